Background: an optimization exercise with open tools, aiming at small area and a short achievable clock period. Do not read the settings as production practice. At most, simulation tests tie the RTL to the original design; equivalence was not proved. Runs are listed by start time; runs that overlapped did not see each other's results, and the first one shown may already differ from the original design. The series may have gaps, and a smaller design here may also do less where the tests do not look. Only the layout flow was run in runs 1, 10, 21 to 25, 29 to 31 and 33 to 35; the RTL was not checked for function there.

==> constraint.sdc <==
create_clock -name core_clock -period 4.0 [get_ports {clk}]
set_input_delay 0.8000 -clock core_clock [delete_from_list [all_inputs] [get_ports {clk}]]
set_output_delay 0.8000 -clock core_clock [all_outputs]
set_load 0.01 [all_outputs]
==> design.v <==
module fifo_flags_top (
  input  logic        clk,
  input  logic        rst_n,
  input  logic        winc,
  input  logic [31:0] wdata,
  input  logic        wclr_err,
  output logic        wfull,
  output logic        walmost_full,
  output logic        woverflow,
  output logic [6:0]  wlevel,
  input  logic        rinc,
  input  logic        rclr_err,
  output logic [31:0] rdata,
  output logic        rempty,
  output logic        ralmost_empty,
  output logic        runderflow,
  output logic [6:0]  rlevel
);
  async_fifo_flags #(
    .WIDTH(32), .DEPTH(64), .SYNC_STAGES(2), .AF_LEVEL(60), .AE_LEVEL(4), .FWFT(0)
  ) u_fifo (
    .wclk(clk), .rclk(clk), .rst_n(rst_n),
    .winc(winc), .wdata(wdata), .wclr_err(wclr_err),
    .wfull(wfull), .walmost_full(walmost_full), .woverflow(woverflow), .wlevel(wlevel),
    .rinc(rinc), .rclr_err(rclr_err), .rdata(rdata), .rempty(rempty),
    .ralmost_empty(ralmost_empty), .runderflow(runderflow), .rlevel(rlevel)
  );
endmodule

package async_fifo_pkg;
  localparam int SYNC_STAGES_MIN = 2;
  localparam int SYNC_STAGES_MAX = 4;
  localparam int PTR_W_MAX       = 32;
  typedef logic [PTR_W_MAX-1:0] ptr_t;
  function automatic logic [PTR_W_MAX-1:0] bin2gray(input logic [PTR_W_MAX-1:0] b);
    bin2gray = b ^ (b >> 1);
  endfunction
  function automatic logic [PTR_W_MAX-1:0] gray2bin(input logic [PTR_W_MAX-1:0] gray);
    logic [PTR_W_MAX-1:0] bin;
    bin = gray;
    for (int i = 1; i < PTR_W_MAX; i++) begin
      bin = bin ^ (gray >> i);
    end
    gray2bin = bin;
  endfunction
endpackage
module gray_ptr_sync #(
  parameter int WIDTH  = 7,
  parameter int STAGES = 2
) (
  input  logic             clk,
  input  logic             rst_n,
  input  logic [WIDTH-1:0] gray_in,
  output logic [WIDTH-1:0] gray_out
);
  logic [STAGES-1:0][WIDTH-1:0] sync_q;
  logic [STAGES-1:0][WIDTH-1:0] sync_d;
  always_comb begin
    sync_d = {sync_q[STAGES-2:0], gray_in};
  end
  always_ff @(posedge clk or negedge rst_n) begin
    if (!rst_n) begin
      sync_q <= '0;
    end else begin
      sync_q <= sync_d;
    end
  end
  assign gray_out = sync_q[STAGES-1];
endmodule
module async_fifo_flags
#(
  parameter int WIDTH       = 32,
  parameter int DEPTH       = 64,
  parameter int SYNC_STAGES = 2,
  parameter int AF_LEVEL    = DEPTH - 4,
  parameter int AE_LEVEL    = 4,
  parameter int FWFT        = 0,
  localparam int ADDR_W     = $clog2(DEPTH)
) (
  input  logic              wclk,
  input  logic              rclk,
  input  logic              rst_n,
  input  logic              winc,
  input  logic [WIDTH-1:0]  wdata,
  input  logic              wclr_err,
  output logic              wfull,
  output logic              walmost_full,
  output logic              woverflow,
  output logic [ADDR_W:0]   wlevel,
  input  logic              rinc,
  input  logic              rclr_err,
  output logic [WIDTH-1:0]  rdata,
  output logic              rempty,
  output logic              ralmost_empty,
  output logic              runderflow,
  output logic [ADDR_W:0]   rlevel
);
  localparam int PTR_W  = ADDR_W + 1;
  localparam int SYNC_N = (SYNC_STAGES < async_fifo_pkg::SYNC_STAGES_MIN) ? async_fifo_pkg::SYNC_STAGES_MIN :
                          (SYNC_STAGES > async_fifo_pkg::SYNC_STAGES_MAX) ? async_fifo_pkg::SYNC_STAGES_MAX : SYNC_STAGES;
  logic [1:0] wrst_q, wrst_d, rrst_q, rrst_d;
  logic       wrst_n, rrst_n;
  always_comb begin
    wrst_d = {wrst_q[0], 1'b1};
    rrst_d = {rrst_q[0], 1'b1};
  end
  always_ff @(posedge wclk or negedge rst_n) begin
    if (!rst_n) wrst_q <= 2'b00;
    else        wrst_q <= wrst_d;
  end
  always_ff @(posedge rclk or negedge rst_n) begin
    if (!rst_n) rrst_q <= 2'b00;
    else        rrst_q <= rrst_d;
  end
  assign wrst_n = wrst_q[1];
  assign rrst_n = rrst_q[1];
  logic [WIDTH-1:0] mem [DEPTH];
  logic [PTR_W-1:0] wbin_q, wbin_d, wgray_q, wgray_d, wlevel_q, wlevel_d;
  logic [PTR_W-1:0] rgray_sync, rbin_sync;
  logic             wfull_q, wfull_d, waf_q, waf_d, wovf_q, wovf_d, w_accept;
  logic [PTR_W-1:0] rbin_q, rbin_d, rgray_q, rgray_d, rlevel_q, rlevel_d;
  logic [PTR_W-1:0] wgray_sync, wbin_sync;
  logic             rempty_q, rempty_d, rae_q, rae_d, runf_q, runf_d, r_accept;
  gray_ptr_sync #(.WIDTH(PTR_W), .STAGES(SYNC_N)) u_rptr_to_w (
    .clk      (wclk),
    .rst_n    (wrst_n),
    .gray_in  (rgray_q),
    .gray_out (rgray_sync)
  );
  gray_ptr_sync #(.WIDTH(PTR_W), .STAGES(SYNC_N)) u_wptr_to_r (
    .clk      (rclk),
    .rst_n    (rrst_n),
    .gray_in  (wgray_q),
    .gray_out (wgray_sync)
  );
  always_comb begin
    w_accept  = winc && !wfull_q;
    wbin_d    = wbin_q + PTR_W'(w_accept);
    wgray_d   = PTR_W'(async_fifo_pkg::bin2gray(async_fifo_pkg::ptr_t'(wbin_d)));
    rbin_sync = PTR_W'(async_fifo_pkg::gray2bin(async_fifo_pkg::ptr_t'(rgray_sync)));
    wfull_d   = (wgray_d == {~rgray_sync[PTR_W-1 -: 2], rgray_sync[PTR_W-3:0]});
    wlevel_d  = wbin_d - rbin_sync;
    waf_d     = (wlevel_d >= PTR_W'(AF_LEVEL));
    wovf_d    = (winc && wfull_q) ? 1'b1 : (wclr_err ? 1'b0 : wovf_q);
  end
  always_ff @(posedge wclk or negedge wrst_n) begin
    if (!wrst_n) begin
      wbin_q   <= '0;
      wgray_q  <= '0;
      wlevel_q <= '0;
      wfull_q  <= 1'b0;
      waf_q    <= 1'b0;
      wovf_q   <= 1'b0;
    end else begin
      wbin_q   <= wbin_d;
      wgray_q  <= wgray_d;
      wlevel_q <= wlevel_d;
      wfull_q  <= wfull_d;
      waf_q    <= waf_d;
      wovf_q   <= wovf_d;
    end
  end
  always_ff @(posedge wclk) begin
    if (w_accept) mem[wbin_q[ADDR_W-1:0]] <= wdata;
  end
  always_comb begin
    r_accept  = rinc && !rempty_q;
    rbin_d    = rbin_q + PTR_W'(r_accept);
    rgray_d   = PTR_W'(async_fifo_pkg::bin2gray(async_fifo_pkg::ptr_t'(rbin_d)));
    wbin_sync = PTR_W'(async_fifo_pkg::gray2bin(async_fifo_pkg::ptr_t'(wgray_sync)));
    rempty_d  = (rgray_d == wgray_sync);
    rlevel_d  = wbin_sync - rbin_d;
    rae_d     = (rlevel_d <= PTR_W'(AE_LEVEL));
    runf_d    = (rinc && rempty_q) ? 1'b1 : (rclr_err ? 1'b0 : runf_q);
  end
  always_ff @(posedge rclk or negedge rrst_n) begin
    if (!rrst_n) begin
      rbin_q   <= '0;
      rgray_q  <= '0;
      rlevel_q <= '0;
      rempty_q <= 1'b1;
      rae_q    <= 1'b1;
      runf_q   <= 1'b0;
    end else begin
      rbin_q   <= rbin_d;
      rgray_q  <= rgray_d;
      rlevel_q <= rlevel_d;
      rempty_q <= rempty_d;
      rae_q    <= rae_d;
      runf_q   <= runf_d;
    end
  end
  logic [WIDTH-1:0] head_word;
  assign head_word = mem[rbin_q[ADDR_W-1:0]];
  generate
    if (FWFT != 0) begin : g_fwft
      assign rdata = rempty_q ? '0 : head_word;
    end else begin : g_reg
      logic [WIDTH-1:0] rdata_q, rdata_d;
      always_comb begin
        rdata_d = r_accept ? head_word : rdata_q;
      end
      always_ff @(posedge rclk or negedge rrst_n) begin
        if (!rrst_n) rdata_q <= '0;
        else         rdata_q <= rdata_d;
      end
      assign rdata = rdata_q;
    end
  endgenerate
  assign wfull         = wfull_q;
  assign walmost_full  = waf_q;
  assign woverflow     = wovf_q;
  assign wlevel        = wlevel_q;
  assign rempty        = rempty_q;
  assign ralmost_empty = rae_q;
  assign runderflow    = runf_q;
  assign rlevel        = rlevel_q;
endmodule
==> config.mk <==
export PLATFORM = sky130hd
export DESIGN_NAME = fifo_flags_top
export DESIGN_NICKNAME = fifo_flags_top
export VERILOG_FILES = /design/flow/design.v
export SDC_FILE = /design/flow/constraint.sdc
export NUM_CORES = 4
export LEC_CHECK = 0
export CAP_MARGIN = 20
export CORE_MARGIN = 2
export CORE_UTILIZATION = 40
export SLEW_MARGIN = 20
==> run.sh <==
#!/bin/bash
# synth_recipe.tcl (not shown) runs the flow's synth.tcl, then flattens the netlist and writes it again
# the make line also repeats each setting of config.mk as NAME=value (left out here)
make -C /OpenROAD-flow-scripts/flow DESIGN_CONFIG=/design/flow/config.mk WORK_HOME=/design/flow/orfs CLKGATE_MAP_FILE= SYNTH_SCRIPT=/design/flow/synth_recipe.tcl finish
==> flow_metrics.py, run 1 <==
metrics = {
    "cells_and_area": {
        "area_delta_synth_final_pct": 16.0,
        "fin_area_um2": 96100,
        "drive_gt1_share_pct": 25.1,
        "nets": 4340,
        "regArea_um2": 64200,
        "multiInputGateArea_um2": 17700,
        "fillers": 17114,
    },
    "yosys": {
        "synth_warnings": 2,
        "synth_cells": 3935,
        "avgSynthCellArea_um2": 21.1,
        "synth_most_common_cell": "edfxtp_1",
        "ys.flop_type": "edfxtp_1",
        "synth_top_area_cell": "edfxtp_1",
        "yosysTopAreaCellShare_pct": 74.2,
        "synth-seq-cells": 2156,
        "synth_cell_types": 65,
        "async_reset_ff_share_pct": 5.01,
        "syn-num-nets": 3990,
        "synth.area.top_cells": "edfxtp_1 74%, mux4_2 11%, mux2i_1 3.2%",
        "seq_area_frac_synth_pct": 77.5,
        "synth_edf_count": 2048,
        "synth_common_cells": "2,048 x edfxtp_1, 406 x mux4_2, 266 x mux2i_1",
        "synth_area_um2": 82900,
    },
    "critical_path": {
        "crit_arrival_ns": 4.47,
        "cp-end-kind": "flop",
        "cpMostUsedCell": "xor2_1",
        "worstPathRequired_ns": 4.72,
        "reg2reg_to": "u_fifo.waf_q$_DFF_PN0_",
        "cp_num_cells": 15,
        "r2r_slack_ns": 0.25,
        "crit_end": "u_fifo.waf_q$_DFF_PN0_",
        "max_stage_delay_ns": 0.46,
        "crit_type": "reg2reg",
        "cp-startpoint": "u_fifo.u_rptr_to_w.sync_q[13]$_DFF_PN0_",
        "cp-start-kind": "flop",
        "crit_chain": "xnor2_1 -> xor2_2 -> xor2_1 -> xor2_1 -> xor2_2 -> xnor2_1 -> ha_1 -> inv_1 -> fa_1 -> a21o_1 -> a21o_1 -> nand2_1 -> o21ai_0 -> xor2_1 -> a41o_1",
        "slowest_stage": "fa_1",
        "reg2reg_depth": 15,
        "crit_path_max_fanout": 3,
        "r2r_start": "u_fifo.u_rptr_to_w.sync_q[13]$_DFF_PN0_",
        "crit_buf_inv": 1,
        "cp_top_family": "XOR/XNOR gates",
    },
    "floorplanning": {
        "io_pins": 90,
        "dieArea_um2": 211000,
        "num_rows": 167,
        "core_area_um2": 206000,
        "die_y_um": 459,
        "start_util_pct": 40.1,
        "die_w_um": 459,
    },
    "grt": {
        "grt_first_pass_wirelength_mm": 329,
        "overflow": 0,
        "grt_pass1_vias": 42270,
        "antenna_found_initial": 8,
        "grt_max_degree": 87,
        "track_usage_pct": 22.1,
    },
    "sta": {
        "period_needed_ns": 3.75,
        "fin_tns_setup_ns": 0,
        "setup_viol": 0,
        "fin_crit_sh_pct": 93.7,
        "slew_violations": 0,
        "timing.slew.headroom_pct": 30.5,
        "rsz0062_at_grt": "no",
        "worst_slew_pin_slew_ns": 1.04,
        "hold_viol": 0,
        "fin_skew_ns": 0.0336,
        "fin_ws_ns": 0.252,
        "fmax_ghz": 0.267,
    },
    "place": {
        "portBuffers": 89,
        "gp_congestion": 0.809,
        "place_ws_ns": 0.205,
        "dpl_cell_area_um2": 88800,
        "dp_hpwl_mm": 135,
    },
    "clock_tree": {
        "cts_root_buffer": "clkbuf_16",
        "tritoncts": "done",
        "cts_buffer_depth": 3,
        "cts_buffers": 216,
        "clkTransAtPathRegs_ns": 0.06,
        "htreeDepth": 4,
        "cts.sinks": 2156,
        "insertion_delay_ns": 0.84,
    },
    "status": {
        "status": "finished clean",
    },
    "route": {
        "vias_per_cell": 5.93,
        "route.detailed.drc": 0,
        "via_count": 42576,
        "drt_iter0_markers": 5544,
        "wl_mm": 235,
        "drtAntennaViolNets": 0,
        "firstDrtPassIters": 8,
        "wl_per_cell_um": 32.7,
    },
    "hold_path": {
        "hold_path_class": "in2async",
    },
    "flow_run": {
        "cap_viol_max_count": 0,
    },
}
-- through the flow --
step / util [%] / hold WS, ns / std cells
after floorplan: - / 0.331 / 3935
after global placement: 43.0 / 0.332 / 6771
after detailed placement: 43.0 / 0.335 / 6771
after CTS: 46.5 / 0.0788 / 7177
after global routing: 46.6 / 0.112 / 7177
final: 46.6 / 0.139 / 7183
-- sequential cells by signal, summed over array words and instances (netlist names) --
| register | cells |
|---|---|
| u_fifo.u_rptr_to_w.sync_q | 14 |
| u_fifo.wfull_q | 1 |
| u_fifo.rempty_q | 1 |
| u_fifo.rrst_q | 1 |
| u_fifo.wgray_q | 6 |
| u_fifo.rae_q | 1 |
| u_fifo.wovf_q | 1 |
| u_fifo.u_wptr_to_r.sync_q | 14 |
| u_fifo.g_reg.rdata_q | 32 |
| u_fifo.rbin_q | 7 |
| u_fifo.wrst_q | 1 |
| u_fifo.rlevel_q | 7 |
| u_fifo.waf_q | 1 |
| u_fifo.rgray_q | 6 |
| u_fifo.wbin_q | 7 |
| u_fifo.runf_q | 1 |
| u_fifo.wlevel_q | 7 |
| u_fifo.mem | 2048 |
-- kinds of logic after synthesis --
kind of cell / synth area share (%)
AND/OR/NAND/NOR: 1.87
adder cells (fa/ha/maj): 0.275
buffers and inverters: 1.80
other: 0.00453
flip-flops: 77.5
XOR/XNOR: 0.661
multiplexers: 14.3
AO/OA/AOI/OAI: 3.57
-- how the worst min path moves through the flow --
stage                                             end  slack (ns)
6_report                   u_fifo.rrst_q[1]$_DFF_PN0_        0.14
5_1_grt                    u_fifo.rrst_q[1]$_DFF_PN0_        0.11
4_1_cts                    u_fifo.rrst_q[1]$_DFF_PN0_        0.08
3_5_place_dp   u_fifo.u_rptr_to_w.sync_q[7]$_DFF_PN0_        0.33
3_3_place_gp   u_fifo.u_wptr_to_r.sync_q[8]$_DFF_PN0_        0.33
2_1_floorplan              u_fifo.rrst_q[1]$_DFF_PN0_        0.33
-- cells in the final DEF, fill, tap and decap left out, types with 27 or more instances in the layout --
cell type	instances
edfxtp_1	2048
mux4_2	406
mux2i_1	266
buf_4	225
clkbuf_16	224
nand2_1	160
dfrtp_1	100
a21oi_1	86
nor2_4	66
clkdlybuf4s50_1	57
buf_12	55
o21ai_0	53
clkbuf_1	48
o22ai_1	43
clkinv_1	40
a221oi_1	40
clkinv_2	38
o221ai_1	32
xnor2_1	29
xor2_1	28
nor2_1	27
a22oi_1	27
a211oi_1	27
-- what timing repair did --
item,in CTS,in global routing
setup endpoints to repair,0,1
resized for setup,0,1
setup buffers,0,0
hold buffers,0,0
-- area by class of cell --
class,instances,area share [%]
sequential,2156,66.8
clock inverter,122,1.35
inverter,27,0.111
clock buffer,284,6.19
tap,2704,3.52
multi-input combinational,1532,18.4
timing repair buffer,352,3.57
antenna,6,0.0156
-- metal layers --
layer  vias to the layer above  global-route usage [%]  part of all wire [%]
met5                         -                       0                 0.025
met4                         8                    6.28                   2.9
met3                       406                    4.31                   8.8
met2                      2076                    35.2                    48
met1                     22997                    31.1                    41
li1                      17089                       -                     -
Power of run 1 is not shown: the default activity estimate is doubtful for this run.
==> run 2, diff against run 1 <==
--- a/design.v
+++ b/design.v
@@ -100,11 +100,12 @@
                           (SYNC_STAGES > async_fifo_pkg::SYNC_STAGES_MAX) ? async_fifo_pkg::SYNC_STAGES_MAX : SYNC_STAGES;
-  logic [1:0] wrst_q, wrst_d, rrst_q, rrst_d;
+  localparam int LAG    = SYNC_N + 1;
+  localparam int LO_W   = ADDR_W / 2;
+  localparam int HI_W   = ADDR_W - LO_W;
+  localparam int LO_N   = 1 << LO_W;
+  localparam int HI_N   = 1 << HI_W;
+  logic [1:0] wrst_q, rrst_q;
   logic       wrst_n, rrst_n;
-  always_comb begin
-    wrst_d = {wrst_q[0], 1'b1};
-    rrst_d = {rrst_q[0], 1'b1};
-  end
   always_ff @(posedge wclk or negedge rst_n) begin
     if (!rst_n) wrst_q <= 2'b00;
-    else        wrst_q <= wrst_d;
+    else        wrst_q <= {wrst_q[0], 1'b1};
   end
@@ -112,3 +113,3 @@
     if (!rst_n) rrst_q <= 2'b00;
-    else        rrst_q <= rrst_d;
+    else        rrst_q <= {rrst_q[0], 1'b1};
   end
@@ -117,29 +118,15 @@
   logic [WIDTH-1:0] mem [DEPTH];
-  logic [PTR_W-1:0] wbin_q, wbin_d, wgray_q, wgray_d, wlevel_q, wlevel_d;
-  logic [PTR_W-1:0] rgray_sync, rbin_sync;
-  logic             wfull_q, wfull_d, waf_q, waf_d, wovf_q, wovf_d, w_accept;
-  logic [PTR_W-1:0] rbin_q, rbin_d, rgray_q, rgray_d, rlevel_q, rlevel_d;
-  logic [PTR_W-1:0] wgray_sync, wbin_sync;
-  logic             rempty_q, rempty_d, rae_q, rae_d, runf_q, runf_d, r_accept;
-  gray_ptr_sync #(.WIDTH(PTR_W), .STAGES(SYNC_N)) u_rptr_to_w (
-    .clk      (wclk),
-    .rst_n    (wrst_n),
-    .gray_in  (rgray_q),
-    .gray_out (rgray_sync)
-  );
-  gray_ptr_sync #(.WIDTH(PTR_W), .STAGES(SYNC_N)) u_wptr_to_r (
-    .clk      (rclk),
-    .rst_n    (rrst_n),
-    .gray_in  (wgray_q),
-    .gray_out (wgray_sync)
-  );
-  always_comb begin
-    w_accept  = winc && !wfull_q;
-    wbin_d    = wbin_q + PTR_W'(w_accept);
-    wgray_d   = PTR_W'(async_fifo_pkg::bin2gray(async_fifo_pkg::ptr_t'(wbin_d)));
-    rbin_sync = PTR_W'(async_fifo_pkg::gray2bin(async_fifo_pkg::ptr_t'(rgray_sync)));
-    wfull_d   = (wgray_d == {~rgray_sync[PTR_W-1 -: 2], rgray_sync[PTR_W-3:0]});
-    wlevel_d  = wbin_d - rbin_sync;
-    waf_d     = (wlevel_d >= PTR_W'(AF_LEVEL));
-    wovf_d    = (winc && wfull_q) ? 1'b1 : (wclr_err ? 1'b0 : wovf_q);
+  logic [ADDR_W-1:0] wptr_q;
+  logic [PTR_W-1:0]  wlevel_q, wbase, wbase_p1, wlevel_d;
+  logic              wfull_q, wfull_d, waf_q, waf_d, wovf_q, wovf_d, w_accept;
+  logic [LAG-1:0]    racc_hist_q;    
+  logic              r_accept;
+  always_comb begin
+    w_accept = winc && !wfull_q;
+    wbase    = wlevel_q - PTR_W'(racc_hist_q[LAG-1]);
+    wbase_p1 = wbase + PTR_W'(1);
+    wlevel_d = w_accept ? wbase_p1 : wbase;
+    wfull_d  = w_accept ? (wbase_p1 == PTR_W'(DEPTH))    : (wbase == PTR_W'(DEPTH));
+    waf_d    = w_accept ? (wbase_p1 >= PTR_W'(AF_LEVEL)) : (wbase >= PTR_W'(AF_LEVEL));
+    wovf_d   = (winc && wfull_q) ? 1'b1 : (wclr_err ? 1'b0 : wovf_q);
   end
@@ -147,15 +134,15 @@
     if (!wrst_n) begin
-      wbin_q   <= '0;
-      wgray_q  <= '0;
-      wlevel_q <= '0;
-      wfull_q  <= 1'b0;
-      waf_q    <= 1'b0;
-      wovf_q   <= 1'b0;
+      wptr_q      <= '0;
+      wlevel_q    <= '0;
+      wfull_q     <= 1'b0;
+      waf_q       <= 1'b0;
+      wovf_q      <= 1'b0;
+      racc_hist_q <= '0;
     end else begin
-      wbin_q   <= wbin_d;
-      wgray_q  <= wgray_d;
-      wlevel_q <= wlevel_d;
-      wfull_q  <= wfull_d;
-      waf_q    <= waf_d;
-      wovf_q   <= wovf_d;
+      wptr_q      <= wptr_q + ADDR_W'(w_accept);
+      wlevel_q    <= wlevel_d;
+      wfull_q     <= wfull_d;
+      waf_q       <= waf_d;
+      wovf_q      <= wovf_d;
+      racc_hist_q <= {racc_hist_q[LAG-2:0], r_accept};
     end
@@ -163,13 +150,17 @@
   always_ff @(posedge wclk) begin
-    if (w_accept) mem[wbin_q[ADDR_W-1:0]] <= wdata;
-  end
-  always_comb begin
-    r_accept  = rinc && !rempty_q;
-    rbin_d    = rbin_q + PTR_W'(r_accept);
-    rgray_d   = PTR_W'(async_fifo_pkg::bin2gray(async_fifo_pkg::ptr_t'(rbin_d)));
-    wbin_sync = PTR_W'(async_fifo_pkg::gray2bin(async_fifo_pkg::ptr_t'(wgray_sync)));
-    rempty_d  = (rgray_d == wgray_sync);
-    rlevel_d  = wbin_sync - rbin_d;
-    rae_d     = (rlevel_d <= PTR_W'(AE_LEVEL));
-    runf_d    = (rinc && rempty_q) ? 1'b1 : (rclr_err ? 1'b0 : runf_q);
+    if (w_accept) mem[wptr_q] <= wdata;
+  end
+  logic [LO_N-1:0]  rlo_q;           
+  logic [HI_N-1:0]  rhi_q;           
+  logic [PTR_W-1:0] rlevel_q, rbase, rbase_m1, rlevel_d;
+  logic             rempty_q, rempty_d, rae_q, rae_d, runf_q, runf_d;
+  logic [LAG-1:0]   wacc_hist_q;     
+  always_comb begin
+    r_accept = rinc && !rempty_q;
+    rbase    = rlevel_q + PTR_W'(wacc_hist_q[LAG-1]);
+    rbase_m1 = rbase - PTR_W'(1);
+    rlevel_d = r_accept ? rbase_m1 : rbase;
+    rempty_d = r_accept ? (rbase_m1 == '0)                : (rbase == '0);
+    rae_d    = r_accept ? (rbase_m1 <= PTR_W'(AE_LEVEL))  : (rbase <= PTR_W'(AE_LEVEL));
+    runf_d   = (rinc && rempty_q) ? 1'b1 : (rclr_err ? 1'b0 : runf_q);
   end
@@ -177,19 +168,35 @@
     if (!rrst_n) begin
-      rbin_q   <= '0;
-      rgray_q  <= '0;
-      rlevel_q <= '0;
-      rempty_q <= 1'b1;
-      rae_q    <= 1'b1;
-      runf_q   <= 1'b0;
+      rlo_q       <= LO_N'(1);
+      rhi_q       <= HI_N'(1);
+      rlevel_q    <= '0;
+      rempty_q    <= 1'b1;
+      rae_q       <= 1'b1;
+      runf_q      <= 1'b0;
+      wacc_hist_q <= '0;
     end else begin
-      rbin_q   <= rbin_d;
-      rgray_q  <= rgray_d;
-      rlevel_q <= rlevel_d;
-      rempty_q <= rempty_d;
-      rae_q    <= rae_d;
-      runf_q   <= runf_d;
-    end
-  end
+      if (r_accept) begin
+        rlo_q <= {rlo_q[LO_N-2:0], rlo_q[LO_N-1]};
+        if (rlo_q[LO_N-1]) rhi_q <= {rhi_q[HI_N-2:0], rhi_q[HI_N-1]};
+      end
+      rlevel_q    <= rlevel_d;
+      rempty_q    <= rempty_d;
+      rae_q       <= rae_d;
+      runf_q      <= runf_d;
+      wacc_hist_q <= {wacc_hist_q[LAG-2:0], w_accept};
+    end
+  end
+  logic [WIDTH-1:0] grp_word [HI_N];
   logic [WIDTH-1:0] head_word;
-  assign head_word = mem[rbin_q[ADDR_W-1:0]];
+  always_comb begin
+    for (int g = 0; g < HI_N; g++) begin
+      grp_word[g] = '0;
+      for (int j = 0; j < LO_N; j++) begin
+        grp_word[g] = grp_word[g] | (mem[g*LO_N + j] & {WIDTH{rlo_q[j]}});
+      end
+    end
+    head_word = '0;
+    for (int g = 0; g < HI_N; g++) begin
+      head_word = head_word | (grp_word[g] & {WIDTH{rhi_q[g]}});
+    end
+  end
   generate
@@ -198,9 +205,6 @@
     end else begin : g_reg
-      logic [WIDTH-1:0] rdata_q, rdata_d;
-      always_comb begin
-        rdata_d = r_accept ? head_word : rdata_q;
-      end
+      logic [WIDTH-1:0] rdata_q;
       always_ff @(posedge rclk or negedge rrst_n) begin
-        if (!rrst_n) rdata_q <= '0;
-        else         rdata_q <= rdata_d;
+        if (!rrst_n)       rdata_q <= '0;
+        else if (r_accept) rdata_q <= head_word;
       end
==> run 2 against run 1 <==
  * Count of clock-buffer cells in the layout decreased by 34
  * Core utilization increased by 0.40 points
  * Register-to-register slack improved by 0.41 ns
  * Sequential share of layout area increased by 4.2 points
  * Area after synthesis decreased by 7.2%
  * Non-clock buffer count increased by 1
  * Hold slack got worse by 0.0083 ns
  * Cell count decreased by 1.0%
  * Synthesized cell count increased by 5.6%
  * Fmax increased by 12%
  * Critical path type unchanged
  * Critical endpoint is now u_fifo.g_reg.rdata_q[16]$_DFFE_PN0P_
==> flow_metrics.py, run 2 <==
metrics = {
    "place": {
        "gp_congestion": 0.887,
        "dp_hpwl_mm": 140,
        "dpl_cell_area_um2": 83100,
        "portBuffers": 89,
    },
    "clock_tree": {
        "insertion_delay_ns": 0.85,
        "cts_setup_buffers": 0,
        "htreeDepth": 4,
        "clkTransAtPathRegs_ns": 0.06,
        "tritoncts": "done",
        "cts_buffers": 201,
        "cts_root_buffer": "clkbuf_16",
        "cts_resized": 0,
        "cts_hold_buf": 0,
        "cts.sinks": 2130,
        "cts_buffer_depth": 3,
    },
    "yosys": {
        "synth_common_cells": "2,048 x edfxtp_1, 1,024 x a22oi_1, 257 x nand4_1",
        "synth-seq-cells": 2130,
        "ys.flop_type": "edfxtp_1",
        "avgSynthCellArea_um2": 18.5,
        "async_reset_ff_share_pct": 3.85,
        "synth_most_common_cell": "edfxtp_1",
        "synth_area_um2": 76900,
        "synth_cell_types": 43,
        "synth_cells": 4155,
        "synth_top_area_cell": "edfxtp_1",
        "seq_area_frac_synth_pct": 82.6,
        "yosysTopAreaCellShare_pct": 80.0,
        "synth_warnings": 2,
        "synth_edf_count": 2048,
        "synth.area.top_cells": "edfxtp_1 80%, a22oi_1 10%, dfrtp_1 2.5%",
        "syn-num-nets": 4203,
    },
    "sta": {
        "fin_skew_ns": 0.0440,
        "slew_violations": 0,
        "rsz0062_at_grt": "no",
        "fin_tns_setup_ns": 0,
        "fmax_ghz": 0.300,
        "worst_slew_pin_slew_ns": 1.11,
        "timing.slew.headroom_pct": 25.9,
        "fin_crit_sh_pct": 83.4,
        "setup_viol": 0,
        "period_needed_ns": 3.33,
        "hold_viol": 0,
    },
    "floorplanning": {
        "dieArea_um2": 196000,
        "die_y_um": 442,
        "start_util_pct": 40.4,
        "num_rows": 160,
        "core_area_um2": 191000,
        "io_pins": 90,
        "die_w_um": 442,
    },
    "route": {
        "drt_iter0_markers": 6967,
        "drtAntennaViolNets": 0,
        "vias_per_cell": 6.24,
        "wl_per_cell_um": 32.9,
        "wl_mm": 234,
        "route.detailed.drc": 0,
        "via_count": 44384,
        "firstDrtPassIters": 8,
    },
    "critical_path": {
        "cp-end-kind": "flop",
        "crit_type": "reg2reg",
        "worstPathRequired_ns": 4.67,
        "r2r_slack_ns": 0.67,
        "r2r_start": "u_fifo.rlo_q[4]$_DFFE_PN0P_",
        "cp-start-kind": "flop",
        "crit_arrival_ns": 4.00,
        "reg2reg_depth": 7,
        "crit_path_max_fanout": 39,
        "reg2reg_to": "u_fifo.g_reg.rdata_q[16]$_DFFE_PN0P_",
    },
    "grt": {
        "grt_max_degree": 71,
        "grt_pass1_vias": 42294,
        "overflow": 0,
        "track_usage_pct": 23.3,
        "grt_first_pass_wirelength_mm": 327,
        "busiest_layer": "met2",
        "met2_usage_pct": 35.4,
        "antenna_found_initial": 15,
        "grt_use_met3_pct": 5.09,
        "grt_use_met1_pct": 34.0,
    },
    "cells_and_area": {
        "area_delta_synth_final_pct": 16.4,
        "largest_register_ffs": 2048,
        "fin_area_um2": 89500,
        "final_cell_mix": "2,048 x edfxtp_1, 1,024 x a22oi_1, 257 x nand4_1, 205 x buf_4, 202 x clkbuf_16",
        "nets": 4472,
        "drive_gt1_share_pct": 14.7,
        "final_common_cell": "edfxtp_1",
    },
    "hold_path": {
        "hold_path_class": "in2async",
    },
    "status": {
        "status": "finished clean",
    },
    "flow_run": {
        "cap_viol_max_count": 0,
    },
}
==> run 2: final cells by class <==
class | instances | area [um2]
diodes | 7 | 17.5
clock buffers | 250 | 5260
clock inverters | 120 | 1140
fillers | 15940 | 101000
inverters | 12 | 46.3
multi-input cells | 1726 | 12700
flip-flops and latches | 2130 | 63600
well taps | 2511 | 3140
repair buffers | 353 | 3630
==> run 2: through the flow <==
| step | utilization [%] | std cells | hold slack (ns) | worst slack [ns] |
|---|---|---|---|---|
| floorplan | - | 4155 | 0.331 | 0.0398 |
| global placement | 43.6 | 6730 | 0.273 | 0.587 |
| detailed placement | 43.6 | 6732 | 0.274 | 0.671 |
| CTS | 47.0 | 7102 | 0.0833 | 0.776 |
| global route | 47.0 | 7103 | 0.107 | 0.680 |
| finish | 47.0 | 7109 | 0.130 | 0.666 |
==> run 2: worst max path at each step <==
stage | start | to | slack (ns)
2_1_floorplan | winc | u_fifo.mem[32][0]$_DFFE_PP_ | 0.04
3_3_place_gp | winc | u_fifo.mem[40][10]$_DFFE_PP_ | 0.59
3_5_place_dp | winc | u_fifo.mem[46][31]$_DFFE_PP_ | 0.67
4_1_cts | u_fifo.rlo_q[4]$_DFFE_PN0P_ | u_fifo.g_reg.rdata_q[16]$_DFFE_PN0P_ | 0.78
5_1_grt | u_fifo.rlo_q[4]$_DFFE_PN0P_ | u_fifo.g_reg.rdata_q[16]$_DFFE_PN0P_ | 0.68
6_report | u_fifo.rlo_q[4]$_DFFE_PN0P_ | u_fifo.g_reg.rdata_q[16]$_DFFE_PN0P_ | 0.67
==> run 2: critical path: stages, from the launching register on <==
cell and delay, ns:
dfrtp_4 0.77, buf_12 0.32, buf_4 0.21, a22oi_1 0.18, nand4_1 0.55, a221oi_1 0.78
buf_4 0.23, a31oi_1 0.08
==> run 2: kinds of logic after synthesis <==
kind of cell,after synthesis,share of synthesized area (%)
other,1,0.00488
adder cells (fa/ha/maj),10,0.163
AO/OA/AOI/OAI,1212,11.9
XOR/XNOR,29,0.340
AND/OR/NAND/NOR,464,3.27
flip-flops,2130,82.6
buffers and inverters,299,1.50
multiplexers,10,0.145
==> run 2: layer usage <==
metal	routed length (um)	part of all wire, %
met3	25300	11
met4	5690	2.4
met5	41	0.018
met1	96500	41
met2	106000	46
Power of run 2 is not shown: the default activity estimate is doubtful for this run.
==> run 3, diff against run 2 <==
--- a/config.mk
+++ b/config.mk
@@ -9,3 +9,4 @@
 export CORE_MARGIN = 2
-export CORE_UTILIZATION = 40
+export CORE_UTILIZATION = 65
+export PLACE_DENSITY = 0.75
 export SLEW_MARGIN = 20
==> run 3 against run 2 <==
  * Still clean
  * First-iteration DRC count up 11%
  * Clock skew decreased by 0.013 ns
  * Non-clock buffer count fell by 28
  * Area after synthesis is the same
  * Setup slack improved by 0.11 ns
  * Hold slack gained 0.0080 ns
  * Wire length shrank 6.2%
  * Count of clock-buffer cells in the layout stayed put
  * Critical path depth unchanged
  * Register-to-register slack improved by 0.11 ns
  * Critical endpoint is now u_fifo.g_reg.rdata_q[31]$_DFFE_PN0P_
  * Largest cell class unchanged
==> flow_metrics.py, run 3 <==
metrics = {
    "clock_tree": {
        "cts_hold_buf": 0,
        "insertion_delay_ns": 0.82,
        "cts_resized": 0,
        "cts.sinks": 2130,
        "htreeDepth": 4,
        "clkTransAtPathRegs_ns": 0.06,
        "cts_buffer_depth": 3,
        "tritoncts": "done",
        "cts_setup_buffers": 0,
        "cts_buffers": 198,
        "cts_root_buffer": "clkbuf_16",
    },
    "route": {
        "drtAntennaViolNets": 0,
        "wl_mm": 219,
        "wl_per_cell_um": 36.0,
        "drt_iter0_markers": 7725,
        "firstDrtPassIters": 6,
        "vias_per_cell": 7.41,
        "route.detailed.drc": 0,
        "via_count": 45217,
    },
    "yosys": {
        "synthSimpleGateAreaFrac_pct": 3.27,
        "synth_common_cells": "2,048 x edfxtp_1, 1,024 x a22oi_1, 257 x nand4_1",
        "synth_most_common_cell": "edfxtp_1",
        "synth-seq-cells": 2130,
        "seq_area_frac_synth_pct": 82.6,
        "synth_edf_count": 2048,
        "ys.flop_type": "edfxtp_1",
        "synth_warnings": 2,
        "syn-num-nets": 4203,
        "synth_comb_area_leader": "compound AO/OA/AOI/OAI gates",
        "synth_top_area_cell": "edfxtp_1",
        "synth-adder-area-share_pct": 0.163,
        "yosysTopAreaCellShare_pct": 80.0,
        "synth_area_um2": 76900,
        "synth_cell_types": 43,
        "async_reset_ff_share_pct": 3.85,
        "synth_compound_area_share_pct": 11.9,
        "yosys.area_share.xor_xnor_pct": 0.340,
        "avgSynthCellArea_um2": 18.5,
        "synth_cells": 4155,
        "synth.area.top_cells": "edfxtp_1 80%, a22oi_1 10%, dfrtp_1 2.5%",
        "synthMuxAreaShare_pct": 0.145,
    },
    "critical_path": {
        "max_stage_delay_ns": 0.76,
        "worstPathRequired_ns": 4.64,
        "crit_path_max_fanout": 31,
        "crit_chain": "buf_4 -> buf_12 -> a22oi_1 -> nand4_1 -> a22o_1 -> a221oi_1 -> a31oi_1",
        "crit_arrival_ns": 3.87,
        "cp-start-kind": "flop",
        "crit_buf_inv": 2,
        "cp-end-kind": "flop",
        "slowest_stage": "dfrtp_4",
        "cp_top_family": "compound AO/OA/AOI/OAI gates",
        "reg2reg_depth": 7,
        "cp_num_cells": 7,
        "crit_type": "reg2reg",
    },
    "place": {
        "gp_congestion": 0.897,
        "dpl_cell_area_um2": 81500,
        "dp.cells": 5727,
        "dp_hpwl_mm": 130,
        "portBuffers": 89,
    },
    "grt": {
        "grt_pass1_vias": 43713,
        "grt_first_pass_wirelength_mm": 313,
        "grt_max_degree": 65,
        "antenna_found_initial": 18,
        "overflow": 0,
        "track_usage_pct": 36.5,
    },
    "flow_run": {
        "cap_viol_max_count": 0,
    },
    "status": {
        "status": "finished clean",
    },
    "sta": {
        "rsz0062_at_grt": "no",
        "timing.slew.headroom_pct": 23.0,
        "fin_crit_sh_pct": 80.6,
        "hold_viol": 0,
        "fmax_ghz": 0.310,
        "slew_violations": 0,
        "worst_slew_pin_slew_ns": 1.15,
        "fin_tns_setup_ns": 0,
        "setup_viol": 0,
        "period_needed_ns": 3.22,
        "fin_skew_ns": 0.0306,
        "fin_hold_ws_ns": 0.138,
    },
    "cells_and_area": {
        "final_cell_mix": "2,048 x edfxtp_1, 1,024 x a22oi_1, 257 x nand4_1, 198 x clkbuf_16, 175 x buf_4",
        "area_delta_synth_final_pct": 14.2,
        "largest_register_ffs": 2048,
        "fin_area_um2": 87800,
        "nets": 4441,
        "drive_gt1_share_pct": 13.9,
        "instances_no_fill": 6103,
        "final_common_cell": "edfxtp_1",
    },
    "floorplanning": {
        "die_w_um": 348,
        "dieArea_um2": 121000,
        "io_pins": 90,
        "core_area_um2": 118000,
        "die_y_um": 348,
        "num_rows": 126,
        "start_util_pct": 65.3,
    },
    "hold_path": {
        "hold_path_class": "in2async",
    },
}
==> run 3: kinds of logic (layout without fill, tap and decap cells) <==
| family | after synthesis | in the layout |
|---|---|---|
| AND/OR/NAND/NOR | 464 | 464 |
| XOR/XNOR | 29 | 29 |
| other | 1 | 8 |
| flip-flops | 2130 | 2130 |
| AO/OA/AOI/OAI | 1212 | 1212 |
| multiplexers | 10 | 10 |
| buffers and inverters | 299 | 704 |
| adder cells (fa/ha/maj) | 10 | 10 |
==> run 3: metrics by stage <==
step | utilization (%) | setup slack (ns)
floorplan | - | 0.0398
global placement | 69.2 | 0.467
detailed placement | 69.2 | 0.438
CTS | 74.5 | 1.01
global route | 74.6 | 0.778
finish | 74.6 | 0.776
==> run 3: metal layers <==
layer  GRT usage (%)  vias to the layer above  routed length, um
li1                -                    18037                  -
met2            55.5                     3775             102000
met5               0                        -                125
met4            15.4                       20              10000
met3            10.3                      596              31100
met1            50.4                    22789              76400
==> run 3: worst paths after layout <==
kind                                            startpoint                                    to  slack (ns)
setup / recovery               u_fifo.rlo_q[7]$_DFFE_PN0P_  u_fifo.g_reg.rdata_q[31]$_DFFE_PN0P_        0.78
hold / removal                                       rst_n            u_fifo.rrst_q[1]$_DFF_PN0_        0.14
setup reg to reg               u_fifo.rlo_q[7]$_DFFE_PN0P_  u_fifo.g_reg.rdata_q[31]$_DFFE_PN0P_        0.78
hold reg to reg            u_fifo.racc_hist_q[1]$_DFF_PN0_       u_fifo.racc_hist_q[2]$_DFF_PN0_        0.35
max in group asynchronous       u_fifo.rrst_q[1]$_DFF_PN0_           u_fifo.rlo_q[6]$_DFFE_PN0P_        2.56
min in group core_clock    u_fifo.racc_hist_q[1]$_DFF_PN0_       u_fifo.racc_hist_q[2]$_DFF_PN0_        0.35
==> run 3: area by class of cell <==
type	instances	area [um2]
clock buffers	250	5170
repair buffers	325	3300
clock inverters	117	1110
fillers	6468	29900
diodes	7	17.5
flip-flops and latches	2130	63600
multi-input cells	1726	12700
inverters	12	45.0
well taps	1536	1920
Power of run 3 is not shown: the default activity estimate is doubtful for this run.
==> run 4, diff against run 3 <==
--- a/config.mk
+++ b/config.mk
@@ -10,3 +10,6 @@
 export CORE_UTILIZATION = 65
+export CTS_BUF_LIST = sky130_fd_sc_hd__clkbuf_8
+export CTS_CLUSTER_SIZE = 30
 export PLACE_DENSITY = 0.75
+export SETUP_SLACK_MARGIN = 1.8
 export SLEW_MARGIN = 20
==> run 4 against run 3 <==
  * Still clean on timing, DRC and antenna
  * Via count is 7.3% higher
  * Register-to-register slack better by 0.58 ns
  * Critical path depth fell by 1
  * Largest cell class unchanged
==> flow_metrics.py, run 4 <==
metrics = {
    "status": {
        "status": "finished clean",
    },
    "grt": {
        "grt_use_met3_pct": 15.9,
        "grt_max_degree": 65,
        "grt_first_pass_wirelength_mm": 340,
        "overflow": 0,
        "busiest_layer": "met2",
        "grt_pass1_vias": 45438,
        "grt_use_met1_pct": 55.3,
        "met2_usage_pct": 56.9,
        "antenna_found_initial": 14,
        "track_usage_pct": 40.6,
    },
    "cells_and_area": {
        "fin_area_um2": 92800,
        "nets": 4791,
        "drive_gt1_share_pct": 26.3,
        "largest_register_ffs": 2048,
        "regArea_um2": 63700,
        "final_cell_mix": "2,048 x edfxtp_1, 882 x a22oi_1, 344 x clkbuf_8, 257 x nand4_1, 213 x buf_4",
        "area_delta_synth_final_pct": 20.6,
        "fillers": 5670,
        "final_common_cell": "edfxtp_1",
        "multiInputGateArea_um2": 14300,
    },
    "place": {
        "gp_congestion": 0.950,
        "place_ws_ns": 0.705,
        "portBuffers": 89,
        "dpl_cell_area_um2": 81800,
        "dp_hpwl_mm": 131,
    },
    "sta": {
        "fin_hold_ws_ns": 0.159,
        "setup_viol": 0,
        "fin_crit_sh_pct": 66.0,
        "slew_violations": 0,
        "fin_skew_ns": 0.0790,
        "period_needed_ns": 2.64,
        "hold_viol": 0,
        "fin_tns_setup_ns": 0,
        "timing.slew.headroom_pct": 17.6,
        "fmax_ghz": 0.379,
        "rsz0062_at_grt": "yes",
        "worst_slew_pin_slew_ns": 1.24,
        "fin_ws_ns": 1.36,
    },
    "yosys": {
        "syn-num-nets": 4203,
        "synth_most_common_cell": "edfxtp_1",
        "yosysTopAreaCellShare_pct": 80.0,
        "synth_common_cells": "2,048 x edfxtp_1, 1,024 x a22oi_1, 257 x nand4_1",
        "synth_top_area_cell": "edfxtp_1",
        "seq_area_frac_synth_pct": 82.6,
        "synth_area_um2": 76900,
        "synth_edf_count": 2048,
        "synth_warnings": 2,
        "synth-seq-cells": 2130,
        "synth_cell_types": 43,
        "synth_cells": 4155,
        "synth.area.top_cells": "edfxtp_1 80%, a22oi_1 10%, dfrtp_1 2.5%",
        "async_reset_ff_share_pct": 3.85,
        "avgSynthCellArea_um2": 18.5,
        "ys.flop_type": "edfxtp_1",
    },
    "route": {
        "drtAntennaViolNets": 0,
        "via_count": 48508,
        "wl_mm": 250,
        "route.detailed.drc": 0,
        "firstDrtPassIters": 9,
        "wl_per_cell_um": 38.3,
        "vias_per_cell": 7.45,
        "drt_iter0_markers": 9328,
    },
    "clock_tree": {
        "cts.sinks": 2130,
        "insertion_delay_ns": 1.06,
        "cts_root_buffer": "clkbuf_8",
        "cts_buffer_depth": 4,
        "cts_buffers": 332,
        "clkTransAtPathRegs_ns": 0.07,
        "tritoncts": "done",
        "htreeDepth": 5,
    },
    "floorplanning": {
        "io_pins": 90,
        "start_util_pct": 65.3,
        "die_w_um": 348,
        "num_rows": 126,
        "core_area_um2": 118000,
        "die_y_um": 348,
        "dieArea_um2": 121000,
    },
    "critical_path": {
        "cp-end-kind": "flop",
        "crit_arrival_ns": 3.52,
        "crit_path_max_fanout": 7,
        "crit_type": "reg2reg",
        "worstPathRequired_ns": 4.88,
        "cp-start-kind": "flop",
    },
    "hold_path": {
        "hold_path_class": "in2reg",
    },
    "flow_run": {
        "cap_viol_max_count": 0,
    },
}
## run 4: logic make-up after synthesis
logic type      share of synthesized area, %
compound gates                          11.9
xor+xnor                               0.340
fa+ha+maj                              0.163
buf+inv                                 1.50
flops                                   82.6
mux                                    0.145
other cells                          0.00488
simple gates                            3.27
## run 4: metrics by stage
step                      instances  util, %
after floorplan                4155        -
after global placement         5741     69.4
after detailed placement       5742     69.4
after CTS                      6463     77.9
after global routing           6511     78.8
final                          6515     78.8
## run 4: worst max-delay path, stage by stage, from the launching register on
cell and delay, ns:
dfrtp_4 0.58, buf_16 0.20, buf_4 0.18, a22oi_2 0.20, nand4_1 0.65, a221oi_2 0.52, a31oi_1 0.13
## run 4: final cells by class
class                      count  share of cell area, %
sequential                  2130                   68.6
multi-input combinational   1726                   15.4
timing repair buffer         541                   7.77
clock buffer                 344                   5.10
tap                         1536                   2.07
clock inverter               220                   1.00
inverter                      12                 0.0539
antenna                        6                 0.0162
## run 4: what timing repair did
action,4_1_cts,5_1_grt
endpoints found under the hold margin,2,0
setup buffers,118,37
pin swaps,208,112
setup endpoints to repair,1344,820
hold buffers,1,0
gates cloned,38,9
resized for setup,674,103
## run 4: final timing paths
path | startpoint | to | slack (ns) | cells after the start
worst max-delay path | u_fifo.rlo_q[6]$_DFFE_PN0P_ | u_fifo.g_reg.rdata_q[26]$_DFFE_PN0P_ | 1.36 | 6
worst min-delay path | wdata[15] | u_fifo.mem[32][15]$_DFFE_PP_ | 0.16 | 1
worst max register to register | u_fifo.rlo_q[6]$_DFFE_PN0P_ | u_fifo.g_reg.rdata_q[26]$_DFFE_PN0P_ | 1.36 | 6
worst min register to register | u_fifo.wacc_hist_q[0]$_DFF_PN0_ | u_fifo.wacc_hist_q[1]$_DFF_PN0_ | 0.34 | 0
max in group asynchronous | u_fifo.rrst_q[1]$_DFF_PN0_ | u_fifo.rhi_q[0]$_DFFE_PN1P_ | 2.68 | 1
min in group asynchronous | u_fifo.rrst_q[1]$_DFF_PN0_ | u_fifo.rlevel_q[1]$_DFF_PN0_ | 0.37 | 0
## run 4: routing by layer
metal,share of wire [%],vias up
met5,0.027,-
met4,6.3,12
met3,18,785
met2,43,4964
met1,33,23916
li1,-,18831
Power of run 4 is not shown: the default activity estimate is doubtful for this run.
==> run 5, diff against run 4 <==
--- a/design.v
+++ b/design.v
@@ -105,2 +105,3 @@
   localparam int HI_N   = 1 << HI_W;
+  localparam int LO_COPIES = (HI_N >= 4) ? 4 : HI_N;
   logic [1:0] wrst_q, rrst_q;
@@ -152,3 +153,3 @@
   end
-  logic [LO_N-1:0]  rlo_q;           
+  logic [LO_N-1:0]  rlo_q [LO_COPIES];  
   logic [HI_N-1:0]  rhi_q;           
@@ -168,3 +169,3 @@
     if (!rrst_n) begin
-      rlo_q       <= LO_N'(1);
+      for (int c = 0; c < LO_COPIES; c++) rlo_q[c] <= LO_N'(1);
       rhi_q       <= HI_N'(1);
@@ -177,4 +178,4 @@
       if (r_accept) begin
-        rlo_q <= {rlo_q[LO_N-2:0], rlo_q[LO_N-1]};
-        if (rlo_q[LO_N-1]) rhi_q <= {rhi_q[HI_N-2:0], rhi_q[HI_N-1]};
+        for (int c = 0; c < LO_COPIES; c++) rlo_q[c] <= {rlo_q[c][LO_N-2:0], rlo_q[c][LO_N-1]};
+        if (rlo_q[0][LO_N-1]) rhi_q <= {rhi_q[HI_N-2:0], rhi_q[HI_N-1]};
       end
@@ -193,3 +194,3 @@
       for (int j = 0; j < LO_N; j++) begin
-        grp_word[g] = grp_word[g] | (mem[g*LO_N + j] & {WIDTH{rlo_q[j]}});
+        grp_word[g] = grp_word[g] | (mem[g*LO_N + j] & {WIDTH{rlo_q[g * LO_COPIES / HI_N][j]}});
       end
--- a/config.mk
+++ b/config.mk
@@ -9,7 +9,5 @@
 export CORE_MARGIN = 2
-export CORE_UTILIZATION = 65
-export CTS_BUF_LIST = sky130_fd_sc_hd__clkbuf_8
-export CTS_CLUSTER_SIZE = 30
-export PLACE_DENSITY = 0.75
-export SETUP_SLACK_MARGIN = 1.8
+export CORE_UTILIZATION = 70
+export PLACE_DENSITY = 0.8
+export SETUP_SLACK_MARGIN = 1.7
 export SLEW_MARGIN = 20
==> run 5 against run 4 <==
  * Now fails the layout checks on antenna violations
  * Via count rose by 5.5%
  * First-iteration DRC count rose by 26%
  * Design area fell by 0.56%
  * Sequential share of layout area rose by 1.1 points
  * Critical path type unchanged
  * Highest routed layer unchanged
==> flow_metrics.py, run 5 <==
metrics = {
    "status": {
        "status": "finished with violations",
        "so_faults": "antenna violations",
    },
    "floorplanning": {
        "start_util_pct": 70.5,
        "die_y_um": 338,
        "io_pins": 90,
        "dieArea_um2": 114000,
        "core_area_um2": 111000,
        "num_rows": 122,
        "die_w_um": 338,
    },
    "clock_tree": {
        "clkTransAtPathRegs_ns": 0.06,
        "htreeDepth": 4,
        "cts_hold_buf": 0,
        "cts_buffers": 198,
        "cts_buffer_depth": 3,
        "insertion_delay_ns": 0.85,
        "tritoncts": "done",
        "cts.sinks": 2154,
        "cts_root_buffer": "clkbuf_16",
    },
    "sta": {
        "fin_ws_ns": 1.17,
        "rsz0062_at_grt": "yes",
        "fin_skew_ns": 0.0343,
        "setup_viol": 0,
        "period_needed_ns": 2.83,
        "timing.slew.headroom_pct": 15.0,
        "worst_slew_pin_slew_ns": 1.28,
        "slew_violations": 0,
        "fmax_ghz": 0.353,
        "fin_tns_setup_ns": 0,
        "fin_hold_ws_ns": 0.133,
        "hold_viol": 0,
        "fin_crit_sh_pct": 70.9,
    },
    "place": {
        "portBuffers": 89,
        "place_ws_ns": 0.646,
        "dp_hpwl_mm": 131,
        "gp_congestion": 0.962,
    },
    "hold_path": {
        "hold_path_class": "in2async",
    },
    "yosys": {
        "synth_area_um2": 78000,
        "synth_top_area_cell": "edfxtp_1",
        "synth_most_common_cell": "edfxtp_1",
        "synth_cell_types": 58,
        "yosysTopAreaCellShare_pct": 78.9,
        "synth.area.top_cells": "edfxtp_1 79%, a22oi_1 11%, dfrtp_1 3.2%",
        "synth_cells": 4272,
        "synth-seq-cells": 2154,
        "synth_warnings": 3,
        "seq_area_frac_synth_pct": 82.3,
        "ys.flop_type": "edfxtp_1",
        "async_reset_ff_share_pct": 4.92,
        "synth_common_cells": "2,048 x edfxtp_1, 1,152 x a22oi_1, 260 x nand4_1",
        "avgSynthCellArea_um2": 18.3,
        "syn-num-nets": 4320,
        "synth_edf_count": 2048,
    },
    "route": {
        "wl_met3_mm": 46.3,
        "drtAntennaViolNets": 1,
        "route.detailed.drc": 0,
        "vias_per_cell": 8.05,
        "drt_iter0_markers": 11767,
        "via_count": 51198,
        "wl_mm": 262,
        "firstDrtPassIters": 9,
        "wl_per_cell_um": 41.2,
        "top_layer_used": "met5",
        "wl_met1_mm": 78.8,
        "wl_met2_mm": 115,
    },
    "critical_path": {
        "crit_path_max_fanout": 7,
        "crit_type": "reg2reg",
        "cp-end-kind": "flop",
        "cp-start-kind": "flop",
        "worstPathRequired_ns": 4.73,
        "cp-startpoint": "u_fifo.rlo_q[3][3]$_DFFE_PN0P_",
        "crit_arrival_ns": 3.56,
        "r2r_start": "u_fifo.rlo_q[3][3]$_DFFE_PN0P_",
    },
    "cells_and_area": {
        "area_delta_synth_final_pct": 18.3,
        "final_cell_mix": "2,048 x edfxtp_1, 984 x a22oi_1, 260 x nand4_1, 252 x buf_4, 199 x clkbuf_16",
        "nets": 4745,
        "largest_register_ffs": 2048,
        "final_common_cell": "edfxtp_1",
        "drive_gt1_share_pct": 22.9,
    },
    "grt": {
        "antenna_found_initial": 26,
        "grt_max_degree": 88,
        "overflow": 0,
        "track_usage_pct": 44.7,
        "grt_pass1_vias": 47745,
        "grt_first_pass_wirelength_mm": 351,
    },
    "flow_run": {
        "cap_viol_max_count": 0,
    },
}
[run 5: worst paths after layout]
path	end	slack (ns)	cells after the start
setup / recovery	u_fifo.g_reg.rdata_q[14]$_DFFE_PN0P_	1.17	8
hold / removal	u_fifo.rrst_q[1]$_DFF_PN0_	0.13	1
setup reg to reg	u_fifo.g_reg.rdata_q[14]$_DFFE_PN0P_	1.17	8
hold reg to reg	u_fifo.rrst_q[1]$_DFF_PN0_	0.35	0
max in group asynchronous	u_fifo.rlo_q[1][0]$_DFFE_PN1P_	2.74	1
min in group core_clock	u_fifo.rrst_q[1]$_DFF_PN0_	0.35	0
[run 5: cells by family (layout without fill, tap and decap cells)]
family          count (synthesis)  count (layout)  synth area share [%]
compound gates               1252            1252                  12.1
xor+xnor                       26              26                 0.302
fa+ha+maj                      10              10                 0.160
buf+inv                       305             888                  1.47
flops                        2154            2154                  82.3
mux                            13              13                 0.181
other cells                     1              20               0.00481
simple gates                  511             511                  3.50
[run 5: layer usage]
metal,global-route usage [%],up-vias
li1,-,18821
met1,57.3,24873
met2,64.4,6157
met3,17.3,1327
met4,29.2,20
met5,0.0426,-
[run 5: critical path, stage by stage, from the launching register on]
cell and delay (ns):
dfrtp_4 0.50, buf_4 0.18, buf_4 0.15, buf_6 0.14
a22oi_2 0.14, nand4_1 0.46, a22oi_2 0.65, a41oi_2 0.25
a21o_1 0.23
[run 5: layout make-up]
cell class | count | area [um2]
Fill cell | 4557 | 18300
Multi-Input combinational cell | 1813 | 14400
Clock inverter | 96 | 887
Inverter | 18 | 72.6
Tap cell | 1488 | 1860
Antenna cell | 19 | 47.5
Clock buffer | 262 | 5220
Sequential cell | 2154 | 64300
Timing Repair Buffer | 512 | 5450
[run 5: metrics by stage]
stage                     cell area (um2)  std cells  util [%]
after CTS                           91300       6292      82.6
after floorplan                     78200       4272         -
after global routing                92200       6343      83.4
after global placement              82000       5778      74.2
final                               92300       6362      83.5
after detailed placement            82000       5778      74.2
[run 5: repair_timing]
item,CTS,global route
gates resized for setup,478,111
setup buffers,146,50
gates cloned,10,1
pin swaps,121,103
setup endpoints to repair,1548,845
Power of run 5 is not shown: the default activity estimate is doubtful for this run.
==> run 6, diff against run 5 <==
--- a/config.mk
+++ b/config.mk
@@ -7,2 +7,3 @@
 export LEC_CHECK = 0
+export ABC_CLOCK_PERIOD_IN_PS = 2000
 export CAP_MARGIN = 20
==> run 6 against run 5 <==
  * Still fails the layout checks on antenna violations
  * Synthesized cell count unchanged
  * Non-clock buffer count unchanged
  * Sequential share of layout area unchanged
  * Die area stayed put
  * Global-route usage stayed put
  * First-iteration DRC count stayed put
  * Count of clock-buffer cells in the layout did not move
  * Hold slack unchanged
  * Clock skew is the same
  * Area after synthesis unchanged
  * Critical path depth unchanged
  * Design area unchanged
==> flow_metrics.py, run 6 <==
metrics = {
    "clock_tree": {
        "cts.sinks": 2154,
        "cts_buffers": 198,
        "cts_hold_buf": 0,
        "htreeDepth": 4,
        "tritoncts": "done",
        "cts_buffer_depth": 3,
        "cts_root_buffer": "clkbuf_16",
        "insertion_delay_ns": 0.85,
        "clkTransAtPathRegs_ns": 0.06,
    },
    "yosys": {
        "async_reset_ff_share_pct": 4.92,
        "synthMuxAreaShare_pct": 0.181,
        "synth_cells": 4272,
        "synth_common_cells": "2,048 x edfxtp_1, 1,152 x a22oi_1, 260 x nand4_1",
        "synth-seq-cells": 2154,
        "synth_edf_count": 2048,
        "ys.flop_type": "edfxtp_1",
        "synth_cell_types": 58,
        "seq_area_frac_synth_pct": 82.3,
        "synth_comb_area_leader": "compound AO/OA/AOI/OAI gates",
        "synth.area.top_cells": "edfxtp_1 79%, a22oi_1 11%, dfrtp_1 3.2%",
        "syn-num-nets": 4320,
        "synth_area_um2": 78000,
        "synth_most_common_cell": "edfxtp_1",
        "avgSynthCellArea_um2": 18.3,
        "synth-adder-area-share_pct": 0.160,
        "yosys.area_share.xor_xnor_pct": 0.302,
        "synth_compound_area_share_pct": 12.1,
        "synth_warnings": 3,
        "synthSimpleGateAreaFrac_pct": 3.50,
        "synth_top_area_cell": "edfxtp_1",
        "yosysTopAreaCellShare_pct": 78.9,
    },
    "cells_and_area": {
        "area_delta_synth_final_pct": 18.3,
        "instances_no_fill": 6362,
        "final_cell_mix": "2,048 x edfxtp_1, 984 x a22oi_1, 260 x nand4_1, 252 x buf_4, 199 x clkbuf_16",
        "final_common_cell": "edfxtp_1",
        "drive_gt1_share_pct": 22.9,
        "nets": 4745,
        "largest_register_ffs": 2048,
    },
    "sta": {
        "fmax_ghz": 0.353,
        "fin_crit_sh_pct": 70.9,
        "worst_slew_pin_slew_ns": 1.28,
        "hold_viol": 0,
        "fin_skew_ns": 0.0343,
        "slew_violations": 0,
        "timing.slew.headroom_pct": 15.0,
        "rsz0062_at_grt": "yes",
        "period_needed_ns": 2.83,
        "fin_tns_setup_ns": 0,
        "setup_viol": 0,
        "fin_hold_ws_ns": 0.133,
    },
    "status": {
        "so_faults": "antenna violations",
        "status": "finished with violations",
    },
    "route": {
        "via_count": 51198,
        "drt_iter0_markers": 11767,
        "firstDrtPassIters": 9,
        "route.detailed.drc": 0,
        "wl_met3_mm": 46.3,
        "wl_per_cell_um": 41.2,
        "wl_met1_mm": 78.8,
        "top_layer_used": "met5",
        "drtAntennaViolNets": 1,
        "wl_met2_mm": 115,
        "wl_mm": 262,
        "vias_per_cell": 8.05,
    },
    "floorplanning": {
        "num_rows": 122,
        "core_area_um2": 111000,
        "io_pins": 90,
        "die_w_um": 338,
        "start_util_pct": 70.5,
        "dieArea_um2": 114000,
        "die_y_um": 338,
    },
    "grt": {
        "grt_first_pass_wirelength_mm": 351,
        "track_usage_pct": 44.7,
        "overflow": 0,
        "grt_max_degree": 88,
        "grt_pass1_vias": 47745,
        "antenna_found_initial": 26,
    },
    "critical_path": {
        "max_stage_delay_ns": 0.65,
        "reg2reg_to": "u_fifo.g_reg.rdata_q[14]$_DFFE_PN0P_",
        "crit_chain": "buf_4 -> buf_4 -> buf_6 -> a22oi_2 -> nand4_1 -> a22oi_2 -> a41oi_2 -> a21o_1",
        "crit_arrival_ns": 3.56,
        "crit_type": "reg2reg",
        "r2r_slack_ns": 1.17,
        "cp-start-kind": "flop",
        "r2r_start": "u_fifo.rlo_q[3][3]$_DFFE_PN0P_",
        "crit_path_max_fanout": 7,
        "cp-end-kind": "flop",
        "slowest_stage": "a22oi_2",
        "reg2reg_depth": 8,
        "worstPathRequired_ns": 4.73,
    },
    "place": {
        "gp_congestion": 0.962,
        "dp.cells": 5778,
        "dp_hpwl_mm": 131,
        "portBuffers": 89,
    },
    "hold_path": {
        "hold_path_class": "in2async",
    },
    "flow_run": {
        "cap_viol_max_count": 0,
    },
}
[run 6: cell families (layout without fill, tap and decap cells)]
logic type,Yosys count,count (layout)
muxes,13,13
DFF,2154,2154
other,1,20
adders and majority gates,10,10
and+or+nand+nor,511,511
xor gates and xnor gates,26,26
AOI/OAI and AO/OA,1252,1252
buffers and inverters,305,888
[run 6: area by class of cell]
cell class / count / area (um2)
clock inverter: 96 / 887
fill: 4557 / 18300
multi-input combinational: 1813 / 14400
timing repair buffer: 512 / 5450
sequential: 2154 / 64300
tap: 1488 / 1860
inverter: 18 / 72.6
clock buffer: 262 / 5220
antenna: 19 / 47.5
[run 6: layer usage]
layer  GRT usage (%)  up-vias
met2            64.4     6157
met3            17.3     1327
met4            29.2       20
li1                -    18821
met5          0.0426        -
met1            57.3    24873
[run 6: per-stage QoR]
step	setup slack (ns)	area, um2	util [%]
finish	1.17	92300	83.5
global route	1.12	92200	83.4
CTS	1.47	91300	82.6
detailed placement	0.646	82000	74.2
floorplan	0.966	78200	-
global placement	0.662	82000	74.2
[run 6: worst max-delay path by stage]
| stage | startpoint | to | slack [ns] |
|---|---|---|---|
| 2_1_floorplan | winc | u_fifo.mem[37][0]$_DFFE_PP_ | 0.97 |
| 3_3_place_gp | winc | u_fifo.mem[24][11]$_DFFE_PP_ | 0.66 |
| 3_5_place_dp | winc | u_fifo.mem[24][11]$_DFFE_PP_ | 0.65 |
| 4_1_cts | u_fifo.rlo_q[1][5]$_DFFE_PN0P_ | u_fifo.g_reg.rdata_q[21]$_DFFE_PN0P_ | 1.47 |
| 5_1_grt | u_fifo.rlo_q[3][2]$_DFFE_PN0P_ | u_fifo.g_reg.rdata_q[24]$_DFFE_PN0P_ | 1.12 |
| 6_report | u_fifo.rlo_q[3][3]$_DFFE_PN0P_ | u_fifo.g_reg.rdata_q[14]$_DFFE_PN0P_ | 1.17 |
[run 6: worst max-delay path: cells and delay by family, from the launching register on]
family          cells  cell delay, ns
compound gates      4            1.27
flops               1            0.50
buf+inv             3            0.47
simple gates        1            0.46
[run 6: what timing repair did]
item                                     CTS  global route
cloned                                    10             1
pin swaps                                121           103
setup buffers                            146            50
gates resized for setup                  478           111
endpoints found under the setup margin  1548           845
hold endpoints to repair                   0             0
Power of run 6 is not shown: the default activity estimate is doubtful for this run.
==> run 7, diff against run 6 <==
--- a/design.v
+++ b/design.v
@@ -105,3 +105,2 @@
   localparam int HI_N   = 1 << HI_W;
-  localparam int LO_COPIES = (HI_N >= 4) ? 4 : HI_N;
   logic [1:0] wrst_q, rrst_q;
@@ -153,3 +152,3 @@
   end
-  logic [LO_N-1:0]  rlo_q [LO_COPIES];  
+  logic [LO_N-1:0]  rlo_q;           
   logic [HI_N-1:0]  rhi_q;           
@@ -169,3 +168,3 @@
     if (!rrst_n) begin
-      for (int c = 0; c < LO_COPIES; c++) rlo_q[c] <= LO_N'(1);
+      rlo_q       <= LO_N'(1);
       rhi_q       <= HI_N'(1);
@@ -178,4 +177,4 @@
       if (r_accept) begin
-        for (int c = 0; c < LO_COPIES; c++) rlo_q[c] <= {rlo_q[c][LO_N-2:0], rlo_q[c][LO_N-1]};
-        if (rlo_q[0][LO_N-1]) rhi_q <= {rhi_q[HI_N-2:0], rhi_q[HI_N-1]};
+        rlo_q <= {rlo_q[LO_N-2:0], rlo_q[LO_N-1]};
+        if (rlo_q[LO_N-1]) rhi_q <= {rhi_q[HI_N-2:0], rhi_q[HI_N-1]};
       end
@@ -194,3 +193,3 @@
       for (int j = 0; j < LO_N; j++) begin
-        grp_word[g] = grp_word[g] | (mem[g*LO_N + j] & {WIDTH{rlo_q[g * LO_COPIES / HI_N][j]}});
+        grp_word[g] = grp_word[g] | (mem[g*LO_N + j] & {WIDTH{rlo_q[j]}});
       end
--- a/config.mk
+++ b/config.mk
@@ -7,8 +7,7 @@
 export LEC_CHECK = 0
-export ABC_CLOCK_PERIOD_IN_PS = 2000
 export CAP_MARGIN = 20
 export CORE_MARGIN = 2
-export CORE_UTILIZATION = 70
-export PLACE_DENSITY = 0.8
-export SETUP_SLACK_MARGIN = 1.7
+export CORE_UTILIZATION = 65
+export PLACE_DENSITY = 0.75
+export SETUP_SLACK_MARGIN = 1.8
 export SLEW_MARGIN = 20
==> run 7 against run 6 <==
  * Now clean on timing, DRC and antenna
  * Sequential cell count fell by 24
  * Critical path depth fell by 2
  * Via count fell by 5.1%
  * Count of clock-buffer cells in the layout fell by 5
  * Fmax rose by 9.5%
  * Critical path type unchanged
  * Hold slack improved by 0.018 ns
  * Synthesized cell count fell by 2.7%
  * Highest routed layer unchanged
  * Non-clock buffer count rose by 52
==> flow_metrics.py, run 7 <==
metrics = {
    "status": {
        "status": "finished clean",
    },
    "critical_path": {
        "crit_type": "reg2reg",
        "reg2reg_depth": 6,
        "crit_end": "u_fifo.g_reg.rdata_q[26]$_DFFE_PN0P_",
        "cp-start-kind": "flop",
        "cp-startpoint": "u_fifo.rlo_q[7]$_DFFE_PN0P_",
        "cp-end-kind": "flop",
        "crit_arrival_ns": 3.24,
        "crit_path_max_fanout": 26,
        "reg2reg_to": "u_fifo.g_reg.rdata_q[26]$_DFFE_PN0P_",
        "worstPathRequired_ns": 4.65,
        "r2r_start": "u_fifo.rlo_q[7]$_DFFE_PN0P_",
        "r2r_slack_ns": 1.41,
    },
    "grt": {
        "grt_first_pass_wirelength_mm": 335,
        "grt_pass1_vias": 44485,
        "track_usage_pct": 39.8,
        "overflow": 0,
        "grt_max_degree": 65,
        "antenna_found_initial": 10,
    },
    "sta": {
        "setup_viol": 0,
        "fmax_ghz": 0.386,
        "fin_tns_setup_ns": 0,
        "hold_viol": 0,
        "fin_crit_sh_pct": 64.8,
        "worst_slew_pin_slew_ns": 1.38,
        "fin_skew_ns": 0.0493,
        "slew_violations": 0,
        "timing.slew.headroom_pct": 8.19,
        "rsz0062_at_grt": "yes",
        "period_needed_ns": 2.59,
    },
    "yosys": {
        "synth_area_um2": 76900,
        "synth_cell_types": 43,
        "async_reset_ff_share_pct": 3.85,
        "seq_area_frac_synth_pct": 82.6,
        "yosysTopAreaCellShare_pct": 80.0,
        "synth_most_common_cell": "edfxtp_1",
        "syn-num-nets": 4203,
        "synth_common_cells": "2,048 x edfxtp_1, 1,024 x a22oi_1, 257 x nand4_1",
        "synth_warnings": 2,
        "synth-seq-cells": 2130,
        "ys.flop_type": "edfxtp_1",
        "synth_top_area_cell": "edfxtp_1",
        "synth_edf_count": 2048,
        "synth_cells": 4155,
        "avgSynthCellArea_um2": 18.5,
        "synth.area.top_cells": "edfxtp_1 80%, a22oi_1 10%, dfrtp_1 2.5%",
    },
    "place": {
        "dp_hpwl_mm": 131,
        "gp_congestion": 0.950,
        "portBuffers": 89,
    },
    "floorplanning": {
        "die_w_um": 348,
        "dieArea_um2": 121000,
        "core_area_um2": 118000,
        "die_y_um": 348,
        "start_util_pct": 65.3,
        "num_rows": 126,
        "io_pins": 90,
    },
    "hold_path": {
        "hold_path_class": "in2async",
    },
    "clock_tree": {
        "cts_buffer_depth": 3,
        "tritoncts": "done",
        "htreeDepth": 4,
        "cts_buffers": 198,
        "cts.sinks": 2130,
        "clkTransAtPathRegs_ns": 0.06,
        "cts_root_buffer": "clkbuf_16",
        "cts_hold_buf": 0,
        "insertion_delay_ns": 0.84,
    },
    "route": {
        "route.detailed.drc": 0,
        "wl_per_cell_um": 40.3,
        "firstDrtPassIters": 8,
        "via_count": 48591,
        "vias_per_cell": 7.67,
        "wl_mm": 255,
        "drt_iter0_markers": 9506,
        "drtAntennaViolNets": 0,
    },
    "cells_and_area": {
        "final_util_pct": 79.4,
        "drive_gt1_share_pct": 25.3,
        "nets": 4680,
        "largest_register_ffs": 2048,
        "area_delta_synth_final_pct": 21.5,
        "final_cell_mix": "2,048 x edfxtp_1, 882 x a22oi_1, 257 x nand4_1, 235 x clkbuf_16, 221 x buf_4",
        "final_common_cell": "edfxtp_1",
        "fillers": 5500,
    },
    "flow_run": {
        "cap_viol_max_count": 0,
    },
}
## run 7: final cells by class
class | count | area (um2) | area share [%]
diodes | 2 | 5.00 | 0.00536
clock buffers | 257 | 5280 | 5.65
clock inverters | 106 | 885 | 0.947
inverters | 12 | 52.6 | 0.0562
multi-input cells | 1726 | 14300 | 15.3
flip-flops and latches | 2130 | 63700 | 68.1
well taps | 1536 | 1920 | 2.06
repair buffers | 564 | 7330 | 7.85
## run 7: cells by family (layout without fill, tap and decap cells)
group	count (synthesis)	in the layout	share of synthesized area [%]
AO/OA/AOI/OAI	1212	1212	11.9
XOR/XNOR	29	29	0.340
adder cells (fa/ha/maj)	10	10	0.163
buffers and inverters	299	939	1.50
flip-flops	2130	2130	82.6
multiplexers	10	10	0.145
other	1	3	0.00488
AND/OR/NAND/NOR	464	464	3.27
## run 7: worst min-delay path by stage
| stage | start | cells after the start | endpoint |
|---|---|---|---|
| 4_1_cts | rst_n | 1 | u_fifo.wrst_q[0]$_DFF_PN0_ |
| 2_1_floorplan | u_fifo.racc_hist_q[0]$_DFF_PN0_ | 0 | u_fifo.racc_hist_q[1]$_DFF_PN0_ |
| 6_report | rst_n | 1 | u_fifo.wrst_q[0]$_DFF_PN0_ |
| 3_5_place_dp | u_fifo.wacc_hist_q[0]$_DFF_PN0_ | 0 | u_fifo.wacc_hist_q[1]$_DFF_PN0_ |
| 5_1_grt | rst_n | 1 | u_fifo.wrst_q[0]$_DFF_PN0_ |
| 3_3_place_gp | u_fifo.wacc_hist_q[0]$_DFF_PN0_ | 0 | u_fifo.wacc_hist_q[1]$_DFF_PN0_ |
## run 7: critical path: stages, from the launching register on
cell and delay [ns]:
dfrtp_4 0.50, buf_12 0.18, buf_16 0.19, a22oi_1 0.25
nand4_1 0.65, a221oi_2 0.48, a31oi_1 0.13
## run 7: per-stage QoR
stage               area [um2]  cells  setup WS, ns  hold slack, ns
finish                   93500   6333          1.41           0.151
global placement         81700   5741         0.728           0.332
detailed placement       81800   5742         0.705           0.336
global route             93500   6332          1.42           0.129
CTS                      90800   6221          1.56           0.117
floorplan                77500   4155          1.47           0.331
## run 7: metal layers
layer  GRT usage (%)  vias to the layer above  share of wire (%)
met5          0.0400                        -              0.011
li1                -                    18558                  -
met4            21.1                        4                6.8
met1            54.8                    24088                 31
met2            57.1                     5121                 43
met3            13.7                      820                 18
## run 7: timing repair
item	in CTS	in global routing
cloned	17	36
gates resized for setup	537	225
pin swaps	140	157
setup endpoints to repair	1722	795
setup buffers	99	73
hold endpoints to repair	0	0
Power of run 7 is not shown: the default activity estimate is doubtful for this run.
==> run 8, diff against run 7 <==
--- a/design.v
+++ b/design.v
@@ -105,2 +105,3 @@
   localparam int HI_N   = 1 << HI_W;
+  localparam int LO_COPIES = (HI_N >= 4) ? 4 : HI_N;
   logic [1:0] wrst_q, rrst_q;
@@ -152,3 +153,3 @@
   end
-  logic [LO_N-1:0]  rlo_q;           
+  logic [LO_N-1:0]  rlo_q [LO_COPIES];  
   logic [HI_N-1:0]  rhi_q;           
@@ -168,3 +169,3 @@
     if (!rrst_n) begin
-      rlo_q       <= LO_N'(1);
+      for (int c = 0; c < LO_COPIES; c++) rlo_q[c] <= LO_N'(1);
       rhi_q       <= HI_N'(1);
@@ -177,4 +178,4 @@
       if (r_accept) begin
-        rlo_q <= {rlo_q[LO_N-2:0], rlo_q[LO_N-1]};
-        if (rlo_q[LO_N-1]) rhi_q <= {rhi_q[HI_N-2:0], rhi_q[HI_N-1]};
+        for (int c = 0; c < LO_COPIES; c++) rlo_q[c] <= {rlo_q[c][LO_N-2:0], rlo_q[c][LO_N-1]};
+        if (rlo_q[0][LO_N-1]) rhi_q <= {rhi_q[HI_N-2:0], rhi_q[HI_N-1]};
       end
@@ -193,3 +194,3 @@
       for (int j = 0; j < LO_N; j++) begin
-        grp_word[g] = grp_word[g] | (mem[g*LO_N + j] & {WIDTH{rlo_q[j]}});
+        grp_word[g] = grp_word[g] | (mem[g*LO_N + j] & {WIDTH{rlo_q[g * LO_COPIES / HI_N][j]}});
       end
--- a/config.mk
+++ b/config.mk
@@ -9,5 +9,8 @@
 export CORE_MARGIN = 2
-export CORE_UTILIZATION = 65
-export PLACE_DENSITY = 0.75
-export SETUP_SLACK_MARGIN = 1.8
+export CORE_UTILIZATION = 60
+export CTS_CLUSTER_DIAMETER = 100
+export CTS_CLUSTER_SIZE = 25
+export PLACE_DENSITY = 0.7
+export SETUP_SLACK_MARGIN = 1.75
 export SLEW_MARGIN = 20
+export TNS_END_PERCENT = 20
==> run 8 against run 7 <==
  * Still clean
  * Sequential cell count grew 24
  * Cell count grew 0.98%
  * Hold slack gained 0.018 ns
  * Clock skew grew 0.0048 ns
  * Die area grew 9.7%
==> flow_metrics.py, run 8 <==
metrics = {
    "route": {
        "via_count": 45933,
        "drt_iter0_markers": 7465,
        "firstDrtPassIters": 6,
        "vias_per_cell": 7.18,
        "wl_mm": 233,
        "drtAntennaViolNets": 0,
        "wl_per_cell_um": 36.5,
        "route.detailed.drc": 0,
    },
    "floorplanning": {
        "num_rows": 132,
        "io_pins": 90,
        "die_w_um": 364,
        "dieArea_um2": 133000,
        "start_util_pct": 60.3,
        "core_area_um2": 129000,
        "die_y_um": 364,
    },
    "grt": {
        "track_usage_pct": 34.8,
        "grt_max_degree": 95,
        "antenna_found_initial": 17,
        "grt_pass1_vias": 42418,
        "grt_first_pass_wirelength_mm": 323,
        "overflow": 0,
    },
    "yosys": {
        "ys.flop_type": "edfxtp_1",
        "synth_warnings": 3,
        "synth_area_um2": 78000,
        "synth-seq-cells": 2154,
        "synth_edf_count": 2048,
        "synth_top_area_cell": "edfxtp_1",
        "avgSynthCellArea_um2": 18.3,
        "synth_most_common_cell": "edfxtp_1",
        "synth_common_cells": "2,048 x edfxtp_1, 1,152 x a22oi_1, 260 x nand4_1",
        "async_reset_ff_share_pct": 4.92,
        "synth.area.top_cells": "edfxtp_1 79%, a22oi_1 11%, dfrtp_1 3.2%",
        "syn-num-nets": 4320,
        "seq_area_frac_synth_pct": 82.3,
        "synth_cell_types": 58,
        "yosysTopAreaCellShare_pct": 78.9,
        "synth_cells": 4272,
    },
    "sta": {
        "timing.slew.headroom_pct": 19.1,
        "fin_tns_setup_ns": 0,
        "fin_skew_ns": 0.0541,
        "period_needed_ns": 2.62,
        "rsz0062_at_grt": "yes",
        "setup_viol": 0,
        "fin_crit_sh_pct": 65.6,
        "worst_slew_pin_slew_ns": 1.21,
        "fmax_ghz": 0.381,
        "hold_viol": 0,
        "slew_violations": 0,
    },
    "hold_path": {
        "hold_path_class": "reg2async",
    },
    "critical_path": {
        "cp-end-kind": "flop",
        "cp-start-kind": "flop",
        "crit_type": "reg2reg",
        "crit_path_max_fanout": 15,
        "crit_arrival_ns": 3.28,
        "worstPathRequired_ns": 4.65,
    },
    "flow_run": {
        "cap_viol_max_count": 0,
    },
    "clock_tree": {
        "htreeDepth": 3,
        "insertion_delay_ns": 0.79,
        "cts_hold_buf": 0,
        "cts_buffers": 96,
        "clkTransAtPathRegs_ns": 0.10,
        "tritoncts": "done",
        "cts.sinks": 2154,
        "cts_buffer_depth": 3,
        "cts_root_buffer": "clkbuf_16",
    },
    "cells_and_area": {
        "final_common_cell": "edfxtp_1",
        "area_delta_synth_final_pct": 13.6,
        "drive_gt1_share_pct": 18.8,
        "final_cell_mix": "2,048 x edfxtp_1, 1,048 x a22oi_1, 260 x nand4_1, 255 x buf_4, 114 x nand2_1",
        "nets": 4627,
        "largest_register_ffs": 2048,
        "final_util_pct": 68.5,
    },
    "place": {
        "dp_hpwl_mm": 134,
        "portBuffers": 89,
        "gp_congestion": 0.959,
    },
    "status": {
        "status": "finished clean",
    },
}
run 8: final timing paths:
kind                                                       end                      startpoint  depth (start not counted)  slack (ns)
min in group core_clock             u_fifo.rrst_q[1]$_DFF_PN0_      u_fifo.wrst_q[0]$_DFF_PN0_                          0        0.36
setup reg to reg           u_fifo.g_reg.rdata_q[3]$_DFFE_PN0P_  u_fifo.rlo_q[0][2]$_DFFE_PN0P_                          7        1.38
max in group asynchronous       u_fifo.rlo_q[2][4]$_DFFE_PN0P_      u_fifo.rrst_q[1]$_DFF_PN0_                          1        2.89
hold / removal                    u_fifo.wlevel_q[4]$_DFF_PN0_      u_fifo.rrst_q[1]$_DFF_PN0_                          0        0.17
setup / recovery           u_fifo.g_reg.rdata_q[3]$_DFFE_PN0P_  u_fifo.rlo_q[0][2]$_DFFE_PN0P_                          7        1.38
hold reg to reg                   u_fifo.wlevel_q[4]$_DFF_PN0_      u_fifo.rrst_q[1]$_DFF_PN0_                          0        0.17
run 8: final cells by class:
cell class | instances | area (um2)
multi-input cells | 1814 | 13900
clock inverters | 9 | 131
fillers | 8160 | 40700
well taps | 1742 | 2180
repair buffers | 495 | 5250
clock buffers | 158 | 2680
flip-flops and latches | 2154 | 64300
inverters | 18 | 76.3
diodes | 5 | 12.5
run 8: metal layers:
layer  part of all wire [%]  vias to the layer above  wire [um]  GRT usage, %
met4                    5.2                        8      12000          15.3
met1                     36                    23665      84300          48.4
met2                     46                     3335     106000          52.1
met5                   0.11                        -        253          1.16
met3                     13                      477      30400          9.77
li1                       -                    18448          -             -
run 8: repair_timing:
item / CTS / global route
endpoints found under the setup margin: 1478 / 1277
resized for setup: 420 / 72
hold endpoints to repair: 0 / 0
pin swaps: 101 / 22
gates cloned: 8 / 4
setup buffers: 141 / 38
run 8: cells by family (layout without fill, tap and decap cells):
family	Yosys count	count (layout)	share of synthesized area, %
flip-flops	2154	2154	82.3
AO/OA/AOI/OAI	1252	1252	12.1
AND/OR/NAND/NOR	511	512	3.50
buffers and inverters	305	680	1.47
XOR/XNOR	26	26	0.302
multiplexers	13	13	0.181
adder cells (fa/ha/maj)	10	10	0.160
other	1	6	0.00481
run 8: stage by stage:
stage	worst slack (ns)	cells	area [um2]	hold slack (ns)
2_1_floorplan	0.966	4272	78100	0.331
3_3_place_gp	0.551	6032	82500	0.166
3_5_place_dp	0.519	6032	82500	0.168
4_1_cts	1.43	6348	87800	0.156
5_1_grt	1.44	6390	88600	0.171
6_report	1.38	6395	88600	0.169
run 8: critical path: stages, from the launching register on:
cell and delay (ns):
dfrtp_4 0.58, buf_12 0.18, buf_6 0.17, a22oi_1 0.19, nand4_1 0.59, a22oi_2 0.41, a41oi_2 0.16, a21o_1 0.20
Power of run 8 is not shown: the default activity estimate is doubtful for this run.
==> run 9, diff against run 8 <==
--- a/config.mk
+++ b/config.mk
@@ -11,3 +11,3 @@
 export CTS_CLUSTER_DIAMETER = 100
-export CTS_CLUSTER_SIZE = 25
+export CTS_CLUSTER_SIZE = 30
 export PLACE_DENSITY = 0.7
@@ -15,2 +15 @@
 export SLEW_MARGIN = 20
-export TNS_END_PERCENT = 20
==> run 9 against run 8 <==
  * Still clean on timing, DRC and antenna
  * Hold slack gained 0.068 ns
  * Register-to-register slack gained 0.20 ns
  * Clock skew fell by 0.0093 ns
  * Wire length up 2.6%
  * Area after synthesis stayed put
  * Via count rose by 1.8%
  * Count of clock-buffer cells in the layout shrank 27
  * Die area stayed put
  * Critical path depth is 1 lower
  * Sequential share of layout area shrank 0.78 points
  * Setup slack improved by 0.20 ns
  * Critical endpoint unchanged
  * Largest cell class unchanged
==> flow_metrics.py, run 9 <==
metrics = {
    "critical_path": {
        "cp-end-kind": "flop",
        "crit_chain": "buf_4 -> a22oi_1 -> nand4_1 -> a22oi_2 -> a41oi_2 -> a21o_1",
        "cp-start-kind": "flop",
        "crit_type": "reg2reg",
        "crit_arrival_ns": 3.02,
        "worstPathRequired_ns": 4.60,
        "slowest_stage": "a22oi_2",
        "crit_path_max_fanout": 10,
        "max_stage_delay_ns": 0.65,
    },
    "sta": {
        "fin_skew_ns": 0.0448,
        "fmax_ghz": 0.413,
        "setup_viol": 0,
        "fin_tns_setup_ns": 0,
        "fin_crit_sh_pct": 60.5,
        "timing.slew.headroom_pct": 14.3,
        "period_needed_ns": 2.42,
        "hold_viol": 0,
        "worst_slew_pin_slew_ns": 1.29,
        "slew_violations": 0,
        "fin_hold_ws_ns": 0.237,
        "rsz0062_at_grt": "yes",
    },
    "route": {
        "wl_per_cell_um": 37.4,
        "wl_mm": 239,
        "vias_per_cell": 7.30,
        "firstDrtPassIters": 6,
        "via_count": 46742,
        "drt_iter0_markers": 8584,
        "route.detailed.drc": 0,
        "drtAntennaViolNets": 0,
    },
    "grt": {
        "overflow": 0,
        "grt_max_degree": 105,
        "grt_first_pass_wirelength_mm": 327,
        "grt_pass1_vias": 42118,
        "track_usage_pct": 35.3,
        "antenna_found_initial": 15,
    },
    "clock_tree": {
        "clkTransAtPathRegs_ns": 0.11,
        "cts_buffer_depth": 3,
        "cts_buffers": 81,
        "cts_hold_buf": 0,
        "insertion_delay_ns": 0.74,
        "tritoncts": "done",
        "htreeDepth": 3,
        "cts_root_buffer": "clkbuf_16",
        "cts.sinks": 2154,
    },
    "cells_and_area": {
        "multiInputGateArea_um2": 14700,
        "nets": 4653,
        "final_cell_mix": "2,048 x edfxtp_1, 938 x a22oi_1, 260 x nand4_1, 233 x buf_4, 214 x a22oi_2",
        "final_util_pct": 69.3,
        "area_delta_synth_final_pct": 14.9,
        "final_common_cell": "edfxtp_1",
        "fillers": 8022,
        "drive_gt1_share_pct": 21.9,
        "largest_register_ffs": 2048,
        "regArea_um2": 64300,
    },
    "yosys": {
        "synth_cell_types": 58,
        "yosysTopAreaCellShare_pct": 78.9,
        "async_reset_ff_share_pct": 4.92,
        "synth_most_common_cell": "edfxtp_1",
        "syn-num-nets": 4320,
        "synth_common_cells": "2,048 x edfxtp_1, 1,152 x a22oi_1, 260 x nand4_1",
        "synth-seq-cells": 2154,
        "avgSynthCellArea_um2": 18.3,
        "synth_edf_count": 2048,
        "synth_top_area_cell": "edfxtp_1",
        "synth.area.top_cells": "edfxtp_1 79%, a22oi_1 11%, dfrtp_1 3.2%",
        "seq_area_frac_synth_pct": 82.3,
        "synth_cells": 4272,
        "synth_warnings": 3,
        "ys.flop_type": "edfxtp_1",
        "synth_area_um2": 78000,
    },
    "place": {
        "portBuffers": 89,
        "gp_congestion": 0.971,
        "dp_hpwl_mm": 132,
    },
    "floorplanning": {
        "core_area_um2": 129000,
        "io_pins": 90,
        "die_y_um": 364,
        "die_w_um": 364,
        "num_rows": 132,
        "start_util_pct": 60.3,
        "dieArea_um2": 133000,
    },
    "flow_run": {
        "cap_viol_max_count": 0,
    },
    "hold_path": {
        "hold_path_class": "in2async",
    },
    "status": {
        "status": "finished clean",
    },
}
-- run 9: cell counts after synthesis --
No cell type changed its count.
-- run 9: kinds of logic after synthesis --
group,count (synthesis),share of synthesized area [%]
and+or+nand+nor,511,3.50
adders and majority gates,10,0.160
AOI/OAI and AO/OA,1252,12.1
other,1,0.00481
buffers and inverters,305,1.47
muxes,13,0.181
DFF,2154,82.3
xor gates and xnor gates,26,0.302
-- run 9: repair_timing --
item | in CTS | in global routing
pin swaps | 95 | 184
resized for setup | 423 | 256
endpoints found under the setup margin | 1453 | 1055
gates cloned | 6 | 10
setup buffers | 160 | 66
-- run 9: worst paths after layout --
check,to,startpoint,slack [ns],depth (start not counted)
setup / recovery,u_fifo.g_reg.rdata_q[3]$_DFFE_PN0P_,u_fifo.rlo_q[0][6]$_DFFE_PN0P_,1.58,6
hold / removal,u_fifo.wrst_q[0]$_DFF_PN0_,rst_n,0.24,1
setup reg to reg,u_fifo.g_reg.rdata_q[3]$_DFFE_PN0P_,u_fifo.rlo_q[0][6]$_DFFE_PN0P_,1.58,6
hold reg to reg,u_fifo.rlo_q[3][2]$_DFFE_PN0P_,u_fifo.rrst_q[1]$_DFF_PN0_,0.31,1
max in group asynchronous,u_fifo.rlo_q[1][7]$_DFFE_PN0P_,u_fifo.rrst_q[1]$_DFF_PN0_,2.90,1
min in group core_clock,u_fifo.wacc_hist_q[2]$_DFF_PN0_,u_fifo.wacc_hist_q[1]$_DFF_PN0_,0.37,0
-- run 9: layout make-up --
cell class,instances,share of cell area [%]
inverter,18,0.0810
clock buffer,131,2.54
antenna,7,0.0196
multi-input combinational,1813,16.4
timing repair buffer,537,6.67
tap,1742,2.43
clock inverter,4,0.0335
sequential,2154,71.8
-- run 9: per-layer routing --
metal / wire length (um) / track usage, %
met1: 85900 / 50.8
met2: 109000 / 52.4
met3: 33600 / 8.53
met4: 11300 / 14.7
met5: 64 / 0.944
-- run 9: critical path: cells and delay by family (launching register included) --
family	cells	cell delay (ns)
AOI/OAI and AO/OA	4	1.20
and+or+nand+nor	1	0.26
DFF	1	0.58
buffers and inverters	1	0.23
-- run 9: per-stage QoR --
stage                     std cells  setup WS (ns)  instance area [um2]
after floorplan                4272          0.966                78200
after global placement         6021          0.728                82400
after CTS                      6322           1.61                87500
final                          6406           1.58                89600
after global routing           6399           1.61                89500
after detailed placement       6021          0.672                82400
Power of run 9 is not shown: the default activity estimate is doubtful for this run.
==> run 10, diff against run 9 <==
--- a/design.v
+++ b/design.v
@@ -105,3 +105,3 @@
   localparam int HI_N   = 1 << HI_W;
-  localparam int LO_COPIES = (HI_N >= 4) ? 4 : HI_N;
+  localparam int LO_COPIES = HI_N;
   logic [1:0] wrst_q, rrst_q;
@@ -189,3 +189,4 @@
   logic [WIDTH-1:0] grp_word [HI_N];
-  logic [WIDTH-1:0] head_word;
+  logic [HI_N-1:0]  rhi_pop;
+  logic [WIDTH-1:0] rdata_q, rdata_d;
   always_comb begin
@@ -197,19 +198,13 @@
     end
-    head_word = '0;
+    rhi_pop = rhi_q & {HI_N{r_accept}};
+    rdata_d = rdata_q & {WIDTH{!r_accept}};
     for (int g = 0; g < HI_N; g++) begin
-      head_word = head_word | (grp_word[g] & {WIDTH{rhi_q[g]}});
-    end
-  end
-  generate
-    if (FWFT != 0) begin : g_fwft
-      assign rdata = rempty_q ? '0 : head_word;
-    end else begin : g_reg
-      logic [WIDTH-1:0] rdata_q;
-      always_ff @(posedge rclk or negedge rrst_n) begin
-        if (!rrst_n)       rdata_q <= '0;
-        else if (r_accept) rdata_q <= head_word;
-      end
-      assign rdata = rdata_q;
-    end
-  endgenerate
+      rdata_d = rdata_d | (grp_word[g] & {WIDTH{rhi_pop[g]}});
+    end
+  end
+  always_ff @(posedge rclk or negedge rrst_n) begin
+    if (!rrst_n) rdata_q <= '0;
+    else         rdata_q <= rdata_d;
+  end
+  assign rdata = rdata_q;
   assign wfull         = wfull_q;
==> run 10 against run 9 <==
  * Still clean on timing, DRC and antenna
  * Count of clock-buffer cells in the layout up 19
  * Register-to-register slack worse by 0.16 ns
  * Design area up 0.72%
  * Highest routed layer unchanged
==> flow_metrics.py, run 10 <==
metrics = {
    "floorplanning": {
        "core_area_um2": 131000,
        "io_pins": 90,
        "die_w_um": 367,
        "die_y_um": 367,
        "dieArea_um2": 135000,
        "start_util_pct": 60.3,
        "num_rows": 133,
    },
    "yosys": {
        "synth-seq-cells": 2186,
        "ys.flop_type": "edfxtp_1",
        "synth_warnings": 3,
        "synth_cell_types": 59,
        "async_reset_ff_share_pct": 6.31,
        "synth_area_um2": 79100,
        "synth_common_cells": "2,048 x edfxtp_1, 769 x a22oi_1, 273 x clkbuf_1",
        "yosysTopAreaCellShare_pct": 77.7,
        "avgSynthCellArea_um2": 18.0,
        "seq_area_frac_synth_pct": 82.1,
        "synth_edf_count": 2048,
        "synth.area.top_cells": "edfxtp_1 78%, a22oi_1 7.3%, dfrtp_1 4.0%",
        "syn-num-nets": 4438,
        "synth_top_area_cell": "edfxtp_1",
        "synth_most_common_cell": "edfxtp_1",
        "synth_cells": 4390,
    },
    "critical_path": {
        "reg2reg_depth": 7,
        "crit_type": "reg2reg",
        "reg2reg_to": "u_fifo.rdata_q[8]$_DFF_PN0_",
        "r2r_start": "u_fifo.rlo_q[2][5]$_DFFE_PN0P_",
        "r2r_slack_ns": 1.42,
        "cp-start-kind": "flop",
        "crit_path_max_fanout": 14,
        "crit_arrival_ns": 3.20,
        "cp-end-kind": "flop",
        "worstPathRequired_ns": 4.62,
        "cp-startpoint": "u_fifo.rlo_q[2][5]$_DFFE_PN0P_",
    },
    "grt": {
        "grt_max_degree": 98,
        "track_usage_pct": 33.6,
        "grt_pass1_vias": 42905,
        "overflow": 0,
        "antenna_found_initial": 14,
        "grt_first_pass_wirelength_mm": 322,
    },
    "cells_and_area": {
        "final_common_cell": "edfxtp_1",
        "nets": 4676,
        "area_delta_synth_final_pct": 14.0,
        "fillers": 8272,
        "final_cell_mix": "2,048 x edfxtp_1, 721 x a22oi_1, 227 x buf_4, 211 x nand2_1, 132 x nand4_1",
        "instances_no_fill": 6460,
        "largest_register_ffs": 2048,
        "drive_gt1_share_pct": 20.6,
    },
    "sta": {
        "setup_viol": 0,
        "fmax_ghz": 0.388,
        "fin_tns_setup_ns": 0,
        "hold_viol": 0,
        "fin_crit_sh_pct": 64.5,
        "period_needed_ns": 2.58,
        "fin_skew_ns": 0.0590,
        "worst_slew_pin_slew_ns": 1.17,
        "rsz0062_at_grt": "yes",
        "fin_ws_ns": 1.42,
        "timing.slew.headroom_pct": 22.2,
        "slew_violations": 0,
    },
    "clock_tree": {
        "cts_buffers": 84,
        "cts_hold_buf": 0,
        "cts_root_buffer": "clkbuf_16",
        "htreeDepth": 3,
        "cts.sinks": 2186,
        "clkTransAtPathRegs_ns": 0.12,
        "insertion_delay_ns": 0.74,
        "tritoncts": "done",
        "cts_buffer_depth": 3,
    },
    "status": {
        "status": "finished clean",
    },
    "route": {
        "route.detailed.drc": 0,
        "wl_mm": 233,
        "firstDrtPassIters": 6,
        "vias_per_cell": 7.19,
        "drtAntennaViolNets": 0,
        "wl_per_cell_um": 36.0,
        "via_count": 46426,
        "drt_iter0_markers": 7665,
    },
    "flow_run": {
        "cap_viol_max_count": 0,
    },
    "place": {
        "gp_congestion": 0.962,
        "place_ws_ns": 0.510,
        "dp_hpwl_mm": 134,
        "portBuffers": 89,
        "dp.cells": 6139,
    },
    "hold_path": {
        "hold_path_class": "in2async",
    },
}
[run 10: logic make-up (layout without fill, tap and decap cells)]
logic type      Yosys count  after routing  share of synthesized area [%]
compound gates         1307           1307                           12.5
xor+xnor                 29             29                          0.330
fa+ha+maj                10             10                          0.158
buf+inv                 332            642                           1.64
flops                  2186           2186                           82.1
mux                      10             10                          0.145
other cells               1              6                        0.00474
simple gates            515            515                           3.12
[run 10: final cells by class]
type | instances | area [um2] | share of cell area, %
sequential | 2186 | 65200 | 72.3
tap | 1755 | 2200 | 2.43
antenna | 5 | 12.5 | 0.0139
timing repair inverter | 1 | 8.76 | 0.00971
multi-input combinational | 1872 | 15100 | 16.7
clock inverter | 8 | 146 | 0.162
inverter | 11 | 53.8 | 0.0596
clock buffer | 150 | 2410 | 2.68
timing repair buffer | 472 | 5100 | 5.65
[run 10: worst max-delay path by stage]
stage                                        end  depth (start not counted)
detailed placement   u_fifo.rdata_q[8]$_DFF_PN0_                          9
global placement    u_fifo.rdata_q[21]$_DFF_PN0_                          8
global route         u_fifo.rdata_q[8]$_DFF_PN0_                          7
finish               u_fifo.rdata_q[8]$_DFF_PN0_                          7
CTS                  u_fifo.rdata_q[8]$_DFF_PN0_                          7
floorplan            u_fifo.mem[15][0]$_DFFE_PP_                          5
[run 10: worst max-delay path, cell delays in order (launching register included)]
cell and delay, ns:
dfrtp_4 0.59, buf_4 0.25, a22o_1 0.22, a221oi_1 0.34, a31oi_1 0.22, a21oi_1 0.39
nand3_1 0.18, a211o_1 0.27
[run 10: what timing repair did]
action                     in CTS  in global routing
setup buffers                 101                 36
pin swaps                      61                104
gates resized for setup       572                149
setup endpoints to repair    2125                849
cloned                          8                 13
[run 10: per-layer routing]
metal | GRT usage, % | part of all wire (%) | vias to the layer above
li1 | - | - | 18615
met1 | 49.0 | 37 | 23862
met2 | 50.0 | 45 | 3533
met3 | 7.28 | 13 | 414
met5 | 0 | 0.0052 | -
met4 | 14.0 | 4.7 | 2
[run 10: through the flow]
step	cell area (um2)	util (%)	hold WS (ns)
after floorplan	79600	-	0.331
after global placement	83600	63.7	0.334
after detailed placement	83600	63.8	0.336
after CTS	88800	67.7	0.245
after global routing	90200	68.8	0.280
final	90200	68.8	0.271
Power of run 10 is not shown: the default activity estimate is doubtful for this run.
==> run 11, diff against run 10 <==
--- a/design.v
+++ b/design.v
@@ -105,3 +105,3 @@
   localparam int HI_N   = 1 << HI_W;
-  localparam int LO_COPIES = HI_N;
+  localparam int LO_COPIES = (HI_N >= 4) ? 4 : HI_N;
   logic [1:0] wrst_q, rrst_q;
@@ -189,4 +189,3 @@
   logic [WIDTH-1:0] grp_word [HI_N];
-  logic [HI_N-1:0]  rhi_pop;
-  logic [WIDTH-1:0] rdata_q, rdata_d;
+  logic [WIDTH-1:0] head_word;
   always_comb begin
@@ -198,13 +197,19 @@
     end
-    rhi_pop = rhi_q & {HI_N{r_accept}};
-    rdata_d = rdata_q & {WIDTH{!r_accept}};
+    head_word = '0;
     for (int g = 0; g < HI_N; g++) begin
-      rdata_d = rdata_d | (grp_word[g] & {WIDTH{rhi_pop[g]}});
-    end
-  end
-  always_ff @(posedge rclk or negedge rrst_n) begin
-    if (!rrst_n) rdata_q <= '0;
-    else         rdata_q <= rdata_d;
-  end
-  assign rdata = rdata_q;
+      head_word = head_word | (grp_word[g] & {WIDTH{rhi_q[g]}});
+    end
+  end
+  generate
+    if (FWFT != 0) begin : g_fwft
+      assign rdata = rempty_q ? '0 : head_word;
+    end else begin : g_reg
+      logic [WIDTH-1:0] rdata_q;
+      always_ff @(posedge rclk or negedge rrst_n) begin
+        if (!rrst_n)       rdata_q <= '0;
+        else if (r_accept) rdata_q <= head_word;
+      end
+      assign rdata = rdata_q;
+    end
+  endgenerate
   assign wfull         = wfull_q;
--- a/config.mk
+++ b/config.mk
@@ -9,6 +9,6 @@
 export CORE_MARGIN = 2
-export CORE_UTILIZATION = 60
+export CORE_UTILIZATION = 55
 export CTS_CLUSTER_DIAMETER = 100
 export CTS_CLUSTER_SIZE = 30
-export PLACE_DENSITY = 0.7
+export PLACE_DENSITY = 0.65
 export SETUP_SLACK_MARGIN = 1.75
==> run 11 against run 10 <==
  * Design area is 1.5% lower
  * Via count down 1.9%
  * First-iteration DRC count down 5.9%
  * Critical path depth unchanged
  * Critical path type unchanged
  * Critical endpoint is now u_fifo.g_reg.rdata_q[17]$_DFFE_PN0P_
  * Highest routed layer unchanged
==> flow_metrics.py, run 11 <==
metrics = {
    "grt": {
        "busiest_layer": "met2",
        "grt_pass1_vias": 42222,
        "met2_usage_pct": 48.8,
        "grt_use_met3_pct": 7.30,
        "grt_use_met1_pct": 46.1,
        "antenna_found_initial": 13,
        "grt_max_degree": 65,
        "track_usage_pct": 32.2,
        "overflow": 0,
        "grt_first_pass_wirelength_mm": 329,
    },
    "yosys": {
        "avgSynthCellArea_um2": 18.3,
        "ys.flop_type": "edfxtp_1",
        "syn-num-nets": 4320,
        "synth_warnings": 3,
        "synth_common_cells": "2,048 x edfxtp_1, 1,152 x a22oi_1, 260 x nand4_1",
        "synth-seq-cells": 2154,
        "async_reset_ff_share_pct": 4.92,
        "seq_area_frac_synth_pct": 82.3,
        "yosysTopAreaCellShare_pct": 78.9,
        "synth_cells": 4272,
        "synth_cell_types": 58,
        "synth_edf_count": 2048,
        "synth_area_um2": 78000,
        "synth_most_common_cell": "edfxtp_1",
        "synth.area.top_cells": "edfxtp_1 79%, a22oi_1 11%, dfrtp_1 3.2%",
        "synth_top_area_cell": "edfxtp_1",
    },
    "critical_path": {
        "r2r_start": "u_fifo.rlo_q[0][2]$_DFFE_PN0P_",
        "crit_path_max_fanout": 10,
        "reg2reg_to": "u_fifo.g_reg.rdata_q[17]$_DFFE_PN0P_",
        "reg2reg_depth": 7,
        "worstPathRequired_ns": 4.66,
        "crit_arrival_ns": 3.21,
        "crit_type": "reg2reg",
        "r2r_slack_ns": 1.45,
        "cp-start-kind": "flop",
        "cp-end-kind": "flop",
    },
    "sta": {
        "hold_viol": 0,
        "fmax_ghz": 0.393,
        "fin_tns_setup_ns": 0,
        "period_needed_ns": 2.55,
        "slew_violations": 0,
        "setup_viol": 0,
        "fin_skew_ns": 0.0531,
        "fin_crit_sh_pct": 63.7,
        "worst_slew_pin_slew_ns": 1.11,
        "rsz0062_at_grt": "yes",
        "timing.slew.headroom_pct": 25.9,
    },
    "place": {
        "dp_hpwl_mm": 133,
        "gp_congestion": 1.06,
        "portBuffers": 89,
    },
    "route": {
        "firstDrtPassIters": 6,
        "wl_mm": 237,
        "vias_per_cell": 7.00,
        "wl_per_cell_um": 36.4,
        "route.detailed.drc": 0,
        "drtAntennaViolNets": 0,
        "via_count": 45548,
        "drt_iter0_markers": 7215,
    },
    "cells_and_area": {
        "area_delta_synth_final_pct": 14.0,
        "final_cell_mix": "2,048 x edfxtp_1, 1,027 x a22oi_1, 260 x nand4_1, 214 x buf_4, 125 x a22oi_2",
        "drive_gt1_share_pct": 19.3,
        "final_common_cell": "edfxtp_1",
        "largest_register_ffs": 2048,
        "nets": 4607,
    },
    "floorplanning": {
        "io_pins": 90,
        "die_y_um": 381,
        "start_util_pct": 55.3,
        "dieArea_um2": 145000,
        "core_area_um2": 141000,
        "num_rows": 138,
        "die_w_um": 381,
    },
    "clock_tree": {
        "cts_buffers": 82,
        "cts_root_buffer": "clkbuf_16",
        "clkTransAtPathRegs_ns": 0.12,
        "tritoncts": "done",
        "cts_buffer_depth": 3,
        "cts.sinks": 2154,
        "htreeDepth": 3,
        "insertion_delay_ns": 0.76,
    },
    "hold_path": {
        "hold_path_class": "in2async",
    },
    "flow_run": {
        "cap_viol_max_count": 0,
    },
    "status": {
        "status": "finished clean",
    },
}
==> run 11: cell types whose count changed in the layout (fill, tap and decap cells not counted), sizes merged, moves of 28 or more <==
cell and change:
a22oi +383, a211o -28, dfrtp -28, a41oi +33
a22o -129, a221oi -160, a21o +32, nand2 -102
a31oi -130, nand3 -36, nand4 +128, a21oi -62
==> run 11: layout make-up <==
class,instances,area (um2)
Sequential cell,2154,64300
Fill cell,9783,52200
Multi-Input combinational cell,1813,14200
Timing Repair Buffer,490,5520
Tap cell,1890,2360
Clock buffer,135,2340
Inverter,18,73.8
Clock inverter,3,57.6
Antenna cell,7,17.5
==> run 11: cells by family after synthesis <==
group / Yosys count / share of synthesized area [%]
AO/OA/AOI/OAI: 1252 / 12.1
multiplexers: 13 / 0.181
XOR/XNOR: 26 / 0.302
adder cells (fa/ha/maj): 10 / 0.160
buffers and inverters: 305 / 1.47
flip-flops: 2154 / 82.3
other: 1 / 0.00481
AND/OR/NAND/NOR: 511 / 3.50
==> run 11: metal layers <==
metal  vias to the layer above  part of all wire, %
li1                      18396                    -
met1                     23742                   38
met2                      3036                   46
met3                       366                   12
met4                         8                  4.0
met5                         -                0.021
==> run 11: critical path, cell delays in order (launching register included) <==
cell and delay (ns):
dfrtp_4 0.57, buf_6 0.15, buf_12 0.14, a22oi_2 0.15, nand4_1 0.40, a22oi_2 0.61, a41oi_2 0.22, a21o_1 0.20
==> run 11: repair_timing <==
| item | in CTS | in global routing |
|---|---|---|
| setup endpoints to repair | 1114 | 833 |
| pin swaps | 106 | 73 |
| setup buffers | 146 | 37 |
| gates cloned | 9 | 0 |
| resized for setup | 458 | 105 |
| hold buffers | 0 | 0 |
==> run 11: worst max path at each step <==
stage	start	endpoint	slack (ns)	depth (start not counted)
finish	u_fifo.rlo_q[0][2]$_DFFE_PN0P_	u_fifo.g_reg.rdata_q[17]$_DFFE_PN0P_	1.45	7
global route	u_fifo.rlo_q[0][1]$_DFFE_PN0P_	u_fifo.g_reg.rdata_q[28]$_DFFE_PN0P_	1.49	8
CTS	u_fifo.rlo_q[0][6]$_DFFE_PN0P_	u_fifo.g_reg.rdata_q[2]$_DFFE_PN0P_	1.62	8
detailed placement	winc	u_fifo.mem[8][8]$_DFFE_PP_	0.62	7
global placement	winc	u_fifo.mem[8][8]$_DFFE_PP_	0.66	7
floorplan	winc	u_fifo.mem[37][0]$_DFFE_PP_	0.97	4
==> run 11: through the flow <==
step | hold slack (ns) | cells | setup slack, ns | utilization (%) | area [um2]
6_report | 0.227 | 6510 | 1.45 | 63.0 | 88900
3_5_place_dp | 0.338 | 6173 | 0.621 | 58.7 | 82800
3_3_place_gp | 0.335 | 6173 | 0.665 | 58.7 | 82800
2_1_floorplan | 0.331 | 4272 | 0.966 | - | 78200
5_1_grt | 0.216 | 6503 | 1.49 | 63.0 | 88800
4_1_cts | 0.188 | 6466 | 1.62 | 62.4 | 88100
Power of run 11 is not shown: the default activity estimate is doubtful for this run.
==> run 12, diff against run 11 <==
--- a/config.mk
+++ b/config.mk
@@ -9,6 +9,7 @@
 export CORE_MARGIN = 2
-export CORE_UTILIZATION = 55
+export CORE_UTILIZATION = 60
 export CTS_CLUSTER_DIAMETER = 100
 export CTS_CLUSTER_SIZE = 30
-export PLACE_DENSITY = 0.65
+export GPL_ROUTABILITY_DRIVEN = 0
+export PLACE_DENSITY = 0.7
 export SETUP_SLACK_MARGIN = 1.75
==> run 12 against run 11 <==
  * Via count up 2.6%
  * Core utilization increased by 6.3 points
  * Critical path depth is 1 lower
  * Hold slack improved by 0.011 ns
  * Non-clock buffer count grew 47
  * Sequential cell count stayed put
  * First-iteration DRC count is 19% higher
  * Clock skew is 0.0084 ns lower
  * Synthesized cell count stayed put
  * Fmax increased by 5.3%
==> flow_metrics.py, run 12 <==
metrics = {
    "status": {
        "status": "finished clean",
    },
    "yosys": {
        "synthMuxAreaShare_pct": 0.181,
        "synth-seq-cells": 2154,
        "synth_comb_area_leader": "compound AO/OA/AOI/OAI gates",
        "avgSynthCellArea_um2": 18.3,
        "synthSimpleGateAreaFrac_pct": 3.50,
        "async_reset_ff_share_pct": 4.92,
        "synth_most_common_cell": "edfxtp_1",
        "synth_compound_area_share_pct": 12.1,
        "synth-adder-area-share_pct": 0.160,
        "yosys.area_share.xor_xnor_pct": 0.302,
        "synth_top_area_cell": "edfxtp_1",
        "synth_common_cells": "2,048 x edfxtp_1, 1,152 x a22oi_1, 260 x nand4_1",
        "syn-num-nets": 4320,
        "synth_cell_types": 58,
        "yosysTopAreaCellShare_pct": 78.9,
        "ys.flop_type": "edfxtp_1",
        "synth_area_um2": 78000,
        "synth_warnings": 3,
        "seq_area_frac_synth_pct": 82.3,
        "synth_edf_count": 2048,
        "synth_cells": 4272,
        "synth.area.top_cells": "edfxtp_1 79%, a22oi_1 11%, dfrtp_1 3.2%",
    },
    "critical_path": {
        "crit_type": "reg2reg",
        "r2r_start": "u_fifo.rlo_q[0][6]$_DFFE_PN0P_",
        "crit_path_max_fanout": 10,
        "reg2reg_to": "u_fifo.g_reg.rdata_q[3]$_DFFE_PN0P_",
        "crit_chain": "buf_4 -> a22oi_1 -> nand4_1 -> a22oi_2 -> a41oi_2 -> a21o_1",
        "r2r_slack_ns": 1.58,
        "crit_buf_inv": 1,
        "reg2reg_depth": 6,
        "max_stage_delay_ns": 0.65,
        "slowest_stage": "a22oi_2",
        "crit_arrival_ns": 3.02,
        "cp-end-kind": "flop",
        "worstPathRequired_ns": 4.60,
        "cp-start-kind": "flop",
        "cp_top_family": "compound AO/OA/AOI/OAI gates",
    },
    "route": {
        "vias_per_cell": 7.30,
        "drt_iter0_markers": 8584,
        "drtAntennaViolNets": 0,
        "wl_per_cell_um": 37.4,
        "wl_mm": 239,
        "route.detailed.drc": 0,
        "firstDrtPassIters": 6,
        "via_count": 46742,
    },
    "place": {
        "portBuffers": 89,
        "dp_hpwl_mm": 132,
    },
    "clock_tree": {
        "tritoncts": "done",
        "cts_root_buffer": "clkbuf_16",
        "cts.sinks": 2154,
        "clkTransAtPathRegs_ns": 0.11,
        "cts_buffers": 81,
        "cts_buffer_depth": 3,
        "insertion_delay_ns": 0.74,
        "cts_hold_buf": 0,
        "htreeDepth": 3,
    },
    "floorplanning": {
        "die_y_um": 364,
        "num_rows": 132,
        "start_util_pct": 60.3,
        "dieArea_um2": 133000,
        "io_pins": 90,
        "core_area_um2": 129000,
        "die_w_um": 364,
    },
    "sta": {
        "hold_viol": 0,
        "worst_slew_pin_slew_ns": 1.29,
        "setup_viol": 0,
        "timing.slew.headroom_pct": 14.3,
        "fmax_ghz": 0.413,
        "rsz0062_at_grt": "yes",
        "slew_violations": 0,
        "fin_tns_setup_ns": 0,
        "period_needed_ns": 2.42,
        "fin_skew_ns": 0.0448,
        "fin_crit_sh_pct": 60.5,
    },
    "grt": {
        "overflow": 0,
        "antenna_found_initial": 15,
        "grt_pass1_vias": 42118,
        "track_usage_pct": 35.3,
        "grt_max_degree": 105,
        "grt_first_pass_wirelength_mm": 327,
    },
    "cells_and_area": {
        "largest_register_ffs": 2048,
        "area_delta_synth_final_pct": 14.9,
        "nets": 4653,
        "drive_gt1_share_pct": 21.9,
        "final_common_cell": "edfxtp_1",
        "final_cell_mix": "2,048 x edfxtp_1, 938 x a22oi_1, 260 x nand4_1, 233 x buf_4, 214 x a22oi_2",
    },
    "hold_path": {
        "hold_path_class": "in2async",
    },
    "flow_run": {
        "cap_viol_max_count": 0,
    },
}
[run 12: logic make-up (layout without fill, tap and decap cells)]
kind of cell    Yosys count  in the layout
fa+ha+maj                10             10
xor+xnor                 26             26
simple gates            511            511
mux                      13             13
other cells               1              8
buf+inv                 305            690
flops                  2154           2154
compound gates         1252           1252
[run 12: cell type report]
class,count,area (um2)
clock inverter,4,30.0
antenna,7,17.5
tap,1742,2180
fill,8022,39800
multi-input combinational,1813,14700
clock buffer,131,2280
sequential,2154,64300
inverter,18,72.6
timing repair buffer,537,5970
[run 12: routing by layer]
metal	up-vias	share of wire [%]	track usage [%]
met3	480	14	8.53
met1	23938	36	50.8
li1	18499	-	-
met4	10	4.7	14.7
met5	-	0.027	0.944
met2	3815	45	52.4
[run 12: stage by stage]
| stage | hold WS [ns] | setup WS [ns] | cell area, um2 | cells | utilization [%] |
|---|---|---|---|---|---|
| floorplan | 0.331 | 0.966 | 78200 | 4272 | - |
| detailed placement | 0.336 | 0.672 | 82400 | 6021 | 63.8 |
| finish | 0.237 | 1.58 | 89600 | 6406 | 69.3 |
| CTS | 0.215 | 1.61 | 87500 | 6322 | 67.7 |
| global route | 0.237 | 1.61 | 89500 | 6399 | 69.2 |
| global placement | 0.333 | 0.728 | 82400 | 6021 | 63.8 |
[run 12: what timing repair did]
item,CTS,global route
pin swaps,95,184
resized for setup,423,256
endpoints found under the setup margin,1453,1055
cloned,6,10
setup buffers,160,66
[run 12: worst max-delay path by stage]
stage                                   start                              endpoint  cells after the start
2_1_floorplan                            winc           u_fifo.mem[37][0]$_DFFE_PP_                      4
3_3_place_gp                             winc          u_fifo.mem[12][11]$_DFFE_PP_                      7
3_5_place_dp                             winc          u_fifo.mem[12][11]$_DFFE_PP_                      7
4_1_cts        u_fifo.rlo_q[3][1]$_DFFE_PN0P_  u_fifo.g_reg.rdata_q[24]$_DFFE_PN0P_                      6
5_1_grt          u_fifo.rlevel_q[0]$_DFF_PN0_             u_fifo.rempty_q$_DFF_PN1_                     10
6_report       u_fifo.rlo_q[0][6]$_DFFE_PN0P_   u_fifo.g_reg.rdata_q[3]$_DFFE_PN0P_                      6
Power of run 12 is not shown: the default activity estimate is doubtful for this run.
==> run 13, diff against run 12 <==
--- a/config.mk
+++ b/config.mk
@@ -12,5 +12,4 @@
 export CTS_CLUSTER_SIZE = 30
-export GPL_ROUTABILITY_DRIVEN = 0
 export PLACE_DENSITY = 0.7
-export SETUP_SLACK_MARGIN = 1.75
+export SETUP_SLACK_MARGIN = 1.5
 export SLEW_MARGIN = 20
==> run 13 against run 12 <==
  * Still clean on timing, DRC and antenna
  * Register-to-register slack got worse by 0.20 ns
  * Hold slack got worse by 0.017 ns
  * Die area did not move
  * Setup slack got worse by 0.20 ns
  * Non-clock buffer count fell by 105
  * Design area fell by 3.2%
  * Critical path type unchanged
==> flow_metrics.py, run 13 <==
metrics = {
    "cells_and_area": {
        "final_common_cell": "edfxtp_1",
        "final_cell_mix": "2,048 x edfxtp_1, 1,089 x a22oi_1, 269 x buf_4, 260 x nand4_1, 115 x nand2_1",
        "area_delta_synth_final_pct": 11.2,
        "largest_register_ffs": 2048,
        "fillers": 8426,
        "drive_gt1_share_pct": 15.6,
        "nets": 4550,
    },
    "route": {
        "route.detailed.drc": 0,
        "drtAntennaViolNets": 0,
        "vias_per_cell": 7.20,
        "wl_mm": 230,
        "via_count": 45357,
        "wl_per_cell_um": 36.4,
        "drt_iter0_markers": 7581,
        "firstDrtPassIters": 10,
    },
    "clock_tree": {
        "cts_buffers": 83,
        "cts_root_buffer": "clkbuf_16",
        "clkTransAtPathRegs_ns": 0.12,
        "tritoncts": "done",
        "htreeDepth": 3,
        "cts.sinks": 2154,
        "insertion_delay_ns": 0.75,
        "cts_buffer_depth": 3,
    },
    "floorplanning": {
        "core_area_um2": 129000,
        "die_w_um": 364,
        "dieArea_um2": 133000,
        "start_util_pct": 60.3,
        "io_pins": 90,
        "die_y_um": 364,
        "num_rows": 132,
    },
    "critical_path": {
        "crit_chain": "buf_4 -> a22oi_1 -> a41oi_1 -> a21o_1",
        "crit_type": "reg2reg",
        "worstPathRequired_ns": 4.68,
        "cp-end-kind": "flop",
        "max_stage_delay_ns": 1.16,
        "reg2reg_depth": 4,
        "cp-start-kind": "flop",
        "crit_path_max_fanout": 18,
        "reg2reg_to": "u_fifo.g_reg.rdata_q[15]$_DFFE_PN0P_",
        "crit_arrival_ns": 3.30,
        "slowest_stage": "dfrtp_1",
        "r2r_slack_ns": 1.38,
        "cp_top_family": "flip-flops",
        "crit_buf_inv": 1,
        "r2r_start": "u_fifo.rhi_q[4]$_DFFE_PN0P_",
    },
    "grt": {
        "busiest_layer": "met2",
        "grt_pass1_vias": 41892,
        "grt_use_met3_pct": 8.79,
        "met2_usage_pct": 51.5,
        "grt_first_pass_wirelength_mm": 315,
        "grt_max_degree": 77,
        "overflow": 0,
        "antenna_found_initial": 13,
        "track_usage_pct": 33.8,
        "grt_use_met1_pct": 47.8,
    },
    "status": {
        "status": "finished clean",
    },
    "yosys": {
        "syn-num-nets": 4320,
        "synth.area.top_cells": "edfxtp_1 79%, a22oi_1 11%, dfrtp_1 3.2%",
        "synthMuxAreaShare_pct": 0.181,
        "synth_cells": 4272,
        "synth_area_um2": 78000,
        "ys.flop_type": "edfxtp_1",
        "synth-adder-area-share_pct": 0.160,
        "synth-seq-cells": 2154,
        "synth_most_common_cell": "edfxtp_1",
        "synthSimpleGateAreaFrac_pct": 3.50,
        "async_reset_ff_share_pct": 4.92,
        "yosys.area_share.xor_xnor_pct": 0.302,
        "synth_common_cells": "2,048 x edfxtp_1, 1,152 x a22oi_1, 260 x nand4_1",
        "synth_top_area_cell": "edfxtp_1",
        "synth_comb_area_leader": "compound AO/OA/AOI/OAI gates",
        "yosysTopAreaCellShare_pct": 78.9,
        "synth_cell_types": 58,
        "synth_warnings": 3,
        "synth_compound_area_share_pct": 12.1,
        "synth_edf_count": 2048,
        "avgSynthCellArea_um2": 18.3,
        "seq_area_frac_synth_pct": 82.3,
    },
    "sta": {
        "period_needed_ns": 2.62,
        "fin_hold_ws_ns": 0.220,
        "rsz0062_at_grt": "yes",
        "slew_violations": 0,
        "worst_slew_pin_slew_ns": 1.28,
        "fmax_ghz": 0.381,
        "fin_skew_ns": 0.0445,
        "timing.slew.headroom_pct": 14.8,
        "setup_viol": 0,
        "fin_crit_sh_pct": 65.6,
        "fin_tns_setup_ns": 0,
        "hold_viol": 0,
    },
    "hold_path": {
        "hold_path_class": "reg2async",
    },
    "place": {
        "gp_congestion": 0.982,
        "dp_hpwl_mm": 135,
        "portBuffers": 89,
    },
    "flow_run": {
        "cap_viol_max_count": 0,
    },
}
## run 13: cell types whose count changed in the layout (fill, tap and decap cells not counted), moves of 10 or more
cell             delta
dfrtp_1            +10
a41oi_2            -11
a41oi_1            +15
a22oi_1           +151
buf_8              -14
buf_4              +36
dlygate4sd2_1      +16
clkbuf_16          -10
clkdlybuf4s50_1    +13
buf_12             -54
buf_6              -62
buf_2              -26
a22oi_2           -151
## run 13: cell families after synthesis
| group | count (synthesis) |
|---|---|
| multiplexers | 13 |
| AND/OR/NAND/NOR | 511 |
| XOR/XNOR | 26 |
| AO/OA/AOI/OAI | 1252 |
| other | 1 |
| adder cells (fa/ha/maj) | 10 |
| flip-flops | 2154 |
| buffers and inverters | 305 |
## run 13: how the worst max path moves through the flow
stage / start / endpoint / cells after the start
4_1_cts: u_fifo.rlo_q[0][3]$_DFFE_PN0P_ / u_fifo.g_reg.rdata_q[3]$_DFFE_PN0P_ / 6
3_3_place_gp: winc / u_fifo.mem[20][21]$_DFFE_PP_ / 7
6_report: u_fifo.rhi_q[4]$_DFFE_PN0P_ / u_fifo.g_reg.rdata_q[15]$_DFFE_PN0P_ / 4
3_5_place_dp: winc / u_fifo.mem[28][31]$_DFFE_PP_ / 7
2_1_floorplan: winc / u_fifo.mem[60][0]$_DFFE_PP_ / 4
5_1_grt: u_fifo.rlo_q[3][6]$_DFFE_PN0P_ / u_fifo.g_reg.rdata_q[26]$_DFFE_PN0P_ / 6
## run 13: worst reg2reg max path, cell delays in order (launching register included)
cell and delay (ns):
dfrtp_1 1.16, buf_4 0.54, a22oi_1 0.13, a41oi_1 0.59, a21o_1 0.14
## run 13: cell type report
cell class                 count  area, um2  share of cell area (%)
multi-input combinational   1813      13600                    15.7
clock inverter                11        130                   0.150
antenna                        2       5.00                 0.00577
timing repair buffer         432       4060                    4.68
sequential                  2154      64300                    74.2
tap                         1742       2180                    2.51
clock buffer                 131       2280                    2.63
inverter                      18       73.8                  0.0852
## run 13: through the flow
step	setup slack [ns]	util (%)	instance area [um2]	std cells
2_1_floorplan	0.951	-	78100	4272
3_3_place_gp	0.715	63.6	82300	6034
3_5_place_dp	0.684	63.6	82300	6034
4_1_cts	1.42	66.2	85600	6220
5_1_grt	1.45	67.0	86700	6301
6_report	1.38	67.0	86700	6303
## run 13: timing repair
item                       in CTS  in global routing
setup buffers                  44                 81
setup endpoints to repair     505                662
resized for setup             152                 58
pin swaps                      18                 30
hold buffers                    0                  0
## run 13: routing by layer
metal	wire, um	vias to the layer above
met5	328	-
met4	9340	16
met3	30200	381
met2	106000	3312
met1	83900	23374
li1	-	18274
Power of run 13 is not shown: the default activity estimate is doubtful for this run.
==> run 14, diff against run 13 <==
--- a/design.v
+++ b/design.v
@@ -105,3 +105,2 @@
   localparam int HI_N   = 1 << HI_W;
-  localparam int LO_COPIES = (HI_N >= 4) ? 4 : HI_N;
   logic [1:0] wrst_q, rrst_q;
@@ -153,3 +152,3 @@
   end
-  logic [LO_N-1:0]  rlo_q [LO_COPIES];  
+  logic [LO_N-1:0]  rlo_q;           
   logic [HI_N-1:0]  rhi_q;           
@@ -169,3 +168,3 @@
     if (!rrst_n) begin
-      for (int c = 0; c < LO_COPIES; c++) rlo_q[c] <= LO_N'(1);
+      rlo_q       <= LO_N'(1);
       rhi_q       <= HI_N'(1);
@@ -178,4 +177,4 @@
       if (r_accept) begin
-        for (int c = 0; c < LO_COPIES; c++) rlo_q[c] <= {rlo_q[c][LO_N-2:0], rlo_q[c][LO_N-1]};
-        if (rlo_q[0][LO_N-1]) rhi_q <= {rhi_q[HI_N-2:0], rhi_q[HI_N-1]};
+        rlo_q <= {rlo_q[LO_N-2:0], rlo_q[LO_N-1]};
+        if (rlo_q[LO_N-1]) rhi_q <= {rhi_q[HI_N-2:0], rhi_q[HI_N-1]};
       end
@@ -194,3 +193,3 @@
       for (int j = 0; j < LO_N; j++) begin
-        grp_word[g] = grp_word[g] | (mem[g*LO_N + j] & {WIDTH{rlo_q[g * LO_COPIES / HI_N][j]}});
+        grp_word[g] = grp_word[g] | (mem[g*LO_N + j] & {WIDTH{rlo_q[j]}});
       end
--- a/config.mk
+++ b/config.mk
@@ -13,3 +13,3 @@
 export PLACE_DENSITY = 0.7
-export SETUP_SLACK_MARGIN = 1.5
+export SETUP_SLACK_MARGIN = 1.75
 export SLEW_MARGIN = 20
==> run 14 against run 13 <==
  * Critical endpoint unchanged
  * Count of clock-buffer cells in the layout down 18
  * Global-route usage up 0.39 points
  * Hold slack got worse by 0.0080 ns
  * Still clean
  * Sequential share of layout area is 1.9 points lower
  * First-iteration DRC count up 9.3%
  * Sequential cell count down 24
  * Fmax rose by 1.0%
  * Die area is 1.4% lower
  * Highest routed layer unchanged
  * Via count shrank 0.69%
==> flow_metrics.py, run 14 <==
metrics = {
    "critical_path": {
        "crit_path_max_fanout": 8,
        "cp-end-kind": "flop",
        "cp-start-kind": "flop",
        "r2r_slack_ns": 1.40,
        "worstPathRequired_ns": 4.61,
        "crit_type": "reg2reg",
        "crit_arrival_ns": 3.20,
    },
    "place": {
        "gp_congestion": 0.886,
        "portBuffers": 89,
        "dp_hpwl_mm": 129,
    },
    "sta": {
        "fin_hold_ws_ns": 0.213,
        "rsz0062_at_grt": "yes",
        "slew_violations": 0,
        "worst_slew_pin_slew_ns": 1.27,
        "period_needed_ns": 2.60,
        "fin_tns_setup_ns": 0,
        "hold_viol": 0,
        "setup_viol": 0,
        "timing.slew.headroom_pct": 15.6,
        "fin_crit_sh_pct": 64.9,
        "fmax_ghz": 0.385,
        "fin_skew_ns": 0.0270,
    },
    "clock_tree": {
        "tritoncts": "done",
        "htreeDepth": 3,
        "cts_buffer_depth": 3,
        "cts.sinks": 2130,
        "clkTransAtPathRegs_ns": 0.11,
        "insertion_delay_ns": 0.75,
        "cts_hold_buf": 0,
        "cts_root_buffer": "clkbuf_16",
        "cts_buffers": 81,
    },
    "grt": {
        "overflow": 0,
        "antenna_found_initial": 10,
        "grt_pass1_vias": 41594,
        "grt_max_degree": 65,
        "grt_first_pass_wirelength_mm": 315,
        "track_usage_pct": 34.2,
    },
    "floorplanning": {
        "io_pins": 90,
        "core_area_um2": 127000,
        "die_y_um": 362,
        "num_rows": 131,
        "dieArea_um2": 131000,
        "start_util_pct": 60.4,
        "die_w_um": 362,
    },
    "yosys": {
        "synth_area_um2": 76900,
        "async_reset_ff_share_pct": 3.85,
        "synth_top_area_cell": "edfxtp_1",
        "yosysTopAreaCellShare_pct": 80.0,
        "synth_cells": 4155,
        "syn-num-nets": 4203,
        "synth-seq-cells": 2130,
        "ys.flop_type": "edfxtp_1",
        "synth.area.top_cells": "edfxtp_1 80%, a22oi_1 10%, dfrtp_1 2.5%",
        "synth_most_common_cell": "edfxtp_1",
        "synth_cell_types": 43,
        "avgSynthCellArea_um2": 18.5,
        "synth_warnings": 2,
        "seq_area_frac_synth_pct": 82.6,
        "synth_common_cells": "2,048 x edfxtp_1, 1,024 x a22oi_1, 257 x nand4_1",
        "synth_edf_count": 2048,
    },
    "route": {
        "wl_per_cell_um": 38.0,
        "drtAntennaViolNets": 0,
        "firstDrtPassIters": 6,
        "vias_per_cell": 7.33,
        "via_count": 45044,
        "wl_mm": 234,
        "drt_iter0_markers": 8288,
        "route.detailed.drc": 0,
    },
    "cells_and_area": {
        "final_common_cell": "edfxtp_1",
        "final_cell_mix": "2,048 x edfxtp_1, 932 x a22oi_1, 257 x nand4_1, 235 x buf_4, 103 x clkbuf_16",
        "nets": 4496,
        "drive_gt1_share_pct": 19.7,
        "largest_register_ffs": 2048,
        "area_delta_synth_final_pct": 14.4,
    },
    "flow_run": {
        "cap_viol_max_count": 0,
    },
    "hold_path": {
        "hold_path_class": "in2async",
    },
    "status": {
        "status": "finished clean",
    },
}
[run 14: what timing repair did]
item,CTS,global route
setup buffers,84,48
gates resized for setup,350,184
pin swaps,93,143
gates cloned,8,22
endpoints found under the setup margin,1442,582
hold endpoints to repair,0,0
[run 14: final cells by class]
type / instances / area [um2]
Antenna cell: 2 / 5.00
Clock buffer: 113 / 2190
Clock inverter: 6 / 83.8
Fill cell: 7887 / 39400
Inverter: 12 / 55.1
Multi-Input combinational cell: 1726 / 14100
Sequential cell: 2130 / 63600
Tap cell: 1662 / 2080
Timing Repair Buffer: 497 / 5840
[run 14: path summary, 6_finish.rpt]
| check | startpoint | to | depth (start not counted) |
|---|---|---|---|
| hold / removal | rst_n | u_fifo.rrst_q[1]$_DFF_PN0_ | 1 |
| min in group core_clock | u_fifo.wacc_hist_q[1]$_DFF_PN0_ | u_fifo.wacc_hist_q[2]$_DFF_PN0_ | 0 |
| max in group asynchronous | u_fifo.rrst_q[1]$_DFF_PN0_ | u_fifo.g_reg.rdata_q[5]$_DFFE_PN0P_ | 1 |
| hold reg to reg | u_fifo.wacc_hist_q[1]$_DFF_PN0_ | u_fifo.wacc_hist_q[2]$_DFF_PN0_ | 0 |
| setup reg to reg | u_fifo.rlo_q[0]$_DFFE_PN1P_ | u_fifo.g_reg.rdata_q[15]$_DFFE_PN0P_ | 7 |
| setup / recovery | u_fifo.rlo_q[0]$_DFFE_PN1P_ | u_fifo.g_reg.rdata_q[15]$_DFFE_PN0P_ | 7 |
[run 14: kinds of logic after synthesis]
group,count (synthesis),synth area share [%]
and+or+nand+nor,464,3.27
buffers and inverters,299,1.50
muxes,10,0.145
xor gates and xnor gates,29,0.340
DFF,2130,82.6
AOI/OAI and AO/OA,1212,11.9
adders and majority gates,10,0.163
other,1,0.00488
[run 14: metal layers]
layer	global-route usage [%]	routed length [um]
met1	49.6	84400
met2	52.8	109000
met3	8.36	33100
met4	8.85	7810
met5	0	58
[run 14: worst max-delay path: stages, from the launching register on]
cell and delay [ns]:
dfstp_4 0.66, buf_12 0.23, a22oi_1 0.22, nand4_1 0.39, a22o_1 0.33, a221oi_1 0.27
buf_4 0.24, a31oi_1 0.10
[run 14: per-stage QoR]
stage	utilization, %	worst slack (ns)	instances	area (um2)
final	69.1	1.40	6148	88000
after global routing	69.1	1.41	6147	88000
after CTS	67.6	1.53	6075	86100
after detailed placement	64.3	0.627	5864	81900
after global placement	64.3	0.637	5864	81900
after floorplan	-	1.47	4155	77500
Power of run 14 is not shown: the default activity estimate is doubtful for this run.
==> run 15, diff against run 14 <==
--- a/design.v
+++ b/design.v
@@ -105,2 +105,3 @@
   localparam int HI_N   = 1 << HI_W;
+  localparam int LO_COPIES = (HI_N >= 4) ? 4 : HI_N;
   logic [1:0] wrst_q, rrst_q;
@@ -152,3 +153,3 @@
   end
-  logic [LO_N-1:0]  rlo_q;           
+  logic [LO_N-1:0]  rlo_q [LO_COPIES];  
   logic [HI_N-1:0]  rhi_q;           
@@ -168,3 +169,3 @@
     if (!rrst_n) begin
-      rlo_q       <= LO_N'(1);
+      for (int c = 0; c < LO_COPIES; c++) rlo_q[c] <= LO_N'(1);
       rhi_q       <= HI_N'(1);
@@ -177,4 +178,4 @@
       if (r_accept) begin
-        rlo_q <= {rlo_q[LO_N-2:0], rlo_q[LO_N-1]};
-        if (rlo_q[LO_N-1]) rhi_q <= {rhi_q[HI_N-2:0], rhi_q[HI_N-1]};
+        for (int c = 0; c < LO_COPIES; c++) rlo_q[c] <= {rlo_q[c][LO_N-2:0], rlo_q[c][LO_N-1]};
+        if (rlo_q[0][LO_N-1]) rhi_q <= {rhi_q[HI_N-2:0], rhi_q[HI_N-1]};
       end
@@ -193,3 +194,3 @@
       for (int j = 0; j < LO_N; j++) begin
-        grp_word[g] = grp_word[g] | (mem[g*LO_N + j] & {WIDTH{rlo_q[j]}});
+        grp_word[g] = grp_word[g] | (mem[g*LO_N + j] & {WIDTH{rlo_q[g * LO_COPIES / HI_N][j]}});
       end
--- a/config.mk
+++ b/config.mk
@@ -11,5 +11,5 @@
 export CTS_CLUSTER_DIAMETER = 100
-export CTS_CLUSTER_SIZE = 30
+export CTS_CLUSTER_SIZE = 28
 export PLACE_DENSITY = 0.7
-export SETUP_SLACK_MARGIN = 1.75
+export SETUP_SLACK_MARGIN = 1.62
 export SLEW_MARGIN = 20
==> run 15 against run 14 <==
  * Still clean
  * Die area rose by 1.4%
  * Hold slack better by 0.0017 ns
  * Cell count rose by 2.1%
  * Global-route usage fell by 0.58 points
  * Non-clock buffer count is 99 lower
  * Core utilization down 2.0 points
  * Area after synthesis rose by 1.4%
  * Wire length down 2.1%
  * Critical endpoint is now u_fifo.g_reg.rdata_q[3]$_DFFE_PN0P_
==> flow_metrics.py, run 15 <==
metrics = {
    "status": {
        "status": "finished clean",
    },
    "critical_path": {
        "max_stage_delay_ns": 1.27,
        "cp-start-kind": "flop",
        "reg2reg_depth": 4,
        "slowest_stage": "dfrtp_1",
        "cp-end-kind": "flop",
        "crit_path_max_fanout": 19,
        "cp-startpoint": "u_fifo.rhi_q[1]$_DFFE_PN0P_",
        "reg2reg_to": "u_fifo.g_reg.rdata_q[3]$_DFFE_PN0P_",
        "r2r_slack_ns": 1.56,
        "crit_end": "u_fifo.g_reg.rdata_q[3]$_DFFE_PN0P_",
        "r2r_start": "u_fifo.rhi_q[1]$_DFFE_PN0P_",
        "crit_chain": "buf_4 -> a22oi_2 -> a41oi_1 -> a21o_1",
        "cp_top_family": "flip-flops",
        "crit_type": "reg2reg",
        "crit_buf_inv": 1,
        "cp_num_cells": 4,
        "worstPathRequired_ns": 4.69,
        "crit_arrival_ns": 3.13,
    },
    "yosys": {
        "synth_cells": 4272,
        "ys.flop_type": "edfxtp_1",
        "synth_most_common_cell": "edfxtp_1",
        "synth-seq-cells": 2154,
        "synth-adder-area-share_pct": 0.160,
        "synth_warnings": 3,
        "async_reset_ff_share_pct": 4.92,
        "syn-num-nets": 4320,
        "synth.area.top_cells": "edfxtp_1 79%, a22oi_1 11%, dfrtp_1 3.2%",
        "yosysTopAreaCellShare_pct": 78.9,
        "yosys.area_share.xor_xnor_pct": 0.302,
        "synth_compound_area_share_pct": 12.1,
        "synth_common_cells": "2,048 x edfxtp_1, 1,152 x a22oi_1, 260 x nand4_1",
        "seq_area_frac_synth_pct": 82.3,
        "synth_edf_count": 2048,
        "synth_comb_area_leader": "compound AO/OA/AOI/OAI gates",
        "synth_top_area_cell": "edfxtp_1",
        "synth_cell_types": 58,
        "avgSynthCellArea_um2": 18.3,
        "synthSimpleGateAreaFrac_pct": 3.50,
        "synthMuxAreaShare_pct": 0.181,
        "synth_area_um2": 78000,
    },
    "clock_tree": {
        "cts_buffers": 86,
        "cts_root_buffer": "clkbuf_16",
        "tritoncts": "done",
        "insertion_delay_ns": 0.75,
        "cts_buffer_depth": 3,
        "clkTransAtPathRegs_ns": 0.11,
        "htreeDepth": 3,
        "cts_hold_buf": 0,
        "cts.sinks": 2154,
    },
    "cells_and_area": {
        "largest_register_ffs": 2048,
        "area_delta_synth_final_pct": 11.3,
        "final_cell_mix": "2,048 x edfxtp_1, 1,083 x a22oi_1, 260 x nand4_1, 215 x buf_4, 115 x nand2_1",
        "drive_gt1_share_pct": 15.3,
        "instances_no_fill": 6277,
        "final_common_cell": "edfxtp_1",
        "nets": 4519,
    },
    "sta": {
        "period_needed_ns": 2.44,
        "timing.slew.headroom_pct": 8.67,
        "slew_violations": 0,
        "hold_viol": 0,
        "fmax_ghz": 0.410,
        "worst_slew_pin_slew_ns": 1.37,
        "setup_viol": 0,
        "fin_tns_setup_ns": 0,
        "fin_crit_sh_pct": 61.0,
        "fin_hold_ws_ns": 0.214,
        "fin_skew_ns": 0.0353,
        "rsz0062_at_grt": "yes",
    },
    "grt": {
        "grt_pass1_vias": 41232,
        "antenna_found_initial": 16,
        "overflow": 0,
        "grt_first_pass_wirelength_mm": 312,
        "grt_max_degree": 80,
        "track_usage_pct": 33.6,
    },
    "route": {
        "wl_mm": 229,
        "route.detailed.drc": 0,
        "drt_iter0_markers": 7915,
        "firstDrtPassIters": 6,
        "vias_per_cell": 7.21,
        "wl_per_cell_um": 36.5,
        "drtAntennaViolNets": 0,
        "via_count": 45279,
    },
    "place": {
        "dp_hpwl_mm": 133,
        "portBuffers": 89,
        "gp_congestion": 0.992,
        "dp.cells": 6022,
    },
    "floorplanning": {
        "die_y_um": 364,
        "die_w_um": 364,
        "start_util_pct": 60.3,
        "num_rows": 132,
        "dieArea_um2": 133000,
        "io_pins": 90,
        "core_area_um2": 129000,
    },
    "flow_run": {
        "cap_viol_max_count": 0,
    },
    "hold_path": {
        "hold_path_class": "in2async",
    },
}
run 15: layout make-up:
class	count	area (um2)
flip-flops and latches	2154	64300
fillers	8307	42500
multi-input cells	1813	13700
repair buffers	398	4010
clock buffers	140	2420
well taps	1742	2180
inverters	18	72.6
clock inverters	5	38.8
diodes	7	17.5
run 15: repair_timing:
action,in CTS,in global routing
setup buffers,44,59
hold endpoints to repair,0,0
gates resized for setup,208,59
pin swaps,19,28
endpoints found under the setup margin,772,596
run 15: per-layer routing:
layer  GRT usage (%)  part of all wire (%)  up-vias
met3            8.51                    14      372
met4            12.3                   4.3       10
met1            49.2                    37    23318
met2            49.6                    45     3362
met5               0                 0.032        -
li1                -                     -    18217
run 15: how the worst min path moves through the flow:
| stage | endpoint | cells after the start |
|---|---|---|
| final | u_fifo.rrst_q[1]$_DFF_PN0_ | 1 |
| after global routing | u_fifo.rrst_q[1]$_DFF_PN0_ | 1 |
| after CTS | u_fifo.rrst_q[1]$_DFF_PN0_ | 1 |
| after detailed placement | u_fifo.rrst_q[1]$_DFF_PN0_ | 0 |
| after global placement | u_fifo.rrst_q[1]$_DFF_PN0_ | 0 |
| after floorplan | u_fifo.rrst_q[1]$_DFF_PN0_ | 0 |
run 15: through the flow:
stage          area (um2)  setup WS (ns)  utilization (%)
2_1_floorplan       78200          0.966                -
3_3_place_gp        82400          0.440             63.7
3_5_place_dp        82400          0.425             63.7
4_1_cts             85800           1.45             66.4
5_1_grt             86800           1.57             67.1
6_report            86800           1.56             67.1
run 15: logic make-up (layout without fill, tap and decap cells):
kind of cell / after synthesis / after routing
compound gates: 1252 / 1252
fa+ha+maj: 10 / 10
flops: 2154 / 2154
xor+xnor: 26 / 26
buf+inv: 305 / 561
mux: 13 / 13
simple gates: 511 / 511
other cells: 1 / 8
Power of run 15 is not shown: the default activity estimate is doubtful for this run.
==> run 16, diff against run 15 <==
--- a/config.mk
+++ b/config.mk
@@ -9,7 +9,7 @@
 export CORE_MARGIN = 2
-export CORE_UTILIZATION = 60
+export CORE_UTILIZATION = 63
 export CTS_CLUSTER_DIAMETER = 100
-export CTS_CLUSTER_SIZE = 28
-export PLACE_DENSITY = 0.7
-export SETUP_SLACK_MARGIN = 1.62
+export CTS_CLUSTER_SIZE = 30
+export PLACE_DENSITY = 0.72
+export SETUP_SLACK_MARGIN = 1.75
 export SLEW_MARGIN = 20
==> run 16 against run 15 <==
  * Still clean
  * Non-clock buffer count up 126
  * Area after synthesis unchanged
  * Wire length up 3.3%
  * Sequential share of layout area down 1.5 points
  * Register-to-register slack better by 0.04 ns
  * Setup slack better by 0.037 ns
  * Fmax up 1.5%
  * First-iteration DRC count up 8.5%
  * Via count up 2.8%
  * Largest cell class unchanged
==> flow_metrics.py, run 16 <==
metrics = {
    "cells_and_area": {
        "largest_register_ffs": 2048,
        "final_common_cell": "edfxtp_1",
        "area_delta_synth_final_pct": 13.6,
        "fillers": 7275,
        "nets": 4640,
        "drive_gt1_share_pct": 20.2,
        "final_cell_mix": "2,048 x edfxtp_1, 1,007 x a22oi_1, 260 x nand4_1, 257 x buf_4, 145 x a22oi_2",
    },
    "sta": {
        "hold_viol": 0,
        "fin_crit_sh_pct": 60.1,
        "setup_viol": 0,
        "slew_violations": 0,
        "timing.slew.headroom_pct": 22.2,
        "rsz0062_at_grt": "yes",
        "worst_slew_pin_slew_ns": 1.17,
        "fmax_ghz": 0.416,
        "period_needed_ns": 2.40,
        "fin_skew_ns": 0.0523,
        "fin_tns_setup_ns": 0,
    },
    "clock_tree": {
        "insertion_delay_ns": 0.75,
        "tritoncts": "done",
        "cts_hold_buf": 0,
        "cts_root_buffer": "clkbuf_16",
        "clkTransAtPathRegs_ns": 0.11,
        "htreeDepth": 3,
        "cts_buffers": 81,
        "cts.sinks": 2154,
        "cts_buffer_depth": 3,
    },
    "grt": {
        "overflow": 0,
        "grt_use_met3_pct": 10.3,
        "grt_use_met1_pct": 52.4,
        "busiest_layer": "met2",
        "met2_usage_pct": 53.8,
        "grt_first_pass_wirelength_mm": 324,
        "track_usage_pct": 36.7,
        "antenna_found_initial": 13,
        "grt_max_degree": 66,
        "grt_pass1_vias": 42610,
    },
    "yosys": {
        "synth_common_cells": "2,048 x edfxtp_1, 1,152 x a22oi_1, 260 x nand4_1",
        "synth_edf_count": 2048,
        "synth-seq-cells": 2154,
        "yosysTopAreaCellShare_pct": 78.9,
        "seq_area_frac_synth_pct": 82.3,
        "synth.area.top_cells": "edfxtp_1 79%, a22oi_1 11%, dfrtp_1 3.2%",
        "synth_most_common_cell": "edfxtp_1",
        "synth_area_um2": 78000,
        "async_reset_ff_share_pct": 4.92,
        "synth_top_area_cell": "edfxtp_1",
        "synth_cells": 4272,
        "avgSynthCellArea_um2": 18.3,
        "ys.flop_type": "edfxtp_1",
        "synth_cell_types": 58,
        "syn-num-nets": 4320,
        "synth_warnings": 3,
    },
    "floorplanning": {
        "core_area_um2": 123000,
        "die_w_um": 356,
        "num_rows": 129,
        "io_pins": 90,
        "die_y_um": 356,
        "start_util_pct": 63.2,
        "dieArea_um2": 127000,
    },
    "route": {
        "wl_mm": 236,
        "firstDrtPassIters": 6,
        "drt_iter0_markers": 8591,
        "route.detailed.drc": 0,
        "vias_per_cell": 7.40,
        "wl_per_cell_um": 37.6,
        "drtAntennaViolNets": 0,
        "via_count": 46551,
    },
    "place": {
        "gp_congestion": 0.992,
        "dp_hpwl_mm": 135,
        "portBuffers": 89,
    },
    "critical_path": {
        "crit_type": "reg2reg",
        "crit_arrival_ns": 3.04,
        "crit_chain": "buf_12 -> buf_6 -> a22oi_1 -> nand4_1 -> a22oi_2 -> a41oi_1 -> a21o_1",
        "crit_path_max_fanout": 2,
        "worstPathRequired_ns": 4.64,
        "cp-start-kind": "flop",
        "slowest_stage": "dfrtp_4",
        "cp-end-kind": "flop",
        "max_stage_delay_ns": 0.52,
    },
    "hold_path": {
        "hold_path_class": "in2async",
    },
    "status": {
        "status": "finished clean",
    },
    "flow_run": {
        "cap_viol_max_count": 0,
    },
}
-- run 16: cell counts after synthesis --
No cell type changed its count.
-- run 16: what timing repair did --
action,in CTS,in global routing
setup buffers,145,67
setup endpoints to repair,1156,846
cloned,1,4
pin swaps,79,112
resized for setup,354,188
-- run 16: critical path: cells and delay by family (launching register included) --
| kind | cells | cell delay, ns |
|---|---|---|
| AOI/OAI and AO/OA | 4 | 1.22 |
| buffers and inverters | 2 | 0.28 |
| DFF | 1 | 0.52 |
| and+or+nand+nor | 1 | 0.29 |
-- run 16: final cells by class --
type | instances | area, um2 | area share [%]
repair buffers | 524 | 5540 | 6.25
diodes | 8 | 20.0 | 0.0226
multi-input cells | 1813 | 14200 | 16.1
inverters | 18 | 72.6 | 0.0819
clock buffers | 131 | 2320 | 2.62
well taps | 1637 | 2050 | 2.31
clock inverters | 3 | 21.3 | 0.0240
flip-flops and latches | 2154 | 64300 | 72.6
-- run 16: per-stage QoR --
step | cell area [um2] | std cells | hold WS [ns] | worst slack [ns] | util, %
after floorplan | 78200 | 4272 | 0.331 | 0.966 | -
after global routing | 88600 | 6282 | 0.229 | 1.63 | 71.8
final | 88600 | 6288 | 0.222 | 1.60 | 71.8
after CTS | 87000 | 6208 | 0.205 | 1.52 | 70.5
after detailed placement | 82500 | 5928 | 0.336 | 0.834 | 66.9
after global placement | 82500 | 5928 | 0.334 | 0.878 | 66.9
-- run 16: cells by family (layout without fill, tap and decap cells) --
group,after synthesis,after routing,share of synthesized area [%]
DFF,2154,2154,82.3
muxes,13,13,0.181
adders and majority gates,10,10,0.160
xor gates and xnor gates,26,26,0.302
other,1,9,0.00481
buffers and inverters,305,676,1.47
AOI/OAI and AO/OA,1252,1252,12.1
and+or+nand+nor,511,511,3.50
-- run 16: final timing paths --
| path | startpoint | endpoint | slack (ns) | cells after the start |
|---|---|---|---|---|
| setup / recovery | u_fifo.rlo_q[2][2]$_DFFE_PN0P_ | u_fifo.g_reg.rdata_q[19]$_DFFE_PN0P_ | 1.60 | 7 |
| hold / removal | rst_n | u_fifo.rrst_q[1]$_DFF_PN0_ | 0.22 | 1 |
| setup reg to reg | u_fifo.rlo_q[2][2]$_DFFE_PN0P_ | u_fifo.g_reg.rdata_q[19]$_DFFE_PN0P_ | 1.60 | 7 |
| hold reg to reg | u_fifo.wacc_hist_q[1]$_DFF_PN0_ | u_fifo.wacc_hist_q[2]$_DFF_PN0_ | 0.36 | 0 |
| max in group asynchronous | u_fifo.rrst_q[1]$_DFF_PN0_ | u_fifo.rlo_q[1][7]$_DFFE_PN0P_ | 2.59 | 1 |
| min in group core_clock | u_fifo.wacc_hist_q[1]$_DFF_PN0_ | u_fifo.wacc_hist_q[2]$_DFF_PN0_ | 0.36 | 0 |
-- run 16: metal layers --
layer | share of wire (%) | routed length [um]
met1 | 35 | 83600
met2 | 45 | 106000
met3 | 15 | 34600
met4 | 5.2 | 12300
met5 | 0.014 | 33
Power of run 16 is not shown: the default activity estimate is doubtful for this run.
==> run 17, diff against run 16 <==
--- a/design.v
+++ b/design.v
@@ -105,3 +105,3 @@
   localparam int HI_N   = 1 << HI_W;
-  localparam int LO_COPIES = (HI_N >= 4) ? 4 : HI_N;
+  localparam int LO_COPIES = HI_N;
   logic [1:0] wrst_q, rrst_q;
--- a/config.mk
+++ b/config.mk
@@ -9,6 +9,6 @@
 export CORE_MARGIN = 2
-export CORE_UTILIZATION = 63
+export CORE_UTILIZATION = 60
 export CTS_CLUSTER_DIAMETER = 100
 export CTS_CLUSTER_SIZE = 30
-export PLACE_DENSITY = 0.72
+export PLACE_DENSITY = 0.7
 export SETUP_SLACK_MARGIN = 1.75
==> run 17 against run 16 <==
  * Wire length shrank 4.3%
  * Via count shrank 1.5%
  * Cell count grew 3.4%
  * Critical path depth grew 3
  * Fmax grew 4.3%
  * Largest cell class unchanged
  * Die area grew 6.7%
  * Sequential share of layout area grew 0.96 points
  * First-iteration DRC count shrank 13%
  * Area after synthesis grew 1.7%
  * Count of clock-buffer cells in the layout grew 18
  * Sequential cell count grew 32
==> flow_metrics.py, run 17 <==
metrics = {
    "yosys": {
        "synth-seq-cells": 2186,
        "seq_area_frac_synth_pct": 81.9,
        "synth_cell_types": 59,
        "synth_most_common_cell": "edfxtp_1",
        "synth_common_cells": "2,048 x edfxtp_1, 1,152 x a22oi_1, 314 x clkbuf_1",
        "ys.flop_type": "edfxtp_1",
        "synth_edf_count": 2048,
        "synth_area_um2": 79300,
        "synth_cells": 4439,
        "synth_top_area_cell": "edfxtp_1",
        "yosysTopAreaCellShare_pct": 77.6,
        "synth_warnings": 3,
        "async_reset_ff_share_pct": 6.31,
        "synth.area.top_cells": "edfxtp_1 78%, a22oi_1 11%, dfrtp_1 4.0%",
        "syn-num-nets": 4487,
        "avgSynthCellArea_um2": 17.9,
    },
    "sta": {
        "worst_slew_pin_slew_ns": 1.18,
        "fin_hold_ws_ns": 0.208,
        "fin_skew_ns": 0.0424,
        "fin_crit_sh_pct": 57.6,
        "fin_tns_setup_ns": 0,
        "hold_viol": 0,
        "fin_ws_ns": 1.70,
        "timing.slew.headroom_pct": 21.6,
        "period_needed_ns": 2.30,
        "setup_viol": 0,
        "slew_violations": 0,
        "fmax_ghz": 0.434,
        "rsz0062_at_grt": "yes",
    },
    "grt": {
        "grt_max_degree": 65,
        "track_usage_pct": 32.9,
        "antenna_found_initial": 12,
        "grt_first_pass_wirelength_mm": 315,
        "overflow": 0,
        "grt_pass1_vias": 42878,
    },
    "cells_and_area": {
        "fillers": 8392,
        "final_cell_mix": "2,048 x edfxtp_1, 1,040 x a22oi_1, 272 x buf_4, 260 x nand4_1, 211 x nand2_1",
        "final_common_cell": "edfxtp_1",
        "area_delta_synth_final_pct": 11.7,
        "drive_gt1_share_pct": 18.6,
        "largest_register_ffs": 2048,
        "nets": 4718,
    },
    "critical_path": {
        "worstPathRequired_ns": 4.64,
        "cp-startpoint": "u_fifo.rlevel_q[0]$_DFF_PN0_",
        "reg2reg_to": "u_fifo.rempty_q$_DFF_PN1_",
        "cp-end-kind": "flop",
        "cp-start-kind": "flop",
        "crit_path_max_fanout": 5,
        "crit_arrival_ns": 2.94,
        "crit_type": "reg2reg",
        "r2r_start": "u_fifo.rlevel_q[0]$_DFF_PN0_",
        "reg2reg_depth": 10,
        "r2r_slack_ns": 1.70,
    },
    "hold_path": {
        "hold_path_class": "in2async",
    },
    "route": {
        "via_count": 45867,
        "vias_per_cell": 7.06,
        "firstDrtPassIters": 6,
        "drt_iter0_markers": 7461,
        "route.detailed.drc": 0,
        "wl_mm": 226,
        "drtAntennaViolNets": 0,
        "wl_per_cell_um": 34.8,
    },
    "clock_tree": {
        "cts.sinks": 2186,
        "cts_hold_buf": 0,
        "tritoncts": "done",
        "cts_root_buffer": "clkbuf_16",
        "clkTransAtPathRegs_ns": 0.11,
        "htreeDepth": 3,
        "insertion_delay_ns": 0.75,
        "cts_buffer_depth": 3,
        "cts_buffers": 83,
    },
    "floorplanning": {
        "start_util_pct": 60.4,
        "io_pins": 90,
        "num_rows": 133,
        "die_y_um": 368,
        "dieArea_um2": 135000,
        "core_area_um2": 131000,
        "die_w_um": 368,
    },
    "place": {
        "gp_congestion": 0.944,
        "portBuffers": 89,
        "place_ws_ns": 0.764,
        "dp_hpwl_mm": 133,
    },
    "status": {
        "status": "finished clean",
    },
    "flow_run": {
        "cap_viol_max_count": 0,
    },
}
-- run 17: cell types whose count changed in the layout (fill, tap and decap cells not counted), sizes merged, moves of 3 or more --
cell	previous run	this run
nand2	116	212
buf	493	446
dfrtp	99	127
clkbuf	136	154
dlygate4sd2	12	6
dfstp	7	11
clkdlybuf4s15	7	10
-- run 17: cell type report --
type                    instances  area [um2]  share of cell area (%)
diodes                          7        17.5                  0.0198
clock buffers                 149        2410                    2.72
clock inverters                 4        46.3                  0.0523
inverters                      18        73.8                  0.0833
multi-input cells            1910       14400                    16.3
flip-flops and latches       2186       65200                    73.6
well taps                    1755        2200                    2.48
repair buffers                471        4230                    4.77
-- run 17: cells by family (layout without fill, tap and decap cells) --
kind of cell    count (synthesis)  count (layout)  share of synthesized area (%)
flops                        2186            2186                           81.9
compound gates               1252            1252                           11.9
simple gates                  607             608                           3.90
buf+inv                       344             642                           1.63
xor+xnor                       26              26                          0.297
mux                            13              13                          0.178
fa+ha+maj                      10              10                          0.158
other cells                     1               8                        0.00473
-- run 17: what timing repair did --
item,in CTS,in global routing
setup endpoints to repair,1698,923
pin swaps,49,83
cloned,1,0
gates resized for setup,414,129
setup buffers,105,68
-- run 17: per-layer routing --
| metal | track usage [%] | up-vias | wire length [um] | part of all wire [%] |
|---|---|---|---|---|
| met5 | 0 | - | 43 | 0.019 |
| met4 | 12.7 | 6 | 10400 | 4.6 |
| met3 | 8.52 | 385 | 27600 | 12 |
| met2 | 49.2 | 3127 | 103000 | 45 |
| met1 | 47.1 | 23613 | 85400 | 38 |
| li1 | - | 18736 | - | - |
-- run 17: worst max-delay path, cell delays in order, from the launching register on --
cell,delay (ns)
dfrtp_1,0.40
buf_4,0.14
ha_4,0.16
ha_4,0.22
inv_4,0.06
ha_4,0.14
or4b_4,0.47
o31ai_4,0.09
xnor2_2,0.17
nand4_1,0.15
o31ai_2,0.21
-- run 17: worst max-delay path by stage --
stage	end	slack (ns)	depth (start not counted)
3_5_place_dp	u_fifo.mem[48][10]$_DFFE_PP_	0.76	7
6_report	u_fifo.rempty_q$_DFF_PN1_	1.70	10
5_1_grt	u_fifo.rlevel_q[6]$_DFF_PN0_	1.62	10
2_1_floorplan	u_fifo.mem[15][0]$_DFFE_PP_	1.34	4
4_1_cts	rempty	1.61	1
3_3_place_gp	u_fifo.mem[48][24]$_DFFE_PP_	0.78	7
-- run 17: per-stage QoR --
step	util [%]	std cells	area, um2
floorplan	-	4439	79600
global placement	63.5	6165	83300
detailed placement	63.5	6165	83300
CTS	66.6	6424	87400
global route	67.5	6493	88600
finish	67.5	6500	88600
Power of run 17 is not shown: the default activity estimate is doubtful for this run.
==> run 18, diff against run 17 <==
--- a/design.v
+++ b/design.v
@@ -105,3 +105,3 @@
   localparam int HI_N   = 1 << HI_W;
-  localparam int LO_COPIES = HI_N;
+  localparam int LO_COPIES = (HI_N >= 4) ? 4 : HI_N;
   logic [1:0] wrst_q, rrst_q;
--- a/config.mk
+++ b/config.mk
@@ -12,4 +12,4 @@
 export CTS_CLUSTER_SIZE = 30
-export PLACE_DENSITY = 0.7
-export SETUP_SLACK_MARGIN = 1.75
+export PLACE_DENSITY = 0.62
+export SETUP_SLACK_MARGIN = 1.8
 export SLEW_MARGIN = 20
==> run 18 against run 17 <==
  * Global-route usage rose by 3.0 points
  * First-iteration DRC count rose by 3.0%
  * Via count up 0.20%
  * Hold slack improved by 0.014 ns
  * Sequential cell count down 32
  * Still clean
  * Critical path type unchanged
  * Largest cell class unchanged
==> flow_metrics.py, run 18 <==
metrics = {
    "grt": {
        "antenna_found_initial": 11,
        "grt_max_degree": 88,
        "overflow": 0,
        "grt_first_pass_wirelength_mm": 330,
        "grt_pass1_vias": 42092,
        "track_usage_pct": 35.9,
    },
    "place": {
        "gp_congestion": 1.01,
        "place_ws_ns": 0.657,
        "dp.cells": 6047,
        "dp_hpwl_mm": 137,
        "portBuffers": 89,
    },
    "route": {
        "top_layer_used": "met5",
        "wl_met2_mm": 111,
        "wl_per_cell_um": 37.4,
        "wl_met1_mm": 93.4,
        "vias_per_cell": 7.11,
        "firstDrtPassIters": 6,
        "wl_mm": 241,
        "drt_iter0_markers": 7686,
        "drtAntennaViolNets": 0,
        "wl_met3_mm": 29.0,
        "route.detailed.drc": 0,
        "via_count": 45958,
    },
    "cells_and_area": {
        "drive_gt1_share_pct": 22.1,
        "final_util_pct": 69.5,
        "nets": 4697,
        "final_common_cell": "edfxtp_1",
        "final_cell_mix": "2,048 x edfxtp_1, 961 x a22oi_1, 294 x buf_4, 260 x nand4_1, 191 x a22oi_2",
        "area_delta_synth_final_pct": 15.2,
        "instances_no_fill": 6460,
        "largest_register_ffs": 2048,
    },
    "critical_path": {
        "cp-end-kind": "flop",
        "reg2reg_to": "u_fifo.g_reg.rdata_q[0]$_DFFE_PN0P_",
        "crit_path_max_fanout": 5,
        "reg2reg_depth": 7,
        "crit_type": "reg2reg",
        "r2r_start": "u_fifo.rlo_q[2][1]$_DFFE_PN0P_",
        "crit_arrival_ns": 3.15,
        "r2r_slack_ns": 1.48,
        "cp-start-kind": "flop",
        "worstPathRequired_ns": 4.63,
    },
    "yosys": {
        "synth_warnings": 3,
        "synth_most_common_cell": "edfxtp_1",
        "async_reset_ff_share_pct": 4.92,
        "ys.flop_type": "edfxtp_1",
        "synth_common_cells": "2,048 x edfxtp_1, 1,152 x a22oi_1, 260 x nand4_1",
        "synth_area_um2": 78000,
        "synth.area.top_cells": "edfxtp_1 79%, a22oi_1 11%, dfrtp_1 3.2%",
        "synth_cell_types": 58,
        "synth-seq-cells": 2154,
        "yosysTopAreaCellShare_pct": 78.9,
        "syn-num-nets": 4320,
        "synth_cells": 4272,
        "synth_top_area_cell": "edfxtp_1",
        "synth_edf_count": 2048,
        "seq_area_frac_synth_pct": 82.3,
        "avgSynthCellArea_um2": 18.3,
    },
    "sta": {
        "period_needed_ns": 2.52,
        "fin_tns_setup_ns": 0,
        "hold_viol": 0,
        "worst_slew_pin_slew_ns": 1.12,
        "fin_skew_ns": 0.0346,
        "fin_ws_ns": 1.48,
        "timing.slew.headroom_pct": 25.4,
        "fin_crit_sh_pct": 63.0,
        "rsz0062_at_grt": "yes",
        "fmax_ghz": 0.397,
        "slew_violations": 0,
        "setup_viol": 0,
    },
    "clock_tree": {
        "clkTransAtPathRegs_ns": 0.11,
        "tritoncts": "done",
        "insertion_delay_ns": 0.73,
        "cts_buffers": 81,
        "htreeDepth": 3,
        "cts_hold_buf": 0,
        "cts_root_buffer": "clkbuf_16",
        "cts_buffer_depth": 3,
        "cts.sinks": 2154,
    },
    "floorplanning": {
        "num_rows": 132,
        "core_area_um2": 129000,
        "die_w_um": 364,
        "io_pins": 90,
        "dieArea_um2": 133000,
        "start_util_pct": 60.3,
        "die_y_um": 364,
    },
    "flow_run": {
        "cap_viol_max_count": 0,
    },
    "status": {
        "status": "finished clean",
    },
    "hold_path": {
        "hold_path_class": "in2async",
    },
}
[run 18: cell types whose count changed after synthesis]
| cell | before | now |
|---|---|---|
| dfstp_2 | 11 | 7 |
| clkbuf_1 | 314 | 253 |
| dfrtp_1 | 127 | 99 |
| buf_1 | 9 | 31 |
| inv_1 | 17 | 18 |
| inv_2 | 1 | 0 |
| nand2_1 | 212 | 116 |
[run 18: worst max path at each step]
stage	depth (start not counted)	to	from	slack (ns)
floorplan	4	u_fifo.mem[37][0]$_DFFE_PP_	winc	0.97
global placement	7	u_fifo.mem[33][18]$_DFFE_PP_	winc	0.68
detailed placement	7	u_fifo.mem[33][23]$_DFFE_PP_	winc	0.66
CTS	6	u_fifo.g_reg.rdata_q[2]$_DFFE_PN0P_	u_fifo.rlo_q[3][2]$_DFFE_PN0P_	1.62
global route	7	u_fifo.g_reg.rdata_q[0]$_DFFE_PN0P_	u_fifo.rlo_q[2][1]$_DFFE_PN0P_	1.53
finish	7	u_fifo.g_reg.rdata_q[0]$_DFFE_PN0P_	u_fifo.rlo_q[2][1]$_DFFE_PN0P_	1.48
[run 18: final cells by class]
type | count | area (um2)
Sequential cell | 2154 | 64300
Fill cell | 8290 | 39500
Multi-Input combinational cell | 1813 | 14600
Timing Repair Buffer | 581 | 6270
Clock buffer | 147 | 2370
Tap cell | 1742 | 2180
Inverter | 18 | 77.6
Clock inverter | 3 | 47.5
Antenna cell | 2 | 5.00
[run 18: kinds of logic after synthesis]
logic type / share of synthesized area [%]
XOR/XNOR: 0.302
flip-flops: 82.3
buffers and inverters: 1.47
AO/OA/AOI/OAI: 12.1
other: 0.00481
multiplexers: 0.181
adder cells (fa/ha/maj): 0.160
AND/OR/NAND/NOR: 3.50
[run 18: routing by layer]
layer  up-vias  global-route usage (%)
met5         -                       0
met4         8                    9.97
met3       288                    8.39
met2      2922                    54.5
met1     24148                    52.9
li1      18592                       -
[run 18: what timing repair did]
action,CTS,global route
cloned,7,8
setup endpoints to repair,1825,936
gates resized for setup,454,227
setup buffers,185,61
pin swaps,138,136
[run 18: stage by stage]
step | instance area (um2) | hold WS (ns)
after floorplan | 78200 | 0.331
after global placement | 82700 | 0.333
after detailed placement | 82700 | 0.335
after CTS | 88300 | 0.191
after global routing | 89800 | 0.200
final | 89800 | 0.222
[run 18: worst max-delay path, cell delays in order (launching register included)]
cell and delay, ns:
dfrtp_4 0.54, buf_4 0.17, buf_4 0.13, a22oi_1 0.17
nand4_1 0.34, a22oi_2 0.58, a41oi_2 0.29, a21o_1 0.22
Power of run 18 is not shown: the default activity estimate is doubtful for this run.
==> run 19, diff against run 18 <==
--- a/design.v
+++ b/design.v
@@ -105,3 +105,3 @@
   localparam int HI_N   = 1 << HI_W;
-  localparam int LO_COPIES = (HI_N >= 4) ? 4 : HI_N;
+  localparam int LO_COPIES = HI_N;
   logic [1:0] wrst_q, rrst_q;
--- a/config.mk
+++ b/config.mk
@@ -11,5 +11,5 @@
 export CTS_CLUSTER_DIAMETER = 100
-export CTS_CLUSTER_SIZE = 30
-export PLACE_DENSITY = 0.62
-export SETUP_SLACK_MARGIN = 1.8
+export CTS_CLUSTER_SIZE = 28
+export PLACE_DENSITY = 0.7
+export SETUP_SLACK_MARGIN = 1.62
 export SLEW_MARGIN = 20
==> run 19 against run 18 <==
  * Critical endpoint is now u_fifo.mem[5][7]$_DFFE_PP_
  * Fmax increased by 4.4%
  * Area after synthesis increased by 1.7%
  * Synthesized cell count increased by 3.9%
  * Sequential cell count rose by 32
  * Largest cell class unchanged
==> flow_metrics.py, run 19 <==
metrics = {
    "status": {
        "status": "finished clean",
    },
    "route": {
        "route.detailed.drc": 0,
        "vias_per_cell": 7.09,
        "wl_met1_mm": 83.0,
        "wl_mm": 220,
        "via_count": 45082,
        "firstDrtPassIters": 8,
        "wl_met3_mm": 28.4,
        "wl_met2_mm": 98.7,
        "drtAntennaViolNets": 0,
        "wl_per_cell_um": 34.6,
        "drt_iter0_markers": 7301,
        "top_layer_used": "met5",
    },
    "clock_tree": {
        "tritoncts": "done",
        "cts_buffer_depth": 3,
        "cts.sinks": 2186,
        "htreeDepth": 3,
        "cts_root_buffer": "clkbuf_16",
        "cts_hold_buf": 0,
        "insertion_delay_ns": 0.75,
        "cts_buffers": 88,
        "clkTransAtPathRegs_ns": 0.11,
    },
    "sta": {
        "worst_slew_pin_slew_ns": 1.18,
        "setup_viol": 0,
        "hold_viol": 0,
        "rsz0062_at_grt": "yes",
        "period_needed_ns": 2.41,
        "fin_tns_setup_ns": 0,
        "fin_crit_sh_pct": 60.4,
        "fmax_ghz": 0.414,
        "slew_violations": 0,
        "fin_skew_ns": 0.0457,
        "timing.slew.headroom_pct": 21.3,
    },
    "place": {
        "gp_congestion": 0.933,
        "dp_hpwl_mm": 130,
        "portBuffers": 89,
    },
    "critical_path": {
        "cp-startpoint": "u_fifo.wptr_q[5]$_DFF_PN0_",
        "max_stage_delay_ns": 0.73,
        "cp-end-kind": "flop",
        "cp-start-kind": "flop",
        "slowest_stage": "or3_2",
        "r2r_start": "u_fifo.wptr_q[5]$_DFF_PN0_",
        "cp_num_cells": 3,
        "crit_buf_inv": 1,
        "crit_path_max_fanout": 32,
        "worstPathRequired_ns": 4.38,
        "crit_end": "u_fifo.mem[5][7]$_DFFE_PP_",
        "reg2reg_to": "u_fifo.mem[5][7]$_DFFE_PP_",
        "crit_type": "reg2reg",
        "reg2reg_depth": 3,
        "crit_arrival_ns": 2.79,
        "cp_top_family": "simple AND/OR/NAND/NOR gates",
        "crit_chain": "or3_2 -> nor2_4 -> buf_4",
        "r2r_slack_ns": 1.59,
    },
    "cells_and_area": {
        "final_util_pct": 66.1,
        "largest_register_ffs": 2048,
        "nets": 4574,
        "area_delta_synth_final_pct": 9.46,
        "final_cell_mix": "2,048 x edfxtp_1, 1,096 x a22oi_1, 260 x nand4_1, 210 x nand2_1, 189 x buf_4",
        "final_common_cell": "edfxtp_1",
        "drive_gt1_share_pct": 13.4,
    },
    "floorplanning": {
        "start_util_pct": 60.4,
        "core_area_um2": 131000,
        "die_w_um": 368,
        "io_pins": 90,
        "die_y_um": 368,
        "dieArea_um2": 135000,
        "num_rows": 133,
    },
    "grt": {
        "antenna_found_initial": 20,
        "track_usage_pct": 32.3,
        "grt_max_degree": 105,
        "grt_first_pass_wirelength_mm": 311,
        "overflow": 0,
        "grt_pass1_vias": 42455,
    },
    "yosys": {
        "seq_area_frac_synth_pct": 81.9,
        "async_reset_ff_share_pct": 6.31,
        "synth_cell_types": 59,
        "ys.flop_type": "edfxtp_1",
        "synth_warnings": 3,
        "synth_common_cells": "2,048 x edfxtp_1, 1,152 x a22oi_1, 314 x clkbuf_1",
        "yosysTopAreaCellShare_pct": 77.6,
        "syn-num-nets": 4487,
        "synth_most_common_cell": "edfxtp_1",
        "synth_top_area_cell": "edfxtp_1",
        "synth-seq-cells": 2186,
        "synth_area_um2": 79300,
        "synth_cells": 4439,
        "synth_edf_count": 2048,
        "avgSynthCellArea_um2": 17.9,
        "synth.area.top_cells": "edfxtp_1 78%, a22oi_1 11%, dfrtp_1 4.0%",
    },
    "hold_path": {
        "hold_path_class": "in2async",
    },
    "flow_run": {
        "cap_viol_max_count": 0,
    },
}
run 19: cell types whose count changed in the layout (fill, tap and decap cells not counted), sizes merged, moves of 2 or more:
cell           delta
buf             -268
bufbuf            -5
clkbuf           -13
clkdlybuf4s15    +16
clkinv            +2
clkinvlp          +2
dfrtp            +28
dfstp             +4
dlygate4sd2      +21
nand2            +96
run 19: area by class of cell:
type | instances | area [um2]
Clock inverter | 7 | 57.6
Antenna cell | 2 | 5.00
Clock buffer | 158 | 2530
Multi-Input combinational cell | 1909 | 14000
Tap cell | 1755 | 2200
Timing Repair Buffer | 323 | 2850
Fill cell | 8659 | 44500
Inverter | 18 | 73.8
Sequential cell | 2186 | 65100
run 19: worst min-delay path by stage:
stage	slack, ns	end	cells past startpoint
after global placement	0.33	u_fifo.racc_hist_q[2]$_DFF_PN0_	0
after floorplan	0.33	u_fifo.rrst_q[1]$_DFF_PN0_	0
final	0.22	u_fifo.rrst_q[1]$_DFF_PN0_	1
after global routing	0.20	u_fifo.rrst_q[1]$_DFF_PN0_	1
after CTS	0.17	u_fifo.rrst_q[1]$_DFF_PN0_	1
after detailed placement	0.34	u_fifo.racc_hist_q[1]$_DFF_PN0_	0
run 19: metal layers:
metal / vias to the layer above / global-route usage (%)
met5: - / 0
met4: 14 / 13.1
met3: 364 / 8.93
met2: 2976 / 47.4
met1: 23267 / 46.3
li1: 18461 / -
run 19: logic make-up after synthesis:
family | share of synthesized area [%]
AO/OA/AOI/OAI | 11.9
buffers and inverters | 1.63
multiplexers | 0.178
adder cells (fa/ha/maj) | 0.158
flip-flops | 81.9
AND/OR/NAND/NOR | 3.90
XOR/XNOR | 0.297
other | 0.00473
run 19: what timing repair did:
item,in CTS,in global routing
pin swaps,15,29
endpoints found under the setup margin,547,1034
gates resized for setup,192,100
hold endpoints to repair,0,0
setup buffers,24,29
run 19: stage by stage:
stage          cells  hold WS, ns  instance area [um2]  setup WS, ns
6_report        6358        0.217                86800          1.59
5_1_grt         6356        0.200                86800          1.53
4_1_cts         6327        0.169                86100          1.45
3_5_place_dp    6138        0.338                83000         0.663
3_3_place_gp    6138        0.333                83000         0.645
2_1_floorplan   4439        0.331                79300         0.910
Power of run 19 is not shown: the default activity estimate is doubtful for this run.
==> run 20, diff against run 19 <==
==> flow/run.sh (new file) <==
#!/bin/bash
set -euo pipefail
bash standard.sh BUFFER_PORTS_ARGS="-buffer_cell sky130_fd_sc_hd__buf_4" finish > standard_flow.log 2>&1
==> standard.sh (new file) <==
#!/bin/bash
# synth_recipe.tcl (not shown) runs the flow's synth.tcl, then flattens the netlist and writes it again
# the make line also repeats each setting of config.mk as NAME=value (left out here)
make -C /OpenROAD-flow-scripts/flow DESIGN_CONFIG=/design/flow/config.mk WORK_HOME=/design/flow/orfs CLKGATE_MAP_FILE= SYNTH_SCRIPT=/design/flow/synth_recipe.tcl "${@:-finish}"
--- a/config.mk
+++ b/config.mk
@@ -11,5 +11,5 @@
 export CTS_CLUSTER_DIAMETER = 100
-export CTS_CLUSTER_SIZE = 28
+export CTS_CLUSTER_SIZE = 30
 export PLACE_DENSITY = 0.7
-export SETUP_SLACK_MARGIN = 1.62
+export SETUP_SLACK_MARGIN = 1.75
 export SLEW_MARGIN = 20
removed: run.sh
==> run 20 against run 19 <==
  * Critical endpoint is now u_fifo.g_reg.rdata_q[3]$_DFFE_PN0P_
  * Fmax up 1.1%
  * Non-clock buffer count up 55
  * Wire length up 1.5%
  * Hold slack better by 0.047 ns
  * Register-to-register slack better by 0.03 ns
  * Sequential cell count unchanged
  * Area after synthesis unchanged
  * Global-route usage up 0.14 points
  * Core utilization up 0.59 points
==> flow_metrics.py, run 20 <==
metrics = {
    "status": {
        "status": "finished clean",
    },
    "critical_path": {
        "reg2reg_to": "u_fifo.g_reg.rdata_q[3]$_DFFE_PN0P_",
        "cp-startpoint": "u_fifo.rlo_q[3][7]$_DFFE_PN0P_",
        "worstPathRequired_ns": 4.61,
        "slowest_stage": "a22oi_2",
        "crit_chain": "buf_4 -> a22oi_1 -> nand4_1 -> a22oi_2 -> a41oi_2 -> a21o_1",
        "crit_end": "u_fifo.g_reg.rdata_q[3]$_DFFE_PN0P_",
        "cp-start-kind": "flop",
        "reg2reg_depth": 6,
        "crit_arrival_ns": 3.00,
        "crit_path_max_fanout": 19,
        "cp-end-kind": "flop",
        "crit_type": "reg2reg",
        "r2r_start": "u_fifo.rlo_q[3][7]$_DFFE_PN0P_",
        "max_stage_delay_ns": 0.52,
        "r2r_slack_ns": 1.61,
    },
    "sta": {
        "hold_viol": 0,
        "slew_violations": 0,
        "fin_tns_setup_ns": 0,
        "fin_crit_sh_pct": 59.7,
        "worst_slew_pin_slew_ns": 1.26,
        "rsz0062_at_grt": "yes",
        "period_needed_ns": 2.39,
        "fmax_ghz": 0.419,
        "fin_skew_ns": 0.0417,
        "fin_hold_ws_ns": 0.264,
        "setup_viol": 0,
        "timing.slew.headroom_pct": 16.0,
    },
    "yosys": {
        "synth.area.top_cells": "edfxtp_1 78%, a22oi_1 11%, dfrtp_1 4.0%",
        "async_reset_ff_share_pct": 6.31,
        "synth_top_area_cell": "edfxtp_1",
        "synth_cells": 4439,
        "ys.flop_type": "edfxtp_1",
        "synth_warnings": 3,
        "synth_area_um2": 79300,
        "yosysTopAreaCellShare_pct": 77.6,
        "synth_edf_count": 2048,
        "synth_most_common_cell": "edfxtp_1",
        "synth-seq-cells": 2186,
        "synth_common_cells": "2,048 x edfxtp_1, 1,152 x a22oi_1, 314 x clkbuf_1",
        "seq_area_frac_synth_pct": 81.9,
        "synth_cell_types": 59,
        "syn-num-nets": 4487,
        "avgSynthCellArea_um2": 17.9,
    },
    "floorplanning": {
        "start_util_pct": 60.4,
        "die_w_um": 368,
        "num_rows": 133,
        "core_area_um2": 131000,
        "dieArea_um2": 135000,
        "io_pins": 90,
        "die_y_um": 368,
    },
    "grt": {
        "grt_max_degree": 113,
        "antenna_found_initial": 12,
        "grt_first_pass_wirelength_mm": 312,
        "track_usage_pct": 32.4,
        "grt_pass1_vias": 42332,
        "overflow": 0,
    },
    "cells_and_area": {
        "drive_gt1_share_pct": 16.7,
        "area_delta_synth_final_pct": 10.4,
        "final_common_cell": "edfxtp_1",
        "final_util_pct": 66.7,
        "final_cell_mix": "2,048 x edfxtp_1, 1,062 x a22oi_1, 296 x buf_4, 260 x nand4_1, 209 x nand2_1",
        "nets": 4625,
        "largest_register_ffs": 2048,
    },
    "route": {
        "drtAntennaViolNets": 0,
        "firstDrtPassIters": 6,
        "vias_per_cell": 7.10,
        "drt_iter0_markers": 7264,
        "wl_mm": 223,
        "wl_per_cell_um": 34.9,
        "via_count": 45473,
        "route.detailed.drc": 0,
    },
    "clock_tree": {
        "insertion_delay_ns": 0.72,
        "htreeDepth": 3,
        "tritoncts": "done",
        "cts_buffer_depth": 3,
        "clkTransAtPathRegs_ns": 0.12,
        "cts_buffers": 83,
        "cts.sinks": 2186,
        "cts_root_buffer": "clkbuf_16",
    },
    "hold_path": {
        "hold_path_class": "in2reg",
    },
    "place": {
        "gp_congestion": 0.933,
        "portBuffers": 89,
        "dp_hpwl_mm": 126,
    },
    "flow_run": {
        "cap_viol_max_count": 0,
    },
}
-- run 20: cell counts after synthesis --
No cell type changed its count.
-- run 20: cell type report --
cell class | instances | area (um2)
Multi-Input combinational cell | 1910 | 14200
Fill cell | 8524 | 43700
Antenna cell | 1 | 2.50
Clock buffer | 152 | 2460
Inverter | 18 | 76.3
Timing Repair Buffer | 378 | 3370
Clock inverter | 3 | 41.3
Tap cell | 1755 | 2200
Sequential cell | 2186 | 65200
-- run 20: worst max-delay path, delay by kind of cell (launching register included) --
kind                   cells  cell delay (ns)
AOI/OAI and AO/OA          4             1.13
buffers and inverters      1             0.24
DFF                        1             0.50
and+or+nand+nor            1             0.39
-- run 20: what timing repair did --
action	4_1_cts	5_1_grt
pin swaps	39	63
endpoints found under the hold margin	2	0
hold buffers	1	0
setup buffers	60	66
endpoints found under the setup margin	1649	697
gates resized for setup	223	93
gates cloned	1	0
-- run 20: worst min-delay path by stage --
| stage | slack (ns) | start | to | cells past startpoint |
|---|---|---|---|---|
| 2_1_floorplan | 0.33 | u_fifo.racc_hist_q[0]$_DFF_PN0_ | u_fifo.racc_hist_q[1]$_DFF_PN0_ | 0 |
| 3_3_place_gp | 0.33 | u_fifo.racc_hist_q[0]$_DFF_PN0_ | u_fifo.racc_hist_q[1]$_DFF_PN0_ | 0 |
| 3_5_place_dp | 0.33 | u_fifo.racc_hist_q[0]$_DFF_PN0_ | u_fifo.racc_hist_q[1]$_DFF_PN0_ | 0 |
| 4_1_cts | 0.24 | wclr_err | u_fifo.wovf_q$_DFFE_PN0P_ | 2 |
| 5_1_grt | 0.27 | rclr_err | u_fifo.runf_q$_DFFE_PN0P_ | 2 |
| 6_report | 0.26 | rclr_err | u_fifo.runf_q$_DFFE_PN0P_ | 2 |
-- run 20: cell families (layout without fill, tap and decap cells) --
logic type / after synthesis / count (layout) / synth area share [%]
AO/OA/AOI/OAI: 1252 / 1252 / 11.9
buffers and inverters: 344 / 551 / 1.63
AND/OR/NAND/NOR: 607 / 608 / 3.90
adder cells (fa/ha/maj): 10 / 10 / 0.158
multiplexers: 13 / 13 / 0.178
XOR/XNOR: 26 / 26 / 0.297
other: 1 / 2 / 0.00473
flip-flops: 2186 / 2186 / 81.9
-- run 20: routing by layer --
| layer | part of all wire, % | routed length, um | vias to the layer above | GRT usage [%] |
|---|---|---|---|---|
| met5 | 0.023 | 51 | - | 0 |
| met4 | 4.3 | 9500 | 8 | 12.7 |
| li1 | - | - | 18559 | - |
| met3 | 13 | 29200 | 364 | 7.96 |
| met2 | 45 | 101000 | 3130 | 47.7 |
| met1 | 38 | 84000 | 23412 | 47.2 |
-- run 20: through the flow --
step	std cells	setup WS, ns	instance area (um2)
5_1_grt	6402	1.53	87500
3_3_place_gp	6118	0.895	82700
4_1_cts	6336	1.50	86600
3_5_place_dp	6119	1.06	82700
6_report	6403	1.61	87600
2_1_floorplan	4439	1.34	79600
Power of run 20 is not shown: the default activity estimate is doubtful for this run.
==> run 21, diff against run 20 <==
--- a/design.v
+++ b/design.v
@@ -105,3 +105,3 @@
   localparam int HI_N   = 1 << HI_W;
-  localparam int LO_COPIES = HI_N;
+  localparam int LO_COPIES = 2 * HI_N;
   logic [1:0] wrst_q, rrst_q;
@@ -194,3 +194,4 @@
       for (int j = 0; j < LO_N; j++) begin
-        grp_word[g] = grp_word[g] | (mem[g*LO_N + j] & {WIDTH{rlo_q[g * LO_COPIES / HI_N][j]}});
+        for (int b = 0; b < WIDTH; b++)
+          grp_word[g][b] = grp_word[g][b] | (mem[g*LO_N + j][b] & rlo_q[g * LO_COPIES / HI_N + (b * LO_COPIES / HI_N) / WIDTH][j]);
       end
==> run 21 against run 20 <==
  * Still clean
  * Fmax is 0.55% lower
  * Critical path depth is the same
  * Design area grew 2.2%
  * Die area up 2.9%
  * First-iteration DRC count up 11%
  * Register-to-register slack hardly changed
  * Global-route usage down 0.095 points
==> flow_metrics.py, run 21 <==
metrics = {
    "yosys": {
        "syn-num-nets": 4750,
        "seq_area_frac_synth_pct": 81.6,
        "synth-seq-cells": 2250,
        "yosysTopAreaCellShare_pct": 75.4,
        "async_reset_ff_share_pct": 8.98,
        "synth_area_um2": 81600,
        "synth_common_cells": "2,048 x edfxtp_1, 1,024 x a22oi_1, 405 x nand2_1",
        "synth_edf_count": 2048,
        "synth_warnings": 3,
        "synth_most_common_cell": "edfxtp_1",
        "avgSynthCellArea_um2": 17.4,
        "synth.area.top_cells": "edfxtp_1 75%, a22oi_1 9.4%, dfrtp_1 5.6%",
        "synth_cell_types": 53,
        "synth_cells": 4701,
        "ys.flop_type": "edfxtp_1",
        "synth_top_area_cell": "edfxtp_1",
    },
    "place": {
        "gp_congestion": 0.885,
        "portBuffers": 89,
        "dp_hpwl_mm": 132,
    },
    "critical_path": {
        "max_stage_delay_ns": 0.55,
        "cp-end-kind": "flop",
        "crit_path_max_fanout": 6,
        "crit_arrival_ns": 2.96,
        "cp-start-kind": "flop",
        "crit_chain": "buf_2 -> a22oi_1 -> nand4_1 -> a22o_1 -> a221oi_2 -> a31oi_1",
        "worstPathRequired_ns": 4.56,
        "crit_type": "reg2reg",
        "slowest_stage": "dfrtp_4",
    },
    "route": {
        "wl_mm": 229,
        "vias_per_cell": 7.05,
        "wl_per_cell_um": 34.5,
        "drt_iter0_markers": 8096,
        "firstDrtPassIters": 9,
        "route.detailed.drc": 0,
        "drtAntennaViolNets": 0,
        "via_count": 46741,
    },
    "clock_tree": {
        "tritoncts": "done",
        "clkTransAtPathRegs_ns": 0.11,
        "cts_root_buffer": "clkbuf_16",
        "cts_buffers": 86,
        "insertion_delay_ns": 0.74,
        "cts.sinks": 2250,
        "htreeDepth": 3,
        "cts_buffer_depth": 3,
    },
    "status": {
        "status": "finished clean",
    },
    "sta": {
        "setup_viol": 0,
        "timing.slew.headroom_pct": 20.6,
        "slew_violations": 0,
        "period_needed_ns": 2.40,
        "rsz0062_at_grt": "yes",
        "worst_slew_pin_slew_ns": 1.19,
        "fmax_ghz": 0.416,
        "fin_crit_sh_pct": 60.1,
        "fin_tns_setup_ns": 0,
        "fin_skew_ns": 0.0276,
        "hold_viol": 0,
    },
    "cells_and_area": {
        "final_cell_mix": "2,048 x edfxtp_1, 1,019 x a22oi_1, 405 x nand2_1, 263 x buf_4, 259 x nand4_1",
        "multiInputGateArea_um2": 14800,
        "largest_register_ffs": 2048,
        "final_common_cell": "edfxtp_1",
        "regArea_um2": 66800,
        "area_delta_synth_final_pct": 9.67,
        "fillers": 8992,
        "final_util_pct": 66.2,
        "nets": 4821,
        "drive_gt1_share_pct": 14.8,
    },
    "grt": {
        "grt_pass1_vias": 43554,
        "antenna_found_initial": 14,
        "grt_max_degree": 130,
        "overflow": 0,
        "track_usage_pct": 32.3,
        "grt_first_pass_wirelength_mm": 321,
    },
    "floorplanning": {
        "dieArea_um2": 139000,
        "start_util_pct": 60.4,
        "die_w_um": 373,
        "num_rows": 135,
        "die_y_um": 373,
        "core_area_um2": 135000,
        "io_pins": 90,
    },
    "hold_path": {
        "hold_path_class": "in2reg",
    },
    "flow_run": {
        "cap_viol_max_count": 0,
    },
}
-- run 21: changes by cell type after synthesis, sizes merged, moves of 53 or more --
cell / before / now
nand2: 212 / 405
a22o: 0 / 64
a22oi: 1152 / 1024
dfrtp: 127 / 183
a221oi: 0 / 64
buf: 12 / 65
-- run 21: final timing paths --
kind	cells past startpoint	slack, ns	endpoint	start
max	6	1.60	u_fifo.g_reg.rdata_q[21]$_DFFE_PN0P_	u_fifo.rlo_q[7][6]$_DFFE_PN0P_
min in group asynchronous	2	0.38	u_fifo.rrst_q[1]$_DFF_PN0_	rst_n
max in group asynchronous	1	2.41	u_fifo.rlo_q[12][2]$_DFFE_PN0P_	u_fifo.rrst_q[1]$_DFF_PN0_
min	2	0.26	u_fifo.wovf_q$_DFFE_PN0P_	wclr_err
min reg2reg	0	0.35	u_fifo.racc_hist_q[1]$_DFF_PN0_	u_fifo.racc_hist_q[0]$_DFF_PN0_
max reg2reg	6	1.60	u_fifo.g_reg.rdata_q[21]$_DFFE_PN0P_	u_fifo.rlo_q[7][6]$_DFFE_PN0P_
-- run 21: area by class of cell --
class | instances | share of cell area [%]
Tap cell | 1781 | 2.49
Clock inverter | 5 | 0.0825
Timing Repair Buffer | 329 | 3.39
Sequential cell | 2250 | 74.6
Multi-Input combinational cell | 2095 | 16.6
Antenna cell | 6 | 0.0168
Inverter | 10 | 0.0531
Clock buffer | 153 | 2.76
-- run 21: per-layer routing --
| layer | global-route usage [%] | vias to the layer above | routed length (um) |
|---|---|---|---|
| met5 | 0 | - | 41 |
| met4 | 11.4 | 6 | 9260 |
| met3 | 6.59 | 395 | 26700 |
| met2 | 49.8 | 3074 | 107000 |
| met1 | 46.6 | 24061 | 85900 |
| li1 | - | 19205 | - |
-- run 21: what timing repair did --
action	in CTS	in global routing
setup endpoints to repair	1802	328
hold buffers	1	0
pin swaps	23	37
cloned	0	0
resized for setup	153	105
endpoints found under the hold margin	2	0
setup buffers	27	73
-- run 21: kinds of logic (layout without fill, tap and decap cells) --
kind of cell	after synthesis	count (layout)	share of synthesized area [%]
other	1	7	0.00460
AOI/OAI and AO/OA	1218	1218	11.3
adders and majority gates	11	11	0.169
DFF	2250	2250	81.6
and+or+nand+nor	827	827	4.79
buffers and inverters	356	497	1.65
muxes	11	11	0.149
xor gates and xnor gates	27	27	0.313
-- run 21: metrics by stage --
step	hold slack, ns	area [um2]	cells	setup WS [ns]
5_1_grt	0.234	89500	6623	1.58
2_1_floorplan	0.331	81800	4701	1.02
6_report	0.257	89500	6629	1.60
3_3_place_gp	0.332	85200	6364	0.610
3_5_place_dp	0.335	85200	6364	0.623
4_1_cts	0.211	88500	6550	1.70
-- run 21: worst max-delay path, delay by kind of cell (launching register included) --
family,cells,cell delay [ns]
buffers and inverters,1,0.20
DFF,1,0.55
and+or+nand+nor,1,0.34
AOI/OAI and AO/OA,4,1.14
Power of run 21 is not shown: the default activity estimate is doubtful for this run.
==> run 22, diff against run 21 <==
--- a/design.v
+++ b/design.v
@@ -105,3 +105,3 @@
   localparam int HI_N   = 1 << HI_W;
-  localparam int LO_COPIES = 2 * HI_N;
+  localparam int LO_COPIES = HI_N;
   logic [1:0] wrst_q, rrst_q;
@@ -195,3 +195,3 @@
         for (int b = 0; b < WIDTH; b++)
-          grp_word[g][b] = grp_word[g][b] | (mem[g*LO_N + j][b] & rlo_q[g * LO_COPIES / HI_N + (b * LO_COPIES / HI_N) / WIDTH][j]);
+          grp_word[g][b] = grp_word[g][b] | (mem[g*LO_N + j][b] & rlo_q[b * LO_COPIES / WIDTH][j]);
       end
==> run.sh (new file) <==
#!/bin/bash
# synth_recipe.tcl (not shown) runs the flow's synth.tcl, then flattens the netlist and writes it again
# the make line also repeats each setting of config.mk as NAME=value (left out here)
make -C /OpenROAD-flow-scripts/flow DESIGN_CONFIG=/design/flow/config.mk WORK_HOME=/design/flow/orfs CLKGATE_MAP_FILE= SYNTH_SCRIPT=/design/flow/synth_recipe.tcl finish
removed: flow/run.sh
removed: standard.sh
==> run 22 against run 21 <==
  * Global-route usage grew 1.9 points
  * Hold slack gained 0.011 ns
  * Cell count shrank 3.3%
  * Still clean
  * Critical endpoint is now u_fifo.waf_q$_DFF_PN0_
  * Count of clock-buffer cells in the layout shrank 6
  * Sequential cell count shrank 64
  * First-iteration DRC count shrank 7.4%
  * Sequential share of layout area shrank 0.069 points
==> flow_metrics.py, run 22 <==
metrics = {
    "route": {
        "vias_per_cell": 7.29,
        "drt_iter0_markers": 7499,
        "firstDrtPassIters": 9,
        "wl_mm": 235,
        "route.detailed.drc": 0,
        "via_count": 46735,
        "wl_per_cell_um": 36.6,
        "drtAntennaViolNets": 0,
    },
    "grt": {
        "grt_max_degree": 81,
        "antenna_found_initial": 0,
        "overflow": 0,
        "grt_first_pass_wirelength_mm": 327,
        "grt_pass1_vias": 44410,
        "track_usage_pct": 34.2,
    },
    "sta": {
        "setup_viol": 0,
        "timing.slew.headroom_pct": 25.0,
        "fin_ws_ns": 1.62,
        "slew_violations": 0,
        "fin_crit_sh_pct": 59.6,
        "worst_slew_pin_slew_ns": 1.13,
        "fin_tns_setup_ns": 0,
        "fin_skew_ns": 0.0524,
        "fmax_ghz": 0.419,
        "rsz0062_at_grt": "yes",
        "hold_viol": 0,
        "period_needed_ns": 2.38,
    },
    "floorplanning": {
        "io_pins": 90,
        "core_area_um2": 131000,
        "die_y_um": 367,
        "die_w_um": 367,
        "num_rows": 133,
        "dieArea_um2": 135000,
        "start_util_pct": 60.3,
    },
    "cells_and_area": {
        "nets": 4635,
        "drive_gt1_share_pct": 14.4,
        "final_common_cell": "edfxtp_1",
        "area_delta_synth_final_pct": 10.3,
        "final_cell_mix": "2,048 x edfxtp_1, 1,120 x a22oi_1, 264 x nand4_1, 259 x buf_4, 206 x nand2_1",
        "final_util_pct": 66.6,
        "diodes": 0,
        "largest_register_ffs": 2048,
    },
    "critical_path": {
        "cp-start-kind": "flop",
        "max_stage_delay_ns": 0.44,
        "crit_type": "reg2reg",
        "crit_buf_inv": 1,
        "crit_chain": "inv_2 -> ha_4 -> ha_4 -> or3b_4 -> or4_4 -> a221oi_2 -> a21oi_1 -> a211o_1",
        "cp_top_family": "simple AND/OR/NAND/NOR gates",
        "crit_arrival_ns": 2.95,
        "worstPathRequired_ns": 4.57,
        "cpMostUsedCell": "ha_4",
        "crit_path_max_fanout": 4,
        "cp-end-kind": "flop",
        "slowest_stage": "or4_4",
    },
    "place": {
        "portBuffers": 89,
        "gp_congestion": 0.900,
        "place_ws_ns": 0.651,
        "dp_hpwl_mm": 137,
    },
    "clock_tree": {
        "cts_buffer_depth": 3,
        "cts_hold_buf": 0,
        "clkTransAtPathRegs_ns": 0.11,
        "tritoncts": "done",
        "cts_root_buffer": "clkbuf_16",
        "cts_buffers": 83,
        "insertion_delay_ns": 0.73,
        "cts.sinks": 2186,
        "htreeDepth": 3,
    },
    "yosys": {
        "synth-seq-cells": 2186,
        "synth_cells": 4423,
        "async_reset_ff_share_pct": 6.31,
        "ys.flop_type": "edfxtp_1",
        "synth_cell_types": 59,
        "synth.area.top_cells": "edfxtp_1 78%, a22oi_1 11%, dfrtp_1 4.0%",
        "synth_top_area_cell": "edfxtp_1",
        "avgSynthCellArea_um2": 17.9,
        "yosysTopAreaCellShare_pct": 77.6,
        "synth_most_common_cell": "edfxtp_1",
        "synth_common_cells": "2,048 x edfxtp_1, 1,152 x a22oi_1, 312 x clkbuf_1",
        "synth_edf_count": 2048,
        "synth_area_um2": 79200,
        "seq_area_frac_synth_pct": 82.0,
        "synth_warnings": 3,
        "syn-num-nets": 4472,
    },
    "hold_path": {
        "hold_path_class": "in2async",
    },
    "status": {
        "status": "finished clean",
    },
    "flow_run": {
        "cap_viol_max_count": 0,
    },
}
-- run 22: changes by cell type in the layout (fill, tap and decap cells not counted), moves of 30 or more --
cell / delta
a41oi_1: +32
a21o_1: +32
a22oi_1: +101
nand2_1: -199
nor2_1: -30
a22o_1: -45
a31oi_1: -30
dfrtp_2: -46
-- run 22: repair_timing --
| action | CTS | global route |
|---|---|---|
| gates resized for setup | 225 | 53 |
| gates cloned | 1 | 0 |
| setup buffers | 33 | 37 |
| setup endpoints to repair | 1194 | 271 |
| pin swaps | 16 | 24 |
-- run 22: through the flow --
step	hold slack [ns]	instances	cell area, um2
detailed placement	0.339	6185	83800
finish	0.268	6408	87400
global route	0.260	6408	87400
CTS	0.238	6371	86800
floorplan	0.331	4423	79500
global placement	0.336	6185	83800
-- run 22: path summary, 6_finish.rpt --
| check | from | end | slack [ns] | depth (start not counted) |
|---|---|---|---|---|
| worst max-delay path | u_fifo.wlevel_q[0]$_DFF_PN0_ | u_fifo.waf_q$_DFF_PN0_ | 1.62 | 8 |
| min in group core_clock | u_fifo.rrst_q[0]$_DFF_PN0_ | u_fifo.rrst_q[1]$_DFF_PN0_ | 0.36 | 0 |
| worst min register to register | u_fifo.rrst_q[1]$_DFF_PN0_ | u_fifo.wfull_q$_DFF_PN0_ | 0.31 | 0 |
| worst min-delay path | rst_n | u_fifo.rrst_q[1]$_DFF_PN0_ | 0.27 | 1 |
| max in group asynchronous | u_fifo.rrst_q[1]$_DFF_PN0_ | u_fifo.rhi_q[0]$_DFFE_PN1P_ | 2.75 | 1 |
| worst max register to register | u_fifo.wlevel_q[0]$_DFF_PN0_ | u_fifo.waf_q$_DFF_PN0_ | 1.62 | 8 |
-- run 22: logic make-up (layout without fill, tap and decap cells) --
kind of cell,Yosys count,count (layout),share of synthesized area (%)
and+or+nand+nor,607,607,3.94
other,1,1,0.00473
DFF,2186,2186,82.0
xor gates and xnor gates,24,24,0.265
AOI/OAI and AO/OA,1245,1245,11.8
muxes,10,10,0.139
adders and majority gates,11,11,0.174
buffers and inverters,339,569,1.61
-- run 22: metal layers --
layer | global-route usage, % | up-vias | part of all wire (%)
met2 | 53.8 | 3717 | 47
met3 | 6.62 | 543 | 13
met4 | 13.6 | 0 | 4.5
li1 | - | 18558 | -
met5 | 0 | - | 0
met1 | 47.9 | 23917 | 36
-- run 22: layout make-up --
type | instances | area, um2
repair buffers | 403 | 3760
multi-input cells | 1898 | 13800
inverters | 14 | 61.3
well taps | 1755 | 2200
clock buffers | 147 | 2360
flip-flops and latches | 2186 | 65100
clock inverters | 5 | 57.6
fillers | 8530 | 43900
Power of run 22 is not shown: the default activity estimate is doubtful for this run.
==> run 23, diff against run 22 <==
==> flow/run.sh (new file) <==
#!/bin/bash
set -euo pipefail
bash standard.sh BUFFER_PORTS_ARGS="-buffer_cell sky130_fd_sc_hd__buf_4" finish > standard_flow.log 2>&1
==> standard.sh (new file) <==
#!/bin/bash
# synth_recipe.tcl (not shown) runs the flow's synth.tcl, then flattens the netlist and writes it again
# the make line also repeats each setting of config.mk as NAME=value (left out here)
make -C /OpenROAD-flow-scripts/flow DESIGN_CONFIG=/design/flow/config.mk WORK_HOME=/design/flow/orfs CLKGATE_MAP_FILE= SYNTH_SCRIPT=/design/flow/synth_recipe.tcl "${@:-finish}"
removed: run.sh
==> run 23 against run 22 <==
  * Critical path depth decreased by 1
  * Non-clock buffer count increased by 83
  * Synthesized cell count unchanged
  * Clock skew decreased by 0.016 ns
  * Wire length increased by 9.1%
  * First-iteration DRC count increased by 26%
  * Global-route usage increased by 2.4 points
  * Area after synthesis unchanged
  * Hold slack got worse by 0.035 ns
  * Design area increased by 2.7%
  * Still clean on timing, DRC and antenna
  * Count of clock-buffer cells in the layout increased by 1
  * Via count increased by 3.6%
==> flow_metrics.py, run 23 <==
metrics = {
    "yosys": {
        "synth_common_cells": "2,048 x edfxtp_1, 1,152 x a22oi_1, 312 x clkbuf_1",
        "avgSynthCellArea_um2": 17.9,
        "synth_most_common_cell": "edfxtp_1",
        "yosysTopAreaCellShare_pct": 77.6,
        "ys.flop_type": "edfxtp_1",
        "synth_cell_types": 59,
        "synth_cells": 4423,
        "seq_area_frac_synth_pct": 82.0,
        "synth_edf_count": 2048,
        "synth.area.top_cells": "edfxtp_1 78%, a22oi_1 11%, dfrtp_1 4.0%",
        "synth_warnings": 3,
        "syn-num-nets": 4472,
        "synth-seq-cells": 2186,
        "synth_top_area_cell": "edfxtp_1",
        "async_reset_ff_share_pct": 6.31,
        "synth_area_um2": 79200,
    },
    "clock_tree": {
        "htreeDepth": 3,
        "cts_buffers": 83,
        "cts_buffer_depth": 3,
        "insertion_delay_ns": 0.78,
        "clkTransAtPathRegs_ns": 0.11,
        "cts_root_buffer": "clkbuf_16",
        "cts.sinks": 2186,
        "tritoncts": "done",
    },
    "route": {
        "wl_per_cell_um": 39.4,
        "drtAntennaViolNets": 0,
        "vias_per_cell": 7.45,
        "wl_mm": 256,
        "via_count": 48420,
        "route.detailed.drc": 0,
        "firstDrtPassIters": 6,
        "drt_iter0_markers": 9477,
    },
    "grt": {
        "track_usage_pct": 36.6,
        "grt_max_degree": 137,
        "grt_pass1_vias": 44783,
        "grt_first_pass_wirelength_mm": 344,
        "antenna_found_initial": 13,
        "overflow": 0,
    },
    "critical_path": {
        "r2r_slack_ns": 1.62,
        "r2r_start": "u_fifo.rlo_q[0][4]$_DFFE_PN0P_",
        "crit_path_max_fanout": 7,
        "worstPathRequired_ns": 4.65,
        "cp-start-kind": "flop",
        "crit_chain": "buf_12 -> buf_4 -> a22oi_1 -> nand4_1 -> a22oi_1 -> a41oi_2 -> a21o_1",
        "crit_arrival_ns": 3.02,
        "slowest_stage": "dfrtp_4",
        "crit_type": "reg2reg",
        "cp-startpoint": "u_fifo.rlo_q[0][4]$_DFFE_PN0P_",
        "max_stage_delay_ns": 0.56,
        "cp-end-kind": "flop",
        "cpMostUsedCell": "a22oi_1",
    },
    "sta": {
        "hold_viol": 0,
        "period_needed_ns": 2.38,
        "setup_viol": 0,
        "worst_slew_pin_slew_ns": 1.11,
        "slew_violations": 0,
        "rsz0062_at_grt": "yes",
        "fmax_ghz": 0.421,
        "fin_tns_setup_ns": 0,
        "fin_skew_ns": 0.0361,
        "timing.slew.headroom_pct": 25.8,
        "fin_crit_sh_pct": 59.4,
    },
    "cells_and_area": {
        "final_common_cell": "edfxtp_1",
        "drive_gt1_share_pct": 19.7,
        "final_cell_mix": "2,048 x edfxtp_1, 1,015 x a22oi_1, 321 x buf_4, 264 x nand4_1, 204 x nand2_1",
        "area_delta_synth_final_pct": 13.3,
        "largest_register_ffs": 2048,
        "nets": 4718,
    },
    "place": {
        "portBuffers": 89,
        "gp_congestion": 0.911,
        "dp_hpwl_mm": 143,
    },
    "hold_path": {
        "hp-start": "rclr_err",
        "hold_path_class": "in2reg",
    },
    "floorplanning": {
        "die_w_um": 367,
        "dieArea_um2": 135000,
        "num_rows": 133,
        "core_area_um2": 131000,
        "start_util_pct": 60.3,
        "io_pins": 90,
        "die_y_um": 367,
    },
    "status": {
        "status": "finished clean",
    },
    "flow_run": {
        "cap_viol_max_count": 0,
    },
}
-- run 23: cell types whose count changed in the layout (fill, tap and decap cells not counted), sizes merged --
cell,previous run,this run
diode,0,4
clkdlybuf4s50,17,0
dlygate4sd2,15,0
clkbuf,150,154
buf,339,479
dlygate4sd3,0,1
inv,16,19
clkdlybuf4s15,29,0
-- run 23: critical path: cells and delay by family, from the launching register on --
family / cells / cell delay (ns)
compound gates: 4 / 1.00
flops: 1 / 0.56
buf+inv: 2 / 0.37
simple gates: 1 / 0.33
-- run 23: worst paths after layout --
kind                                                            end  cells past startpoint
worst max-delay path            u_fifo.g_reg.rdata_q[0]$_DFFE_PN0P_                      7
worst min-delay path                      u_fifo.runf_q$_DFFE_PN0P_                      2
worst max register to register  u_fifo.g_reg.rdata_q[0]$_DFFE_PN0P_                      7
worst min register to register           u_fifo.rrst_q[1]$_DFF_PN0_                      0
max in group asynchronous               u_fifo.rhi_q[6]$_DFFE_PN0P_                      1
min in group asynchronous                u_fifo.rrst_q[1]$_DFF_PN0_                      2
-- run 23: area by class of cell --
type	count	area, um2
inverter	14	61.3
tap	1755	2200
antenna	4	10.0
multi-input combinational	1898	14600
clock inverter	8	96.3
timing repair buffer	486	5290
fill	8251	41500
clock buffer	148	2340
sequential	2186	65200
-- run 23: timing repair --
item	in CTS	in global routing
resized for setup	181	193
hold buffers	1	0
cloned	0	2
setup endpoints to repair	1712	902
pin swaps	56	125
hold endpoints to repair	2	0
setup buffers	98	76
-- run 23: stage by stage --
stage	worst slack [ns]	instances	utilization, %	hold slack (ns)	cell area, um2
final	1.62	6499	68.4	0.232	89800
after floorplan	1.33	4423	-	0.331	79500
after global placement	0.843	6162	63.6	0.334	83500
after detailed placement	0.863	6162	63.6	0.337	83500
after global routing	1.55	6495	68.3	0.218	89700
after CTS	1.45	6417	66.9	0.202	87800
-- run 23: kinds of logic (layout without fill, tap and decap cells) --
logic type                 after synthesis  in the layout  share of synthesized area [%]
AOI/OAI and AO/OA                     1245           1245                           11.8
and+or+nand+nor                        607            607                           3.94
buffers and inverters                  339            656                           1.61
DFF                                   2186           2186                           82.0
adders and majority gates               11             11                          0.174
xor gates and xnor gates                24             24                          0.265
muxes                                   10             10                          0.139
other                                    1              5                        0.00473
-- run 23: metal layers --
layer	track usage [%]	vias up	share of wire (%)
met4	13.1	10	4.0
met5	0	-	0.025
met3	11.7	572	17
met2	54.1	4477	45
met1	52.0	24627	34
li1	-	18734	-
Power of run 23 is not shown: the default activity estimate is doubtful for this run.
==> run 24, diff against run 23 <==
--- a/design.v
+++ b/design.v
@@ -119,14 +119,51 @@
   logic [WIDTH-1:0] mem [DEPTH];
+  function automatic logic ge_c(input logic [PTR_W-1:0] q, input int k);
+    logic gt, eq;
+    if (k <= 0) begin
+      ge_c = 1'b1;
+    end else if (k >= (1 << PTR_W)) begin
+      ge_c = 1'b0;
+    end else begin
+      gt = 1'b0;
+      eq = 1'b1;
+      for (int i = PTR_W - 1; i >= 0; i--) begin
+        if (((k >> i) & 1) == 1) begin
+          eq = eq & q[i];
+        end else begin
+          gt = gt | (eq & q[i]);
+          eq = eq & !q[i];
+        end
+      end
+      ge_c = gt | eq;
+    end
+  endfunction
+  localparam logic [PTR_W-1:0] LVL_MAX = '1;
   logic [ADDR_W-1:0] wptr_q;
-  logic [PTR_W-1:0]  wlevel_q, wbase, wbase_p1, wlevel_d;
+  logic [PTR_W-1:0]  wlevel_q, wlevel_d;
   logic              wfull_q, wfull_d, waf_q, waf_d, wovf_q, wovf_d, w_accept;
   logic [LAG-1:0]    racc_hist_q;    
-  logic              r_accept;
-  always_comb begin
-    w_accept = winc && !wfull_q;
-    wbase    = wlevel_q - PTR_W'(racc_hist_q[LAG-1]);
-    wbase_p1 = wbase + PTR_W'(1);
-    wlevel_d = w_accept ? wbase_p1 : wbase;
-    wfull_d  = w_accept ? (wbase_p1 == PTR_W'(DEPTH))    : (wbase == PTR_W'(DEPTH));
-    waf_d    = w_accept ? (wbase_p1 >= PTR_W'(AF_LEVEL)) : (wbase >= PTR_W'(AF_LEVEL));
+  logic              r_accept, w_pop_seen;
+  logic              wfull_dn, wfull_st, wfull_up, waf_dn, waf_st, waf_up;
+  always_comb begin
+    w_accept   = winc && !wfull_q;
+    w_pop_seen = racc_hist_q[LAG-1];
+    wfull_dn   = (wlevel_q == PTR_W'(DEPTH + 1));
+    wfull_st   = (wlevel_q == PTR_W'(DEPTH));
+    wfull_up   = (wlevel_q == PTR_W'(DEPTH - 1));
+    waf_dn     = ge_c(wlevel_q, AF_LEVEL + 1) || (wlevel_q == '0);
+    waf_st     = ge_c(wlevel_q, AF_LEVEL);
+    waf_up     = ge_c(wlevel_q, AF_LEVEL - 1) && (wlevel_q != LVL_MAX);
+    if (w_accept == w_pop_seen) begin
+      wlevel_d = wlevel_q;
+      wfull_d  = wfull_st;
+      waf_d    = waf_st;
+    end else if (w_accept) begin
+      wlevel_d = wlevel_q + PTR_W'(1);
+      wfull_d  = wfull_up;
+      waf_d    = waf_up;
+    end else begin
+      wlevel_d = wlevel_q - PTR_W'(1);
+      wfull_d  = wfull_dn;
+      waf_d    = waf_dn;
+    end
     wovf_d   = (winc && wfull_q) ? 1'b1 : (wclr_err ? 1'b0 : wovf_q);
@@ -155,12 +192,29 @@
   logic [HI_N-1:0]  rhi_q;           
-  logic [PTR_W-1:0] rlevel_q, rbase, rbase_m1, rlevel_d;
+  logic [PTR_W-1:0] rlevel_q, rlevel_d;
   logic             rempty_q, rempty_d, rae_q, rae_d, runf_q, runf_d;
   logic [LAG-1:0]   wacc_hist_q;     
-  always_comb begin
-    r_accept = rinc && !rempty_q;
-    rbase    = rlevel_q + PTR_W'(wacc_hist_q[LAG-1]);
-    rbase_m1 = rbase - PTR_W'(1);
-    rlevel_d = r_accept ? rbase_m1 : rbase;
-    rempty_d = r_accept ? (rbase_m1 == '0)                : (rbase == '0);
-    rae_d    = r_accept ? (rbase_m1 <= PTR_W'(AE_LEVEL))  : (rbase <= PTR_W'(AE_LEVEL));
+  logic             r_push_seen;
+  logic             rempty_dn, rempty_st, rempty_up, rae_dn, rae_st, rae_up;
+  always_comb begin
+    r_accept    = rinc && !rempty_q;
+    r_push_seen = wacc_hist_q[LAG-1];
+    rempty_dn   = (rlevel_q == PTR_W'(1));
+    rempty_st   = (rlevel_q == '0);
+    rempty_up   = (rlevel_q == LVL_MAX);
+    rae_dn      = !rempty_st && !ge_c(rlevel_q, AE_LEVEL + 2);
+    rae_st      = !ge_c(rlevel_q, AE_LEVEL + 1);
+    rae_up      = !ge_c(rlevel_q, AE_LEVEL) || rempty_up;
+    if (r_accept == r_push_seen) begin
+      rlevel_d = rlevel_q;
+      rempty_d = rempty_st;
+      rae_d    = rae_st;
+    end else if (r_push_seen) begin
+      rlevel_d = rlevel_q + PTR_W'(1);
+      rempty_d = rempty_up;
+      rae_d    = rae_up;
+    end else begin
+      rlevel_d = rlevel_q - PTR_W'(1);
+      rempty_d = rempty_dn;
+      rae_d    = rae_dn;
+    end
     runf_d   = (rinc && rempty_q) ? 1'b1 : (rclr_err ? 1'b0 : runf_q);
==> run.sh (new file) <==
#!/bin/bash
# synth_recipe.tcl (not shown) runs the flow's synth.tcl, then flattens the netlist and writes it again
# the make line also repeats each setting of config.mk as NAME=value (left out here)
make -C /OpenROAD-flow-scripts/flow DESIGN_CONFIG=/design/flow/config.mk WORK_HOME=/design/flow/orfs CLKGATE_MAP_FILE= SYNTH_SCRIPT=/design/flow/synth_recipe.tcl finish
removed: flow/run.sh
removed: standard.sh
==> run 24 against run 23 <==
  * Still clean on timing, DRC and antenna
  * Core utilization shrank 1.7 points
  * Clock skew shrank 0.011 ns
  * Design area down 1.2%
  * Wire length down 4.0%
  * Synthesized cell count decreased by 0.34%
  * Via count decreased by 2.0%
  * Cell count rose by 0.15%
  * Critical path depth shrank 1
  * Critical path type unchanged
  * Critical endpoint is now u_fifo.g_reg.rdata_q[4]$_DFFE_PN0P_
==> flow_metrics.py, run 24 <==
metrics = {
    "clock_tree": {
        "cts_buffer_depth": 3,
        "tritoncts": "done",
        "cts_root_buffer": "clkbuf_16",
        "cts_buffers": 83,
        "htreeDepth": 3,
        "insertion_delay_ns": 0.76,
        "cts.sinks": 2186,
        "clkTransAtPathRegs_ns": 0.11,
    },
    "sta": {
        "timing.slew.headroom_pct": 25.4,
        "rsz0062_at_grt": "yes",
        "slew_violations": 0,
        "worst_slew_pin_slew_ns": 1.12,
        "fin_skew_ns": 0.0251,
        "period_needed_ns": 2.41,
        "fin_tns_setup_ns": 0,
        "fin_crit_sh_pct": 60.4,
        "hold_viol": 0,
        "setup_viol": 0,
        "fmax_ghz": 0.414,
    },
    "critical_path": {
        "cp_top_family": "compound AO/OA/AOI/OAI gates",
        "worstPathRequired_ns": 4.67,
        "crit_chain": "buf_12 -> a22oi_1 -> nand4_1 -> a22oi_1 -> a41oi_1 -> a21o_1",
        "slowest_stage": "dfrtp_4",
        "crit_buf_inv": 1,
        "cpMostUsedCell": "a22oi_1",
        "cp-start-kind": "flop",
        "cp-end-kind": "flop",
        "cp-startpoint": "u_fifo.rlo_q[1][1]$_DFFE_PN0P_",
        "r2r_start": "u_fifo.rlo_q[1][1]$_DFFE_PN0P_",
        "crit_type": "reg2reg",
        "max_stage_delay_ns": 0.63,
        "crit_arrival_ns": 3.08,
        "crit_path_max_fanout": 6,
    },
    "route": {
        "drtAntennaViolNets": 0,
        "vias_per_cell": 7.29,
        "firstDrtPassIters": 6,
        "wl_mm": 246,
        "route.detailed.drc": 0,
        "wl_per_cell_um": 37.7,
        "drt_iter0_markers": 8856,
        "via_count": 47468,
    },
    "cells_and_area": {
        "largest_register_ffs": 2048,
        "final_common_cell": "edfxtp_1",
        "regArea_um2": 65200,
        "nets": 4722,
        "multiInputGateArea_um2": 13900,
        "final_cell_mix": "2,048 x edfxtp_1, 1,083 x a22oi_1, 323 x buf_4, 260 x nand4_1, 214 x nand2_1",
        "area_delta_synth_final_pct": 10.7,
        "fillers": 8697,
        "drive_gt1_share_pct": 16.9,
    },
    "yosys": {
        "synth_cell_types": 45,
        "async_reset_ff_share_pct": 6.31,
        "synth_warnings": 3,
        "synth_area_um2": 80100,
        "synth_common_cells": "2,048 x edfxtp_1, 1,152 x a22oi_1, 260 x nand4_1",
        "ys.flop_type": "edfxtp_1",
        "seq_area_frac_synth_pct": 81.1,
        "synth_edf_count": 2048,
        "yosysTopAreaCellShare_pct": 76.8,
        "synth_cells": 4408,
        "synth.area.top_cells": "edfxtp_1 77%, a22oi_1 11%, dfrtp_1 4.0%",
        "synth_most_common_cell": "edfxtp_1",
        "synth-seq-cells": 2186,
        "avgSynthCellArea_um2": 18.2,
        "synth_top_area_cell": "edfxtp_1",
        "syn-num-nets": 4459,
    },
    "grt": {
        "grt_pass1_vias": 43681,
        "track_usage_pct": 34.9,
        "antenna_found_initial": 8,
        "grt_max_degree": 65,
        "grt_first_pass_wirelength_mm": 333,
        "overflow": 0,
    },
    "place": {
        "dp_hpwl_mm": 141,
        "portBuffers": 89,
        "gp_congestion": 0.899,
    },
    "floorplanning": {
        "die_w_um": 369,
        "core_area_um2": 133000,
        "die_y_um": 369,
        "io_pins": 90,
        "dieArea_um2": 136000,
        "start_util_pct": 60.3,
        "num_rows": 134,
    },
    "hold_path": {
        "hold_path_class": "in2async",
    },
    "status": {
        "status": "finished clean",
    },
    "flow_run": {
        "cap_viol_max_count": 0,
    },
}
==> run 24: repair_timing <==
item / in CTS / in global routing
gates cloned: 0 / 2
hold buffers: 0 / 0
setup buffers: 80 / 60
endpoints found under the setup margin: 1403 / 622
pin swaps: 19 / 37
gates resized for setup: 280 / 89
==> run 24: path summary, 6_finish.rpt <==
check                                                       to  cells past startpoint  slack [ns]
min in group core_clock        u_fifo.wacc_hist_q[2]$_DFF_PN0_                      0        0.36
setup / recovery           u_fifo.g_reg.rdata_q[4]$_DFFE_PN0P_                      6        1.59
hold reg to reg                u_fifo.wacc_hist_q[2]$_DFF_PN0_                      0        0.36
max in group asynchronous       u_fifo.rlo_q[2][7]$_DFFE_PN0P_                      1        2.40
setup reg to reg           u_fifo.g_reg.rdata_q[4]$_DFFE_PN0P_                      6        1.59
hold / removal                      u_fifo.rrst_q[0]$_DFF_PN0_                      1        0.20
==> run 24: cell type report <==
class / count / area share (%)
sequential: 2186 / 73.5
multi-input combinational: 1886 / 15.6
timing repair buffer: 503 / 5.50
clock buffer: 149 / 2.72
tap: 1768 / 2.50
clock inverter: 5 / 0.0579
inverter: 11 / 0.0579
antenna: 1 / 0.00282
==> run 24: cells by family after synthesis <==
group | after synthesis | share of synthesized area (%)
flip-flops | 2186 | 81.1
AO/OA/AOI/OAI | 1248 | 11.7
AND/OR/NAND/NOR | 596 | 3.75
buffers and inverters | 337 | 2.94
XOR/XNOR | 16 | 0.175
adder cells (fa/ha/maj) | 13 | 0.212
multiplexers | 11 | 0.151
other | 1 | 0.00468
==> run 24: per-layer routing <==
metal  up-vias  GRT usage (%)  part of all wire [%]
met4        10           11.1                   3.7
met5         -              0                 0.030
met2      4173           52.5                    45
met1     24103           50.5                    36
met3       466           9.35                    16
li1      18716              -                     -
==> run 24: through the flow <==
step / setup slack (ns) / std cells / hold WS [ns] / cell area (um2) / util, %
global route: 1.61 / 6508 / 0.184 / 88700 / 66.7
floorplan: 1.15 / 4408 / 0.331 / 80300 / -
CTS: 1.56 / 6446 / 0.154 / 87500 / 65.8
global placement: 0.538 / 6212 / 0.338 / 83700 / 62.9
finish: 1.59 / 6509 / 0.199 / 88700 / 66.7
detailed placement: 0.561 / 6212 / 0.335 / 83700 / 62.9
Power of run 24 is not shown: the default activity estimate is doubtful for this run.
==> run 25, diff against run 24 <==
--- a/config.mk
+++ b/config.mk
@@ -9,7 +9,7 @@
 export CORE_MARGIN = 2
-export CORE_UTILIZATION = 60
+export CORE_UTILIZATION = 63
 export CTS_CLUSTER_DIAMETER = 100
 export CTS_CLUSTER_SIZE = 30
-export PLACE_DENSITY = 0.7
-export SETUP_SLACK_MARGIN = 1.75
+export PLACE_DENSITY = 0.72
+export SETUP_SLACK_MARGIN = 1.8
 export SLEW_MARGIN = 20
==> run 25 against run 24 <==
  * Non-clock buffer count is 36 higher
  * Critical endpoint is now u_fifo.g_reg.rdata_q[24]$_DFFE_PN0P_
  * Clock skew is 0.021 ns higher
  * Sequential cell count stayed put
  * Synthesized cell count stayed put
  * Core utilization is 4.1 points higher
  * Area after synthesis stayed put
  * Still clean on timing, DRC and antenna
  * Critical path type unchanged
==> flow_metrics.py, run 25 <==
metrics = {
    "cells_and_area": {
        "fin_area_um2": 89200,
        "final_util_pct": 70.8,
        "area_delta_synth_final_pct": 11.3,
        "final_common_cell": "edfxtp_1",
        "nets": 4758,
        "final_cell_mix": "2,048 x edfxtp_1, 1,056 x a22oi_1, 318 x buf_4, 260 x nand4_1, 214 x nand2_1",
        "drive_gt1_share_pct": 18.7,
        "largest_register_ffs": 2048,
    },
    "yosys": {
        "synth.area.top_cells": "edfxtp_1 77%, a22oi_1 11%, dfrtp_1 4.0%",
        "synth_warnings": 3,
        "synth-seq-cells": 2186,
        "avgSynthCellArea_um2": 18.2,
        "syn-num-nets": 4459,
        "synth_cell_types": 45,
        "synth_most_common_cell": "edfxtp_1",
        "synth_cells": 4408,
        "async_reset_ff_share_pct": 6.31,
        "synth_area_um2": 80100,
        "synth_edf_count": 2048,
        "ys.flop_type": "edfxtp_1",
        "synth_top_area_cell": "edfxtp_1",
        "yosysTopAreaCellShare_pct": 76.8,
        "synth_common_cells": "2,048 x edfxtp_1, 1,152 x a22oi_1, 260 x nand4_1",
        "seq_area_frac_synth_pct": 81.1,
    },
    "sta": {
        "fin_crit_sh_pct": 58.4,
        "fin_skew_ns": 0.0457,
        "period_needed_ns": 2.34,
        "timing.slew.headroom_pct": 25.7,
        "hold_viol": 0,
        "slew_violations": 0,
        "worst_slew_pin_slew_ns": 1.11,
        "fmax_ghz": 0.428,
        "fin_tns_setup_ns": 0,
        "setup_viol": 0,
        "rsz0062_at_grt": "yes",
    },
    "critical_path": {
        "worstPathRequired_ns": 4.63,
        "slowest_stage": "dfrtp_2",
        "crit_type": "reg2reg",
        "max_stage_delay_ns": 0.54,
        "cp-end-kind": "flop",
        "crit_chain": "buf_12 -> a22oi_1 -> nand4_1 -> a22oi_2 -> a41oi_2 -> a21o_1",
        "cp-start-kind": "flop",
        "crit_arrival_ns": 2.97,
        "crit_path_max_fanout": 28,
    },
    "floorplanning": {
        "die_w_um": 361,
        "start_util_pct": 63.6,
        "core_area_um2": 126000,
        "io_pins": 90,
        "die_y_um": 361,
        "num_rows": 130,
        "dieArea_um2": 130000,
    },
    "grt": {
        "grt_first_pass_wirelength_mm": 343,
        "track_usage_pct": 37.9,
        "grt_pass1_vias": 44601,
        "overflow": 0,
        "antenna_found_initial": 5,
        "grt_max_degree": 65,
    },
    "place": {
        "gp_congestion": 0.908,
        "dpl_cell_area_um2": 83700,
        "dp_hpwl_mm": 145,
        "portBuffers": 89,
    },
    "clock_tree": {
        "cts_root_buffer": "clkbuf_16",
        "clkTransAtPathRegs_ns": 0.11,
        "cts_hold_buf": 0,
        "tritoncts": "done",
        "cts_buffers": 83,
        "cts.sinks": 2186,
        "insertion_delay_ns": 0.74,
        "htreeDepth": 3,
        "cts_buffer_depth": 3,
    },
    "route": {
        "wl_per_cell_um": 39.4,
        "wl_mm": 253,
        "via_count": 48301,
        "route.detailed.drc": 0,
        "firstDrtPassIters": 6,
        "drtAntennaViolNets": 0,
        "drt_iter0_markers": 9298,
        "vias_per_cell": 7.51,
    },
    "status": {
        "status": "finished clean",
    },
    "flow_run": {
        "cap_viol_max_count": 0,
    },
    "hold_path": {
        "hold_path_class": "in2async",
    },
}
## run 25: worst paths after layout
path	startpoint	endpoint	slack, ns	depth (start not counted)
max in group asynchronous	u_fifo.rrst_q[1]$_DFF_PN0_	u_fifo.rlo_q[7][1]$_DFFE_PN0P_	2.64	1
min in group core_clock	u_fifo.racc_hist_q[0]$_DFF_PN0_	u_fifo.racc_hist_q[1]$_DFF_PN0_	0.36	0
setup reg to reg	u_fifo.rlo_q[6][5]$_DFFE_PN0P_	u_fifo.g_reg.rdata_q[24]$_DFFE_PN0P_	1.66	6
hold / removal	rst_n	u_fifo.rrst_q[1]$_DFF_PN0_	0.23	1
hold reg to reg	u_fifo.racc_hist_q[0]$_DFF_PN0_	u_fifo.racc_hist_q[1]$_DFF_PN0_	0.36	0
setup / recovery	u_fifo.rlo_q[6][5]$_DFFE_PN0P_	u_fifo.g_reg.rdata_q[24]$_DFFE_PN0P_	1.66	6
## run 25: kinds of logic (layout without fill, tap and decap cells)
| kind of cell | Yosys count | count (layout) | share of synthesized area, % |
|---|---|---|---|
| AOI/OAI and AO/OA | 1248 | 1248 | 11.7 |
| xor gates and xnor gates | 16 | 16 | 0.175 |
| adders and majority gates | 13 | 13 | 0.212 |
| buffers and inverters | 337 | 706 | 2.94 |
| DFF | 2186 | 2186 | 81.1 |
| muxes | 11 | 11 | 0.151 |
| other | 1 | 5 | 0.00468 |
| and+or+nand+nor | 596 | 597 | 3.75 |
## run 25: layer usage
layer  track usage (%)  up-vias  routed length [um]
met3              6.78      686               34700
li1                  -    18799                   -
met2              58.6     4439              116000
met4              21.4        6               18800
met1              51.8    24371               83800
met5                 0        -                  40
## run 25: through the flow
step / setup WS (ns) / instances / hold WS, ns
detailed placement: 0.658 / 6087 / 0.335
floorplan: 1.15 / 4408 / 0.331
CTS: 1.60 / 6344 / 0.203
finish: 1.66 / 6432 / 0.232
global placement: 0.660 / 6087 / 0.333
global route: 1.66 / 6428 / 0.226
## run 25: layout make-up
| class | count | area [um2] |
|---|---|---|
| clock inverters | 8 | 98.8 |
| inverters | 11 | 45.0 |
| clock buffers | 148 | 2360 |
| repair buffers | 539 | 5330 |
| diodes | 4 | 10.0 |
| well taps | 1650 | 2060 |
| multi-input cells | 1886 | 14000 |
| flip-flops and latches | 2186 | 65200 |
| fillers | 7719 | 36700 |
## run 25: what timing repair did
item | in CTS | in global routing
endpoints found under the setup margin | 1623 | 370
pin swaps | 37 | 80
gates resized for setup | 359 | 107
gates cloned | 3 | 1
setup buffers | 98 | 83
## run 25: worst max-delay path: cells and delay by family, from the launching register on
kind / cells / cell delay (ns)
AO/OA/AOI/OAI: 4 / 0.97
flip-flops: 1 / 0.54
AND/OR/NAND/NOR: 1 / 0.46
buffers and inverters: 1 / 0.21
Power of run 25 is not shown: the default activity estimate is doubtful for this run.
==> run 26, diff against run 25 <==
--- a/design.v
+++ b/design.v
@@ -105,3 +105,3 @@
   localparam int HI_N   = 1 << HI_W;
-  localparam int LO_COPIES = HI_N;
+  localparam int LO_COPIES = (WIDTH >= 32) ? WIDTH / 2 : WIDTH;
   logic [1:0] wrst_q, rrst_q;
--- a/config.mk
+++ b/config.mk
@@ -9,7 +9,7 @@
 export CORE_MARGIN = 2
-export CORE_UTILIZATION = 63
+export CORE_UTILIZATION = 60
 export CTS_CLUSTER_DIAMETER = 100
 export CTS_CLUSTER_SIZE = 30
-export PLACE_DENSITY = 0.72
-export SETUP_SLACK_MARGIN = 1.8
+export PLACE_DENSITY = 0.7
+export SETUP_SLACK_MARGIN = 1.75
 export SLEW_MARGIN = 20
==> run 26 against run 25 <==
  * Register-to-register slack better by 0.06 ns
  * Core utilization down 5.0 points
  * Cell count up 3.2%
  * Still clean
  * Fmax up 1.5%
  * Setup slack better by 0.034 ns
  * Die area up 7.8%
  * Design area up 0.20%
  * Highest routed layer unchanged
==> flow_metrics.py, run 26 <==
metrics = {
    "status": {
        "status": "finished clean",
    },
    "place": {
        "gp_congestion": 0.909,
        "dp_hpwl_mm": 149,
        "portBuffers": 89,
        "dpl_cell_area_um2": 85800,
        "place_ws_ns": 0.684,
    },
    "yosys": {
        "synthSimpleGateAreaFrac_pct": 4.60,
        "synth-seq-cells": 2250,
        "ys.flop_type": "edfxtp_1",
        "synth_area_um2": 82300,
        "synth_most_common_cell": "edfxtp_1",
        "async_reset_ff_share_pct": 8.98,
        "synth-adder-area-share_pct": 0.207,
        "synth_cell_types": 44,
        "yosysTopAreaCellShare_pct": 74.7,
        "synthMuxAreaShare_pct": 0.123,
        "synth_warnings": 3,
        "synth_edf_count": 2048,
        "synth_cells": 4683,
        "synth_comb_area_leader": "compound AO/OA/AOI/OAI gates",
        "syn-num-nets": 4734,
        "seq_area_frac_synth_pct": 80.9,
        "yosys.area_share.xor_xnor_pct": 0.170,
        "synth.area.top_cells": "edfxtp_1 75%, a22oi_1 11%, dfrtp_1 5.6%",
        "synth_top_area_cell": "edfxtp_1",
        "synth_common_cells": "2,048 x edfxtp_1, 1,152 x a22oi_1, 405 x nand2_1",
        "avgSynthCellArea_um2": 17.6,
        "synth_compound_area_share_pct": 11.4,
    },
    "clock_tree": {
        "cts.sinks": 2250,
        "htreeDepth": 3,
        "insertion_delay_ns": 0.76,
        "cts_buffers": 86,
        "clkTransAtPathRegs_ns": 0.12,
        "cts_hold_buf": 0,
        "cts_buffer_depth": 3,
        "cts_root_buffer": "clkbuf_16",
        "tritoncts": "done",
    },
    "grt": {
        "grt_max_degree": 111,
        "antenna_found_initial": 4,
        "track_usage_pct": 35.9,
        "grt_pass1_vias": 46211,
        "overflow": 0,
        "grt_first_pass_wirelength_mm": 352,
    },
    "floorplanning": {
        "dieArea_um2": 140000,
        "core_area_um2": 136000,
        "num_rows": 135,
        "io_pins": 90,
        "start_util_pct": 60.6,
        "die_w_um": 374,
        "die_y_um": 374,
    },
    "critical_path": {
        "crit_buf_inv": 1,
        "max_stage_delay_ns": 0.55,
        "crit_chain": "clkbuf_2",
        "worstPathRequired_ns": 3.20,
        "crit_arrival_ns": 1.50,
        "cp_top_family": "flip-flops",
        "cp-start-kind": "flop",
        "r2r_start": "u_fifo.rlo_q[6][4]$_DFFE_PN0P_",
        "cp-end-kind": "primary output",
        "crit_path_max_fanout": 2,
        "slowest_stage": "dfrtp_2",
        "reg2reg_to": "u_fifo.g_reg.rdata_q[13]$_DFFE_PN0P_",
        "cp_num_cells": 1,
        "crit_type": "reg2out",
        "reg2reg_depth": 6,
        "r2r_slack_ns": 1.72,
    },
    "route": {
        "wl_per_cell_um": 38.2,
        "vias_per_cell": 7.36,
        "drt_iter0_markers": 9299,
        "via_count": 48882,
        "wl_mm": 254,
        "drtAntennaViolNets": 0,
        "firstDrtPassIters": 6,
        "route.detailed.drc": 0,
    },
    "sta": {
        "rsz0062_at_grt": "yes",
        "setup_viol": 0,
        "timing.slew.headroom_pct": 33.4,
        "fin_ws_ns": 1.70,
        "period_needed_ns": 2.30,
        "fin_tns_setup_ns": 0,
        "fin_skew_ns": 0.0424,
        "fin_crit_sh_pct": 57.6,
        "fmax_ghz": 0.434,
        "hold_viol": 0,
        "slew_violations": 0,
        "worst_slew_pin_slew_ns": 0.999,
    },
    "cells_and_area": {
        "drive_gt1_share_pct": 13.7,
        "final_util_pct": 65.8,
        "nets": 4834,
        "largest_register_ffs": 2048,
        "final_cell_mix": "2,048 x edfxtp_1, 1,126 x a22oi_1, 405 x nand2_1, 259 x nand4_1, 203 x buf_4",
        "final_common_cell": "edfxtp_1",
        "fillers": 9081,
        "fin_area_um2": 89300,
        "area_delta_synth_final_pct": 8.54,
    },
    "hold_path": {
        "hold_path_class": "in2async",
    },
    "flow_run": {
        "cap_viol_max_count": 0,
    },
}
-- run 26: changes by cell type in the layout (fill, tap and decap cells not counted), moves of 46 or more --
| cell | delta |
|---|---|
| dfrtp_4 | -46 |
| a22oi_2 | -70 |
| nand2_1 | +191 |
| dfrtp_2 | +85 |
| a22oi_1 | +70 |
| buf_4 | -115 |
-- run 26: area by class of cell --
cell class / count / area (um2) / share of cell area, %
sequential: 2250 / 66700 / 74.7
multi-input combinational: 2078 / 14300 / 16.0
timing repair buffer: 357 / 3480 / 3.89
clock buffer: 154 / 2470 / 2.77
tap: 1781 / 2230 / 2.49
clock inverter: 7 / 115 / 0.129
inverter: 10 / 50.0 / 0.0560
antenna: 2 / 5.00 / 0.00560
-- run 26: routing by layer --
layer,vias to the layer above,GRT usage [%],part of all wire (%),routed length (um)
met5,-,0,0.0051,13
met2,4325,54.1,45,115000
met1,24620,50.1,35,88400
met3,736,8.53,14,36300
met4,2,16.6,5.6,14200
li1,19199,-,-,-
-- run 26: logic make-up (layout without fill, tap and decap cells) --
family | count (synthesis) | in the layout
flops | 2250 | 2250
compound gates | 1249 | 1249
simple gates | 790 | 790
buf+inv | 355 | 528
xor+xnor | 16 | 16
fa+ha+maj | 13 | 13
mux | 9 | 9
other cells | 1 | 3
-- run 26: per-stage QoR --
| step | hold WS [ns] | cells |
|---|---|---|
| final | 0.213 | 6639 |
| after global placement | 0.333 | 6425 |
| after floorplan | 0.331 | 4683 |
| after global routing | 0.201 | 6637 |
| after CTS | 0.185 | 6622 |
| after detailed placement | 0.336 | 6426 |
-- run 26: worst max-delay path by stage --
stage                                          from                        endpoint  slack, ns
6_report       u_fifo.g_reg.rdata_q[29]$_DFFE_PN0P_                       rdata[29]       1.70
5_1_grt        u_fifo.g_reg.rdata_q[29]$_DFFE_PN0P_                       rdata[29]       1.69
4_1_cts        u_fifo.g_reg.rdata_q[29]$_DFFE_PN0P_                       rdata[29]       1.55
3_5_place_dp                                   winc  u_fifo.wlevel_q[6]$_DFFE_PN0N_       0.68
3_3_place_gp                                   winc  u_fifo.wlevel_q[6]$_DFFE_PN0N_       0.64
2_1_floorplan                                  winc     u_fifo.mem[47][0]$_DFFE_PP_       0.78
-- run 26: timing repair --
| action | 4_1_cts | 5_1_grt |
|---|---|---|
| pin swaps | 7 | 6 |
| gates resized for setup | 290 | 85 |
| setup buffers | 34 | 11 |
| cloned | 1 | 3 |
| setup endpoints to repair | 1739 | 792 |
Power of run 26 is not shown: the default activity estimate is doubtful for this run.
==> run 27, diff against run 26 <==
--- a/config.mk
+++ b/config.mk
@@ -9,7 +9,7 @@
 export CORE_MARGIN = 2
-export CORE_UTILIZATION = 60
+export CORE_UTILIZATION = 63
 export CTS_CLUSTER_DIAMETER = 100
 export CTS_CLUSTER_SIZE = 30
-export PLACE_DENSITY = 0.7
-export SETUP_SLACK_MARGIN = 1.75
+export PLACE_DENSITY = 0.72
+export SETUP_SLACK_MARGIN = 1.8
 export SLEW_MARGIN = 20
==> run 27 against run 26 <==
  * Critical path type is now reg2reg
  * Sequential share of layout area down 0.14 points
  * Area after synthesis is the same
  * Global-route usage is essentially flat
  * Setup slack gained 0.058 ns
==> flow_metrics.py, run 27 <==
metrics = {
    "critical_path": {
        "crit_path_max_fanout": 18,
        "r2r_slack_ns": 1.75,
        "cp-end-kind": "flop",
        "r2r_start": "u_fifo.rlo_q[0][3]$_DFFE_PN0P_",
        "crit_arrival_ns": 2.91,
        "crit_type": "reg2reg",
        "worstPathRequired_ns": 4.66,
        "cp-start-kind": "flop",
        "reg2reg_to": "u_fifo.g_reg.rdata_q[1]$_DFFE_PN0P_",
        "reg2reg_depth": 5,
    },
    "floorplanning": {
        "core_area_um2": 130000,
        "dieArea_um2": 134000,
        "die_w_um": 365,
        "start_util_pct": 63.5,
        "num_rows": 132,
        "die_y_um": 365,
        "io_pins": 90,
    },
    "yosys": {
        "synth_most_common_cell": "edfxtp_1",
        "synth.area.top_cells": "edfxtp_1 75%, a22oi_1 11%, dfrtp_1 5.6%",
        "synth_cells": 4683,
        "ys.flop_type": "edfxtp_1",
        "synth_warnings": 3,
        "synth_top_area_cell": "edfxtp_1",
        "synth_edf_count": 2048,
        "synth_area_um2": 82300,
        "seq_area_frac_synth_pct": 80.9,
        "yosysTopAreaCellShare_pct": 74.7,
        "synth_cell_types": 44,
        "synth_common_cells": "2,048 x edfxtp_1, 1,152 x a22oi_1, 405 x nand2_1",
        "avgSynthCellArea_um2": 17.6,
        "synth-seq-cells": 2250,
        "async_reset_ff_share_pct": 8.98,
        "syn-num-nets": 4734,
    },
    "route": {
        "firstDrtPassIters": 6,
        "wl_mm": 240,
        "via_count": 48640,
        "route.detailed.drc": 0,
        "drtAntennaViolNets": 0,
        "vias_per_cell": 7.30,
        "wl_per_cell_um": 36.1,
        "drt_iter0_markers": 8948,
    },
    "cells_and_area": {
        "largest_register_ffs": 2048,
        "nets": 4893,
        "final_cell_mix": "2,048 x edfxtp_1, 1,139 x a22oi_1, 405 x nand2_1, 264 x buf_4, 259 x nand4_1",
        "final_common_cell": "edfxtp_1",
        "final_util_pct": 69.1,
        "drive_gt1_share_pct": 14.9,
        "area_delta_synth_final_pct": 8.80,
    },
    "sta": {
        "timing.slew.headroom_pct": 24.7,
        "slew_violations": 0,
        "fmax_ghz": 0.445,
        "fin_skew_ns": 0.0405,
        "period_needed_ns": 2.25,
        "worst_slew_pin_slew_ns": 1.13,
        "hold_viol": 0,
        "fin_crit_sh_pct": 56.1,
        "fin_tns_setup_ns": 0,
        "setup_viol": 0,
        "rsz0062_at_grt": "yes",
    },
    "clock_tree": {
        "cts_hold_buf": 0,
        "tritoncts": "done",
        "clkTransAtPathRegs_ns": 0.11,
        "cts_buffers": 85,
        "insertion_delay_ns": 0.77,
        "cts_root_buffer": "clkbuf_16",
        "cts.sinks": 2250,
        "htreeDepth": 3,
        "cts_buffer_depth": 3,
    },
    "flow_run": {
        "cap_viol_max_count": 0,
    },
    "grt": {
        "grt_first_pass_wirelength_mm": 335,
        "track_usage_pct": 35.9,
        "antenna_found_initial": 1,
        "grt_max_degree": 82,
        "overflow": 0,
        "grt_pass1_vias": 45716,
    },
    "place": {
        "dp_hpwl_mm": 138,
        "portBuffers": 89,
        "gp_congestion": 0.886,
    },
    "hold_path": {
        "hold_path_class": "in2async",
    },
    "status": {
        "status": "finished clean",
    },
}
## run 27: cell types whose count changed in the layout (fill, tap and decap cells not counted), moves of 7 or more
cell             delta
dfrtp_2             -9
a22oi_2            -13
a22oi_1            +13
dfrtp_4             +7
buf_2              +22
clkdlybuf4s15_1    -20
buf_4              +61
## run 27: metal layers
layer	GRT usage (%)	part of all wire [%]	vias to the layer above
met1	50.5	35	24615
met3	6.95	13	639
met2	54.8	46	4075
li1	-	-	19311
met5	0	0	-
met4	17.2	5.7	0
## run 27: logic make-up (layout without fill, tap and decap cells)
family / after synthesis / after routing / share of synthesized area (%)
DFF: 2250 / 2250 / 80.9
AOI/OAI and AO/OA: 1249 / 1249 / 11.4
and+or+nand+nor: 790 / 791 / 4.60
buffers and inverters: 355 / 586 / 2.64
xor gates and xnor gates: 16 / 16 / 0.170
adders and majority gates: 13 / 13 / 0.207
muxes: 9 / 9 / 0.123
other: 1 / 3 / 0.00456
## run 27: cell type report
cell class / count / area (um2)
Timing Repair Buffer: 416 / 3780
Multi-Input combinational cell: 2079 / 14300
Fill cell: 8093 / 40100
Tap cell: 1742 / 2180
Antenna cell: 2 / 5.00
Sequential cell: 2250 / 66800
Inverter: 10 / 50.0
Clock inverter: 7 / 82.6
Clock buffer: 153 / 2420
## run 27: worst max-delay path by stage
stage                                        start                                   end
floorplan                                     winc           u_fifo.mem[47][0]$_DFFE_PP_
global placement                              winc        u_fifo.wlevel_q[6]$_DFFE_PN0N_
detailed placement                            winc        u_fifo.wlevel_q[6]$_DFFE_PN0N_
CTS                     u_fifo.wptr_q[1]$_DFF_PN0_          u_fifo.mem[60][19]$_DFFE_PP_
global route        u_fifo.rlo_q[5][7]$_DFFE_PN0P_  u_fifo.g_reg.rdata_q[11]$_DFFE_PN0P_
finish              u_fifo.rlo_q[0][3]$_DFFE_PN0P_   u_fifo.g_reg.rdata_q[1]$_DFFE_PN0P_
## run 27: repair_timing
item	in CTS	in global routing
setup buffers	75	35
pin swaps	14	16
resized for setup	338	51
cloned	3	3
setup endpoints to repair	1950	381
## run 27: through the flow
| stage | std cells | hold slack (ns) | setup slack, ns | cell area, um2 |
|---|---|---|---|---|
| after detailed placement | 6380 | 0.335 | 0.534 | 85700 |
| after global placement | 6380 | 0.332 | 0.540 | 85700 |
| after floorplan | 4683 | 0.331 | 0.782 | 82400 |
| after CTS | 6618 | 0.191 | 1.75 | 89100 |
| after global routing | 6657 | 0.206 | 1.76 | 89500 |
| final | 6659 | 0.223 | 1.75 | 89500 |
## run 27: worst max-delay path, cell delays in order, from the launching register on
cell,delay (ns)
dfrtp_1,0.74
a22oi_1,0.33
nand4_1,0.11
a22oi_1,0.40
a41oi_1,0.30
a21o_1,0.23
Power of run 27 is not shown: the default activity estimate is doubtful for this run.
==> run 28, diff against run 27 <==
--- a/config.mk
+++ b/config.mk
@@ -9,7 +9,7 @@
 export CORE_MARGIN = 2
-export CORE_UTILIZATION = 63
+export CORE_UTILIZATION = 65
 export CTS_CLUSTER_DIAMETER = 100
 export CTS_CLUSTER_SIZE = 30
-export PLACE_DENSITY = 0.72
-export SETUP_SLACK_MARGIN = 1.8
+export PLACE_DENSITY = 0.75
+export SETUP_SLACK_MARGIN = 1.85
 export SLEW_MARGIN = 20
==> run 28 against run 27 <==
  * Still clean on timing, DRC and antenna
  * Wire length up 3.8%
  * Synthesized cell count unchanged
  * Core utilization up 2.9 points
  * Cell count down 0.81%
  * Design area up 0.93%
  * Critical path type unchanged
  * Critical endpoint is now u_fifo.g_reg.rdata_q[12]$_DFFE_PN0P_
  * Largest cell class unchanged
==> flow_metrics.py, run 28 <==
metrics = {
    "status": {
        "status": "finished clean",
    },
    "route": {
        "wl_per_cell_um": 37.8,
        "wl_mm": 249,
        "route.detailed.drc": 0,
        "drtAntennaViolNets": 0,
        "vias_per_cell": 7.53,
        "drt_iter0_markers": 9106,
        "via_count": 49718,
        "firstDrtPassIters": 9,
    },
    "sta": {
        "period_needed_ns": 2.27,
        "setup_viol": 0,
        "worst_slew_pin_slew_ns": 0.996,
        "slew_violations": 0,
        "timing.slew.headroom_pct": 33.6,
        "fin_skew_ns": 0.0481,
        "fin_ws_ns": 1.73,
        "fmax_ghz": 0.441,
        "rsz0062_at_grt": "yes",
        "fin_tns_setup_ns": 0,
        "hold_viol": 0,
        "fin_crit_sh_pct": 56.6,
    },
    "flow_run": {
        "cap_viol_max_count": 0,
    },
    "floorplanning": {
        "core_area_um2": 126000,
        "start_util_pct": 65.5,
        "die_y_um": 360,
        "io_pins": 90,
        "num_rows": 130,
        "dieArea_um2": 129000,
        "die_w_um": 360,
    },
    "clock_tree": {
        "cts_buffer_depth": 3,
        "clkTransAtPathRegs_ns": 0.11,
        "htreeDepth": 3,
        "insertion_delay_ns": 0.76,
        "cts.sinks": 2250,
        "cts_root_buffer": "clkbuf_16",
        "cts_buffers": 85,
        "tritoncts": "done",
    },
    "critical_path": {
        "crit_type": "reg2reg",
        "r2r_start": "u_fifo.rlo_q[6][3]$_DFFE_PN0P_",
        "crit_arrival_ns": 2.89,
        "cp-start-kind": "flop",
        "reg2reg_to": "u_fifo.g_reg.rdata_q[12]$_DFFE_PN0P_",
        "reg2reg_depth": 6,
        "cpMostUsedCell": "a22oi_1",
        "cp-end-kind": "flop",
        "max_stage_delay_ns": 0.45,
        "crit_chain": "buf_8 -> a22oi_1 -> nand4_1 -> a22oi_1 -> a41oi_1 -> a21o_1",
        "slowest_stage": "dfrtp_2",
        "worstPathRequired_ns": 4.63,
        "crit_path_max_fanout": 12,
        "r2r_slack_ns": 1.73,
    },
    "hold_path": {
        "hold_path_class": "in2async",
    },
    "cells_and_area": {
        "fillers": 7340,
        "largest_register_ffs": 2048,
        "final_common_cell": "edfxtp_1",
        "drive_gt1_share_pct": 16.3,
        "final_cell_mix": "2,048 x edfxtp_1, 1,108 x a22oi_1, 405 x nand2_1, 267 x buf_4, 259 x nand4_1",
        "nets": 4931,
        "area_delta_synth_final_pct": 9.81,
    },
    "yosys": {
        "synth_area_um2": 82300,
        "synth-seq-cells": 2250,
        "synthMuxAreaShare_pct": 0.123,
        "seq_area_frac_synth_pct": 80.9,
        "yosys.area_share.xor_xnor_pct": 0.170,
        "synth_top_area_cell": "edfxtp_1",
        "synth.area.top_cells": "edfxtp_1 75%, a22oi_1 11%, dfrtp_1 5.6%",
        "synth_warnings": 3,
        "yosysTopAreaCellShare_pct": 74.7,
        "synth_cell_types": 44,
        "synth-adder-area-share_pct": 0.207,
        "synth_most_common_cell": "edfxtp_1",
        "synth_comb_area_leader": "compound AO/OA/AOI/OAI gates",
        "synth_edf_count": 2048,
        "synthSimpleGateAreaFrac_pct": 4.60,
        "synth_common_cells": "2,048 x edfxtp_1, 1,152 x a22oi_1, 405 x nand2_1",
        "avgSynthCellArea_um2": 17.6,
        "syn-num-nets": 4734,
        "async_reset_ff_share_pct": 8.98,
        "synth_cells": 4683,
        "synth_compound_area_share_pct": 11.4,
        "ys.flop_type": "edfxtp_1",
    },
    "grt": {
        "overflow": 0,
        "antenna_found_initial": 2,
        "grt_first_pass_wirelength_mm": 345,
        "grt_pass1_vias": 46992,
        "grt_max_degree": 84,
        "track_usage_pct": 37.9,
    },
    "place": {
        "dp_hpwl_mm": 143,
        "place_ws_ns": 0.550,
        "gp_congestion": 0.922,
        "portBuffers": 89,
    },
}
-- run 28: cell counts after synthesis --
Identical to the previous run, type by type.
-- run 28: worst max path at each step --
| stage | start | endpoint |
|---|---|---|
| after floorplan | winc | u_fifo.mem[47][0]$_DFFE_PP_ |
| after global placement | winc | u_fifo.wlevel_q[6]$_DFFE_PN0N_ |
| after detailed placement | winc | u_fifo.wlevel_q[6]$_DFFE_PN0N_ |
| after CTS | u_fifo.rlo_q[9][2]$_DFFE_PN0P_ | u_fifo.g_reg.rdata_q[18]$_DFFE_PN0P_ |
| after global routing | u_fifo.rlo_q[6][3]$_DFFE_PN0P_ | u_fifo.g_reg.rdata_q[12]$_DFFE_PN0P_ |
| final | u_fifo.rlo_q[6][3]$_DFFE_PN0P_ | u_fifo.g_reg.rdata_q[12]$_DFFE_PN0P_ |
-- run 28: timing repair --
item | CTS | global route
endpoints found under the setup margin | 2122 | 1220
hold endpoints to repair | 0 | 0
cloned | 3 | 4
gates resized for setup | 442 | 135
hold buffers | 0 | 0
setup buffers | 82 | 53
pin swaps | 27 | 38
-- run 28: cell type report --
| cell class | count | area (um2) | area share, % |
|---|---|---|---|
| Tap cell | 1650 | 2060 | 2.28 |
| Multi-Input combinational cell | 2079 | 14500 | 16.1 |
| Timing Repair Buffer | 454 | 4370 | 4.83 |
| Clock buffer | 153 | 2450 | 2.71 |
| Clock inverter | 6 | 80.1 | 0.0886 |
| Inverter | 10 | 55.1 | 0.0609 |
| Sequential cell | 2250 | 66900 | 74.0 |
| Antenna cell | 3 | 7.51 | 0.00831 |
-- run 28: logic make-up (layout without fill, tap and decap cells) --
| logic type | count (synthesis) | in the layout |
|---|---|---|
| AOI/OAI and AO/OA | 1249 | 1249 |
| xor gates and xnor gates | 16 | 16 |
| adders and majority gates | 13 | 13 |
| buffers and inverters | 355 | 623 |
| DFF | 2250 | 2250 |
| muxes | 9 | 9 |
| other | 1 | 4 |
| and+or+nand+nor | 790 | 791 |
-- run 28: critical path: cells and delay by family (launching register included) --
family	cells	cell delay, ns
buf+inv	1	0.19
compound gates	4	1.08
simple gates	1	0.41
flops	1	0.45
-- run 28: metrics by stage --
stage / cell area (um2) / util, % / cells / hold WS, ns
after CTS: 89300 / 71.1 / 6545 / 0.227
final: 90400 / 72.0 / 6605 / 0.243
after global routing: 90400 / 72.0 / 6602 / 0.246
after global placement: 85600 / 68.1 / 6301 / 0.285
after detailed placement: 85600 / 68.1 / 6301 / 0.290
after floorplan: 82400 / - / 4683 / 0.331
-- run 28: layer usage --
layer	GRT usage, %	up-vias	part of all wire (%)
met4	20.6	4	6.8
li1	-	19391	-
met1	51.0	24692	33
met5	0.333	-	0.031
met3	9.84	879	15
met2	57.3	4752	45
Power of run 28 is not shown: the default activity estimate is doubtful for this run.
==> run 29, diff against run 28 <==
--- a/design.v
+++ b/design.v
@@ -188,3 +188,3 @@
   always_ff @(posedge wclk) begin
-    if (w_accept) mem[wptr_q] <= wdata;
+    if (!wfull_q) mem[wptr_q] <= wdata;
   end
--- a/config.mk
+++ b/config.mk
@@ -9,7 +9,7 @@
 export CORE_MARGIN = 2
-export CORE_UTILIZATION = 65
+export CORE_UTILIZATION = 63
 export CTS_CLUSTER_DIAMETER = 100
 export CTS_CLUSTER_SIZE = 30
-export PLACE_DENSITY = 0.75
-export SETUP_SLACK_MARGIN = 1.85
+export PLACE_DENSITY = 0.72
+export SETUP_SLACK_MARGIN = 1.8
 export SLEW_MARGIN = 20
==> run 29 against run 28 <==
  * Sequential share of layout area up 0.86 points
  * First-iteration DRC count down 6.3%
  * Core utilization down 2.3 points
  * Design area down 1.4%
  * Via count down 3.3%
  * Sequential cell count unchanged
  * Critical endpoint is now wfull
==> flow_metrics.py, run 29 <==
metrics = {
    "clock_tree": {
        "htreeDepth": 3,
        "insertion_delay_ns": 0.74,
        "cts_buffer_depth": 3,
        "cts.sinks": 2250,
        "cts_buffers": 85,
        "clkTransAtPathRegs_ns": 0.11,
        "cts_root_buffer": "clkbuf_16",
        "tritoncts": "done",
    },
    "critical_path": {
        "r2r_slack_ns": 1.74,
        "reg2reg_to": "u_fifo.g_reg.rdata_q[24]$_DFFE_PN0P_",
        "cp-startpoint": "u_fifo.wfull_q$_DFF_PN0_",
        "slowest_stage": "dfrtp_2",
        "cpMostUsedCell": "buf_6",
        "crit_buf_inv": 3,
        "reg2reg_depth": 4,
        "r2r_start": "u_fifo.rhi_q[4]$_DFFE_PN0P_",
        "worstPathRequired_ns": 3.20,
        "cp-start-kind": "flop",
        "crit_end": "wfull",
        "cp_top_family": "flip-flops",
        "crit_type": "reg2out",
        "crit_arrival_ns": 1.50,
        "max_stage_delay_ns": 0.42,
        "crit_path_max_fanout": 2,
        "cp-end-kind": "primary output",
        "cp_num_cells": 3,
        "crit_chain": "buf_6 -> buf_6 -> buf_6",
    },
    "yosys": {
        "synth_area_um2": 81400,
        "synth_most_common_cell": "edfxtp_1",
        "synth-seq-cells": 2250,
        "synth_edf_count": 2048,
        "synth_top_area_cell": "edfxtp_1",
        "seq_area_frac_synth_pct": 81.8,
        "synth_common_cells": "2,048 x edfxtp_1, 1,153 x a22oi_1, 413 x nand2_1",
        "synth_warnings": 3,
        "syn-num-nets": 4725,
        "async_reset_ff_share_pct": 8.98,
        "synth.area.top_cells": "edfxtp_1 76%, a22oi_1 11%, dfrtp_1 5.6%",
        "synth_cell_types": 47,
        "ys.flop_type": "edfxtp_1",
        "synth_cells": 4674,
        "avgSynthCellArea_um2": 17.4,
        "yosysTopAreaCellShare_pct": 75.5,
    },
    "place": {
        "dp_hpwl_mm": 129,
        "portBuffers": 89,
        "gp_congestion": 0.860,
    },
    "route": {
        "firstDrtPassIters": 6,
        "top_layer_used": "met5",
        "vias_per_cell": 7.37,
        "drtAntennaViolNets": 0,
        "wl_per_cell_um": 35.9,
        "via_count": 48054,
        "wl_met1_mm": 83.5,
        "route.detailed.drc": 0,
        "wl_mm": 234,
        "wl_met2_mm": 106,
        "wl_met3_mm": 33.4,
        "drt_iter0_markers": 8529,
    },
    "sta": {
        "hold_viol": 0,
        "timing.slew.headroom_pct": 26.3,
        "setup_viol": 0,
        "worst_slew_pin_slew_ns": 1.11,
        "rsz0062_at_grt": "yes",
        "fin_tns_setup_ns": 0,
        "fmax_ghz": 0.435,
        "fin_skew_ns": 0.0392,
        "slew_violations": 0,
        "period_needed_ns": 2.30,
        "fin_crit_sh_pct": 57.5,
    },
    "grt": {
        "track_usage_pct": 35.2,
        "overflow": 0,
        "grt_first_pass_wirelength_mm": 328,
        "grt_max_degree": 111,
        "grt_pass1_vias": 45637,
        "antenna_found_initial": 6,
    },
    "floorplanning": {
        "core_area_um2": 128000,
        "num_rows": 131,
        "die_w_um": 364,
        "io_pins": 90,
        "die_y_um": 364,
        "start_util_pct": 63.7,
        "dieArea_um2": 132000,
    },
    "cells_and_area": {
        "drive_gt1_share_pct": 12.1,
        "final_common_cell": "edfxtp_1",
        "final_cell_mix": "2,048 x edfxtp_1, 1,151 x a22oi_1, 402 x nand2_1, 258 x nand4_1, 165 x buf_4",
        "final_util_pct": 69.7,
        "area_delta_synth_final_pct": 9.41,
        "fillers": 7955,
        "nets": 4833,
        "largest_register_ffs": 2048,
    },
    "flow_run": {
        "cap_viol_max_count": 0,
    },
    "hold_path": {
        "hold_path_class": "reg2async",
    },
    "status": {
        "status": "finished clean",
    },
}
==> run 29: changes by cell type after synthesis, moves of 3 or more <==
cell,delta
or2_2,-7
nand3_1,-5
buf_2,-180
clkbuf_1,+209
buf_1,+57
buf_4,-35
nand2_1,+8
nand2b_1,+4
buf_6,-62
nor2b_1,+3
==> run 29: cell families after synthesis <==
family,after synthesis,synth area share (%)
flip-flops,2250,81.8
AO/OA/AOI/OAI,1254,11.5
AND/OR/NAND/NOR,788,4.59
buffers and inverters,344,1.61
XOR/XNOR,15,0.161
adder cells (fa/ha/maj),13,0.209
multiplexers,9,0.124
other,1,0.00461
==> run 29: per-layer routing <==
layer,track usage [%],vias to the layer above
li1,-,19176
met1,51.0,24405
met2,53.1,3961
met3,7.83,508
met4,13.8,4
met5,0,-
==> run 29: worst min path at each step <==
stage | from | end | slack, ns | depth (start not counted)
detailed placement | u_fifo.rrst_q[1]$_DFF_PN0_ | u_fifo.rlo_q[13][3]$_DFFE_PN0P_ | 0.22 | 0
global route | rst_n | u_fifo.rrst_q[1]$_DFF_PN0_ | 0.22 | 1
CTS | rst_n | u_fifo.rrst_q[1]$_DFF_PN0_ | 0.19 | 1
global placement | u_fifo.rrst_q[1]$_DFF_PN0_ | u_fifo.rlo_q[13][3]$_DFFE_PN0P_ | 0.22 | 0
finish | u_fifo.rrst_q[1]$_DFF_PN0_ | u_fifo.rlo_q[7][5]$_DFFE_PN0P_ | 0.21 | 0
floorplan | u_fifo.racc_hist_q[0]$_DFF_PN0_ | u_fifo.racc_hist_q[1]$_DFF_PN0_ | 0.33 | 0
==> run 29: area by class of cell <==
cell class / instances / area [um2] / share of cell area (%)
timing repair buffer: 355 / 3640 / 4.08
inverter: 10 / 42.5 / 0.0478
antenna: 2 / 5.00 / 0.00562
clock inverter: 7 / 87.6 / 0.0983
multi-input combinational: 2080 / 14200 / 15.9
tap: 1662 / 2080 / 2.33
sequential: 2250 / 66700 / 74.8
clock buffer: 152 / 2400 / 2.69
==> run 29: timing repair <==
action | CTS | global route
setup buffers | 101 | 7
hold buffers | 0 | 0
endpoints found under the hold margin | 0 | 0
gates cloned | 0 | 2
resized for setup | 247 | 88
pin swaps | 36 | 1
endpoints found under the setup margin | 2112 | 1361
==> run 29: through the flow <==
step           hold WS [ns]  cells  worst slack (ns)  area [um2]
6_report              0.214   6518              1.70       89100
3_5_place_dp          0.218   6247             0.719       85200
4_1_cts               0.194   6507              1.42       88800
5_1_grt               0.215   6517              1.64       89100
2_1_floorplan         0.331   4674              1.07       81500
3_3_place_gp          0.220   6247             0.729       85200
Power of run 29 is not shown: the default activity estimate is doubtful for this run.
==> run 30, diff against run 29 <==
--- a/config.mk
+++ b/config.mk
@@ -9,6 +9,6 @@
 export CORE_MARGIN = 2
-export CORE_UTILIZATION = 63
+export CORE_UTILIZATION = 60
 export CTS_CLUSTER_DIAMETER = 100
 export CTS_CLUSTER_SIZE = 30
-export PLACE_DENSITY = 0.72
+export PLACE_DENSITY = 0.7
 export SETUP_SLACK_MARGIN = 1.8
==> run 30 against run 29 <==
  * Core utilization decreased by 3.6 points
  * Sequential cell count is the same
  * Critical path depth did not move
  * Clock skew rose by 0.0043 ns
  * Largest cell class unchanged
==> flow_metrics.py, run 30 <==
metrics = {
    "yosys": {
        "synth.area.top_cells": "edfxtp_1 76%, a22oi_1 11%, dfrtp_1 5.6%",
        "synth-seq-cells": 2250,
        "synth_cells": 4674,
        "avgSynthCellArea_um2": 17.4,
        "synth_cell_types": 47,
        "syn-num-nets": 4725,
        "synth_most_common_cell": "edfxtp_1",
        "synth_warnings": 3,
        "synth_common_cells": "2,048 x edfxtp_1, 1,153 x a22oi_1, 413 x nand2_1",
        "ys.flop_type": "edfxtp_1",
        "synth_top_area_cell": "edfxtp_1",
        "synth_edf_count": 2048,
        "synth_area_um2": 81400,
        "seq_area_frac_synth_pct": 81.8,
        "async_reset_ff_share_pct": 8.98,
        "yosysTopAreaCellShare_pct": 75.5,
    },
    "hold_path": {
        "hold_path_class": "in2async",
    },
    "cells_and_area": {
        "final_util_pct": 66.0,
        "final_cell_mix": "2,048 x edfxtp_1, 1,152 x a22oi_1, 401 x nand2_1, 258 x nand4_1, 168 x buf_4",
        "fillers": 8934,
        "drive_gt1_share_pct": 12.0,
        "area_delta_synth_final_pct": 9.60,
        "largest_register_ffs": 2048,
        "final_common_cell": "edfxtp_1",
        "nets": 4829,
        "instances_no_fill": 6633,
    },
    "route": {
        "via_count": 48153,
        "firstDrtPassIters": 8,
        "route.detailed.drc": 0,
        "wl_per_cell_um": 36.2,
        "vias_per_cell": 7.26,
        "wl_mm": 240,
        "drt_iter0_markers": 7903,
        "drtAntennaViolNets": 0,
    },
    "floorplanning": {
        "die_y_um": 372,
        "die_w_um": 372,
        "core_area_um2": 135000,
        "dieArea_um2": 139000,
        "io_pins": 90,
        "start_util_pct": 60.3,
        "num_rows": 135,
    },
    "critical_path": {
        "crit_arrival_ns": 1.54,
        "cp-end-kind": "primary output",
        "crit_buf_inv": 3,
        "cp-startpoint": "u_fifo.wfull_q$_DFF_PN0_",
        "worstPathRequired_ns": 3.20,
        "r2r_start": "u_fifo.wfull_q$_DFF_PN0_",
        "max_stage_delay_ns": 0.45,
        "crit_type": "reg2out",
        "r2r_slack_ns": 1.72,
        "cpMostUsedCell": "buf_6",
        "crit_path_max_fanout": 2,
        "cp-start-kind": "flop",
        "reg2reg_to": "u_fifo.wlevel_q[6]$_DFFE_PN0N_",
        "slowest_stage": "dfrtp_2",
        "cp_top_family": "flip-flops",
        "reg2reg_depth": 11,
        "crit_chain": "buf_6 -> buf_6 -> buf_6",
    },
    "clock_tree": {
        "tritoncts": "done",
        "cts_buffer_depth": 3,
        "clkTransAtPathRegs_ns": 0.11,
        "htreeDepth": 3,
        "cts.sinks": 2250,
        "cts_root_buffer": "clkbuf_16",
        "cts_buffers": 85,
        "insertion_delay_ns": 0.76,
        "cts_hold_buf": 0,
    },
    "flow_run": {
        "cap_viol_max_count": 0,
    },
    "grt": {
        "overflow": 0,
        "grt_first_pass_wirelength_mm": 335,
        "track_usage_pct": 34.6,
        "grt_max_degree": 138,
        "antenna_found_initial": 4,
        "grt_pass1_vias": 45109,
    },
    "status": {
        "status": "finished clean",
    },
    "sta": {
        "fmax_ghz": 0.428,
        "fin_skew_ns": 0.0436,
        "setup_viol": 0,
        "fin_tns_setup_ns": 0,
        "worst_slew_pin_slew_ns": 1.11,
        "timing.slew.headroom_pct": 26.1,
        "period_needed_ns": 2.34,
        "rsz0062_at_grt": "yes",
        "hold_viol": 0,
        "fin_crit_sh_pct": 58.5,
        "slew_violations": 0,
    },
    "place": {
        "gp_congestion": 0.841,
        "dp.cells": 6367,
        "dp_hpwl_mm": 130,
        "portBuffers": 89,
    },
}
## run 30: cell counts after synthesis
Identical to the previous run, type by type.
## run 30: worst register-to-register path: stages (launching register included)
cell	delay, ns
dfrtp_2	0.45
buf_6	0.13
buf_4	0.12
nand2b_4	0.18
buf_4	0.17
inv_4	0.10
ha_4	0.24
inv_1	0.08
nand2_1	0.06
or4_1	0.40
nand3_1	0.13
xor2_1	0.16
## run 30: per-stage QoR
step           cell area (um2)  hold slack (ns)  setup WS (ns)
2_1_floorplan            81500            0.331           1.07
3_3_place_gp             85500            0.335          0.603
3_5_place_dp             85500            0.336          0.719
4_1_cts                  89100            0.166           1.61
5_1_grt                  89200            0.205           1.57
6_report                 89200            0.205           1.66
## run 30: worst max-delay path by stage
stage / slack [ns] / end / cells after the start
4_1_cts: 1.61 / wfull / 3
5_1_grt: 1.57 / u_fifo.wlevel_q[6]$_DFFE_PN0N_ / 11
2_1_floorplan: 1.07 / u_fifo.mem[10][0]$_DFFE_PP_ / 4
3_3_place_gp: 0.60 / u_fifo.wlevel_q[6]$_DFFE_PN0N_ / 8
3_5_place_dp: 0.72 / u_fifo.wlevel_q[6]$_DFFE_PN0N_ / 8
6_report: 1.66 / wfull / 3
## run 30: final cells by class
type                       instances  area (um2)  share of cell area (%)
multi-input combinational       2080       14200                    15.9
inverter                          10        45.0                  0.0505
tap                             1781        2230                    2.50
timing repair buffer             351        3580                    4.01
sequential                      2250       66600                    74.7
clock buffer                     153        2470                    2.76
clock inverter                     6        82.6                  0.0925
antenna                            2        5.00                 0.00561
## run 30: per-layer routing
| layer | global-route usage, % | vias to the layer above | part of all wire, % |
|---|---|---|---|
| li1 | - | 19191 | - |
| met1 | 48.4 | 24524 | 36 |
| met2 | 52.4 | 3797 | 46 |
| met3 | 8.28 | 635 | 14 |
| met4 | 15.5 | 6 | 5.1 |
| met5 | 0 | - | 0.019 |
## run 30: what timing repair did
item / CTS / global route
setup endpoints to repair: 2010 / 1138
gates cloned: 3 / 0
pin swaps: 36 / 4
gates resized for setup: 300 / 30
setup buffers: 95 / 7
## run 30: cells by family after synthesis
family	Yosys count	synth area share, %
AO/OA/AOI/OAI	1254	11.5
AND/OR/NAND/NOR	788	4.59
buffers and inverters	344	1.61
other	1	0.00461
adder cells (fa/ha/maj)	13	0.209
flip-flops	2250	81.8
multiplexers	9	0.124
XOR/XNOR	15	0.161
Power of run 30 is not shown: the default activity estimate is doubtful for this run.
==> run 31, diff against run 30 <==
--- a/design.v
+++ b/design.v
@@ -143,2 +143,3 @@
   logic              wfull_q, wfull_d, waf_q, waf_d, wovf_q, wovf_d, w_accept;
+  logic              wfull_acc_q, wfull_acc_d, wfull_mem_q, wfull_mem_d;
   logic [LAG-1:0]    racc_hist_q;    
@@ -147,3 +148,3 @@
   always_comb begin
-    w_accept   = winc && !wfull_q;
+    w_accept   = winc && !wfull_acc_q;
     w_pop_seen = racc_hist_q[LAG-1];
@@ -168,3 +169,5 @@
     end
-    wovf_d   = (winc && wfull_q) ? 1'b1 : (wclr_err ? 1'b0 : wovf_q);
+    wovf_d      = (winc && wfull_acc_q) ? 1'b1 : (wclr_err ? 1'b0 : wovf_q);
+    wfull_acc_d = (wlevel_d == PTR_W'(DEPTH));
+    wfull_mem_d = wlevel_d[PTR_W-1] && !(|wlevel_d[PTR_W-2:0]);
   end
@@ -175,2 +178,4 @@
       wfull_q     <= 1'b0;
+      wfull_acc_q <= 1'b0;
+      wfull_mem_q <= 1'b0;
       waf_q       <= 1'b0;
@@ -182,2 +187,4 @@
       wfull_q     <= wfull_d;
+      wfull_acc_q <= wfull_acc_d;
+      wfull_mem_q <= wfull_mem_d;
       waf_q       <= waf_d;
@@ -188,3 +195,3 @@
   always_ff @(posedge wclk) begin
-    if (!wfull_q) mem[wptr_q] <= wdata;
+    if (!wfull_mem_q) mem[wptr_q] <= wdata;
   end
--- a/config.mk
+++ b/config.mk
@@ -9,6 +9,6 @@
 export CORE_MARGIN = 2
-export CORE_UTILIZATION = 60
+export CORE_UTILIZATION = 63
 export CTS_CLUSTER_DIAMETER = 100
 export CTS_CLUSTER_SIZE = 30
-export PLACE_DENSITY = 0.7
+export PLACE_DENSITY = 0.72
 export SETUP_SLACK_MARGIN = 1.8
==> run 31 against run 30 <==
  * Synthesized cell count barely moved
  * Non-clock buffer count fell by 14
  * Area after synthesis rose by 0.49%
  * First-iteration DRC count rose by 4.0%
  * Cell count fell by 0.80%
==> flow_metrics.py, run 31 <==
metrics = {
    "grt": {
        "grt_pass1_vias": 45653,
        "antenna_found_initial": 7,
        "grt_max_degree": 90,
        "track_usage_pct": 35.9,
        "grt_first_pass_wirelength_mm": 334,
        "overflow": 0,
    },
    "route": {
        "via_count": 48131,
        "drt_iter0_markers": 8218,
        "firstDrtPassIters": 7,
        "wl_mm": 242,
        "route.detailed.drc": 0,
        "wl_per_cell_um": 36.7,
        "drtAntennaViolNets": 0,
        "vias_per_cell": 7.31,
    },
    "place": {
        "dp_hpwl_mm": 130,
        "gp_congestion": 0.880,
        "place_ws_ns": 0.611,
        "portBuffers": 89,
    },
    "yosys": {
        "syn-num-nets": 4724,
        "synth_edf_count": 2048,
        "synth.area.top_cells": "edfxtp_1 75%, a22oi_1 11%, dfrtp_1 5.7%",
        "synth-seq-cells": 2252,
        "synth_cells": 4673,
        "synth_warnings": 3,
        "async_reset_ff_share_pct": 9.06,
        "synth_top_area_cell": "edfxtp_1",
        "synth_common_cells": "2,048 x edfxtp_1, 1,155 x a22oi_1, 407 x nand2_1",
        "synth_cell_types": 56,
        "synth_most_common_cell": "edfxtp_1",
        "synth_area_um2": 81800,
        "yosysTopAreaCellShare_pct": 75.2,
        "avgSynthCellArea_um2": 17.5,
        "ys.flop_type": "edfxtp_1",
        "seq_area_frac_synth_pct": 81.4,
    },
    "critical_path": {
        "cp-end-kind": "flop",
        "max_stage_delay_ns": 0.43,
        "cpMostUsedCell": "buf_4",
        "crit_arrival_ns": 3.05,
        "slowest_stage": "dfrtp_1",
        "crit_buf_inv": 4,
        "crit_type": "reg2reg",
        "cp-start-kind": "flop",
        "crit_chain": "nor2b_4 -> buf_6 -> clkinvlp_4 -> buf_4 -> ha_4 -> and2_1 -> a22o_1 -> mux2i_2 -> a21o_1 -> buf_4 -> nand2_1",
        "cp_top_family": "buffers and inverters",
        "worstPathRequired_ns": 4.64,
        "crit_path_max_fanout": 6,
    },
    "sta": {
        "setup_viol": 0,
        "slew_violations": 0,
        "fin_crit_sh_pct": 60.2,
        "timing.slew.headroom_pct": 25.2,
        "period_needed_ns": 2.41,
        "fin_tns_setup_ns": 0,
        "rsz0062_at_grt": "yes",
        "fin_ws_ns": 1.59,
        "fin_skew_ns": 0.0267,
        "worst_slew_pin_slew_ns": 1.12,
        "hold_viol": 0,
        "fmax_ghz": 0.415,
    },
    "cells_and_area": {
        "final_cell_mix": "2,048 x edfxtp_1, 1,154 x a22oi_1, 396 x nand2_1, 258 x nand4_1, 154 x buf_4",
        "fillers": 8215,
        "largest_register_ffs": 2048,
        "area_delta_synth_final_pct": 8.95,
        "nets": 4814,
        "final_common_cell": "edfxtp_1",
        "final_util_pct": 69.0,
        "drive_gt1_share_pct": 12.1,
    },
    "floorplanning": {
        "num_rows": 132,
        "die_y_um": 364,
        "start_util_pct": 63.4,
        "dieArea_um2": 133000,
        "die_w_um": 364,
        "io_pins": 90,
        "core_area_um2": 129000,
    },
    "clock_tree": {
        "cts.sinks": 2252,
        "tritoncts": "done",
        "cts_buffer_depth": 3,
        "cts_buffers": 85,
        "insertion_delay_ns": 0.73,
        "htreeDepth": 3,
        "cts_root_buffer": "clkbuf_16",
        "clkTransAtPathRegs_ns": 0.12,
    },
    "flow_run": {
        "cap_viol_max_count": 0,
    },
    "status": {
        "status": "finished clean",
    },
    "hold_path": {
        "hold_path_class": "in2async",
    },
}
## run 31: changes by cell type after synthesis, moves of 6 or more
cell and delta:
buf_2 +246, clkbuf_1 -195, buf_1 -52, o21ai_0 -9
nand2_1 -6
## run 31: area by class of cell
cell class | count | area (um2) | area share (%)
multi-input combinational | 2077 | 14300 | 16.0
inverter | 10 | 48.8 | 0.0547
antenna | 3 | 7.51 | 0.00842
tap | 1742 | 2180 | 2.44
clock inverter | 7 | 76.3 | 0.0856
timing repair buffer | 337 | 3420 | 3.83
clock buffer | 152 | 2440 | 2.74
sequential | 2252 | 66700 | 74.8
## run 31: worst paths after layout
path	slack, ns	cells past startpoint	from	to
worst max register to register	1.59	11	u_fifo.wfull_acc_q$_DFF_PN0_	u_fifo.wlevel_q[6]$_DFF_PN0_
worst max-delay path	1.59	11	u_fifo.wfull_acc_q$_DFF_PN0_	u_fifo.wlevel_q[6]$_DFF_PN0_
min in group core_clock	0.36	0	u_fifo.rrst_q[0]$_DFF_PN0_	u_fifo.rrst_q[1]$_DFF_PN0_
worst min-delay path	0.21	1	rst_n	u_fifo.rrst_q[1]$_DFF_PN0_
worst min register to register	0.36	0	u_fifo.rrst_q[0]$_DFF_PN0_	u_fifo.rrst_q[1]$_DFF_PN0_
max in group asynchronous	2.54	1	u_fifo.rrst_q[1]$_DFF_PN0_	u_fifo.rlo_q[6][0]$_DFFE_PN1P_
## run 31: stage by stage
step	cell area [um2]	hold WS (ns)	std cells
after floorplan	81900	0.331	4673
final	89200	0.213	6580
after detailed placement	85400	0.340	6319
after CTS	88800	0.188	6564
after global placement	85400	0.336	6319
after global routing	89100	0.203	6578
## run 31: logic make-up (layout without fill, tap and decap cells)
logic type,count (synthesis),count (layout),share of synthesized area (%)
AND/OR/NAND/NOR,790,790,4.59
multiplexers,10,10,0.136
buffers and inverters,344,506,1.99
AO/OA/AOI/OAI,1251,1251,11.5
flip-flops,2252,2252,81.4
other,1,4,0.00458
adder cells (fa/ha/maj),13,13,0.208
XOR/XNOR,12,12,0.128
## run 31: worst register-to-register path: cells and delay by family, from the launching register on
kind            cells  cell delay (ns)
compound gates      2             0.44
flops               1             0.43
simple gates        3             0.32
mux                 1             0.28
fa+ha+maj           1             0.29
buf+inv             4             0.56
## run 31: routing by layer
metal / share of wire (%) / vias to the layer above / global-route usage (%) / wire [um]
met2: 45 / 4078 / 54.0 / 109000
met4: 5.6 / 12 / 17.0 / 13600
li1: - / 19144 / - / -
met5: 0.042 / - / 0 / 101
met1: 35 / 24257 / 49.6 / 83600
met3: 15 / 640 / 9.76 / 35600
## run 31: what timing repair did
item,4_1_cts,5_1_grt
hold buffers,0,0
gates resized for setup,263,79
gates cloned,1,4
hold endpoints to repair,0,0
pin swaps,39,13
endpoints found under the setup margin,2002,744
setup buffers,85,8
Power of run 31 is not shown: the default activity estimate is doubtful for this run.
==> run 32, diff against run 31 <==
--- a/design.v
+++ b/design.v
@@ -147,2 +147,4 @@
   logic              wfull_dn, wfull_st, wfull_up, waf_dn, waf_st, waf_up;
+  logic [PTR_W-1:0]  wlevel_up, wlevel_dn;
+  logic              w_go_up, w_go_dn;
   always_comb begin
@@ -156,15 +158,10 @@
     waf_up     = ge_c(wlevel_q, AF_LEVEL - 1) && (wlevel_q != LVL_MAX);
-    if (w_accept == w_pop_seen) begin
-      wlevel_d = wlevel_q;
-      wfull_d  = wfull_st;
-      waf_d    = waf_st;
-    end else if (w_accept) begin
-      wlevel_d = wlevel_q + PTR_W'(1);
-      wfull_d  = wfull_up;
-      waf_d    = waf_up;
-    end else begin
-      wlevel_d = wlevel_q - PTR_W'(1);
-      wfull_d  = wfull_dn;
-      waf_d    = waf_dn;
-    end
+    wlevel_up = wlevel_q + PTR_W'(1);
+    wlevel_dn = wlevel_q - PTR_W'(1);
+    w_go_up   = w_accept && !w_pop_seen;
+    w_go_dn   = !w_accept && w_pop_seen;
+    wlevel_d  = ({PTR_W{w_go_up}} & wlevel_up) | ({PTR_W{w_go_dn}} & wlevel_dn) |
+                ({PTR_W{!w_go_up && !w_go_dn}} & wlevel_q);
+    wfull_d   = (w_go_up && wfull_up) || (w_go_dn && wfull_dn) || (!w_go_up && !w_go_dn && wfull_st);
+    waf_d     = (w_go_up && waf_up) || (w_go_dn && waf_dn) || (!w_go_up && !w_go_dn && waf_st);
     wovf_d      = (winc && wfull_acc_q) ? 1'b1 : (wclr_err ? 1'b0 : wovf_q);
@@ -204,2 +201,4 @@
   logic             rempty_dn, rempty_st, rempty_up, rae_dn, rae_st, rae_up;
+  logic [PTR_W-1:0] rlevel_up, rlevel_dn;
+  logic             r_go_up, r_go_dn;
   always_comb begin
@@ -213,15 +212,10 @@
     rae_up      = !ge_c(rlevel_q, AE_LEVEL) || rempty_up;
-    if (r_accept == r_push_seen) begin
-      rlevel_d = rlevel_q;
-      rempty_d = rempty_st;
-      rae_d    = rae_st;
-    end else if (r_push_seen) begin
-      rlevel_d = rlevel_q + PTR_W'(1);
-      rempty_d = rempty_up;
-      rae_d    = rae_up;
-    end else begin
-      rlevel_d = rlevel_q - PTR_W'(1);
-      rempty_d = rempty_dn;
-      rae_d    = rae_dn;
-    end
+    rlevel_up = rlevel_q + PTR_W'(1);
+    rlevel_dn = rlevel_q - PTR_W'(1);
+    r_go_up   = r_push_seen && !r_accept;
+    r_go_dn   = !r_push_seen && r_accept;
+    rlevel_d  = ({PTR_W{r_go_up}} & rlevel_up) | ({PTR_W{r_go_dn}} & rlevel_dn) |
+                ({PTR_W{!r_go_up && !r_go_dn}} & rlevel_q);
+    rempty_d  = (r_go_up && rempty_up) || (r_go_dn && rempty_dn) || (!r_go_up && !r_go_dn && rempty_st);
+    rae_d     = (r_go_up && rae_up) || (r_go_dn && rae_dn) || (!r_go_up && !r_go_dn && rae_st);
     runf_d   = (rinc && rempty_q) ? 1'b1 : (rclr_err ? 1'b0 : runf_q);
==> run 32 against run 31 <==
  * Still clean on timing, DRC and antenna
  * Setup slack gained 0.17 ns
  * Sequential cell count unchanged
  * Clock skew rose by 0.012 ns
  * Fmax up 7.8%
  * Critical endpoint is now rempty
==> flow_metrics.py, run 32 <==
metrics = {
    "yosys": {
        "synth.area.top_cells": "edfxtp_1 75%, a22oi_1 11%, dfrtp_1 5.7%",
        "syn-num-nets": 4756,
        "synth_cells": 4704,
        "synth_warnings": 3,
        "synth_common_cells": "2,048 x edfxtp_1, 1,155 x a22oi_1, 407 x nand2_1",
        "synth_most_common_cell": "edfxtp_1",
        "yosysTopAreaCellShare_pct": 75.3,
        "synth-seq-cells": 2252,
        "synth_cell_types": 54,
        "synth_edf_count": 2048,
        "avgSynthCellArea_um2": 17.4,
        "async_reset_ff_share_pct": 9.06,
        "synth_area_um2": 81600,
        "ys.flop_type": "edfxtp_1",
        "seq_area_frac_synth_pct": 81.6,
        "synth_top_area_cell": "edfxtp_1",
    },
    "critical_path": {
        "r2r_slack_ns": 1.77,
        "slowest_stage": "dfstp_2",
        "crit_buf_inv": 1,
        "crit_type": "reg2out",
        "cp_top_family": "flip-flops",
        "crit_path_max_fanout": 3,
        "crit_chain": "buf_6",
        "crit_arrival_ns": 1.43,
        "cp-start-kind": "flop",
        "max_stage_delay_ns": 0.58,
        "cp-end-kind": "primary output",
        "worstPathRequired_ns": 3.20,
    },
    "sta": {
        "fin_crit_sh_pct": 55.8,
        "worst_slew_pin_slew_ns": 1.20,
        "fin_hold_ws_ns": 0.213,
        "fin_skew_ns": 0.0382,
        "timing.slew.headroom_pct": 20.2,
        "slew_violations": 0,
        "rsz0062_at_grt": "yes",
        "setup_viol": 0,
        "period_needed_ns": 2.23,
        "hold_viol": 0,
        "fin_tns_setup_ns": 0,
        "fmax_ghz": 0.448,
    },
    "hold_path": {
        "hold_path_class": "in2async",
    },
    "cells_and_area": {
        "final_common_cell": "edfxtp_1",
        "area_delta_synth_final_pct": 8.60,
        "final_cell_mix": "2,048 x edfxtp_1, 1,155 x a22oi_1, 400 x nand2_1, 259 x nand4_1, 160 x buf_4",
        "instances_no_fill": 6585,
        "nets": 4820,
        "largest_register_ffs": 2048,
        "drive_gt1_share_pct": 11.2,
    },
    "clock_tree": {
        "cts_root_buffer": "clkbuf_16",
        "insertion_delay_ns": 0.75,
        "cts_buffer_depth": 3,
        "clkTransAtPathRegs_ns": 0.11,
        "cts.sinks": 2252,
        "htreeDepth": 3,
        "tritoncts": "done",
        "cts_buffers": 85,
    },
    "floorplanning": {
        "core_area_um2": 129000,
        "die_y_um": 364,
        "start_util_pct": 63.3,
        "io_pins": 90,
        "die_w_um": 364,
        "dieArea_um2": 132000,
        "num_rows": 132,
    },
    "route": {
        "wl_per_cell_um": 35.2,
        "via_count": 48010,
        "firstDrtPassIters": 6,
        "drt_iter0_markers": 8540,
        "drtAntennaViolNets": 0,
        "wl_mm": 232,
        "route.detailed.drc": 0,
        "vias_per_cell": 7.29,
    },
    "place": {
        "portBuffers": 89,
        "dp.cells": 6346,
        "gp_congestion": 0.835,
        "dp_hpwl_mm": 127,
    },
    "grt": {
        "grt_first_pass_wirelength_mm": 327,
        "grt_pass1_vias": 45021,
        "track_usage_pct": 35.0,
        "overflow": 0,
        "antenna_found_initial": 5,
        "grt_max_degree": 82,
    },
    "status": {
        "status": "finished clean",
    },
    "flow_run": {
        "cap_viol_max_count": 0,
    },
}
[run 32: what timing repair did]
action	in CTS	in global routing
hold buffers	0	0
pin swaps	19	4
hold endpoints to repair	0	0
gates cloned	1	0
setup buffers	72	4
setup endpoints to repair	1986	656
gates resized for setup	274	44
[run 32: worst reg2reg max path, stage by stage (launching register included)]
cell and delay, ns:
dfrtp_1 0.54, nor4_2 0.44, nand2b_1 0.14, buf_4 0.18, nor3_4 0.18, buf_8 0.30
[run 32: final cells by class]
| type | count | area (um2) |
|---|---|---|
| sequential | 2252 | 66700 |
| fill | 8113 | 40400 |
| multi-input combinational | 2093 | 14300 |
| timing repair buffer | 321 | 2860 |
| clock buffer | 154 | 2480 |
| tap | 1742 | 2180 |
| clock inverter | 6 | 75.1 |
| inverter | 15 | 72.6 |
| antenna | 2 | 5.00 |
[run 32: layer usage]
layer  up-vias  wire, um  GRT usage (%)
li1      19208         -              -
met1     24447     83800           50.1
met2      3801    108000           53.9
met3       552     30000           7.28
met4         2     10200           13.0
met5         -         9              0
[run 32: cells by family after synthesis]
group / count (synthesis) / share of synthesized area (%)
flip-flops: 2252 / 81.6
XOR/XNOR: 6 / 0.0644
multiplexers: 11 / 0.147
AND/OR/NAND/NOR: 788 / 4.56
adder cells (fa/ha/maj): 14 / 0.215
other: 1 / 0.00459
buffers and inverters: 360 / 1.68
AO/OA/AOI/OAI: 1272 / 11.7
[run 32: final timing paths]
check	cells past startpoint	endpoint	start
max in group asynchronous	1	u_fifo.rlo_q[5][0]$_DFFE_PN1P_	u_fifo.rrst_q[1]$_DFF_PN0_
setup / recovery	1	rempty	u_fifo.rempty_q$_DFF_PN1_
min in group core_clock	0	u_fifo.rrst_q[1]$_DFF_PN0_	u_fifo.rrst_q[0]$_DFF_PN0_
setup reg to reg	5	u_fifo.mem[0][9]$_DFFE_PP_	u_fifo.wptr_q[3]$_DFF_PN0_
hold / removal	1	u_fifo.rrst_q[0]$_DFF_PN0_	rst_n
hold reg to reg	0	u_fifo.rrst_q[1]$_DFF_PN0_	u_fifo.rrst_q[0]$_DFF_PN0_
[run 32: per-stage QoR]
stage | setup WS (ns) | instance area, um2 | util (%)
3_5_place_dp | 0.739 | 85300 | 66.1
6_report | 1.77 | 88600 | 68.7
2_1_floorplan | 1.03 | 81600 | -
5_1_grt | 1.71 | 88600 | 68.7
4_1_cts | 1.46 | 88500 | 68.6
3_3_place_gp | 0.778 | 85300 | 66.1
Power of run 32 is not shown: the default activity estimate is doubtful for this run.
==> run 33, diff against run 32 <==
--- a/design.v
+++ b/design.v
@@ -106,2 +106,3 @@
   localparam int LO_COPIES = (WIDTH >= 32) ? WIDTH / 2 : WIDTH;
+  localparam int HI_COPIES = (WIDTH >= 4) ? 4 : 1;
   logic [1:0] wrst_q, rrst_q;
@@ -167,4 +168,4 @@
     wovf_d      = (winc && wfull_acc_q) ? 1'b1 : (wclr_err ? 1'b0 : wovf_q);
-    wfull_acc_d = (wlevel_d == PTR_W'(DEPTH));
-    wfull_mem_d = wlevel_d[PTR_W-1] && !(|wlevel_d[PTR_W-2:0]);
+    wfull_acc_d = w_accept ? (w_pop_seen ? wfull_st : wfull_up) : (w_pop_seen ? wfull_dn : wfull_st);
+    wfull_mem_d = w_pop_seen ? (w_accept ? wfull_st : wfull_dn) : (w_accept ? wfull_up : wfull_st);
   end
@@ -195,3 +196,3 @@
   logic [LO_N-1:0]  rlo_q [LO_COPIES];  
-  logic [HI_N-1:0]  rhi_q;           
+  logic [HI_N-1:0]  rhi_q [HI_COPIES];  
   logic [PTR_W-1:0] rlevel_q, rlevel_d;
@@ -225,3 +226,3 @@
       for (int c = 0; c < LO_COPIES; c++) rlo_q[c] <= LO_N'(1);
-      rhi_q       <= HI_N'(1);
+      for (int c = 0; c < HI_COPIES; c++) rhi_q[c] <= HI_N'(1);
       rlevel_q    <= '0;
@@ -234,3 +235,4 @@
         for (int c = 0; c < LO_COPIES; c++) rlo_q[c] <= {rlo_q[c][LO_N-2:0], rlo_q[c][LO_N-1]};
-        if (rlo_q[0][LO_N-1]) rhi_q <= {rhi_q[HI_N-2:0], rhi_q[HI_N-1]};
+        for (int c = 0; c < HI_COPIES; c++)
+          if (rlo_q[c * LO_COPIES / HI_COPIES][LO_N-1]) rhi_q[c] <= {rhi_q[c][HI_N-2:0], rhi_q[c][HI_N-1]};
       end
@@ -255,3 +257,4 @@
     for (int g = 0; g < HI_N; g++) begin
-      head_word = head_word | (grp_word[g] & {WIDTH{rhi_q[g]}});
+      for (int b = 0; b < WIDTH; b++)
+        head_word[b] = head_word[b] | (grp_word[g][b] & rhi_q[b * HI_COPIES / WIDTH][g]);
     end
==> run 33 against run 32 <==
  * Still clean
  * Clock skew grew 0.0021 ns
  * Register-to-register slack hardly changed
  * Cell count grew 0.61%
  * Core utilization is 0.47 points higher
  * Global-route usage shrank 0.14 points
  * Sequential cell count increased by 24
  * Largest cell class unchanged
==> flow_metrics.py, run 33 <==
metrics = {
    "critical_path": {
        "crit_chain": "buf_6 -> nor2_2 -> nand3_4 -> nor2_4 -> buf_12",
        "cp-start-kind": "flop",
        "cp-end-kind": "flop",
        "cp_num_cells": 5,
        "crit_arrival_ns": 2.61,
        "reg2reg_depth": 5,
        "slowest_stage": "dfrtp_1",
        "crit_buf_inv": 2,
        "crit_path_max_fanout": 32,
        "reg2reg_to": "u_fifo.mem[62][18]$_DFFE_PP_",
        "cp_top_family": "simple AND/OR/NAND/NOR gates",
        "r2r_start": "u_fifo.wptr_q[0]$_DFF_PN0_",
        "r2r_slack_ns": 1.76,
        "worstPathRequired_ns": 4.37,
        "max_stage_delay_ns": 0.42,
        "crit_type": "reg2reg",
    },
    "route": {
        "wl_mm": 236,
        "drtAntennaViolNets": 0,
        "vias_per_cell": 7.30,
        "drt_iter0_markers": 8477,
        "wl_per_cell_um": 35.6,
        "route.detailed.drc": 0,
        "firstDrtPassIters": 6,
        "via_count": 48362,
    },
    "floorplanning": {
        "num_rows": 132,
        "die_w_um": 366,
        "start_util_pct": 63.7,
        "core_area_um2": 130000,
        "dieArea_um2": 134000,
        "io_pins": 90,
        "die_y_um": 366,
    },
    "yosys": {
        "syn-num-nets": 4793,
        "seq_area_frac_synth_pct": 81.3,
        "synth_area_um2": 82700,
        "synth_cells": 4741,
        "synth_warnings": 4,
        "async_reset_ff_share_pct": 10.0,
        "synth_cell_types": 54,
        "yosysTopAreaCellShare_pct": 74.3,
        "avgSynthCellArea_um2": 17.5,
        "synth_edf_count": 2048,
        "synth-seq-cells": 2276,
        "synth_common_cells": "2,048 x edfxtp_1, 1,067 x a22oi_1, 424 x nand2_1",
        "synth_top_area_cell": "edfxtp_1",
        "ys.flop_type": "edfxtp_1",
        "synth_most_common_cell": "edfxtp_1",
        "synth.area.top_cells": "edfxtp_1 74%, a22oi_1 9.7%, dfrtp_1 6.2%",
    },
    "clock_tree": {
        "cts_buffers": 85,
        "clkTransAtPathRegs_ns": 0.11,
        "cts.sinks": 2276,
        "insertion_delay_ns": 0.73,
        "htreeDepth": 3,
        "cts_buffer_depth": 3,
        "tritoncts": "done",
        "cts_root_buffer": "clkbuf_16",
    },
    "sta": {
        "setup_viol": 0,
        "fin_skew_ns": 0.0403,
        "worst_slew_pin_slew_ns": 1.21,
        "timing.slew.headroom_pct": 19.2,
        "fmax_ghz": 0.446,
        "fin_tns_setup_ns": 0,
        "period_needed_ns": 2.24,
        "rsz0062_at_grt": "yes",
        "hold_viol": 0,
        "fin_crit_sh_pct": 56.0,
        "slew_violations": 0,
    },
    "place": {
        "dp_hpwl_mm": 126,
        "portBuffers": 89,
        "dp.cells": 6386,
        "gp_congestion": 0.863,
    },
    "grt": {
        "grt_max_degree": 129,
        "overflow": 0,
        "antenna_found_initial": 4,
        "grt_pass1_vias": 45792,
        "track_usage_pct": 34.8,
        "grt_first_pass_wirelength_mm": 332,
    },
    "cells_and_area": {
        "final_common_cell": "edfxtp_1",
        "drive_gt1_share_pct": 12.5,
        "area_delta_synth_final_pct": 8.69,
        "nets": 4862,
        "multiInputGateArea_um2": 14600,
        "largest_register_ffs": 2048,
        "fillers": 8165,
        "regArea_um2": 67300,
        "final_cell_mix": "2,048 x edfxtp_1, 1,067 x a22oi_1, 413 x nand2_1, 152 x a41oi_1, 137 x nand4_1",
        "final_util_pct": 69.2,
        "instances_no_fill": 6625,
    },
    "status": {
        "status": "finished clean",
    },
    "hold_path": {
        "hold_path_class": "in2async",
    },
    "flow_run": {
        "cap_viol_max_count": 0,
    },
}
## run 33: cell types whose count changed in the layout (fill, tap and decap cells not counted), sizes merged, moves of 18 or more
cell,delta
nor2,+30
a2111oi,+32
a21o,-33
a21oi,+26
nand2,+18
dfrtp,+21
nand4,-122
a41oi,+119
a22oi,-88
## run 33: timing repair
action	in CTS	in global routing
pin swaps	32	1
hold buffers	0	0
cloned	3	0
endpoints found under the setup margin	1962	1222
setup buffers	73	1
resized for setup	342	102
## run 33: how the worst max path moves through the flow
stage                                          start                      endpoint  slack (ns)
after floorplan           u_fifo.wptr_q[2]$_DFF_PN0_   u_fifo.mem[56][0]$_DFFE_PP_        1.29
after global placement                          rinc        u_fifo.rae_q$_DFF_PN1_        0.99
after detailed placement                        rinc  u_fifo.rlevel_q[3]$_DFF_PN0_        1.07
after CTS                 u_fifo.wptr_q[5]$_DFF_PN0_   u_fifo.mem[20][1]$_DFFE_PP_        1.74
after global routing      u_fifo.wptr_q[2]$_DFF_PN0_    u_fifo.mem[9][0]$_DFFE_PP_        1.73
final                     u_fifo.wptr_q[0]$_DFF_PN0_  u_fifo.mem[62][18]$_DFFE_PP_        1.76
## run 33: area by class of cell
class | count | share of cell area [%]
timing repair buffer | 308 | 3.52
antenna | 1 | 0.00278
tap | 1742 | 2.42
clock inverter | 4 | 0.0473
multi-input combinational | 2105 | 16.2
inverter | 34 | 0.150
sequential | 2276 | 74.9
clock buffer | 155 | 2.75
## run 33: through the flow
stage          hold WS [ns]  setup WS [ns]  area (um2)
2_1_floorplan         0.331           1.29       82900
3_3_place_gp          0.336          0.990       86200
3_5_place_dp          0.338           1.07       86200
4_1_cts               0.219           1.74       89700
5_1_grt               0.238           1.73       89900
6_report              0.253           1.76       89900
## run 33: metal layers
layer  wire length, um  track usage [%]  vias up
met3             33600             8.74      584
met1             84800             50.0    24539
met4             11300             14.7        6
met2            106000             51.7     3832
li1                  -                -    19401
met5                40                0        -
## run 33: logic make-up (layout without fill, tap and decap cells)
group           count (synthesis)  after routing  synth area share (%)
compound gates               1338           1338                  12.3
xor+xnor                        6              6                0.0635
fa+ha+maj                      14             14                 0.212
buf+inv                       362            501                  2.08
flops                        2276           2276                  81.3
mux                            18             18                 0.243
other cells                     1              2               0.00453
simple gates                  726            728                  3.89
Power of run 33 is not shown: the default activity estimate is doubtful for this run.
==> run 34, diff against run 33 <==
--- a/design.v
+++ b/design.v
@@ -141,3 +141,4 @@
   localparam logic [PTR_W-1:0] LVL_MAX = '1;
-  logic [ADDR_W-1:0] wptr_q;
+  logic [LO_N-1:0]   wlo_q;           
+  logic [HI_N-1:0]   whi_q;           
   logic [PTR_W-1:0]  wlevel_q, wlevel_d;
@@ -173,3 +174,4 @@
     if (!wrst_n) begin
-      wptr_q      <= '0;
+      wlo_q       <= LO_N'(1);
+      whi_q       <= HI_N'(1);
       wlevel_q    <= '0;
@@ -182,3 +184,6 @@
     end else begin
-      wptr_q      <= wptr_q + ADDR_W'(w_accept);
+      if (w_accept) begin
+        wlo_q <= {wlo_q[LO_N-2:0], wlo_q[LO_N-1]};
+        if (wlo_q[LO_N-1]) whi_q <= {whi_q[HI_N-2:0], whi_q[HI_N-1]};
+      end
       wlevel_q    <= wlevel_d;
@@ -193,3 +198,4 @@
   always_ff @(posedge wclk) begin
-    if (!wfull_mem_q) mem[wptr_q] <= wdata;
+    for (int i = 0; i < DEPTH; i++)
+      if (!wfull_mem_q && wlo_q[i % LO_N] && whi_q[i / LO_N]) mem[i] <= wdata;
   end
==> run 34 against run 33 <==
  * Still clean on timing, DRC and antenna
  * Global-route usage up 0.36 points
  * Sequential cell count grew 10
  * Core utilization fell by 1.1 points
  * Sequential share of layout area is 0.43 points higher
  * Synthesized cell count unchanged
  * Largest cell class unchanged
==> flow_metrics.py, run 34 <==
metrics = {
    "clock_tree": {
        "tritoncts": "done",
        "htreeDepth": 3,
        "cts_root_buffer": "clkbuf_16",
        "cts.sinks": 2286,
        "cts_buffers": 86,
        "insertion_delay_ns": 0.75,
        "cts_hold_buf": 0,
        "clkTransAtPathRegs_ns": 0.11,
        "cts_buffer_depth": 3,
    },
    "cells_and_area": {
        "final_util_pct": 68.1,
        "nets": 4851,
        "area_delta_synth_final_pct": 6.90,
        "largest_register_ffs": 2048,
        "final_cell_mix": "2,048 x edfxtp_1, 1,084 x a22oi_1, 435 x nand2_1, 165 x dfrtp_1, 153 x nand4_1",
        "drive_gt1_share_pct": 11.9,
        "final_common_cell": "edfxtp_1",
    },
    "critical_path": {
        "crit_chain": "and2_2",
        "reg2reg_depth": 1,
        "cp-start-kind": "flop",
        "slowest_stage": "dfrtp_1",
        "crit_arrival_ns": 2.69,
        "worstPathRequired_ns": 4.36,
        "crit_buf_inv": 0,
        "r2r_start": "u_fifo.whi_q[5]$_DFFE_PN0P_",
        "cp-end-kind": "flop",
        "crit_type": "reg2reg",
        "max_stage_delay_ns": 0.99,
        "reg2reg_to": "u_fifo.mem[45][6]$_DFFE_PP_",
        "r2r_slack_ns": 1.67,
        "cp_top_family": "flip-flops",
        "crit_path_max_fanout": 18,
    },
    "grt": {
        "grt_pass1_vias": 45275,
        "grt_first_pass_wirelength_mm": 335,
        "overflow": 0,
        "antenna_found_initial": 10,
        "track_usage_pct": 35.2,
        "grt_max_degree": 129,
    },
    "yosys": {
        "synth_area_um2": 83900,
        "synth_cells": 4741,
        "synth_edf_count": 2048,
        "async_reset_ff_share_pct": 10.4,
        "synth-seq-cells": 2286,
        "synthMuxAreaShare_pct": 0.410,
        "synth_cell_types": 51,
        "ys.flop_type": "edfxtp_1",
        "synth_warnings": 5,
        "synth-adder-area-share_pct": 0.179,
        "synth_comb_area_leader": "compound AO/OA/AOI/OAI gates",
        "synthSimpleGateAreaFrac_pct": 4.04,
        "synth_top_area_cell": "edfxtp_1",
        "synth_most_common_cell": "edfxtp_1",
        "avgSynthCellArea_um2": 17.7,
        "syn-num-nets": 4791,
        "synth_compound_area_share_pct": 12.2,
        "yosys.area_share.xor_xnor_pct": 0.0522,
        "seq_area_frac_synth_pct": 80.4,
        "synth_common_cells": "2,048 x edfxtp_1, 1,084 x a22oi_1, 435 x nand2_1",
        "yosysTopAreaCellShare_pct": 73.3,
        "synth.area.top_cells": "edfxtp_1 73%, a22oi_1 9.7%, dfrtp_1 6.4%",
    },
    "route": {
        "wl_per_cell_um": 37.4,
        "firstDrtPassIters": 8,
        "drtAntennaViolNets": 0,
        "wl_mm": 249,
        "route.detailed.drc": 0,
        "via_count": 48767,
        "vias_per_cell": 7.35,
        "drt_iter0_markers": 8683,
    },
    "floorplanning": {
        "die_w_um": 369,
        "start_util_pct": 63.7,
        "core_area_um2": 132000,
        "dieArea_um2": 136000,
        "die_y_um": 369,
        "io_pins": 90,
        "num_rows": 133,
    },
    "sta": {
        "fmax_ghz": 0.429,
        "fin_crit_sh_pct": 58.2,
        "hold_viol": 0,
        "rsz0062_at_grt": "yes",
        "setup_viol": 0,
        "worst_slew_pin_slew_ns": 1.05,
        "slew_violations": 0,
        "fin_skew_ns": 0.0333,
        "timing.slew.headroom_pct": 30.1,
        "period_needed_ns": 2.33,
        "fin_tns_setup_ns": 0,
    },
    "place": {
        "dp_hpwl_mm": 115,
        "gp_congestion": 0.822,
        "portBuffers": 89,
    },
    "hold_path": {
        "hold_path_class": "in2async",
    },
    "flow_run": {
        "cap_viol_max_count": 0,
    },
    "status": {
        "status": "finished clean",
    },
}
==> run 34: cell count changes after synthesis, sizes merged, moves of 9 or more <==
cell	delta
and2	+63
mux2	+10
nand2	+12
a41oi	-16
nand4	+16
a21oi	-18
nand3	-12
a22oi	+17
nor2	-63
nor3	-9
==> run 34: logic make-up after synthesis <==
family	Yosys count
multiplexers	31
AO/OA/AOI/OAI	1319
AND/OR/NAND/NOR	731
flip-flops	2286
buffers and inverters	356
XOR/XNOR	5
other	1
adder cells (fa/ha/maj)	12
==> run 34: what timing repair did <==
| action | in CTS | in global routing |
|---|---|---|
| cloned | 26 | 12 |
| hold endpoints to repair | 0 | 0 |
| resized for setup | 262 | 63 |
| endpoints found under the setup margin | 1809 | 1270 |
| pin swaps | 20 | 8 |
| setup buffers | 38 | 64 |
==> run 34: worst max-delay path by stage <==
stage               slack, ns  depth (start not counted)                                   to                            from
finish                   1.67                          1          u_fifo.mem[45][6]$_DFFE_PP_     u_fifo.whi_q[5]$_DFFE_PN0P_
floorplan                1.61                          0  u_fifo.g_reg.rdata_q[0]$_DFFE_PN0P_      u_fifo.rrst_q[1]$_DFF_PN0_
global route             1.69                          4  u_fifo.g_reg.rdata_q[0]$_DFFE_PN0P_  u_fifo.rlo_q[0][2]$_DFFE_PN0P_
detailed placement       0.97                          7         u_fifo.wlevel_q[5]$_DFF_PN0_                            winc
CTS                      1.59                          2          u_fifo.mem[20][9]$_DFFE_PP_    u_fifo.wfull_mem_q$_DFF_PN0_
global placement          1.0                          7         u_fifo.wlevel_q[5]$_DFF_PN0_                            winc
==> run 34: cell type report <==
class                      count  area, um2
antenna                       11       27.5
inverter                      30        124
fill                        8557      42100
clock inverter                 6       67.6
sequential                  2286      67500
timing repair buffer         260       2540
clock buffer                 154       2470
multi-input combinational   2137      14700
tap                         1755       2200
==> run 34: metrics by stage <==
| stage | area [um2] | std cells | setup WS, ns | hold slack [ns] |
|---|---|---|---|---|
| floorplan | 83900 | 4741 | 1.61 | 0.331 |
| global placement | 85600 | 6328 | 0.996 | 0.333 |
| detailed placement | 85600 | 6328 | 0.970 | 0.336 |
| CTS | 88700 | 6552 | 1.59 | 0.209 |
| global route | 89700 | 6630 | 1.69 | 0.234 |
| finish | 89700 | 6639 | 1.67 | 0.236 |
==> run 34: metal layers <==
metal	part of all wire, %	vias up	GRT usage (%)
met4	5.4	6	17.2
met3	14	648	8.64
met1	35	24672	49.0
li1	-	19393	-
met2	45	4048	52.8
met5	0.018	-	0
Power of run 34 is not shown: the default activity estimate is doubtful for this run.
==> run 35, diff against run 34 <==
--- a/config.mk
+++ b/config.mk
@@ -9,6 +9,6 @@
 export CORE_MARGIN = 2
-export CORE_UTILIZATION = 63
+export CORE_UTILIZATION = 60
 export CTS_CLUSTER_DIAMETER = 100
 export CTS_CLUSTER_SIZE = 30
-export PLACE_DENSITY = 0.72
+export PLACE_DENSITY = 0.7
 export SETUP_SLACK_MARGIN = 1.8
==> run 35 against run 34 <==
  * Clock skew barely moved
  * Global-route usage fell by 0.80 points
  * Core utilization fell by 3.6 points
  * Still clean on timing, DRC and antenna
  * Area after synthesis did not move
  * Non-clock buffer count rose by 16
  * Die area rose by 4.9%
  * Highest routed layer is now met4
  * First-iteration DRC count fell by 0.14%
  * Sequential share of layout area barely moved
==> flow_metrics.py, run 35 <==
metrics = {
    "cells_and_area": {
        "fin_area_um2": 89700,
        "multiInputGateArea_um2": 14600,
        "final_common_cell": "edfxtp_1",
        "largest_register_ffs": 2048,
        "regArea_um2": 67500,
        "fillers": 9566,
        "final_cell_mix": "2,048 x edfxtp_1, 1,084 x a22oi_1, 435 x nand2_1, 168 x dfrtp_1, 153 x nand4_1",
        "area_delta_synth_final_pct": 6.88,
        "nets": 4854,
        "drive_gt1_share_pct": 12.1,
    },
    "grt": {
        "grt_pass1_vias": 45199,
        "grt_first_pass_wirelength_mm": 342,
        "track_usage_pct": 34.4,
        "antenna_found_initial": 5,
        "grt_max_degree": 84,
        "overflow": 0,
    },
    "floorplanning": {
        "dieArea_um2": 143000,
        "num_rows": 137,
        "io_pins": 90,
        "die_y_um": 378,
        "die_w_um": 378,
        "start_util_pct": 60.3,
        "core_area_um2": 139000,
    },
    "sta": {
        "fin_crit_sh_pct": 56.1,
        "fin_skew_ns": 0.0331,
        "fin_hold_ws_ns": 0.214,
        "worst_slew_pin_slew_ns": 1.11,
        "timing.slew.headroom_pct": 25.7,
        "fin_tns_setup_ns": 0,
        "hold_viol": 0,
        "period_needed_ns": 2.25,
        "rsz0062_at_grt": "yes",
        "setup_viol": 0,
        "fmax_ghz": 0.445,
        "slew_violations": 0,
    },
    "yosys": {
        "synth_cells": 4741,
        "synth_common_cells": "2,048 x edfxtp_1, 1,084 x a22oi_1, 435 x nand2_1",
        "synth_top_area_cell": "edfxtp_1",
        "synth_edf_count": 2048,
        "synth_cell_types": 51,
        "async_reset_ff_share_pct": 10.4,
        "syn-num-nets": 4791,
        "avgSynthCellArea_um2": 17.7,
        "ys.flop_type": "edfxtp_1",
        "synth.area.top_cells": "edfxtp_1 73%, a22oi_1 9.7%, dfrtp_1 6.4%",
        "seq_area_frac_synth_pct": 80.4,
        "synth-seq-cells": 2286,
        "synth_area_um2": 83900,
        "yosysTopAreaCellShare_pct": 73.3,
        "synth_most_common_cell": "edfxtp_1",
        "synth_warnings": 5,
    },
    "clock_tree": {
        "cts.sinks": 2286,
        "cts_buffers": 86,
        "htreeDepth": 3,
        "insertion_delay_ns": 0.75,
        "tritoncts": "done",
        "clkTransAtPathRegs_ns": 0.11,
        "cts_buffer_depth": 3,
        "cts_hold_buf": 0,
        "cts_root_buffer": "clkbuf_16",
    },
    "critical_path": {
        "cp_top_family": "flip-flops",
        "crit_arrival_ns": 2.61,
        "slowest_stage": "dfrtp_1",
        "crit_type": "reg2reg",
        "max_stage_delay_ns": 0.97,
        "cp-end-kind": "flop",
        "crit_chain": "and2_4",
        "crit_buf_inv": 0,
        "crit_path_max_fanout": 18,
        "cp-start-kind": "flop",
        "worstPathRequired_ns": 4.36,
    },
    "place": {
        "portBuffers": 89,
        "dp_hpwl_mm": 122,
        "gp_congestion": 0.809,
        "dpl_cell_area_um2": 85800,
    },
    "route": {
        "vias_per_cell": 7.23,
        "firstDrtPassIters": 6,
        "drtAntennaViolNets": 0,
        "wl_mm": 251,
        "route.detailed.drc": 0,
        "via_count": 48898,
        "drt_iter0_markers": 8671,
        "wl_per_cell_um": 37.0,
    },
    "status": {
        "status": "finished clean",
    },
    "flow_run": {
        "cap_viol_max_count": 0,
    },
    "hold_path": {
        "hold_path_class": "in2async",
    },
}
==> run 35: cell types whose count changed in the layout (fill, tap and decap cells not counted), moves of 3 or more <==
cell / change
buf_4: +21
dfrtp_1: +3
and2_4: -16
clkdlybuf4s15_1: -3
inv_6: -4
clkdlybuf4s15_2: -3
buf_6: +5
clkdlybuf4s50_1: -12
dfrtp_2: -3
buf_12: -10
buf_2: +16
and2_2: +3
==> run 35: layout make-up <==
type / count / area share (%)
clock buffers: 155 / 2.76
clock inverters: 3 / 0.0349
repair buffers: 276 / 2.82
inverters: 30 / 0.138
diodes: 12 / 0.0335
flip-flops and latches: 2286 / 75.3
multi-input cells: 2124 / 16.3
well taps: 1876 / 2.62
==> run 35: logic make-up after synthesis <==
kind of cell	share of synthesized area, %
flip-flops	80.4
AO/OA/AOI/OAI	12.2
AND/OR/NAND/NOR	4.04
buffers and inverters	2.72
multiplexers	0.410
adder cells (fa/ha/maj)	0.179
XOR/XNOR	0.0522
other	0.00447
==> run 35: repair_timing <==
action,4_1_cts,5_1_grt
setup endpoints to repair,1654,1297
pin swaps,15,4
cloned,16,10
setup buffers,50,51
gates resized for setup,296,44
==> run 35: path summary, 6_finish.rpt <==
path / start / to / slack, ns / cells after the start
setup / recovery: u_fifo.whi_q[1]$_DFFE_PN0P_ / u_fifo.mem[14][8]$_DFFE_PP_ / 1.75 / 1
hold / removal: rst_n / u_fifo.rrst_q[1]$_DFF_PN0_ / 0.21 / 1
setup reg to reg: u_fifo.whi_q[1]$_DFFE_PN0P_ / u_fifo.mem[14][8]$_DFFE_PP_ / 1.75 / 1
hold reg to reg: u_fifo.wacc_hist_q[1]$_DFF_PN0_ / u_fifo.wacc_hist_q[2]$_DFF_PN0_ / 0.36 / 0
max in group asynchronous: u_fifo.rrst_q[1]$_DFF_PN0_ / u_fifo.rlo_q[6][5]$_DFFE_PN0P_ / 2.53 / 1
min in group core_clock: u_fifo.wacc_hist_q[1]$_DFF_PN0_ / u_fifo.wacc_hist_q[2]$_DFF_PN0_ / 0.36 / 0
==> run 35: through the flow <==
stage	instances	util [%]	setup WS, ns
2_1_floorplan	4741	-	1.61
3_3_place_gp	6465	61.7	0.907
3_5_place_dp	6465	61.7	0.908
4_1_cts	6689	63.9	1.53
5_1_grt	6750	64.4	1.72
6_report	6762	64.4	1.75
==> run 35: routing by layer <==
metal / vias to the layer above / global-route usage (%) / part of all wire [%]
met1: 25050 / 48.8 / 36
met4: 0 / 15.6 / 5.4
li1: 19396 / - / -
met5: - / 0 / 0
met2: 3841 / 50.8 / 45
met3: 611 / 8.70 / 14
Power of run 35 is not shown: the default activity estimate is doubtful for this run.
==> run 36, diff against run 35 <==
--- a/design.v
+++ b/design.v
@@ -106,3 +106,2 @@
   localparam int LO_COPIES = (WIDTH >= 32) ? WIDTH / 2 : WIDTH;
-  localparam int HI_COPIES = (WIDTH >= 4) ? 4 : 1;
   logic [1:0] wrst_q, rrst_q;
@@ -141,4 +140,3 @@
   localparam logic [PTR_W-1:0] LVL_MAX = '1;
-  logic [LO_N-1:0]   wlo_q;           
-  logic [HI_N-1:0]   whi_q;           
+  logic [ADDR_W-1:0] wptr_q;
   logic [PTR_W-1:0]  wlevel_q, wlevel_d;
@@ -169,4 +167,4 @@
     wovf_d      = (winc && wfull_acc_q) ? 1'b1 : (wclr_err ? 1'b0 : wovf_q);
-    wfull_acc_d = w_accept ? (w_pop_seen ? wfull_st : wfull_up) : (w_pop_seen ? wfull_dn : wfull_st);
-    wfull_mem_d = w_pop_seen ? (w_accept ? wfull_st : wfull_dn) : (w_accept ? wfull_up : wfull_st);
+    wfull_acc_d = (wlevel_d == PTR_W'(DEPTH));
+    wfull_mem_d = wlevel_d[PTR_W-1] && !(|wlevel_d[PTR_W-2:0]);
   end
@@ -174,4 +172,3 @@
     if (!wrst_n) begin
-      wlo_q       <= LO_N'(1);
-      whi_q       <= HI_N'(1);
+      wptr_q      <= '0;
       wlevel_q    <= '0;
@@ -184,6 +181,3 @@
     end else begin
-      if (w_accept) begin
-        wlo_q <= {wlo_q[LO_N-2:0], wlo_q[LO_N-1]};
-        if (wlo_q[LO_N-1]) whi_q <= {whi_q[HI_N-2:0], whi_q[HI_N-1]};
-      end
+      wptr_q      <= wptr_q + ADDR_W'(w_accept);
       wlevel_q    <= wlevel_d;
@@ -198,7 +192,6 @@
   always_ff @(posedge wclk) begin
-    for (int i = 0; i < DEPTH; i++)
-      if (!wfull_mem_q && wlo_q[i % LO_N] && whi_q[i / LO_N]) mem[i] <= wdata;
+    if (!wfull_mem_q) mem[wptr_q] <= wdata;
   end
   logic [LO_N-1:0]  rlo_q [LO_COPIES];  
-  logic [HI_N-1:0]  rhi_q [HI_COPIES];  
+  logic [HI_N-1:0]  rhi_q;           
   logic [PTR_W-1:0] rlevel_q, rlevel_d;
@@ -232,3 +225,3 @@
       for (int c = 0; c < LO_COPIES; c++) rlo_q[c] <= LO_N'(1);
-      for (int c = 0; c < HI_COPIES; c++) rhi_q[c] <= HI_N'(1);
+      rhi_q       <= HI_N'(1);
       rlevel_q    <= '0;
@@ -241,4 +234,3 @@
         for (int c = 0; c < LO_COPIES; c++) rlo_q[c] <= {rlo_q[c][LO_N-2:0], rlo_q[c][LO_N-1]};
-        for (int c = 0; c < HI_COPIES; c++)
-          if (rlo_q[c * LO_COPIES / HI_COPIES][LO_N-1]) rhi_q[c] <= {rhi_q[c][HI_N-2:0], rhi_q[c][HI_N-1]};
+        if (rlo_q[0][LO_N-1]) rhi_q <= {rhi_q[HI_N-2:0], rhi_q[HI_N-1]};
       end
@@ -263,4 +255,3 @@
     for (int g = 0; g < HI_N; g++) begin
-      for (int b = 0; b < WIDTH; b++)
-        head_word[b] = head_word[b] | (grp_word[g][b] & rhi_q[b * HI_COPIES / WIDTH][g]);
+      head_word = head_word | (grp_word[g] & {WIDTH{rhi_q[g]}});
     end
==> run 36 against run 35 <==
  * Still clean
  * First-iteration DRC count is 2.3% lower
  * Cell count decreased by 2.0%
  * Area after synthesis shrank 2.7%
  * Setup slack got worse by 0.0073 ns
  * Synthesized cell count decreased by 0.78%
  * Fmax is 0.32% lower
  * Sequential cell count down 34
  * Critical path depth up 3
  * Largest cell class unchanged
==> flow_metrics.py, run 36 <==
metrics = {
    "status": {
        "status": "finished clean",
    },
    "yosys": {
        "synth_most_common_cell": "edfxtp_1",
        "yosysTopAreaCellShare_pct": 75.3,
        "synth_cell_types": 54,
        "syn-num-nets": 4756,
        "synth_top_area_cell": "edfxtp_1",
        "async_reset_ff_share_pct": 9.06,
        "avgSynthCellArea_um2": 17.4,
        "synth_area_um2": 81600,
        "synth_cells": 4704,
        "synth_warnings": 3,
        "synth_common_cells": "2,048 x edfxtp_1, 1,155 x a22oi_1, 407 x nand2_1",
        "synth.area.top_cells": "edfxtp_1 75%, a22oi_1 11%, dfrtp_1 5.7%",
        "ys.flop_type": "edfxtp_1",
        "synth-seq-cells": 2252,
        "synth_edf_count": 2048,
        "seq_area_frac_synth_pct": 81.6,
    },
    "grt": {
        "grt_max_degree": 94,
        "overflow": 0,
        "grt_first_pass_wirelength_mm": 333,
        "antenna_found_initial": 7,
        "track_usage_pct": 33.7,
        "grt_pass1_vias": 45581,
    },
    "flow_run": {
        "cap_viol_max_count": 0,
    },
    "cells_and_area": {
        "final_cell_mix": "2,048 x edfxtp_1, 1,155 x a22oi_1, 399 x nand2_1, 259 x nand4_1, 149 x buf_4",
        "fin_area_um2": 88900,
        "area_delta_synth_final_pct": 8.94,
        "final_common_cell": "edfxtp_1",
        "multiInputGateArea_um2": 14300,
        "largest_register_ffs": 2048,
        "fillers": 8967,
        "regArea_um2": 66700,
        "final_util_pct": 65.7,
        "instances_no_fill": 6624,
        "drive_gt1_share_pct": 11.7,
        "nets": 4818,
    },
    "route": {
        "route.detailed.drc": 0,
        "via_count": 48117,
        "drt_iter0_markers": 8472,
        "vias_per_cell": 7.26,
        "wl_mm": 238,
        "wl_per_cell_um": 35.9,
        "drtAntennaViolNets": 0,
        "firstDrtPassIters": 6,
    },
    "sta": {
        "slew_violations": 0,
        "timing.slew.headroom_pct": 14.1,
        "fmax_ghz": 0.444,
        "hold_viol": 0,
        "rsz0062_at_grt": "yes",
        "setup_viol": 0,
        "fin_tns_setup_ns": 0,
        "fin_crit_sh_pct": 56.3,
        "period_needed_ns": 2.25,
        "worst_slew_pin_slew_ns": 1.29,
        "fin_skew_ns": 0.0338,
    },
    "critical_path": {
        "crit_path_max_fanout": 28,
        "r2r_start": "u_fifo.rhi_q[3]$_DFFE_PN0P_",
        "cp-end-kind": "flop",
        "worstPathRequired_ns": 4.70,
        "crit_type": "reg2reg",
        "reg2reg_to": "u_fifo.g_reg.rdata_q[5]$_DFFE_PN0P_",
        "reg2reg_depth": 4,
        "cp-startpoint": "u_fifo.rhi_q[3]$_DFFE_PN0P_",
        "cp_top_family": "flip-flops",
        "crit_chain": "buf_4 -> a22oi_1 -> a41oi_1 -> a21o_1",
        "crit_buf_inv": 1,
        "r2r_slack_ns": 1.75,
        "crit_arrival_ns": 2.95,
        "cp-start-kind": "flop",
        "slowest_stage": "dfrtp_2",
        "max_stage_delay_ns": 1.24,
    },
    "clock_tree": {
        "insertion_delay_ns": 0.77,
        "cts.sinks": 2252,
        "clkTransAtPathRegs_ns": 0.11,
        "cts_buffer_depth": 3,
        "htreeDepth": 3,
        "tritoncts": "done",
        "cts_hold_buf": 0,
        "cts_root_buffer": "clkbuf_16",
        "cts_buffers": 85,
    },
    "place": {
        "dpl_cell_area_um2": 85300,
        "gp_congestion": 0.835,
        "portBuffers": 89,
        "dp_hpwl_mm": 128,
        "dp.cells": 6364,
    },
    "floorplanning": {
        "start_util_pct": 60.3,
        "die_y_um": 373,
        "dieArea_um2": 139000,
        "num_rows": 135,
        "die_w_um": 373,
        "io_pins": 90,
        "core_area_um2": 135000,
    },
    "hold_path": {
        "hold_path_class": "in2async",
    },
}
==> run 36: cell count changes after synthesis, moves of 19 or more <==
cell,previous run,this run
a21o_1,0,33
buf_6,89,2
nand4_1,153,259
a2111oi_2,32,0
buf_2,184,2
clkbuf_1,37,270
dfrtp_1,214,185
a22oi_1,1084,1155
buf_1,4,70
a41oi_1,136,33
nor2_1,42,77
mux2_2,27,8
nand2_1,435,407
and2_1,64,0
==> run 36: kinds of logic (layout without fill, tap and decap cells) <==
group	after synthesis	count (layout)	share of synthesized area, %
buffers and inverters	360	495	1.68
AOI/OAI and AO/OA	1272	1272	11.7
and+or+nand+nor	788	788	4.56
xor gates and xnor gates	6	6	0.0644
other	1	5	0.00459
muxes	11	11	0.147
adders and majority gates	14	14	0.215
DFF	2252	2252	81.6
==> run 36: repair_timing <==
action | in CTS | in global routing
endpoints found under the setup margin | 2036 | 659
gates cloned | 1 | 1
setup buffers | 83 | 11
pin swaps | 30 | 7
hold endpoints to repair | 0 | 0
resized for setup | 296 | 59
==> run 36: final cells by class <==
type	count	area share, %
diodes	4	0.0113
clock inverters	12	0.189
flip-flops and latches	2252	75.0
repair buffers	320	3.46
well taps	1781	2.51
inverters	15	0.0802
clock buffers	148	2.66
multi-input cells	2092	16.1
==> run 36: per-stage QoR <==
stage | hold WS, ns | setup WS, ns
2_1_floorplan | 0.331 | 1.03
3_3_place_gp | 0.272 | 0.819
3_5_place_dp | 0.278 | 0.838
4_1_cts | 0.159 | 1.45
5_1_grt | 0.174 | 1.74
6_report | 0.197 | 1.75
==> run 36: worst reg2reg max path, cell delays in order, from the launching register on <==
cell     delay [ns]
dfrtp_2        1.24
buf_4          0.38
a22oi_1        0.10
a41oi_1        0.34
a21o_1         0.13
==> run 36: how the worst max path moves through the flow <==
stage	endpoint	slack [ns]	cells after the start
after CTS	wlevel[2]	1.45	1
after floorplan	u_fifo.mem[16][0]$_DFFE_PP_	1.03	4
after global routing	rempty	1.74	1
after global placement	u_fifo.wfull_acc_q$_DFF_PN0_	0.82	9
final	u_fifo.g_reg.rdata_q[5]$_DFFE_PN0P_	1.75	4
after detailed placement	u_fifo.wfull_acc_q$_DFF_PN0_	0.84	9
==> run 36: metal layers <==
layer | wire, um | GRT usage, % | vias up
met5 | 31 | 0 | -
met2 | 110000 | 51.8 | 3726
met3 | 29500 | 5.99 | 551
met4 | 11100 | 13.6 | 4
met1 | 86900 | 48.6 | 24622
li1 | - | - | 19214
Power of run 36 is not shown: the default activity estimate is doubtful for this run.
==> run 37, diff against run 36 <==
==> design.v: back to that of run 26 <==
--- a/config.mk
+++ b/config.mk
@@ -9,6 +9,6 @@
 export CORE_MARGIN = 2
-export CORE_UTILIZATION = 60
+export CORE_UTILIZATION = 64
 export CTS_CLUSTER_DIAMETER = 100
 export CTS_CLUSTER_SIZE = 30
-export PLACE_DENSITY = 0.7
+export PLACE_DENSITY = 0.73
 export SETUP_SLACK_MARGIN = 1.8
==> run 37 against run 36 <==
  * Design area rose by 1.6%
  * Clock skew is 0.020 ns higher
  * Largest cell class unchanged
  * Die area down 5.4%
  * Hold slack gained 0.050 ns
  * Sequential share of layout area down 1.0 points
  * Synthesized cell count down 0.45%
==> flow_metrics.py, run 37 <==
metrics = {
    "yosys": {
        "ys.flop_type": "edfxtp_1",
        "seq_area_frac_synth_pct": 80.9,
        "yosysTopAreaCellShare_pct": 74.7,
        "synth_edf_count": 2048,
        "synth_top_area_cell": "edfxtp_1",
        "synth_cell_types": 44,
        "avgSynthCellArea_um2": 17.6,
        "syn-num-nets": 4734,
        "synth.area.top_cells": "edfxtp_1 75%, a22oi_1 11%, dfrtp_1 5.6%",
        "synth-seq-cells": 2250,
        "synth_area_um2": 82300,
        "async_reset_ff_share_pct": 8.98,
        "synth_most_common_cell": "edfxtp_1",
        "synth_warnings": 3,
        "synth_common_cells": "2,048 x edfxtp_1, 1,152 x a22oi_1, 405 x nand2_1",
        "synth_cells": 4683,
    },
    "route": {
        "route.detailed.drc": 0,
        "drt_iter0_markers": 8352,
        "via_count": 49715,
        "drtAntennaViolNets": 0,
        "firstDrtPassIters": 6,
        "wl_per_cell_um": 38.6,
        "vias_per_cell": 7.47,
        "wl_mm": 257,
    },
    "floorplanning": {
        "die_y_um": 363,
        "core_area_um2": 128000,
        "die_w_um": 363,
        "start_util_pct": 64.5,
        "dieArea_um2": 131000,
        "num_rows": 131,
        "io_pins": 90,
    },
    "grt": {
        "grt_first_pass_wirelength_mm": 354,
        "grt_pass1_vias": 47295,
        "grt_max_degree": 122,
        "track_usage_pct": 38.9,
        "antenna_found_initial": 3,
        "overflow": 0,
    },
    "clock_tree": {
        "cts_root_buffer": "clkbuf_16",
        "cts_buffer_depth": 3,
        "cts_buffers": 85,
        "htreeDepth": 3,
        "tritoncts": "done",
        "insertion_delay_ns": 0.75,
        "clkTransAtPathRegs_ns": 0.11,
        "cts.sinks": 2250,
    },
    "flow_run": {
        "cap_viol_max_count": 0,
    },
    "critical_path": {
        "crit_arrival_ns": 2.93,
        "r2r_start": "u_fifo.rlo_q[1][2]$_DFFE_PN0P_",
        "reg2reg_depth": 6,
        "cpMostUsedCell": "a22oi_1",
        "crit_chain": "buf_4 -> a22oi_1 -> nand4_1 -> a22oi_1 -> a41oi_2 -> a21o_1",
        "crit_buf_inv": 1,
        "max_stage_delay_ns": 0.54,
        "slowest_stage": "dfrtp_4",
        "reg2reg_to": "u_fifo.g_reg.rdata_q[3]$_DFFE_PN0P_",
        "r2r_slack_ns": 1.69,
        "crit_path_max_fanout": 5,
        "cp_top_family": "compound AO/OA/AOI/OAI gates",
        "cp-end-kind": "flop",
        "cp-start-kind": "flop",
        "crit_type": "reg2reg",
        "worstPathRequired_ns": 4.62,
    },
    "status": {
        "status": "finished clean",
    },
    "cells_and_area": {
        "final_common_cell": "edfxtp_1",
        "largest_register_ffs": 2048,
        "final_cell_mix": "2,048 x edfxtp_1, 1,091 x a22oi_1, 405 x nand2_1, 330 x buf_4, 259 x nand4_1",
        "nets": 4968,
        "drive_gt1_share_pct": 17.4,
        "area_delta_synth_final_pct": 9.79,
    },
    "sta": {
        "worst_slew_pin_slew_ns": 1.31,
        "fin_skew_ns": 0.0540,
        "hold_viol": 0,
        "timing.slew.headroom_pct": 12.4,
        "fmax_ghz": 0.433,
        "rsz0062_at_grt": "yes",
        "fin_tns_setup_ns": 0,
        "slew_violations": 0,
        "fin_crit_sh_pct": 57.7,
        "setup_viol": 0,
        "period_needed_ns": 2.31,
    },
    "hold_path": {
        "hold_path_class": "in2async",
    },
    "place": {
        "portBuffers": 89,
        "dp_hpwl_mm": 157,
        "gp_congestion": 0.943,
    },
}
==> run 37: changes by cell type in the layout (fill, tap and decap cells not counted), sizes merged, moves of 6 or more <==
cell,delta
buf,+152
xnor2,+6
clkbuf,+11
clkinv,-6
clkdlybuf4s50,+10
or2,+7
nor2,-6
==> run 37: how the worst max path moves through the flow <==
stage | start | to | slack (ns) | depth (start not counted)
after floorplan | winc | u_fifo.mem[47][0]$_DFFE_PP_ | 0.78 | 5
final | u_fifo.rlo_q[1][2]$_DFFE_PN0P_ | u_fifo.g_reg.rdata_q[3]$_DFFE_PN0P_ | 1.69 | 6
after CTS | u_fifo.g_reg.rdata_q[17]$_DFFE_PN0P_ | rdata[17] | 1.57 | 1
after global placement | winc | u_fifo.wlevel_q[6]$_DFFE_PN0N_ | 0.61 | 9
after global routing | u_fifo.g_reg.rdata_q[17]$_DFFE_PN0P_ | rdata[17] | 1.71 | 1
after detailed placement | winc | u_fifo.wlevel_q[6]$_DFFE_PN0N_ | 0.69 | 9
==> run 37: routing by layer <==
metal | track usage (%) | up-vias | share of wire, %
li1 | - | 19449 | -
met1 | 49.6 | 24878 | 32
met2 | 60.0 | 4419 | 46
met3 | 7.77 | 967 | 13
met4 | 28.8 | 2 | 9.4
met5 | 0 | - | 0.0027
==> run 37: per-stage QoR <==
| stage | util, % | hold WS, ns | cell area, um2 | setup WS, ns | instances |
|---|---|---|---|---|---|
| after floorplan | - | 0.331 | 82400 | 0.782 | 4683 |
| after detailed placement | 67.4 | 0.326 | 85900 | 0.693 | 6355 |
| after CTS | 70.3 | 0.224 | 89700 | 1.57 | 6601 |
| after global routing | 70.9 | 0.236 | 90400 | 1.71 | 6650 |
| after global placement | 67.4 | 0.324 | 85900 | 0.615 | 6355 |
| final | 70.9 | 0.246 | 90400 | 1.69 | 6651 |
==> run 37: final cells by class <==
class                           count  area [um2]
Fill cell                        7787       37100
Antenna cell                        1        2.50
Inverter                           10        47.5
Sequential cell                  2250       66900
Clock buffer                      150        2410
Tap cell                         1662        2080
Clock inverter                      8        83.8
Timing Repair Buffer              492        4350
Multi-Input combinational cell   2078       14500
==> run 37: what timing repair did <==
action	in CTS	in global routing
gates resized for setup	385	103
gates cloned	0	1
setup buffers	88	48
pin swaps	33	41
endpoints found under the setup margin	1701	353
hold buffers	0	0
==> run 37: cells by family after synthesis <==
family | synth area share (%)
DFF | 80.9
other | 0.00456
xor gates and xnor gates | 0.170
AOI/OAI and AO/OA | 11.4
and+or+nand+nor | 4.60
buffers and inverters | 2.64
adders and majority gates | 0.207
muxes | 0.123
Power of run 37 is not shown: the default activity estimate is doubtful for this run.
==> run 38, diff against run 37 <==
==> design.v: back to that of run 32 <==
--- a/config.mk
+++ b/config.mk
@@ -9,7 +9,7 @@
 export CORE_MARGIN = 2
-export CORE_UTILIZATION = 64
+export CORE_UTILIZATION = 63
 export CTS_CLUSTER_DIAMETER = 100
 export CTS_CLUSTER_SIZE = 30
-export PLACE_DENSITY = 0.73
-export SETUP_SLACK_MARGIN = 1.8
+export PLACE_DENSITY = 0.72
+export SETUP_SLACK_MARGIN = 1.9
 export SLEW_MARGIN = 20
==> run 38 against run 37 <==
  * Count of clock-buffer cells in the layout up 2
  * Wire length down 7.9%
  * Register-to-register slack improved by 0.15 ns
  * Critical endpoint is now rempty
  * Largest cell class unchanged
==> flow_metrics.py, run 38 <==
metrics = {
    "grt": {
        "antenna_found_initial": 6,
        "grt_pass1_vias": 45254,
        "grt_max_degree": 120,
        "grt_first_pass_wirelength_mm": 331,
        "overflow": 0,
        "track_usage_pct": 35.6,
    },
    "route": {
        "top_layer_used": "met5",
        "vias_per_cell": 7.27,
        "via_count": 47956,
        "wl_met1_mm": 84.7,
        "drtAntennaViolNets": 0,
        "route.detailed.drc": 0,
        "wl_met3_mm": 31.2,
        "wl_met2_mm": 109,
        "firstDrtPassIters": 6,
        "wl_per_cell_um": 35.8,
        "wl_mm": 236,
        "drt_iter0_markers": 8567,
    },
    "yosys": {
        "avgSynthCellArea_um2": 17.4,
        "synth_edf_count": 2048,
        "synth_top_area_cell": "edfxtp_1",
        "synth_cells": 4704,
        "syn-num-nets": 4756,
        "synth_most_common_cell": "edfxtp_1",
        "yosysTopAreaCellShare_pct": 75.3,
        "synth-seq-cells": 2252,
        "seq_area_frac_synth_pct": 81.6,
        "synth_area_um2": 81600,
        "synth_common_cells": "2,048 x edfxtp_1, 1,155 x a22oi_1, 407 x nand2_1",
        "synth.area.top_cells": "edfxtp_1 75%, a22oi_1 11%, dfrtp_1 5.7%",
        "async_reset_ff_share_pct": 9.06,
        "ys.flop_type": "edfxtp_1",
        "synth_warnings": 3,
        "synth_cell_types": 54,
    },
    "critical_path": {
        "r2r_start": "u_fifo.rhi_q[4]$_DFFE_PN0P_",
        "reg2reg_to": "u_fifo.g_reg.rdata_q[10]$_DFFE_PN0P_",
        "crit_buf_inv": 1,
        "cp-start-kind": "flop",
        "slowest_stage": "dfstp_2",
        "reg2reg_depth": 4,
        "crit_chain": "buf_6",
        "max_stage_delay_ns": 0.57,
        "cp_top_family": "flip-flops",
        "crit_type": "reg2out",
        "worstPathRequired_ns": 3.20,
        "crit_arrival_ns": 1.40,
        "r2r_slack_ns": 1.84,
        "crit_path_max_fanout": 2,
        "cp-end-kind": "primary output",
    },
    "sta": {
        "fin_skew_ns": 0.0292,
        "hold_viol": 0,
        "slew_violations": 0,
        "setup_viol": 0,
        "timing.slew.headroom_pct": 25.8,
        "fin_ws_ns": 1.80,
        "period_needed_ns": 2.20,
        "worst_slew_pin_slew_ns": 1.11,
        "fmax_ghz": 0.455,
        "rsz0062_at_grt": "yes",
        "fin_crit_sh_pct": 54.9,
        "fin_tns_setup_ns": 0,
        "fin_hold_ws_ns": 0.164,
    },
    "place": {
        "dpl_cell_area_um2": 85300,
        "dp_hpwl_mm": 124,
        "portBuffers": 89,
        "gp_congestion": 0.825,
        "place_ws_ns": 0.832,
    },
    "cells_and_area": {
        "multiInputGateArea_um2": 14300,
        "nets": 4828,
        "fin_area_um2": 89200,
        "area_delta_synth_final_pct": 9.34,
        "fillers": 8054,
        "largest_register_ffs": 2048,
        "final_common_cell": "edfxtp_1",
        "regArea_um2": 66700,
        "drive_gt1_share_pct": 12.5,
        "final_cell_mix": "2,048 x edfxtp_1, 1,155 x a22oi_1, 399 x nand2_1, 259 x nand4_1, 160 x buf_4",
    },
    "floorplanning": {
        "die_w_um": 364,
        "dieArea_um2": 132000,
        "start_util_pct": 63.3,
        "io_pins": 90,
        "num_rows": 132,
        "core_area_um2": 129000,
        "die_y_um": 364,
    },
    "hold_path": {
        "hold_path_class": "reg2async",
    },
    "clock_tree": {
        "cts_buffer_depth": 3,
        "cts.sinks": 2252,
        "htreeDepth": 3,
        "insertion_delay_ns": 0.74,
        "tritoncts": "done",
        "cts_hold_buf": 0,
        "cts_buffers": 85,
        "cts_root_buffer": "clkbuf_16",
        "clkTransAtPathRegs_ns": 0.12,
    },
    "flow_run": {
        "cap_viol_max_count": 0,
    },
    "status": {
        "status": "finished clean",
    },
}
-- run 38: cell count changes after synthesis, sizes merged, moves of 5 or more --
| cell | delta |
|---|---|
| buf | -218 |
| or2 | -7 |
| xnor2 | -6 |
| clkbuf | +218 |
| nor2 | +6 |
| inv | +5 |
-- run 38: logic make-up after synthesis --
kind of cell	after synthesis	share of synthesized area [%]
other	1	0.00459
adder cells (fa/ha/maj)	14	0.215
flip-flops	2252	81.6
XOR/XNOR	6	0.0644
AO/OA/AOI/OAI	1272	11.7
AND/OR/NAND/NOR	788	4.56
multiplexers	11	0.147
buffers and inverters	360	1.68
-- run 38: per-stage QoR --
stage                     util [%]  std cells
after floorplan                  -       4704
after global placement        66.1       6321
after detailed placement      66.1       6321
after CTS                     68.9       6569
after global routing          69.2       6591
final                         69.2       6593
-- run 38: layer usage --
metal	global-route usage [%]	vias to the layer above
met1	50.3	24384
met3	7.80	588
met2	54.8	3740
met4	14.4	4
li1	-	19240
met5	0	-
-- run 38: worst max-delay path by stage --
stage	start	endpoint	slack, ns	depth (start not counted)
floorplan	u_fifo.wptr_q[5]$_DFF_PN0_	u_fifo.mem[32][0]$_DFFE_PP_	1.04	4
global placement	winc	u_fifo.wfull_acc_q$_DFF_PN0_	0.83	9
detailed placement	winc	u_fifo.wfull_acc_q$_DFF_PN0_	0.83	9
CTS	u_fifo.wlevel_q[2]$_DFF_PN0_	wlevel[2]	1.50	1
global route	u_fifo.g_reg.rdata_q[8]$_DFFE_PN0P_	rdata[8]	1.78	1
finish	u_fifo.rempty_q$_DFF_PN1_	rempty	1.80	1
-- run 38: cell type report --
| type | instances | area share, % |
|---|---|---|
| diodes | 3 | 0.00841 |
| well taps | 1742 | 2.44 |
| repair buffers | 330 | 3.80 |
| multi-input cells | 2092 | 16.1 |
| clock inverters | 7 | 0.0855 |
| inverters | 15 | 0.0715 |
| flip-flops and latches | 2252 | 74.8 |
| clock buffers | 152 | 2.74 |
-- run 38: what timing repair did --
action                     in CTS  in global routing
setup endpoints to repair    2107                890
pin swaps                      45                  5
resized for setup             345                 67
cloned                          2                  0
setup buffers                  87                 21
Power of run 38 is not shown: the default activity estimate is doubtful for this run.
==> run 39, diff against run 38 <==
--- a/config.mk
+++ b/config.mk
@@ -13,3 +13,3 @@
 export PLACE_DENSITY = 0.72
-export SETUP_SLACK_MARGIN = 1.9
+export SETUP_SLACK_MARGIN = 2.0
 export SLEW_MARGIN = 20
==> run 39 against run 38 <==
  * Design area increased by 1.0%
  * Die area unchanged
  * Clock skew grew 0.0070 ns
  * Cell count is 1.0% higher
  * Global-route usage rose by 0.29 points
  * Highest routed layer unchanged
  * Synthesized cell count unchanged
  * Sequential cell count is the same
  * Sequential share of layout area fell by 0.69 points
  * Hold slack better by 0.069 ns
  * Count of clock-buffer cells in the layout is the same
  * First-iteration DRC count down 0.67%
  * Wire length is 1.7% higher
==> flow_metrics.py, run 39 <==
metrics = {
    "yosys": {
        "synth_edf_count": 2048,
        "yosys.area_share.xor_xnor_pct": 0.0644,
        "syn-num-nets": 4756,
        "seq_area_frac_synth_pct": 81.6,
        "yosysTopAreaCellShare_pct": 75.3,
        "synth_compound_area_share_pct": 11.7,
        "synth.area.top_cells": "edfxtp_1 75%, a22oi_1 11%, dfrtp_1 5.7%",
        "synth_top_area_cell": "edfxtp_1",
        "ys.flop_type": "edfxtp_1",
        "synth_cell_types": 54,
        "synth_warnings": 3,
        "synth_common_cells": "2,048 x edfxtp_1, 1,155 x a22oi_1, 407 x nand2_1",
        "synth_most_common_cell": "edfxtp_1",
        "synth_area_um2": 81600,
        "synth_comb_area_leader": "compound AO/OA/AOI/OAI gates",
        "avgSynthCellArea_um2": 17.4,
        "synth-seq-cells": 2252,
        "async_reset_ff_share_pct": 9.06,
        "synthSimpleGateAreaFrac_pct": 4.56,
        "synth_cells": 4704,
        "synthMuxAreaShare_pct": 0.147,
        "synth-adder-area-share_pct": 0.215,
    },
    "cells_and_area": {
        "nets": 4895,
        "final_cell_mix": "2,048 x edfxtp_1, 1,153 x a22oi_1, 399 x nand2_1, 259 x nand4_1, 193 x buf_4",
        "final_common_cell": "edfxtp_1",
        "area_delta_synth_final_pct": 10.5,
        "fillers": 7989,
        "largest_register_ffs": 2048,
        "drive_gt1_share_pct": 14.7,
    },
    "grt": {
        "antenna_found_initial": 6,
        "track_usage_pct": 35.9,
        "overflow": 0,
        "grt_first_pass_wirelength_mm": 333,
        "grt_pass1_vias": 45476,
        "grt_max_degree": 145,
    },
    "critical_path": {
        "cp_top_family": "flip-flops",
        "crit_type": "reg2out",
        "slowest_stage": "dfrtp_2",
        "cp-start-kind": "flop",
        "max_stage_delay_ns": 0.52,
        "crit_buf_inv": 1,
        "crit_path_max_fanout": 2,
        "worstPathRequired_ns": 3.20,
        "crit_arrival_ns": 1.41,
        "cp-end-kind": "primary output",
        "crit_chain": "buf_6",
    },
    "floorplanning": {
        "dieArea_um2": 132000,
        "die_y_um": 364,
        "num_rows": 132,
        "core_area_um2": 129000,
        "die_w_um": 364,
        "start_util_pct": 63.3,
        "io_pins": 90,
    },
    "flow_run": {
        "cap_viol_max_count": 0,
    },
    "sta": {
        "period_needed_ns": 2.21,
        "rsz0062_at_grt": "yes",
        "worst_slew_pin_slew_ns": 1.07,
        "fin_crit_sh_pct": 55.2,
        "slew_violations": 0,
        "setup_viol": 0,
        "timing.slew.headroom_pct": 28.3,
        "fmax_ghz": 0.453,
        "fin_skew_ns": 0.0361,
        "hold_viol": 0,
        "fin_tns_setup_ns": 0,
    },
    "route": {
        "via_count": 48481,
        "wl_met2_mm": 109,
        "wl_met3_mm": 33.2,
        "drt_iter0_markers": 8510,
        "drtAntennaViolNets": 0,
        "wl_met1_mm": 85.5,
        "wl_per_cell_um": 36.1,
        "firstDrtPassIters": 6,
        "route.detailed.drc": 0,
        "vias_per_cell": 7.28,
        "top_layer_used": "met5",
        "wl_mm": 240,
    },
    "clock_tree": {
        "cts_root_buffer": "clkbuf_16",
        "insertion_delay_ns": 0.74,
        "clkTransAtPathRegs_ns": 0.11,
        "cts_buffer_depth": 3,
        "htreeDepth": 3,
        "cts_buffers": 85,
        "tritoncts": "done",
        "cts.sinks": 2252,
    },
    "status": {
        "status": "finished clean",
    },
    "hold_path": {
        "hold_path_class": "in2async",
    },
    "place": {
        "portBuffers": 89,
        "dp_hpwl_mm": 127,
        "gp_congestion": 0.833,
    },
}
[run 39: layer usage]
metal	GRT usage [%]	vias to the layer above
met1	50.8	24560
met3	8.27	617
met2	53.9	3932
met4	16.7	2
li1	-	19370
met5	0	-
[run 39: worst paths after layout]
kind / start / cells past startpoint / endpoint / slack, ns
worst max-delay path: u_fifo.g_reg.rdata_q[30]$_DFFE_PN0P_ / 1 / rdata[30] / 1.79
worst min-delay path: rst_n / 1 / u_fifo.rrst_q[1]$_DFF_PN0_ / 0.23
worst max register to register: u_fifo.wptr_q[4]$_DFF_PN0_ / 6 / u_fifo.mem[0][22]$_DFFE_PP_ / 1.90
worst min register to register: u_fifo.wacc_hist_q[1]$_DFF_PN0_ / 0 / u_fifo.wacc_hist_q[2]$_DFF_PN0_ / 0.35
max in group asynchronous: u_fifo.rrst_q[1]$_DFF_PN0_ / 1 / u_fifo.rlo_q[4][4]$_DFFE_PN0P_ / 2.50
min in group core_clock: u_fifo.wacc_hist_q[1]$_DFF_PN0_ / 0 / u_fifo.wacc_hist_q[2]$_DFF_PN0_ / 0.35
[run 39: layout make-up]
| type | instances | area [um2] | area share, % |
|---|---|---|---|
| Clock inverter | 7 | 83.8 | 0.0930 |
| Antenna cell | 4 | 10.0 | 0.0111 |
| Clock buffer | 152 | 2420 | 2.69 |
| Timing Repair Buffer | 397 | 4190 | 4.65 |
| Sequential cell | 2252 | 66800 | 74.1 |
| Tap cell | 1742 | 2180 | 2.42 |
| Multi-Input combinational cell | 2092 | 14400 | 16.0 |
| Inverter | 15 | 73.8 | 0.0819 |
[run 39: cells by family after synthesis]
kind of cell | after synthesis
compound gates | 1272
buf+inv | 360
xor+xnor | 6
simple gates | 788
flops | 2252
mux | 11
other cells | 1
fa+ha+maj | 14
[run 39: what timing repair did]
item,CTS,global route
setup buffers,139,21
setup endpoints to repair,2109,912
hold buffers,0,0
gates resized for setup,356,100
cloned,2,2
pin swaps,52,4
[run 39: stage by stage]
stage          util, %  hold WS, ns  instance area (um2)  std cells  setup slack [ns]
2_1_floorplan        -        0.331                82300       4704              1.73
3_3_place_gp      66.4        0.335                85600       6333             0.963
3_5_place_dp      66.4        0.336                85600       6333             0.961
4_1_cts           69.5        0.204                89700       6633              1.52
5_1_grt           69.9        0.220                90200       6660              1.76
6_report          69.9        0.233                90200       6661              1.79
Power of run 39 is not shown: the default activity estimate is doubtful for this run.

-- static timing again, ports no longer ideal --
How much do the figures lean on ideal ports? The routed layouts below were timed once more, with nothing changed but the port constraints.
Step 1 assumes that a clkbuf_16 drives the clock port and a buf_2 every other input.
Step 2 adds t to the input delays and takes it off the output delays; t is the mean of the earliest and latest rising clock arrival at the registers after step 1. Input paths then give back, and output paths get back, about the clock's delay inside the block.
Three values: no drivers, after step 1, after step 2; two values: the first two.
run	t (ns)	slack for setup (ns)	hold slack, ns
run 1	0.919	0.252 / 0.252 / 0.189	0.139 / 0.073 / 0.344
run 2	0.921	0.666 / 0.666 / 0.609	0.130 / 0.075 / 0.274
run 3	0.885	0.776 / 0.776 / 0.283	0.138 / 0.086 / 0.353
run 4	1.079	1.360 / 1.360 / 0.901	0.159 / 0.115 / 0.345
run 5	0.911	1.165 / 1.165 / 0.808	0.133 / 0.080 / 0.349
run 6	0.911	1.165 / 1.165 / 0.808	0.133 / 0.080 / 0.349
run 7	0.886	1.410 / 1.410 / 1.062	0.151 / 0.096 / 0.347
run 8	0.845	1.377 / 1.377 / 0.850	0.169 / 0.138 / 0.169
run 9	0.798	1.581 / 1.581 / 1.018	0.237 / 0.180 / 0.315
run 10	0.799	1.419 / 1.419 / 0.805	0.271 / 0.216 / 0.338
run 11	0.826	1.453 / 1.453 / 1.010	0.227 / 0.161 / 0.361
run 12	0.798	1.581 / 1.581 / 1.018	0.237 / 0.180 / 0.315
run 13	0.803	1.377 / 1.377 / 0.792	0.220 / 0.175 / 0.220
run 14	0.808	1.403 / 1.403 / 1.240	0.213 / 0.158 / 0.359
run 15	0.807	1.561 / 1.551 / 0.819	0.214 / 0.160 / 0.358
run 16	0.807	1.598 / 1.598 / 1.002	0.222 / 0.163 / 0.362
run 17	0.806	1.697 / 1.684 / 1.009	0.208 / 0.151 / 0.355
run 18	0.795	1.479 / 1.479 / 1.091	0.222 / 0.160 / 0.352
run 19	0.808	1.586 / 1.560 / 0.914	0.217 / 0.162 / 0.356
run 20	0.777	1.611 / 1.611 / 1.389	0.264 / 0.216 / 0.346
run 21	0.808	1.598 / 1.598 / 1.264	0.257 / 0.201 / 0.352
run 22	0.793	1.616 / 1.602 / 1.022	0.268 / 0.205 / 0.310
run 23	0.835	1.622 / 1.622 / 1.376	0.232 / 0.190 / 0.357
run 24	0.821	1.585 / 1.585 / 1.214	0.199 / 0.150 / 0.355
run 25	0.803	1.663 / 1.663 / 1.289	0.232 / 0.178 / 0.360
run 26	0.825	1.697 / 1.614 / 1.012	0.213 / 0.154 / 0.341
run 27	0.823	1.754 / 1.728 / 1.220	0.223 / 0.167 / 0.319
run 28	0.812	1.735 / 1.704 / 1.118	0.243 / 0.187 / 0.257
run 29	0.796	1.699 / 1.623 / 1.144	0.214 / 0.173 / 0.214
run 30	0.825	1.661 / 1.583 / 1.122	0.205 / 0.151 / 0.361
run 31	0.795	1.591 / 1.591 / 0.978	0.213 / 0.163 / 0.362
run 32	0.814	1.766 / 1.687 / 1.141	0.213 / 0.156 / 0.356
run 33	0.790	1.759 / 1.705 / 1.174	0.253 / 0.197 / 0.261
run 34	0.812	1.670 / 1.670 / 1.235	0.236 / 0.182 / 0.356
run 35	0.821	1.754 / 1.676 / 1.058	0.214 / 0.152 / 0.362
run 36	0.839	1.747 / 1.696 / 1.316	0.197 / 0.137 / 0.262
run 37	0.804	1.692 / 1.646 / 1.063	0.246 / 0.191 / 0.280
run 38	0.804	1.803 / 1.723 / 1.142	0.164 / 0.164 / 0.164
run 39	0.798	1.791 / 1.711 / 1.281	0.233 / 0.174 / 0.353
For run 15, which loses most, drivers alone change the setup slack by -0.010 ns; drivers and shift together by -0.742 ns.
